Context: an optimization exercise on an open-source flow, tuned for small area and a short achievable clock period. The choices shown serve that exercise and are no tape-out recipe. At most, simulation tests tie the RTL to the original design; equivalence was not proved. Runs are listed by start time; runs that overlapped did not see each other's results, and the first one shown may already differ from the original design. Not every run is shown, and edits may drop behaviour that the tests do not exercise. The RTL of runs 2 to 7, 11 to 17, 19, 21 and 28 was laid out without a check of its function. No activity file was given, so power comes from the tool's default toggle rates.

`design/flow/design.v`:
```
package cnnPkg;
    localparam int imgSize  = 8;
    localparam int kerSize  = 3;
    localparam int convSize = imgSize - kerSize + 1;
    localparam int poolSize = convSize / 2;
    localparam int numTaps  = kerSize * kerSize;
    localparam int pixW  = 8;
    localparam int wgtW  = 8;
    localparam int prodW = pixW + wgtW;
    localparam int accW  = 20;
    localparam int imgCoordW  = $clog2(imgSize);
    localparam int convCoordW = $clog2(convSize);
    localparam int poolCoordW = $clog2(poolSize);
    localparam int tapIdxW    = 4;
    typedef logic signed [pixW-1:0]  pixelT;
    typedef logic signed [wgtW-1:0]  weightT;
    typedef logic signed [prodW-1:0] prodT;
    typedef logic signed [accW-1:0]  accT;
    typedef logic [tapIdxW-1:0]      tapIdxT;
    localparam tapIdxT biasIdx = tapIdxT'(numTaps);
    typedef struct packed {
        tapIdxT addr;
        weightT data;
    } coefWriteT;
    typedef struct packed {
        weightT [numTaps-1:0] taps;
        weightT               bias;
    } coefSetT;
    typedef struct packed {
        pixelT [numTaps-1:0]   pix;
        logic [convCoordW-1:0] row;
        logic [convCoordW-1:0] col;
    } windowT;
    typedef struct packed {
        accT                   value;
        logic [convCoordW-1:0] row;
        logic [convCoordW-1:0] col;
    } convSampleT;
    typedef struct packed {
        accT                   value;
        logic [poolCoordW-1:0] row;
        logic [poolCoordW-1:0] col;
    } poolSampleT;
endpackage
`timescale 1ns/1ps
module kernelRegs (
    input  logic              clock,
    input  logic              rstN,
    input  logic              coefValid,
    input  cnnPkg::coefWriteT coefWr,
    output cnnPkg::coefSetT   coefs
);
    always_ff @(posedge clock or negedge rstN) begin
        if (!rstN) begin
            coefs <= '0;
        end else if (coefValid) begin
            for (int i = 0; i < cnnPkg::numTaps; i++) begin
                if (coefWr.addr == cnnPkg::tapIdxT'(i)) begin
                    coefs.taps[i] <= coefWr.data;
                end
            end
            if (coefWr.addr == cnnPkg::biasIdx) begin
                coefs.bias <= coefWr.data;
            end
        end
    end
endmodule
`timescale 1ns/1ps
module windowBuffer (
    input  logic           clock,
    input  logic           rstN,
    input  logic           pixValid,
    input  cnnPkg::pixelT  pixData,
    output logic           winValid,
    output cnnPkg::windowT win
);
    logic [cnnPkg::imgCoordW-1:0] rowCnt;
    logic [cnnPkg::imgCoordW-1:0] colCnt;
    logic                         fullWindow;
    cnnPkg::pixelT lineTop [cnnPkg::imgSize];
    cnnPkg::pixelT lineMid [cnnPkg::imgSize];
    cnnPkg::pixelT newCol [cnnPkg::kerSize];
    assign fullWindow = (rowCnt >= cnnPkg::kerSize - 1) && (colCnt >= cnnPkg::kerSize - 1);
    always_comb begin
        newCol[0] = lineTop[colCnt];
        newCol[1] = lineMid[colCnt];
        newCol[2] = pixData;
    end
    always_ff @(posedge clock or negedge rstN) begin
        if (!rstN) begin
            rowCnt   <= '0;
            colCnt   <= '0;
            winValid <= 1'b0;
        end else begin
            winValid <= pixValid && fullWindow;
            if (pixValid) begin
                if (colCnt == cnnPkg::imgCoordW'(cnnPkg::imgSize - 1)) begin
                    colCnt <= '0;
                    if (rowCnt == cnnPkg::imgCoordW'(cnnPkg::imgSize - 1)) begin
                        rowCnt <= '0;
                    end else begin
                        rowCnt <= rowCnt + 1'b1;
                    end
                end else begin
                    colCnt <= colCnt + 1'b1;
                end
            end
        end
    end
    always_ff @(posedge clock) begin
        if (pixValid) begin
            lineTop[colCnt] <= lineMid[colCnt];
            lineMid[colCnt] <= pixData;
            for (int kr = 0; kr < cnnPkg::kerSize; kr++) begin
                for (int kc = 0; kc < cnnPkg::kerSize - 1; kc++) begin
                    win.pix[kr*cnnPkg::kerSize+kc] <= win.pix[kr*cnnPkg::kerSize+kc+1];
                end
                win.pix[kr*cnnPkg::kerSize+cnnPkg::kerSize-1] <= newCol[kr];
            end
            win.row <= cnnPkg::convCoordW'(rowCnt - cnnPkg::imgCoordW'(cnnPkg::kerSize - 1));
            win.col <= cnnPkg::convCoordW'(colCnt - cnnPkg::imgCoordW'(cnnPkg::kerSize - 1));
        end
    end
endmodule
`timescale 1ns/1ps
module convMac (
    input  logic               clock,
    input  logic               rstN,
    input  logic               winValid,
    input  cnnPkg::windowT     win,
    input  cnnPkg::coefSetT    coefs,
    output logic               convValid,
    output cnnPkg::convSampleT conv
);
    cnnPkg::prodT                  prodReg [cnnPkg::numTaps];
    logic                          stageValid;
    logic [cnnPkg::convCoordW-1:0] stageRow;
    logic [cnnPkg::convCoordW-1:0] stageCol;
    cnnPkg::accT                   sumComb;
    always_comb begin
        sumComb = cnnPkg::accT'(coefs.bias);
        for (int i = 0; i < cnnPkg::numTaps; i++) begin
            sumComb = sumComb + cnnPkg::accT'(prodReg[i]);
        end
    end
    always_ff @(posedge clock or negedge rstN) begin
        if (!rstN) begin
            stageValid <= 1'b0;
            convValid  <= 1'b0;
        end else begin
            stageValid <= winValid;
            convValid  <= stageValid;
        end
    end
    always_ff @(posedge clock) begin
        if (winValid) begin
            for (int i = 0; i < cnnPkg::numTaps; i++) begin
                prodReg[i] <= cnnPkg::prodT'(win.pix[i]) * cnnPkg::prodT'(coefs.taps[i]);
            end
            stageRow <= win.row;
            stageCol <= win.col;
        end
        if (stageValid) begin
            conv.value <= sumComb;
            conv.row   <= stageRow;
            conv.col   <= stageCol;
        end
    end
endmodule
`timescale 1ns/1ps
module maxPool (
    input  logic               clock,
    input  logic               rstN,
    input  logic               convValid,
    input  cnnPkg::convSampleT conv,
    output logic               poolValid,
    output cnnPkg::poolSampleT poolOut
);
    cnnPkg::accT hMax;
    cnnPkg::accT partial [cnnPkg::poolSize];
    cnnPkg::accT                   pairMax;
    cnnPkg::accT                   quadMax;
    logic [cnnPkg::poolCoordW-1:0] poolCol;
    logic [cnnPkg::poolCoordW-1:0] poolRow;
    logic                          colOdd;
    logic                          rowOdd;
    assign colOdd  = conv.col[0];
    assign rowOdd  = conv.row[0];
    assign poolCol = conv.col[cnnPkg::convCoordW-1:1];
    assign poolRow = conv.row[cnnPkg::convCoordW-1:1];
    always_comb begin
        pairMax = (conv.value > hMax) ? conv.value : hMax;
        quadMax = (partial[poolCol] > pairMax) ? partial[poolCol] : pairMax;
    end
    always_ff @(posedge clock or negedge rstN) begin
        if (!rstN) begin
            poolValid <= 1'b0;
        end else begin
            poolValid <= convValid && rowOdd && colOdd;
        end
    end
    always_ff @(posedge clock) begin
        if (convValid) begin
            if (!colOdd) begin
                hMax <= conv.value;
            end else if (!rowOdd) begin
                partial[poolCol] <= pairMax;
            end else begin
                poolOut.value <= quadMax;
                poolOut.row   <= poolRow;
                poolOut.col   <= poolCol;
            end
        end
    end
endmodule
`timescale 1ns/1ps
module convPoolLayer (
    input  logic               clock,
    input  logic               rstN,
    input  logic               pixValid,
    input  cnnPkg::pixelT      pixData,
    input  logic               coefValid,
    input  cnnPkg::coefWriteT  coefWr,
    output logic               poolValid,
    output cnnPkg::poolSampleT poolOut
);
    cnnPkg::coefSetT    coefs;
    logic               winValid;
    cnnPkg::windowT     win;
    logic               convValid;
    cnnPkg::convSampleT conv;
    kernelRegs uKernelRegs (
        .clock     (clock),
        .rstN      (rstN),
        .coefValid (coefValid),
        .coefWr    (coefWr),
        .coefs     (coefs)
    );
    windowBuffer uWindowBuffer (
        .clock    (clock),
        .rstN     (rstN),
        .pixValid (pixValid),
        .pixData  (pixData),
        .winValid (winValid),
        .win      (win)
    );
    convMac uConvMac (
        .clock     (clock),
        .rstN      (rstN),
        .winValid  (winValid),
        .win       (win),
        .coefs     (coefs),
        .convValid (convValid),
        .conv      (conv)
    );
    maxPool uMaxPool (
        .clock     (clock),
        .rstN      (rstN),
        .convValid (convValid),
        .conv      (conv),
        .poolValid (poolValid),
        .poolOut   (poolOut)
    );
endmodule
```
`design/flow/run.sh`:
```
#!/bin/bash
# synth_recipe.tcl (not shown) runs the flow's synth.tcl, then flattens the netlist and writes it again
# the make line also repeats each setting of config.mk as NAME=value (left out here)
make -C /OpenROAD-flow-scripts/flow DESIGN_CONFIG=/design/flow/config.mk WORK_HOME=/design/flow/orfs CLKGATE_MAP_FILE= SYNTH_SCRIPT=/design/flow/synth_recipe.tcl finish
```
`design/flow/config.mk`:
```
export PLATFORM = sky130hd
export DESIGN_NAME = convPoolLayer
export DESIGN_NICKNAME = convPoolLayer
export VERILOG_FILES = /design/flow/design.v
export SDC_FILE = /design/flow/constraint.sdc
export NUM_CORES = 4
export LEC_CHECK = 0
export CAP_MARGIN = 20
export CORE_MARGIN = 2
export CORE_UTILIZATION = 40
export SLEW_MARGIN = 20
```
`design/flow/constraint.sdc`:
```
create_clock -name core_clock -period 6.5 [get_ports {clock}]
set_input_delay 1.3000 -clock core_clock [delete_from_list [all_inputs] [get_ports {clock}]]
set_output_delay 1.3000 -clock core_clock [all_outputs]
set_load 0.01 [all_outputs]
```
==> summary.txt, run 1 <==
Logic synthesis
  • Synth Flop Type: edfxtp_1
  • Mapped Cells: 4,108
  • Number of flops mapped to enable cells by yosys: 486
  • Ys async rst share: 0.1557
  • Simple-Gate Fraction of Synth Area: 0.1073
  • Compound-gate portion of the synthesized area: 0.04665
  • Adder-cell share of the synthesized area: 0.3478
  • Synth cell types: 64
  • Yosys warns: 6
  • #FFs+latches synth: 578
  • Synthesized cell area: 48,030 µm²
  • Post-synthesis mux area share: 0.04358
  • Main combinational cell family by area after synthesis: adder cells
  • Xor-xnor portion of the synthesized cell area: 0.02972
  • Synth Net Count: 5,097
  • Avg Cell Area, Syn: 11.69 µm²
  • Sequential fraction of the synthesis area: 0.3516

Worst setup path
  • R2r endpoint: uConvMac.conv[24]
  • Largest fanout on the critical path: 5
  • WS Path Type: flop to flop
  • FF-to-FF Start: uKernelRegs.coefs[1]
  • Required time of the critical path: 6890 ps
  • Worst Setup End Kind: flop
  • Crit path DAT: 6530 ps
  • Setup crit start kind: flop
  • R2R setup slack: 360 ps
  • Reg2reg path depth: 26

Route
  • Final WL: 108,700 µm
  • WL/cell: 18.56 µm
  • TritonRoute pass-1 iters: 6
  • DRT iter0 DRCs: 1,670
  • Drc violations: 0
  • Post-route ant nets: 0
  • Vias per inst: 4.918
  • Via count: 28,810

Global route
  • Gr ovfl total: 0
  • Vias in the first global route: 30,500
  • GR Util All Layers: 0.1849
  • Initial antenna violation count: 7
  • Pin count of the biggest net entering global routing: 80
  • First-pass GRT wire length: 174,900 µm

Layout
  • Multi-input gate area: 27,750 µm²
  • Layout cell share with drive strength beyond 1: 0.06905
  • Fin area: 52,920 µm²
  • Syn-to-layout area delta: 10.18%
  • Filler cell count: 11,130
  • Commonest non-fill, non-tap cells in the layout: inv_1, fa_1, edfxtp_1
  • Most common cell after layout, fill and taps aside: inv_1
  • Nets: 5,177
  • FF+latch area: 16,890 µm²

Timing
  • Min cycle time layout: 6143 ps
  • Final hold violations: 0
  • Slew HR: 0.3190
  • Total negative slack: 0 ps
  • Slew @ Worst Pin: 1021 ps
  • Clock skew: 63.43 ps
  • Slew Viols, Final: 0
  • Max Clk Rate: 162.8 MHz
  • RSZ-0062 raised after global routing: no
  • Final worst path period share: 0.9450
  • Setup violations, final: 0

Min path
  • WHS Endpoint: uConvMac.stageRow[2]
  • Min-delay worst type: flop to flop
  • Hold path cells: 0
  • Hold Startpoint: uWindowBuffer.win[5]

Floorplan
  • Die ar.: 122,900 µm²
  • Die width: 350.5 µm
  • I/O pin count: 49
  • Chip height: 350.5 µm
  • Cell Rows: 127
  • Core box area: 119,500 µm²
  • Initial Util: 0.4020

CTS
  • Cts hold-fix bufs: 0
  • CTS tree: built
  • Root buf cell: clkbuf_16
  • H-tree depth: 3
  • CTS buffer count: 68
  • Clock Sinks: 578
  • Maximum root-to-sink buffer count: 3
  • Clock-pin slew on the worst setup and hold paths: 60 ps
  • Clock latency (worst-skew pair): 650 ps

Outcome
  • Result of the run: finished clean

Job
  • Max cap viols: 0

Placed design
  • PortBufs: 48
  • DP Area: 50,450 µm²
  • Routability Congestion: 0.9549
  • Hpwl dp: 83,810 µm
==> cell usage after synthesis (19+ instances only) <==
master    number  area [µm²]
mux4_2        32       720.7
and3_1        19       118.9
edfxtp_1     486       14590
inv_1        862        3236
nor3_1        36       180.2
nand2_1      294        1104
xor2_1        22       192.7
ha_1         348        4354
clkbuf_1      47       176.4
xnor2_1      141        1235
o21ai_0       67       335.3
mux2_2        81       912.1
dfrtp_1       90        2252
nor2b_1       30       187.7
and2_1       344        2152
nor2_1        79       296.5
a21oi_1       93       465.5
o21a_1        35       262.8
fa_1         617       12350
a31oi_1       31       193.9
nand2b_1      71       444.2
nor4_1        29       181.4
mux2i_1       46       460.4
==> area by class of cell <==
cell class,instances,area share
repair buffers,77,0.01310
inverters,863,0.06121
multi-input cells,2600,0.5244
diodes,3,0.0001419
clock buffers,84,0.03348
well taps,1612,0.03811
clock inverters,41,0.01040
flip-flops and latches,578,0.3192
==> how the worst max path moves through the flow <==
stage	slack [ps]	endpoint	cells past startpoint	startpoint
after floorplan	400	uConvMac.conv[25]	19	uKernelRegs.coefs[7]
after global placement	180	uConvMac.conv[25]	25	uKernelRegs.coefs[1]
after detailed placement	140	uConvMac.conv[25]	22	uKernelRegs.coefs[2]
after CTS	110	uConvMac.conv[25]	22	uKernelRegs.coefs[2]
after global routing	10	uConvMac.conv[24]	27	uConvMac.prodReg[0][1]
final	360	uConvMac.conv[24]	26	uKernelRegs.coefs[1]
==> flip-flops by register name, summed over array words and instances (netlist names), 20 cells and up, named ones only <==
signal and count:
uConvMac.conv 26, uConvMac.prodReg 144, uKernelRegs.coefs 80, uMaxPool.hMax 20, uMaxPool.partial 60, uMaxPool.poolOut 24, uWindowBuffer.lineMid 64, uWindowBuffer.lineTop 64
uWindowBuffer.win 78
==> per-layer routing <==
layer	up-vias	share of wire	global-route usage
met5	-	0	0
met4	0	0.023	0.04922
met3	127	0.039	0.02137
met2	529	0.49	0.3119
met1	14720	0.45	0.2532
li1	13440	-	-
==> kinds of logic (layout without fill, tap and decap cells) <==
family                     after synthesis  after routing
and+or+nand+nor                        977            977
muxes                                  159            159
AOI/OAI and AO/OA                      336            336
buffers and inverters                  930           1065
DFF                                    578            578
adders and majority gates              965            965
other                                    0              3
xor gates and xnor gates               163            163
==> metrics by stage <==
stage	util	cells	setup WS [ps]	hold WS [ps]
global placement	0.4222	5728	182.2	410.8
detailed placement	0.4222	5728	138.7	408.9
CTS	0.4416	5853	105.3	419.0
global route	0.4428	5855	13.24	420.0
floorplan	-	4108	401.6	400.3
finish	0.4429	5858	357.3	418.3
==> what timing repair did <==
item                                    in CTS  in global routing
gates resized for setup                      0                 15
setup buffers                                0                  1
hold endpoints to repair                     0                  0
endpoints found under the setup margin       0                  5
==> worst max-delay path: stages (launching register included) <==
cell and delay (ps):
dfrtp_1 320, inv_1 60, fa_1 530, inv_1 40, ha_1 200, inv_1 90
fa_1 210, nor2b_1 70, o31a_1 320, o41ai_2 220, buf_4 180, o221ai_2 110
a31o_2 250, a21oi_1 180, xnor2_1 110, fa_1 480, inv_1 50, fa_1 460
fa_1 490, inv_1 50, fa_1 480, ha_2 300, a21o_1 170, a21o_1 170
a21oi_1 130, o21ai_1 90, xnor2_1 130
Power of run 1 is not shown: default switching activity piles up to over one toggle a cycle in this logic, so the estimate is an artifact.
==> run 2: too many edits to list; what changed since run 1 <==
design/flow/design.v: 264 -> 3441 lines; modules unchanged: 0
  kernelRegs: edited, 22 -> 24 lines
  windowBuffer: edited, 56 -> 42 lines
  convMac: edited, 44 -> 3212 lines, shown in part
  fullAdder: new, 10 lines
  maxPool: edited, 45 -> 48 lines
  convPoolLayer: edited, 48 -> 56 lines
==> module kernelRegs as of run 2 <==
module kernelRegs (
    input  logic        clock,
    input  logic        rstN,
    input  logic        coefValid,
    input  logic [11:0] coefWr,
    output logic [71:0] wgt,
    output logic [7:0]  bias
);
    always_ff @(posedge clock or negedge rstN) begin
        if (!rstN) begin
            wgt  <= '0;
            bias <= '0;
        end else if (coefValid) begin
            for (int i = 0; i < 9; i++) begin
                if (coefWr[11:8] == 4'(i)) begin
                    wgt[8*i +: 8] <= coefWr[7:0];
                end
            end
            if (coefWr[11:8] == 4'd9) begin
                bias <= coefWr[7:0];
            end
        end
    end
endmodule
==> module windowBuffer as of run 2 <==
module windowBuffer (
    input  logic        clock,
    input  logic        rstN,
    input  logic        pixValid,
    input  logic [7:0]  pixData,
    output logic        winValid,
    output logic [71:0] pix
);
    logic [2:0] rowCnt;
    logic [2:0] colCnt;
    logic [7:0] shift [19];
    always_ff @(posedge clock or negedge rstN) begin
        if (!rstN) begin
            rowCnt   <= '0;
            colCnt   <= '0;
            winValid <= 1'b0;
        end else begin
            winValid <= pixValid && rowCnt >= 3'd2 && colCnt >= 3'd2;
            if (pixValid) begin
                colCnt <= colCnt + 1'b1;
                if (colCnt == 3'd7) begin
                    rowCnt <= rowCnt + 1'b1;
                end
            end
        end
    end
    always_ff @(posedge clock) begin
        if (pixValid) begin
            shift[0] <= pixData;
            for (int k = 1; k < 19; k++) begin
                shift[k] <= shift[k-1];
            end
        end
    end
    always_comb begin
        for (int kr = 0; kr < 3; kr++) begin
            for (int kc = 0; kc < 3; kc++) begin
                pix[8*(3*kr+kc) +: 8] = shift[8*(2-kr) + (2-kc)];
            end
        end
    end
endmodule
==> module convMac, changes in run 2, first 76 of 3250 lines <==
@@ -1,44 +1,3212 @@
 module convMac (
-    input  logic               clock,
-    input  logic               rstN,
-    input  logic               winValid,
-    input  cnnPkg::windowT     win,
-    input  cnnPkg::coefSetT    coefs,
-    output logic               convValid,
-    output cnnPkg::convSampleT conv
+    input  logic          clock,
+    input  logic [71:0]   pix,
+    input  logic [71:0]   wgt,
+    input  logic [7:0]    bias,
+    output logic [18:0]   sum
 );
-    cnnPkg::prodT                  prodReg [cnnPkg::numTaps];
-    logic                          stageValid;
-    logic [cnnPkg::convCoordW-1:0] stageRow;
-    logic [cnnPkg::convCoordW-1:0] stageCol;
-    cnnPkg::accT                   sumComb;
-    always_comb begin
-        sumComb = cnnPkg::accT'(coefs.bias);
-        for (int i = 0; i < cnnPkg::numTaps; i++) begin
-            sumComb = sumComb + cnnPkg::accT'(prodReg[i]);
-        end
+    logic pp0;
+    logic pp1;
+    logic pp2;
+    logic pp3;
+    logic pp4;
+    logic pp5;
+    logic pp6;
+    logic pp7;
+    logic pp8;
+    logic pp9;
+    logic pp10;
+    logic pp11;
+    logic pp12;
+    logic pp13;
+    logic pp14;
+    logic pp15;
+    logic pp16;
+    logic pp17;
+    logic pp18;
+    logic pp19;
+    logic pp20;
+    logic pp21;
+    logic pp22;
+    logic pp23;
+    logic pp24;
+    logic pp25;
+    logic pp26;
+    logic pp27;
+    logic pp28;
+    logic pp29;
+    logic pp30;
+    logic pp31;
+    logic pp32;
+    logic pp33;
+    logic pp34;
+    logic pp35;
+    logic pp36;
+    logic pp37;
+    logic pp38;
+    logic pp39;
+    logic pp40;
+    logic pp41;
+    logic pp42;
+    logic pp43;
+    logic pp44;
+    logic pp45;
+    logic pp46;
+    logic pp47;
+    logic pp48;
+    logic pp49;
+    logic pp50;
==> module fullAdder as of run 2 <==
module fullAdder (
    input  logic a,
    input  logic b,
    input  logic c,
    output logic s,
    output logic co
);
    assign s  = a ^ b ^ c;
    assign co = (a & b) | (a & c) | (b & c);
endmodule
==> module maxPool as of run 2 <==
module maxPool (
    input  logic        clock,
    input  logic        rstN,
    input  logic        convValid,
    input  logic [18:0] conv,
    output logic        poolValid,
    output logic [23:0] poolOut
);
    logic [2:0] convRow;
    logic [2:0] convCol;
    logic signed [18:0] first;
    logic signed [18:0] pairQ [3];
    logic signed [18:0] other;
    logic signed [18:0] best;
    logic signed [18:0] value;
    assign value = conv;
    assign other = convCol[0] ? first : pairQ[2];
    assign best  = (value > other) ? value : other;
    always_ff @(posedge clock or negedge rstN) begin
        if (!rstN) begin
            convRow   <= '0;
            convCol   <= '0;
            poolValid <= 1'b0;
        end else begin
            poolValid <= convValid && convRow[0] && convCol[0];
            if (convValid) begin
                if (convCol == 3'd5) begin
                    convCol <= '0;
                    convRow <= (convRow == 3'd5) ? 3'd0 : convRow + 1'b1;
                end else begin
                    convCol <= convCol + 1'b1;
                end
            end
        end
    end
    always_ff @(posedge clock) begin
        if (convValid) begin
            if (!convCol[0]) begin
                first <= convRow[0] ? best : value;
            end else begin
                pairQ[0] <= best;
                pairQ[1] <= pairQ[0];
                pairQ[2] <= pairQ[1];
            end
        end
        poolOut <= {best[18], best, convRow[2:1], convCol[2:1]};
    end
endmodule
==> module convPoolLayer as of run 2 <==
module convPoolLayer (
    input  logic               clock,
    input  logic               rstN,
    input  logic               pixValid,
    input  cnnPkg::pixelT      pixData,
    input  logic               coefValid,
    input  cnnPkg::coefWriteT  coefWr,
    output logic               poolValid,
    output cnnPkg::poolSampleT poolOut
);
    localparam int macStages = 3;
    logic [71:0] wgt;
    logic [7:0]  bias;
    logic        winValid;
    logic [71:0] pix;
    logic [18:0] sum;
    logic [macStages-1:0] macValid;
    kernelRegs uKernelRegs (
        .clock     (clock),
        .rstN      (rstN),
        .coefValid (coefValid),
        .coefWr    (coefWr),
        .wgt       (wgt),
        .bias      (bias)
    );
    windowBuffer uWindowBuffer (
        .clock    (clock),
        .rstN     (rstN),
        .pixValid (pixValid),
        .pixData  (pixData),
        .winValid (winValid),
        .pix      (pix)
    );
    convMac uConvMac (
        .clock (clock),
        .pix   (pix),
        .wgt   (wgt),
        .bias  (bias),
        .sum   (sum)
    );
    always_ff @(posedge clock or negedge rstN) begin
        if (!rstN) begin
            macValid <= '0;
        end else begin
            macValid <= {macValid[macStages-2:0], winValid};
        end
    end
    maxPool uMaxPool (
        .clock     (clock),
        .rstN      (rstN),
        .convValid (macValid[macStages-1]),
        .conv      (sum),
        .poolValid (poolValid),
        .poolOut   (poolOut)
    );
endmodule
--- a/design/flow/config.mk
+++ b/design/flow/config.mk
@@ -9,3 +9,5 @@
 export CORE_MARGIN = 2
 export CORE_UTILIZATION = 40
+export SETUP_SLACK_MARGIN = 2.5
 export SLEW_MARGIN = 20
+export SYNTH_HIERARCHICAL = 1
==> summary.txt, run 2 <==
Floorplan
  • Die ar.: 80,310 µm² (was 122,900 µm²)
  • I/O pin count: 49 (unchanged)
  • Initial Util: 0.4037 (was 0.4020)
  • Cell Rows: 102 (was 127)
  • Die width: 283.4 µm (was 350.5 µm)
  • Core box area: 77,340 µm² (was 119,500 µm²)
  • Chip height: 283.4 µm (was 350.5 µm)

Layout
  • Most common cell after layout, fill and taps aside: fa_1 (was inv_1)
  • FF+latch area: 13,520 µm² (was 16,890 µm²)
  • Commonest non-fill, non-tap cells in the layout: fa_1, nand2_1, edfxtp_1 (was inv_1, fa_1, edfxtp_1)
  • Multi-input gate area: 16,910 µm² (was 27,750 µm²)
  • Filler cell count: 7,004 (was 11,130)
  • Max reg flops: 152 (was 144)
  • Biggest regs: uWindowBuffer.shift: 152 flops, uKernelRegs.wgt: 72 flops, uMaxPool.pairQ: 57 flops (was uConvMac.prodReg: 144 flops, uKernelRegs.coefs: 80 flops, uWindowBuffer.win: 78 flops)
  • Fin cells: 3,270 (was 5,858)
  • Layout cell share with drive strength beyond 1: 0.1197 (was 0.06905)
  • Syn-to-layout area delta: 10.34% (was 10.18%)
  • Nets: 2,797 (was 5,177)
  • Top reg by flops: uWindowBuffer.shift (was uConvMac.prodReg)
  • # diodes: 0 (was 3)

Worst setup path
  • WS Path Type: flop to flop (unchanged)
  • Worst path bufs/invs: 1 (was 6)
  • Crit-path cells: mux2_2 > inv_1 > ha_1 > a21oi_1 > o21ai_1 > a2111o_1 > or3_4 > nand3_2 > mux2_2
  • R2r endpoint: uMaxPool.pairQ[0][3] (was uConvMac.conv[24])
  • Required time of the critical path: 6840 ps (was 6890 ps)
  • Reg2reg path depth: 9 (was 26)
  • CP peak stage delay: 720 ps (was 530 ps)
  • Crit path DAT: 3970 ps (was 6530 ps)
  • Worst Setup End Kind: flop (unchanged)
  • Largest fanout on the critical path: 22 (was 5)
  • FF-to-FF Start: uMaxPool.convCol[0] (was uKernelRegs.coefs[1])
  • Crit path max-delay family: multiplexers (was adder cells)
  • Most frequent cell on the critical path: mux2_2 (was fa_1)
  • R2R setup slack: 2870 ps (was 360 ps)
  • Worst path slowest cell: dfrtp_2 (was fa_1)
  • Setup crit start kind: flop (unchanged)

CTS
  • Clock Sinks: 537 (was 578)
  • Root buf cell: clkbuf_16 (unchanged)
  • Clock-pin slew on the worst setup and hold paths: 60 ps (about the same)
  • CTS buffer count: 59 (was 68)
  • Clock latency (worst-skew pair): 640 ps (was 650 ps)
  • Maximum root-to-sink buffer count: 3 (unchanged)
  • H-tree depth: 2 (was 3)
  • CTS tree: built (unchanged)

Timing
  • Setup violations, final: 0 (unchanged)
  • Final worst path period share: 0.5584 (was 0.9450)
  • Slew Viols, Final: 0 (unchanged)
  • Total negative slack: 0 ps (unchanged)
  • Min cycle time layout: 3630 ps (was 6143 ps)
  • Slew @ Worst Pin: 795.6 ps (was 1021 ps)
  • Max Clk Rate: 275.5 MHz (was 162.8 MHz)
  • Clock skew: 40.49 ps (was 63.43 ps)
  • RSZ-0062 raised after global routing: no (unchanged)
  • Final hold violations: 0 (unchanged)
  • Slew HR: 0.4696 (was 0.3190)

Route
  • Met2 Routed Length: 38,530 µm (was 52,810 µm)
  • Via count: 16,820 (was 28,810)
  • Top sig layer: met5 (was met4)
  • WL/cell: 24.61 µm (was 18.56 µm)
  • Met3 routed WL: 6153 µm (was 4228 µm)
  • Drc violations: 0 (unchanged)
  • Vias per inst: 5.144 (was 4.918)
  • TritonRoute pass-1 iters: 5 (was 6)
  • Post-route ant nets: 0 (unchanged)
  • DRT iter0 DRCs: 1,251 (was 1,670)
  • Final WL: 80,460 µm (was 108,700 µm)
  • Routed met1 length: 34,120 µm (was 49,170 µm)

Logic synthesis
  • Synthesized cell area: 31,220 µm² (was 48,030 µm²)
  • Mapped Cells: 2,212 (was 4,108)
  • Most frequent cell after synthesis: fa_1 (was inv_1)
  • Synth cell types: 74 (was 64)
  • Ranking of synthesized cells by area: fa_1, edfxtp_1, dfxtp_1 (was edfxtp_1, fa_1, ha_1)
  • Yosys warns: 13 (was 6)
  • Top cell type's share of synthesized area: 0.3559 (was 0.3038)
  • Number of flops mapped to enable cells by yosys: 228 (was 486)
  • Sequential fraction of the synthesis area: 0.4330 (was 0.3516)
  • Avg Cell Area, Syn: 14.12 µm² (was 11.69 µm²)
  • Synth Net Count: 2,829 (was 5,097)
  • Synth Flop Type: edfxtp_1 (unchanged)
  • Ys async rst share: 0.1806 (was 0.1557)
  • Synth cell count leaders: fa_1, nand2_1, edfxtp_1 (was inv_1, fa_1, edfxtp_1)
  • #FFs+latches synth: 537 (was 578)
  • Largest area contributor in the netlist: fa_1 (was edfxtp_1)

Min path
  • WHS Endpoint: uConvMac.s2r128 (was uConvMac.stageRow[2])
  • Hold path cells: 0 (unchanged)
  • Hold Startpoint: uConvMac.s1r0 (was uWindowBuffer.win[5])
  • Min-delay worst type: flop to flop (unchanged)

Outcome
  • Result of the run: finished clean (unchanged)

Placed design
  • PortBufs: 48 (unchanged)
  • Routability Congestion: 0.9448 (was 0.9549)
  • Placed cells: 3,157 (was 5,728)
  • Hpwl dp: 65,050 µm (was 83,810 µm)

Global route
  • Pin count of the biggest net entering global routing: 108 (was 80)
  • Initial antenna violation count: 2 (was 7)
  • Vias in the first global route: 19,060 (was 30,500)
  • First-pass GRT wire length: 124,300 µm (was 174,900 µm)
  • Gr ovfl total: 0 (unchanged)
  • GR Util All Layers: 0.2076 (was 0.1849)

Job
  • Max cap viols: 0 (unchanged)
==> run 2: changes by cell type after synthesis, moves of 44 or more <==
cell,change
dfxtp_1,+210
o21ai_0,-58
nand2b_1,-68
edfxtp_1,-258
xnor2_1,-129
clkbuf_1,+82
nor2_1,-66
and2_1,-216
a21oi_1,-83
ha_1,-310
inv_1,-807
fa_1,-62
nand2_1,+168
mux2i_1,-44
==> run 2: per-layer routing <==
layer | global-route usage | up-vias
met1 | 0.2815 | 9071
met3 | 0.04960 | 138
li1 | - | 7044
met5 | 0 | -
met4 | 0.04722 | 2
met2 | 0.3402 | 567
==> run 2: cell families (layout without fill, tap and decap cells) <==
family | count (synthesis) | after routing | share of synthesized area
AND/OR/NAND/NOR | 664 | 664 | 0.09874
adder cells (fa/ha/maj) | 593 | 593 | 0.3711
flip-flops | 537 | 537 | 0.4330
buffers and inverters | 203 | 221 | 0.02557
multiplexers | 141 | 141 | 0.05294
AO/OA/AOI/OAI | 55 | 55 | 0.01338
XOR/XNOR | 19 | 19 | 0.005330
==> run 2: how the worst max path moves through the flow <==
stage | from | endpoint | slack [ps] | cells past startpoint
3_5_place_dp | uMaxPool.convCol[0] | uMaxPool.first[3] | 2190 | 9
3_3_place_gp | uMaxPool.convCol[0] | uMaxPool.first[5] | 2230 | 9
5_1_grt | uMaxPool.convCol[0] | uMaxPool.pairQ[0][2] | 2690 | 9
2_1_floorplan | uMaxPool.convCol[0] | uMaxPool.first[10] | 3060 | 11
6_report | uMaxPool.convCol[0] | uMaxPool.pairQ[0][3] | 2870 | 9
4_1_cts | uMaxPool.convCol[0] | uMaxPool.first[6] | 2540 | 9
==> run 2: per-module statistics from Yosys (local to each module, per instance) <==
module	cells	times used	flip-flops and latches	area, µm²
convMac	1032	1	189	7747
convPoolLayer	3	1	3	75.07
fullAdder	1	555	0	20.02
kernelRegs	187	1	80	3123
maxPool	258	1	106	4283
windowBuffer	177	1	159	4883
==> run 2: metrics by stage <==
| step | setup WS, ps | util | instance area (µm²) | hold slack [ps] |
|---|---|---|---|---|
| floorplan | 3061 | - | 31220 | 309.6 |
| finish | 2870 | 0.4454 | 34450 | 326.8 |
| CTS | 2537 | 0.4449 | 34410 | 326.2 |
| global placement | 2235 | 0.4198 | 32470 | 318.0 |
| global route | 2691 | 0.4454 | 34450 | 330.6 |
| detailed placement | 2194 | 0.4198 | 32470 | 312.8 |
==> run 2: layout make-up <==
| class | count | share of cell area |
|---|---|---|
| Tap cell | 1040 | 0.03777 |
| Clock buffer | 85 | 0.04979 |
| Sequential cell | 537 | 0.3924 |
| Timing Repair Buffer | 55 | 0.01653 |
| Clock inverter | 26 | 0.006538 |
| Inverter | 55 | 0.005993 |
| Multi-Input combinational cell | 1472 | 0.4909 |
==> run 2: worst reg2reg max path: stages, from the launching register on <==
cell,delay (ps)
dfrtp_2,720
mux2_2,430
inv_1,60
ha_1,230
a21oi_1,190
o21ai_1,100
a2111o_1,420
or3_4,360
nand3_2,420
mux2_2,420
==> run 2: repair_timing <==
action                                  CTS  global route
pin swaps                                 1             1
endpoints found under the setup margin   23             9
gates resized for setup                   1             0
setup buffers                             0             2
hold buffers                              0             0
Power of run 2 is not shown: the default activity estimate is doubtful for this run.
==> run 3, diff against run 2 <==
--- a/design/flow/config.mk
+++ b/design/flow/config.mk
@@ -9,5 +9,5 @@
 export CORE_MARGIN = 2
 export CORE_UTILIZATION = 40
-export SETUP_SLACK_MARGIN = 2.5
+export SETUP_SLACK_MARGIN = 3.5
 export SLEW_MARGIN = 20
 export SYNTH_HIERARCHICAL = 1
==> summary.txt, run 3 <==
Job
  • Max cap viols: 0 (unchanged)

Global route
  • Gr ovfl total: 0 (unchanged)
  • First-pass GRT wire length: 126,200 µm (was 124,300 µm)
  • Vias in the first global route: 19,690 (was 19,060)
  • GR Util All Layers: 0.2128 (was 0.2076)
  • Initial antenna violation count: 3 (was 2)
  • Pin count of the biggest net entering global routing: 93 (was 108)

Layout
  • Layout cell share with drive strength beyond 1: 0.2361 (was 0.1197)
  • Commonest non-fill, non-tap cells in the layout: fa_1, nand2_1, edfxtp_1 (unchanged)
  • Most common cell after layout, fill and taps aside: fa_1 (unchanged)
  • Nets: 2,938 (was 2,797)
  • Top reg by flops: uWindowBuffer.shift (unchanged)
  • # diodes: 0 (unchanged)
  • Biggest regs: uWindowBuffer.shift: 152 flops, uKernelRegs.wgt: 72 flops, uMaxPool.pairQ: 57 flops (unchanged)
  • Syn-to-layout area delta: 16.25% (was 10.34%)
  • Max reg flops: 152 (unchanged)

Route
  • Post-route ant nets: 0 (unchanged)
  • DRT iter0 DRCs: 1,429 (was 1,251)
  • Drc violations: 0 (unchanged)
  • Vias per inst: 5.190 (was 5.144)
  • Via count: 17,710 (was 16,820)
  • WL/cell: 24.61 µm (about the same)
  • TritonRoute pass-1 iters: 5 (unchanged)
  • Final WL: 83,960 µm (was 80,460 µm)

Worst setup path
  • R2r endpoint: uMaxPool.first[4] (was uMaxPool.pairQ[0][3])
  • Reg2reg path depth: 11 (was 9)
  • Worst Setup End Kind: flop (unchanged)
  • Crit path DAT: 3600 ps (was 3970 ps)
  • FF-to-FF Start: uMaxPool.convCol[0] (unchanged)
  • Required time of the critical path: 6860 ps (was 6840 ps)
  • WS Path Type: flop to flop (unchanged)
  • Setup crit start kind: flop (unchanged)
  • Largest fanout on the critical path: 9 (was 22)
  • R2R setup slack: 3260 ps (was 2870 ps)

Timing
  • Clock skew: 48.49 ps (was 40.49 ps)
  • Final hold violations: 0 (unchanged)
  • Total negative slack: 0 ps (unchanged)
  • Slew @ Worst Pin: 795.5 ps (was 795.6 ps)
  • Max Clk Rate: 308.6 MHz (was 275.5 MHz)
  • Hold slack: 325.2 ps (was 326.8 ps)
  • Slew Viols, Final: 0 (unchanged)
  • Setup violations, final: 0 (unchanged)
  • Final worst path period share: 0.4986 (was 0.5584)
  • Fin worst setup slack: 3259 ps (was 2870 ps)
  • RSZ-0062 raised after global routing: yes (was no)
  • Min cycle time layout: 3241 ps (was 3630 ps)
  • Slew HR: 0.4686 (was 0.4696)

Outcome
  • Result of the run: finished clean (unchanged)

Logic synthesis
  • Top cell type's share of synthesized area: 0.3559 (unchanged)
  • Yosys warns: 13 (unchanged)
  • Synth Flop Type: edfxtp_1 (unchanged)
  • Synthesized cell area: 31,220 µm² (unchanged)
  • Synth cell types: 74 (unchanged)
  • Synth cell count leaders: fa_1, nand2_1, edfxtp_1 (unchanged)
  • Number of flops mapped to enable cells by yosys: 228 (unchanged)
  • Most frequent cell after synthesis: fa_1 (unchanged)
  • #FFs+latches synth: 537 (unchanged)
  • Mapped Cells: 2,212 (unchanged)
  • Avg Cell Area, Syn: 14.12 µm² (unchanged)
  • Ranking of synthesized cells by area: fa_1, edfxtp_1, dfxtp_1 (unchanged)
  • Ys async rst share: 0.1806 (unchanged)
  • Synth Net Count: 2,829 (unchanged)
  • Largest area contributor in the netlist: fa_1 (unchanged)
  • Sequential fraction of the synthesis area: 0.4330 (unchanged)

Min path
  • WHS Endpoint: uConvMac.s2r128 (unchanged)
  • Hold Startpoint: uConvMac.s1r0 (unchanged)
  • Hold path cells: 0 (unchanged)
  • Min-delay worst type: flop to flop (unchanged)

Placed design
  • Routability Congestion: 0.9640 (was 0.9448)
  • Post-place setup slack: 2343 ps (was 2194 ps)
  • Hpwl dp: 65,390 µm (was 65,050 µm)
  • PortBufs: 48 (unchanged)

Floorplan
  • Chip height: 283.4 µm (unchanged)
  • Die width: 283.4 µm (unchanged)
  • Initial Util: 0.4037 (unchanged)
  • I/O pin count: 49 (unchanged)
  • Die ar.: 80,310 µm² (unchanged)
  • Core box area: 77,340 µm² (unchanged)
  • Cell Rows: 102 (unchanged)

CTS
  • Maximum root-to-sink buffer count: 3 (unchanged)
  • H-tree depth: 2 (unchanged)
  • Clock-pin slew on the worst setup and hold paths: 60 ps (about the same)
  • Clock latency (worst-skew pair): 650 ps (was 640 ps)
  • CTS tree: built (unchanged)
  • Clock Sinks: 537 (unchanged)
  • Cts hold-fix bufs: 0 (unchanged)
  • Root buf cell: clkbuf_16 (unchanged)
  • CTS buffer count: 59 (unchanged)
==> run 3: cell counts after synthesis <==
Identical to the previous run, type by type.
==> run 3: worst max path at each step <==
stage,startpoint,to
finish,uMaxPool.convCol[0],uMaxPool.first[4]
global route,uMaxPool.convCol[0],uMaxPool.first[1]
CTS,uMaxPool.convCol[0],uMaxPool.first[14]
detailed placement,uMaxPool.convCol[0],uMaxPool.first[3]
global placement,uMaxPool.convCol[0],uMaxPool.first[18]
floorplan,uMaxPool.convCol[0],uMaxPool.first[10]
==> run 3: kinds of logic after synthesis <==
group,share of synthesized area
buffers and inverters,0.02557
AND/OR/NAND/NOR,0.09874
AO/OA/AOI/OAI,0.01338
XOR/XNOR,0.005330
adder cells (fa/ha/maj),0.3711
multiplexers,0.05294
flip-flops,0.4330
==> run 3: per-module statistics from Yosys, one instance, submodules excluded <==
module / flops+latches / area (µm²) / copies in the design
windowBuffer: 159 / 4883 / 1
kernelRegs: 80 / 3123 / 1
fullAdder: 0 / 20.02 / 555
maxPool: 106 / 4283 / 1
convPoolLayer: 3 / 75.07 / 1
convMac: 189 / 7747 / 1
==> run 3: area by class of cell <==
| type | count | area (µm²) |
|---|---|---|
| clock inverter | 36 | 370.4 |
| sequential | 537 | 13600 |
| inverter | 55 | 206.4 |
| fill | 6809 | 41040 |
| clock buffer | 76 | 1645 |
| tap | 1040 | 1301 |
| multi-input combinational | 1472 | 17270 |
| timing repair buffer | 196 | 1897 |
==> run 3: per-layer routing <==
| layer | wire [µm] | track usage | vias up |
|---|---|---|---|
| met2 | 40770 | 0.3562 | 743 |
| met4 | 2640 | 0.05952 | 2 |
| met5 | 13 | 0 | - |
| li1 | - | - | 7317 |
| met1 | 33960 | 0.2801 | 9478 |
| met3 | 6579 | 0.04654 | 169 |
==> run 3: stage by stage <==
stage	instances	area, µm²	util
floorplan	2212	31320	-
global placement	3157	32550	0.4209
detailed placement	3157	32550	0.4209
CTS	3380	35830	0.4633
global route	3412	36300	0.4693
finish	3412	36300	0.4693
==> run 3: timing repair <==
action                     4_1_cts  5_1_grt
pin swaps                       12       33
gates cloned                     1        0
gates resized for setup         94       82
setup endpoints to repair      118       99
setup buffers                  110       32
==> run 3: worst max-delay path, stage by stage, from the launching register on <==
cell and delay (ps):
dfrtp_4 510, buf_12 160, mux2_4 310, inv_2 70, ha_4 190, a21oi_2 150
o21ai_1 80, a2111o_1 410, or3_4 370, a31oi_4 220, buf_12 170, mux2_2 340
Power of run 3 is not shown: the default activity estimate is doubtful for this run.
==> run 4, diff against run 3 <==
--- a/design/flow/design.v
+++ b/design/flow/design.v
@@ -3345,12 +3345,12 @@
     logic [2:0] convRow;
     logic [2:0] convCol;
-    logic signed [18:0] first;
-    logic signed [18:0] pairQ [3];
     logic signed [18:0] other;
-    logic signed [18:0] best;
+    logic signed [18:0] pairQ [2];
     logic signed [18:0] value;
-    assign value = conv;
-    assign other = convCol[0] ? first : pairQ[2];
-    assign best  = (value > other) ? value : other;
+    logic               takeValue;
+    logic signed [18:0] best;
+    assign value     = conv;
+    assign takeValue = (value > other) || (!convRow[0] && !convCol[0]);
+    assign best      = takeValue ? value : other;
     always_ff @(posedge clock or negedge rstN) begin
         if (!rstN) begin
@@ -3373,9 +3373,9 @@
         if (convValid) begin
             if (!convCol[0]) begin
-                first <= convRow[0] ? best : value;
+                other <= best;
             end else begin
+                other    <= pairQ[1];
                 pairQ[0] <= best;
                 pairQ[1] <= pairQ[0];
-                pairQ[2] <= pairQ[1];
             end
         end
--- a/design/flow/config.mk
+++ b/design/flow/config.mk
@@ -9,5 +9,5 @@
 export CORE_MARGIN = 2
 export CORE_UTILIZATION = 40
-export SETUP_SLACK_MARGIN = 3.5
+export SETUP_SLACK_MARGIN = 4.2
 export SLEW_MARGIN = 20
 export SYNTH_HIERARCHICAL = 1
==> summary.txt, run 4 <==
Outcome
  • Result of the run: finished clean (unchanged)

Timing
  • Setup violations, final: 0 (unchanged)
  • Clock skew: 26.49 ps (was 48.49 ps)
  • Total negative slack: 0 ps (unchanged)
  • RSZ-0062 raised after global routing: yes (unchanged)
  • Final hold violations: 0 (unchanged)
  • Min cycle time layout: 3043 ps (was 3241 ps)
  • Final worst path period share: 0.4682 (was 0.4986)
  • Slew HR: 0.3745 (was 0.4686)
  • Slew Viols, Final: 0 (unchanged)
  • Slew @ Worst Pin: 936.8 ps (was 795.5 ps)
  • Max Clk Rate: 328.6 MHz (was 308.6 MHz)

CTS
  • CTS buffer count: 57 (was 59)
  • Clock-pin slew on the worst setup and hold paths: 60 ps (about the same)
  • Clock Sinks: 518 (was 537)
  • Root buf cell: clkbuf_16 (unchanged)
  • CTS tree: built (unchanged)
  • Clock latency (worst-skew pair): 630 ps (was 650 ps)
  • H-tree depth: 2 (unchanged)
  • Maximum root-to-sink buffer count: 3 (unchanged)

Global route
  • Met1 usage: 0.2977 (was 0.2801)
  • GRT met3 Usage: 0.05063 (was 0.04654)
  • Pin count of the biggest net entering global routing: 89 (was 93)
  • Met2 usage: 0.4032 (was 0.3562)
  • Initial antenna violation count: 0 (was 3)
  • Gr ovfl total: 0 (unchanged)
  • GR Util All Layers: 0.2387 (was 0.2128)
  • First-pass GRT wire length: 136,600 µm (was 126,200 µm)
  • Vias in the first global route: 20,890 (was 19,690)
  • GR peak layer: met2 (unchanged)

Placed design
  • Routability Congestion: 0.9438 (was 0.9640)
  • PortBufs: 48 (unchanged)
  • Hpwl dp: 66,540 µm (was 65,390 µm)

Logic synthesis
  • Number of flops mapped to enable cells by yosys: 209 (was 228)
  • Mapped Cells: 2,247 (was 2,212)
  • Largest area contributor in the netlist: fa_1 (unchanged)
  • Ys async rst share: 0.1873 (was 0.1806)
  • Synth cell count leaders: fa_1, nand2_1, dfxtp_1 (was fa_1, nand2_1, edfxtp_1)
  • Most frequent cell after synthesis: fa_1 (unchanged)
  • Synth Flop Type: dfxtp_1 (was edfxtp_1)
  • Synth cell types: 76 (was 74)
  • Synthesized cell area: 30,740 µm² (was 31,220 µm²)
  • Yosys warns: 13 (unchanged)
  • Ranking of synthesized cells by area: fa_1, edfxtp_1, dfxtp_1 (unchanged)
  • Avg Cell Area, Syn: 13.68 µm² (was 14.12 µm²)
  • Top cell type's share of synthesized area: 0.3614 (was 0.3559)
  • #FFs+latches synth: 518 (was 537)
  • Synth Net Count: 2,864 (was 2,829)
  • Sequential fraction of the synthesis area: 0.4212 (was 0.4330)

Layout
  • Syn-to-layout area delta: 29.82% (was 16.25%)
  • Most common cell after layout, fill and taps aside: fa_2 (was fa_1)
  • # diodes: 0 (unchanged)
  • Commonest non-fill, non-tap cells in the layout: fa_2, nand2_1, edfxtp_1 (was fa_1, nand2_1, edfxtp_1)
  • Layout cell share with drive strength beyond 1: 0.5353 (was 0.2361)
  • Top reg by flops: uWindowBuffer.shift (unchanged)
  • Max reg flops: 152 (unchanged)
  • Nets: 3,132 (was 2,938)
  • Biggest regs: uWindowBuffer.shift: 152 flops, uKernelRegs.wgt: 72 flops, uMaxPool.pairQ: 38 flops (was uWindowBuffer.shift: 152 flops, uKernelRegs.wgt: 72 flops, uMaxPool.pairQ: 57 flops)

Floorplan
  • Initial Util: 0.4047 (was 0.4037)
  • Cell Rows: 101 (was 102)
  • Chip height: 281.2 µm (was 283.4 µm)
  • Core box area: 75,950 µm² (was 77,340 µm²)
  • I/O pin count: 49 (unchanged)
  • Die width: 281.2 µm (was 283.4 µm)
  • Die ar.: 79,080 µm² (was 80,310 µm²)

Route
  • Via count: 18,920 (was 17,710)
  • DRT iter0 DRCs: 1,441 (was 1,429)
  • Post-route ant nets: 0 (unchanged)
  • Vias per inst: 5.266 (was 5.190)
  • Final WL: 92,890 µm (was 83,960 µm)
  • TritonRoute pass-1 iters: 5 (unchanged)
  • WL/cell: 25.85 µm (was 24.61 µm)
  • Drc violations: 0 (unchanged)

Worst setup path
  • WS Path Type: flop to flop (unchanged)
  • Worst Setup End Kind: flop (unchanged)
  • Setup crit start kind: flop (unchanged)
  • Crit path DAT: 3540 ps (was 3600 ps)
  • Required time of the critical path: 7000 ps (was 6860 ps)
  • Largest fanout on the critical path: 3 (was 9)

Min path
  • Min-delay worst type: flop to flop (unchanged)

Job
  • Max cap viols: 0 (unchanged)
run 4: cell count changes in the layout (fill, tap and decap cells not counted), sizes merged, moves of 4 or more:
cell / change
buf: +193
clkbuf: +6
clkdlybuf4s50: -30
clkinv: -8
clkinvlp: -4
edfxtp: -19
mux2: -38
nand2: +40
o211ai: +17
o21ai: +4
o311ai: +19
run 4: metal layers:
metal,vias up,share of wire
li1,7787,-
met2,807,0.49
met5,-,0
met3,271,0.071
met1,10050,0.39
met4,0,0.054
run 4: metrics by stage:
step	util	setup slack (ps)	instances	hold WS (ps)	cell area (µm²)
after global routing	0.5254	3380	3593	338.5	39900
after floorplan	-	3485	2247	309.6	33340
after global placement	0.4386	3281	3172	317.5	33310
final	0.5254	3457	3593	329.3	39900
after CTS	0.5100	3398	3530	329.5	38740
after detailed placement	0.4386	3181	3172	312.1	33310
run 4: modules after synthesis, one instance, submodules excluded:
module	flip-flops and latches	area (µm²)	cells inside
convMac	189	7747	1032
windowBuffer	159	4883	177
maxPool	87	3800	293
kernelRegs	80	3123	187
convPoolLayer	3	75.07	3
fullAdder	0	20.02	1
run 4: path summary, 6_finish.rpt:
| path | start | end | slack (ps) | depth (start not counted) |
|---|---|---|---|---|
| hold / removal | uConvMac.s1r10 | uConvMac.s2r133 | 330 | 0 |
| setup / recovery | uConvMac.s2r160 | uConvMac.sum[18] | 3460 | 8 |
| hold reg to reg | uConvMac.s1r10 | uConvMac.s2r133 | 330 | 0 |
| setup reg to reg | uConvMac.s2r160 | uConvMac.sum[18] | 3460 | 8 |
| max in group asynchronous | rstN | uKernelRegs.wgt[1] | 4710 | 2 |
| min in group asynchronous | rstN | uKernelRegs.wgt[22] | 650 | 1 |
run 4: cells by family (layout without fill, tap and decap cells):
family	after synthesis	in the layout	share of synthesized area
buf+inv	215	525	0.02788
mux	103	103	0.03985
flops	518	518	0.4212
simple gates	706	710	0.1056
xor+xnor	19	19	0.005414
compound gates	93	95	0.02312
fa+ha+maj	593	593	0.3769
run 4: repair_timing:
item	CTS	global route
hold buffers	0	0
endpoints found under the setup margin	316	335
resized for setup	523	173
pin swaps	253	162
setup buffers	239	61
cloned	12	2
run 4: area by class of cell:
type	instances	area, µm²
Sequential cell	518	13090
Timing Repair Buffer	363	3839
Fill cell	6185	36040
Tap cell	1030	1289
Clock inverter	26	315.3
Clock buffer	81	1702
Inverter	55	206.4
Multi-Input combinational cell	1520	19470
run 4: critical path, cell delays in order (launching register included):
cell,delay (ps)
dfxtp_2,320
fa_2,380
fa_2,350
fa_2,350
fa_2,440
or3_4,390
or4_4,520
o211ai_2,80
xnor2_1,90
Power of run 4 is not shown: the default activity estimate is doubtful for this run.
==> run 5, diff against run 4 <==
--- a/design/flow/config.mk
+++ b/design/flow/config.mk
@@ -9,5 +9,5 @@
 export CORE_MARGIN = 2
 export CORE_UTILIZATION = 40
-export SETUP_SLACK_MARGIN = 4.2
+export SETUP_SLACK_MARGIN = 3.5
 export SLEW_MARGIN = 20
 export SYNTH_HIERARCHICAL = 1
==> summary.txt, run 5 <==
Floorplan
  • Die width: 281.2 µm (unchanged)
  • Initial Util: 0.4047 (unchanged)
  • Cell Rows: 101 (unchanged)
  • Core box area: 75,950 µm² (unchanged)
  • Chip height: 281.2 µm (unchanged)
  • Die ar.: 79,080 µm² (unchanged)
  • I/O pin count: 49 (unchanged)

Logic synthesis
  • Most frequent cell after synthesis: fa_1 (unchanged)
  • Ys async rst share: 0.1873 (unchanged)
  • Synth Flop Type: dfxtp_1 (unchanged)
  • #FFs+latches synth: 518 (unchanged)
  • Yosys warns: 13 (unchanged)
  • Synth cell count leaders: fa_1, nand2_1, dfxtp_1 (unchanged)
  • Mapped Cells: 2,247 (unchanged)
  • Number of flops mapped to enable cells by yosys: 209 (unchanged)
  • Avg Cell Area, Syn: 13.68 µm² (unchanged)
  • Sequential fraction of the synthesis area: 0.4212 (unchanged)
  • Ranking of synthesized cells by area: fa_1, edfxtp_1, dfxtp_1 (unchanged)
  • Synthesized cell area: 30,740 µm² (unchanged)
  • Largest area contributor in the netlist: fa_1 (unchanged)
  • Top cell type's share of synthesized area: 0.3614 (unchanged)
  • Synth Net Count: 2,864 (unchanged)
  • Synth cell types: 76 (unchanged)

Global route
  • Initial antenna violation count: 4 (was 0)
  • Pin count of the biggest net entering global routing: 68 (was 89)
  • Gr ovfl total: 0 (unchanged)
  • Vias in the first global route: 19,740 (was 20,890)
  • First-pass GRT wire length: 125,200 µm (was 136,600 µm)
  • GR Util All Layers: 0.2167 (was 0.2387)

Worst setup path
  • Worst path bufs/invs: 0 (unchanged)
  • Required time of the critical path: 6970 ps (was 7000 ps)
  • WS Path Type: flop to flop (unchanged)
  • Crit path DAT: 3600 ps (was 3540 ps)
  • Worst path slowest cell: or4_4 (unchanged)
  • Setup crit start kind: flop (unchanged)
  • Most frequent cell on the critical path: fa_2 (unchanged)
  • Largest fanout on the critical path: 3 (unchanged)
  • Worst Setup End Kind: flop (unchanged)
  • Crit path max-delay family: adder cells (unchanged)
  • CP peak stage delay: 530 ps (was 520 ps)
  • Crit-path cells: fa_2 > fa_2 > fa_2 > fa_2 > or3_4 > or4_4 > o211ai_4 > xnor2_2 (was fa_2 > fa_2 > fa_2 > fa_2 > or3_4 > or4_4 > o211ai_2 > xnor2_1)

Timing
  • Min cycle time layout: 3129 ps (was 3043 ps)
  • Slew @ Worst Pin: 985.2 ps (was 936.8 ps)
  • Total negative slack: 0 ps (unchanged)
  • Clock skew: 34.53 ps (was 26.49 ps)
  • Final hold violations: 0 (unchanged)
  • Final worst path period share: 0.4814 (was 0.4682)
  • Slew Viols, Final: 0 (unchanged)
  • Max Clk Rate: 319.6 MHz (was 328.6 MHz)
  • Slew HR: 0.3425 (was 0.3745)
  • RSZ-0062 raised after global routing: yes (unchanged)
  • Setup violations, final: 0 (unchanged)

CTS
  • Clock Sinks: 518 (unchanged)
  • CTS tree: built (unchanged)
  • Clock latency (worst-skew pair): 630 ps (about the same)
  • CTS buffer count: 57 (unchanged)
  • Cts hold-fix bufs: 0 (unchanged)
  • Clock-pin slew on the worst setup and hold paths: 60 ps (about the same)
  • Root buf cell: clkbuf_16 (unchanged)
  • Maximum root-to-sink buffer count: 3 (unchanged)
  • H-tree depth: 2 (unchanged)

Job
  • Max cap viols: 0 (unchanged)

Route
  • Final WL: 84,020 µm (was 92,890 µm)
  • Via count: 17,720 (was 18,920)
  • DRT iter0 DRCs: 1,208 (was 1,441)
  • Post-route ant nets: 0 (unchanged)
  • Drc violations: 0 (unchanged)
  • TritonRoute pass-1 iters: 5 (unchanged)
  • WL/cell: 24.58 µm (was 25.85 µm)
  • Vias per inst: 5.185 (was 5.266)

Layout
  • Biggest regs: uWindowBuffer.shift: 152 flops, uKernelRegs.wgt: 72 flops, uMaxPool.pairQ: 38 flops (unchanged)
  • Most common cell after layout, fill and taps aside: fa_1 (was fa_2)
  • Top reg by flops: uWindowBuffer.shift (unchanged)
  • Max reg flops: 152 (unchanged)
  • Syn-to-layout area delta: 15.17% (was 29.82%)
  • Layout cell share with drive strength beyond 1: 0.2115 (was 0.5353)
  • # diodes: 0 (unchanged)
  • Nets: 2,957 (was 3,132)
  • Commonest non-fill, non-tap cells in the layout: fa_1, nand2_1, dfxtp_1 (was fa_2, nand2_1, edfxtp_1)

Placed design
  • Routability Congestion: 0.9481 (was 0.9438)
  • Hpwl dp: 65,390 µm (was 66,540 µm)
  • PortBufs: 48 (unchanged)

Outcome
  • Result of the run: finished clean (unchanged)

Min path
  • Min-delay worst type: flop to flop (unchanged)
[run 5: cell counts after synthesis]
Identical to the previous run, type by type.
[run 5: final timing paths]
| kind | from | to | slack [ps] | cells after the start |
|---|---|---|---|---|
| worst max-delay path | uConvMac.s2r160 | uConvMac.sum[18] | 3370 | 8 |
| worst min-delay path | uConvMac.s1r120 | uConvMac.s2r162 | 320 | 0 |
| worst max register to register | uConvMac.s2r160 | uConvMac.sum[18] | 3370 | 8 |
| worst min register to register | uConvMac.s1r120 | uConvMac.s2r162 | 320 | 0 |
| max in group asynchronous | rstN | uKernelRegs.wgt[62] | 4460 | 2 |
| min in group asynchronous | rstN | uWindowBuffer.rowCnt[2] | 830 | 1 |
[run 5: cells by family after synthesis]
kind of cell / count (synthesis) / share of synthesized area
compound gates: 93 / 0.02312
xor+xnor: 19 / 0.005414
simple gates: 706 / 0.1056
mux: 103 / 0.03985
fa+ha+maj: 593 / 0.3769
flops: 518 / 0.4212
buf+inv: 215 / 0.02788
[run 5: modules after synthesis (local to each module, per instance)]
module         cell area [µm²]  flops+latches  times used  cells
fullAdder                20.02              0         555      1
convPoolLayer            75.07              3           1      3
maxPool                   3800             87           1    293
windowBuffer              4883            159           1    177
kernelRegs                3123             80           1    187
convMac                   7747            189           1   1032
[run 5: area by class of cell]
type                       instances  area, µm²
fill                            6660      40550
multi-input combinational       1514      17170
sequential                       518      13030
timing repair buffer             194       1678
clock buffer                      74       1613
tap                             1030       1289
clock inverter                    33      414.1
inverter                          55      206.4
[run 5: repair_timing]
action | 4_1_cts | 5_1_grt
setup buffers | 84 | 54
endpoints found under the hold margin | 0 | 0
endpoints found under the setup margin | 84 | 89
pin swaps | 5 | 35
gates resized for setup | 54 | 98
[run 5: metal layers]
metal | GRT usage | vias up | share of wire
li1 | - | 7419 | -
met1 | 0.2825 | 9459 | 0.40
met2 | 0.3641 | 679 | 0.49
met3 | 0.05562 | 160 | 0.082
met4 | 0.05005 | 6 | 0.028
met5 | 0 | - | 0.00046
[run 5: per-stage QoR]
step | cell area [µm²] | util | setup slack [ps] | std cells | hold WS (ps)
2_1_floorplan | 30750 | - | 3485 | 2247 | 309.6
3_3_place_gp | 31930 | 0.4204 | 2904 | 3173 | 315.6
3_5_place_dp | 31930 | 0.4204 | 2771 | 3173 | 312.1
4_1_cts | 34740 | 0.4575 | 3332 | 3364 | 324.8
5_1_grt | 35400 | 0.4662 | 3310 | 3418 | 331.0
6_report | 35400 | 0.4662 | 3371 | 3418 | 324.5
[run 5: worst register-to-register path: cells and delay by family, from the launching register on]
kind                     cells  cell delay, ps
XOR/XNOR                     1              80
AND/OR/NAND/NOR              2             940
AO/OA/AOI/OAI                1             100
flip-flops                   1             320
adder cells (fa/ha/maj)      4            1550
Power of run 5 is not shown: the default activity estimate is doubtful for this run.
==> run 6, diff against run 5 <==
--- a/design/flow/design.v
+++ b/design/flow/design.v
@@ -52,16 +52,28 @@
     output logic [7:0]  bias
 );
+    logic        wrValid;
+    logic [11:0] wr;
+    always_ff @(posedge clock or negedge rstN) begin
+        if (!rstN) begin
+            wrValid <= 1'b0;
+        end else begin
+            wrValid <= coefValid;
+        end
+    end
+    always_ff @(posedge clock) begin
+        wr <= coefWr;
+    end
     always_ff @(posedge clock or negedge rstN) begin
         if (!rstN) begin
             wgt  <= '0;
             bias <= '0;
-        end else if (coefValid) begin
+        end else if (wrValid) begin
             for (int i = 0; i < 9; i++) begin
-                if (coefWr[11:8] == 4'(i)) begin
-                    wgt[8*i +: 8] <= coefWr[7:0];
+                if (wr[11:8] == 4'(i)) begin
+                    wgt[8*i +: 8] <= wr[7:0];
                 end
             end
-            if (coefWr[11:8] == 4'd9) begin
-                bias <= coefWr[7:0];
+            if (wr[11:8] == 4'd9) begin
+                bias <= wr[7:0];
             end
         end
@@ -1967,8 +1979,18 @@
     logic s2r168;
     logic s2r169;
+    logic hs0;
+    logic hc0;
+    logic hs1;
+    logic hc1;
+    logic hs2;
+    logic hc2;
     logic fs547;
     logic fc547;
     logic fs548;
     logic fc548;
+    logic hs3;
+    logic hc3;
+    logic hs4;
+    logic hc4;
     logic fs549;
     logic fc549;
@@ -1983,14 +2005,10 @@
     logic fs554;
     logic fc554;
-    logic fs555;
-    logic fc555;
-    logic fs556;
-    logic fc556;
-    logic fs557;
-    logic fc557;
-    logic fs558;
-    logic fc558;
-    logic fs559;
-    logic fc559;
+    logic hs5;
+    logic hc5;
+    logic hs6;
+    logic hc6;
+    logic hs7;
+    logic hc7;
     logic [18:0] opA;
     logic [18:0] opB;
@@ -3305,19 +3323,30 @@
         s2r169 <= fc535;
     end
-    fullAdder uFa547 (.a(s2r136), .b(s2r137), .c(s2r138), .s(fs547), .co(fc547));
-    fullAdder uFa548 (.a(s2r140), .b(s2r141), .c(s2r142), .s(fs548), .co(fc548));
-    fullAdder uFa549 (.a(s2r144), .b(s2r145), .c(s2r146), .s(fs549), .co(fc549));
-    fullAdder uFa550 (.a(s2r147), .b(s2r148), .c(s2r149), .s(fs550), .co(fc550));
-    fullAdder uFa551 (.a(s2r150), .b(s2r151), .c(s2r152), .s(fs551), .co(fc551));
-    fullAdder uFa552 (.a(s2r154), .b(s2r155), .c(s2r156), .s(fs552), .co(fc552));
-    fullAdder uFa553 (.a(s2r160), .b(s2r161), .c(s2r162), .s(fs553), .co(fc553));
-    fullAdder uFa554 (.a(fc550), .b(fs551), .c(s2r153), .s(fs554), .co(fc554));
-    fullAdder uFa555 (.a(fc551), .b(fs552), .c(s2r157), .s(fs555), .co(fc555));
-    fullAdder uFa556 (.a(fc552), .b(s2r158), .c(s2r159), .s(fs556), .co(fc556));
-    fullAdder uFa557 (.a(fc553), .b(s2r163), .c(s2r164), .s(fs557), .co(fc557));
-    fullAdder uFa558 (.a(fc557), .b(s2r165), .c(s2r166), .s(fs558), .co(fc558));
-    fullAdder uFa559 (.a(fc558), .b(s2r167), .c(s2r168), .s(fs559), .co(fc559));
-    assign opA = {fc559, fs559, fs558, fs557, fc556, fc555, fc554, fs554, fc549, fc548, fs548, fc547, fs547, s2r135, s2r134, s2r132, s2r131, s2r130, s2r128};
-    assign opB = {s2r169, 1'b1, 1'b1, 1'b1, fs553, fs556, fs555, 1'b1, fs550, fs549, s2r143, s2r139, 1'b1, 1'b1, 1'b1, s2r133, 1'b1, 1'b1, s2r129};
+    assign hs0 = ~(s2r140 ^ s2r141);
+    assign hc0 = s2r140 | s2r141;
+    assign hs1 = ~(s2r144 ^ s2r145);
+    assign hc1 = s2r144 | s2r145;
+    assign hs2 = ~(s2r147 ^ s2r148);
+    assign hc2 = s2r147 | s2r148;
+    fullAdder uFa547 (.a(s2r150), .b(s2r151), .c(s2r152), .s(fs547), .co(fc547));
+    fullAdder uFa548 (.a(s2r154), .b(s2r155), .c(s2r156), .s(fs548), .co(fc548));
+    assign hs3 = ~(s2r136 ^ s2r137);
+    assign hc3 = s2r136 | s2r137;
+    assign hs4 = ~(hs0 ^ s2r142);
+    assign hc4 = hs0 | s2r142;
+    fullAdder uFa549 (.a(hc0), .b(hs1), .c(s2r146), .s(fs549), .co(fc549));
+    fullAdder uFa550 (.a(hc1), .b(hs2), .c(s2r149), .s(fs550), .co(fc550));
+    fullAdder uFa551 (.a(hc2), .b(fs547), .c(s2r153), .s(fs551), .co(fc551));
+    fullAdder uFa552 (.a(fc547), .b(fs548), .c(s2r157), .s(fs552), .co(fc552));
+    fullAdder uFa553 (.a(fc548), .b(s2r158), .c(s2r159), .s(fs553), .co(fc553));
+    fullAdder uFa554 (.a(s2r160), .b(s2r161), .c(s2r162), .s(fs554), .co(fc554));
+    assign hs5 = ~(s2r163 ^ s2r164);
+    assign hc5 = s2r163 | s2r164;
+    assign hs6 = ~(s2r165 ^ s2r166);
+    assign hc6 = s2r165 | s2r166;
+    assign hs7 = ~(s2r167 ^ s2r168);
+    assign hc7 = s2r167 | s2r168;
+    assign opA = {hc7, hc6, hc5, fc554, fc553, fc552, fc551, fc550, fc549, hc4, hs4, hc3, hs3, s2r135, s2r134, s2r132, s2r131, s2r130, s2r128};
+    assign opB = {s2r169, hs7, hs6, hs5, fs554, fs553, fs552, fs551, fs550, fs549, s2r143, s2r139, s2r138, 1'b1, 1'b1, s2r133, 1'b1, 1'b1, s2r129};
     always_ff @(posedge clock) begin
         sum <= ~opA + ~opB;
==> summary.txt, run 6 <==
Logic synthesis
  • Synthesized cell area: 30,710 µm² (was 30,740 µm²)
  • Synth Flop Type: dfxtp_1 (unchanged)
  • #FFs+latches synth: 531 (was 518)
  • Sequential fraction of the synthesis area: 0.4302 (was 0.4212)
  • Most frequent cell after synthesis: fa_1 (unchanged)
  • Mapped Cells: 2,191 (was 2,247)
  • Synth cell types: 66 (was 76)
  • Synth Net Count: 2,816 (was 2,864)
  • Ys async rst share: 0.1846 (was 0.1873)
  • Top cell type's share of synthesized area: 0.3585 (was 0.3614)
  • Yosys warns: 13 (unchanged)
  • Ranking of synthesized cells by area: fa_1, edfxtp_1, dfxtp_1 (unchanged)
  • Avg Cell Area, Syn: 14.02 µm² (was 13.68 µm²)
  • Synth cell count leaders: fa_1, nand2_1, dfxtp_1 (unchanged)
  • Number of flops mapped to enable cells by yosys: 209 (unchanged)
  • Largest area contributor in the netlist: fa_1 (unchanged)

Layout
  • Multi-input gate area: 17,030 µm² (was 17,170 µm²)
  • Nets: 2,987 (was 2,957)
  • Layout cell share with drive strength beyond 1: 0.1754 (was 0.2115)
  • FF+latch area: 13,280 µm² (was 13,030 µm²)
  • Commonest non-fill, non-tap cells in the layout: fa_1, nand2_1, dfxtp_1 (unchanged)
  • Syn-to-layout area delta: 16.00% (was 15.17%)
  • Top reg by flops: uWindowBuffer.shift (unchanged)
  • Most common cell after layout, fill and taps aside: fa_1 (unchanged)
  • Filler cell count: 6,672 (was 6,660)
  • Fin cells: 3,444 (was 3,418)
  • Max reg flops: 152 (unchanged)
  • Biggest regs: uWindowBuffer.shift: 152 flops, uKernelRegs.wgt: 72 flops, uMaxPool.pairQ: 38 flops (unchanged)

CTS
  • Maximum root-to-sink buffer count: 3 (unchanged)
  • Clock Sinks: 531 (was 518)
  • Clock-pin slew on the worst setup and hold paths: 60 ps (about the same)
  • Root buf cell: clkbuf_16 (unchanged)
  • Clock latency (worst-skew pair): 630 ps (about the same)
  • CTS buffer count: 57 (unchanged)
  • H-tree depth: 2 (unchanged)
  • CTS tree: built (unchanged)

Timing
  • Final hold violations: 0 (unchanged)
  • Clock skew: 29.18 ps (was 34.53 ps)
  • Final worst path period share: 0.4621 (was 0.4814)
  • Total negative slack: 0 ps (unchanged)
  • Setup violations, final: 0 (unchanged)
  • Max Clk Rate: 333.0 MHz (was 319.6 MHz)
  • Slew @ Worst Pin: 1082 ps (was 985.2 ps)
  • Min cycle time layout: 3003 ps (was 3129 ps)
  • Slew HR: 0.2751 (was 0.3425)
  • Slew Viols, Final: 0 (unchanged)
  • RSZ-0062 raised after global routing: yes (unchanged)

Worst setup path
  • WS Path Type: flop to flop (unchanged)
  • Largest fanout on the critical path: 9 (was 3)
  • R2R setup slack: 3500 ps (was 3370 ps)
  • Required time of the critical path: 6980 ps (was 6970 ps)
  • Crit path DAT: 3490 ps (was 3600 ps)
  • Setup crit start kind: flop (unchanged)
  • Reg2reg path depth: 5 (was 8)
  • Worst Setup End Kind: flop (unchanged)

Placed design
  • Hpwl dp: 67,670 µm (was 65,390 µm)
  • Routability Congestion: 0.9754 (was 0.9481)
  • PortBufs: 48 (unchanged)
  • Placed cells: 3,213 (was 3,173)

Floorplan
  • Die width: 281.1 µm (was 281.2 µm)
  • Core box area: 75,950 µm² (unchanged)
  • Initial Util: 0.4044 (was 0.4047)
  • I/O pin count: 49 (unchanged)
  • Die ar.: 79,010 µm² (was 79,080 µm²)
  • Chip height: 281.1 µm (was 281.2 µm)
  • Cell Rows: 101 (unchanged)

Route
  • Post-route ant nets: 0 (unchanged)
  • Via count: 17,950 (was 17,720)
  • Drc violations: 0 (unchanged)
  • TritonRoute pass-1 iters: 6 (was 5)
  • Vias per inst: 5.213 (was 5.185)
  • WL/cell: 25.97 µm (was 24.58 µm)
  • DRT iter0 DRCs: 1,256 (was 1,208)
  • Final WL: 89,430 µm (was 84,020 µm)

Global route
  • GRT met3 Usage: 0.05030 (was 0.05562)
  • Met1 usage: 0.3075 (was 0.2825)
  • Met2 usage: 0.3796 (was 0.3641)
  • Initial antenna violation count: 4 (unchanged)
  • Gr ovfl total: 0 (unchanged)
  • GR Util All Layers: 0.2352 (was 0.2167)
  • Pin count of the biggest net entering global routing: 94 (was 68)
  • Vias in the first global route: 20,100 (was 19,740)
  • First-pass GRT wire length: 133,100 µm (was 125,200 µm)
  • GR peak layer: met2 (unchanged)

Job
  • Max cap viols: 0 (unchanged)

Outcome
  • Result of the run: finished clean (unchanged)

Min path
  • Min-delay worst type: flop to flop (unchanged)
  • Hold path cells: 0 (unchanged)
run 6: changes by cell type after synthesis, sizes merged, moves of 3 or more:
cell    before  now
clkbuf     140   39
ha          38   51
a21oi       14   19
dfxtp      212  224
a31oi        0    3
or3          5    2
a21o         2    6
inv         55   75
o22ai        3    0
nand2      502  510
buf         20   23
and2       129  132
fa         555  550
run 6: worst paths after layout:
path	start	end
max	uKernelRegs.wgt[16]	uConvMac.s1r45
min	uConvMac.s1r0	uConvMac.s2r128
max reg2reg	uKernelRegs.wgt[16]	uConvMac.s1r45
min reg2reg	uConvMac.s1r0	uConvMac.s2r128
max in group asynchronous	rstN	macValid[2]
min in group asynchronous	rstN	uKernelRegs.wgt[36]
run 6: worst max-delay path, cell delays in order (launching register included):
cell and delay, ps:
dfrtp_2 530, and2_1 230, fa_1 480, fa_2 630
fa_1 490, fa_1 510
run 6: Yosys stat by module (local to each module, per instance):
module / cells / area, µm² / copies in the design / flip-flops and latches
kernelRegs: 200 / 3384 / 1 / 93
convMac: 968 / 7560 / 1 / 189
fullAdder: 1 / 20.02 / 550 / 0
convPoolLayer: 3 / 75.07 / 1 / 3
maxPool: 293 / 3800 / 1 / 87
windowBuffer: 177 / 4883 / 1 / 159
run 6: area by class of cell:
class                           count  share of cell area
Inverter                           75            0.007902
Timing Repair Buffer              174             0.04688
Clock inverter                     29             0.01075
Antenna cell                        3           0.0002107
Clock buffer                       79             0.04734
Tap cell                         1030             0.03617
Multi-Input combinational cell   1523              0.4780
Sequential cell                   531              0.3727
run 6: kinds of logic after synthesis:
logic type / synth area share
AO/OA/AOI/OAI: 0.02334
XOR/XNOR: 0.005703
flip-flops: 0.4302
multiplexers: 0.03988
buffers and inverters: 0.01874
adder cells (fa/ha/maj): 0.3793
AND/OR/NAND/NOR: 0.1029
run 6: per-layer routing:
metal	up-vias	wire length [µm]	share of wire
li1	7480	-	-
met1	9589	36160	0.40
met2	701	42190	0.47
met3	184	6684	0.075
met4	0	4401	0.049
met5	-	0	0
run 6: per-stage QoR:
stage | cell area, µm² | hold slack [ps] | util | worst slack (ps)
final | 35630 | 326.0 | 0.4691 | 3497
after global routing | 35620 | 337.5 | 0.4690 | 3465
after floorplan | 30710 | 309.6 | - | 3737
after detailed placement | 32260 | 312.1 | 0.4248 | 3000
after CTS | 35330 | 324.1 | 0.4651 | 3500
after global placement | 32260 | 312.7 | 0.4248 | 2972
run 6: repair_timing:
action / CTS / global route
gates cloned: 0 / 0
hold buffers: 0 / 0
pin swaps: 3 / 10
endpoints found under the setup margin: 120 / 83
endpoints found under the hold margin: 0 / 0
setup buffers: 96 / 24
gates resized for setup: 40 / 48
Power of run 6 is not shown: the default activity estimate is doubtful for this run.
==> run 7, diff against run 6 <==
--- a/design/flow/design.v
+++ b/design/flow/design.v
@@ -1523,114 +1523,4 @@
     logic fs403;
     logic fc403;
-    logic fs404;
-    logic fc404;
-    logic fs405;
-    logic fc405;
-    logic fs406;
-    logic fc406;
-    logic fs407;
-    logic fc407;
-    logic fs408;
-    logic fc408;
-    logic fs409;
-    logic fc409;
-    logic fs410;
-    logic fc410;
-    logic fs411;
-    logic fc411;
-    logic fs412;
-    logic fc412;
-    logic fs413;
-    logic fc413;
-    logic fs414;
-    logic fc414;
-    logic fs415;
-    logic fc415;
-    logic fs416;
-    logic fc416;
-    logic fs417;
-    logic fc417;
-    logic fs418;
-    logic fc418;
-    logic fs419;
-    logic fc419;
-    logic fs420;
-    logic fc420;
-    logic fs421;
-    logic fc421;
-    logic fs422;
-    logic fc422;
-    logic fs423;
-    logic fc423;
-    logic fs424;
-    logic fc424;
-    logic fs425;
-    logic fc425;
-    logic fs426;
-    logic fc426;
-    logic fs427;
-    logic fc427;
-    logic fs428;
-    logic fc428;
-    logic fs429;
-    logic fc429;
-    logic fs430;
-    logic fc430;
-    logic fs431;
-    logic fc431;
-    logic fs432;
-    logic fc432;
-    logic fs433;
-    logic fc433;
-    logic fs434;
-    logic fc434;
-    logic fs435;
-    logic fc435;
-    logic fs436;
-    logic fc436;
-    logic fs437;
-    logic fc437;
-    logic fs438;
-    logic fc438;
-    logic fs439;
-    logic fc439;
-    logic fs440;
-    logic fc440;
-    logic fs441;
-    logic fc441;
-    logic fs442;
-    logic fc442;
-    logic fs443;
-    logic fc443;
-    logic fs444;
-    logic fc444;
-    logic fs445;
-    logic fc445;
-    logic fs446;
-    logic fc446;
-    logic fs447;
-    logic fc447;
-    logic fs448;
-    logic fc448;
-    logic fs449;
-    logic fc449;
-    logic fs450;
-    logic fc450;
-    logic fs451;
-    logic fc451;
-    logic fs452;
-    logic fc452;
-    logic fs453;
-    logic fc453;
-    logic fs454;
-    logic fc454;
-    logic fs455;
-    logic fc455;
-    logic fs456;
-    logic fc456;
-    logic fs457;
-    logic fc457;
-    logic fs458;
-    logic fc458;
     logic s1r0;
     logic s1r1;
@@ -1761,4 +1651,168 @@
     logic s1r126;
     logic s1r127;
+    logic s1r128;
+    logic s1r129;
+    logic s1r130;
+    logic s1r131;
+    logic s1r132;
+    logic s1r133;
+    logic s1r134;
+    logic s1r135;
+    logic s1r136;
+    logic s1r137;
+    logic s1r138;
+    logic s1r139;
+    logic s1r140;
+    logic s1r141;
+    logic s1r142;
+    logic s1r143;
+    logic s1r144;
+    logic s1r145;
+    logic s1r146;
+    logic s1r147;
+    logic s1r148;
+    logic s1r149;
+    logic s1r150;
+    logic s1r151;
+    logic s1r152;
+    logic s1r153;
+    logic s1r154;
+    logic s1r155;
+    logic s1r156;
+    logic s1r157;
+    logic s1r158;
+    logic s1r159;
+    logic s1r160;
+    logic s1r161;
+    logic s1r162;
+    logic s1r163;
+    logic s1r164;
+    logic s1r165;
+    logic s1r166;
+    logic s1r167;
+    logic s1r168;
+    logic s1r169;
+    logic s1r170;
+    logic s1r171;
+    logic s1r172;
+    logic s1r173;
+    logic s1r174;
+    logic s1r175;
+    logic s1r176;
+    logic s1r177;
+    logic s1r178;
+    logic s1r179;
+    logic s1r180;
+    logic s1r181;
+    logic fs404;
+    logic fc404;
+    logic fs405;
+    logic fc405;
+    logic fs406;
+    logic fc406;
+    logic fs407;
+    logic fc407;
+    logic fs408;
+    logic fc408;
+    logic fs409;
+    logic fc409;
+    logic fs410;
+    logic fc410;
+    logic fs411;
+    logic fc411;
+    logic fs412;
+    logic fc412;
+    logic fs413;
+    logic fc413;
+    logic fs414;
+    logic fc414;
+    logic fs415;
+    logic fc415;
+    logic fs416;
+    logic fc416;
+    logic fs417;
+    logic fc417;
+    logic fs418;
+    logic fc418;
+    logic fs419;
+    logic fc419;
+    logic fs420;
+    logic fc420;
+    logic fs421;
+    logic fc421;
+    logic fs422;
+    logic fc422;
+    logic fs423;
+    logic fc423;
+    logic fs424;
+    logic fc424;
+    logic fs425;
+    logic fc425;
+    logic fs426;
+    logic fc426;
+    logic fs427;
+    logic fc427;
+    logic fs428;
+    logic fc428;
+    logic fs429;
+    logic fc429;
+    logic fs430;
+    logic fc430;
+    logic fs431;
+    logic fc431;
+    logic fs432;
+    logic fc432;
+    logic fs433;
+    logic fc433;
+    logic fs434;
+    logic fc434;
+    logic fs435;
+    logic fc435;
+    logic fs436;
+    logic fc436;
+    logic fs437;
+    logic fc437;
+    logic fs438;
+    logic fc438;
+    logic fs439;
+    logic fc439;
+    logic fs440;
+    logic fc440;
+    logic fs441;
+    logic fc441;
+    logic fs442;
+    logic fc442;
+    logic fs443;
+    logic fc443;
+    logic fs444;
+    logic fc444;
+    logic fs445;
+    logic fc445;
+    logic fs446;
+    logic fc446;
+    logic fs447;
+    logic fc447;
+    logic fs448;
+    logic fc448;
+    logic fs449;
+    logic fc449;
+    logic fs450;
+    logic fc450;
+    logic fs451;
+    logic fc451;
+    logic fs452;
+    logic fc452;
+    logic fs453;
+    logic fc453;
+    logic fs454;
+    logic fc454;
+    logic fs455;
+    logic fc455;
+    logic fs456;
+    logic fc456;
+    logic fs457;
+    logic fc457;
+    logic fs458;
+    logic fc458;
     logic fs459;
     logic fc459;
@@ -1881,4 +1935,72 @@
     logic fs518;
     logic fc518;
+    logic s2r182;
+    logic s2r183;
+    logic s2r184;
+    logic s2r185;
+    logic s2r186;
+    logic s2r187;
+    logic s2r188;
+    logic s2r189;
+    logic s2r190;
+    logic s2r191;
+    logic s2r192;
+    logic s2r193;
+    logic s2r194;
+    logic s2r195;
+    logic s2r196;
+    logic s2r197;
+    logic s2r198;
+    logic s2r199;
+    logic s2r200;
+    logic s2r201;
+    logic s2r202;
+    logic s2r203;
+    logic s2r204;
+    logic s2r205;
+    logic s2r206;
+    logic s2r207;
+    logic s2r208;
+    logic s2r209;
+    logic s2r210;
+    logic s2r211;
+    logic s2r212;
+    logic s2r213;
+    logic s2r214;
+    logic s2r215;
+    logic s2r216;
+    logic s2r217;
+    logic s2r218;
+    logic s2r219;
+    logic s2r220;
+    logic s2r221;
+    logic s2r222;
+    logic s2r223;
+    logic s2r224;
+    logic s2r225;
+    logic s2r226;
+    logic s2r227;
+    logic s2r228;
+    logic s2r229;
+    logic s2r230;
+    logic s2r231;
+    logic s2r232;
+    logic s2r233;
+    logic s2r234;
+    logic s2r235;
+    logic s2r236;
+    logic s2r237;
+    logic s2r238;
+    logic s2r239;
+    logic s2r240;
+    logic s2r241;
+    logic s2r242;
+    logic s2r243;
+    logic s2r244;
+    logic s2r245;
+    logic s2r246;
+    logic s2r247;
+    logic s2r248;
+    logic s2r249;
     logic fs519;
     logic fc519;
@@ -1937,60 +2059,8 @@
     logic fs546;
     logic fc546;
-    logic s2r128;
-    logic s2r129;
-    logic s2r130;
-    logic s2r131;
-    logic s2r132;
-    logic s2r133;
-    logic s2r134;
-    logic s2r135;
-    logic s2r136;
-    logic s2r137;
-    logic s2r138;
-    logic s2r139;
-    logic s2r140;
-    logic s2r141;
-    logic s2r142;
-    logic s2r143;
-    logic s2r144;
-    logic s2r145;
-    logic s2r146;
-    logic s2r147;
-    logic s2r148;
-    logic s2r149;
-    logic s2r150;
-    logic s2r151;
-    logic s2r152;
-    logic s2r153;
-    logic s2r154;
-    logic s2r155;
-    logic s2r156;
-    logic s2r157;
-    logic s2r158;
-    logic s2r159;
-    logic s2r160;
-    logic s2r161;
-    logic s2r162;
-    logic s2r163;
-    logic s2r164;
-    logic s2r165;
-    logic s2r166;
-    logic s2r167;
-    logic s2r168;
-    logic s2r169;
-    logic hs0;
-    logic hc0;
-    logic hs1;
-    logic hc1;
-    logic hs2;
-    logic hc2;
     logic fs547;
     logic fc547;
     logic fs548;
     logic fc548;
-    logic hs3;
-    logic hc3;
-    logic hs4;
-    logic hc4;
     logic fs549;
     logic fc549;
@@ -2003,12 +2073,51 @@
     logic fs553;
     logic fc553;
+    logic s3r250;
+    logic s3r251;
+    logic s3r252;
+    logic s3r253;
+    logic s3r254;
+    logic s3r255;
+    logic s3r256;
+    logic s3r257;
+    logic s3r258;
+    logic s3r259;
+    logic s3r260;
+    logic s3r261;
+    logic s3r262;
+    logic s3r263;
+    logic s3r264;
+    logic s3r265;
+    logic s3r266;
+    logic s3r267;
+    logic s3r268;
+    logic s3r269;
+    logic s3r270;
+    logic s3r271;
+    logic s3r272;
+    logic s3r273;
+    logic s3r274;
+    logic s3r275;
+    logic s3r276;
+    logic s3r277;
+    logic s3r278;
+    logic s3r279;
+    logic s3r280;
+    logic s3r281;
+    logic s3r282;
+    logic s3r283;
+    logic s3r284;
+    logic hs0;
+    logic hc0;
     logic fs554;
     logic fc554;
-    logic hs5;
-    logic hc5;
-    logic hs6;
-    logic hc6;
-    logic hs7;
-    logic hc7;
+    logic fs555;
+    logic fc555;
+    logic hs1;
+    logic hc1;
+    logic hs2;
+    logic hc2;
+    logic hs3;
+    logic hc3;
     logic [18:0] opA;
     logic [18:0] opB;
@@ -3003,241 +3112,295 @@
     fullAdder uFa402 (.a(fc314), .b(fc315), .c(fs316), .s(fs402), .co(fc402));
     fullAdder uFa403 (.a(fc316), .b(fc317), .c(fc318), .s(fs403), .co(fc403));
-    fullAdder uFa404 (.a(fs320), .b(fs195), .c(pp28), .s(fs404), .co(fc404));
-    fullAdder uFa405 (.a(fc320), .b(fs321), .c(fs322), .s(fs405), .co(fc405));
-    fullAdder uFa406 (.a(fc321), .b(fc322), .c(fc323), .s(fs406), .co(fc406));
-    fullAdder uFa407 (.a(fs324), .b(fs325), .c(fs326), .s(fs407), .co(fc407));
-    fullAdder uFa408 (.a(fc324), .b(fc325), .c(fc326), .s(fs408), .co(fc408));
-    fullAdder uFa409 (.a(fc327), .b(fs328), .c(fs329), .s(fs409), .co(fc409));
-    fullAdder uFa410 (.a(fs330), .b(fs331), .c(fs332), .s(fs410), .co(fc410));
-    fullAdder uFa411 (.a(fc328), .b(fc329), .c(fc330), .s(fs411), .co(fc411));
-    fullAdder uFa412 (.a(fc331), .b(fc332), .c(fs333), .s(fs412), .co(fc412));
-    fullAdder uFa413 (.a(fs334), .b(fs335), .c(fs336), .s(fs413), .co(fc413));
-    fullAdder uFa414 (.a(fs337), .b(fs338), .c(fs339), .s(fs414), .co(fc414));
-    fullAdder uFa415 (.a(fc333), .b(fc334), .c(fc335), .s(fs415), .co(fc415));
-    fullAdder uFa416 (.a(fc336), .b(fc337), .c(fc338), .s(fs416), .co(fc416));
-    fullAdder uFa417 (.a(fc339), .b(fs340), .c(fs341), .s(fs417), .co(fc417));
-    fullAdder uFa418 (.a(fs342), .b(fs343), .c(fs344), .s(fs418), .co(fc418));
-    fullAdder uFa419 (.a(fs345), .b(fs346), .c(fs347), .s(fs419), .co(fc419));
-    fullAdder uFa420 (.a(fc340), .b(fc341), .c(fc342), .s(fs420), .co(fc420));
-    fullAdder uFa421 (.a(fc343), .b(fc344), .c(fc345), .s(fs421), .co(fc421));
-    fullAdder uFa422 (.a(fc346), .b(fc347), .c(fs348), .s(fs422), .co(fc422));
-    fullAdder uFa423 (.a(fs349), .b(fs350), .c(fs351), .s(fs423), .co(fc423));
-    fullAdder uFa424 (.a(fs352), .b(fs353), .c(fs354), .s(fs424), .co(fc424));
-    fullAdder uFa425 (.a(fs355), .b(fs356), .c(fs357), .s(fs425), .co(fc425));
-    fullAdder uFa426 (.a(fc348), .b(fc349), .c(fc350), .s(fs426), .co(fc426));
-    fullAdder uFa427 (.a(fc351), .b(fc352), .c(fc353), .s(fs427), .co(fc427));
-    fullAdder uFa428 (.a(fc354), .b(fc355), .c(fc356), .s(fs428), .co(fc428));
-    fullAdder uFa429 (.a(fc357), .b(fs358), .c(fs359), .s(fs429), .co(fc429));
-    fullAdder uFa430 (.a(fs360), .b(fs361), .c(fs362), .s(fs430), .co(fc430));
-    fullAdder uFa431 (.a(fs363), .b(fs364), .c(fs365), .s(fs431), .co(fc431));
-    fullAdder uFa432 (.a(fc358), .b(fc359), .c(fc360), .s(fs432), .co(fc432));
-    fullAdder uFa433 (.a(fc361), .b(fc362), .c(fc363), .s(fs433), .co(fc433));
-    fullAdder uFa434 (.a(fc364), .b(fc365), .c(fc366), .s(fs434), .co(fc434));
-    fullAdder uFa435 (.a(fc367), .b(fs368), .c(fs369), .s(fs435), .co(fc435));
-    fullAdder uFa436 (.a(fs370), .b(fs371), .c(fs372), .s(fs436), .co(fc436));
-    fullAdder uFa437 (.a(fs373), .b(fs374), .c(fs375), .s(fs437), .co(fc437));
-    fullAdder uFa438 (.a(fc368), .b(fc369), .c(fc370), .s(fs438), .co(fc438));
-    fullAdder uFa439 (.a(fc371), .b(fc372), .c(fc373), .s(fs439), .co(fc439));
-    fullAdder uFa440 (.a(fc374), .b(fc375), .c(fc376), .s(fs440), .co(fc440));
-    fullAdder uFa441 (.a(fs377), .b(fs378), .c(fs379), .s(fs441), .co(fc441));
-    fullAdder uFa442 (.a(fs380), .b(fs381), .c(fs382), .s(fs442), .co(fc442));
-    fullAdder uFa443 (.a(fc377), .b(fc378), .c(fc379), .s(fs443), .co(fc443));
-    fullAdder uFa444 (.a(fc380), .b(fc381), .c(fc382), .s(fs444), .co(fc444));
-    fullAdder uFa445 (.a(fc383), .b(fc384), .c(fs385), .s(fs445), .co(fc445));
-    fullAdder uFa446 (.a(fs386), .b(fs387), .c(fs388), .s(fs446), .co(fc446));
-    fullAdder uFa447 (.a(fs389), .b(fs390), .c(fs391), .s(fs447), .co(fc447));
-    fullAdder uFa448 (.a(fc385), .b(fc386), .c(fc387), .s(fs448), .co(fc448));
-    fullAdder uFa449 (.a(fc388), .b(fc389), .c(fc390), .s(fs449), .co(fc449));
-    fullAdder uFa450 (.a(fc391), .b(fs392), .c(fs393), .s(fs450), .co(fc450));
-    fullAdder uFa451 (.a(fs394), .b(fs395), .c(fs396), .s(fs451), .co(fc451));
-    fullAdder uFa452 (.a(fc392), .b(fc393), .c(fc394), .s(fs452), .co(fc452));
-    fullAdder uFa453 (.a(fc395), .b(fc396), .c(fs397), .s(fs453), .co(fc453));
-    fullAdder uFa454 (.a(fs398), .b(fs399), .c(fs400), .s(fs454), .co(fc454));
-    fullAdder uFa455 (.a(fc397), .b(fc398), .c(fc399), .s(fs455), .co(fc455));
-    fullAdder uFa456 (.a(fc400), .b(fs401), .c(fs402), .s(fs456), .co(fc456));
-    fullAdder uFa457 (.a(fc401), .b(fc402), .c(fs403), .s(fs457), .co(fc457));
-    assign fs458 = fc403 ^ fc319;
-    assign fc458 = fc403 & fc319;
     always_ff @(posedge clock) begin
         s1r0 <= fs192;
         s1r1 <= pp9;
-        s1r2 <= fs404;
-        s1r3 <= fc404;
-        s1r4 <= fs405;
-        s1r5 <= fs323;
-        s1r6 <= fc405;
-        s1r7 <= fs406;
-        s1r8 <= fs407;
-        s1r9 <= fs327;
-        s1r10 <= pp93;
-        s1r11 <= fc406;
-        s1r12 <= fc407;
-        s1r13 <= fs408;
-        s1r14 <= fs409;
-        s1r15 <= fs410;
-        s1r16 <= fs216;
-        s1r17 <= pp139;
-        s1r18 <= fc408;
-        s1r19 <= fc409;
-        s1r20 <= fc410;
-        s1r21 <= fs411;
-        s1r22 <= fs412;
-        s1r23 <= fs413;
-        s1r24 <= fs414;
-        s1r25 <= fc411;
-        s1r26 <= fc412;
-        s1r27 <= fc413;
-        s1r28 <= fc414;
-        s1r29 <= fs415;
-        s1r30 <= fs416;
-        s1r31 <= fs417;
-        s1r32 <= fs418;
-        s1r33 <= fs419;
-        s1r34 <= pp258;
-        s1r35 <= fc415;
-        s1r36 <= fc416;
-        s1r37 <= fc417;
-        s1r38 <= fc418;
-        s1r39 <= fc419;
-        s1r40 <= fs420;
-        s1r41 <= fs421;
-        s1r42 <= fs422;
-        s1r43 <= fs423;
-        s1r44 <= fs424;
-        s1r45 <= fs425;
-        s1r46 <= fc420;
-        s1r47 <= fc421;
-        s1r48 <= fc422;
-        s1r49 <= fc423;
-        s1r50 <= fc424;
-        s1r51 <= fc425;
-        s1r52 <= fs426;
-        s1r53 <= fs427;
-        s1r54 <= fs428;
-        s1r55 <= fs429;
-        s1r56 <= fs430;
-        s1r57 <= fs431;
-        s1r58 <= fs366;
-        s1r59 <= fs367;
-        s1r60 <= fc426;
-        s1r61 <= fc427;
-        s1r62 <= fc428;
-        s1r63 <= fc429;
-        s1r64 <= fc430;
-        s1r65 <= fc431;
-        s1r66 <= fs432;
-        s1r67 <= fs433;
-        s1r68 <= fs434;
-        s1r69 <= fs435;
-        s1r70 <= fs436;
-        s1r71 <= fs437;
-        s1r72 <= fs376;
-        s1r73 <= fs283;
-        s1r74 <= fc432;
-        s1r75 <= fc433;
-        s1r76 <= fc434;
-        s1r77 <= fc435;
-        s1r78 <= fc436;
-        s1r79 <= fc437;
-        s1r80 <= fs438;
-        s1r81 <= fs439;
-        s1r82 <= fs440;
-        s1r83 <= fs441;
-        s1r84 <= fs442;
-        s1r85 <= fs383;
-        s1r86 <= fs384;
-        s1r87 <= fc438;
-        s1r88 <= fc439;
-        s1r89 <= fc440;
-        s1r90 <= fc441;
-        s1r91 <= fc442;
-        s1r92 <= fs443;
-        s1r93 <= fs444;
-        s1r94 <= fs445;
-        s1r95 <= fs446;
-        s1r96 <= fs447;
-        s1r97 <= fc443;
-        s1r98 <= fc444;
-        s1r99 <= fc445;
-        s1r100 <= fc446;
-        s1r101 <= fc447;
-        s1r102 <= fs448;
-        s1r103 <= fs449;
-        s1r104 <= fs450;
-        s1r105 <= fs451;
-        s1r106 <= fs310;
-        s1r107 <= fc448;
-        s1r108 <= fc449;
-        s1r109 <= fc450;
-        s1r110 <= fc451;
-        s1r111 <= fs452;
-        s1r112 <= fs453;
-        s1r113 <= fs454;
-        s1r114 <= fc452;
-        s1r115 <= fc453;
-        s1r116 <= fc454;
-        s1r117 <= fs455;
-        s1r118 <= fs456;
-        s1r119 <= fs317;
-        s1r120 <= fs318;
-        s1r121 <= fc455;
-        s1r122 <= fc456;
-        s1r123 <= fs457;
-        s1r124 <= fs319;
-        s1r125 <= fc457;
-        s1r126 <= fs458;
-        s1r127 <= fc458;
+        s1r2 <= fs320;
+        s1r3 <= fs195;
+        s1r4 <= pp28;
+        s1r5 <= fc320;
+        s1r6 <= fs321;
+        s1r7 <= fs322;
+        s1r8 <= fs323;
+        s1r9 <= fc321;
+        s1r10 <= fc322;
+        s1r11 <= fc323;
+        s1r12 <= fs324;
+        s1r13 <= fs325;
+        s1r14 <= fs326;
+        s1r15 <= fs327;
+        s1r16 <= pp93;
+        s1r17 <= fc324;
+        s1r18 <= fc325;
+        s1r19 <= fc326;
+        s1r20 <= fc327;
+        s1r21 <= fs328;
+        s1r22 <= fs329;
+        s1r23 <= fs330;
+        s1r24 <= fs331;
+        s1r25 <= fs332;
+        s1r26 <= fs216;
+        s1r27 <= pp139;
+        s1r28 <= fc328;
+        s1r29 <= fc329;
+        s1r30 <= fc330;
+        s1r31 <= fc331;
+        s1r32 <= fc332;
+        s1r33 <= fs333;
+        s1r34 <= fs334;
+        s1r35 <= fs335;
+        s1r36 <= fs336;
+        s1r37 <= fs337;
+        s1r38 <= fs338;
+        s1r39 <= fs339;
+        s1r40 <= fc333;
+        s1r41 <= fc334;
+        s1r42 <= fc335;
+        s1r43 <= fc336;
+        s1r44 <= fc337;
+        s1r45 <= fc338;
+        s1r46 <= fc339;
+        s1r47 <= fs340;
+        s1r48 <= fs341;
+        s1r49 <= fs342;
+        s1r50 <= fs343;
+        s1r51 <= fs344;
+        s1r52 <= fs345;
+        s1r53 <= fs346;
+        s1r54 <= fs347;
+        s1r55 <= pp258;
+        s1r56 <= fc340;
+        s1r57 <= fc341;
+        s1r58 <= fc342;
+        s1r59 <= fc343;
+        s1r60 <= fc344;
+        s1r61 <= fc345;
+        s1r62 <= fc346;
+        s1r63 <= fc347;
+        s1r64 <= fs348;
+        s1r65 <= fs349;
+        s1r66 <= fs350;
+        s1r67 <= fs351;
+        s1r68 <= fs352;
+        s1r69 <= fs353;
+        s1r70 <= fs354;
+        s1r71 <= fs355;
+        s1r72 <= fs356;
+        s1r73 <= fs357;
+        s1r74 <= fc348;
+        s1r75 <= fc349;
+        s1r76 <= fc350;
+        s1r77 <= fc351;
+        s1r78 <= fc352;
+        s1r79 <= fc353;
+        s1r80 <= fc354;
+        s1r81 <= fc355;
+        s1r82 <= fc356;
+        s1r83 <= fc357;
+        s1r84 <= fs358;
+        s1r85 <= fs359;
+        s1r86 <= fs360;
+        s1r87 <= fs361;
+        s1r88 <= fs362;
+        s1r89 <= fs363;
+        s1r90 <= fs364;
+        s1r91 <= fs365;
+        s1r92 <= fs366;
+        s1r93 <= fs367;
+        s1r94 <= fc358;
+        s1r95 <= fc359;
+        s1r96 <= fc360;
+        s1r97 <= fc361;
+        s1r98 <= fc362;
+        s1r99 <= fc363;
+        s1r100 <= fc364;
+        s1r101 <= fc365;
+        s1r102 <= fc366;
+        s1r103 <= fc367;
+        s1r104 <= fs368;
+        s1r105 <= fs369;
+        s1r106 <= fs370;
+        s1r107 <= fs371;
+        s1r108 <= fs372;
+        s1r109 <= fs373;
+        s1r110 <= fs374;
+        s1r111 <= fs375;
+        s1r112 <= fs376;
+        s1r113 <= fs283;
+        s1r114 <= fc368;
+        s1r115 <= fc369;
+        s1r116 <= fc370;
+        s1r117 <= fc371;
+        s1r118 <= fc372;
+        s1r119 <= fc373;
+        s1r120 <= fc374;
+        s1r121 <= fc375;
+        s1r122 <= fc376;
+        s1r123 <= fs377;
+        s1r124 <= fs378;
+        s1r125 <= fs379;
+        s1r126 <= fs380;
+        s1r127 <= fs381;
+        s1r128 <= fs382;
+        s1r129 <= fs383;
+        s1r130 <= fs384;
+        s1r131 <= fc377;
+        s1r132 <= fc378;
+        s1r133 <= fc379;
+        s1r134 <= fc380;
+        s1r135 <= fc381;
+        s1r136 <= fc382;
+        s1r137 <= fc383;
+        s1r138 <= fc384;
+        s1r139 <= fs385;
+        s1r140 <= fs386;
+        s1r141 <= fs387;
+        s1r142 <= fs388;
+        s1r143 <= fs389;
+        s1r144 <= fs390;
+        s1r145 <= fs391;
+        s1r146 <= fc385;
+        s1r147 <= fc386;
+        s1r148 <= fc387;
+        s1r149 <= fc388;
+        s1r150 <= fc389;
+        s1r151 <= fc390;
+        s1r152 <= fc391;
+        s1r153 <= fs392;
+        s1r154 <= fs393;
+        s1r155 <= fs394;
+        s1r156 <= fs395;
+        s1r157 <= fs396;
+        s1r158 <= fs310;
+        s1r159 <= fc392;
+        s1r160 <= fc393;
+        s1r161 <= fc394;
+        s1r162 <= fc395;
+        s1r163 <= fc396;
+        s1r164 <= fs397;
+        s1r165 <= fs398;
+        s1r166 <= fs399;
+        s1r167 <= fs400;
+        s1r168 <= fc397;
+        s1r169 <= fc398;
+        s1r170 <= fc399;
+        s1r171 <= fc400;
+        s1r172 <= fs401;
+        s1r173 <= fs402;
+        s1r174 <= fs317;
+        s1r175 <= fs318;
+        s1r176 <= fc401;
+        s1r177 <= fc402;
+        s1r178 <= fs403;
+        s1r179 <= fs319;
+        s1r180 <= fc403;
+        s1r181 <= fc319;
     end
-    fullAdder uFa459 (.a(s1r3), .b(s1r4), .c(s1r5), .s(fs459), .co(fc459));
-    fullAdder uFa460 (.a(s1r6), .b(s1r7), .c(s1r8), .s(fs460), .co(fc460));
-    fullAdder uFa461 (.a(s1r11), .b(s1r12), .c(s1r13), .s(fs461), .co(fc461));
-    fullAdder uFa462 (.a(s1r14), .b(s1r15), .c(s1r16), .s(fs462), .co(fc462));
-    fullAdder uFa463 (.a(s1r18), .b(s1r19), .c(s1r20), .s(fs463), .co(fc463));
-    fullAdder uFa464 (.a(s1r21), .b(s1r22), .c(s1r23), .s(fs464), .co(fc464));
-    fullAdder uFa465 (.a(s1r25), .b(s1r26), .c(s1r27), .s(fs465), .co(fc465));
-    fullAdder uFa466 (.a(s1r28), .b(s1r29), .c(s1r30), .s(fs466), .co(fc466));
-    fullAdder uFa467 (.a(s1r31), .b(s1r32), .c(s1r33), .s(fs467), .co(fc467));
-    fullAdder uFa468 (.a(s1r35), .b(s1r36), .c(s1r37), .s(fs468), .co(fc468));
-    fullAdder uFa469 (.a(s1r38), .b(s1r39), .c(s1r40), .s(fs469), .co(fc469));
-    fullAdder uFa470 (.a(s1r41), .b(s1r42), .c(s1r43), .s(fs470), .co(fc470));
-    fullAdder uFa471 (.a(s1r46), .b(s1r47), .c(s1r48), .s(fs471), .co(fc471));
-    fullAdder uFa472 (.a(s1r49), .b(s1r50), .c(s1r51), .s(fs472), .co(fc472));
-    fullAdder uFa473 (.a(s1r52), .b(s1r53), .c(s1r54), .s(fs473), .co(fc473));
-    fullAdder uFa474 (.a(s1r55), .b(s1r56), .c(s1r57), .s(fs474), .co(fc474));
-    fullAdder uFa475 (.a(s1r60), .b(s1r61), .c(s1r62), .s(fs475), .co(fc475));
-    fullAdder uFa476 (.a(s1r63), .b(s1r64), .c(s1r65), .s(fs476), .co(fc476));
-    fullAdder uFa477 (.a(s1r66), .b(s1r67), .c(s1r68), .s(fs477), .co(fc477));
-    fullAdder uFa478 (.a(s1r69), .b(s1r70), .c(s1r71), .s(fs478), .co(fc478));
-    fullAdder uFa479 (.a(s1r74), .b(s1r75), .c(s1r76), .s(fs479), .co(fc479));
-    fullAdder uFa480 (.a(s1r77), .b(s1r78), .c(s1r79), .s(fs480), .co(fc480));
-    fullAdder uFa481 (.a(s1r80), .b(s1r81), .c(s1r82), .s(fs481), .co(fc481));
-    fullAdder uFa482 (.a(s1r83), .b(s1r84), .c(s1r85), .s(fs482), .co(fc482));
-    fullAdder uFa483 (.a(s1r87), .b(s1r88), .c(s1r89), .s(fs483), .co(fc483));
-    fullAdder uFa484 (.a(s1r90), .b(s1r91), .c(s1r92), .s(fs484), .co(fc484));
-    fullAdder uFa485 (.a(s1r93), .b(s1r94), .c(s1r95), .s(fs485), .co(fc485));
-    fullAdder uFa486 (.a(s1r97), .b(s1r98), .c(s1r99), .s(fs486), .co(fc486));
-    fullAdder uFa487 (.a(s1r100), .b(s1r101), .c(s1r102), .s(fs487), .co(fc487));
-    fullAdder uFa488 (.a(s1r103), .b(s1r104), .c(s1r105), .s(fs488), .co(fc488));
-    fullAdder uFa489 (.a(s1r107), .b(s1r108), .c(s1r109), .s(fs489), .co(fc489));
-    fullAdder uFa490 (.a(s1r110), .b(s1r111), .c(s1r112), .s(fs490), .co(fc490));
-    fullAdder uFa491 (.a(s1r114), .b(s1r115), .c(s1r116), .s(fs491), .co(fc491));
-    fullAdder uFa492 (.a(s1r117), .b(s1r118), .c(s1r119), .s(fs492), .co(fc492));
-    fullAdder uFa493 (.a(s1r121), .b(s1r122), .c(s1r123), .s(fs493), .co(fc493));
-    fullAdder uFa494 (.a(fc459), .b(fs460), .c(s1r9), .s(fs494), .co(fc494));
+    fullAdder uFa404 (.a(s1r2), .b(s1r3), .c(s1r4), .s(fs404), .co(fc404));
+    fullAdder uFa405 (.a(s1r5), .b(s1r6), .c(s1r7), .s(fs405), .co(fc405));
+    fullAdder uFa406 (.a(s1r9), .b(s1r10), .c(s1r11), .s(fs406), .co(fc406));
+    fullAdder uFa407 (.a(s1r12), .b(s1r13), .c(s1r14), .s(fs407), .co(fc407));
+    fullAdder uFa408 (.a(s1r17), .b(s1r18), .c(s1r19), .s(fs408), .co(fc408));
+    fullAdder uFa409 (.a(s1r20), .b(s1r21), .c(s1r22), .s(fs409), .co(fc409));
+    fullAdder uFa410 (.a(s1r23), .b(s1r24), .c(s1r25), .s(fs410), .co(fc410));
+    fullAdder uFa411 (.a(s1r28), .b(s1r29), .c(s1r30), .s(fs411), .co(fc411));
+    fullAdder uFa412 (.a(s1r31), .b(s1r32), .c(s1r33), .s(fs412), .co(fc412));
+    fullAdder uFa413 (.a(s1r34), .b(s1r35), .c(s1r36), .s(fs413), .co(fc413));
+    fullAdder uFa414 (.a(s1r37), .b(s1r38), .c(s1r39), .s(fs414), .co(fc414));
+    fullAdder uFa415 (.a(s1r40), .b(s1r41), .c(s1r42), .s(fs415), .co(fc415));
+    fullAdder uFa416 (.a(s1r43), .b(s1r44), .c(s1r45), .s(fs416), .co(fc416));
+    fullAdder uFa417 (.a(s1r46), .b(s1r47), .c(s1r48), .s(fs417), .co(fc417));
+    fullAdder uFa418 (.a(s1r49), .b(s1r50), .c(s1r51), .s(fs418), .co(fc418));
+    fullAdder uFa419 (.a(s1r52), .b(s1r53), .c(s1r54), .s(fs419), .co(fc419));
+    fullAdder uFa420 (.a(s1r56), .b(s1r57), .c(s1r58), .s(fs420), .co(fc420));
+    fullAdder uFa421 (.a(s1r59), .b(s1r60), .c(s1r61), .s(fs421), .co(fc421));
+    fullAdder uFa422 (.a(s1r62), .b(s1r63), .c(s1r64), .s(fs422), .co(fc422));
+    fullAdder uFa423 (.a(s1r65), .b(s1r66), .c(s1r67), .s(fs423), .co(fc423));
+    fullAdder uFa424 (.a(s1r68), .b(s1r69), .c(s1r70), .s(fs424), .co(fc424));
+    fullAdder uFa425 (.a(s1r71), .b(s1r72), .c(s1r73), .s(fs425), .co(fc425));
+    fullAdder uFa426 (.a(s1r74), .b(s1r75), .c(s1r76), .s(fs426), .co(fc426));
+    fullAdder uFa427 (.a(s1r77), .b(s1r78), .c(s1r79), .s(fs427), .co(fc427));
+    fullAdder uFa428 (.a(s1r80), .b(s1r81), .c(s1r82), .s(fs428), .co(fc428));
+    fullAdder uFa429 (.a(s1r83), .b(s1r84), .c(s1r85), .s(fs429), .co(fc429));
+    fullAdder uFa430 (.a(s1r86), .b(s1r87), .c(s1r88), .s(fs430), .co(fc430));
+    fullAdder uFa431 (.a(s1r89), .b(s1r90), .c(s1r91), .s(fs431), .co(fc431));
+    fullAdder uFa432 (.a(s1r94), .b(s1r95), .c(s1r96), .s(fs432), .co(fc432));
+    fullAdder uFa433 (.a(s1r97), .b(s1r98), .c(s1r99), .s(fs433), .co(fc433));
+    fullAdder uFa434 (.a(s1r100), .b(s1r101), .c(s1r102), .s(fs434), .co(fc434));
+    fullAdder uFa435 (.a(s1r103), .b(s1r104), .c(s1r105), .s(fs435), .co(fc435));
+    fullAdder uFa436 (.a(s1r106), .b(s1r107), .c(s1r108), .s(fs436), .co(fc436));
+    fullAdder uFa437 (.a(s1r109), .b(s1r110), .c(s1r111), .s(fs437), .co(fc437));
+    fullAdder uFa438 (.a(s1r114), .b(s1r115), .c(s1r116), .s(fs438), .co(fc438));
+    fullAdder uFa439 (.a(s1r117), .b(s1r118), .c(s1r119), .s(fs439), .co(fc439));
+    fullAdder uFa440 (.a(s1r120), .b(s1r121), .c(s1r122), .s(fs440), .co(fc440));
+    fullAdder uFa441 (.a(s1r123), .b(s1r124), .c(s1r125), .s(fs441), .co(fc441));
+    fullAdder uFa442 (.a(s1r126), .b(s1r127), .c(s1r128), .s(fs442), .co(fc442));
+    fullAdder uFa443 (.a(s1r131), .b(s1r132), .c(s1r133), .s(fs443), .co(fc443));
+    fullAdder uFa444 (.a(s1r134), .b(s1r135), .c(s1r136), .s(fs444), .co(fc444));
+    fullAdder uFa445 (.a(s1r137), .b(s1r138), .c(s1r139), .s(fs445), .co(fc445));
+    fullAdder uFa446 (.a(s1r140), .b(s1r141), .c(s1r142), .s(fs446), .co(fc446));
+    fullAdder uFa447 (.a(s1r143), .b(s1r144), .c(s1r145), .s(fs447), .co(fc447));
+    fullAdder uFa448 (.a(s1r146), .b(s1r147), .c(s1r148), .s(fs448), .co(fc448));
+    fullAdder uFa449 (.a(s1r149), .b(s1r150), .c(s1r151), .s(fs449), .co(fc449));
+    fullAdder uFa450 (.a(s1r152), .b(s1r153), .c(s1r154), .s(fs450), .co(fc450));
+    fullAdder uFa451 (.a(s1r155), .b(s1r156), .c(s1r157), .s(fs451), .co(fc451));
+    fullAdder uFa452 (.a(s1r159), .b(s1r160), .c(s1r161), .s(fs452), .co(fc452));
+    fullAdder uFa453 (.a(s1r162), .b(s1r163), .c(s1r164), .s(fs453), .co(fc453));
+    fullAdder uFa454 (.a(s1r165), .b(s1r166), .c(s1r167), .s(fs454), .co(fc454));
+    fullAdder uFa455 (.a(s1r168), .b(s1r169), .c(s1r170), .s(fs455), .co(fc455));
+    fullAdder uFa456 (.a(s1r171), .b(s1r172), .c(s1r173), .s(fs456), .co(fc456));
+    fullAdder uFa457 (.a(s1r176), .b(s1r177), .c(s1r178), .s(fs457), .co(fc457));
+    assign fs458 = s1r180 ^ s1r181;
+    assign fc458 = s1r180 & s1r181;
+    fullAdder uFa459 (.a(fc404), .b(fs405), .c(s1r8), .s(fs459), .co(fc459));
+    fullAdder uFa460 (.a(fc405), .b(fs406), .c(fs407), .s(fs460), .co(fc460));
+    fullAdder uFa461 (.a(fc406), .b(fc407), .c(fs408), .s(fs461), .co(fc461));
+    fullAdder uFa462 (.a(fs409), .b(fs410), .c(s1r26), .s(fs462), .co(fc462));
+    fullAdder uFa463 (.a(fc408), .b(fc409), .c(fc410), .s(fs463), .co(fc463));
+    fullAdder uFa464 (.a(fs411), .b(fs412), .c(fs413), .s(fs464), .co(fc464));
+    fullAdder uFa465 (.a(fc411), .b(fc412), .c(fc413), .s(fs465), .co(fc465));
+    fullAdder uFa466 (.a(fc414), .b(fs415), .c(fs416), .s(fs466), .co(fc466));
+    fullAdder uFa467 (.a(fs417), .b(fs418), .c(fs419), .s(fs467), .co(fc467));
+    fullAdder uFa468 (.a(fc415), .b(fc416), .c(fc417), .s(fs468), .co(fc468));
+    fullAdder uFa469 (.a(fc418), .b(fc419), .c(fs420), .s(fs469), .co(fc469));
+    fullAdder uFa470 (.a(fs421), .b(fs422), .c(fs423), .s(fs470), .co(fc470));
+    fullAdder uFa471 (.a(fc420), .b(fc421), .c(fc422), .s(fs471), .co(fc471));
+    fullAdder uFa472 (.a(fc423), .b(fc424), .c(fc425), .s(fs472), .co(fc472));
+    fullAdder uFa473 (.a(fs426), .b(fs427), .c(fs428), .s(fs473), .co(fc473));
+    fullAdder uFa474 (.a(fs429), .b(fs430), .c(fs431), .s(fs474), .co(fc474));
+    fullAdder uFa475 (.a(fc426), .b(fc427), .c(fc428), .s(fs475), .co(fc475));
+    fullAdder uFa476 (.a(fc429), .b(fc430), .c(fc431), .s(fs476), .co(fc476));
+    fullAdder uFa477 (.a(fs432), .b(fs433), .c(fs434), .s(fs477), .co(fc477));
+    fullAdder uFa478 (.a(fs435), .b(fs436), .c(fs437), .s(fs478), .co(fc478));
+    fullAdder uFa479 (.a(fc432), .b(fc433), .c(fc434), .s(fs479), .co(fc479));
+    fullAdder uFa480 (.a(fc435), .b(fc436), .c(fc437), .s(fs480), .co(fc480));
+    fullAdder uFa481 (.a(fs438), .b(fs439), .c(fs440), .s(fs481), .co(fc481));
+    fullAdder uFa482 (.a(fs441), .b(fs442), .c(s1r129), .s(fs482), .co(fc482));
+    fullAdder uFa483 (.a(fc438), .b(fc439), .c(fc440), .s(fs483), .co(fc483));
+    fullAdder uFa484 (.a(fc441), .b(fc442), .c(fs443), .s(fs484), .co(fc484));
+    fullAdder uFa485 (.a(fs444), .b(fs445), .c(fs446), .s(fs485), .co(fc485));
+    fullAdder uFa486 (.a(fc443), .b(fc444), .c(fc445), .s(fs486), .co(fc486));
+    fullAdder uFa487 (.a(fc446), .b(fc447), .c(fs448), .s(fs487), .co(fc487));
+    fullAdder uFa488 (.a(fs449), .b(fs450), .c(fs451), .s(fs488), .co(fc488));
+    fullAdder uFa489 (.a(fc448), .b(fc449), .c(fc450), .s(fs489), .co(fc489));
+    fullAdder uFa490 (.a(fc451), .b(fs452), .c(fs453), .s(fs490), .co(fc490));
+    fullAdder uFa491 (.a(fc452), .b(fc453), .c(fc454), .s(fs491), .co(fc491));
+    fullAdder uFa492 (.a(fs455), .b(fs456), .c(s1r174), .s(fs492), .co(fc492));
+    fullAdder uFa493 (.a(fc455), .b(fc456), .c(fs457), .s(fs493), .co(fc493));
+    fullAdder uFa494 (.a(fc459), .b(fs460), .c(s1r15), .s(fs494), .co(fc494));
     fullAdder uFa495 (.a(fc460), .b(fs461), .c(fs462), .s(fs495), .co(fc495));
     fullAdder uFa496 (.a(fc461), .b(fc462), .c(fs463), .s(fs496), .co(fc496));
     fullAdder uFa497 (.a(fc463), .b(fc464), .c(fs465), .s(fs497), .co(fc497));
-    fullAdder uFa498 (.a(fs466), .b(fs467), .c(s1r34), .s(fs498), .co(fc498));
+    fullAdder uFa498 (.a(fs466), .b(fs467), .c(s1r55), .s(fs498), .co(fc498));
     fullAdder uFa499 (.a(fc465), .b(fc466), .c(fc467), .s(fs499), .co(fc499));
     fullAdder uFa500 (.a(fs468), .b(fs469), .c(fs470), .s(fs500), .co(fc500));
     fullAdder uFa501 (.a(fc468), .b(fc469), .c(fc470), .s(fs501), .co(fc501));
     fullAdder uFa502 (.a(fs471), .b(fs472), .c(fs473), .s(fs502), .co(fc502));
-    fullAdder uFa503 (.a(fs474), .b(s1r58), .c(s1r59), .s(fs503), .co(fc503));
+    fullAdder uFa503 (.a(fs474), .b(s1r92), .c(s1r93), .s(fs503), .co(fc503));
     fullAdder uFa504 (.a(fc471), .b(fc472), .c(fc473), .s(fs504), .co(fc504));
     fullAdder uFa505 (.a(fc474), .b(fs475), .c(fs476), .s(fs505), .co(fc505));
-    fullAdder uFa506 (.a(fs477), .b(fs478), .c(s1r72), .s(fs506), .co(fc506));
+    fullAdder uFa506 (.a(fs477), .b(fs478), .c(s1r112), .s(fs506), .co(fc506));
     fullAdder uFa507 (.a(fc475), .b(fc476), .c(fc477), .s(fs507), .co(fc507));
     fullAdder uFa508 (.a(fc478), .b(fs479), .c(fs480), .s(fs508), .co(fc508));
-    fullAdder uFa509 (.a(fs481), .b(fs482), .c(s1r86), .s(fs509), .co(fc509));
+    fullAdder uFa509 (.a(fs481), .b(fs482), .c(s1r130), .s(fs509), .co(fc509));
     fullAdder uFa510 (.a(fc479), .b(fc480), .c(fc481), .s(fs510), .co(fc510));
     fullAdder uFa511 (.a(fc482), .b(fs483), .c(fs484), .s(fs511), .co(fc511));
@@ -3245,27 +3408,97 @@
     fullAdder uFa513 (.a(fs486), .b(fs487), .c(fs488), .s(fs513), .co(fc513));
     fullAdder uFa514 (.a(fc486), .b(fc487), .c(fc488), .s(fs514), .co(fc514));
-    fullAdder uFa515 (.a(fs489), .b(fs490), .c(s1r113), .s(fs515), .co(fc515));
+    fullAdder uFa515 (.a(fs489), .b(fs490), .c(fs454), .s(fs515), .co(fc515));
     fullAdder uFa516 (.a(fc489), .b(fc490), .c(fs491), .s(fs516), .co(fc516));
     fullAdder uFa517 (.a(fc491), .b(fc492), .c(fs493), .s(fs517), .co(fc517));
-    fullAdder uFa518 (.a(fc493), .b(s1r125), .c(s1r126), .s(fs518), .co(fc518));
-    fullAdder uFa519 (.a(fc494), .b(fs495), .c(s1r17), .s(fs519), .co(fc519));
-    fullAdder uFa520 (.a(fc495), .b(fs496), .c(fs464), .s(fs520), .co(fc520));
-    fullAdder uFa521 (.a(fc496), .b(fs497), .c(fs498), .s(fs521), .co(fc521));
-    fullAdder uFa522 (.a(fc497), .b(fc498), .c(fs499), .s(fs522), .co(fc522));
-    fullAdder uFa523 (.a(fs500), .b(s1r44), .c(s1r45), .s(fs523), .co(fc523));
-    fullAdder uFa524 (.a(fc499), .b(fc500), .c(fs501), .s(fs524), .co(fc524));
-    fullAdder uFa525 (.a(fc501), .b(fc502), .c(fc503), .s(fs525), .co(fc525));
-    fullAdder uFa526 (.a(fs504), .b(fs505), .c(fs506), .s(fs526), .co(fc526));
-    fullAdder uFa527 (.a(fc504), .b(fc505), .c(fc506), .s(fs527), .co(fc527));
-    fullAdder uFa528 (.a(fs507), .b(fs508), .c(fs509), .s(fs528), .co(fc528));
-    fullAdder uFa529 (.a(fc507), .b(fc508), .c(fc509), .s(fs529), .co(fc529));
-    fullAdder uFa530 (.a(fs510), .b(fs511), .c(fs485), .s(fs530), .co(fc530));
-    fullAdder uFa531 (.a(fc510), .b(fc511), .c(fs512), .s(fs531), .co(fc531));
-    fullAdder uFa532 (.a(fc512), .b(fc513), .c(fs514), .s(fs532), .co(fc532));
-    fullAdder uFa533 (.a(fc514), .b(fc515), .c(fs516), .s(fs533), .co(fc533));
-    fullAdder uFa534 (.a(fc516), .b(fs517), .c(s1r124), .s(fs534), .co(fc534));
-    assign fs535 = fc518 ^ s1r127;
-    assign fc535 = fc518 & s1r127;
-    fullAdder uFa536 (.a(fc519), .b(fs520), .c(s1r24), .s(fs536), .co(fc536));
+    fullAdder uFa518 (.a(fc493), .b(fc457), .c(fs458), .s(fs518), .co(fc518));
+    always_ff @(posedge clock) begin
+        s2r182 <= s1r0;
+        s2r183 <= s1r1;
+        s2r184 <= fs404;
+        s2r185 <= fs459;
+        s2r186 <= fs494;
+        s2r187 <= s1r16;
+        s2r188 <= fc494;
+        s2r189 <= fs495;
+        s2r190 <= s1r27;
+        s2r191 <= fc495;
+        s2r192 <= fs496;
+        s2r193 <= fs464;
+        s2r194 <= fs414;
+        s2r195 <= fc496;
+        s2r196 <= fs497;
+        s2r197 <= fs498;
+        s2r198 <= fc497;
+        s2r199 <= fc498;
+        s2r200 <= fs499;
+        s2r201 <= fs500;
+        s2r202 <= fs424;
+        s2r203 <= fs425;
+        s2r204 <= fc499;
+        s2r205 <= fc500;
+        s2r206 <= fs501;
+        s2r207 <= fs502;
+        s2r208 <= fs503;
+        s2r209 <= fc501;
+        s2r210 <= fc502;
+        s2r211 <= fc503;
+        s2r212 <= fs504;
+        s2r213 <= fs505;
+        s2r214 <= fs506;
+        s2r215 <= s1r113;
+        s2r216 <= fc504;
+        s2r217 <= fc505;
+        s2r218 <= fc506;
+        s2r219 <= fs507;
+        s2r220 <= fs508;
+        s2r221 <= fs509;
+        s2r222 <= fc507;
+        s2r223 <= fc508;
+        s2r224 <= fc509;
+        s2r225 <= fs510;
+        s2r226 <= fs511;
+        s2r227 <= fs485;
+        s2r228 <= fs447;
+        s2r229 <= fc510;
+        s2r230 <= fc511;
+        s2r231 <= fs512;
+        s2r232 <= fs513;
+        s2r233 <= s1r158;
+        s2r234 <= fc512;
+        s2r235 <= fc513;
+        s2r236 <= fs514;
+        s2r237 <= fs515;
+        s2r238 <= fc514;
+        s2r239 <= fc515;
+        s2r240 <= fs516;
+        s2r241 <= fs492;
+        s2r242 <= s1r175;
+        s2r243 <= fc516;
+        s2r244 <= fs517;
+        s2r245 <= s1r179;
+        s2r246 <= fc517;
+        s2r247 <= fs518;
+        s2r248 <= fc518;
+        s2r249 <= fc458;
+    end
+    fullAdder uFa519 (.a(s2r188), .b(s2r189), .c(s2r190), .s(fs519), .co(fc519));
+    fullAdder uFa520 (.a(s2r191), .b(s2r192), .c(s2r193), .s(fs520), .co(fc520));
+    fullAdder uFa521 (.a(s2r195), .b(s2r196), .c(s2r197), .s(fs521), .co(fc521));
+    fullAdder uFa522 (.a(s2r198), .b(s2r199), .c(s2r200), .s(fs522), .co(fc522));
+    fullAdder uFa523 (.a(s2r201), .b(s2r202), .c(s2r203), .s(fs523), .co(fc523));
+    fullAdder uFa524 (.a(s2r204), .b(s2r205), .c(s2r206), .s(fs524), .co(fc524));
+    fullAdder uFa525 (.a(s2r209), .b(s2r210), .c(s2r211), .s(fs525), .co(fc525));
+    fullAdder uFa526 (.a(s2r212), .b(s2r213), .c(s2r214), .s(fs526), .co(fc526));
+    fullAdder uFa527 (.a(s2r216), .b(s2r217), .c(s2r218), .s(fs527), .co(fc527));
+    fullAdder uFa528 (.a(s2r219), .b(s2r220), .c(s2r221), .s(fs528), .co(fc528));
+    fullAdder uFa529 (.a(s2r222), .b(s2r223), .c(s2r224), .s(fs529), .co(fc529));
+    fullAdder uFa530 (.a(s2r225), .b(s2r226), .c(s2r227), .s(fs530), .co(fc530));
+    fullAdder uFa531 (.a(s2r229), .b(s2r230), .c(s2r231), .s(fs531), .co(fc531));
+    fullAdder uFa532 (.a(s2r234), .b(s2r235), .c(s2r236), .s(fs532), .co(fc532));
+    fullAdder uFa533 (.a(s2r238), .b(s2r239), .c(s2r240), .s(fs533), .co(fc533));
+    fullAdder uFa534 (.a(s2r243), .b(s2r244), .c(s2r245), .s(fs534), .co(fc534));
+    assign fs535 = s2r248 ^ s2r249;
+    assign fc535 = s2r248 & s2r249;
+    fullAdder uFa536 (.a(fc519), .b(fs520), .c(s2r194), .s(fs536), .co(fc536));
     fullAdder uFa537 (.a(fc521), .b(fs522), .c(fs523), .s(fs537), .co(fc537));
     fullAdder uFa538 (.a(fc522), .b(fc523), .c(fs524), .s(fs538), .co(fc538));
@@ -3274,79 +3507,65 @@
     fullAdder uFa541 (.a(fc527), .b(fc528), .c(fs529), .s(fs541), .co(fc541));
     fullAdder uFa542 (.a(fc529), .b(fc530), .c(fs531), .s(fs542), .co(fc542));
-    fullAdder uFa543 (.a(fc531), .b(fs532), .c(fs515), .s(fs543), .co(fc543));
-    fullAdder uFa544 (.a(fc532), .b(fs533), .c(fs492), .s(fs544), .co(fc544));
+    fullAdder uFa543 (.a(fc531), .b(fs532), .c(s2r237), .s(fs543), .co(fc543));
+    fullAdder uFa544 (.a(fc532), .b(fs533), .c(s2r241), .s(fs544), .co(fc544));
     assign fs545 = fc533 ^ fs534;
     assign fc545 = fc533 & fs534;
-    fullAdder uFa546 (.a(fc534), .b(fc517), .c(fs518), .s(fs546), .co(fc546));
+    fullAdder uFa546 (.a(fc534), .b(s2r246), .c(s2r247), .s(fs546), .co(fc546));
+    fullAdder uFa547 (.a(fc536), .b(fc520), .c(fs521), .s(fs547), .co(fc547));
+    fullAdder uFa548 (.a(fc537), .b(fs538), .c(s2r207), .s(fs548), .co(fc548));
+    fullAdder uFa549 (.a(fc538), .b(fs539), .c(s2r215), .s(fs549), .co(fc549));
+    fullAdder uFa550 (.a(fc539), .b(fs540), .c(fs528), .s(fs550), .co(fc550));
+    fullAdder uFa551 (.a(fc540), .b(fs541), .c(fs530), .s(fs551), .co(fc551));
+    fullAdder uFa552 (.a(fc541), .b(fs542), .c(s2r232), .s(fs552), .co(fc552));
+    fullAdder uFa553 (.a(fc543), .b(fs544), .c(s2r242), .s(fs553), .co(fc553));
     always_ff @(posedge clock) begin
-        s2r128 <= s1r0;
-        s2r129 <= s1r1;
-        s2r130 <= s1r2;
-        s2r131 <= fs459;
-        s2r132 <= fs494;
-        s2r133 <= s1r10;
-        s2r134 <= fs519;
-        s2r135 <= fs536;
-        s2r136 <= fc536;
-        s2r137 <= fc520;
-        s2r138 <= fs521;
-        s2r139 <= fs537;
-        s2r140 <= fc537;
-        s2r141 <= fs538;
-        s2r142 <= fs502;
-        s2r143 <= fs503;
-        s2r144 <= fc538;
-        s2r145 <= fs539;
-        s2r146 <= s1r73;
-        s2r147 <= fc539;
-        s2r148 <= fs540;
-        s2r149 <= fs528;
-        s2r150 <= fc540;
-        s2r151 <= fs541;
-        s2r152 <= fs530;
-        s2r153 <= s1r96;
-        s2r154 <= fc541;
-        s2r155 <= fs542;
-        s2r156 <= fs513;
-        s2r157 <= s1r106;
-        s2r158 <= fc542;
-        s2r159 <= fs543;
-        s2r160 <= fc543;
-        s2r161 <= fs544;
-        s2r162 <= s1r120;
-        s2r163 <= fc544;
-        s2r164 <= fs545;
-        s2r165 <= fc545;
-        s2r166 <= fs546;
-        s2r167 <= fc546;
-        s2r168 <= fs535;
-        s2r169 <= fc535;
+        s3r250 <= s2r182;
+        s3r251 <= s2r183;
+        s3r252 <= s2r184;
+        s3r253 <= s2r185;
+        s3r254 <= s2r186;
+        s3r255 <= s2r187;
+        s3r256 <= fs519;
+        s3r257 <= fs536;
+        s3r258 <= fs547;
+        s3r259 <= fc547;
+        s3r260 <= fs537;
+        s3r261 <= fs548;
+        s3r262 <= s2r208;
+        s3r263 <= fc548;
+        s3r264 <= fs549;
+        s3r265 <= fc549;
+        s3r266 <= fs550;
+        s3r267 <= fc550;
+        s3r268 <= fs551;
+        s3r269 <= s2r228;
+        s3r270 <= fc551;
+        s3r271 <= fs552;
+        s3r272 <= s2r233;
+        s3r273 <= fc552;
+        s3r274 <= fc542;
+        s3r275 <= fs543;
+        s3r276 <= fs553;
+        s3r277 <= fc553;
+        s3r278 <= fc544;
+        s3r279 <= fs545;
+        s3r280 <= fc545;
+        s3r281 <= fs546;
+        s3r282 <= fc546;
+        s3r283 <= fs535;
+        s3r284 <= fc535;
     end
-    assign hs0 = ~(s2r140 ^ s2r141);
-    assign hc0 = s2r140 | s2r141;
-    assign hs1 = ~(s2r144 ^ s2r145);
-    assign hc1 = s2r144 | s2r145;
-    assign hs2 = ~(s2r147 ^ s2r148);
-    assign hc2 = s2r147 | s2r148;
-    fullAdder uFa547 (.a(s2r150), .b(s2r151), .c(s2r152), .s(fs547), .co(fc547));
-    fullAdder uFa548 (.a(s2r154), .b(s2r155), .c(s2r156), .s(fs548), .co(fc548));
-    assign hs3 = ~(s2r136 ^ s2r137);
-    assign hc3 = s2r136 | s2r137;
-    assign hs4 = ~(hs0 ^ s2r142);
-    assign hc4 = hs0 | s2r142;
-    fullAdder uFa549 (.a(hc0), .b(hs1), .c(s2r146), .s(fs549), .co(fc549));
-    fullAdder uFa550 (.a(hc1), .b(hs2), .c(s2r149), .s(fs550), .co(fc550));
-    fullAdder uFa551 (.a(hc2), .b(fs547), .c(s2r153), .s(fs551), .co(fc551));
-    fullAdder uFa552 (.a(fc547), .b(fs548), .c(s2r157), .s(fs552), .co(fc552));
-    fullAdder uFa553 (.a(fc548), .b(s2r158), .c(s2r159), .s(fs553), .co(fc553));
-    fullAdder uFa554 (.a(s2r160), .b(s2r161), .c(s2r162), .s(fs554), .co(fc554));
-    assign hs5 = ~(s2r163 ^ s2r164);
-    assign hc5 = s2r163 | s2r164;
-    assign hs6 = ~(s2r165 ^ s2r166);
-    assign hc6 = s2r165 | s2r166;
-    assign hs7 = ~(s2r167 ^ s2r168);
-    assign hc7 = s2r167 | s2r168;
-    assign opA = {hc7, hc6, hc5, fc554, fc553, fc552, fc551, fc550, fc549, hc4, hs4, hc3, hs3, s2r135, s2r134, s2r132, s2r131, s2r130, s2r128};
-    assign opB = {s2r169, hs7, hs6, hs5, fs554, fs553, fs552, fs551, fs550, fs549, s2r143, s2r139, s2r138, 1'b1, 1'b1, s2r133, 1'b1, 1'b1, s2r129};
+    assign hs0 = ~(s3r267 ^ s3r268);
+    assign hc0 = s3r267 | s3r268;
+    fullAdder uFa554 (.a(s3r270), .b(s3r271), .c(s3r272), .s(fs554), .co(fc554));
+    fullAdder uFa555 (.a(s3r273), .b(s3r274), .c(s3r275), .s(fs555), .co(fc555));
+    assign hs1 = ~(s3r277 ^ s3r278);
+    assign hc1 = s3r277 | s3r278;
+    assign hs2 = ~(s3r280 ^ s3r281);
+    assign hc2 = s3r280 | s3r281;
+    assign hs3 = ~(s3r282 ^ s3r283);
+    assign hc3 = s3r282 | s3r283;
+    assign opA = {hc3, hc2, hc1, hs1, fc555, fc554, hc0, hs0, s3r265, s3r263, s3r261, s3r259, s3r258, s3r257, s3r256, s3r254, s3r253, s3r252, s3r250};
+    assign opB = {s3r284, hs3, hs2, s3r279, s3r276, fs555, fs554, s3r269, s3r266, s3r264, s3r262, s3r260, 1'b1, 1'b1, 1'b1, s3r255, 1'b1, 1'b1, s3r251};
     always_ff @(posedge clock) begin
         sum <= ~opA + ~opB;
@@ -3423,5 +3642,5 @@
     output cnnPkg::poolSampleT poolOut
 );
-    localparam int macStages = 3;
+    localparam int macStages = 4;
     logic [71:0] wgt;
     logic [7:0]  bias;
--- a/design/flow/config.mk
+++ b/design/flow/config.mk
@@ -9,5 +9,5 @@
 export CORE_MARGIN = 2
 export CORE_UTILIZATION = 40
-export SETUP_SLACK_MARGIN = 3.5
+export SETUP_SLACK_MARGIN = 4.0
 export SLEW_MARGIN = 20
 export SYNTH_HIERARCHICAL = 1
==> summary.txt, run 7 <==
Outcome
  • Result of the run: finished clean (unchanged)

Power
  • Leakage: 14.46 nW
  • Comb power frac: 0.475
  • Pint: 12.97 mW
  • Sw power: 8.408 mW
  • Pwr per Cell Area: 553.1 nW/µm²
  • Clock Power Share: 0.193
  • Sequential Power Share: 0.331
  • Switch share: 0.3933
  • Worst VDD drop: 310.4 µV

Route
  • TritonRoute pass-1 iters: 5 (was 6)
  • WL/cell: 25.65 µm (was 25.97 µm)
  • Final WL: 92,760 µm (was 89,430 µm)
  • Via count: 18,920 (was 17,950)
  • DRT iter0 DRCs: 1,490 (was 1,256)
  • Post-route ant nets: 0 (unchanged)
  • Vias per inst: 5.233 (was 5.213)
  • Drc violations: 0 (unchanged)

Placed design
  • Hpwl dp: 69,370 µm (was 67,670 µm)
  • Placed cells: 3,338 (was 3,213)
  • PortBufs: 48 (unchanged)
  • Post-place setup slack: 3126 ps (was 3000 ps)
  • Routability Congestion: 0.9281 (was 0.9754)

Layout
  • Layout cell share with drive strength beyond 1: 0.2011 (was 0.1754)
  • # diodes: 0 (was 3)
  • Fin cells: 3,616 (was 3,444)
  • Biggest regs: uWindowBuffer.shift: 152 flops, uKernelRegs.wgt: 72 flops, uMaxPool.pairQ: 38 flops (unchanged)
  • Top reg by flops: uWindowBuffer.shift (unchanged)
  • Commonest non-fill, non-tap cells in the layout: fa_1, nand2_1, dfxtp_1 (unchanged)
  • Most common cell after layout, fill and taps aside: fa_1 (unchanged)
  • Syn-to-layout area delta: 16.29% (was 16.00%)
  • Nets: 3,110 (was 2,987)
  • Max reg flops: 152 (unchanged)

Global route
  • Gr ovfl total: 0 (unchanged)
  • GR Util All Layers: 0.2215 (was 0.2352)
  • Vias in the first global route: 21,090 (was 20,100)
  • Initial antenna violation count: 3 (was 4)
  • First-pass GRT wire length: 136,800 µm (was 133,100 µm)
  • Pin count of the biggest net entering global routing: 96 (was 94)

Logic synthesis
  • Synth cell types: 65 (was 66)
  • Ys async rst share: 0.1530 (was 0.1846)
  • Yosys warns: 13 (unchanged)
  • Sequential fraction of the synthesis area: 0.4676 (was 0.4302)
  • Avg Cell Area, Syn: 14.01 µm² (was 14.02 µm²)
  • Top cell type's share of synthesized area: 0.3319 (was 0.3585)
  • Most frequent cell after synthesis: fa_1 (unchanged)
  • Synth cell count leaders: fa_1, nand2_1, dfxtp_1 (unchanged)
  • Largest area contributor in the netlist: fa_1 (unchanged)
  • Synth Net Count: 2,993 (was 2,816)
  • Synthesized cell area: 33,240 µm² (was 30,710 µm²)
  • Number of flops mapped to enable cells by yosys: 209 (unchanged)
  • #FFs+latches synth: 647 (was 531)
  • Synth Flop Type: dfxtp_1 (unchanged)
  • Mapped Cells: 2,372 (was 2,191)
  • Ranking of synthesized cells by area: fa_1, dfxtp_1, edfxtp_1 (was fa_1, edfxtp_1, dfxtp_1)

Timing
  • Slew @ Worst Pin: 1036 ps (was 1082 ps)
  • RSZ-0062 raised after global routing: yes (unchanged)
  • Clock skew: 18.48 ps (was 29.18 ps)
  • Setup violations, final: 0 (unchanged)
  • Fin worst setup slack: 3678 ps (was 3497 ps)
  • Min cycle time layout: 2822 ps (was 3003 ps)
  • Final worst path period share: 0.4341 (was 0.4621)
  • Final hold violations: 0 (unchanged)
  • Total negative slack: 0 ps (unchanged)
  • Slew Viols, Final: 0 (unchanged)
  • Max Clk Rate: 354.4 MHz (was 333.0 MHz)
  • Slew HR: 0.3083 (was 0.2751)

CTS
  • Clock latency (worst-skew pair): 620 ps (was 630 ps)
  • Root buf cell: clkbuf_16 (unchanged)
  • CTS buffer count: 72 (was 57)
  • Cts hold-fix bufs: 0 (unchanged)
  • CTS tree: built (unchanged)
  • Clock Sinks: 647 (was 531)
  • Clock-pin slew on the worst setup and hold paths: 60 ps (about the same)
  • Maximum root-to-sink buffer count: 3 (unchanged)
  • H-tree depth: 3 (was 2)

Worst setup path
  • CP Depth: 10 (was 5)
  • Crit path max-delay family: simple AND/OR/NAND/NOR gates (was adder cells)
  • Crit path DAT: 3180 ps (was 3490 ps)
  • Reg2reg path depth: 10 (was 5)
  • Required time of the critical path: 6860 ps (was 6980 ps)
  • Crit-path cells: inv_2 > ha_4 > nand4_1 > nor4_4 > o31ai_4 > and4_4 > o32ai_4 > buf_4 > buf_8 > mux2_4 (was and2_1 > fa_1 > fa_2 > fa_1 > fa_1)
  • Worst path bufs/invs: 3 (was 0)
  • Largest fanout on the critical path: 6 (was 9)
  • Worst Setup End Kind: flop (unchanged)
  • WS Path Type: flop to flop (unchanged)
  • Setup crit start kind: flop (unchanged)
  • Worst path slowest cell: nor4_4 (was fa_2)
  • CP peak stage delay: 410 ps (was 630 ps)

Floorplan
  • Core box area: 82,110 µm² (was 75,950 µm²)
  • Cell Rows: 105 (was 101)
  • Chip height: 292.3 µm (was 281.1 µm)
  • I/O pin count: 49 (unchanged)
  • Initial Util: 0.4048 (was 0.4044)
  • Die ar.: 85,410 µm² (was 79,010 µm²)
  • Die width: 292.3 µm (was 281.1 µm)

Job
  • Max cap viols: 0 (unchanged)

Min path
  • Hold path cells: 0 (unchanged)
  • Min-delay worst type: flop to flop (unchanged)
## run 7: path summary, 6_finish.rpt
path	end	slack [ps]	from
max reg2reg	uMaxPool.pairQ[0][0]	3680	uMaxPool.other[14]
min reg2reg	uConvMac.s2r183	330	uConvMac.s1r1
max in group asynchronous	uKernelRegs.wgt[58]	4340	rstN
min	uConvMac.s2r183	330	uConvMac.s1r1
max	uMaxPool.pairQ[0][0]	3680	uMaxPool.other[14]
min in group asynchronous	uKernelRegs.wgt[15]	800	rstN
## run 7: kinds of logic (layout without fill, tap and decap cells)
| logic type | Yosys count | count (layout) | share of synthesized area |
|---|---|---|---|
| flip-flops | 647 | 647 | 0.4676 |
| multiplexers | 102 | 102 | 0.03655 |
| AO/OA/AOI/OAI | 91 | 91 | 0.02040 |
| AND/OR/NAND/NOR | 695 | 696 | 0.09438 |
| buffers and inverters | 218 | 391 | 0.02613 |
| adder cells (fa/ha/maj) | 597 | 597 | 0.3492 |
| XOR/XNOR | 22 | 22 | 0.005797 |
## run 7: through the flow
step	hold WS (ps)	power [mW]	area [µm²]	util
6_report	325.7	21.38	38650	0.4707
5_1_grt	328.2	23.01	38650	0.4707
4_1_cts	326.4	21.27	38060	0.4635
3_5_place_dp	312.1	16.98	34510	0.4203
3_3_place_gp	310.3	16.78	34500	0.4202
2_1_floorplan	309.6	12.80	33260	-
## run 7: cell type report
class | instances | area [µm²]
flip-flops and latches | 647 | 15630
clock buffers | 90 | 1956
fillers | 7025 | 43460
multi-input cells | 1508 | 17030
clock inverters | 41 | 447.9
inverters | 60 | 225.2
repair buffers | 200 | 2021
well taps | 1070 | 1339
## run 7: modules after synthesis (local to each module, per instance)
| module | cells | flip-flops and latches | area, µm² | times used |
|---|---|---|---|---|
| convMac | 1147 | 304 | 10040 | 1 |
| maxPool | 293 | 87 | 3800 | 1 |
| kernelRegs | 200 | 93 | 3384 | 1 |
| windowBuffer | 177 | 159 | 4883 | 1 |
| convPoolLayer | 4 | 4 | 100.1 | 1 |
| fullAdder | 1 | 0 | 20.02 | 551 |
## run 7: power groups by stage
stage / combinational [mW] / sequential [mW] / clock (mW)
2_1_floorplan: 6.29 / 6.51 / 0
3_3_place_gp: 9.61 / 7.17 / 0
3_5_place_dp: 9.76 / 7.22 / 0
4_1_cts: 9.96 / 7.08 / 4.23
5_1_grt: 11.4 / 7.21 / 4.39
6_report: 10.2 / 7.09 / 4.13
## run 7: what timing repair did
action | CTS | global route
gates cloned | 1 | 2
setup endpoints to repair | 185 | 106
hold endpoints to repair | 0 | 0
setup buffers | 95 | 49
pin swaps | 4 | 26
gates resized for setup | 128 | 76
## run 7: routing by layer
| metal | up-vias | part of all wire | track usage |
|---|---|---|---|
| li1 | 7841 | - | - |
| met1 | 9946 | 0.40 | 0.2854 |
| met2 | 870 | 0.47 | 0.3603 |
| met3 | 264 | 0.077 | 0.05349 |
| met4 | 0 | 0.047 | 0.09206 |
| met5 | - | 0 | 0 |
==> run 8, diff against run 7 <==
--- a/design/flow/design.v
+++ b/design/flow/design.v
@@ -3599,5 +3599,11 @@
     logic signed [18:0] best;
     assign value     = conv;
-    assign takeValue = (value > other) || (!convRow[0] && !convCol[0]);
+    logic               greater;
+    gtCompare uGreater (
+        .a  (value),
+        .b  (other),
+        .gt (greater)
+    );
+    assign takeValue = greater || (!convRow[0] && !convCol[0]);
     assign best      = takeValue ? value : other;
     always_ff @(posedge clock or negedge rstN) begin
@@ -3631,4 +3637,175 @@
     end
 endmodule
+module gtCompare (
+    input  logic [18:0] a,
+    input  logic [18:0] b,
+    output logic        gt
+);
+    logic g0_0;
+    logic e0_0;
+    logic g0_1;
+    logic e0_1;
+    logic g0_2;
+    logic e0_2;
+    logic g0_3;
+    logic e0_3;
+    logic g0_4;
+    logic e0_4;
+    logic g0_5;
+    logic e0_5;
+    logic g0_6;
+    logic e0_6;
+    logic g0_7;
+    logic e0_7;
+    logic g0_8;
+    logic e0_8;
+    logic g0_9;
+    logic e0_9;
+    logic g0_10;
+    logic e0_10;
+    logic g0_11;
+    logic e0_11;
+    logic g0_12;
+    logic e0_12;
+    logic g0_13;
+    logic e0_13;
+    logic g0_14;
+    logic e0_14;
+    logic g0_15;
+    logic e0_15;
+    logic g0_16;
+    logic e0_16;
+    logic g0_17;
+    logic e0_17;
+    logic g0_18;
+    logic e0_18;
+    logic g1_0;
+    logic e1_0;
+    logic g1_1;
+    logic e1_1;
+    logic g1_2;
+    logic e1_2;
+    logic g1_3;
+    logic e1_3;
+    logic g1_4;
+    logic e1_4;
+    logic g1_5;
+    logic e1_5;
+    logic g1_6;
+    logic e1_6;
+    logic g1_7;
+    logic e1_7;
+    logic g1_8;
+    logic e1_8;
+    logic g1_9;
+    logic e1_9;
+    logic g2_0;
+    logic e2_0;
+    logic g2_1;
+    logic e2_1;
+    logic g2_2;
+    logic e2_2;
+    logic g2_3;
+    logic e2_3;
+    logic g2_4;
+    logic e2_4;
+    logic g3_0;
+    logic e3_0;
+    logic g3_1;
+    logic e3_1;
+    logic g3_2;
+    logic e3_2;
+    logic g4_0;
+    logic e4_0;
+    logic g4_1;
+    logic e4_1;
+    logic g5_0;
+    logic e5_0;
+    assign g0_0 = a[0] & ~b[0];
+    assign e0_0 = ~(a[0] ^ b[0]);
+    assign g0_1 = a[1] & ~b[1];
+    assign e0_1 = ~(a[1] ^ b[1]);
+    assign g0_2 = a[2] & ~b[2];
+    assign e0_2 = ~(a[2] ^ b[2]);
+    assign g0_3 = a[3] & ~b[3];
+    assign e0_3 = ~(a[3] ^ b[3]);
+    assign g0_4 = a[4] & ~b[4];
+    assign e0_4 = ~(a[4] ^ b[4]);
+    assign g0_5 = a[5] & ~b[5];
+    assign e0_5 = ~(a[5] ^ b[5]);
+    assign g0_6 = a[6] & ~b[6];
+    assign e0_6 = ~(a[6] ^ b[6]);
+    assign g0_7 = a[7] & ~b[7];
+    assign e0_7 = ~(a[7] ^ b[7]);
+    assign g0_8 = a[8] & ~b[8];
+    assign e0_8 = ~(a[8] ^ b[8]);
+    assign g0_9 = a[9] & ~b[9];
+    assign e0_9 = ~(a[9] ^ b[9]);
+    assign g0_10 = a[10] & ~b[10];
+    assign e0_10 = ~(a[10] ^ b[10]);
+    assign g0_11 = a[11] & ~b[11];
+    assign e0_11 = ~(a[11] ^ b[11]);
+    assign g0_12 = a[12] & ~b[12];
+    assign e0_12 = ~(a[12] ^ b[12]);
+    assign g0_13 = a[13] & ~b[13];
+    assign e0_13 = ~(a[13] ^ b[13]);
+    assign g0_14 = a[14] & ~b[14];
+    assign e0_14 = ~(a[14] ^ b[14]);
+    assign g0_15 = a[15] & ~b[15];
+    assign e0_15 = ~(a[15] ^ b[15]);
+    assign g0_16 = a[16] & ~b[16];
+    assign e0_16 = ~(a[16] ^ b[16]);
+    assign g0_17 = a[17] & ~b[17];
+    assign e0_17 = ~(a[17] ^ b[17]);
+    assign g0_18 = ~a[18] & b[18];
+    assign e0_18 = ~(a[18] ^ b[18]);
+    gtNodeP uN1_0 (.gh(g0_1), .eh(e0_1), .gl(g0_0), .el(e0_0), .g(g1_0), .e(e1_0));
+    gtNodeP uN1_1 (.gh(g0_3), .eh(e0_3), .gl(g0_2), .el(e0_2), .g(g1_1), .e(e1_1));
+    gtNodeP uN1_2 (.gh(g0_5), .eh(e0_5), .gl(g0_4), .el(e0_4), .g(g1_2), .e(e1_2));
+    gtNodeP uN1_3 (.gh(g0_7), .eh(e0_7), .gl(g0_6), .el(e0_6), .g(g1_3), .e(e1_3));
+    gtNodeP uN1_4 (.gh(g0_9), .eh(e0_9), .gl(g0_8), .el(e0_8), .g(g1_4), .e(e1_4));
+    gtNodeP uN1_5 (.gh(g0_11), .eh(e0_11), .gl(g0_10), .el(e0_10), .g(g1_5), .e(e1_5));
+    gtNodeP uN1_6 (.gh(g0_13), .eh(e0_13), .gl(g0_12), .el(e0_12), .g(g1_6), .e(e1_6));
+    gtNodeP uN1_7 (.gh(g0_15), .eh(e0_15), .gl(g0_14), .el(e0_14), .g(g1_7), .e(e1_7));
+    gtNodeP uN1_8 (.gh(g0_17), .eh(e0_17), .gl(g0_16), .el(e0_16), .g(g1_8), .e(e1_8));
+    assign g1_9 = ~g0_18;
+    assign e1_9 = ~e0_18;
+    gtNodeN uN2_0 (.gh(g1_1), .eh(e1_1), .gl(g1_0), .el(e1_0), .g(g2_0), .e(e2_0));
+    gtNodeN uN2_1 (.gh(g1_3), .eh(e1_3), .gl(g1_2), .el(e1_2), .g(g2_1), .e(e2_1));
+    gtNodeN uN2_2 (.gh(g1_5), .eh(e1_5), .gl(g1_4), .el(e1_4), .g(g2_2), .e(e2_2));
+    gtNodeN uN2_3 (.gh(g1_7), .eh(e1_7), .gl(g1_6), .el(e1_6), .g(g2_3), .e(e2_3));
+    gtNodeN uN2_4 (.gh(g1_9), .eh(e1_9), .gl(g1_8), .el(e1_8), .g(g2_4), .e(e2_4));
+    gtNodeP uN3_0 (.gh(g2_1), .eh(e2_1), .gl(g2_0), .el(e2_0), .g(g3_0), .e(e3_0));
+    gtNodeP uN3_1 (.gh(g2_3), .eh(e2_3), .gl(g2_2), .el(e2_2), .g(g3_1), .e(e3_1));
+    assign g3_2 = ~g2_4;
+    assign e3_2 = ~e2_4;
+    gtNodeN uN4_0 (.gh(g3_1), .eh(e3_1), .gl(g3_0), .el(e3_0), .g(g4_0), .e(e4_0));
+    assign g4_1 = ~g3_2;
+    assign e4_1 = ~e3_2;
+    gtNodeP uN5_0 (.gh(g4_1), .eh(e4_1), .gl(g4_0), .el(e4_0), .g(g5_0), .e(e5_0));
+    assign gt = ~g5_0;
+endmodule
+module gtNodeP (
+    input  logic gh,
+    input  logic eh,
+    input  logic gl,
+    input  logic el,
+    output logic g,
+    output logic e
+);
+    assign g = ~(gh | (eh & gl));
+    assign e = ~(eh & el);
+endmodule
+module gtNodeN (
+    input  logic gh,
+    input  logic eh,
+    input  logic gl,
+    input  logic el,
+    output logic g,
+    output logic e
+);
+    assign g = ~(gh & (eh | gl));
+    assign e = ~(eh | el);
+endmodule
 `timescale 1ns/1ps
 module convPoolLayer (
==> summary.txt, run 8 <==
Worst setup path
  • Crit path DAT: 3030 ps (was 3180 ps)
  • Required time of the critical path: 6980 ps (was 6860 ps)
  • R2R setup slack: 3950 ps (was 3680 ps)
  • Setup crit start kind: flop (unchanged)
  • Largest fanout on the critical path: 8 (was 6)
  • Reg2reg path depth: 4 (was 10)
  • FF-to-FF Start: uWindowBuffer.shift[9][0] (was uMaxPool.other[14])
  • R2r endpoint: uConvMac.s1r53 (was uMaxPool.pairQ[0][0])
  • Worst Setup End Kind: flop (unchanged)
  • WS Path Type: flop to flop (unchanged)

Route
  • Via count: 18,540 (was 18,920)
  • Drc violations: 0 (unchanged)
  • TritonRoute pass-1 iters: 5 (unchanged)
  • WL/cell: 24.78 µm (was 25.65 µm)
  • Final WL: 88,420 µm (was 92,760 µm)
  • DRT iter0 DRCs: 1,530 (was 1,490)
  • Vias per inst: 5.194 (was 5.233)
  • Post-route ant nets: 0 (unchanged)

Timing
  • Slew @ Worst Pin: 1006 ps (was 1036 ps)
  • Min cycle time layout: 2548 ps (was 2822 ps)
  • Total negative slack: 0 ps (unchanged)
  • Max Clk Rate: 392.4 MHz (was 354.4 MHz)
  • Slew Viols, Final: 0 (unchanged)
  • Slew HR: 0.3293 (was 0.3083)
  • Final worst path period share: 0.3921 (was 0.4341)
  • Clock skew: 28.23 ps (was 18.48 ps)
  • Final hold violations: 0 (unchanged)
  • Setup violations, final: 0 (unchanged)
  • RSZ-0062 raised after global routing: yes (unchanged)

Layout
  • Commonest non-fill, non-tap cells in the layout: fa_1, nand2_1, dfxtp_1 (unchanged)
  • Nets: 3,069 (was 3,110)
  • Filler cell count: 7,019 (was 7,025)
  • Layout cell share with drive strength beyond 1: 0.2033 (was 0.2011)
  • Final core occ: 0.4732 (was 0.4707)
  • Fin cells: 3,569 (was 3,616)
  • Fin area: 38,240 µm² (was 38,650 µm²)
  • Syn-to-layout area delta: 16.79% (was 16.29%)
  • Multi-input gate area: 16,930 µm² (was 17,030 µm²)
  • Max reg flops: 152 (unchanged)
  • Biggest regs: uWindowBuffer.shift: 152 flops, uKernelRegs.wgt: 72 flops, uMaxPool.pairQ: 38 flops (unchanged)
  • Top reg by flops: uWindowBuffer.shift (unchanged)
  • FF+latch area: 15,620 µm² (was 15,630 µm²)
  • Most common cell after layout, fill and taps aside: fa_1 (unchanged)

Min path
  • Hold path cells: 0 (unchanged)
  • WHS Endpoint: uConvMac.s3r262 (was uConvMac.s2r183)
  • Min-delay worst type: flop to flop (unchanged)
  • Hold Startpoint: uConvMac.s2r208 (was uConvMac.s1r1)

CTS
  • Root buf cell: clkbuf_16 (unchanged)
  • CTS buffer count: 72 (unchanged)
  • Cts hold-fix bufs: 0 (unchanged)
  • CTS tree: built (unchanged)
  • Clock latency (worst-skew pair): 640 ps (was 620 ps)
  • Clock-pin slew on the worst setup and hold paths: 60 ps (about the same)
  • Clock Sinks: 647 (unchanged)
  • Maximum root-to-sink buffer count: 3 (unchanged)
  • H-tree depth: 3 (unchanged)

Power
  • Leakage: 14.30 nW (was 14.46 nW)
  • Pwr per Cell Area: 550.6 nW/µm² (was 553.1 nW/µm²)
  • Worst VDD drop: 275.9 µV (was 310.4 µV)

Global route
  • GR Util All Layers: 0.2141 (was 0.2215)
  • Vias in the first global route: 20,630 (was 21,090)
  • Gr ovfl total: 0 (unchanged)
  • First-pass GRT wire length: 132,600 µm (was 136,800 µm)
  • Initial antenna violation count: 11 (was 3)
  • Pin count of the biggest net entering global routing: 104 (was 96)

Floorplan
  • Initial Util: 0.4052 (was 0.4048)
  • I/O pin count: 49 (unchanged)
  • Die width: 290.1 µm (was 292.3 µm)
  • Chip height: 290.1 µm (was 292.3 µm)
  • Cell Rows: 104 (was 105)
  • Die ar.: 84,160 µm² (was 85,410 µm²)
  • Core box area: 80,810 µm² (was 82,110 µm²)

Outcome
  • Result of the run: finished clean (unchanged)

Logic synthesis
  • Synth Net Count: 2,866 (was 2,993)
  • Mapped Cells: 2,245 (was 2,372)
  • Yosys warns: 13 (unchanged)
  • Synthesized cell area: 32,740 µm² (was 33,240 µm²)
  • Avg Cell Area, Syn: 14.58 µm² (was 14.01 µm²)

Placed design
  • Routability Congestion: 0.9630 (was 0.9281)
  • Placed cells: 3,307 (was 3,338)
  • DP Area: 34,370 µm² (was 34,510 µm²)
  • Hpwl dp: 66,420 µm (was 69,370 µm)
  • PortBufs: 48 (unchanged)

Job
  • Max cap viols: 0 (unchanged)
[run 8: worst max-delay path by stage]
stage	slack (ps)	depth (start not counted)	from	to
after detailed placement	3250	2	pixValid	uWindowBuffer.shift[2][2]
after CTS	3970	4	uWindowBuffer.shift[9][3]	uConvMac.s1r15
after global routing	3900	4	uWindowBuffer.shift[9][4]	uConvMac.s1r72
after global placement	3330	2	pixValid	uWindowBuffer.shift[2][2]
after floorplan	4220	5	uWindowBuffer.shift[18][6]	uConvMac.s1r167
final	3950	4	uWindowBuffer.shift[9][0]	uConvMac.s1r53
[run 8: power breakdown]
group	total, mW	internal, mW	switching, mW
Combinational	9.93	4.60	5.34
Sequential	7.03	5.88	1.15
Clock	4.09	2.37	1.72
[run 8: area by class of cell]
class	count	area share
Antenna cell	1	0.00006544
Clock buffer	106	0.05311
Sequential cell	647	0.4085
Timing Repair Buffer	181	0.04568
Inverter	62	0.006086
Multi-Input combinational cell	1484	0.4428
Tap cell	1060	0.03468
Clock inverter	28	0.009096
[run 8: what timing repair did]
action | 4_1_cts | 5_1_grt
pin swaps | 8 | 37
setup endpoints to repair | 221 | 107
setup buffers | 93 | 32
gates resized for setup | 139 | 78
cloned | 1 | 1
[run 8: worst max-delay path, stage by stage (launching register included)]
cell and delay [ps]:
edfxtp_1 590, nand2_1 160, fa_1 510, fa_1 630, fa_2 510
[run 8: through the flow]
| step | worst slack (ps) | total power, mW | hold slack, ps |
|---|---|---|---|
| after global routing | 3902 | 22.68 | 335.5 |
| after CTS | 3971 | 21.05 | 318.3 |
| after detailed placement | 3250 | 16.78 | 312.1 |
| after floorplan | 4220 | 12.66 | 309.6 |
| final | 3952 | 21.05 | 311.2 |
| after global placement | 3329 | 16.46 | 315.2 |
[run 8: routing by layer]
| metal | part of all wire | GRT usage | vias up | wire length (µm) |
|---|---|---|---|---|
| met3 | 0.070 | 0.04052 | 254 | 6205 |
| li1 | - | - | 7647 | - |
| met4 | 0.043 | 0.08016 | 0 | 3831 |
| met5 | 0 | 0 | - | 0 |
| met1 | 0.42 | 0.2871 | 9779 | 36870 |
| met2 | 0.47 | 0.3475 | 857 | 41510 |
==> run 9, diff against run 8 <==
--- a/design/flow/config.mk
+++ b/design/flow/config.mk
@@ -8,5 +8,5 @@
 export CAP_MARGIN = 20
 export CORE_MARGIN = 2
-export CORE_UTILIZATION = 40
+export CORE_UTILIZATION = 65
 export SETUP_SLACK_MARGIN = 4.0
 export SLEW_MARGIN = 20
==> summary.txt, run 9 <==
Worst setup path
  • Beginning of the critical path: uWindowBuffer.shift[16][1] (was uWindowBuffer.shift[9][0])
  • Setup crit start kind: flop (unchanged)
  • R2r endpoint: uConvMac.s1r53 (unchanged)
  • Worst Setup End Kind: flop (unchanged)
  • Crit path DAT: 3060 ps (was 3030 ps)
  • Largest fanout on the critical path: 7 (was 8)
  • CP Depth: 4 (unchanged)
  • Crit path to: uConvMac.s1r53 (unchanged)
  • CP peak stage delay: 650 ps (was 630 ps)
  • Worst path slowest cell: fa_2 (was fa_1)
  • Most frequent cell on the critical path: fa_1 (unchanged)
  • Worst path bufs/invs: 0 (unchanged)
  • R2R setup slack: 3970 ps (was 3950 ps)
  • FF-to-FF Start: uWindowBuffer.shift[16][1] (was uWindowBuffer.shift[9][0])
  • WS Path Type: flop to flop (unchanged)
  • Crit-path cells: nand2_1 > fa_1 > fa_1 > fa_2 (unchanged)
  • Crit path max-delay family: adder cells (unchanged)
  • Reg2reg path depth: 4 (unchanged)
  • Required time of the critical path: 7030 ps (was 6980 ps)

Global route
  • GR Util All Layers: 0.3447 (was 0.2141)
  • Initial antenna violation count: 6 (was 11)
  • Pin count of the biggest net entering global routing: 87 (was 104)
  • First-pass GRT wire length: 129,500 µm (was 132,600 µm)
  • Gr ovfl total: 0 (unchanged)
  • Vias in the first global route: 21,030 (was 20,630)

CTS
  • Clock-pin slew on the worst setup and hold paths: 60 ps (about the same)
  • Clock latency (worst-skew pair): 610 ps (was 640 ps)
  • H-tree depth: 3 (unchanged)
  • Root buf cell: clkbuf_16 (unchanged)
  • CTS tree: built (unchanged)
  • Cts hold-fix bufs: 0 (unchanged)
  • CTS buffer count: 67 (was 72)
  • Clock Sinks: 647 (unchanged)
  • Maximum root-to-sink buffer count: 3 (unchanged)

Layout
  • Layout cell share with drive strength beyond 1: 0.1924 (was 0.2033)
  • Nets: 3,067 (was 3,069)
  • Top reg by flops: uWindowBuffer.shift (unchanged)
  • Most common cell after layout, fill and taps aside: fa_1 (unchanged)
  • Fin area: 37,630 µm² (was 38,240 µm²)
  • Filler cell count: 3,120 (was 7,019)
  • Syn-to-layout area delta: 14.93% (was 16.79%)
  • Fin cells: 3,174 (was 3,569)
  • Biggest regs: uWindowBuffer.shift: 152 flops, uKernelRegs.wgt: 72 flops, uMaxPool.pairQ: 38 flops (unchanged)
  • Commonest non-fill, non-tap cells in the layout: fa_1, nand2_1, dfxtp_1 (unchanged)
  • Max reg flops: 152 (unchanged)

Placed design
  • Placed cells: 2,918 (was 3,307)
  • DP Area: 33,880 µm² (was 34,370 µm²)
  • PortBufs: 48 (unchanged)
  • Routability Congestion: 0.9731 (was 0.9630)
  • Post-place setup slack: 3281 ps (was 3250 ps)
  • Hpwl dp: 63,440 µm (was 66,420 µm)

Power
  • Final Power: 20.64 mW (was 21.05 mW)
  • Pwr per Cell Area: 548.5 nW/µm² (was 550.6 nW/µm²)
  • Leakage: 14.28 nW (was 14.30 nW)
  • Worst VDD drop: 375.5 µV (was 275.9 µV)

Floorplan
  • Initial Util: 0.6553 (was 0.4052)
  • Die ar.: 52,180 µm² (was 84,160 µm²)
  • Core box area: 49,970 µm² (was 80,810 µm²)
  • Cell Rows: 82 (was 104)
  • I/O pin count: 49 (unchanged)
  • Die width: 228.4 µm (was 290.1 µm)
  • Chip height: 228.4 µm (was 290.1 µm)

Logic synthesis
  • Yosys warns: 13 (unchanged)
  • Mapped Cells: 2,245 (unchanged)
  • Synth Net Count: 2,866 (unchanged)
  • Avg Cell Area, Syn: 14.58 µm² (unchanged)
  • Synthesized cell area: 32,740 µm² (unchanged)

Route
  • Vias per inst: 5.917 (was 5.194)
  • Via count: 18,780 (was 18,540)
  • Final WL: 85,400 µm (was 88,420 µm)
  • Post-route ant nets: 0 (unchanged)
  • DRT iter0 DRCs: 1,583 (was 1,530)
  • TritonRoute pass-1 iters: 5 (unchanged)
  • WL/cell: 26.91 µm (was 24.78 µm)
  • Drc violations: 0 (unchanged)

Outcome
  • Result of the run: finished clean (unchanged)

Timing
  • Slew HR: 0.2886 (was 0.3293)
  • Fin worst setup slack: 3970 ps (was 3952 ps)
  • Total negative slack: 0 ps (unchanged)
  • Slew Viols, Final: 0 (unchanged)
  • Final worst path period share: 0.3892 (was 0.3921)
  • Clock skew: 17.26 ps (was 28.23 ps)
  • Final hold violations: 0 (unchanged)
  • Min cycle time layout: 2530 ps (was 2548 ps)
  • Setup violations, final: 0 (unchanged)
  • Slew @ Worst Pin: 1067 ps (was 1006 ps)
  • RSZ-0062 raised after global routing: yes (unchanged)
  • Max Clk Rate: 395.3 MHz (was 392.4 MHz)

Min path
  • Min-delay worst type: flop to flop (unchanged)

Job
  • Max cap viols: 0 (unchanged)
==> run 9: cell types whose count changed in the layout (fill, tap and decap cells not counted), moves of 6 or more <==
cell,before,now
clkbuf_1,25,13
buf_2,14,5
buf_4,92,101
clkdlybuf4s15_1,2,10
dlygate4sd2_1,0,8
fa_1,529,537
fa_2,22,14
clkbuf_2,10,3
buf_6,13,7
==> run 9: area by class of cell <==
| cell class | count | area (µm²) | share of cell area |
|---|---|---|---|
| repair buffers | 184 | 1827 | 0.04854 |
| clock buffers | 97 | 1984 | 0.05273 |
| diodes | 2 | 5.005 | 0.0001330 |
| flip-flops and latches | 647 | 15610 | 0.4148 |
| well taps | 672 | 840.8 | 0.02234 |
| inverters | 62 | 232.7 | 0.006184 |
| clock inverters | 26 | 261.5 | 0.006949 |
| multi-input cells | 1484 | 16870 | 0.4483 |
==> run 9: metrics by stage <==
step,utilization,hold slack (ps)
2_1_floorplan,-,309.6
3_3_place_gp,0.6780,310.1
3_5_place_dp,0.6780,312.1
4_1_cts,0.7445,325.8
5_1_grt,0.7531,332.5
6_report,0.7532,325.1
==> run 9: how the worst min path moves through the flow <==
stage | start | endpoint | depth (start not counted)
finish | uConvMac.s1r0 | uConvMac.s2r182 | 0
floorplan | uConvMac.s1r0 | uConvMac.s2r182 | 0
global placement | uConvMac.s2r182 | uConvMac.s3r250 | 0
CTS | uConvMac.s1r0 | uConvMac.s2r182 | 0
detailed placement | uConvMac.s1r0 | uConvMac.s2r182 | 0
global route | uConvMac.s1r0 | uConvMac.s2r182 | 0
==> run 9: worst reg2reg max path: stages (launching register included) <==
cell and delay [ps]:
edfxtp_1 590, nand2_1 150, fa_1 590, fa_1 470, fa_2 650
==> run 9: repair_timing <==
action / in CTS / in global routing
pin swaps: 4 / 27
setup buffers: 95 / 35
gates cloned: 1 / 0
setup endpoints to repair: 231 / 74
resized for setup: 97 / 60
==> run 9: power by group <==
group          total, mW  switching, mW  leakage [nW]  internal [mW]
Combinational       9.73           5.20          7.15           4.54
Sequential          7.03           1.15          6.02           5.88
Clock               3.87           1.61          1.11           2.26
Total               20.6           7.96          14.3           12.7
==> run 9: layer usage <==
layer	global-route usage	wire (µm)	vias to the layer above
met2	0.5634	41470	1017
met4	0.1403	3647	8
met5	0	53	-
met3	0.09955	8394	293
li1	-	-	7641
met1	0.4392	31840	9821
==> run 10, diff against run 9 <==
--- a/design/flow/config.mk
+++ b/design/flow/config.mk
@@ -9,4 +9,5 @@
 export CORE_MARGIN = 2
 export CORE_UTILIZATION = 65
+export CTS_BUF_LIST = sky130_fd_sc_hd__clkbuf_4 sky130_fd_sc_hd__clkbuf_8
 export SETUP_SLACK_MARGIN = 4.0
 export SLEW_MARGIN = 20
==> summary.txt, run 10 <==
Outcome
  • Result of the run: finished clean (unchanged)

Power
  • Final Power: 20.72 mW (was 20.64 mW)
  • Clock Power Share: 0.192 (was 0.188)
  • Pwr per Cell Area: 548.0 nW/µm² (was 548.5 nW/µm²)
  • Switch share: 0.3840 (was 0.3856)
  • Pint: 12.77 mW (was 12.68 mW)
  • Worst VDD drop: 398.0 µV (was 375.5 µV)
  • Sequential Power Share: 0.339 (was 0.341)
  • Comb power frac: 0.469 (was 0.472)
  • Leakage: 14.46 nW (was 14.28 nW)
  • Sw power: 7.958 mW (was 7.960 mW)

Timing
  • Min cycle time layout: 2595 ps (was 2530 ps)
  • Slew Viols, Final: 0 (unchanged)
  • Final hold violations: 0 (unchanged)
  • Fin worst setup slack: 3905 ps (was 3970 ps)
  • Slew @ Worst Pin: 1095 ps (was 1067 ps)
  • Slew HR: 0.2692 (was 0.2886)
  • Final worst path period share: 0.3993 (was 0.3892)
  • Total negative slack: 0 ps (unchanged)
  • Setup violations, final: 0 (unchanged)
  • RSZ-0062 raised after global routing: yes (unchanged)
  • Hold slack: 325.8 ps (was 325.1 ps)
  • Clock skew: 34.08 ps (was 17.26 ps)
  • Max Clk Rate: 385.3 MHz (was 395.3 MHz)

Global route
  • Gr ovfl total: 0 (unchanged)
  • First-pass GRT wire length: 129,600 µm (was 129,500 µm)
  • Vias in the first global route: 21,150 (was 21,030)
  • Pin count of the biggest net entering global routing: 87 (unchanged)
  • GR Util All Layers: 0.3438 (was 0.3447)
  • Initial antenna violation count: 6 (unchanged)

Placed design
  • PortBufs: 48 (unchanged)
  • DP Area: 33,880 µm² (unchanged)
  • Hpwl dp: 63,440 µm (unchanged)
  • Routability Congestion: 0.9731 (unchanged)
  • Post-place setup slack: 3281 ps (unchanged)
  • Placed cells: 2,918 (unchanged)

CTS
  • H-tree depth: 3 (unchanged)
  • CTS tree: built (unchanged)
  • Clock-pin slew on the worst setup and hold paths: 60 ps (about the same)
  • Clock latency (worst-skew pair): 740 ps (was 610 ps)
  • Maximum root-to-sink buffer count: 3 (unchanged)
  • Clock Sinks: 647 (unchanged)
  • CTS buffer count: 103 (was 67)
  • Root buf cell: clkbuf_8 (was clkbuf_16)

Floorplan
  • Chip height: 228.4 µm (unchanged)
  • Cell Rows: 82 (unchanged)
  • Initial Util: 0.6553 (unchanged)
  • I/O pin count: 49 (unchanged)
  • Core box area: 49,970 µm² (unchanged)
  • Die ar.: 52,180 µm² (unchanged)
  • Die width: 228.4 µm (unchanged)

Layout
  • Fin area: 37,820 µm² (was 37,630 µm²)
  • Biggest regs: uWindowBuffer.shift: 152 flops, uKernelRegs.wgt: 72 flops, uMaxPool.pairQ: 38 flops (unchanged)
  • Top reg by flops: uWindowBuffer.shift (unchanged)
  • Final core occ: 0.7568 (was 0.7532)
  • Commonest non-fill, non-tap cells in the layout: fa_1, nand2_1, dfxtp_1 (unchanged)
  • Fin cells: 3,244 (was 3,174)
  • Layout cell share with drive strength beyond 1: 0.2279 (was 0.1924)
  • Max reg flops: 152 (unchanged)
  • Most common cell after layout, fill and taps aside: fa_1 (unchanged)
  • Nets: 3,101 (was 3,067)
  • Syn-to-layout area delta: 15.50% (was 14.93%)

Worst setup path
  • FF-to-FF Start: uMaxPool.other[3] (was uWindowBuffer.shift[16][1])
  • WS Path Type: flop to flop (unchanged)
  • Reg2reg path depth: 12 (was 4)
  • Crit path DAT: 3040 ps (was 3060 ps)
  • R2R setup slack: 3900 ps (was 3970 ps)
  • Largest fanout on the critical path: 7 (unchanged)
  • Crit path to: uMaxPool.other[3] (was uConvMac.s1r53)
  • R2r endpoint: uMaxPool.other[3] (was uConvMac.s1r53)
  • Beginning of the critical path: uMaxPool.other[3] (was uWindowBuffer.shift[16][1])
  • Required time of the critical path: 6940 ps (was 7030 ps)
  • Worst Setup End Kind: flop (unchanged)
  • Setup crit start kind: flop (unchanged)

Logic synthesis
  • Synthesized cell area: 32,740 µm² (unchanged)
  • Avg Cell Area, Syn: 14.58 µm² (unchanged)
  • Mapped Cells: 2,245 (unchanged)
  • Yosys warns: 13 (unchanged)
  • Synth Net Count: 2,866 (unchanged)

Route
  • Final WL: 85,400 µm (about the same)
  • Vias per inst: 5.781 (was 5.917)
  • Via count: 18,750 (was 18,780)
  • Post-route ant nets: 0 (unchanged)
  • WL/cell: 26.33 µm (was 26.91 µm)
  • TritonRoute pass-1 iters: 6 (was 5)
  • Drc violations: 0 (unchanged)
  • DRT iter0 DRCs: 1,584 (was 1,583)

Job
  • Max cap viols: 0 (unchanged)

Min path
  • Min-delay worst type: flop to flop (unchanged)
## run 10: final cells by class
class,instances,area [µm²]
Antenna cell,1,2.502
Timing Repair Buffer,182,1793
Inverter,62,232.7
Multi-Input combinational cell,1484,16880
Sequential cell,647,15620
Fill cell,3131,12150
Clock inverter,34,402.9
Tap cell,672,840.8
Clock buffer,162,2048
## run 10: layer usage
layer	wire length (µm)	global-route usage	vias to the layer above
li1	-	-	7721
met5	35	0	-
met3	7670	0.09444	268
met2	41880	0.5622	969
met4	3221	0.1289	6
met1	32590	0.4462	9790
## run 10: worst min path at each step
stage	from	endpoint	slack (ps)	cells after the start
finish	uConvMac.s2r187	uConvMac.s3r255	330	0
CTS	uConvMac.s1r0	uConvMac.s2r182	330	0
detailed placement	uConvMac.s1r0	uConvMac.s2r182	310	0
floorplan	uConvMac.s1r0	uConvMac.s2r182	310	0
global placement	uConvMac.s2r182	uConvMac.s3r250	310	0
global route	uConvMac.s1r158	uConvMac.s2r233	330	0
## run 10: critical path: stages, from the launching register on
cell	delay, ps
edfxtp_1	440
inv_2	100
ha_4	200
a21oi_2	140
o21ai_2	90
a21oi_2	230
o21ai_2	80
a21oi_2	130
inv_1	60
and2b_4	320
buf_12	160
mux2i_1	270
o21ai_1	100
## run 10: power by group through the flow
stage / Clock (mW) / Combinational, mW / Sequential [mW]
4_1_cts: 4.04 / 9.54 / 7.00
3_5_place_dp: 0 / 9.33 / 7.12
3_3_place_gp: 0 / 8.90 / 7.06
6_report: 3.98 / 9.72 / 7.03
2_1_floorplan: 0 / 6.05 / 6.61
5_1_grt: 4.23 / 10.9 / 7.15
## run 10: repair_timing
| action | 4_1_cts | 5_1_grt |
|---|---|---|
| pin swaps | 6 | 17 |
| gates resized for setup | 148 | 74 |
| endpoints found under the hold margin | 0 | 0 |
| hold buffers | 0 | 0 |
| endpoints found under the setup margin | 164 | 159 |
| cloned | 1 | 0 |
| setup buffers | 95 | 33 |
## Run 11: large edit since run 10, in outline
design/flow/design.v: 3866 -> 2610 lines; modules unchanged: 6
  kernelRegs: edited, 36 -> 48 lines
  convMac: edited, 3448 -> 2180 lines, shown in part
  convPoolLayer: edited, 56 -> 56 lines
==> module kernelRegs as of run 11 <==
module kernelRegs (
    input  logic         clock,
    input  logic         rstN,
    input  logic         coefValid,
    input  logic [11:0]  coefWr,
    output logic [107:0] wenc,
    output logic [7:0]   bias
);
    logic        wrValid;
    logic [11:0] wr;
    logic [11:0] wrEnc;
    always_ff @(posedge clock or negedge rstN) begin
        if (!rstN) begin
            wrValid <= 1'b0;
        end else begin
            wrValid <= coefValid;
        end
    end
    always_ff @(posedge clock) begin
        wr <= coefWr;
    end
    always_comb begin
        for (int d = 0; d < 4; d++) begin
            logic b2, b1, b0;
            b2 = wr[2*d+1];
            b1 = wr[2*d];
            b0 = (d == 0) ? 1'b0 : wr[2*d-1];
            wrEnc[3*d]   = b1 ^ b0;
            wrEnc[3*d+1] = (b2 & ~b1 & ~b0) | (~b2 & b1 & b0);
            wrEnc[3*d+2] = b2 & ~(b1 & b0);
        end
    end
    always_ff @(posedge clock or negedge rstN) begin
        if (!rstN) begin
            wenc <= '0;
            bias <= '0;
        end else if (wrValid) begin
            for (int i = 0; i < 9; i++) begin
                if (wr[11:8] == 4'(i)) begin
                    wenc[12*i +: 12] <= wrEnc;
                end
            end
            if (wr[11:8] == 4'd9) begin
                bias <= wr[7:0];
            end
        end
    end
endmodule
==> module convMac as of run 11, first 108 of 2180 lines <==
module convMac (
    input  logic          clock,
    input  logic [71:0]   pix,
    input  logic [107:0]  wenc,
    input  logic [7:0]    bias,
    output logic [18:0]   sum
);
    logic pp0;
    logic pp1;
    logic pp2;
    logic pp3;
    logic pp4;
    logic pp5;
    logic pp6;
    logic pp7;
    logic pp8;
    logic pp9;
    logic pp10;
    logic pp11;
    logic pp12;
    logic pp13;
    logic pp14;
    logic pp15;
    logic pp16;
    logic pp17;
    logic pp18;
    logic pp19;
    logic pp20;
    logic pp21;
    logic pp22;
    logic pp23;
    logic pp24;
    logic pp25;
    logic pp26;
    logic pp27;
    logic pp28;
    logic pp29;
    logic pp30;
    logic pp31;
    logic pp32;
    logic pp33;
    logic pp34;
    logic pp35;
    logic pp36;
    logic pp37;
    logic pp38;
    logic pp39;
    logic pp40;
    logic pp41;
    logic pp42;
    logic pp43;
    logic pp44;
    logic pp45;
    logic pp46;
    logic pp47;
    logic pp48;
    logic pp49;
    logic pp50;
    logic pp51;
    logic pp52;
    logic pp53;
    logic pp54;
    logic pp55;
    logic pp56;
    logic pp57;
    logic pp58;
    logic pp59;
    logic pp60;
    logic pp61;
    logic pp62;
    logic pp63;
    logic pp64;
    logic pp65;
    logic pp66;
    logic pp67;
    logic pp68;
    logic pp69;
    logic pp70;
    logic pp71;
    logic pp72;
    logic pp73;
    logic pp74;
    logic pp75;
    logic pp76;
    logic pp77;
    logic pp78;
    logic pp79;
    logic pp80;
    logic pp81;
    logic pp82;
    logic pp83;
    logic pp84;
    logic pp85;
    logic pp86;
    logic pp87;
    logic pp88;
    logic pp89;
    logic pp90;
    logic pp91;
    logic pp92;
    logic pp93;
    logic pp94;
    logic pp95;
    logic pp96;
    logic pp97;
    logic pp98;
    logic pp99;
    logic pp100;
==> module convPoolLayer, changes in run 11 <==
@@ -10,5 +10,5 @@
 );
     localparam int macStages = 4;
-    logic [71:0] wgt;
+    logic [107:0] wenc;
     logic [7:0]  bias;
     logic        winValid;
@@ -21,5 +21,5 @@
         .coefValid (coefValid),
         .coefWr    (coefWr),
-        .wgt       (wgt),
+        .wenc      (wenc),
         .bias      (bias)
     );
@@ -35,5 +35,5 @@
         .clock (clock),
         .pix   (pix),
-        .wgt   (wgt),
+        .wenc  (wenc),
         .bias  (bias),
         .sum   (sum)
--- a/design/flow/config.mk
+++ b/design/flow/config.mk
@@ -9,5 +9,4 @@
 export CORE_MARGIN = 2
 export CORE_UTILIZATION = 65
-export CTS_BUF_LIST = sky130_fd_sc_hd__clkbuf_4 sky130_fd_sc_hd__clkbuf_8
 export SETUP_SLACK_MARGIN = 4.0
 export SLEW_MARGIN = 20
==> summary.txt, run 11 <==
Outcome
  • Result of the run: finished clean (unchanged)

Worst setup path
  • Crit-path cells: a22oi_1 > xnor2_1 > fa_2 > fa_2 > fa_2 (was inv_2 > ha_4 > a21oi_2 > o21ai_2 > a21oi_2 > o21ai_2 > a21oi_2 > inv_1 > and2b_4 > buf_12 > mux2i_1 > o21ai_1)
  • CP peak stage delay: 600 ps (was 440 ps)
  • Setup crit start kind: flop (unchanged)
  • Most frequent cell on the critical path: fa_2 (was a21oi_2)
  • Required time of the critical path: 7020 ps (was 6940 ps)
  • WS Path Type: flop to flop (unchanged)
  • Largest fanout on the critical path: 8 (was 7)
  • Crit path DAT: 3310 ps (was 3040 ps)
  • Worst Setup End Kind: flop (unchanged)
  • Worst path slowest cell: edfxtp_1 (unchanged)

Layout
  • Nets: 2,770 (was 3,101)
  • Biggest regs: uWindowBuffer.shift: 152 flops, uKernelRegs.wenc: 108 flops, uMaxPool.pairQ: 38 flops (was uWindowBuffer.shift: 152 flops, uKernelRegs.wgt: 72 flops, uMaxPool.pairQ: 38 flops)
  • Filler cell count: 2,722 (was 3,131)
  • Commonest non-fill, non-tap cells in the layout: xnor2_1, dfxtp_1, edfxtp_1 (was fa_1, nand2_1, dfxtp_1)
  • Max reg flops: 152 (unchanged)
  • Layout cell share with drive strength beyond 1: 0.3946 (was 0.2279)
  • Multi-input gate area: 16,890 µm² (was 16,880 µm²)
  • Syn-to-layout area delta: 19.55% (was 15.50%)
  • Top reg by flops: uWindowBuffer.shift (unchanged)
  • Most common cell after layout, fill and taps aside: xnor2_1 (was fa_1)
  • FF+latch area: 14,670 µm² (was 15,620 µm²)
  • Final core occ: 0.7909 (was 0.7568)

Timing
  • Min cycle time layout: 2782 ps (was 2595 ps)
  • Final worst path period share: 0.4280 (was 0.3993)
  • RSZ-0062 raised after global routing: yes (unchanged)
  • Slew Viols, Final: 0 (unchanged)
  • Total negative slack: 0 ps (unchanged)
  • Slew @ Worst Pin: 1096 ps (was 1095 ps)
  • Fin worst setup slack: 3718 ps (was 3905 ps)
  • Max Clk Rate: 359.4 MHz (was 385.3 MHz)
  • Clock skew: 37.34 ps (was 34.08 ps)
  • Setup violations, final: 0 (unchanged)
  • Hold slack: 309.4 ps (was 325.8 ps)
  • Slew HR: 0.2692 (about the same)
  • Final hold violations: 0 (unchanged)

Logic synthesis
  • Synth Net Count: 2,618 (was 2,866)
  • Mapped Cells: 2,212 (was 2,245)
  • Avg Cell Area, Syn: 13.98 µm² (was 14.58 µm²)
  • Yosys warns: 13 (unchanged)
  • Synthesized cell area: 30,930 µm² (was 32,740 µm²)

Min path
  • Min-delay worst type: flop to flop (unchanged)

Route
  • DRT iter0 DRCs: 1,885 (was 1,584)
  • Via count: 18,620 (was 18,750)
  • TritonRoute pass-1 iters: 7 (was 6)
  • Top sig layer: met5 (unchanged)
  • Routed met1 length: 32,120 µm (was 32,590 µm)
  • Drc violations: 0 (unchanged)
  • Met3 routed WL: 7441 µm (was 7670 µm)
  • Vias per inst: 6.156 (was 5.781)
  • WL/cell: 27.37 µm (was 26.33 µm)
  • Final WL: 82,770 µm (was 85,400 µm)
  • Post-route ant nets: 0 (unchanged)
  • Met2 Routed Length: 38,620 µm (was 41,880 µm)

Floorplan
  • Die width: 222.1 µm (was 228.4 µm)
  • Core box area: 46,750 µm² (was 49,970 µm²)
  • Cell Rows: 79 (was 82)
  • I/O pin count: 49 (unchanged)
  • Chip height: 222.1 µm (was 228.4 µm)
  • Die ar.: 49,340 µm² (was 52,180 µm²)
  • Initial Util: 0.6615 (was 0.6553)

Placed design
  • PortBufs: 48 (unchanged)
  • Routability Congestion: 0.9206 (was 0.9731)
  • Hpwl dp: 57,090 µm (was 63,440 µm)
  • Post-place setup slack: 3463 ps (was 3281 ps)

Global route
  • Pin count of the biggest net entering global routing: 104 (was 87)
  • Gr ovfl total: 0 (unchanged)
  • Vias in the first global route: 19,250 (was 21,150)
  • GR Util All Layers: 0.3398 (was 0.3438)
  • Initial antenna violation count: 1 (was 6)
  • First-pass GRT wire length: 122,100 µm (was 129,600 µm)

CTS
  • H-tree depth: 2 (was 3)
  • CTS tree: built (unchanged)
  • Clock-pin slew on the worst setup and hold paths: 60 ps (about the same)
  • Root buf cell: clkbuf_16 (was clkbuf_8)
  • Clock Sinks: 591 (was 647)
  • Maximum root-to-sink buffer count: 3 (unchanged)
  • Cts hold-fix bufs: 0 (unchanged)
  • Clock latency (worst-skew pair): 650 ps (was 740 ps)
  • CTS buffer count: 59 (was 103)

Job
  • Max cap viols: 0 (unchanged)
run 11: path summary, 6_finish.rpt:
kind	from	to	slack, ps	cells past startpoint
worst min-delay path	uConvMac.s1r22	uConvMac.s2r123	310	0
min in group asynchronous	rstN	uMaxPool.poolValid	590	1
worst max register to register	uWindowBuffer.shift[10][1]	uConvMac.s1r52	3720	5
max in group asynchronous	rstN	uKernelRegs.wenc[78]	4760	2
worst min register to register	uConvMac.s1r22	uConvMac.s2r123	310	0
worst max-delay path	uWindowBuffer.shift[10][1]	uConvMac.s1r52	3720	5
run 11: area by class of cell:
type / instances / share of cell area
clock inverter: 40 / 0.01421
timing repair buffer: 251 / 0.05647
clock buffer: 72 / 0.04467
antenna: 2 / 0.0001354
sequential: 591 / 0.3968
inverter: 101 / 0.01039
multi-input combinational: 1360 / 0.4568
tap: 607 / 0.02054
run 11: routing by layer:
layer | up-vias | global-route usage
li1 | 7867 | -
met1 | 9601 | 0.4605
met2 | 939 | 0.5293
met3 | 206 | 0.07487
met4 | 2 | 0.1606
met5 | - | 0
run 11: stage by stage:
stage | instance area, µm² | cells
final | 36980 | 3024
after global routing | 36970 | 3022
after CTS | 35620 | 2975
after detailed placement | 31660 | 2720
after global placement | 31650 | 2720
after floorplan | 30930 | 2212
run 11: worst max-delay path: cells and delay by family, from the launching register on:
kind                     cells  cell delay (ps)
AO/OA/AOI/OAI                1              200
flip-flops                   1              600
XOR/XNOR                     1              300
adder cells (fa/ha/maj)      3             1560
run 11: repair_timing:
action,CTS,global route
setup endpoints to repair,162,157
setup buffers,143,46
gates cloned,0,1
gates resized for setup,305,260
pin swaps,108,164
Power of run 11 is not shown: the default activity estimate is doubtful for this run.
## Run 12: large edit since run 11, in outline
design/flow/design.v: 2610 -> 3866 lines; modules unchanged: 6
  kernelRegs: edited, 48 -> 36 lines
  convMac: edited, 2180 -> 3448 lines, shown in part
  convPoolLayer: edited, 56 -> 56 lines
==> module kernelRegs as of run 12 <==
module kernelRegs (
    input  logic        clock,
    input  logic        rstN,
    input  logic        coefValid,
    input  logic [11:0] coefWr,
    output logic [71:0] wgt,
    output logic [7:0]  bias
);
    logic        wrValid;
    logic [11:0] wr;
    always_ff @(posedge clock or negedge rstN) begin
        if (!rstN) begin
            wrValid <= 1'b0;
        end else begin
            wrValid <= coefValid;
        end
    end
    always_ff @(posedge clock) begin
        wr <= coefWr;
    end
    always_ff @(posedge clock or negedge rstN) begin
        if (!rstN) begin
            wgt  <= '0;
            bias <= '0;
        end else if (wrValid) begin
            for (int i = 0; i < 9; i++) begin
                if (wr[11:8] == 4'(i)) begin
                    wgt[8*i +: 8] <= wr[7:0];
                end
            end
            if (wr[11:8] == 4'd9) begin
                bias <= wr[7:0];
            end
        end
    end
endmodule
==> module convMac, changes in run 12, first 95 of 3455 lines <==
@@ -2,5 +2,5 @@
     input  logic          clock,
     input  logic [71:0]   pix,
-    input  logic [107:0]  wenc,
+    input  logic [71:0]   wgt,
     input  logic [7:0]    bias,
     output logic [18:0]   sum
@@ -374,4 +374,220 @@
     logic pp366;
     logic pp367;
+    logic pp368;
+    logic pp369;
+    logic pp370;
+    logic pp371;
+    logic pp372;
+    logic pp373;
+    logic pp374;
+    logic pp375;
+    logic pp376;
+    logic pp377;
+    logic pp378;
+    logic pp379;
+    logic pp380;
+    logic pp381;
+    logic pp382;
+    logic pp383;
+    logic pp384;
+    logic pp385;
+    logic pp386;
+    logic pp387;
+    logic pp388;
+    logic pp389;
+    logic pp390;
+    logic pp391;
+    logic pp392;
+    logic pp393;
+    logic pp394;
+    logic pp395;
+    logic pp396;
+    logic pp397;
+    logic pp398;
+    logic pp399;
+    logic pp400;
+    logic pp401;
+    logic pp402;
+    logic pp403;
+    logic pp404;
+    logic pp405;
+    logic pp406;
+    logic pp407;
+    logic pp408;
+    logic pp409;
+    logic pp410;
+    logic pp411;
+    logic pp412;
+    logic pp413;
+    logic pp414;
+    logic pp415;
+    logic pp416;
+    logic pp417;
+    logic pp418;
+    logic pp419;
+    logic pp420;
+    logic pp421;
+    logic pp422;
+    logic pp423;
+    logic pp424;
+    logic pp425;
+    logic pp426;
+    logic pp427;
+    logic pp428;
+    logic pp429;
+    logic pp430;
+    logic pp431;
+    logic pp432;
+    logic pp433;
+    logic pp434;
+    logic pp435;
+    logic pp436;
+    logic pp437;
+    logic pp438;
+    logic pp439;
+    logic pp440;
+    logic pp441;
+    logic pp442;
+    logic pp443;
+    logic pp444;
+    logic pp445;
+    logic pp446;
+    logic pp447;
+    logic pp448;
+    logic pp449;
+    logic pp450;
+    logic pp451;
+    logic pp452;
==> module convPoolLayer, changes in run 12 <==
@@ -10,5 +10,5 @@
 );
     localparam int macStages = 4;
-    logic [107:0] wenc;
+    logic [71:0] wgt;
     logic [7:0]  bias;
     logic        winValid;
@@ -21,5 +21,5 @@
         .coefValid (coefValid),
         .coefWr    (coefWr),
-        .wenc      (wenc),
+        .wgt       (wgt),
         .bias      (bias)
     );
@@ -35,5 +35,5 @@
         .clock (clock),
         .pix   (pix),
-        .wenc  (wenc),
+        .wgt   (wgt),
         .bias  (bias),
         .sum   (sum)
--- a/design/flow/config.mk
+++ b/design/flow/config.mk
@@ -9,5 +9,5 @@
 export CORE_MARGIN = 2
 export CORE_UTILIZATION = 65
-export SETUP_SLACK_MARGIN = 4.0
+export SETUP_SLACK_MARGIN = 4.3
 export SLEW_MARGIN = 20
 export SYNTH_HIERARCHICAL = 1
==> summary.txt, run 12 <==
Outcome
  • Result of the run: finished clean (unchanged)

Timing
  • Slew Viols, Final: 0 (unchanged)
  • Min cycle time layout: 2514 ps (was 2782 ps)
  • Slew @ Worst Pin: 849.9 ps (was 1096 ps)
  • Clock skew: 34.32 ps (was 37.34 ps)
  • Final worst path period share: 0.3868 (was 0.4280)
  • Slew HR: 0.4328 (was 0.2692)
  • Hold slack: 325.3 ps (was 309.4 ps)
  • Max Clk Rate: 397.8 MHz (was 359.4 MHz)
  • Total negative slack: 0 ps (unchanged)
  • Setup violations, final: 0 (unchanged)
  • Final hold violations: 0 (unchanged)
  • RSZ-0062 raised after global routing: yes (unchanged)

Worst setup path
  • Worst path slowest cell: edfxtp_1 (unchanged)
  • Most frequent cell on the critical path: fa_2 (unchanged)
  • CP peak stage delay: 560 ps (was 600 ps)
  • Setup crit start kind: flop (unchanged)
  • Worst Setup End Kind: flop (unchanged)
  • Reg2reg path depth: 4 (was 5)
  • R2R setup slack: 3990 ps (was 3720 ps)
  • FF-to-FF Start: uWindowBuffer.shift[18][7] (was uWindowBuffer.shift[10][1])
  • Crit-path cells: and2_4 > fa_2 > fa_2 > fa_1 (was a22oi_1 > xnor2_1 > fa_2 > fa_2 > fa_2)
  • Largest fanout on the critical path: 8 (unchanged)
  • WS Path Type: flop to flop (unchanged)
  • Required time of the critical path: 6950 ps (was 7020 ps)
  • Crit path DAT: 2970 ps (was 3310 ps)
  • R2r endpoint: uConvMac.s1r111 (was uConvMac.s1r52)

Placed design
  • Hpwl dp: 64,590 µm (was 57,090 µm)
  • Routability Congestion: 0.9935 (was 0.9206)
  • DP Area: 34,010 µm² (was 31,660 µm²)
  • PortBufs: 48 (unchanged)

Global route
  • Pin count of the biggest net entering global routing: 60 (was 104)
  • Met2 usage: 0.5960 (was 0.5293)
  • GRT met3 Usage: 0.1004 (was 0.07487)
  • GR peak layer: met2 (unchanged)
  • GR Util All Layers: 0.3837 (was 0.3398)
  • Gr ovfl total: 0 (unchanged)
  • Met1 usage: 0.4744 (was 0.4605)
  • Initial antenna violation count: 2 (was 1)
  • Vias in the first global route: 22,250 (was 19,250)
  • First-pass GRT wire length: 141,400 µm (was 122,100 µm)

Route
  • Vias per inst: 6.093 (was 6.156)
  • WL/cell: 29.92 µm (was 27.37 µm)
  • TritonRoute pass-1 iters: 8 (was 7)
  • Via count: 20,350 (was 18,620)
  • Drc violations: 0 (unchanged)
  • Post-route ant nets: 0 (unchanged)
  • DRT iter0 DRCs: 2,159 (was 1,885)
  • Final WL: 99,910 µm (was 82,770 µm)

Power
  • Clock Power Share: 0.176
  • Leakage: 15.54 nW
  • Sequential Power Share: 0.317
  • Pwr per Cell Area: 544.0 nW/µm²
  • Switch share: 0.3866
  • Comb power frac: 0.507
  • Worst VDD drop: 327.3 µV
  • Sw power: 8.641 mW
  • Pint: 13.71 mW

Layout
  • Biggest regs: uWindowBuffer.shift: 152 flops, uKernelRegs.wgt: 72 flops, uMaxPool.pairQ: 38 flops (was uWindowBuffer.shift: 152 flops, uKernelRegs.wenc: 108 flops, uMaxPool.pairQ: 38 flops)
  • Top reg by flops: uWindowBuffer.shift (unchanged)
  • Nets: 3,231 (was 2,770)
  • Fin area: 41,090 µm² (was 36,980 µm²)
  • Layout cell share with drive strength beyond 1: 0.4200 (was 0.3946)
  • Filler cell count: 2,550 (was 2,722)
  • Syn-to-layout area delta: 25.48% (was 19.55%)
  • Most common cell after layout, fill and taps aside: nand2_1 (was xnor2_1)
  • Max reg flops: 152 (unchanged)
  • Commonest non-fill, non-tap cells in the layout: nand2_1, dfxtp_1, fa_2 (was xnor2_1, dfxtp_1, edfxtp_1)

Floorplan
  • Die ar.: 52,180 µm² (was 49,340 µm²)
  • Chip height: 228.4 µm (was 222.1 µm)
  • I/O pin count: 49 (unchanged)
  • Cell Rows: 82 (was 79)
  • Core box area: 49,970 µm² (was 46,750 µm²)
  • Die width: 228.4 µm (was 222.1 µm)
  • Initial Util: 0.6553 (was 0.6615)

CTS
  • Root buf cell: clkbuf_16 (unchanged)
  • H-tree depth: 3 (was 2)
  • Clock Sinks: 647 (was 591)
  • Cts hold-fix bufs: 0 (unchanged)
  • CTS buffer count: 68 (was 59)
  • CTS tree: built (unchanged)
  • Clock latency (worst-skew pair): 620 ps (was 650 ps)
  • Maximum root-to-sink buffer count: 3 (unchanged)
  • Clock-pin slew on the worst setup and hold paths: 60 ps (about the same)

Logic synthesis
  • Mapped Cells: 2,245 (was 2,212)
  • Synthesized cell area: 32,740 µm² (was 30,930 µm²)
  • Yosys warns: 13 (unchanged)
  • Synth Net Count: 2,866 (was 2,618)
  • Avg Cell Area, Syn: 14.58 µm² (was 13.98 µm²)

Min path
  • WHS Endpoint: uConvMac.s3r253 (was uConvMac.s2r123)
  • Hold Startpoint: uConvMac.s2r185 (was uConvMac.s1r22)
  • Min-delay worst type: flop to flop (unchanged)
  • Hold path cells: 0 (unchanged)

Job
  • Max cap viols: 0 (unchanged)
run 12: cell types whose count changed in the layout (fill, tap and decap cells not counted), moves of 58 or more:
cell	delta
xnor2_1	-274
a22oi_2	-141
buf_6	+58
buf_12	+60
fa_2	+155
nand2_1	+337
dfxtp_1	+77
a22oi_1	-110
and2_4	+69
run 12: how the worst max path moves through the flow:
stage | from | to | slack, ps | cells past startpoint
final | uWindowBuffer.shift[18][7] | uConvMac.s1r111 | 3990 | 4
after global routing | uMaxPool.other[7] | uMaxPool.other[2] | 3940 | 12
after CTS | uWindowBuffer.shift[18][7] | uConvMac.s1r111 | 4050 | 4
after detailed placement | uMaxPool.other[5] | uMaxPool.other[14] | 3440 | 11
after global placement | uMaxPool.other[1] | uMaxPool.other[1] | 3490 | 11
after floorplan | uWindowBuffer.shift[9][6] | uConvMac.s1r167 | 4250 | 5
run 12: timing repair:
action | in CTS | in global routing
endpoints found under the hold margin | 0 | 0
cloned | 1 | 1
setup buffers | 216 | 75
gates resized for setup | 494 | 295
pin swaps | 131 | 203
setup endpoints to repair | 293 | 354
run 12: metrics by stage:
stage | utilization | setup WS, ps | power (mW) | cells
floorplan | - | 4251 | 12.52 | 2245
global placement | 0.6804 | 3489 | 15.91 | 2919
detailed placement | 0.6806 | 3437 | 16.32 | 2919
CTS | 0.7894 | 4047 | 21.40 | 3260
global route | 0.8222 | 3937 | 23.60 | 3336
finish | 0.8223 | 3986 | 22.35 | 3339
run 12: final cells by class:
class	instances	area [µm²]	area share
Multi-Input combinational cell	1484	18240	0.4438
Sequential cell	647	15670	0.3813
Timing Repair Buffer	347	3855	0.09382
Clock buffer	101	1992	0.04848
Tap cell	672	840.8	0.02046
Clock inverter	23	257.7	0.006273
Inverter	62	232.7	0.005664
Antenna cell	3	7.507	0.0001827
run 12: power groups by stage:
stage,sequential (mW),clock [mW],combinational (mW)
2_1_floorplan,6.67,0,5.85
3_3_place_gp,7.21,0,8.70
3_5_place_dp,7.27,0,9.05
4_1_cts,7.05,3.96,10.4
5_1_grt,7.20,4.14,12.3
6_report,7.08,3.93,11.3
run 12: per-layer routing:
metal,vias up,part of all wire
li1,7982,-
met2,1451,0.46
met4,2,0.093
met3,537,0.11
met1,10370,0.34
met5,-,0.00012
run 12: worst max-delay path, delay by kind of cell (launching register included):
family                     cells  cell delay, ps
adders and majority gates      3            1560
DFF                            1             560
and+or+nand+nor                1             240
==> run 13, diff against run 12 <==
--- a/design/flow/config.mk
+++ b/design/flow/config.mk
@@ -9,5 +9,7 @@
 export CORE_MARGIN = 2
 export CORE_UTILIZATION = 65
-export SETUP_SLACK_MARGIN = 4.3
+export CTS_CLUSTER_DIAMETER = 80
+export CTS_CLUSTER_SIZE = 20
+export SETUP_SLACK_MARGIN = 4.0
 export SLEW_MARGIN = 20
 export SYNTH_HIERARCHICAL = 1
==> summary.txt, run 13 <==
Outcome
  • Result of the run: finished clean (unchanged)

Route
  • Post-route ant nets: 0 (unchanged)
  • Vias per inst: 5.996 (was 6.093)
  • DRT iter0 DRCs: 1,769 (was 2,159)
  • Via count: 18,760 (was 20,350)
  • TritonRoute pass-1 iters: 5 (was 8)
  • WL/cell: 28.14 µm (was 29.92 µm)
  • Final WL: 88,060 µm (was 99,910 µm)
  • Drc violations: 0 (unchanged)

Worst setup path
  • Reg2reg path depth: 4 (unchanged)
  • Worst path bufs/invs: 0 (unchanged)
  • Worst Setup End Kind: flop (unchanged)
  • WS Path Type: flop to flop (unchanged)
  • R2r endpoint: uConvMac.s1r93 (was uConvMac.s1r111)
  • Required time of the critical path: 6970 ps (was 6950 ps)
  • FF-to-FF Start: uKernelRegs.wgt[57] (was uWindowBuffer.shift[18][7])
  • Crit-path cells: and2_1 > fa_1 > fa_1 > fa_1 (was and2_4 > fa_2 > fa_2 > fa_1)
  • Most frequent cell on the critical path: fa_1 (was fa_2)
  • Worst path slowest cell: dfrtp_1 (was edfxtp_1)
  • CP peak stage delay: 700 ps (was 560 ps)
  • Crit path max-delay family: adder cells (unchanged)
  • Setup crit start kind: flop (unchanged)
  • R2R setup slack: 3970 ps (was 3990 ps)
  • Largest fanout on the critical path: 9 (was 8)
  • Crit path DAT: 3000 ps (was 2970 ps)

Logic synthesis
  • Synthesized cell area: 32,740 µm² (unchanged)
  • Avg Cell Area, Syn: 14.58 µm² (unchanged)
  • Synth Net Count: 2,866 (unchanged)
  • Mapped Cells: 2,245 (unchanged)
  • Yosys warns: 13 (unchanged)

Timing
  • Setup violations, final: 0 (unchanged)
  • Final worst path period share: 0.3891 (was 0.3868)
  • Slew @ Worst Pin: 1066 ps (was 849.9 ps)
  • Slew HR: 0.2893 (was 0.4328)
  • Clock skew: 37.93 ps (was 34.32 ps)
  • Final hold violations: 0 (unchanged)
  • Fin worst setup slack: 3971 ps (was 3986 ps)
  • Slew Viols, Final: 0 (unchanged)
  • Total negative slack: 0 ps (unchanged)
  • RSZ-0062 raised after global routing: yes (unchanged)
  • Max Clk Rate: 395.4 MHz (was 397.8 MHz)
  • Min cycle time layout: 2529 ps (was 2514 ps)
  • Hold slack: 319.8 ps (was 325.3 ps)

CTS
  • Clock-pin slew on the worst setup and hold paths: 80 ps (was 60 ps)
  • CTS tree: built (unchanged)
  • Cts hold-fix bufs: 0 (unchanged)
  • CTS buffer count: 43 (was 68)
  • Maximum root-to-sink buffer count: 3 (unchanged)
  • Root buf cell: clkbuf_16 (unchanged)
  • Clock Sinks: 647 (unchanged)
  • Clock latency (worst-skew pair): 620 ps (about the same)
  • H-tree depth: 2 (was 3)

Power
  • Pwr per Cell Area: 523.5 nW/µm² (was 544.0 nW/µm²)
  • Switch share: 0.4015 (was 0.3866)
  • Sequential Power Share: 0.371 (was 0.317)
  • Clock Power Share: 0.143 (was 0.176)
  • Comb power frac: 0.487 (was 0.507)
  • Sw power: 7.725 mW (was 8.641 mW)
  • Pint: 11.51 mW (was 13.71 mW)
  • Worst VDD drop: 260.5 µV (was 327.3 µV)
  • Leakage: 13.82 nW (was 15.54 nW)

Job
  • Max cap viols: 0 (unchanged)

Floorplan
  • Die ar.: 52,180 µm² (unchanged)
  • I/O pin count: 49 (unchanged)
  • Core box area: 49,970 µm² (unchanged)
  • Initial Util: 0.6553 (unchanged)
  • Die width: 228.4 µm (unchanged)
  • Cell Rows: 82 (unchanged)
  • Chip height: 228.4 µm (unchanged)

Layout
  • Top reg by flops: uWindowBuffer.shift (unchanged)
  • Layout cell share with drive strength beyond 1: 0.1739 (was 0.4200)
  • Most common cell after layout, fill and taps aside: fa_1 (was nand2_1)
  • Biggest regs: uWindowBuffer.shift: 152 flops, uKernelRegs.wgt: 72 flops, uMaxPool.pairQ: 38 flops (unchanged)
  • Commonest non-fill, non-tap cells in the layout: fa_1, nand2_1, dfxtp_1 (was nand2_1, dfxtp_1, fa_2)
  • Filler cell count: 3,166 (was 2,550)
  • Syn-to-layout area delta: 12.24% (was 25.48%)
  • Max reg flops: 152 (unchanged)
  • Nets: 3,044 (was 3,231)

Global route
  • First-pass GRT wire length: 131,300 µm (was 141,400 µm)
  • Initial antenna violation count: 3 (was 2)
  • Gr ovfl total: 0 (unchanged)
  • Pin count of the biggest net entering global routing: 103 (was 60)
  • Vias in the first global route: 20,620 (was 22,250)
  • GR Util All Layers: 0.3515 (was 0.3837)

Placed design
  • PortBufs: 48 (unchanged)
  • Routability Congestion: 1.001 (was 0.9935)
  • Hpwl dp: 64,730 µm (was 64,590 µm)
  • Post-place setup slack: 3274 ps (was 3437 ps)

Min path
  • Hold Startpoint: uConvMac.s2r185 (unchanged)
  • Min-delay worst type: flop to flop (unchanged)
  • Hold path cells: 0 (unchanged)
  • WHS Endpoint: uConvMac.s3r253 (unchanged)
==> run 13: metrics by stage <==
step | power, mW | utilization | instances | instance area [µm²]
detailed placement | 16.28 | 0.6780 | 2919 | 33880
global placement | 15.91 | 0.6780 | 2919 | 33880
global route | 20.67 | 0.7354 | 3128 | 36750
floorplan | 12.44 | - | 2245 | 32740
CTS | 19.13 | 0.7278 | 3094 | 36370
finish | 19.24 | 0.7355 | 3129 | 36750
==> run 13: how the worst max path moves through the flow <==
stage,startpoint,endpoint,slack (ps),depth (start not counted)
after floorplan,uWindowBuffer.shift[18][6],uConvMac.s1r167,4220,5
after global placement,pixValid,uWindowBuffer.shift[9][3],3360,2
after detailed placement,pixValid,uWindowBuffer.shift[10][3],3270,2
after CTS,uMaxPool.poolOut[5],poolOut[5],3910,1
after global routing,uMaxPool.other[2],uMaxPool.other[18],3930,12
final,uKernelRegs.wgt[57],uConvMac.s1r93,3970,4
==> run 13: what timing repair did <==
action | 4_1_cts | 5_1_grt
setup buffers | 97 | 33
setup endpoints to repair | 233 | 117
gates cloned | 0 | 1
pin swaps | 4 | 26
resized for setup | 91 | 77
==> run 13: layer usage <==
layer	wire length [µm]	part of all wire	vias up	GRT usage
met2	41850	0.48	1100	0.5705
met5	0	0	-	0
li1	-	-	7567	-
met4	5154	0.059	0	0.1548
met1	32360	0.37	9773	0.4575
met3	8699	0.099	322	0.08620
==> run 13: cell type report <==
class | instances | area (µm²) | area share
clock buffers | 66 | 1172 | 0.03190
clock inverters | 12 | 157.7 | 0.004290
flip-flops and latches | 647 | 15620 | 0.4250
repair buffers | 185 | 1894 | 0.05155
diodes | 1 | 2.502 | 0.00006809
well taps | 672 | 840.8 | 0.02288
inverters | 62 | 232.7 | 0.006333
multi-input cells | 1484 | 16830 | 0.4579
==> run 13: power groups by stage <==
stage	logic [mW]	clock network [mW]	registers, mW
after detailed placement	9.07	0	7.21
after global routing	10.5	2.94	7.24
after CTS	9.28	2.78	7.08
after global placement	8.76	0	7.15
final	9.37	2.74	7.13
after floorplan	5.79	0	6.66
==> run 14, diff against run 13 <==
--- a/design/flow/config.mk
+++ b/design/flow/config.mk
@@ -11,5 +11,5 @@
 export CTS_CLUSTER_DIAMETER = 80
 export CTS_CLUSTER_SIZE = 20
-export SETUP_SLACK_MARGIN = 4.0
+export SETUP_SLACK_MARGIN = 3.6
 export SLEW_MARGIN = 20
 export SYNTH_HIERARCHICAL = 1
==> summary.txt, run 14 <==
Worst setup path
  • WS Path Type: flop to output port (was flop to flop)
  • Worst path slowest cell: clkdlybuf4s50_1 (was dfrtp_1)
  • Setup crit start kind: flop (unchanged)
  • Worst path bufs/invs: 1 (was 0)
  • Largest fanout on the critical path: 1 (was 9)
  • CP Depth: 1 (was 4)
  • Crit path DAT: 1510 ps (was 3000 ps)
  • Crit path max-delay family: buffers and inverters (was adder cells)
  • Required time of the critical path: 5200 ps (was 6970 ps)
  • Worst Setup End Kind: output port (was flop)
  • Reg2reg path depth: 4 (unchanged)
  • Crit-path cells: clkdlybuf4s50_1 (was and2_1 > fa_1 > fa_1 > fa_1)
  • CP peak stage delay: 570 ps (was 700 ps)

Layout
  • Nets: 2,913 (was 3,044)
  • Max reg flops: 152 (unchanged)
  • Most common cell after layout, fill and taps aside: fa_1 (unchanged)
  • Syn-to-layout area delta: 7.536% (was 12.24%)
  • Biggest regs: uWindowBuffer.shift: 152 flops, uKernelRegs.wgt: 72 flops, uMaxPool.pairQ: 38 flops (unchanged)
  • Filler cell count: 3,352 (was 3,166)
  • Layout cell share with drive strength beyond 1: 0.08688 (was 0.1739)
  • Commonest non-fill, non-tap cells in the layout: fa_1, nand2_1, dfxtp_1 (unchanged)
  • Top reg by flops: uWindowBuffer.shift (unchanged)
  • Fin area: 35,210 µm² (was 36,750 µm²)

Global route
  • Gr ovfl total: 0 (unchanged)
  • First-pass GRT wire length: 128,600 µm (was 131,300 µm)
  • Pin count of the biggest net entering global routing: 103 (unchanged)
  • Vias in the first global route: 20,140 (was 20,620)
  • Initial antenna violation count: 3 (unchanged)
  • GR Util All Layers: 0.3443 (was 0.3515)

Route
  • TritonRoute pass-1 iters: 5 (unchanged)
  • Final WL: 84,890 µm (was 88,060 µm)
  • Via count: 18,070 (was 18,760)
  • DRT iter0 DRCs: 1,489 (was 1,769)
  • Vias per inst: 6.027 (was 5.996)
  • WL/cell: 28.32 µm (was 28.14 µm)
  • Drc violations: 0 (unchanged)
  • Post-route ant nets: 0 (unchanged)

Logic synthesis
  • Mapped Cells: 2,245 (unchanged)
  • Avg Cell Area, Syn: 14.58 µm² (unchanged)
  • Synth Net Count: 2,866 (unchanged)
  • Synthesized cell area: 32,740 µm² (unchanged)
  • Yosys warns: 13 (unchanged)

Power
  • Worst VDD drop: 250.6 µV (was 260.5 µV)
  • Sequential Power Share: 0.379 (was 0.371)
  • Pint: 11.33 mW (was 11.51 mW)
  • Final Power: 18.91 mW (was 19.24 mW)
  • Clock Power Share: 0.144 (was 0.143)
  • Comb power frac: 0.477 (was 0.487)
  • Pwr per Cell Area: 536.9 nW/µm² (was 523.5 nW/µm²)
  • Sw power: 7.578 mW (was 7.725 mW)
  • Switch share: 0.4008 (was 0.4015)
  • Leakage: 13.07 nW (was 13.82 nW)

Floorplan
  • Initial Util: 0.6553 (unchanged)
  • Chip height: 228.4 µm (unchanged)
  • Core box area: 49,970 µm² (unchanged)
  • I/O pin count: 49 (unchanged)
  • Die width: 228.4 µm (unchanged)
  • Die ar.: 52,180 µm² (unchanged)
  • Cell Rows: 82 (unchanged)

Timing
  • Hold slack: 320.0 ps (was 319.8 ps)
  • Final hold violations: 0 (unchanged)
  • Final worst path period share: 0.4324 (was 0.3891)
  • Max Clk Rate: 355.8 MHz (was 395.4 MHz)
  • Total negative slack: 0 ps (unchanged)
  • Clock skew: 37.24 ps (was 37.93 ps)
  • Min cycle time layout: 2810 ps (was 2529 ps)
  • Slew HR: 0.2990 (was 0.2893)
  • Slew @ Worst Pin: 1052 ps (was 1066 ps)
  • RSZ-0062 raised after global routing: no (was yes)
  • Slew Viols, Final: 0 (unchanged)
  • Setup violations, final: 0 (unchanged)

Placed design
  • PortBufs: 48 (unchanged)
  • Routability Congestion: 1.001 (unchanged)
  • Hpwl dp: 64,730 µm (unchanged)
  • DP Area: 33,880 µm² (unchanged)

CTS
  • Maximum root-to-sink buffer count: 3 (unchanged)
  • CTS tree: built (unchanged)
  • Clock Sinks: 647 (unchanged)
  • Clock-pin slew on the worst setup and hold paths: 80 ps (about the same)
  • H-tree depth: 2 (unchanged)
  • Clock latency (worst-skew pair): 610 ps (was 620 ps)
  • Post-CTS Setup Repair Bufs: 0 (was 97)
  • Post-CTS resize count: 0 (was 91)
  • Cts hold-fix bufs: 0 (unchanged)
  • CTS buffer count: 43 (unchanged)
  • Root buf cell: clkbuf_16 (unchanged)

Min path
  • Min-delay worst type: flop to flop (unchanged)
  • Hold path cells: 0 (unchanged)

Job
  • Max cap viols: 0 (unchanged)

Outcome
  • Result of the run: finished clean (unchanged)
-- run 14: metrics by stage --
stage                     worst slack, ps  instances  utilization
final                                3690       2998       0.7047
after global routing                 3622       2997       0.7046
after CTS                            3642       2997       0.7046
after detailed placement             3274       2919       0.6780
after global placement               3355       2919       0.6780
after floorplan                      4220       2245            -
-- run 14: power groups by stage --
stage               clock, mW  combinational, mW  sequential [mW]
finish                   2.73               9.01             7.17
global route             2.94               10.2             7.28
CTS                      2.78               9.11             7.13
detailed placement          0               9.07             7.21
global placement            0               8.76             7.15
floorplan                   0               5.79             6.66
-- run 14: final timing paths --
check	start	slack, ps	endpoint
setup / recovery	uMaxPool.poolOut[5]	3690	poolOut[5]
hold / removal	uConvMac.s2r185	320	uConvMac.s3r253
setup reg to reg	uWindowBuffer.shift[2][4]	3710	uConvMac.s1r93
hold reg to reg	uConvMac.s2r185	320	uConvMac.s3r253
max in group asynchronous	rstN	4500	uMaxPool.convCol[0]
min in group asynchronous	rstN	690	uKernelRegs.wrValid
-- run 14: layout make-up --
cell class	instances	area, µm²	area share
Clock buffer	66	1172	0.03330
Sequential cell	647	15540	0.4413
Inverter	62	232.7	0.006610
Tap cell	672	840.8	0.02388
Timing Repair Buffer	54	524.3	0.01489
Multi-Input combinational cell	1484	16740	0.4754
Antenna cell	1	2.502	0.00007107
Clock inverter	12	157.7	0.004477
-- run 14: per-layer routing --
| layer | track usage | vias to the layer above | share of wire |
|---|---|---|---|
| met5 | 0 | - | 0.00028 |
| met3 | 0.09780 | 304 | 0.098 |
| met4 | 0.1658 | 4 | 0.060 |
| li1 | - | 7299 | - |
| met2 | 0.5474 | 1031 | 0.47 |
| met1 | 0.4431 | 9432 | 0.37 |
==> run 15, diff against run 14 <==
--- a/design/flow/config.mk
+++ b/design/flow/config.mk
@@ -9,7 +9,7 @@
 export CORE_MARGIN = 2
 export CORE_UTILIZATION = 65
-export CTS_CLUSTER_DIAMETER = 80
-export CTS_CLUSTER_SIZE = 20
-export SETUP_SLACK_MARGIN = 3.6
+export CTS_CLUSTER_DIAMETER = 100
+export CTS_CLUSTER_SIZE = 25
+export SETUP_SLACK_MARGIN = 4.0
 export SLEW_MARGIN = 20
 export SYNTH_HIERARCHICAL = 1
==> summary.txt, run 15 <==
Outcome
  • Result of the run: finished clean (unchanged)

Global route
  • GR Util All Layers: 0.3456 (was 0.3443)
  • Initial antenna violation count: 4 (was 3)
  • Pin count of the biggest net entering global routing: 103 (unchanged)
  • First-pass GRT wire length: 129,900 µm (was 128,600 µm)
  • Vias in the first global route: 20,440 (was 20,140)
  • Gr ovfl total: 0 (unchanged)

Route
  • Routed met1 length: 32,130 µm (was 31,520 µm)
  • Top sig layer: met4 (was met5)
  • Met2 Routed Length: 41,200 µm (was 39,960 µm)
  • Drc violations: 0 (unchanged)
  • Vias per inst: 6.010 (was 6.027)
  • Met3 routed WL: 8562 µm (was 8288 µm)
  • Via count: 18,650 (was 18,070)
  • WL/cell: 28.04 µm (was 28.32 µm)
  • Final WL: 87,000 µm (was 84,890 µm)
  • DRT iter0 DRCs: 1,697 (was 1,489)
  • Post-route ant nets: 0 (unchanged)
  • TritonRoute pass-1 iters: 5 (unchanged)

Worst setup path
  • CP peak stage delay: 730 ps (was 570 ps)
  • WS Path Type: flop to flop (was flop to output port)
  • Crit-path cells: nand2_1 > fa_1 > fa_1 > fa_1 (was clkdlybuf4s50_1)
  • Required time of the critical path: 7000 ps (was 5200 ps)
  • Most frequent cell on the critical path: fa_1
  • Crit path DAT: 3040 ps (was 1510 ps)
  • Worst path slowest cell: dfrtp_1 (was clkdlybuf4s50_1)
  • Worst path bufs/invs: 0 (was 1)
  • Worst Setup End Kind: flop (was output port)
  • Crit path max-delay family: adder cells (was buffers and inverters)
  • Largest fanout on the critical path: 9 (was 1)
  • Setup crit start kind: flop (unchanged)

Timing
  • Slew @ Worst Pin: 1065 ps (was 1052 ps)
  • Slew HR: 0.2899 (was 0.2990)
  • Total negative slack: 0 ps (unchanged)
  • Final worst path period share: 0.3914 (was 0.4324)
  • Final hold violations: 0 (unchanged)
  • Clock skew: 18.13 ps (was 37.24 ps)
  • Min cycle time layout: 2544 ps (was 2810 ps)
  • Setup violations, final: 0 (unchanged)
  • RSZ-0062 raised after global routing: yes (was no)
  • Max Clk Rate: 393.1 MHz (was 355.8 MHz)
  • Hold slack: 329.7 ps (was 320.0 ps)
  • Slew Viols, Final: 0 (unchanged)

CTS
  • Clock Sinks: 647 (unchanged)
  • CTS tree: built (unchanged)
  • Clock latency (worst-skew pair): 630 ps (was 610 ps)
  • CTS buffer count: 31 (was 43)
  • Clock-pin slew on the worst setup and hold paths: 110 ps (was 80 ps)
  • Maximum root-to-sink buffer count: 3 (unchanged)
  • Root buf cell: clkbuf_16 (unchanged)
  • H-tree depth: 1 (was 2)

Floorplan
  • Cell Rows: 82 (unchanged)
  • Die ar.: 52,180 µm² (unchanged)
  • Die width: 228.4 µm (unchanged)
  • I/O pin count: 49 (unchanged)
  • Core box area: 49,970 µm² (unchanged)
  • Initial Util: 0.6553 (unchanged)
  • Chip height: 228.4 µm (unchanged)

Placed design
  • Routability Congestion: 1.001 (unchanged)
  • PortBufs: 48 (unchanged)
  • DP Area: 33,880 µm² (unchanged)
  • Hpwl dp: 64,730 µm (unchanged)

Logic synthesis
  • Synth Net Count: 2,866 (unchanged)
  • Mapped Cells: 2,245 (unchanged)
  • Avg Cell Area, Syn: 14.58 µm² (unchanged)
  • Synthesized cell area: 32,740 µm² (unchanged)
  • Yosys warns: 13 (unchanged)

Layout
  • FF+latch area: 15,630 µm² (was 15,540 µm²)
  • Fin area: 36,320 µm² (was 35,210 µm²)
  • Most common cell after layout, fill and taps aside: fa_1 (unchanged)
  • Filler cell count: 3,207 (was 3,352)
  • Nets: 3,027 (was 2,913)
  • Final core occ: 0.7268 (was 0.7047)
  • Top reg by flops: uWindowBuffer.shift (unchanged)
  • Layout cell share with drive strength beyond 1: 0.1737 (was 0.08688)
  • Biggest regs: uWindowBuffer.shift: 152 flops, uKernelRegs.wgt: 72 flops, uMaxPool.pairQ: 38 flops (unchanged)
  • Commonest non-fill, non-tap cells in the layout: fa_1, nand2_1, dfxtp_1 (unchanged)
  • Syn-to-layout area delta: 10.92% (was 7.536%)
  • Max reg flops: 152 (unchanged)
  • Multi-input gate area: 16,820 µm² (was 16,740 µm²)

Power
  • Leakage: 13.60 nW (was 13.07 nW)
  • Pwr per Cell Area: 515.1 nW/µm² (was 536.9 nW/µm²)
  • Worst VDD drop: 306.1 µV (was 250.6 µV)

Job
  • Max cap viols: 0 (unchanged)

Min path
  • Min-delay worst type: flop to flop (unchanged)
## run 15: cell type report
type                    count  share of cell area
diodes                      1          0.00006890
clock buffers              51             0.02343
clock inverters             6            0.002274
inverters                  62            0.006408
multi-input cells        1484              0.4630
flip-flops and latches    647              0.4304
well taps                 672             0.02315
repair buffers            180             0.05126
## run 15: where the power goes
group	switching (mW)	total [mW]	internal, mW
clock network	1.29	2.23	0.941
registers	1.22	7.11	5.89
logic	5.04	9.37	4.33
total	7.55	18.7	11.2
## run 15: timing repair
item,CTS,global route
hold buffers,0,0
gates resized for setup,130,65
endpoints found under the setup margin,233,97
setup buffers,95,30
gates cloned,0,1
pin swaps,4,23
## run 15: metal layers
layer  GRT usage  vias up
li1            -     7507
met1      0.4494     9709
met2      0.5664     1122
met3     0.07959      312
met4      0.1497        0
met5           0        -
## run 15: worst register-to-register path, stage by stage (launching register included)
cell and delay [ps]:
dfrtp_1 730, nand2_1 170, fa_1 610, fa_1 450
fa_1 450
## run 15: through the flow
step,std cells,total power [mW],setup WS [ps]
5_1_grt,3102,20.13,3937
3_3_place_gp,2919,15.91,3355
2_1_floorplan,2245,12.44,4220
3_5_place_dp,2919,16.28,3274
6_report,3103,18.71,3956
4_1_cts,3071,18.63,3928
## run 15: worst paths after layout
path	startpoint	end	slack [ps]	depth (start not counted)
worst max-delay path	uKernelRegs.wgt[67]	uConvMac.s1r93	3960	4
worst min-delay path	uConvMac.s2r187	uConvMac.s3r255	330	0
worst max register to register	uKernelRegs.wgt[67]	uConvMac.s1r93	3960	4
worst min register to register	uConvMac.s2r187	uConvMac.s3r255	330	0
max in group asynchronous	rstN	uKernelRegs.wgt[61]	4490	2
min in group asynchronous	rstN	uKernelRegs.bias[3]	660	1
==> run 16, diff against run 15 <==
--- a/design/flow/design.v
+++ b/design/flow/design.v
@@ -3598,4 +3598,5 @@
     logic               takeValue;
     logic signed [18:0] best;
+    logic [3:0]         poolPos;
     assign value     = conv;
     logic               greater;
@@ -3634,6 +3635,7 @@
             end
         end
-        poolOut <= {best[18], best, convRow[2:1], convCol[2:1]};
+        poolPos <= {convRow[2:1], convCol[2:1]};
     end
+    assign poolOut = {pairQ[0][18], pairQ[0], poolPos};
 endmodule
 module gtCompare (
--- a/design/flow/config.mk
+++ b/design/flow/config.mk
@@ -9,6 +9,6 @@
 export CORE_MARGIN = 2
 export CORE_UTILIZATION = 65
-export CTS_CLUSTER_DIAMETER = 100
-export CTS_CLUSTER_SIZE = 25
+export CTS_CLUSTER_DIAMETER = 80
+export CTS_CLUSTER_SIZE = 20
 export SETUP_SLACK_MARGIN = 4.0
 export SLEW_MARGIN = 20
==> summary.txt, run 16 <==
Outcome
  • Result of the run: finished clean (unchanged)

Worst setup path
  • WS Path Type: flop to flop (unchanged)
  • Crit path DAT: 3010 ps (was 3040 ps)
  • Setup crit start kind: flop (unchanged)
  • Worst Setup End Kind: flop (unchanged)
  • Reg2reg path depth: 4 (unchanged)
  • FF-to-FF Start: uWindowBuffer.shift[1][2] (was uKernelRegs.wgt[67])
  • R2r endpoint: uConvMac.s1r70 (was uConvMac.s1r93)
  • Beginning of the critical path: uWindowBuffer.shift[1][2] (was uKernelRegs.wgt[67])
  • Largest fanout on the critical path: 9 (unchanged)
  • Required time of the critical path: 6960 ps (was 7000 ps)
  • R2R setup slack: 3960 ps (about the same)

Layout
  • Most common cell after layout, fill and taps aside: fa_1 (unchanged)
  • Nets: 3,024 (was 3,027)
  • Biggest regs: uWindowBuffer.shift: 152 flops, uKernelRegs.wgt: 72 flops, uMaxPool.pairQ: 38 flops (unchanged)
  • Top reg by flops: uWindowBuffer.shift (unchanged)
  • Max reg flops: 152 (unchanged)
  • Layout cell share with drive strength beyond 1: 0.1813 (was 0.1737)
  • Commonest non-fill, non-tap cells in the layout: fa_1, nand2_1, dfxtp_1 (unchanged)
  • Fin cells: 3,098 (was 3,103)
  • Final core occ: 0.7404 (was 0.7268)
  • Syn-to-layout area delta: 12.23% (was 10.92%)

Logic synthesis
  • Mapped Cells: 2,227 (was 2,245)
  • Synth Net Count: 2,848 (was 2,866)
  • Synthesized cell area: 32,360 µm² (was 32,740 µm²)
  • Yosys warns: 13 (unchanged)
  • Avg Cell Area, Syn: 14.53 µm² (was 14.58 µm²)

Route
  • Drc violations: 0 (unchanged)
  • TritonRoute pass-1 iters: 6 (was 5)
  • DRT iter0 DRCs: 1,789 (was 1,697)
  • Vias per inst: 5.996 (was 6.010)
  • Via count: 18,580 (was 18,650)
  • WL/cell: 28.21 µm (was 28.04 µm)
  • Final WL: 87,390 µm (was 87,000 µm)
  • Post-route ant nets: 0 (unchanged)

Timing
  • Clock skew: 28.95 ps (was 18.13 ps)
  • Setup violations, final: 0 (unchanged)
  • Fin worst setup slack: 3957 ps (was 3956 ps)
  • Max Clk Rate: 393.2 MHz (was 393.1 MHz)
  • Final worst path period share: 0.3913 (was 0.3914)
  • RSZ-0062 raised after global routing: yes (unchanged)
  • Min cycle time layout: 2543 ps (was 2544 ps)
  • Final hold violations: 0 (unchanged)
  • Slew HR: 0.4010 (was 0.2899)
  • Total negative slack: 0 ps (unchanged)
  • Slew @ Worst Pin: 898.5 ps (was 1065 ps)
  • Slew Viols, Final: 0 (unchanged)

Floorplan
  • Die width: 227.1 µm (was 228.4 µm)
  • I/O pin count: 49 (unchanged)
  • Core box area: 49,050 µm² (was 49,970 µm²)
  • Initial Util: 0.6597 (was 0.6553)
  • Die ar.: 51,580 µm² (was 52,180 µm²)
  • Cell Rows: 81 (was 82)
  • Chip height: 227.1 µm (was 228.4 µm)

Global route
  • First-pass GRT wire length: 128,900 µm (was 129,900 µm)
  • Gr ovfl total: 0 (unchanged)
  • Vias in the first global route: 20,340 (was 20,440)
  • GR Util All Layers: 0.3564 (was 0.3456)
  • Initial antenna violation count: 2 (was 4)
  • Pin count of the biggest net entering global routing: 70 (was 103)

CTS
  • Clock-pin slew on the worst setup and hold paths: 100 ps (was 110 ps)
  • Root buf cell: clkbuf_16 (unchanged)
  • Maximum root-to-sink buffer count: 3 (unchanged)
  • Clock Sinks: 628 (was 647)
  • CTS tree: built (unchanged)
  • H-tree depth: 2 (was 1)
  • Cts hold-fix bufs: 0 (unchanged)
  • CTS buffer count: 40 (was 31)
  • Clock latency (worst-skew pair): 590 ps (was 630 ps)

Job
  • Max cap viols: 0 (unchanged)

Placed design
  • PortBufs: 48 (unchanged)
  • Hpwl dp: 64,110 µm (was 64,730 µm)
  • Routability Congestion: 1.007 (was 1.001)
  • Post-place setup slack: 3578 ps (was 3274 ps)
  • Placed cells: 2,893 (was 2,919)

Power
  • Worst VDD drop: 376.2 µV (was 306.1 µV)
  • Leakage: 13.63 nW (was 13.60 nW)
  • Pwr per Cell Area: 519.3 nW/µm² (was 515.1 nW/µm²)
  • Final Power: 18.86 mW (was 18.71 mW)

Min path
  • Hold Startpoint: uConvMac.s2r182 (was uConvMac.s2r187)
  • WHS Endpoint: uConvMac.s3r250 (was uConvMac.s3r255)
  • Min-delay worst type: flop to flop (unchanged)
  • Hold path cells: 0 (unchanged)
-- run 16: cell type report --
class	count	area, µm²
sequential	628	15240
timing repair buffer	186	1897
inverter	62	232.7
tap	664	830.8
clock inverter	9	105.1
clock buffer	63	1140
antenna	1	2.502
multi-input combinational	1485	16860
fill	3189	12730
-- run 16: metrics by stage --
step	hold slack (ps)	area, µm²
2_1_floorplan	309.6	32360
3_3_place_gp	310.1	33480
3_5_place_dp	312.1	33490
4_1_cts	330.9	35730
5_1_grt	338.7	36310
6_report	329.6	36320
-- run 16: how the worst max path moves through the flow --
stage | to | cells after the start | slack (ps)
floorplan | uConvMac.s1r167 | 5 | 4220
finish | uConvMac.s1r70 | 4 | 3960
detailed placement | uWindowBuffer.shift[9][0] | 2 | 3580
global route | uMaxPool.other[3] | 12 | 3920
global placement | uMaxPool.other[10] | 11 | 3400
CTS | poolOut[6] | 1 | 3840
-- run 16: layer usage --
layer / up-vias / routed length, µm / global-route usage
li1: 7498 / - / -
met1: 9637 / 31630 / 0.4564
met2: 1112 / 41190 / 0.5696
met3: 328 / 8726 / 0.08544
met4: 0 / 5844 / 0.1938
met5: - / 0 / 0
-- run 16: power by group --
group          leakage (nW)  total, mW  internal, mW  switching, mW
combinational          7.17       9.31          4.36           4.95
clock                 0.608       2.60          1.27           1.33
sequential             5.85       6.95          5.71           1.25
-- run 16: critical path: stages, from the launching register on --
cell and delay [ps]:
edfxtp_1 700, nand2_1 170, fa_1 500, fa_1 600
fa_1 440
-- run 16: repair_timing --
item / in CTS / in global routing
pin swaps: 3 / 28
gates resized for setup: 121 / 69
setup buffers: 88 / 42
cloned: 1 / 1
setup endpoints to repair: 170 / 110
--- run 17: outline of the changes from run 16 ---
design/flow/design.v: 3868 -> 2739 lines; modules unchanged: 4
  kernelRegs: edited, 36 -> 48 lines
  convMac: edited, 3448 -> 2310 lines, shown in part
  maxPool: edited, 56 -> 55 lines
  gtCompare: edited, 149 -> 147 lines
  convPoolLayer: edited, 56 -> 56 lines
==> module kernelRegs as of run 17 <==
module kernelRegs (
    input  logic         clock,
    input  logic         rstN,
    input  logic         coefValid,
    input  logic [11:0]  coefWr,
    output logic [107:0] wenc,
    output logic [7:0]   bias
);
    logic        wrValid;
    logic [11:0] wr;
    logic [11:0] wrEnc;
    always_ff @(posedge clock or negedge rstN) begin
        if (!rstN) begin
            wrValid <= 1'b0;
        end else begin
            wrValid <= coefValid;
        end
    end
    always_ff @(posedge clock) begin
        wr <= coefWr;
    end
    always_comb begin
        for (int d = 0; d < 4; d++) begin
            logic b2, b1, b0;
            b2 = wr[2*d+1];
            b1 = wr[2*d];
            b0 = (d == 0) ? 1'b0 : wr[2*d-1];
            wrEnc[3*d]   = b1 ^ b0;
            wrEnc[3*d+1] = (b2 & ~b1 & ~b0) | (~b2 & b1 & b0);
            wrEnc[3*d+2] = b2 & ~(b1 & b0);
        end
    end
    always_ff @(posedge clock or negedge rstN) begin
        if (!rstN) begin
            wenc <= '0;
            bias <= '0;
        end else if (wrValid) begin
            for (int i = 0; i < 9; i++) begin
                if (wr[11:8] == 4'(i)) begin
                    wenc[12*i +: 12] <= wrEnc;
                end
            end
            if (wr[11:8] == 4'd9) begin
                bias <= wr[7:0];
            end
        end
    end
endmodule
==> module convMac as of run 17, first 108 of 2310 lines <==
module convMac (
    input  logic          clock,
    input  logic [71:0]   pix,
    input  logic [107:0]  wenc,
    input  logic [7:0]    bias,
    output logic [18:0]   sum
);
    logic pp0;
    logic pp1;
    logic pp2;
    logic pp3;
    logic pp4;
    logic pp5;
    logic pp6;
    logic pp7;
    logic pp8;
    logic pp9;
    logic pp10;
    logic pp11;
    logic pp12;
    logic pp13;
    logic pp14;
    logic pp15;
    logic pp16;
    logic pp17;
    logic pp18;
    logic pp19;
    logic pp20;
    logic pp21;
    logic pp22;
    logic pp23;
    logic pp24;
    logic pp25;
    logic pp26;
    logic pp27;
    logic pp28;
    logic pp29;
    logic pp30;
    logic pp31;
    logic pp32;
    logic pp33;
    logic pp34;
    logic pp35;
    logic pp36;
    logic pp37;
    logic pp38;
    logic pp39;
    logic pp40;
    logic pp41;
    logic pp42;
    logic pp43;
    logic pp44;
    logic pp45;
    logic pp46;
    logic pp47;
    logic pp48;
    logic pp49;
    logic pp50;
    logic pp51;
    logic pp52;
    logic pp53;
    logic pp54;
    logic pp55;
    logic pp56;
    logic pp57;
    logic pp58;
    logic pp59;
    logic pp60;
    logic pp61;
    logic pp62;
    logic pp63;
    logic pp64;
    logic pp65;
    logic pp66;
    logic pp67;
    logic pp68;
    logic pp69;
    logic pp70;
    logic pp71;
    logic pp72;
    logic pp73;
    logic pp74;
    logic pp75;
    logic pp76;
    logic pp77;
    logic pp78;
    logic pp79;
    logic pp80;
    logic pp81;
    logic pp82;
    logic pp83;
    logic pp84;
    logic pp85;
    logic pp86;
    logic pp87;
    logic pp88;
    logic pp89;
    logic pp90;
    logic pp91;
    logic pp92;
    logic pp93;
    logic pp94;
    logic pp95;
    logic pp96;
    logic pp97;
    logic pp98;
    logic pp99;
    logic pp100;
==> module maxPool, changes in run 17 <==
@@ -16,11 +16,10 @@
     logic [3:0]         poolPos;
     assign value     = conv;
-    logic               greater;
     gtCompare uGreater (
-        .a  (value),
-        .b  (other),
-        .gt (greater)
+        .a     (value),
+        .b     (other),
+        .first (!convRow[0] && !convCol[0]),
+        .gt    (takeValue)
     );
-    assign takeValue = greater || (!convRow[0] && !convCol[0]);
     assign best      = takeValue ? value : other;
     always_ff @(posedge clock or negedge rstN) begin
==> module gtCompare, changes in run 17 <==
@@ -2,4 +2,5 @@
     input  logic [18:0] a,
     input  logic [18:0] b,
+    input  logic        first,
     output logic        gt
 );
@@ -82,6 +83,4 @@
     logic g4_1;
     logic e4_1;
-    logic g5_0;
-    logic e5_0;
     assign g0_0 = a[0] & ~b[0];
     assign e0_0 = ~(a[0] ^ b[0]);
@@ -145,5 +144,4 @@
     assign g4_1 = ~g3_2;
     assign e4_1 = ~e3_2;
-    gtNodeP uN5_0 (.gh(g4_1), .eh(e4_1), .gl(g4_0), .el(e4_0), .g(g5_0), .e(e5_0));
-    assign gt = ~g5_0;
+    assign gt = first | g4_1 | (e4_1 & g4_0);
 endmodule
==> module convPoolLayer, changes in run 17 <==
@@ -10,5 +10,5 @@
 );
     localparam int macStages = 4;
-    logic [71:0] wgt;
+    logic [107:0] wenc;
     logic [7:0]  bias;
     logic        winValid;
@@ -21,5 +21,5 @@
         .coefValid (coefValid),
         .coefWr    (coefWr),
-        .wgt       (wgt),
+        .wenc      (wenc),
         .bias      (bias)
     );
@@ -35,5 +35,5 @@
         .clock (clock),
         .pix   (pix),
-        .wgt   (wgt),
+        .wenc  (wenc),
         .bias  (bias),
         .sum   (sum)
==> summary.txt, run 17 <==
Outcome
  • Result of the run: finished clean (unchanged)

Placed design
  • Routability Congestion: 0.9475 (was 1.007)
  • PortBufs: 48 (unchanged)
  • Hpwl dp: 57,200 µm (was 64,110 µm)
  • DP Area: 32,380 µm² (was 33,490 µm²)

Worst setup path
  • FF-to-FF Start: uMaxPool.other[5] (was uWindowBuffer.shift[1][2])
  • Reg2reg path depth: 9 (was 4)
  • WS Path Type: flop to flop (unchanged)
  • R2r endpoint: uMaxPool.other[14] (was uConvMac.s1r70)
  • Setup crit start kind: flop (unchanged)
  • Required time of the critical path: 6830 ps (was 6960 ps)
  • Crit path DAT: 2890 ps (was 3010 ps)
  • R2R setup slack: 3930 ps (was 3960 ps)
  • Worst Setup End Kind: flop (unchanged)
  • Largest fanout on the critical path: 5 (was 9)

Global route
  • GR Util All Layers: 0.3181 (was 0.3564)
  • Pin count of the biggest net entering global routing: 96 (was 70)
  • Gr ovfl total: 0 (unchanged)
  • Initial antenna violation count: 6 (was 2)
  • Vias in the first global route: 17,770 (was 20,340)
  • First-pass GRT wire length: 115,300 µm (was 128,900 µm)

Route
  • Drc violations: 0 (unchanged)
  • Final WL: 76,970 µm (was 87,390 µm)
  • DRT iter0 DRCs: 1,632 (was 1,789)
  • Top sig layer: met4 (unchanged)
  • Met2 Routed Length: 36,170 µm (was 41,190 µm)
  • Met3 routed WL: 6026 µm (was 8726 µm)
  • Via count: 17,300 (was 18,580)
  • Routed met1 length: 31,700 µm (was 31,630 µm)
  • TritonRoute pass-1 iters: 7 (was 6)
  • Post-route ant nets: 0 (unchanged)
  • Vias per inst: 6.136 (was 5.996)
  • WL/cell: 27.30 µm (was 28.21 µm)

CTS
  • Clock-pin slew on the worst setup and hold paths: 80 ps (was 100 ps)
  • CTS buffer count: 40 (unchanged)
  • Cts hold-fix bufs: 0 (unchanged)
  • H-tree depth: 2 (unchanged)
  • Maximum root-to-sink buffer count: 3 (unchanged)
  • Clock latency (worst-skew pair): 580 ps (was 590 ps)
  • Clock Sinks: 637 (was 628)
  • CTS tree: built (unchanged)
  • Root buf cell: clkbuf_16 (unchanged)

Job
  • Max cap viols: 0 (unchanged)

Timing
  • Final hold violations: 0 (unchanged)
  • Total negative slack: 0 ps (unchanged)
  • RSZ-0062 raised after global routing: yes (unchanged)
  • Slew HR: 0.2406 (was 0.4010)
  • Slew Viols, Final: 0 (unchanged)
  • Final worst path period share: 0.3947 (was 0.3913)
  • Setup violations, final: 0 (unchanged)
  • Slew @ Worst Pin: 1139 ps (was 898.5 ps)
  • Clock skew: 22.14 ps (was 28.95 ps)
  • Max Clk Rate: 389.8 MHz (was 393.2 MHz)
  • Min cycle time layout: 2565 ps (was 2543 ps)

Layout
  • Max reg flops: 152 (unchanged)
  • Commonest non-fill, non-tap cells in the layout: fa_1, xnor2_1, dfxtp_1 (was fa_1, nand2_1, dfxtp_1)
  • Layout cell share with drive strength beyond 1: 0.1553 (was 0.1813)
  • Nets: 2,581 (was 3,024)
  • Syn-to-layout area delta: 6.582% (was 12.23%)
  • Filler cell count: 3,247 (was 3,189)
  • Most common cell after layout, fill and taps aside: fa_1 (unchanged)
  • Top reg by flops: uWindowBuffer.shift (unchanged)
  • Fin area: 33,750 µm² (was 36,320 µm²)
  • Biggest regs: uWindowBuffer.shift: 152 flops, uKernelRegs.wenc: 108 flops, uMaxPool.pairQ: 38 flops (was uWindowBuffer.shift: 152 flops, uKernelRegs.wgt: 72 flops, uMaxPool.pairQ: 38 flops)

Min path
  • Min-delay worst type: flop to flop (unchanged)
  • WHS Endpoint: uConvMac.s3r230 (was uConvMac.s3r250)
  • Hold path cells: 0 (unchanged)
  • Hold Startpoint: uConvMac.s2r169 (was uConvMac.s2r182)

Floorplan
  • Chip height: 224.7 µm (was 227.1 µm)
  • Die ar.: 50,500 µm² (was 51,580 µm²)
  • Die width: 224.7 µm (was 227.1 µm)
  • Initial Util: 0.6605 (was 0.6597)
  • I/O pin count: 49 (unchanged)
  • Core box area: 47,950 µm² (was 49,050 µm²)
  • Cell Rows: 80 (was 81)

Logic synthesis
  • Mapped Cells: 2,215 (was 2,227)
  • Avg Cell Area, Syn: 14.30 µm² (was 14.53 µm²)
  • Synth Net Count: 2,621 (was 2,848)
  • Synthesized cell area: 31,670 µm² (was 32,360 µm²)
  • Yosys warns: 13 (unchanged)
run 17: layout make-up:
class                           count  area, µm²  share of cell area
Timing Repair Buffer               71      550.5             0.01631
Multi-Input combinational cell   1325      15300              0.4534
Sequential cell                   637      15520              0.4598
Clock inverter                      6      57.56            0.001705
Antenna cell                        2      5.005           0.0001483
Inverter                          100      375.4             0.01112
Clock buffer                       63       1170             0.03466
Tap cell                          615      769.5             0.02280
run 17: routing by layer:
layer,track usage,vias to the layer above
met3,0.06153,140
met1,0.4468,8998
met4,0.1207,0
met5,0,-
met2,0.4993,710
li1,-,7449
run 17: how the worst max path moves through the flow:
stage               slack [ps]  depth (start not counted)                         end         startpoint
floorplan                 4120                         11           uMaxPool.other[0]  uMaxPool.other[3]
global placement          3370                          2  uWindowBuffer.shift[18][0]           pixValid
detailed placement        3320                          2  uWindowBuffer.shift[18][5]           pixValid
CTS                       3850                          9          uMaxPool.other[14]  uMaxPool.other[1]
global route              3890                          9          uMaxPool.other[14]  uMaxPool.other[9]
finish                    3930                          9          uMaxPool.other[14]  uMaxPool.other[5]
run 17: repair_timing:
| action | 4_1_cts | 5_1_grt |
|---|---|---|
| endpoints found under the setup margin | 127 | 62 |
| setup buffers | 8 | 5 |
| pin swaps | 7 | 12 |
| gates cloned | 3 | 0 |
| resized for setup | 94 | 13 |
| endpoints found under the hold margin | 0 | 0 |
run 17: worst max-delay path: stages (launching register included):
cell	delay (ps)
edfxtp_1	420
inv_2	90
ha_4	210
a21oi_4	140
o21ai_2	90
a21oi_4	180
o21ai_4	130
a211o_4	430
mux2_4	330
mux2_4	280
run 17: stage by stage:
stage | std cells | setup slack (ps) | hold slack (ps) | utilization
floorplan | 2215 | 4117 | 309.6 | -
global placement | 2732 | 3373 | 312.7 | 0.6753
detailed placement | 2732 | 3321 | 312.1 | 0.6754
CTS | 2812 | 3855 | 331.2 | 0.7017
global route | 2817 | 3889 | 336.2 | 0.7039
finish | 2819 | 3935 | 331.6 | 0.7040
Power of run 17 is not shown: the default activity estimate is doubtful for this run.
==> run 18, diff against run 17 <==
--- a/design/flow/design.v
+++ b/design/flow/design.v
@@ -2474,10 +2474,11 @@
     logic [3:0]         poolPos;
     assign value     = conv;
+    logic               greater;
     gtCompare uGreater (
-        .a     (value),
-        .b     (other),
-        .first (!convRow[0] && !convCol[0]),
-        .gt    (takeValue)
+        .a  (value),
+        .b  (other),
+        .gt (greater)
     );
+    assign takeValue = greater || (!convRow[0] && !convCol[0]);
     assign best      = takeValue ? value : other;
     always_ff @(posedge clock or negedge rstN) begin
@@ -2515,5 +2516,4 @@
     input  logic [18:0] a,
     input  logic [18:0] b,
-    input  logic        first,
     output logic        gt
 );
@@ -2596,4 +2596,6 @@
     logic g4_1;
     logic e4_1;
+    logic g5_0;
+    logic e5_0;
     assign g0_0 = a[0] & ~b[0];
     assign e0_0 = ~(a[0] ^ b[0]);
@@ -2657,5 +2659,6 @@
     assign g4_1 = ~g3_2;
     assign e4_1 = ~e3_2;
-    assign gt = first | g4_1 | (e4_1 & g4_0);
+    gtNodeP uN5_0 (.gh(g4_1), .eh(e4_1), .gl(g4_0), .el(e4_0), .g(g5_0), .e(e5_0));
+    assign gt = ~g5_0;
 endmodule
 module gtNodeP (
==> summary.txt, run 18 <==
Outcome
  • Result of the run: finished clean (unchanged)

Layout
  • Commonest non-fill, non-tap cells in the layout: fa_1, xnor2_1, dfxtp_1 (unchanged)
  • Most common cell after layout, fill and taps aside: fa_1 (unchanged)
  • Biggest regs: uWindowBuffer.shift: 152 flops, uKernelRegs.wenc: 108 flops, uMaxPool.pairQ: 38 flops (unchanged)
  • Fin cells: 2,864 (was 2,819)
  • Nets: 2,621 (was 2,581)
  • Syn-to-layout area delta: 6.235% (was 6.582%)
  • Filler cell count: 3,438 (was 3,247)
  • Top reg by flops: uWindowBuffer.shift (unchanged)
  • Layout cell share with drive strength beyond 1: 0.1410 (was 0.1553)
  • Max reg flops: 152 (unchanged)

Timing
  • Total negative slack: 0 ps (unchanged)
  • RSZ-0062 raised after global routing: yes (unchanged)
  • Clock skew: 26.10 ps (was 22.14 ps)
  • Max Clk Rate: 397.1 MHz (was 389.8 MHz)
  • Fin worst setup slack: 3982 ps (was 3935 ps)
  • Hold slack: 331.9 ps (was 331.6 ps)
  • Slew Viols, Final: 0 (unchanged)
  • Min cycle time layout: 2518 ps (was 2565 ps)
  • Slew HR: 0.2108 (was 0.2406)
  • Final hold violations: 0 (unchanged)
  • Setup violations, final: 0 (unchanged)
  • Final worst path period share: 0.3874 (was 0.3947)
  • Slew @ Worst Pin: 1184 ps (was 1139 ps)

Worst setup path
  • Worst path slowest cell: edfxtp_1 (was a211o_4)
  • Crit path DAT: 2840 ps (was 2890 ps)
  • Worst path bufs/invs: 3 (was 1)
  • Crit path max-delay family: compound AO/OA/AOI/OAI gates (unchanged)
  • Beginning of the critical path: uMaxPool.other[5] (unchanged)
  • Largest fanout on the critical path: 6 (was 5)
  • WS Path Type: flop to flop (unchanged)
  • Most frequent cell on the critical path: a21oi_2
  • CP Depth: 12 (was 9)
  • R2r endpoint: uMaxPool.other[0] (was uMaxPool.other[14])
  • CP peak stage delay: 390 ps (was 430 ps)
  • Reg2reg path depth: 12 (was 9)
  • FF-to-FF Start: uMaxPool.other[5] (unchanged)
  • R2R setup slack: 3980 ps (was 3930 ps)
  • Required time of the critical path: 6820 ps (was 6830 ps)
  • Crit path to: uMaxPool.other[0] (was uMaxPool.other[14])
  • Crit-path cells: inv_1 > ha_1 > a21oi_2 > o21ai_2 > a21oi_2 > o21ai_2 > a21oi_2 > inv_1 > and2b_4 > buf_12 > mux2i_2 > o21ai_1 (was inv_2 > ha_4 > a21oi_4 > o21ai_2 > a21oi_4 > o21ai_4 > a211o_4 > mux2_4 > mux2_4)
  • Setup crit start kind: flop (unchanged)
  • Worst Setup End Kind: flop (unchanged)

Placed design
  • Placed cells: 2,781 (was 2,732)
  • Hpwl dp: 57,820 µm (was 57,200 µm)
  • Post-place setup slack: 3434 ps (was 3321 ps)
  • Routability Congestion: 0.9344 (was 0.9475)
  • PortBufs: 48 (unchanged)

Route
  • WL/cell: 27.04 µm (was 27.30 µm)
  • TritonRoute pass-1 iters: 6 (was 7)
  • Drc violations: 0 (unchanged)
  • DRT iter0 DRCs: 1,754 (was 1,632)
  • Via count: 17,560 (was 17,300)
  • Post-route ant nets: 0 (unchanged)
  • Vias per inst: 6.130 (was 6.136)
  • Final WL: 77,450 µm (was 76,970 µm)

Floorplan
  • Core box area: 48,650 µm² (was 47,950 µm²)
  • Initial Util: 0.6547 (was 0.6605)
  • Cell Rows: 81 (was 80)
  • Die width: 225.4 µm (was 224.7 µm)
  • Die ar.: 50,780 µm² (was 50,500 µm²)
  • I/O pin count: 49 (unchanged)
  • Chip height: 225.4 µm (was 224.7 µm)

Global route
  • Initial antenna violation count: 4 (was 6)
  • Pin count of the biggest net entering global routing: 99 (was 96)
  • GR Util All Layers: 0.3166 (was 0.3181)
  • Gr ovfl total: 0 (unchanged)
  • Vias in the first global route: 18,180 (was 17,770)
  • First-pass GRT wire length: 114,800 µm (was 115,300 µm)

Job
  • Max cap viols: 0 (unchanged)

Min path
  • Min-delay worst type: flop to flop (unchanged)

CTS
  • Root buf cell: clkbuf_16 (unchanged)
  • H-tree depth: 2 (unchanged)
  • Clock Sinks: 637 (unchanged)
  • Maximum root-to-sink buffer count: 3 (unchanged)
  • CTS buffer count: 39 (was 40)
  • Clock-pin slew on the worst setup and hold paths: 80 ps (about the same)
  • CTS tree: built (unchanged)
  • Clock latency (worst-skew pair): 590 ps (was 580 ps)

Logic synthesis
  • Mapped Cells: 2,259 (was 2,215)
  • Yosys warns: 13 (unchanged)
  • Synth Net Count: 2,665 (was 2,621)
  • Synthesized cell area: 31,850 µm² (was 31,670 µm²)
  • Avg Cell Area, Syn: 14.10 µm² (was 14.30 µm²)
-- run 18: cell type report --
type                    instances  area, µm²  share of cell area
diodes                          1      2.502          0.00007396
clock buffers                  61       1132             0.03347
clock inverters                 6      45.04            0.001331
inverters                     101      379.1             0.01121
multi-input cells            1361      15350              0.4536
flip-flops and latches        637      15520              0.4587
well taps                     622      778.2             0.02300
repair buffers                 75      629.4             0.01860
-- run 18: worst min path at each step --
stage	from	end	slack, ps	cells after the start
floorplan	uConvMac.s2r168	uConvMac.s3r229	310	0
global placement	uConvMac.s2r170	uConvMac.s3r231	310	0
detailed placement	uConvMac.s2r169	uConvMac.s3r230	320	0
CTS	uConvMac.s2r169	uConvMac.s3r230	340	0
global route	uConvMac.s2r169	uConvMac.s3r230	340	0
finish	uConvMac.s2r169	uConvMac.s3r230	330	0
-- run 18: timing repair --
item / in CTS / in global routing
pin swaps: 2 / 8
cloned: 1 / 0
setup endpoints to repair: 52 / 47
setup buffers: 12 / 2
hold buffers: 0 / 0
gates resized for setup: 89 / 13
-- run 18: worst register-to-register path, stage by stage (launching register included) --
cell      delay (ps)
edfxtp_1         390
inv_1             70
ha_1             250
a21oi_2          190
o21ai_2           80
a21oi_2          190
o21ai_2          100
a21oi_2          150
inv_1             60
and2b_4          330
buf_12           160
mux2i_2          210
o21ai_1           90
-- run 18: per-stage QoR --
step / util / area (µm²)
after global placement: 0.6692 / 32560
after global routing: 0.6954 / 33830
after floorplan: - / 31850
final: 0.6955 / 33830
after CTS: 0.6943 / 33770
after detailed placement: 0.6695 / 32570
-- run 18: routing by layer --
layer	GRT usage	share of wire	up-vias
met3	0.07771	0.082	150
met4	0.1361	0.047	0
met2	0.4851	0.46	714
li1	-	-	7563
met5	0	0	-
met1	0.4360	0.41	9129
Power of run 18 is not shown: the default activity estimate is doubtful for this run.
==> run 19, diff against run 18 <==
--- a/design/flow/design.v
+++ b/design/flow/design.v
@@ -55,14 +55,6 @@
     logic [11:0] wr;
     logic [11:0] wrEnc;
-    always_ff @(posedge clock or negedge rstN) begin
-        if (!rstN) begin
-            wrValid <= 1'b0;
-        end else begin
-            wrValid <= coefValid;
-        end
-    end
-    always_ff @(posedge clock) begin
-        wr <= coefWr;
-    end
+    assign wrValid = coefValid;
+    assign wr      = coefWr;
     always_comb begin
         for (int d = 0; d < 4; d++) begin
@@ -78,10 +70,18 @@
     always_ff @(posedge clock or negedge rstN) begin
         if (!rstN) begin
-            wenc <= '0;
             bias <= '0;
+            for (int i = 0; i < 9; i++) begin
+                for (int d = 0; d < 4; d++) begin
+                    wenc[12*i + 3*d]     <= 1'b0;
+                    wenc[12*i + 3*d + 1] <= 1'b0;
+                end
+            end
         end else if (wrValid) begin
             for (int i = 0; i < 9; i++) begin
                 if (wr[11:8] == 4'(i)) begin
-                    wenc[12*i +: 12] <= wrEnc;
+                    for (int d = 0; d < 4; d++) begin
+                        wenc[12*i + 3*d]     <= wrEnc[3*d];
+                        wenc[12*i + 3*d + 1] <= wrEnc[3*d + 1];
+                    end
                 end
             end
@@ -91,4 +91,15 @@
         end
     end
+    always_ff @(posedge clock) begin
+        if (wrValid) begin
+            for (int i = 0; i < 9; i++) begin
+                if (wr[11:8] == 4'(i)) begin
+                    for (int d = 0; d < 4; d++) begin
+                        wenc[12*i + 3*d + 2] <= wrEnc[3*d + 2];
+                    end
+                end
+            end
+        end
+    end
 endmodule
 `timescale 1ns/1ps
@@ -119,7 +130,15 @@
         end
     end
+    logic shiftNext;
+    always_ff @(posedge clock or negedge rstN) begin
+        if (!rstN) begin
+            shiftNext <= 1'b0;
+        end else begin
+            shiftNext <= pixValid;
+        end
+    end
     always_ff @(posedge clock) begin
-        if (pixValid) begin
-            shift[0] <= pixData;
+        shift[0] <= pixData;
+        if (shiftNext) begin
             for (int k = 1; k < 19; k++) begin
                 shift[k] <= shift[k-1];
@@ -2470,9 +2489,8 @@
     logic signed [18:0] pairQ [2];
     logic signed [18:0] value;
-    logic               takeValue;
-    logic signed [18:0] best;
-    logic [3:0]         poolPos;
-    assign value     = conv;
     logic               greater;
+    logic               takeOther;
+    logic [3:0]         poolPos;
+    assign value = conv;
     gtCompare uGreater (
         .a  (value),
@@ -2480,6 +2498,5 @@
         .gt (greater)
     );
-    assign takeValue = greater || (!convRow[0] && !convCol[0]);
-    assign best      = takeValue ? value : other;
+    assign takeOther = convValid && (convCol[0] || !convRow[0] || greater);
     always_ff @(posedge clock or negedge rstN) begin
         if (!rstN) begin
@@ -2500,12 +2517,10 @@
     end
     always_ff @(posedge clock) begin
-        if (convValid) begin
-            if (!convCol[0]) begin
-                other <= best;
-            end else begin
-                other    <= pairQ[1];
-                pairQ[0] <= best;
-                pairQ[1] <= pairQ[0];
-            end
+        if (takeOther) begin
+            other <= convCol[0] ? pairQ[1] : value;
+        end
+        if (convValid && convCol[0]) begin
+            pairQ[0] <= greater ? value : other;
+            pairQ[1] <= pairQ[0];
         end
         poolPos <= {convRow[2:1], convCol[2:1]};
==> summary.txt, run 19 <==
Outcome
  • Result of the run: finished clean (unchanged)

Worst setup path
  • Worst Setup End Kind: flop (unchanged)
  • Setup crit start kind: input port (was flop)
  • WS Path Type: input port to flop (was flop to flop)
  • Required time of the critical path: 6980 ps (was 6820 ps)
  • Crit path DAT: 3030 ps (was 2840 ps)
  • Largest fanout on the critical path: 9 (was 6)

CTS
  • Maximum root-to-sink buffer count: 3 (unchanged)
  • Cts hold-fix bufs: 0 (unchanged)
  • Clock-pin slew on the worst setup and hold paths: 80 ps (about the same)
  • Root buf cell: clkbuf_16 (unchanged)
  • Clock latency (worst-skew pair): 600 ps (was 590 ps)
  • CTS buffer count: 38 (was 39)
  • CTS tree: built (unchanged)
  • Clock Sinks: 625 (was 637)
  • H-tree depth: 2 (unchanged)

Global route
  • First-pass GRT wire length: 116,700 µm (was 114,800 µm)
  • GR Util All Layers: 0.3266 (was 0.3166)
  • Met2 usage: 0.5051 (was 0.4851)
  • Initial antenna violation count: 2 (was 4)
  • Pin count of the biggest net entering global routing: 76 (was 99)
  • Gr ovfl total: 0 (unchanged)
  • GR peak layer: met2 (unchanged)
  • Vias in the first global route: 17,740 (was 18,180)
  • Met1 usage: 0.4583 (was 0.4360)
  • GRT met3 Usage: 0.05713 (was 0.07771)

Placed design
  • PortBufs: 48 (unchanged)
  • Hpwl dp: 59,910 µm (was 57,820 µm)
  • Routability Congestion: 0.9766 (was 0.9344)

Power
  • Final Power: 17.19 mW
  • Leakage: 12.42 nW
  • Worst VDD drop: 223.6 µV
  • Comb power frac: 0.458
  • Pint: 10.54 mW
  • Pwr per Cell Area: 520.3 nW/µm²
  • Clock Power Share: 0.141
  • Switch share: 0.3872
  • Sequential Power Share: 0.400
  • Sw power: 6.657 mW

Route
  • Post-route ant nets: 0 (unchanged)
  • DRT iter0 DRCs: 1,944 (was 1,754)
  • Drc violations: 0 (unchanged)
  • Via count: 17,120 (was 17,560)
  • WL/cell: 28.13 µm (was 27.04 µm)
  • TritonRoute pass-1 iters: 8 (was 6)
  • Final WL: 77,740 µm (was 77,450 µm)
  • Vias per inst: 6.193 (was 6.130)

Logic synthesis
  • Synthesized cell area: 31,050 µm² (was 31,850 µm²)
  • Mapped Cells: 2,166 (was 2,259)
  • Avg Cell Area, Syn: 14.33 µm² (was 14.10 µm²)
  • Synth Net Count: 2,573 (was 2,665)
  • Yosys warns: 13 (unchanged)

Timing
  • Min cycle time layout: 2551 ps (was 2518 ps)
  • Total negative slack: 0 ps (unchanged)
  • Max Clk Rate: 392.0 MHz (was 397.1 MHz)
  • Final hold violations: 0 (unchanged)
  • RSZ-0062 raised after global routing: yes (unchanged)
  • Slew @ Worst Pin: 1016 ps (was 1184 ps)
  • Final worst path period share: 0.3925 (was 0.3874)
  • Setup violations, final: 0 (unchanged)
  • Clock skew: 38.70 ps (was 26.10 ps)
  • Slew HR: 0.3225 (was 0.2108)
  • Slew Viols, Final: 0 (unchanged)

Layout
  • Max reg flops: 152 (unchanged)
  • Commonest non-fill, non-tap cells in the layout: fa_1, xnor2_1, dfxtp_1 (unchanged)
  • Syn-to-layout area delta: 6.452% (was 6.235%)
  • FF+latch area: 15,380 µm² (was 15,520 µm²)
  • Top reg by flops: uWindowBuffer.shift (unchanged)
  • Nets: 2,529 (was 2,621)
  • Layout cell share with drive strength beyond 1: 0.1350 (was 0.1410)
  • Biggest regs: uWindowBuffer.shift: 152 flops, uKernelRegs.wenc: 108 flops, uMaxPool.pairQ: 38 flops (unchanged)
  • Multi-input gate area: 14,840 µm² (was 15,350 µm²)
  • Most common cell after layout, fill and taps aside: fa_1 (unchanged)
  • Filler cell count: 3,331 (was 3,438)

Floorplan
  • Chip height: 222.5 µm (was 225.4 µm)
  • I/O pin count: 49 (unchanged)
  • Initial Util: 0.6544 (was 0.6547)
  • Die ar.: 49,530 µm² (was 50,780 µm²)
  • Cell Rows: 80 (was 81)
  • Die width: 222.5 µm (was 225.4 µm)
  • Core box area: 47,450 µm² (was 48,650 µm²)

Min path
  • Min-delay worst type: flop to flop (unchanged)

Job
  • Max cap viols: 0 (unchanged)
## run 19: per-stage QoR
step | cells | hold slack [ps] | cell area, µm² | utilization | worst slack, ps
after global routing | 2763 | 339.6 | 33050 | 0.6965 | 3907
final | 2764 | 331.5 | 33050 | 0.6966 | 3949
after CTS | 2761 | 335.6 | 32920 | 0.6939 | 3968
after detailed placement | 2684 | 316.4 | 31750 | 0.6692 | 3161
after global placement | 2684 | 310.0 | 31740 | 0.6691 | 3135
after floorplan | 2166 | 309.6 | 31050 | - | 3916
## run 19: power groups by stage
stage / Combinational, mW / Clock (mW) / Sequential, mW
floorplan: 5.26 / 0 / 6.33
global placement: 7.60 / 0 / 6.88
detailed placement: 7.86 / 0 / 6.94
CTS: 7.95 / 2.48 / 6.85
global route: 8.92 / 2.62 / 7.02
finish: 7.88 / 2.43 / 6.88
## run 19: final cells by class
cell class / instances / share of cell area
Antenna cell: 1 / 0.00007572
Clock buffer: 59 / 0.03210
Clock inverter: 7 / 0.001704
Inverter: 108 / 0.01238
Multi-Input combinational cell: 1285 / 0.4489
Sequential cell: 625 / 0.4655
Tap cell: 615 / 0.02328
Timing Repair Buffer: 63 / 0.01582
Timing Repair inverter: 1 / 0.0002272
## run 19: repair_timing
item | CTS | global route
gates cloned | 1 | 0
gates resized for setup | 107 | 16
pin swaps | 1 | 9
setup endpoints to repair | 168 | 150
setup buffers | 10 | 2
## run 19: final timing paths
path	slack, ps	to	startpoint	depth (start not counted)
worst max-delay path	3950	uKernelRegs.wenc[4]	coefValid	4
worst min-delay path	330	uConvMac.s3r230	uConvMac.s2r169	0
worst max register to register	4040	uConvMac.s1r158	uWindowBuffer.shift[10][6]	4
worst min register to register	330	uConvMac.s3r230	uConvMac.s2r169	0
max in group asynchronous	4310	uWindowBuffer.shiftNext	rstN	2
min in group asynchronous	660	uKernelRegs.wenc[21]	rstN	1
## run 19: critical path, stage by stage
cell,delay (ps)
clkdlybuf4s50_1,510
or3b_1,430
or3_4,450
mux2_1,340
## run 19: routing by layer
metal	part of all wire	routed length (µm)
met1	0.40	31140
met2	0.46	36040
met3	0.081	6329
met4	0.054	4230
met5	0	0
==> run 20, diff against run 19 <==
--- a/design/flow/design.v
+++ b/design/flow/design.v
@@ -55,6 +55,14 @@
     logic [11:0] wr;
     logic [11:0] wrEnc;
-    assign wrValid = coefValid;
-    assign wr      = coefWr;
+    always_ff @(posedge clock or negedge rstN) begin
+        if (!rstN) begin
+            wrValid <= 1'b0;
+        end else begin
+            wrValid <= coefValid;
+        end
+    end
+    always_ff @(posedge clock) begin
+        wr <= coefWr;
+    end
     always_comb begin
         for (int d = 0; d < 4; d++) begin
@@ -130,15 +138,7 @@
         end
     end
-    logic shiftNext;
-    always_ff @(posedge clock or negedge rstN) begin
-        if (!rstN) begin
-            shiftNext <= 1'b0;
-        end else begin
-            shiftNext <= pixValid;
-        end
-    end
     always_ff @(posedge clock) begin
-        shift[0] <= pixData;
-        if (shiftNext) begin
+        if (pixValid) begin
+            shift[0] <= pixData;
             for (int k = 1; k < 19; k++) begin
                 shift[k] <= shift[k-1];
==> summary.txt, run 20 <==
Outcome
  • Result of the run: finished clean (unchanged)

Worst setup path
  • Worst path bufs/invs: 1 (unchanged)
  • Worst Setup End Kind: output port (was flop)
  • Largest fanout on the critical path: 2 (was 9)
  • Crit-path cells: buf_2 (was clkdlybuf4s50_1 > or3b_1 > or3_4 > mux2_1)
  • Setup crit start kind: flop (was input port)
  • Worst path slowest cell: edfxtp_1 (was clkdlybuf4s50_1)
  • WS Path Type: flop to output port (was input port to flop)
  • CP peak stage delay: 430 ps (was 510 ps)
  • Required time of the critical path: 5200 ps (was 6980 ps)
  • Crit path DAT: 1180 ps (was 3030 ps)
  • Crit path max-delay family: flip-flops (was simple AND/OR/NAND/NOR gates)

Layout
  • Syn-to-layout area delta: 6.358% (was 6.452%)
  • Most common cell after layout, fill and taps aside: fa_1 (unchanged)
  • Nets: 2,542 (was 2,529)
  • Max reg flops: 152 (unchanged)
  • Biggest regs: uWindowBuffer.shift: 152 flops, uKernelRegs.wenc: 108 flops, uMaxPool.pairQ: 38 flops (unchanged)
  • Commonest non-fill, non-tap cells in the layout: fa_1, xnor2_1, dfxtp_1 (unchanged)
  • Layout cell share with drive strength beyond 1: 0.1300 (was 0.1350)
  • # diodes: 0 (was 1)
  • Top reg by flops: uWindowBuffer.shift (unchanged)
  • Fin cells: 2,776 (was 2,764)
  • Final core occ: 0.7002 (was 0.6966)

Placed design
  • Hpwl dp: 56,480 µm (was 59,910 µm)
  • Placed cells: 2,698 (was 2,684)
  • PortBufs: 48 (unchanged)
  • Routability Congestion: 0.9400 (was 0.9766)

Route
  • Vias per inst: 6.098 (was 6.193)
  • TritonRoute pass-1 iters: 8 (unchanged)
  • Final WL: 75,600 µm (was 77,740 µm)
  • DRT iter0 DRCs: 1,769 (was 1,944)
  • WL/cell: 27.23 µm (was 28.13 µm)
  • Post-route ant nets: 0 (unchanged)
  • Via count: 16,930 (was 17,120)
  • Drc violations: 0 (unchanged)

Power
  • Worst VDD drop: 288.5 µV (was 223.6 µV)
  • Pwr per Cell Area: 520.2 nW/µm² (was 520.3 nW/µm²)
  • Final Power: 17.35 mW (was 17.19 mW)
  • Leakage: 12.57 nW (was 12.42 nW)

CTS
  • Clock Sinks: 637 (was 625)
  • CTS tree: built (unchanged)
  • H-tree depth: 2 (unchanged)
  • Clock latency (worst-skew pair): 590 ps (was 600 ps)
  • Clock-pin slew on the worst setup and hold paths: 80 ps (about the same)
  • CTS buffer count: 40 (was 38)
  • Maximum root-to-sink buffer count: 3 (unchanged)
  • Root buf cell: clkbuf_16 (unchanged)

Timing
  • Slew HR: 0.1850 (was 0.3225)
  • Min cycle time layout: 2482 ps (was 2551 ps)
  • Setup violations, final: 0 (unchanged)
  • Slew Viols, Final: 0 (unchanged)
  • Clock skew: 17.30 ps (was 38.70 ps)
  • Final worst path period share: 0.3819 (was 0.3925)
  • Total negative slack: 0 ps (unchanged)
  • RSZ-0062 raised after global routing: yes (unchanged)
  • Final hold violations: 0 (unchanged)
  • Max Clk Rate: 402.8 MHz (was 392.0 MHz)
  • Slew @ Worst Pin: 1217 ps (was 1016 ps)

Floorplan
  • Die width: 223.7 µm (was 222.5 µm)
  • Core box area: 47,650 µm² (was 47,450 µm²)
  • I/O pin count: 49 (unchanged)
  • Initial Util: 0.6583 (was 0.6544)
  • Chip height: 223.7 µm (was 222.5 µm)
  • Die ar.: 50,030 µm² (was 49,530 µm²)
  • Cell Rows: 80 (unchanged)

Global route
  • Gr ovfl total: 0 (unchanged)
  • Initial antenna violation count: 3 (was 2)
  • Met2 usage: 0.4988 (was 0.5051)
  • GR peak layer: met2 (unchanged)
  • Met1 usage: 0.4429 (was 0.4583)
  • GR Util All Layers: 0.3161 (was 0.3266)
  • Vias in the first global route: 17,620 (was 17,740)
  • Pin count of the biggest net entering global routing: 96 (was 76)
  • First-pass GRT wire length: 113,600 µm (was 116,700 µm)
  • GRT met3 Usage: 0.06519 (was 0.05713)

Logic synthesis
  • Synthesized cell area: 31,370 µm² (was 31,050 µm²)
  • Avg Cell Area, Syn: 14.40 µm² (was 14.33 µm²)
  • Synth Net Count: 2,585 (was 2,573)
  • Mapped Cells: 2,178 (was 2,166)
  • Yosys warns: 13 (unchanged)

Min path
  • Min-delay worst type: flop to flop (unchanged)

Job
  • Max cap viols: 0 (unchanged)
-- run 20: stage by stage --
step	hold WS, ps	setup WS [ps]	instance area, µm²
after floorplan	309.6	4079	31370
after global placement	311.8	3031	32100
after detailed placement	315.0	3216	32120
after CTS	339.1	3964	33320
after global routing	343.7	3964	33360
final	336.4	4018	33360
-- run 20: report_power, final --
group,internal (mW),switching [mW],leakage [nW],total [mW]
registers,5.77,1.18,6.05,6.95
logic,3.73,4.10,5.93,7.83
clock network,1.24,1.33,0.589,2.57
-- run 20: metal layers --
| layer | wire length, µm | vias up |
|---|---|---|
| li1 | - | 7309 |
| met4 | 2723 | 0 |
| met2 | 35630 | 696 |
| met1 | 31130 | 8814 |
| met5 | 0 | - |
| met3 | 6113 | 110 |
-- run 20: worst paths after layout --
kind	slack [ps]	cells after the start	end	startpoint
max reg2reg	4090	11	uMaxPool.pairQ[0][5]	uMaxPool.other[3]
min	340	0	uConvMac.s3r257	uConvMac.s2r228
max	4020	1	poolOut[8]	uMaxPool.pairQ[0][4]
min reg2reg	340	0	uConvMac.s3r257	uConvMac.s2r228
max in group asynchronous	4480	2	uKernelRegs.wenc[36]	rstN
min in group asynchronous	800	1	uKernelRegs.bias[2]	rstN
-- run 20: what timing repair did --
action	CTS	global route
gates resized for setup	91	4
hold buffers	0	0
pin swaps	1	4
setup buffers	7	2
endpoints found under the setup margin	127	35
gates cloned	1	0
-- run 20: final cells by class --
class / count / area, µm²
Timing Repair inverter: 1 / 7.507
Clock buffer: 60 / 1140
Sequential cell: 637 / 15700
Timing Repair Buffer: 62 / 524.3
Tap cell: 615 / 769.5
Clock inverter: 8 / 71.32
Fill cell: 3262 / 14290
Multi-Input combinational cell: 1285 / 14740
Inverter: 108 / 409.1
==> run 21, diff against run 20 <==
--- a/design/flow/design.v
+++ b/design/flow/design.v
@@ -118,5 +118,5 @@
     input  logic [7:0]  pixData,
     output logic        winValid,
-    output logic [71:0] pix
+    output logic [71:0] pixN
 );
     logic [2:0] rowCnt;
@@ -140,5 +140,5 @@
     always_ff @(posedge clock) begin
         if (pixValid) begin
-            shift[0] <= pixData;
+            shift[0] <= ~pixData;
             for (int k = 1; k < 19; k++) begin
                 shift[k] <= shift[k-1];
@@ -149,5 +149,5 @@
         for (int kr = 0; kr < 3; kr++) begin
             for (int kc = 0; kc < 3; kc++) begin
-                pix[8*(3*kr+kc) +: 8] = shift[8*(2-kr) + (2-kc)];
+                pixN[8*(3*kr+kc) +: 8] = shift[8*(2-kr) + (2-kc)];
             end
         end
@@ -157,5 +157,5 @@
 module convMac (
     input  logic          clock,
-    input  logic [71:0]   pix,
+    input  logic [71:0]   pixN,
     input  logic [107:0]  wenc,
     input  logic [7:0]    bias,
@@ -1478,372 +1478,372 @@
     logic [18:0] opA;
     logic [18:0] opB;
-    assign pp0 = ~((wenc[0] & pix[0]) ^ wenc[2]);
+    assign pp0 = ~((wenc[0] & (~pixN[0])) ^ wenc[2]);
     assign pp1 = ~wenc[2];
-    assign pp2 = ~((wenc[12] & pix[8]) ^ wenc[14]);
+    assign pp2 = ~((wenc[12] & (~pixN[8])) ^ wenc[14]);
     assign pp3 = ~wenc[14];
-    assign pp4 = ~((wenc[24] & pix[16]) ^ wenc[26]);
+    assign pp4 = ~((wenc[24] & (~pixN[16])) ^ wenc[26]);
     assign pp5 = ~wenc[26];
-    assign pp6 = ~((wenc[36] & pix[24]) ^ wenc[38]);
+    assign pp6 = ~((wenc[36] & (~pixN[24])) ^ wenc[38]);
     assign pp7 = ~wenc[38];
-    assign pp8 = ~((wenc[48] & pix[32]) ^ wenc[50]);
+    assign pp8 = ~((wenc[48] & (~pixN[32])) ^ wenc[50]);
     assign pp9 = ~wenc[50];
-    assign pp10 = ~((wenc[60] & pix[40]) ^ wenc[62]);
+    assign pp10 = ~((wenc[60] & (~pixN[40])) ^ wenc[62]);
     assign pp11 = ~wenc[62];
-    assign pp12 = ~((wenc[72] & pix[48]) ^ wenc[74]);
+    assign pp12 = ~((wenc[72] & (~pixN[48])) ^ wenc[74]);
     assign pp13 = ~wenc[74];
-    assign pp14 = ~((wenc[84] & pix[56]) ^ wenc[86]);
+    assign pp14 = ~((wenc[84] & (~pixN[56])) ^ wenc[86]);
     assign pp15 = ~wenc[86];
-    assign pp16 = ~((wenc[96] & pix[64]) ^ wenc[98]);
+    assign pp16 = ~((wenc[96] & (~pixN[64])) ^ wenc[98]);
     assign pp17 = ~wenc[98];
     assign pp18 = ~bias[0];
-    assign pp19 = ~(((wenc[0] & pix[1]) | (wenc[1] & pix[0])) ^ wenc[2]);
-    assign pp20 = ~(((wenc[12] & pix[9]) | (wenc[13] & pix[8])) ^ wenc[14]);
-    assign pp21 = ~(((wenc[24] & pix[17]) | (wenc[25] & pix[16])) ^ wenc[26]);
-    assign pp22 = ~(((wenc[36] & pix[25]) | (wenc[37] & pix[24])) ^ wenc[38]);
-    assign pp23 = ~(((wenc[48] & pix[33]) | (wenc[49] & pix[32])) ^ wenc[50]);
-    assign pp24 = ~(((wenc[60] & pix[41]) | (wenc[61] & pix[40])) ^ wenc[62]);
-    assign pp25 = ~(((wenc[72] & pix[49]) | (wenc[73] & pix[48])) ^ wenc[74]);
-    assign pp26 = ~(((wenc[84] & pix[57]) | (wenc[85] & pix[56])) ^ wenc[86]);
-    assign pp27 = ~(((wenc[96] & pix[65]) | (wenc[97] & pix[64])) ^ wenc[98]);
+    assign pp19 = ~(((wenc[0] & (~pixN[1])) | (wenc[1] & (~pixN[0]))) ^ wenc[2]);
+    assign pp20 = ~(((wenc[12] & (~pixN[9])) | (wenc[13] & (~pixN[8]))) ^ wenc[14]);
+    assign pp21 = ~(((wenc[24] & (~pixN[17])) | (wenc[25] & (~pixN[16]))) ^ wenc[26]);
+    assign pp22 = ~(((wenc[36] & (~pixN[25])) | (wenc[37] & (~pixN[24]))) ^ wenc[38]);
+    assign pp23 = ~(((wenc[48] & (~pixN[33])) | (wenc[49] & (~pixN[32]))) ^ wenc[50]);
+    assign pp24 = ~(((wenc[60] & (~pixN[41])) | (wenc[61] & (~pixN[40]))) ^ wenc[62]);
+    assign pp25 = ~(((wenc[72] & (~pixN[49])) | (wenc[73] & (~pixN[48]))) ^ wenc[74]);
+    assign pp26 = ~(((wenc[84] & (~pixN[57])) | (wenc[85] & (~pixN[56]))) ^ wenc[86]);
+    assign pp27 = ~(((wenc[96] & (~pixN[65])) | (wenc[97] & (~pixN[64]))) ^ wenc[98]);
     assign pp28 = ~bias[1];
-    assign pp29 = ~(((wenc[0] & pix[2]) | (wenc[1] & pix[1])) ^ wenc[2]);
-    assign pp30 = ~((wenc[3] & pix[0]) ^ wenc[5]);
+    assign pp29 = ~(((wenc[0] & (~pixN[2])) | (wenc[1] & (~pixN[1]))) ^ wenc[2]);
+    assign pp30 = ~((wenc[3] & (~pixN[0])) ^ wenc[5]);
     assign pp31 = ~wenc[5];
-    assign pp32 = ~(((wenc[12] & pix[10]) | (wenc[13] & pix[9])) ^ wenc[14]);
-    assign pp33 = ~((wenc[15] & pix[8]) ^ wenc[17]);
+    assign pp32 = ~(((wenc[12] & (~pixN[10])) | (wenc[13] & (~pixN[9]))) ^ wenc[14]);
+    assign pp33 = ~((wenc[15] & (~pixN[8])) ^ wenc[17]);
     assign pp34 = ~wenc[17];
-    assign pp35 = ~(((wenc[24] & pix[18]) | (wenc[25] & pix[17])) ^ wenc[26]);
-    assign pp36 = ~((wenc[27] & pix[16]) ^ wenc[29]);
+    assign pp35 = ~(((wenc[24] & (~pixN[18])) | (wenc[25] & (~pixN[17]))) ^ wenc[26]);
+    assign pp36 = ~((wenc[27] & (~pixN[16])) ^ wenc[29]);
     assign pp37 = ~wenc[29];
-    assign pp38 = ~(((wenc[36] & pix[26]) | (wenc[37] & pix[25])) ^ wenc[38]);
-    assign pp39 = ~((wenc[39] & pix[24]) ^ wenc[41]);
+    assign pp38 = ~(((wenc[36] & (~pixN[26])) | (wenc[37] & (~pixN[25]))) ^ wenc[38]);
+    assign pp39 = ~((wenc[39] & (~pixN[24])) ^ wenc[41]);
     assign pp40 = ~wenc[41];
-    assign pp41 = ~(((wenc[48] & pix[34]) | (wenc[49] & pix[33])) ^ wenc[50]);
-    assign pp42 = ~((wenc[51] & pix[32]) ^ wenc[53]);
+    assign pp41 = ~(((wenc[48] & (~pixN[34])) | (wenc[49] & (~pixN[33]))) ^ wenc[50]);
+    assign pp42 = ~((wenc[51] & (~pixN[32])) ^ wenc[53]);
     assign pp43 = ~wenc[53];
-    assign pp44 = ~(((wenc[60] & pix[42]) | (wenc[61] & pix[41])) ^ wenc[62]);
-    assign pp45 = ~((wenc[63] & pix[40]) ^ wenc[65]);
+    assign pp44 = ~(((wenc[60] & (~pixN[42])) | (wenc[61] & (~pixN[41]))) ^ wenc[62]);
+    assign pp45 = ~((wenc[63] & (~pixN[40])) ^ wenc[65]);
     assign pp46 = ~wenc[65];
-    assign pp47 = ~(((wenc[72] & pix[50]) | (wenc[73] & pix[49])) ^ wenc[74]);
-    assign pp48 = ~((wenc[75] & pix[48]) ^ wenc[77]);
+    assign pp47 = ~(((wenc[72] & (~pixN[50])) | (wenc[73] & (~pixN[49]))) ^ wenc[74]);
+    assign pp48 = ~((wenc[75] & (~pixN[48])) ^ wenc[77]);
     assign pp49 = ~wenc[77];
-    assign pp50 = ~(((wenc[84] & pix[58]) | (wenc[85] & pix[57])) ^ wenc[86]);
-    assign pp51 = ~((wenc[87] & pix[56]) ^ wenc[89]);
+    assign pp50 = ~(((wenc[84] & (~pixN[58])) | (wenc[85] & (~pixN[57]))) ^ wenc[86]);
+    assign pp51 = ~((wenc[87] & (~pixN[56])) ^ wenc[89]);
     assign pp52 = ~wenc[89];
-    assign pp53 = ~(((wenc[96] & pix[66]) | (wenc[97] & pix[65])) ^ wenc[98]);
-    assign pp54 = ~((wenc[99] & pix[64]) ^ wenc[101]);
+    assign pp53 = ~(((wenc[96] & (~pixN[66])) | (wenc[97] & (~pixN[65]))) ^ wenc[98]);
+    assign pp54 = ~((wenc[99] & (~pixN[64])) ^ wenc[101]);
     assign pp55 = ~wenc[101];
     assign pp56 = ~bias[2];
-    assign pp57 = ~(((wenc[0] & pix[3]) | (wenc[1] & pix[2])) ^ wenc[2]);
-    assign pp58 = ~(((wenc[3] & pix[1]) | (wenc[4] & pix[0])) ^ wenc[5]);
-    assign pp59 = ~(((wenc[12] & pix[11]) | (wenc[13] & pix[10])) ^ wenc[14]);
-    assign pp60 = ~(((wenc[15] & pix[9]) | (wenc[16] & pix[8])) ^ wenc[17]);
-    assign pp61 = ~(((wenc[24] & pix[19]) | (wenc[25] & pix[18])) ^ wenc[26]);
-    assign pp62 = ~(((wenc[27] & pix[17]) | (wenc[28] & pix[16])) ^ wenc[29]);
-    assign pp63 = ~(((wenc[36] & pix[27]) | (wenc[37] & pix[26])) ^ wenc[38]);
-    assign pp64 = ~(((wenc[39] & pix[25]) | (wenc[40] & pix[24])) ^ wenc[41]);
-    assign pp65 = ~(((wenc[48] & pix[35]) | (wenc[49] & pix[34])) ^ wenc[50]);
-    assign pp66 = ~(((wenc[51] & pix[33]) | (wenc[52] & pix[32])) ^ wenc[53]);
-    assign pp67 = ~(((wenc[60] & pix[43]) | (wenc[61] & pix[42])) ^ wenc[62]);
-    assign pp68 = ~(((wenc[63] & pix[41]) | (wenc[64] & pix[40])) ^ wenc[65]);
-    assign pp69 = ~(((wenc[72] & pix[51]) | (wenc[73] & pix[50])) ^ wenc[74]);
-    assign pp70 = ~(((wenc[75] & pix[49]) | (wenc[76] & pix[48])) ^ wenc[77]);
-    assign pp71 = ~(((wenc[84] & pix[59]) | (wenc[85] & pix[58])) ^ wenc[86]);
-    assign pp72 = ~(((wenc[87] & pix[57]) | (wenc[88] & pix[56])) ^ wenc[89]);
-    assign pp73 = ~(((wenc[96] & pix[67]) | (wenc[97] & pix[66])) ^ wenc[98]);
-    assign pp74 = ~(((wenc[99] & pix[65]) | (wenc[100] & pix[64])) ^ wenc[101]);
+    assign pp57 = ~(((wenc[0] & (~pixN[3])) | (wenc[1] & (~pixN[2]))) ^ wenc[2]);
+    assign pp58 = ~(((wenc[3] & (~pixN[1])) | (wenc[4] & (~pixN[0]))) ^ wenc[5]);
+    assign pp59 = ~(((wenc[12] & (~pixN[11])) | (wenc[13] & (~pixN[10]))) ^ wenc[14]);
+    assign pp60 = ~(((wenc[15] & (~pixN[9])) | (wenc[16] & (~pixN[8]))) ^ wenc[17]);
+    assign pp61 = ~(((wenc[24] & (~pixN[19])) | (wenc[25] & (~pixN[18]))) ^ wenc[26]);
+    assign pp62 = ~(((wenc[27] & (~pixN[17])) | (wenc[28] & (~pixN[16]))) ^ wenc[29]);
+    assign pp63 = ~(((wenc[36] & (~pixN[27])) | (wenc[37] & (~pixN[26]))) ^ wenc[38]);
+    assign pp64 = ~(((wenc[39] & (~pixN[25])) | (wenc[40] & (~pixN[24]))) ^ wenc[41]);
+    assign pp65 = ~(((wenc[48] & (~pixN[35])) | (wenc[49] & (~pixN[34]))) ^ wenc[50]);
+    assign pp66 = ~(((wenc[51] & (~pixN[33])) | (wenc[52] & (~pixN[32]))) ^ wenc[53]);
+    assign pp67 = ~(((wenc[60] & (~pixN[43])) | (wenc[61] & (~pixN[42]))) ^ wenc[62]);
+    assign pp68 = ~(((wenc[63] & (~pixN[41])) | (wenc[64] & (~pixN[40]))) ^ wenc[65]);
+    assign pp69 = ~(((wenc[72] & (~pixN[51])) | (wenc[73] & (~pixN[50]))) ^ wenc[74]);
+    assign pp70 = ~(((wenc[75] & (~pixN[49])) | (wenc[76] & (~pixN[48]))) ^ wenc[77]);
+    assign pp71 = ~(((wenc[84] & (~pixN[59])) | (wenc[85] & (~pixN[58]))) ^ wenc[86]);
+    assign pp72 = ~(((wenc[87] & (~pixN[57])) | (wenc[88] & (~pixN[56]))) ^ wenc[89]);
+    assign pp73 = ~(((wenc[96] & (~pixN[67])) | (wenc[97] & (~pixN[66]))) ^ wenc[98]);
+    assign pp74 = ~(((wenc[99] & (~pixN[65])) | (wenc[100] & (~pixN[64]))) ^ wenc[101]);
     assign pp75 = ~bias[3];
-    assign pp76 = ~(((wenc[0] & pix[4]) | (wenc[1] & pix[3])) ^ wenc[2]);
-    assign pp77 = ~(((wenc[3] & pix[2]) | (wenc[4] & pix[1])) ^ wenc[5]);
-    assign pp78 = ~((wenc[6] & pix[0]) ^ wenc[8]);
+    assign pp76 = ~(((wenc[0] & (~pixN[4])) | (wenc[1] & (~pixN[3]))) ^ wenc[2]);
+    assign pp77 = ~(((wenc[3] & (~pixN[2])) | (wenc[4] & (~pixN[1]))) ^ wenc[5]);
+    assign pp78 = ~((wenc[6] & (~pixN[0])) ^ wenc[8]);
     assign pp79 = ~wenc[8];
-    assign pp80 = ~(((wenc[12] & pix[12]) | (wenc[13] & pix[11])) ^ wenc[14]);
-    assign pp81 = ~(((wenc[15] & pix[10]) | (wenc[16] & pix[9])) ^ wenc[17]);
-    assign pp82 = ~((wenc[18] & pix[8]) ^ wenc[20]);
+    assign pp80 = ~(((wenc[12] & (~pixN[12])) | (wenc[13] & (~pixN[11]))) ^ wenc[14]);
+    assign pp81 = ~(((wenc[15] & (~pixN[10])) | (wenc[16] & (~pixN[9]))) ^ wenc[17]);
+    assign pp82 = ~((wenc[18] & (~pixN[8])) ^ wenc[20]);
     assign pp83 = ~wenc[20];
-    assign pp84 = ~(((wenc[24] & pix[20]) | (wenc[25] & pix[19])) ^ wenc[26]);
-    assign pp85 = ~(((wenc[27] & pix[18]) | (wenc[28] & pix[17])) ^ wenc[29]);
-    assign pp86 = ~((wenc[30] & pix[16]) ^ wenc[32]);
+    assign pp84 = ~(((wenc[24] & (~pixN[20])) | (wenc[25] & (~pixN[19]))) ^ wenc[26]);
+    assign pp85 = ~(((wenc[27] & (~pixN[18])) | (wenc[28] & (~pixN[17]))) ^ wenc[29]);
+    assign pp86 = ~((wenc[30] & (~pixN[16])) ^ wenc[32]);
     assign pp87 = ~wenc[32];
-    assign pp88 = ~(((wenc[36] & pix[28]) | (wenc[37] & pix[27])) ^ wenc[38]);
-    assign pp89 = ~(((wenc[39] & pix[26]) | (wenc[40] & pix[25])) ^ wenc[41]);
-    assign pp90 = ~((wenc[42] & pix[24]) ^ wenc[44]);
+    assign pp88 = ~(((wenc[36] & (~pixN[28])) | (wenc[37] & (~pixN[27]))) ^ wenc[38]);
+    assign pp89 = ~(((wenc[39] & (~pixN[26])) | (wenc[40] & (~pixN[25]))) ^ wenc[41]);
+    assign pp90 = ~((wenc[42] & (~pixN[24])) ^ wenc[44]);
     assign pp91 = ~wenc[44];
-    assign pp92 = ~(((wenc[48] & pix[36]) | (wenc[49] & pix[35])) ^ wenc[50]);
-    assign pp93 = ~(((wenc[51] & pix[34]) | (wenc[52] & pix[33])) ^ wenc[53]);
-    assign pp94 = ~((wenc[54] & pix[32]) ^ wenc[56]);
+    assign pp92 = ~(((wenc[48] & (~pixN[36])) | (wenc[49] & (~pixN[35]))) ^ wenc[50]);
+    assign pp93 = ~(((wenc[51] & (~pixN[34])) | (wenc[52] & (~pixN[33]))) ^ wenc[53]);
+    assign pp94 = ~((wenc[54] & (~pixN[32])) ^ wenc[56]);
     assign pp95 = ~wenc[56];
-    assign pp96 = ~(((wenc[60] & pix[44]) | (wenc[61] & pix[43])) ^ wenc[62]);
-    assign pp97 = ~(((wenc[63] & pix[42]) | (wenc[64] & pix[41])) ^ wenc[65]);
-    assign pp98 = ~((wenc[66] & pix[40]) ^ wenc[68]);
+    assign pp96 = ~(((wenc[60] & (~pixN[44])) | (wenc[61] & (~pixN[43]))) ^ wenc[62]);
+    assign pp97 = ~(((wenc[63] & (~pixN[42])) | (wenc[64] & (~pixN[41]))) ^ wenc[65]);
+    assign pp98 = ~((wenc[66] & (~pixN[40])) ^ wenc[68]);
     assign pp99 = ~wenc[68];
-    assign pp100 = ~(((wenc[72] & pix[52]) | (wenc[73] & pix[51])) ^ wenc[74]);
-    assign pp101 = ~(((wenc[75] & pix[50]) | (wenc[76] & pix[49])) ^ wenc[77]);
-    assign pp102 = ~((wenc[78] & pix[48]) ^ wenc[80]);
+    assign pp100 = ~(((wenc[72] & (~pixN[52])) | (wenc[73] & (~pixN[51]))) ^ wenc[74]);
+    assign pp101 = ~(((wenc[75] & (~pixN[50])) | (wenc[76] & (~pixN[49]))) ^ wenc[77]);
+    assign pp102 = ~((wenc[78] & (~pixN[48])) ^ wenc[80]);
     assign pp103 = ~wenc[80];
-    assign pp104 = ~(((wenc[84] & pix[60]) | (wenc[85] & pix[59])) ^ wenc[86]);
-    assign pp105 = ~(((wenc[87] & pix[58]) | (wenc[88] & pix[57])) ^ wenc[89]);
-    assign pp106 = ~((wenc[90] & pix[56]) ^ wenc[92]);
+    assign pp104 = ~(((wenc[84] & (~pixN[60])) | (wenc[85] & (~pixN[59]))) ^ wenc[86]);
+    assign pp105 = ~(((wenc[87] & (~pixN[58])) | (wenc[88] & (~pixN[57]))) ^ wenc[89]);
+    assign pp106 = ~((wenc[90] & (~pixN[56])) ^ wenc[92]);
     assign pp107 = ~wenc[92];
-    assign pp108 = ~(((wenc[96] & pix[68]) | (wenc[97] & pix[67])) ^ wenc[98]);
-    assign pp109 = ~(((wenc[99] & pix[66]) | (wenc[100] & pix[65])) ^ wenc[101]);
-    assign pp110 = ~((wenc[102] & pix[64]) ^ wenc[104]);
+    assign pp108 = ~(((wenc[96] & (~pixN[68])) | (wenc[97] & (~pixN[67]))) ^ wenc[98]);
+    assign pp109 = ~(((wenc[99] & (~pixN[66])) | (wenc[100] & (~pixN[65]))) ^ wenc[101]);
+    assign pp110 = ~((wenc[102] & (~pixN[64])) ^ wenc[104]);
     assign pp111 = ~wenc[104];
     assign pp112 = ~bias[4];
-    assign pp113 = ~(((wenc[0] & pix[5]) | (wenc[1] & pix[4])) ^ wenc[2]);
-    assign pp114 = ~(((wenc[3] & pix[3]) | (wenc[4] & pix[2])) ^ wenc[5]);
-    assign pp115 = ~(((wenc[6] & pix[1]) | (wenc[7] & pix[0])) ^ wenc[8]);
-    assign pp116 = ~(((wenc[12] & pix[13]) | (wenc[13] & pix[12])) ^ wenc[14]);
-    assign pp117 = ~(((wenc[15] & pix[11]) | (wenc[16] & pix[10])) ^ wenc[17]);
-    assign pp118 = ~(((wenc[18] & pix[9]) | (wenc[19] & pix[8])) ^ wenc[20]);
-    assign pp119 = ~(((wenc[24] & pix[21]) | (wenc[25] & pix[20])) ^ wenc[26]);
-    assign pp120 = ~(((wenc[27] & pix[19]) | (wenc[28] & pix[18])) ^ wenc[29]);
-    assign pp121 = ~(((wenc[30] & pix[17]) | (wenc[31] & pix[16])) ^ wenc[32]);
-    assign pp122 = ~(((wenc[36] & pix[29]) | (wenc[37] & pix[28])) ^ wenc[38]);
-    assign pp123 = ~(((wenc[39] & pix[27]) | (wenc[40] & pix[26])) ^ wenc[41]);
-    assign pp124 = ~(((wenc[42] & pix[25]) | (wenc[43] & pix[24])) ^ wenc[44]);
-    assign pp125 = ~(((wenc[48] & pix[37]) | (wenc[49] & pix[36])) ^ wenc[50]);
-    assign pp126 = ~(((wenc[51] & pix[35]) | (wenc[52] & pix[34])) ^ wenc[53]);
-    assign pp127 = ~(((wenc[54] & pix[33]) | (wenc[55] & pix[32])) ^ wenc[56]);
-    assign pp128 = ~(((wenc[60] & pix[45]) | (wenc[61] & pix[44])) ^ wenc[62]);
-    assign pp129 = ~(((wenc[63] & pix[43]) | (wenc[64] & pix[42])) ^ wenc[65]);
-    assign pp130 = ~(((wenc[66] & pix[41]) | (wenc[67] & pix[40])) ^ wenc[68]);
-    assign pp131 = ~(((wenc[72] & pix[53]) | (wenc[73] & pix[52])) ^ wenc[74]);
-    assign pp132 = ~(((wenc[75] & pix[51]) | (wenc[76] & pix[50])) ^ wenc[77]);
-    assign pp133 = ~(((wenc[78] & pix[49]) | (wenc[79] & pix[48])) ^ wenc[80]);
-    assign pp134 = ~(((wenc[84] & pix[61]) | (wenc[85] & pix[60])) ^ wenc[86]);
-    assign pp135 = ~(((wenc[87] & pix[59]) | (wenc[88] & pix[58])) ^ wenc[89]);
-    assign pp136 = ~(((wenc[90] & pix[57]) | (wenc[91] & pix[56])) ^ wenc[92]);
-    assign pp137 = ~(((wenc[96] & pix[69]) | (wenc[97] & pix[68])) ^ wenc[98]);
-    assign pp138 = ~(((wenc[99] & pix[67]) | (wenc[100] & pix[66])) ^ wenc[101]);
-    assign pp139 = ~(((wenc[102] & pix[65]) | (wenc[103] & pix[64])) ^ wenc[104]);
+    assign pp113 = ~(((wenc[0] & (~pixN[5])) | (wenc[1] & (~pixN[4]))) ^ wenc[2]);
+    assign pp114 = ~(((wenc[3] & (~pixN[3])) | (wenc[4] & (~pixN[2]))) ^ wenc[5]);
+    assign pp115 = ~(((wenc[6] & (~pixN[1])) | (wenc[7] & (~pixN[0]))) ^ wenc[8]);
+    assign pp116 = ~(((wenc[12] & (~pixN[13])) | (wenc[13] & (~pixN[12]))) ^ wenc[14]);
+    assign pp117 = ~(((wenc[15] & (~pixN[11])) | (wenc[16] & (~pixN[10]))) ^ wenc[17]);
+    assign pp118 = ~(((wenc[18] & (~pixN[9])) | (wenc[19] & (~pixN[8]))) ^ wenc[20]);
+    assign pp119 = ~(((wenc[24] & (~pixN[21])) | (wenc[25] & (~pixN[20]))) ^ wenc[26]);
+    assign pp120 = ~(((wenc[27] & (~pixN[19])) | (wenc[28] & (~pixN[18]))) ^ wenc[29]);
+    assign pp121 = ~(((wenc[30] & (~pixN[17])) | (wenc[31] & (~pixN[16]))) ^ wenc[32]);
+    assign pp122 = ~(((wenc[36] & (~pixN[29])) | (wenc[37] & (~pixN[28]))) ^ wenc[38]);
+    assign pp123 = ~(((wenc[39] & (~pixN[27])) | (wenc[40] & (~pixN[26]))) ^ wenc[41]);
+    assign pp124 = ~(((wenc[42] & (~pixN[25])) | (wenc[43] & (~pixN[24]))) ^ wenc[44]);
+    assign pp125 = ~(((wenc[48] & (~pixN[37])) | (wenc[49] & (~pixN[36]))) ^ wenc[50]);
+    assign pp126 = ~(((wenc[51] & (~pixN[35])) | (wenc[52] & (~pixN[34]))) ^ wenc[53]);
+    assign pp127 = ~(((wenc[54] & (~pixN[33])) | (wenc[55] & (~pixN[32]))) ^ wenc[56]);
+    assign pp128 = ~(((wenc[60] & (~pixN[45])) | (wenc[61] & (~pixN[44]))) ^ wenc[62]);
+    assign pp129 = ~(((wenc[63] & (~pixN[43])) | (wenc[64] & (~pixN[42]))) ^ wenc[65]);
+    assign pp130 = ~(((wenc[66] & (~pixN[41])) | (wenc[67] & (~pixN[40]))) ^ wenc[68]);
+    assign pp131 = ~(((wenc[72] & (~pixN[53])) | (wenc[73] & (~pixN[52]))) ^ wenc[74]);
+    assign pp132 = ~(((wenc[75] & (~pixN[51])) | (wenc[76] & (~pixN[50]))) ^ wenc[77]);
+    assign pp133 = ~(((wenc[78] & (~pixN[49])) | (wenc[79] & (~pixN[48]))) ^ wenc[80]);
+    assign pp134 = ~(((wenc[84] & (~pixN[61])) | (wenc[85] & (~pixN[60]))) ^ wenc[86]);
+    assign pp135 = ~(((wenc[87] & (~pixN[59])) | (wenc[88] & (~pixN[58]))) ^ wenc[89]);
+    assign pp136 = ~(((wenc[90] & (~pixN[57])) | (wenc[91] & (~pixN[56]))) ^ wenc[92]);
+    assign pp137 = ~(((wenc[96] & (~pixN[69])) | (wenc[97] & (~pixN[68]))) ^ wenc[98]);
+    assign pp138 = ~(((wenc[99] & (~pixN[67])) | (wenc[100] & (~pixN[66]))) ^ wenc[101]);
+    assign pp139 = ~(((wenc[102] & (~pixN[65])) | (wenc[103] & (~pixN[64]))) ^ wenc[104]);
     assign pp140 = ~bias[5];
-    assign pp141 = ~(((wenc[0] & pix[6]) | (wenc[1] & pix[5])) ^ wenc[2]);
-    assign pp142 = ~(((wenc[3] & pix[4]) | (wenc[4] & pix[3])) ^ wenc[5]);
-    assign pp143 = ~(((wenc[6] & pix[2]) | (wenc[7] & pix[1])) ^ wenc[8]);
-    assign pp144 = ~((wenc[9] & pix[0]) ^ wenc[11]);
+    assign pp141 = ~(((wenc[0] & (~pixN[6])) | (wenc[1] & (~pixN[5]))) ^ wenc[2]);
+    assign pp142 = ~(((wenc[3] & (~pixN[4])) | (wenc[4] & (~pixN[3]))) ^ wenc[5]);
+    assign pp143 = ~(((wenc[6] & (~pixN[2])) | (wenc[7] & (~pixN[1]))) ^ wenc[8]);
+    assign pp144 = ~((wenc[9] & (~pixN[0])) ^ wenc[11]);
     assign pp145 = ~wenc[11];
-    assign pp146 = ~(((wenc[12] & pix[14]) | (wenc[13] & pix[13])) ^ wenc[14]);
-    assign pp147 = ~(((wenc[15] & pix[12]) | (wenc[16] & pix[11])) ^ wenc[17]);
-    assign pp148 = ~(((wenc[18] & pix[10]) | (wenc[19] & pix[9])) ^ wenc[20]);
-    assign pp149 = ~((wenc[21] & pix[8]) ^ wenc[23]);
+    assign pp146 = ~(((wenc[12] & (~pixN[14])) | (wenc[13] & (~pixN[13]))) ^ wenc[14]);
+    assign pp147 = ~(((wenc[15] & (~pixN[12])) | (wenc[16] & (~pixN[11]))) ^ wenc[17]);
+    assign pp148 = ~(((wenc[18] & (~pixN[10])) | (wenc[19] & (~pixN[9]))) ^ wenc[20]);
+    assign pp149 = ~((wenc[21] & (~pixN[8])) ^ wenc[23]);
     assign pp150 = ~wenc[23];
-    assign pp151 = ~(((wenc[24] & pix[22]) | (wenc[25] & pix[21])) ^ wenc[26]);
-    assign pp152 = ~(((wenc[27] & pix[20]) | (wenc[28] & pix[19])) ^ wenc[29]);
-    assign pp153 = ~(((wenc[30] & pix[18]) | (wenc[31] & pix[17])) ^ wenc[32]);
-    assign pp154 = ~((wenc[33] & pix[16]) ^ wenc[35]);
+    assign pp151 = ~(((wenc[24] & (~pixN[22])) | (wenc[25] & (~pixN[21]))) ^ wenc[26]);
+    assign pp152 = ~(((wenc[27] & (~pixN[20])) | (wenc[28] & (~pixN[19]))) ^ wenc[29]);
+    assign pp153 = ~(((wenc[30] & (~pixN[18])) | (wenc[31] & (~pixN[17]))) ^ wenc[32]);
+    assign pp154 = ~((wenc[33] & (~pixN[16])) ^ wenc[35]);
     assign pp155 = ~wenc[35];
-    assign pp156 = ~(((wenc[36] & pix[30]) | (wenc[37] & pix[29])) ^ wenc[38]);
-    assign pp157 = ~(((wenc[39] & pix[28]) | (wenc[40] & pix[27])) ^ wenc[41]);
-    assign pp158 = ~(((wenc[42] & pix[26]) | (wenc[43] & pix[25])) ^ wenc[44]);
-    assign pp159 = ~((wenc[45] & pix[24]) ^ wenc[47]);
+    assign pp156 = ~(((wenc[36] & (~pixN[30])) | (wenc[37] & (~pixN[29]))) ^ wenc[38]);
+    assign pp157 = ~(((wenc[39] & (~pixN[28])) | (wenc[40] & (~pixN[27]))) ^ wenc[41]);
+    assign pp158 = ~(((wenc[42] & (~pixN[26])) | (wenc[43] & (~pixN[25]))) ^ wenc[44]);
+    assign pp159 = ~((wenc[45] & (~pixN[24])) ^ wenc[47]);
     assign pp160 = ~wenc[47];
-    assign pp161 = ~(((wenc[48] & pix[38]) | (wenc[49] & pix[37])) ^ wenc[50]);
-    assign pp162 = ~(((wenc[51] & pix[36]) | (wenc[52] & pix[35])) ^ wenc[53]);
-    assign pp163 = ~(((wenc[54] & pix[34]) | (wenc[55] & pix[33])) ^ wenc[56]);
-    assign pp164 = ~((wenc[57] & pix[32]) ^ wenc[59]);
+    assign pp161 = ~(((wenc[48] & (~pixN[38])) | (wenc[49] & (~pixN[37]))) ^ wenc[50]);
+    assign pp162 = ~(((wenc[51] & (~pixN[36])) | (wenc[52] & (~pixN[35]))) ^ wenc[53]);
+    assign pp163 = ~(((wenc[54] & (~pixN[34])) | (wenc[55] & (~pixN[33]))) ^ wenc[56]);
+    assign pp164 = ~((wenc[57] & (~pixN[32])) ^ wenc[59]);
     assign pp165 = ~wenc[59];
-    assign pp166 = ~(((wenc[60] & pix[46]) | (wenc[61] & pix[45])) ^ wenc[62]);
-    assign pp167 = ~(((wenc[63] & pix[44]) | (wenc[64] & pix[43])) ^ wenc[65]);
-    assign pp168 = ~(((wenc[66] & pix[42]) | (wenc[67] & pix[41])) ^ wenc[68]);
-    assign pp169 = ~((wenc[69] & pix[40]) ^ wenc[71]);
+    assign pp166 = ~(((wenc[60] & (~pixN[46])) | (wenc[61] & (~pixN[45]))) ^ wenc[62]);
+    assign pp167 = ~(((wenc[63] & (~pixN[44])) | (wenc[64] & (~pixN[43]))) ^ wenc[65]);
+    assign pp168 = ~(((wenc[66] & (~pixN[42])) | (wenc[67] & (~pixN[41]))) ^ wenc[68]);
+    assign pp169 = ~((wenc[69] & (~pixN[40])) ^ wenc[71]);
     assign pp170 = ~wenc[71];
-    assign pp171 = ~(((wenc[72] & pix[54]) | (wenc[73] & pix[53])) ^ wenc[74]);
-    assign pp172 = ~(((wenc[75] & pix[52]) | (wenc[76] & pix[51])) ^ wenc[77]);
-    assign pp173 = ~(((wenc[78] & pix[50]) | (wenc[79] & pix[49])) ^ wenc[80]);
-    assign pp174 = ~((wenc[81] & pix[48]) ^ wenc[83]);
+    assign pp171 = ~(((wenc[72] & (~pixN[54])) | (wenc[73] & (~pixN[53]))) ^ wenc[74]);
+    assign pp172 = ~(((wenc[75] & (~pixN[52])) | (wenc[76] & (~pixN[51]))) ^ wenc[77]);
+    assign pp173 = ~(((wenc[78] & (~pixN[50])) | (wenc[79] & (~pixN[49]))) ^ wenc[80]);
+    assign pp174 = ~((wenc[81] & (~pixN[48])) ^ wenc[83]);
     assign pp175 = ~wenc[83];
-    assign pp176 = ~(((wenc[84] & pix[62]) | (wenc[85] & pix[61])) ^ wenc[86]);
-    assign pp177 = ~(((wenc[87] & pix[60]) | (wenc[88] & pix[59])) ^ wenc[89]);
-    assign pp178 = ~(((wenc[90] & pix[58]) | (wenc[91] & pix[57])) ^ wenc[92]);
-    assign pp179 = ~((wenc[93] & pix[56]) ^ wenc[95]);
+    assign pp176 = ~(((wenc[84] & (~pixN[62])) | (wenc[85] & (~pixN[61]))) ^ wenc[86]);
+    assign pp177 = ~(((wenc[87] & (~pixN[60])) | (wenc[88] & (~pixN[59]))) ^ wenc[89]);
+    assign pp178 = ~(((wenc[90] & (~pixN[58])) | (wenc[91] & (~pixN[57]))) ^ wenc[92]);
+    assign pp179 = ~((wenc[93] & (~pixN[56])) ^ wenc[95]);
     assign pp180 = ~wenc[95];
-    assign pp181 = ~(((wenc[96] & pix[70]) | (wenc[97] & pix[69])) ^ wenc[98]);
-    assign pp182 = ~(((wenc[99] & pix[68]) | (wenc[100] & pix[67])) ^ wenc[101]);
-    assign pp183 = ~(((wenc[102] & pix[66]) | (wenc[103] & pix[65])) ^ wenc[104]);
-    assign pp184 = ~((wenc[105] & pix[64]) ^ wenc[107]);
+    assign pp181 = ~(((wenc[96] & (~pixN[70])) | (wenc[97] & (~pixN[69]))) ^ wenc[98]);
+    assign pp182 = ~(((wenc[99] & (~pixN[68])) | (wenc[100] & (~pixN[67]))) ^ wenc[101]);
+    assign pp183 = ~(((wenc[102] & (~pixN[66])) | (wenc[103] & (~pixN[65]))) ^ wenc[104]);
+    assign pp184 = ~((wenc[105] & (~pixN[64])) ^ wenc[107]);
     assign pp185 = ~wenc[107];
     assign pp186 = ~bias[6];
-    assign pp187 = ~(((wenc[0] & pix[7]) | (wenc[1] & pix[6])) ^ wenc[2]);
-    assign pp188 = ~(((wenc[3] & pix[5]) | (wenc[4] & pix[4])) ^ wenc[5]);
-    assign pp189 = ~(((wenc[6] & pix[3]) | (wenc[7] & pix[2])) ^ wenc[8]);
-    assign pp190 = ~(((wenc[9] & pix[1]) | (wenc[10] & pix[0])) ^ wenc[11]);
-    assign pp191 = ~(((wenc[12] & pix[15]) | (wenc[13] & pix[14])) ^ wenc[14]);
-    assign pp192 = ~(((wenc[15] & pix[13]) | (wenc[16] & pix[12])) ^ wenc[17]);
-    assign pp193 = ~(((wenc[18] & pix[11]) | (wenc[19] & pix[10])) ^ wenc[20]);
-    assign pp194 = ~(((wenc[21] & pix[9]) | (wenc[22] & pix[8])) ^ wenc[23]);
-    assign pp195 = ~(((wenc[24] & pix[23]) | (wenc[25] & pix[22])) ^ wenc[26]);
-    assign pp196 = ~(((wenc[27] & pix[21]) | (wenc[28] & pix[20])) ^ wenc[29]);
-    assign pp197 = ~(((wenc[30] & pix[19]) | (wenc[31] & pix[18])) ^ wenc[32]);
-    assign pp198 = ~(((wenc[33] & pix[17]) | (wenc[34] & pix[16])) ^ wenc[35]);
-    assign pp199 = ~(((wenc[36] & pix[31]) | (wenc[37] & pix[30])) ^ wenc[38]);
-    assign pp200 = ~(((wenc[39] & pix[29]) | (wenc[40] & pix[28])) ^ wenc[41]);
-    assign pp201 = ~(((wenc[42] & pix[27]) | (wenc[43] & pix[26])) ^ wenc[44]);
-    assign pp202 = ~(((wenc[45] & pix[25]) | (wenc[46] & pix[24])) ^ wenc[47]);
-    assign pp203 = ~(((wenc[48] & pix[39]) | (wenc[49] & pix[38])) ^ wenc[50]);
-    assign pp204 = ~(((wenc[51] & pix[37]) | (wenc[52] & pix[36])) ^ wenc[53]);
-    assign pp205 = ~(((wenc[54] & pix[35]) | (wenc[55] & pix[34])) ^ wenc[56]);
-    assign pp206 = ~(((wenc[57] & pix[33]) | (wenc[58] & pix[32])) ^ wenc[59]);
-    assign pp207 = ~(((wenc[60] & pix[47]) | (wenc[61] & pix[46])) ^ wenc[62]);
-    assign pp208 = ~(((wenc[63] & pix[45]) | (wenc[64] & pix[44])) ^ wenc[65]);
-    assign pp209 = ~(((wenc[66] & pix[43]) | (wenc[67] & pix[42])) ^ wenc[68]);
-    assign pp210 = ~(((wenc[69] & pix[41]) | (wenc[70] & pix[40])) ^ wenc[71]);
-    assign pp211 = ~(((wenc[72] & pix[55]) | (wenc[73] & pix[54])) ^ wenc[74]);
-    assign pp212 = ~(((wenc[75] & pix[53]) | (wenc[76] & pix[52])) ^ wenc[77]);
-    assign pp213 = ~(((wenc[78] & pix[51]) | (wenc[79] & pix[50])) ^ wenc[80]);
-    assign pp214 = ~(((wenc[81] & pix[49]) | (wenc[82] & pix[48])) ^ wenc[83]);
-    assign pp215 = ~(((wenc[84] & pix[63]) | (wenc[85] & pix[62])) ^ wenc[86]);
-    assign pp216 = ~(((wenc[87] & pix[61]) | (wenc[88] & pix[60])) ^ wenc[89]);
-    assign pp217 = ~(((wenc[90] & pix[59]) | (wenc[91] & pix[58])) ^ wenc[92]);
-    assign pp218 = ~(((wenc[93] & pix[57]) | (wenc[94] & pix[56])) ^ wenc[95]);
-    assign pp219 = ~(((wenc[96] & pix[71]) | (wenc[97] & pix[70])) ^ wenc[98]);
-    assign pp220 = ~(((wenc[99] & pix[69]) | (wenc[100] & pix[68])) ^ wenc[101]);
-    assign pp221 = ~(((wenc[102] & pix[67]) | (wenc[103] & pix[66])) ^ wenc[104]);
-    assign pp222 = ~(((wenc[105] & pix[65]) | (wenc[106] & pix[64])) ^ wenc[107]);
+    assign pp187 = ~(((wenc[0] & (~pixN[7])) | (wenc[1] & (~pixN[6]))) ^ wenc[2]);
+    assign pp188 = ~(((wenc[3] & (~pixN[5])) | (wenc[4] & (~pixN[4]))) ^ wenc[5]);
+    assign pp189 = ~(((wenc[6] & (~pixN[3])) | (wenc[7] & (~pixN[2]))) ^ wenc[8]);
+    assign pp190 = ~(((wenc[9] & (~pixN[1])) | (wenc[10] & (~pixN[0]))) ^ wenc[11]);
+    assign pp191 = ~(((wenc[12] & (~pixN[15])) | (wenc[13] & (~pixN[14]))) ^ wenc[14]);
+    assign pp192 = ~(((wenc[15] & (~pixN[13])) | (wenc[16] & (~pixN[12]))) ^ wenc[17]);
+    assign pp193 = ~(((wenc[18] & (~pixN[11])) | (wenc[19] & (~pixN[10]))) ^ wenc[20]);
+    assign pp194 = ~(((wenc[21] & (~pixN[9])) | (wenc[22] & (~pixN[8]))) ^ wenc[23]);
+    assign pp195 = ~(((wenc[24] & (~pixN[23])) | (wenc[25] & (~pixN[22]))) ^ wenc[26]);
+    assign pp196 = ~(((wenc[27] & (~pixN[21])) | (wenc[28] & (~pixN[20]))) ^ wenc[29]);
+    assign pp197 = ~(((wenc[30] & (~pixN[19])) | (wenc[31] & (~pixN[18]))) ^ wenc[32]);
+    assign pp198 = ~(((wenc[33] & (~pixN[17])) | (wenc[34] & (~pixN[16]))) ^ wenc[35]);
+    assign pp199 = ~(((wenc[36] & (~pixN[31])) | (wenc[37] & (~pixN[30]))) ^ wenc[38]);
+    assign pp200 = ~(((wenc[39] & (~pixN[29])) | (wenc[40] & (~pixN[28]))) ^ wenc[41]);
+    assign pp201 = ~(((wenc[42] & (~pixN[27])) | (wenc[43] & (~pixN[26]))) ^ wenc[44]);
+    assign pp202 = ~(((wenc[45] & (~pixN[25])) | (wenc[46] & (~pixN[24]))) ^ wenc[47]);
+    assign pp203 = ~(((wenc[48] & (~pixN[39])) | (wenc[49] & (~pixN[38]))) ^ wenc[50]);
+    assign pp204 = ~(((wenc[51] & (~pixN[37])) | (wenc[52] & (~pixN[36]))) ^ wenc[53]);
+    assign pp205 = ~(((wenc[54] & (~pixN[35])) | (wenc[55] & (~pixN[34]))) ^ wenc[56]);
+    assign pp206 = ~(((wenc[57] & (~pixN[33])) | (wenc[58] & (~pixN[32]))) ^ wenc[59]);
+    assign pp207 = ~(((wenc[60] & (~pixN[47])) | (wenc[61] & (~pixN[46]))) ^ wenc[62]);
+    assign pp208 = ~(((wenc[63] & (~pixN[45])) | (wenc[64] & (~pixN[44]))) ^ wenc[65]);
+    assign pp209 = ~(((wenc[66] & (~pixN[43])) | (wenc[67] & (~pixN[42]))) ^ wenc[68]);
+    assign pp210 = ~(((wenc[69] & (~pixN[41])) | (wenc[70] & (~pixN[40]))) ^ wenc[71]);
+    assign pp211 = ~(((wenc[72] & (~pixN[55])) | (wenc[73] & (~pixN[54]))) ^ wenc[74]);
+    assign pp212 = ~(((wenc[75] & (~pixN[53])) | (wenc[76] & (~pixN[52]))) ^ wenc[77]);
+    assign pp213 = ~(((wenc[78] & (~pixN[51])) | (wenc[79] & (~pixN[50]))) ^ wenc[80]);
+    assign pp214 = ~(((wenc[81] & (~pixN[49])) | (wenc[82] & (~pixN[48]))) ^ wenc[83]);
+    assign pp215 = ~(((wenc[84] & (~pixN[63])) | (wenc[85] & (~pixN[62]))) ^ wenc[86]);
+    assign pp216 = ~(((wenc[87] & (~pixN[61])) | (wenc[88] & (~pixN[60]))) ^ wenc[89]);
+    assign pp217 = ~(((wenc[90] & (~pixN[59])) | (wenc[91] & (~pixN[58]))) ^ wenc[92]);
+    assign pp218 = ~(((wenc[93] & (~pixN[57])) | (wenc[94] & (~pixN[56]))) ^ wenc[95]);
+    assign pp219 = ~(((wenc[96] & (~pixN[71])) | (wenc[97] & (~pixN[70]))) ^ wenc[98]);
+    assign pp220 = ~(((wenc[99] & (~pixN[69])) | (wenc[100] & (~pixN[68]))) ^ wenc[101]);
+    assign pp221 = ~(((wenc[102] & (~pixN[67])) | (wenc[103] & (~pixN[66]))) ^ wenc[104]);
+    assign pp222 = ~(((wenc[105] & (~pixN[65])) | (wenc[106] & (~pixN[64]))) ^ wenc[107]);
     assign pp223 = bias[7];
-    assign pp224 = (((wenc[0] & pix[7]) | (wenc[1] & pix[7])) ^ wenc[2]);
-    assign pp225 = ~(((wenc[3] & pix[6]) | (wenc[4] & pix[5])) ^ wenc[5]);
-    assign pp226 = ~(((wenc[6] & pix[4]) | (wenc[7] & pix[3])) ^ wenc[8]);
-    assign pp227 = ~(((wenc[9] & pix[2]) | (wenc[10] & pix[1])) ^ wenc[11]);
-    assign pp228 = (((wenc[12] & pix[15]) | (wenc[13] & pix[15])) ^ wenc[14]);
-    assign pp229 = ~(((wenc[15] & pix[14]) | (wenc[16] & pix[13])) ^ wenc[17]);
-    assign pp230 = ~(((wenc[18] & pix[12]) | (wenc[19] & pix[11])) ^ wenc[20]);
-    assign pp231 = ~(((wenc[21] & pix[10]) | (wenc[22] & pix[9])) ^ wenc[23]);
-    assign pp232 = (((wenc[24] & pix[23]) | (wenc[25] & pix[23])) ^ wenc[26]);
-    assign pp233 = ~(((wenc[27] & pix[22]) | (wenc[28] & pix[21])) ^ wenc[29]);
-    assign pp234 = ~(((wenc[30] & pix[20]) | (wenc[31] & pix[19])) ^ wenc[32]);
-    assign pp235 = ~(((wenc[33] & pix[18]) | (wenc[34] & pix[17])) ^ wenc[35]);
-    assign pp236 = (((wenc[36] & pix[31]) | (wenc[37] & pix[31])) ^ wenc[38]);
-    assign pp237 = ~(((wenc[39] & pix[30]) | (wenc[40] & pix[29])) ^ wenc[41]);
-    assign pp238 = ~(((wenc[42] & pix[28]) | (wenc[43] & pix[27])) ^ wenc[44]);
-    assign pp239 = ~(((wenc[45] & pix[26]) | (wenc[46] & pix[25])) ^ wenc[47]);
-    assign pp240 = (((wenc[48] & pix[39]) | (wenc[49] & pix[39])) ^ wenc[50]);
-    assign pp241 = ~(((wenc[51] & pix[38]) | (wenc[52] & pix[37])) ^ wenc[53]);
-    assign pp242 = ~(((wenc[54] & pix[36]) | (wenc[55] & pix[35])) ^ wenc[56]);
-    assign pp243 = ~(((wenc[57] & pix[34]) | (wenc[58] & pix[33])) ^ wenc[59]);
-    assign pp244 = (((wenc[60] & pix[47]) | (wenc[61] & pix[47])) ^ wenc[62]);
-    assign pp245 = ~(((wenc[63] & pix[46]) | (wenc[64] & pix[45])) ^ wenc[65]);
-    assign pp246 = ~(((wenc[66] & pix[44]) | (wenc[67] & pix[43])) ^ wenc[68]);
-    assign pp247 = ~(((wenc[69] & pix[42]) | (wenc[70] & pix[41])) ^ wenc[71]);
-    assign pp248 = (((wenc[72] & pix[55]) | (wenc[73] & pix[55])) ^ wenc[74]);
-    assign pp249 = ~(((wenc[75] & pix[54]) | (wenc[76] & pix[53])) ^ wenc[77]);
-    assign pp250 = ~(((wenc[78] & pix[52]) | (wenc[79] & pix[51])) ^ wenc[80]);
-    assign pp251 = ~(((wenc[81] & pix[50]) | (wenc[82] & pix[49])) ^ wenc[83]);
-    assign pp252 = (((wenc[84] & pix[63]) | (wenc[85] & pix[63])) ^ wenc[86]);
-    assign pp253 = ~(((wenc[87] & pix[62]) | (wenc[88] & pix[61])) ^ wenc[89]);
-    assign pp254 = ~(((wenc[90] & pix[60]) | (wenc[91] & pix[59])) ^ wenc[92]);
-    assign pp255 = ~(((wenc[93] & pix[58]) | (wenc[94] & pix[57])) ^ wenc[95]);
-    assign pp256 = (((wenc[96] & pix[71]) | (wenc[97] & pix[71])) ^ wenc[98]);
-    assign pp257 = ~(((wenc[99] & pix[70]) | (wenc[100] & pix[69])) ^ wenc[101]);
-    assign pp258 = ~(((wenc[102] & pix[68]) | (wenc[103] & pix[67])) ^ wenc[104]);
-    assign pp259 = ~(((wenc[105] & pix[66]) | (wenc[106] & pix[65])) ^ wenc[107]);
-    assign pp260 = ~(((wenc[3] & pix[7]) | (wenc[4] & pix[6])) ^ wenc[5]);
-    assign pp261 = ~(((wenc[6] & pix[5]) | (wenc[7] & pix[4])) ^ wenc[8]);
-    assign pp262 = ~(((wenc[9] & pix[3]) | (wenc[10] & pix[2])) ^ wenc[11]);
-    assign pp263 = ~(((wenc[15] & pix[15]) | (wenc[16] & pix[14])) ^ wenc[17]);
-    assign pp264 = ~(((wenc[18] & pix[13]) | (wenc[19] & pix[12])) ^ wenc[20]);
-    assign pp265 = ~(((wenc[21] & pix[11]) | (wenc[22] & pix[10])) ^ wenc[23]);
-    assign pp266 = ~(((wenc[27] & pix[23]) | (wenc[28] & pix[22])) ^ wenc[29]);
-    assign pp267 = ~(((wenc[30] & pix[21]) | (wenc[31] & pix[20])) ^ wenc[32]);
-    assign pp268 = ~(((wenc[33] & pix[19]) | (wenc[34] & pix[18])) ^ wenc[35]);
-    assign pp269 = ~(((wenc[39] & pix[31]) | (wenc[40] & pix[30])) ^ wenc[41]);
-    assign pp270 = ~(((wenc[42] & pix[29]) | (wenc[43] & pix[28])) ^ wenc[44]);
-    assign pp271 = ~(((wenc[45] & pix[27]) | (wenc[46] & pix[26])) ^ wenc[47]);
-    assign pp272 = ~(((wenc[51] & pix[39]) | (wenc[52] & pix[38])) ^ wenc[53]);
-    assign pp273 = ~(((wenc[54] & pix[37]) | (wenc[55] & pix[36])) ^ wenc[56]);
-    assign pp274 = ~(((wenc[57] & pix[35]) | (wenc[58] & pix[34])) ^ wenc[59]);
-    assign pp275 = ~(((wenc[63] & pix[47]) | (wenc[64] & pix[46])) ^ wenc[65]);
-    assign pp276 = ~(((wenc[66] & pix[45]) | (wenc[67] & pix[44])) ^ wenc[68]);
-    assign pp277 = ~(((wenc[69] & pix[43]) | (wenc[70] & pix[42])) ^ wenc[71]);
-    assign pp278 = ~(((wenc[75] & pix[55]) | (wenc[76] & pix[54])) ^ wenc[77]);
-    assign pp279 = ~(((wenc[78] & pix[53]) | (wenc[79] & pix[52])) ^ wenc[80]);
-    assign pp280 = ~(((wenc[81] & pix[51]) | (wenc[82] & pix[50])) ^ wenc[83]);
-    assign pp281 = ~(((wenc[87] & pix[63]) | (wenc[88] & pix[62])) ^ wenc[89]);
-    assign pp282 = ~(((wenc[90] & pix[61]) | (wenc[91] & pix[60])) ^ wenc[92]);
-    assign pp283 = ~(((wenc[93] & pix[59]) | (wenc[94] & pix[58])) ^ wenc[95]);
-    assign pp284 = ~(((wenc[99] & pix[71]) | (wenc[100] & pix[70])) ^ wenc[101]);
-    assign pp285 = ~(((wenc[102] & pix[69]) | (wenc[103] & pix[68])) ^ wenc[104]);
-    assign pp286 = ~(((wenc[105] & pix[67]) | (wenc[106] & pix[66])) ^ wenc[107]);
-    assign pp287 = (((wenc[3] & pix[7]) | (wenc[4] & pix[7])) ^ wenc[5]);
-    assign pp288 = ~(((wenc[6] & pix[6]) | (wenc[7] & pix[5])) ^ wenc[8]);
-    assign pp289 = ~(((wenc[9] & pix[4]) | (wenc[10] & pix[3])) ^ wenc[11]);
-    assign pp290 = (((wenc[15] & pix[15]) | (wenc[16] & pix[15])) ^ wenc[17]);
-    assign pp291 = ~(((wenc[18] & pix[14]) | (wenc[19] & pix[13])) ^ wenc[20]);
-    assign pp292 = ~(((wenc[21] & pix[12]) | (wenc[22] & pix[11])) ^ wenc[23]);
-    assign pp293 = (((wenc[27] & pix[23]) | (wenc[28] & pix[23])) ^ wenc[29]);
-    assign pp294 = ~(((wenc[30] & pix[22]) | (wenc[31] & pix[21])) ^ wenc[32]);
-    assign pp295 = ~(((wenc[33] & pix[20]) | (wenc[34] & pix[19])) ^ wenc[35]);
-    assign pp296 = (((wenc[39] & pix[31]) | (wenc[40] & pix[31])) ^ wenc[41]);
-    assign pp297 = ~(((wenc[42] & pix[30]) | (wenc[43] & pix[29])) ^ wenc[44]);
-    assign pp298 = ~(((wenc[45] & pix[28]) | (wenc[46] & pix[27])) ^ wenc[47]);
-    assign pp299 = (((wenc[51] & pix[39]) | (wenc[52] & pix[39])) ^ wenc[53]);
-    assign pp300 = ~(((wenc[54] & pix[38]) | (wenc[55] & pix[37])) ^ wenc[56]);
-    assign pp301 = ~(((wenc[57] & pix[36]) | (wenc[58] & pix[35])) ^ wenc[59]);
-    assign pp302 = (((wenc[63] & pix[47]) | (wenc[64] & pix[47])) ^ wenc[65]);
-    assign pp303 = ~(((wenc[66] & pix[46]) | (wenc[67] & pix[45])) ^ wenc[68]);
-    assign pp304 = ~(((wenc[69] & pix[44]) | (wenc[70] & pix[43])) ^ wenc[71]);
-    assign pp305 = (((wenc[75] & pix[55]) | (wenc[76] & pix[55])) ^ wenc[77]);
-    assign pp306 = ~(((wenc[78] & pix[54]) | (wenc[79] & pix[53])) ^ wenc[80]);
-    assign pp307 = ~(((wenc[81] & pix[52]) | (wenc[82] & pix[51])) ^ wenc[83]);
-    assign pp308 = (((wenc[87] & pix[63]) | (wenc[88] & pix[63])) ^ wenc[89]);
-    assign pp309 = ~(((wenc[90] & pix[62]) | (wenc[91] & pix[61])) ^ wenc[92]);
-    assign pp310 = ~(((wenc[93] & pix[60]) | (wenc[94] & pix[59])) ^ wenc[95]);
-    assign pp311 = (((wenc[99] & pix[71]) | (wenc[100] & pix[71])) ^ wenc[101]);
-    assign pp312 = ~(((wenc[102] & pix[70]) | (wenc[103] & pix[69])) ^ wenc[104]);
-    assign pp313 = ~(((wenc[105] & pix[68]) | (wenc[106] & pix[67])) ^ wenc[107]);
-    assign pp314 = ~(((wenc[6] & pix[7]) | (wenc[7] & pix[6])) ^ wenc[8]);
-    assign pp315 = ~(((wenc[9] & pix[5]) | (wenc[10] & pix[4])) ^ wenc[11]);
-    assign pp316 = ~(((wenc[18] & pix[15]) | (wenc[19] & pix[14])) ^ wenc[20]);
-    assign pp317 = ~(((wenc[21] & pix[13]) | (wenc[22] & pix[12])) ^ wenc[23]);
-    assign pp318 = ~(((wenc[30] & pix[23]) | (wenc[31] & pix[22])) ^ wenc[32]);
-    assign pp319 = ~(((wenc[33] & pix[21]) | (wenc[34] & pix[20])) ^ wenc[35]);
-    assign pp320 = ~(((wenc[42] & pix[31]) | (wenc[43] & pix[30])) ^ wenc[44]);
-    assign pp321 = ~(((wenc[45] & pix[29]) | (wenc[46] & pix[28])) ^ wenc[47]);
-    assign pp322 = ~(((wenc[54] & pix[39]) | (wenc[55] & pix[38])) ^ wenc[56]);
-    assign pp323 = ~(((wenc[57] & pix[37]) | (wenc[58] & pix[36])) ^ wenc[59]);
-    assign pp324 = ~(((wenc[66] & pix[47]) | (wenc[67] & pix[46])) ^ wenc[68]);
-    assign pp325 = ~(((wenc[69] & pix[45]) | (wenc[70] & pix[44])) ^ wenc[71]);
-    assign pp326 = ~(((wenc[78] & pix[55]) | (wenc[79] & pix[54])) ^ wenc[80]);
-    assign pp327 = ~(((wenc[81] & pix[53]) | (wenc[82] & pix[52])) ^ wenc[83]);
-    assign pp328 = ~(((wenc[90] & pix[63]) | (wenc[91] & pix[62])) ^ wenc[92]);
-    assign pp329 = ~(((wenc[93] & pix[61]) | (wenc[94] & pix[60])) ^ wenc[95]);
-    assign pp330 = ~(((wenc[102] & pix[71]) | (wenc[103] & pix[70])) ^ wenc[104]);
-    assign pp331 = ~(((wenc[105] & pix[69]) | (wenc[106] & pix[68])) ^ wenc[107]);
-    assign pp332 = (((wenc[6] & pix[7]) | (wenc[7] & pix[7])) ^ wenc[8]);
-    assign pp333 = ~(((wenc[9] & pix[6]) | (wenc[10] & pix[5])) ^ wenc[11]);
-    assign pp334 = (((wenc[18] & pix[15]) | (wenc[19] & pix[15])) ^ wenc[20]);
-    assign pp335 = ~(((wenc[21] & pix[14]) | (wenc[22] & pix[13])) ^ wenc[23]);
-    assign pp336 = (((wenc[30] & pix[23]) | (wenc[31] & pix[23])) ^ wenc[32]);
-    assign pp337 = ~(((wenc[33] & pix[22]) | (wenc[34] & pix[21])) ^ wenc[35]);
-    assign pp338 = (((wenc[42] & pix[31]) | (wenc[43] & pix[31])) ^ wenc[44]);
-    assign pp339 = ~(((wenc[45] & pix[30]) | (wenc[46] & pix[29])) ^ wenc[47]);
-    assign pp340 = (((wenc[54] & pix[39]) | (wenc[55] & pix[39])) ^ wenc[56]);
-    assign pp341 = ~(((wenc[57] & pix[38]) | (wenc[58] & pix[37])) ^ wenc[59]);
-    assign pp342 = (((wenc[66] & pix[47]) | (wenc[67] & pix[47])) ^ wenc[68]);
-    assign pp343 = ~(((wenc[69] & pix[46]) | (wenc[70] & pix[45])) ^ wenc[71]);
-    assign pp344 = (((wenc[78] & pix[55]) | (wenc[79] & pix[55])) ^ wenc[80]);
-    assign pp345 = ~(((wenc[81] & pix[54]) | (wenc[82] & pix[53])) ^ wenc[83]);
-    assign pp346 = (((wenc[90] & pix[63]) | (wenc[91] & pix[63])) ^ wenc[92]);
-    assign pp347 = ~(((wenc[93] & pix[62]) | (wenc[94] & pix[61])) ^ wenc[95]);
-    assign pp348 = (((wenc[102] & pix[71]) | (wenc[103] & pix[71])) ^ wenc[104]);
-    assign pp349 = ~(((wenc[105] & pix[70]) | (wenc[106] & pix[69])) ^ wenc[107]);
-    assign pp350 = ~(((wenc[9] & pix[7]) | (wenc[10] & pix[6])) ^ wenc[11]);
-    assign pp351 = ~(((wenc[21] & pix[15]) | (wenc[22] & pix[14])) ^ wenc[23]);
-    assign pp352 = ~(((wenc[33] & pix[23]) | (wenc[34] & pix[22])) ^ wenc[35]);
-    assign pp353 = ~(((wenc[45] & pix[31]) | (wenc[46] & pix[30])) ^ wenc[47]);
-    assign pp354 = ~(((wenc[57] & pix[39]) | (wenc[58] & pix[38])) ^ wenc[59]);
-    assign pp355 = ~(((wenc[69] & pix[47]) | (wenc[70] & pix[46])) ^ wenc[71]);
-    assign pp356 = ~(((wenc[81] & pix[55]) | (wenc[82] & pix[54])) ^ wenc[83]);
-    assign pp357 = ~(((wenc[93] & pix[63]) | (wenc[94] & pix[62])) ^ wenc[95]);
-    assign pp358 = ~(((wenc[105] & pix[71]) | (wenc[106] & pix[70])) ^ wenc[107]);
-    assign pp359 = (((wenc[9] & pix[7]) | (wenc[10] & pix[7])) ^ wenc[11]);
-    assign pp360 = (((wenc[21] & pix[15]) | (wenc[22] & pix[15])) ^ wenc[23]);
-    assign pp361 = (((wenc[33] & pix[23]) | (wenc[34] & pix[23])) ^ wenc[35]);
-    assign pp362 = (((wenc[45] & pix[31]) | (wenc[46] & pix[31])) ^ wenc[47]);
-    assign pp363 = (((wenc[57] & pix[39]) | (wenc[58] & pix[39])) ^ wenc[59]);
-    assign pp364 = (((wenc[69] & pix[47]) | (wenc[70] & pix[47])) ^ wenc[71]);
-    assign pp365 = (((wenc[81] & pix[55]) | (wenc[82] & pix[55])) ^ wenc[83]);
-    assign pp366 = (((wenc[93] & pix[63]) | (wenc[94] & pix[63])) ^ wenc[95]);
-    assign pp367 = (((wenc[105] & pix[71]) | (wenc[106] & pix[71])) ^ wenc[107]);
+    assign pp224 = (((wenc[0] & (~pixN[7])) | (wenc[1] & (~pixN[7]))) ^ wenc[2]);
+    assign pp225 = ~(((wenc[3] & (~pixN[6])) | (wenc[4] & (~pixN[5]))) ^ wenc[5]);
+    assign pp226 = ~(((wenc[6] & (~pixN[4])) | (wenc[7] & (~pixN[3]))) ^ wenc[8]);
+    assign pp227 = ~(((wenc[9] & (~pixN[2])) | (wenc[10] & (~pixN[1]))) ^ wenc[11]);
+    assign pp228 = (((wenc[12] & (~pixN[15])) | (wenc[13] & (~pixN[15]))) ^ wenc[14]);
+    assign pp229 = ~(((wenc[15] & (~pixN[14])) | (wenc[16] & (~pixN[13]))) ^ wenc[17]);
+    assign pp230 = ~(((wenc[18] & (~pixN[12])) | (wenc[19] & (~pixN[11]))) ^ wenc[20]);
+    assign pp231 = ~(((wenc[21] & (~pixN[10])) | (wenc[22] & (~pixN[9]))) ^ wenc[23]);
+    assign pp232 = (((wenc[24] & (~pixN[23])) | (wenc[25] & (~pixN[23]))) ^ wenc[26]);
+    assign pp233 = ~(((wenc[27] & (~pixN[22])) | (wenc[28] & (~pixN[21]))) ^ wenc[29]);
+    assign pp234 = ~(((wenc[30] & (~pixN[20])) | (wenc[31] & (~pixN[19]))) ^ wenc[32]);
+    assign pp235 = ~(((wenc[33] & (~pixN[18])) | (wenc[34] & (~pixN[17]))) ^ wenc[35]);
+    assign pp236 = (((wenc[36] & (~pixN[31])) | (wenc[37] & (~pixN[31]))) ^ wenc[38]);
+    assign pp237 = ~(((wenc[39] & (~pixN[30])) | (wenc[40] & (~pixN[29]))) ^ wenc[41]);
+    assign pp238 = ~(((wenc[42] & (~pixN[28])) | (wenc[43] & (~pixN[27]))) ^ wenc[44]);
+    assign pp239 = ~(((wenc[45] & (~pixN[26])) | (wenc[46] & (~pixN[25]))) ^ wenc[47]);
+    assign pp240 = (((wenc[48] & (~pixN[39])) | (wenc[49] & (~pixN[39]))) ^ wenc[50]);
+    assign pp241 = ~(((wenc[51] & (~pixN[38])) | (wenc[52] & (~pixN[37]))) ^ wenc[53]);
+    assign pp242 = ~(((wenc[54] & (~pixN[36])) | (wenc[55] & (~pixN[35]))) ^ wenc[56]);
+    assign pp243 = ~(((wenc[57] & (~pixN[34])) | (wenc[58] & (~pixN[33]))) ^ wenc[59]);
+    assign pp244 = (((wenc[60] & (~pixN[47])) | (wenc[61] & (~pixN[47]))) ^ wenc[62]);
+    assign pp245 = ~(((wenc[63] & (~pixN[46])) | (wenc[64] & (~pixN[45]))) ^ wenc[65]);
+    assign pp246 = ~(((wenc[66] & (~pixN[44])) | (wenc[67] & (~pixN[43]))) ^ wenc[68]);
+    assign pp247 = ~(((wenc[69] & (~pixN[42])) | (wenc[70] & (~pixN[41]))) ^ wenc[71]);
+    assign pp248 = (((wenc[72] & (~pixN[55])) | (wenc[73] & (~pixN[55]))) ^ wenc[74]);
+    assign pp249 = ~(((wenc[75] & (~pixN[54])) | (wenc[76] & (~pixN[53]))) ^ wenc[77]);
+    assign pp250 = ~(((wenc[78] & (~pixN[52])) | (wenc[79] & (~pixN[51]))) ^ wenc[80]);
+    assign pp251 = ~(((wenc[81] & (~pixN[50])) | (wenc[82] & (~pixN[49]))) ^ wenc[83]);
+    assign pp252 = (((wenc[84] & (~pixN[63])) | (wenc[85] & (~pixN[63]))) ^ wenc[86]);
+    assign pp253 = ~(((wenc[87] & (~pixN[62])) | (wenc[88] & (~pixN[61]))) ^ wenc[89]);
+    assign pp254 = ~(((wenc[90] & (~pixN[60])) | (wenc[91] & (~pixN[59]))) ^ wenc[92]);
+    assign pp255 = ~(((wenc[93] & (~pixN[58])) | (wenc[94] & (~pixN[57]))) ^ wenc[95]);
+    assign pp256 = (((wenc[96] & (~pixN[71])) | (wenc[97] & (~pixN[71]))) ^ wenc[98]);
+    assign pp257 = ~(((wenc[99] & (~pixN[70])) | (wenc[100] & (~pixN[69]))) ^ wenc[101]);
+    assign pp258 = ~(((wenc[102] & (~pixN[68])) | (wenc[103] & (~pixN[67]))) ^ wenc[104]);
+    assign pp259 = ~(((wenc[105] & (~pixN[66])) | (wenc[106] & (~pixN[65]))) ^ wenc[107]);
+    assign pp260 = ~(((wenc[3] & (~pixN[7])) | (wenc[4] & (~pixN[6]))) ^ wenc[5]);
+    assign pp261 = ~(((wenc[6] & (~pixN[5])) | (wenc[7] & (~pixN[4]))) ^ wenc[8]);
+    assign pp262 = ~(((wenc[9] & (~pixN[3])) | (wenc[10] & (~pixN[2]))) ^ wenc[11]);
+    assign pp263 = ~(((wenc[15] & (~pixN[15])) | (wenc[16] & (~pixN[14]))) ^ wenc[17]);
+    assign pp264 = ~(((wenc[18] & (~pixN[13])) | (wenc[19] & (~pixN[12]))) ^ wenc[20]);
+    assign pp265 = ~(((wenc[21] & (~pixN[11])) | (wenc[22] & (~pixN[10]))) ^ wenc[23]);
+    assign pp266 = ~(((wenc[27] & (~pixN[23])) | (wenc[28] & (~pixN[22]))) ^ wenc[29]);
+    assign pp267 = ~(((wenc[30] & (~pixN[21])) | (wenc[31] & (~pixN[20]))) ^ wenc[32]);
+    assign pp268 = ~(((wenc[33] & (~pixN[19])) | (wenc[34] & (~pixN[18]))) ^ wenc[35]);
+    assign pp269 = ~(((wenc[39] & (~pixN[31])) | (wenc[40] & (~pixN[30]))) ^ wenc[41]);
+    assign pp270 = ~(((wenc[42] & (~pixN[29])) | (wenc[43] & (~pixN[28]))) ^ wenc[44]);
+    assign pp271 = ~(((wenc[45] & (~pixN[27])) | (wenc[46] & (~pixN[26]))) ^ wenc[47]);
+    assign pp272 = ~(((wenc[51] & (~pixN[39])) | (wenc[52] & (~pixN[38]))) ^ wenc[53]);
+    assign pp273 = ~(((wenc[54] & (~pixN[37])) | (wenc[55] & (~pixN[36]))) ^ wenc[56]);
+    assign pp274 = ~(((wenc[57] & (~pixN[35])) | (wenc[58] & (~pixN[34]))) ^ wenc[59]);
+    assign pp275 = ~(((wenc[63] & (~pixN[47])) | (wenc[64] & (~pixN[46]))) ^ wenc[65]);
+    assign pp276 = ~(((wenc[66] & (~pixN[45])) | (wenc[67] & (~pixN[44]))) ^ wenc[68]);
+    assign pp277 = ~(((wenc[69] & (~pixN[43])) | (wenc[70] & (~pixN[42]))) ^ wenc[71]);
+    assign pp278 = ~(((wenc[75] & (~pixN[55])) | (wenc[76] & (~pixN[54]))) ^ wenc[77]);
+    assign pp279 = ~(((wenc[78] & (~pixN[53])) | (wenc[79] & (~pixN[52]))) ^ wenc[80]);
+    assign pp280 = ~(((wenc[81] & (~pixN[51])) | (wenc[82] & (~pixN[50]))) ^ wenc[83]);
+    assign pp281 = ~(((wenc[87] & (~pixN[63])) | (wenc[88] & (~pixN[62]))) ^ wenc[89]);
+    assign pp282 = ~(((wenc[90] & (~pixN[61])) | (wenc[91] & (~pixN[60]))) ^ wenc[92]);
+    assign pp283 = ~(((wenc[93] & (~pixN[59])) | (wenc[94] & (~pixN[58]))) ^ wenc[95]);
+    assign pp284 = ~(((wenc[99] & (~pixN[71])) | (wenc[100] & (~pixN[70]))) ^ wenc[101]);
+    assign pp285 = ~(((wenc[102] & (~pixN[69])) | (wenc[103] & (~pixN[68]))) ^ wenc[104]);
+    assign pp286 = ~(((wenc[105] & (~pixN[67])) | (wenc[106] & (~pixN[66]))) ^ wenc[107]);
+    assign pp287 = (((wenc[3] & (~pixN[7])) | (wenc[4] & (~pixN[7]))) ^ wenc[5]);
+    assign pp288 = ~(((wenc[6] & (~pixN[6])) | (wenc[7] & (~pixN[5]))) ^ wenc[8]);
+    assign pp289 = ~(((wenc[9] & (~pixN[4])) | (wenc[10] & (~pixN[3]))) ^ wenc[11]);
+    assign pp290 = (((wenc[15] & (~pixN[15])) | (wenc[16] & (~pixN[15]))) ^ wenc[17]);
+    assign pp291 = ~(((wenc[18] & (~pixN[14])) | (wenc[19] & (~pixN[13]))) ^ wenc[20]);
+    assign pp292 = ~(((wenc[21] & (~pixN[12])) | (wenc[22] & (~pixN[11]))) ^ wenc[23]);
+    assign pp293 = (((wenc[27] & (~pixN[23])) | (wenc[28] & (~pixN[23]))) ^ wenc[29]);
+    assign pp294 = ~(((wenc[30] & (~pixN[22])) | (wenc[31] & (~pixN[21]))) ^ wenc[32]);
+    assign pp295 = ~(((wenc[33] & (~pixN[20])) | (wenc[34] & (~pixN[19]))) ^ wenc[35]);
+    assign pp296 = (((wenc[39] & (~pixN[31])) | (wenc[40] & (~pixN[31]))) ^ wenc[41]);
+    assign pp297 = ~(((wenc[42] & (~pixN[30])) | (wenc[43] & (~pixN[29]))) ^ wenc[44]);
+    assign pp298 = ~(((wenc[45] & (~pixN[28])) | (wenc[46] & (~pixN[27]))) ^ wenc[47]);
+    assign pp299 = (((wenc[51] & (~pixN[39])) | (wenc[52] & (~pixN[39]))) ^ wenc[53]);
+    assign pp300 = ~(((wenc[54] & (~pixN[38])) | (wenc[55] & (~pixN[37]))) ^ wenc[56]);
+    assign pp301 = ~(((wenc[57] & (~pixN[36])) | (wenc[58] & (~pixN[35]))) ^ wenc[59]);
+    assign pp302 = (((wenc[63] & (~pixN[47])) | (wenc[64] & (~pixN[47]))) ^ wenc[65]);
+    assign pp303 = ~(((wenc[66] & (~pixN[46])) | (wenc[67] & (~pixN[45]))) ^ wenc[68]);
+    assign pp304 = ~(((wenc[69] & (~pixN[44])) | (wenc[70] & (~pixN[43]))) ^ wenc[71]);
+    assign pp305 = (((wenc[75] & (~pixN[55])) | (wenc[76] & (~pixN[55]))) ^ wenc[77]);
+    assign pp306 = ~(((wenc[78] & (~pixN[54])) | (wenc[79] & (~pixN[53]))) ^ wenc[80]);
+    assign pp307 = ~(((wenc[81] & (~pixN[52])) | (wenc[82] & (~pixN[51]))) ^ wenc[83]);
+    assign pp308 = (((wenc[87] & (~pixN[63])) | (wenc[88] & (~pixN[63]))) ^ wenc[89]);
+    assign pp309 = ~(((wenc[90] & (~pixN[62])) | (wenc[91] & (~pixN[61]))) ^ wenc[92]);
+    assign pp310 = ~(((wenc[93] & (~pixN[60])) | (wenc[94] & (~pixN[59]))) ^ wenc[95]);
+    assign pp311 = (((wenc[99] & (~pixN[71])) | (wenc[100] & (~pixN[71]))) ^ wenc[101]);
+    assign pp312 = ~(((wenc[102] & (~pixN[70])) | (wenc[103] & (~pixN[69]))) ^ wenc[104]);
+    assign pp313 = ~(((wenc[105] & (~pixN[68])) | (wenc[106] & (~pixN[67]))) ^ wenc[107]);
+    assign pp314 = ~(((wenc[6] & (~pixN[7])) | (wenc[7] & (~pixN[6]))) ^ wenc[8]);
+    assign pp315 = ~(((wenc[9] & (~pixN[5])) | (wenc[10] & (~pixN[4]))) ^ wenc[11]);
+    assign pp316 = ~(((wenc[18] & (~pixN[15])) | (wenc[19] & (~pixN[14]))) ^ wenc[20]);
+    assign pp317 = ~(((wenc[21] & (~pixN[13])) | (wenc[22] & (~pixN[12]))) ^ wenc[23]);
+    assign pp318 = ~(((wenc[30] & (~pixN[23])) | (wenc[31] & (~pixN[22]))) ^ wenc[32]);
+    assign pp319 = ~(((wenc[33] & (~pixN[21])) | (wenc[34] & (~pixN[20]))) ^ wenc[35]);
+    assign pp320 = ~(((wenc[42] & (~pixN[31])) | (wenc[43] & (~pixN[30]))) ^ wenc[44]);
+    assign pp321 = ~(((wenc[45] & (~pixN[29])) | (wenc[46] & (~pixN[28]))) ^ wenc[47]);
+    assign pp322 = ~(((wenc[54] & (~pixN[39])) | (wenc[55] & (~pixN[38]))) ^ wenc[56]);
+    assign pp323 = ~(((wenc[57] & (~pixN[37])) | (wenc[58] & (~pixN[36]))) ^ wenc[59]);
+    assign pp324 = ~(((wenc[66] & (~pixN[47])) | (wenc[67] & (~pixN[46]))) ^ wenc[68]);
+    assign pp325 = ~(((wenc[69] & (~pixN[45])) | (wenc[70] & (~pixN[44]))) ^ wenc[71]);
+    assign pp326 = ~(((wenc[78] & (~pixN[55])) | (wenc[79] & (~pixN[54]))) ^ wenc[80]);
+    assign pp327 = ~(((wenc[81] & (~pixN[53])) | (wenc[82] & (~pixN[52]))) ^ wenc[83]);
+    assign pp328 = ~(((wenc[90] & (~pixN[63])) | (wenc[91] & (~pixN[62]))) ^ wenc[92]);
+    assign pp329 = ~(((wenc[93] & (~pixN[61])) | (wenc[94] & (~pixN[60]))) ^ wenc[95]);
+    assign pp330 = ~(((wenc[102] & (~pixN[71])) | (wenc[103] & (~pixN[70]))) ^ wenc[104]);
+    assign pp331 = ~(((wenc[105] & (~pixN[69])) | (wenc[106] & (~pixN[68]))) ^ wenc[107]);
+    assign pp332 = (((wenc[6] & (~pixN[7])) | (wenc[7] & (~pixN[7]))) ^ wenc[8]);
+    assign pp333 = ~(((wenc[9] & (~pixN[6])) | (wenc[10] & (~pixN[5]))) ^ wenc[11]);
+    assign pp334 = (((wenc[18] & (~pixN[15])) | (wenc[19] & (~pixN[15]))) ^ wenc[20]);
+    assign pp335 = ~(((wenc[21] & (~pixN[14])) | (wenc[22] & (~pixN[13]))) ^ wenc[23]);
+    assign pp336 = (((wenc[30] & (~pixN[23])) | (wenc[31] & (~pixN[23]))) ^ wenc[32]);
+    assign pp337 = ~(((wenc[33] & (~pixN[22])) | (wenc[34] & (~pixN[21]))) ^ wenc[35]);
+    assign pp338 = (((wenc[42] & (~pixN[31])) | (wenc[43] & (~pixN[31]))) ^ wenc[44]);
+    assign pp339 = ~(((wenc[45] & (~pixN[30])) | (wenc[46] & (~pixN[29]))) ^ wenc[47]);
+    assign pp340 = (((wenc[54] & (~pixN[39])) | (wenc[55] & (~pixN[39]))) ^ wenc[56]);
+    assign pp341 = ~(((wenc[57] & (~pixN[38])) | (wenc[58] & (~pixN[37]))) ^ wenc[59]);
+    assign pp342 = (((wenc[66] & (~pixN[47])) | (wenc[67] & (~pixN[47]))) ^ wenc[68]);
+    assign pp343 = ~(((wenc[69] & (~pixN[46])) | (wenc[70] & (~pixN[45]))) ^ wenc[71]);
+    assign pp344 = (((wenc[78] & (~pixN[55])) | (wenc[79] & (~pixN[55]))) ^ wenc[80]);
+    assign pp345 = ~(((wenc[81] & (~pixN[54])) | (wenc[82] & (~pixN[53]))) ^ wenc[83]);
+    assign pp346 = (((wenc[90] & (~pixN[63])) | (wenc[91] & (~pixN[63]))) ^ wenc[92]);
+    assign pp347 = ~(((wenc[93] & (~pixN[62])) | (wenc[94] & (~pixN[61]))) ^ wenc[95]);
+    assign pp348 = (((wenc[102] & (~pixN[71])) | (wenc[103] & (~pixN[71]))) ^ wenc[104]);
+    assign pp349 = ~(((wenc[105] & (~pixN[70])) | (wenc[106] & (~pixN[69]))) ^ wenc[107]);
+    assign pp350 = ~(((wenc[9] & (~pixN[7])) | (wenc[10] & (~pixN[6]))) ^ wenc[11]);
+    assign pp351 = ~(((wenc[21] & (~pixN[15])) | (wenc[22] & (~pixN[14]))) ^ wenc[23]);
+    assign pp352 = ~(((wenc[33] & (~pixN[23])) | (wenc[34] & (~pixN[22]))) ^ wenc[35]);
+    assign pp353 = ~(((wenc[45] & (~pixN[31])) | (wenc[46] & (~pixN[30]))) ^ wenc[47]);
+    assign pp354 = ~(((wenc[57] & (~pixN[39])) | (wenc[58] & (~pixN[38]))) ^ wenc[59]);
+    assign pp355 = ~(((wenc[69] & (~pixN[47])) | (wenc[70] & (~pixN[46]))) ^ wenc[71]);
+    assign pp356 = ~(((wenc[81] & (~pixN[55])) | (wenc[82] & (~pixN[54]))) ^ wenc[83]);
+    assign pp357 = ~(((wenc[93] & (~pixN[63])) | (wenc[94] & (~pixN[62]))) ^ wenc[95]);
+    assign pp358 = ~(((wenc[105] & (~pixN[71])) | (wenc[106] & (~pixN[70]))) ^ wenc[107]);
+    assign pp359 = (((wenc[9] & (~pixN[7])) | (wenc[10] & (~pixN[7]))) ^ wenc[11]);
+    assign pp360 = (((wenc[21] & (~pixN[15])) | (wenc[22] & (~pixN[15]))) ^ wenc[23]);
+    assign pp361 = (((wenc[33] & (~pixN[23])) | (wenc[34] & (~pixN[23]))) ^ wenc[35]);
+    assign pp362 = (((wenc[45] & (~pixN[31])) | (wenc[46] & (~pixN[31]))) ^ wenc[47]);
+    assign pp363 = (((wenc[57] & (~pixN[39])) | (wenc[58] & (~pixN[39]))) ^ wenc[59]);
+    assign pp364 = (((wenc[69] & (~pixN[47])) | (wenc[70] & (~pixN[47]))) ^ wenc[71]);
+    assign pp365 = (((wenc[81] & (~pixN[55])) | (wenc[82] & (~pixN[55]))) ^ wenc[83]);
+    assign pp366 = (((wenc[93] & (~pixN[63])) | (wenc[94] & (~pixN[63]))) ^ wenc[95]);
+    assign pp367 = (((wenc[105] & (~pixN[71])) | (wenc[106] & (~pixN[71]))) ^ wenc[107]);
     fullAdder uFa0 (.a(pp0), .b(pp1), .c(pp2), .s(fs0), .co(fc0));
     fullAdder uFa1 (.a(pp3), .b(pp4), .c(pp5), .s(fs1), .co(fc1));
@@ -2714,5 +2714,5 @@
     logic [7:0]  bias;
     logic        winValid;
-    logic [71:0] pix;
+    logic [71:0] pixN;
     logic [18:0] sum;
     logic [macStages-1:0] macValid;
@@ -2731,9 +2731,9 @@
         .pixData  (pixData),
         .winValid (winValid),
-        .pix      (pix)
+        .pixN     (pixN)
     );
     convMac uConvMac (
         .clock (clock),
-        .pix   (pix),
+        .pixN  (pixN),
         .wenc  (wenc),
         .bias  (bias),
--- a/design/flow/config.mk
+++ b/design/flow/config.mk
@@ -9,6 +9,6 @@
 export CORE_MARGIN = 2
 export CORE_UTILIZATION = 65
-export CTS_CLUSTER_DIAMETER = 80
-export CTS_CLUSTER_SIZE = 20
+export CTS_CLUSTER_DIAMETER = 100
+export CTS_CLUSTER_SIZE = 25
 export SETUP_SLACK_MARGIN = 4.0
 export SLEW_MARGIN = 20
==> summary.txt, run 21 <==
Logic synthesis
  • Synth Net Count: 2,645 (was 2,585)
  • Mapped Cells: 2,238 (was 2,178)
  • Synthesized cell area: 31,250 µm² (was 31,370 µm²)
  • Yosys warns: 13 (unchanged)
  • Avg Cell Area, Syn: 13.97 µm² (was 14.40 µm²)

Timing
  • RSZ-0062 raised after global routing: yes (unchanged)
  • Clock skew: 28.05 ps (was 17.30 ps)
  • Min cycle time layout: 2552 ps (was 2482 ps)
  • Final worst path period share: 0.3926 (was 0.3819)
  • Slew @ Worst Pin: 1151 ps (was 1217 ps)
  • Final hold violations: 0 (unchanged)
  • Slew Viols, Final: 0 (unchanged)
  • Setup violations, final: 0 (unchanged)
  • Max Clk Rate: 391.9 MHz (was 402.8 MHz)
  • Total negative slack: 0 ps (unchanged)
  • Slew HR: 0.2315 (was 0.1850)

Worst setup path
  • Worst path bufs/invs: 1 (unchanged)
  • Crit path DAT: 1250 ps (was 1180 ps)
  • Crit path max-delay family: flip-flops (unchanged)
  • WS Path Type: flop to output port (unchanged)
  • Worst Setup End Kind: output port (unchanged)
  • CP peak stage delay: 450 ps (was 430 ps)
  • Setup crit start kind: flop (unchanged)
  • Crit-path cells: buf_2 (unchanged)
  • Worst path slowest cell: edfxtp_1 (unchanged)
  • Largest fanout on the critical path: 2 (unchanged)
  • Required time of the critical path: 5200 ps (about the same)

Layout
  • Max reg flops: 152 (unchanged)
  • Multi-input gate area: 14,440 µm² (was 14,740 µm²)
  • Layout cell share with drive strength beyond 1: 0.1126 (was 0.1300)
  • Fin cells: 2,855 (was 2,776)
  • Filler cell count: 3,330 (was 3,262)
  • Most common cell after layout, fill and taps aside: fa_1 (unchanged)
  • Top reg by flops: uWindowBuffer.shift (unchanged)
  • FF+latch area: 15,700 µm² (about the same)
  • Nets: 2,627 (was 2,542)
  • Syn-to-layout area delta: 5.829% (was 6.358%)
  • Commonest non-fill, non-tap cells in the layout: fa_1, xnor2_1, dfxtp_1 (unchanged)
  • Biggest regs: uWindowBuffer.shift: 152 flops, uKernelRegs.wenc: 108 flops, uMaxPool.pairQ: 38 flops (unchanged)

Route
  • Post-route ant nets: 0 (unchanged)
  • DRT iter0 DRCs: 1,903 (was 1,769)
  • Final WL: 75,580 µm (was 75,600 µm)
  • TritonRoute pass-1 iters: 5 (was 8)
  • Drc violations: 0 (unchanged)
  • Vias per inst: 6.025 (was 6.098)
  • WL/cell: 26.47 µm (was 27.23 µm)
  • Via count: 17,200 (was 16,930)

Floorplan
  • Chip height: 223.3 µm (was 223.7 µm)
  • I/O pin count: 49 (unchanged)
  • Core box area: 47,650 µm² (unchanged)
  • Cell Rows: 80 (unchanged)
  • Initial Util: 0.6560 (was 0.6583)
  • Die width: 223.3 µm (was 223.7 µm)
  • Die ar.: 49,850 µm² (was 50,030 µm²)

CTS
  • Clock-pin slew on the worst setup and hold paths: 100 ps (was 80 ps)
  • Maximum root-to-sink buffer count: 3 (unchanged)
  • CTS buffer count: 30 (was 40)
  • H-tree depth: 1 (was 2)
  • CTS tree: built (unchanged)
  • Root buf cell: clkbuf_16 (unchanged)
  • Clock Sinks: 637 (unchanged)
  • Clock latency (worst-skew pair): 630 ps (was 590 ps)

Job
  • Max cap viols: 0 (unchanged)

Placed design
  • Placed cells: 2,788 (was 2,698)
  • Hpwl dp: 57,000 µm (was 56,480 µm)
  • PortBufs: 48 (unchanged)
  • Routability Congestion: 0.9639 (was 0.9400)

Global route
  • Vias in the first global route: 17,760 (was 17,620)
  • First-pass GRT wire length: 113,900 µm (was 113,600 µm)
  • Pin count of the biggest net entering global routing: 110 (was 96)
  • Gr ovfl total: 0 (unchanged)
  • Initial antenna violation count: 8 (was 3)
  • GR Util All Layers: 0.3149 (was 0.3161)

Outcome
  • Result of the run: finished clean (unchanged)

Min path
  • Min-delay worst type: flop to flop (unchanged)

Power
  • Pwr per Cell Area: 516.6 nW/µm² (was 520.2 nW/µm²)
  • Worst VDD drop: 322.0 µV (was 288.5 µV)
  • Leakage: 12.43 nW (was 12.57 nW)
## run 21: what timing repair did
action	4_1_cts	5_1_grt
setup endpoints to repair	63	107
pin swaps	1	0
setup buffers	7	7
hold buffers	0	0
gates resized for setup	103	5
gates cloned	1	0
## run 21: metrics by stage
step                hold slack [ps]  utilization  power, mW  worst slack, ps  cell area, µm²
floorplan                     309.6            -      11.66             4079           31260
global placement              311.2       0.6740      14.64             3178           32110
detailed placement            314.3       0.6743      14.95             3087           32130
CTS                           332.8       0.6927      17.11             3905           33000
global route                  345.0       0.6942      18.40             3900           33070
finish                        330.4       0.6942      17.09             3948           33080
## run 21: metal layers
| metal | vias up | GRT usage | part of all wire |
|---|---|---|---|
| met1 | 8844 | 0.4587 | 0.42 |
| li1 | 7483 | - | - |
| met5 | - | 0 | 0 |
| met2 | 765 | 0.5005 | 0.46 |
| met4 | 0 | 0.09462 | 0.038 |
| met3 | 110 | 0.04596 | 0.076 |
## run 21: path summary, 6_finish.rpt
kind | from | end | slack (ps) | depth (start not counted)
max in group asynchronous | rstN | uMaxPool.convCol[0] | 4630 | 2
worst max register to register | uKernelRegs.wenc[47] | uConvMac.s1r163 | 4060 | 4
worst max-delay path | uMaxPool.pairQ[0][5] | poolOut[9] | 3950 | 1
min in group asynchronous | rstN | uKernelRegs.wenc[42] | 660 | 1
worst min-delay path | uConvMac.s2r168 | uConvMac.s3r229 | 330 | 0
worst min register to register | uConvMac.s2r168 | uConvMac.s3r229 | 330 | 0
## run 21: final cells by class
cell class,instances,share of cell area
Inverter,187,0.02133
Clock inverter,6,0.001854
Clock buffer,45,0.02534
Tap cell,615,0.02326
Timing Repair Buffer,70,0.01664
Sequential cell,637,0.4747
Multi-Input combinational cell,1293,0.4366
Antenna cell,1,0.00007565
Timing Repair inverter,1,0.0002270
## run 21: report_power, final
part           internal (mW)  switching (mW)
Sequential              5.77           0.948
Combinational           3.78            4.44
Clock                  0.909            1.24
Total                   10.5            6.62
## run 21: worst register-to-register path: cells and delay by family (launching register included)
| family | cells | cell delay [ps] |
|---|---|---|
| buffers and inverters | 1 | 170 |
| adders and majority gates | 2 | 1070 |
| xor gates and xnor gates | 1 | 450 |
| DFF | 1 | 650 |
==> run 22, diff against run 21 <==
==> design/flow/design.v: back to that of run 20 <==
--- a/design/flow/config.mk
+++ b/design/flow/config.mk
@@ -8,7 +8,8 @@
 export CAP_MARGIN = 20
 export CORE_MARGIN = 2
-export CORE_UTILIZATION = 65
-export CTS_CLUSTER_DIAMETER = 100
-export CTS_CLUSTER_SIZE = 25
+export CORE_UTILIZATION = 75
+export CTS_CLUSTER_DIAMETER = 80
+export CTS_CLUSTER_SIZE = 20
+export PLACE_DENSITY = 0.72
 export SETUP_SLACK_MARGIN = 4.0
 export SLEW_MARGIN = 20
==> summary.txt, run 22 <==
Layout
  • Most common cell after layout, fill and taps aside: fa_1 (unchanged)
  • Commonest non-fill, non-tap cells in the layout: fa_1, xnor2_1, dfxtp_1 (unchanged)
  • Fin area: 33,320 µm² (was 33,080 µm²)
  • Final core occ: 0.8125 (was 0.6942)
  • Layout cell share with drive strength beyond 1: 0.1320 (was 0.1126)
  • Nets: 2,546 (was 2,627)
  • Max reg flops: 152 (unchanged)
  • Biggest regs: uWindowBuffer.shift: 152 flops, uKernelRegs.wenc: 108 flops, uMaxPool.pairQ: 38 flops (unchanged)
  • Syn-to-layout area delta: 6.243% (was 5.829%)
  • Top reg by flops: uWindowBuffer.shift (unchanged)

Min path
  • Min-delay worst type: flop to flop (unchanged)
  • WHS Endpoint: uConvMac.s3r230 (was uConvMac.s3r229)
  • Hold path cells: 0 (unchanged)
  • Hold Startpoint: uConvMac.s2r169 (was uConvMac.s2r168)

Logic synthesis
  • Mapped Cells: 2,178 (was 2,238)
  • Synthesized cell area: 31,370 µm² (was 31,250 µm²)
  • Yosys warns: 13 (unchanged)
  • Synth Net Count: 2,585 (was 2,645)
  • Avg Cell Area, Syn: 14.40 µm² (was 13.97 µm²)

Power
  • Pwr per Cell Area: 531.6 nW/µm² (was 516.6 nW/µm²)
  • Sequential Power Share: 0.396 (was 0.393)
  • Comb power frac: 0.458 (was 0.481)
  • Final Power: 17.71 mW (was 17.09 mW)
  • Worst VDD drop: 378.4 µV (was 322.0 µV)
  • Switch share: 0.3882 (was 0.3876)
  • Sw power: 6.876 mW (was 6.624 mW)
  • Leakage: 12.59 nW (was 12.43 nW)
  • Pint: 10.84 mW (was 10.46 mW)
  • Clock Power Share: 0.146 (was 0.126)

Timing
  • Slew Viols, Final: 0 (unchanged)
  • RSZ-0062 raised after global routing: yes (unchanged)
  • Hold slack: 332.3 ps (was 330.4 ps)
  • Final worst path period share: 0.3956 (was 0.3926)
  • Final hold violations: 0 (unchanged)
  • Setup violations, final: 0 (unchanged)
  • Slew HR: 0.2101 (was 0.2315)
  • Slew @ Worst Pin: 1179 ps (was 1151 ps)
  • Min cycle time layout: 2572 ps (was 2552 ps)
  • Max Clk Rate: 388.9 MHz (was 391.9 MHz)
  • Clock skew: 18.50 ps (was 28.05 ps)
  • Total negative slack: 0 ps (unchanged)

Route
  • Final WL: 77,630 µm (was 75,580 µm)
  • Post-route ant nets: 0 (unchanged)
  • DRT iter0 DRCs: 2,227 (was 1,903)
  • TritonRoute pass-1 iters: 6 (was 5)
  • Via count: 17,610 (was 17,200)
  • Vias per inst: 6.519 (was 6.025)
  • Drc violations: 0 (unchanged)
  • WL/cell: 28.74 µm (was 26.47 µm)

Floorplan
  • Die ar.: 43,470 µm² (was 49,850 µm²)
  • Core box area: 41,020 µm² (was 47,650 µm²)
  • Die width: 208.5 µm (was 223.3 µm)
  • Chip height: 208.5 µm (was 223.3 µm)
  • Initial Util: 0.7647 (was 0.6560)
  • I/O pin count: 49 (unchanged)
  • Cell Rows: 74 (was 80)

Worst setup path
  • FF-to-FF Start: uMaxPool.other[1] (was uKernelRegs.wenc[47])
  • Setup crit start kind: flop (unchanged)
  • R2r endpoint: uMaxPool.pairQ[0][3] (was uConvMac.s1r163)
  • Worst Setup End Kind: output port (unchanged)
  • Largest fanout on the critical path: 2 (unchanged)
  • Required time of the critical path: 5200 ps (about the same)
  • R2R setup slack: 4040 ps (was 4060 ps)
  • Reg2reg path depth: 10 (was 4)
  • WS Path Type: flop to output port (unchanged)
  • Crit path DAT: 1270 ps (was 1250 ps)

Global route
  • First-pass GRT wire length: 116,200 µm (was 113,900 µm)
  • Initial antenna violation count: 4 (was 8)
  • Pin count of the biggest net entering global routing: 96 (was 110)
  • Gr ovfl total: 0 (unchanged)
  • GR Util All Layers: 0.3716 (was 0.3149)
  • Vias in the first global route: 18,370 (was 17,760)

CTS
  • H-tree depth: 2 (was 1)
  • Clock Sinks: 637 (unchanged)
  • Clock latency (worst-skew pair): 590 ps (was 630 ps)
  • CTS tree: built (unchanged)
  • Maximum root-to-sink buffer count: 3 (unchanged)
  • Root buf cell: clkbuf_16 (unchanged)
  • Clock-pin slew on the worst setup and hold paths: 80 ps (was 100 ps)
  • CTS buffer count: 40 (was 30)

Placed design
  • Hpwl dp: 56,390 µm (was 57,000 µm)
  • PortBufs: 48 (unchanged)
  • Routability Congestion: 0.9905 (was 0.9639)
  • DP Area: 32,020 µm² (was 32,130 µm²)

Outcome
  • Result of the run: finished clean (unchanged)

Job
  • Max cap viols: 0 (unchanged)
## run 22: per-layer routing
metal,track usage,wire [µm],vias to the layer above
li1,-,-,7309
met1,0.4986,28860,9098
met2,0.5983,37310,1004
met3,0.06687,7287,194
met4,0.1791,4142,4
met5,0,26,-
## run 22: worst max-delay path, cell delays in order (launching register included)
cell and delay [ps]:
edfxtp_1 430, buf_6 150, buf_6 110
## run 22: power groups by stage
stage               Sequential, mW  Clock [mW]  Combinational [mW]
floorplan                     6.40           0                5.26
CTS                           6.99        2.60                8.06
finish                        7.02        2.58                8.11
global route                  7.14        2.72                8.99
global placement              6.97           0                7.22
detailed placement            7.06           0                7.77
## run 22: cell type report
class                   count  area (µm²)
flip-flops and latches    637       15700
multi-input cells        1285       14760
fillers                  2207        7692
clock buffers              64        1155
well taps                 532       665.6
repair buffers             66       553.0
inverters                 108       409.1
clock inverters             6       71.32
repair inverters            1       7.507
diodes                      2       5.005
## run 22: how the worst max path moves through the flow
stage | to | from | cells past startpoint | slack, ps
2_1_floorplan | uMaxPool.other[0] | uMaxPool.other[15] | 11 | 4080
4_1_cts | poolOut[22] | uMaxPool.pairQ[0][18] | 2 | 3900
5_1_grt | poolOut[22] | uMaxPool.pairQ[0][18] | 2 | 3900
6_report | poolOut[22] | uMaxPool.pairQ[0][18] | 2 | 3930
3_5_place_dp | uMaxPool.other[2] | uMaxPool.other[1] | 10 | 3240
3_3_place_gp | uMaxPool.other[2] | uMaxPool.other[3] | 10 | 3090
## run 22: per-stage QoR
step                instances  setup WS, ps
floorplan                2178          4079
global placement         2615          3091
detailed placement       2615          3239
CTS                      2698          3902
global route             2699          3903
finish                   2701          3928
## run 22: what timing repair did
| item | CTS | global route |
|---|---|---|
| setup endpoints to repair | 127 | 40 |
| gates resized for setup | 96 | 6 |
| pin swaps | 8 | 4 |
| gates cloned | 1 | 0 |
| hold buffers | 0 | 0 |
| setup buffers | 12 | 1 |
==> run 23, diff against run 22 <==
--- a/design/flow/config.mk
+++ b/design/flow/config.mk
@@ -8,9 +8,8 @@
 export CAP_MARGIN = 20
 export CORE_MARGIN = 2
-export CORE_UTILIZATION = 75
+export CORE_UTILIZATION = 65
 export CTS_CLUSTER_DIAMETER = 80
 export CTS_CLUSTER_SIZE = 20
-export PLACE_DENSITY = 0.72
-export SETUP_SLACK_MARGIN = 4.0
+export SETUP_SLACK_MARGIN = 4.1
 export SLEW_MARGIN = 20
 export SYNTH_HIERARCHICAL = 1
==> summary.txt, run 23 <==
Outcome
  • Result of the run: finished clean (unchanged)

Power
  • Pwr per Cell Area: 521.9 nW/µm² (was 531.6 nW/µm²)
  • Worst VDD drop: 222.0 µV (was 378.4 µV)
  • Final Power: 17.57 mW (was 17.71 mW)
  • Leakage: 12.72 nW (was 12.59 nW)

Timing
  • Slew @ Worst Pin: 1176 ps (was 1179 ps)
  • Fin worst setup slack: 3966 ps (was 3928 ps)
  • Slew Viols, Final: 0 (unchanged)
  • Final hold violations: 0 (unchanged)
  • RSZ-0062 raised after global routing: yes (unchanged)
  • Max Clk Rate: 394.6 MHz (was 388.9 MHz)
  • Total negative slack: 0 ps (unchanged)
  • Final worst path period share: 0.3899 (was 0.3956)
  • Setup violations, final: 0 (unchanged)
  • Slew HR: 0.2127 (was 0.2101)
  • Min cycle time layout: 2534 ps (was 2572 ps)
  • Clock skew: 23.61 ps (was 18.50 ps)

Worst setup path
  • Worst path slowest cell: edfxtp_1 (unchanged)
  • Crit-path cells: inv_2 > ha_4 > nand2_1 > o21ai_2 > a21oi_2 > o21ai_2 > a21oi_4 > clkinvlp_4 > buf_6 > nor2_4 > a21boi_4 > clkbuf_16 (was buf_6 > buf_6)
  • WS Path Type: flop to flop (was flop to output port)
  • Largest fanout on the critical path: 5 (was 2)
  • Setup crit start kind: flop (unchanged)
  • CP peak stage delay: 390 ps (was 430 ps)
  • Worst Setup End Kind: flop (was output port)
  • Worst path bufs/invs: 4 (was 2)
  • Required time of the critical path: 6800 ps (was 5200 ps)
  • Most frequent cell on the critical path: o21ai_2 (was buf_6)
  • Crit path DAT: 2830 ps (was 1270 ps)
  • Crit path max-delay family: compound AO/OA/AOI/OAI gates (was flip-flops)

Placed design
  • Post-place setup slack: 3173 ps (was 3239 ps)
  • PortBufs: 48 (unchanged)
  • DP Area: 32,120 µm² (was 32,020 µm²)
  • Hpwl dp: 56,610 µm (was 56,390 µm)
  • Routability Congestion: 0.9174 (was 0.9905)

CTS
  • Cts hold-fix bufs: 0 (unchanged)
  • Maximum root-to-sink buffer count: 3 (unchanged)
  • CTS tree: built (unchanged)
  • Clock latency (worst-skew pair): 590 ps (about the same)
  • Clock-pin slew on the worst setup and hold paths: 80 ps (about the same)
  • Root buf cell: clkbuf_16 (unchanged)
  • Clock Sinks: 637 (unchanged)
  • CTS buffer count: 40 (unchanged)
  • H-tree depth: 2 (unchanged)

Route
  • Drc violations: 0 (unchanged)
  • TritonRoute pass-1 iters: 6 (unchanged)
  • Met2 Routed Length: 35,940 µm (was 37,310 µm)
  • Top sig layer: met5 (unchanged)
  • Routed met1 length: 30,680 µm (was 28,860 µm)
  • Post-route ant nets: 0 (unchanged)
  • Via count: 17,000 (was 17,610)
  • WL/cell: 27.27 µm (was 28.74 µm)
  • Final WL: 76,340 µm (was 77,630 µm)
  • DRT iter0 DRCs: 1,781 (was 2,227)
  • Vias per inst: 6.070 (was 6.519)
  • Met3 routed WL: 6460 µm (was 7287 µm)

Floorplan
  • I/O pin count: 49 (unchanged)
  • Initial Util: 0.6583 (was 0.7647)
  • Chip height: 223.7 µm (was 208.5 µm)
  • Cell Rows: 80 (was 74)
  • Die ar.: 50,030 µm² (was 43,470 µm²)
  • Core box area: 47,650 µm² (was 41,020 µm²)
  • Die width: 223.7 µm (was 208.5 µm)

Logic synthesis
  • Synthesized cell area: 31,370 µm² (unchanged)
  • Mapped Cells: 2,178 (unchanged)
  • Yosys warns: 13 (unchanged)
  • Avg Cell Area, Syn: 14.40 µm² (unchanged)
  • Synth Net Count: 2,585 (unchanged)

Min path
  • Min-delay worst type: flop to flop (unchanged)

Global route
  • Initial antenna violation count: 6 (was 4)
  • First-pass GRT wire length: 112,300 µm (was 116,200 µm)
  • Pin count of the biggest net entering global routing: 94 (was 96)
  • GR Util All Layers: 0.3142 (was 0.3716)
  • Gr ovfl total: 0 (unchanged)
  • Vias in the first global route: 17,410 (was 18,370)

Layout
  • Max reg flops: 152 (unchanged)
  • Syn-to-layout area delta: 7.304% (was 6.243%)
  • Final core occ: 0.7064 (was 0.8125)
  • Commonest non-fill, non-tap cells in the layout: fa_1, xnor2_1, dfxtp_1 (unchanged)
  • Most common cell after layout, fill and taps aside: fa_1 (unchanged)
  • Top reg by flops: uWindowBuffer.shift (unchanged)
  • Fin area: 33,660 µm² (was 33,320 µm²)
  • Layout cell share with drive strength beyond 1: 0.1480 (was 0.1320)
  • Nets: 2,563 (was 2,546)
  • Biggest regs: uWindowBuffer.shift: 152 flops, uKernelRegs.wenc: 108 flops, uMaxPool.pairQ: 38 flops (unchanged)
  • Filler cell count: 3,262 (was 2,207)

Job
  • Max cap viols: 0 (unchanged)
run 23: area by class of cell:
class                      count  area, µm²  share of cell area
multi-input combinational   1285      14830              0.4407
tap                          615      769.5             0.02286
antenna                        3      7.507           0.0002230
timing repair buffer          83      728.2             0.02164
sequential                   637      15700              0.4665
clock inverter                 9      68.82            0.002045
clock buffer                  59       1134             0.03368
timing repair inverter         1      7.507           0.0002230
inverter                     108      409.1             0.01216
run 23: layer usage:
layer  track usage  vias up
met5             0        -
met4        0.1135        4
met3       0.08381      141
met2        0.4943      720
met1        0.4274     8782
li1              -     7349
run 23: final timing paths:
kind / depth (start not counted) / to / startpoint / slack, ps
min reg2reg: 0 / uConvMac.s3r231 / uConvMac.s2r170 / 330
max in group asynchronous: 2 / uKernelRegs.wenc[84] / rstN / 4520
max: 12 / uMaxPool.other[18] / uMaxPool.other[3] / 3970
min: 0 / uConvMac.s3r231 / uConvMac.s2r170 / 330
min in group asynchronous: 1 / uKernelRegs.bias[3] / rstN / 780
max reg2reg: 12 / uMaxPool.other[18] / uMaxPool.other[3] / 3970
run 23: per-stage QoR:
step	hold WS (ps)	std cells
6_report	330.9	2800
3_3_place_gp	313.6	2698
3_5_place_dp	318.5	2698
4_1_cts	335.3	2778
2_1_floorplan	309.6	2178
5_1_grt	343.6	2797
run 23: what timing repair did:
action / CTS / global route
cloned: 2 / 2
pin swaps: 7 / 6
endpoints found under the setup margin: 129 / 133
gates resized for setup: 112 / 17
setup buffers: 10 / 17
run 23: power by group:
| part | switching (mW) | internal [mW] |
|---|---|---|
| clock | 1.32 | 1.23 |
| combinational | 4.18 | 3.87 |
| sequential | 1.19 | 5.77 |
| total | 6.69 | 10.9 |
==> run 24, diff against run 23 <==
--- a/design/flow/config.mk
+++ b/design/flow/config.mk
@@ -11,5 +11,5 @@
 export CTS_CLUSTER_DIAMETER = 80
 export CTS_CLUSTER_SIZE = 20
-export SETUP_SLACK_MARGIN = 4.1
+export SETUP_SLACK_MARGIN = 3.9
 export SLEW_MARGIN = 20
 export SYNTH_HIERARCHICAL = 1
==> summary.txt, run 24 <==
Worst setup path
  • Crit path DAT: 1260 ps (was 2830 ps)
  • R2r endpoint: uMaxPool.pairQ[0][12] (was uMaxPool.other[18])
  • Required time of the critical path: 5200 ps (was 6800 ps)
  • Setup crit start kind: flop (unchanged)
  • Worst Setup End Kind: output port (was flop)
  • CP peak stage delay: 390 ps (about the same)
  • FF-to-FF Start: uMaxPool.other[3] (unchanged)
  • Worst path slowest cell: edfxtp_1 (unchanged)
  • Crit-path cells: dlygate4sd2_1 (was inv_2 > ha_4 > nand2_1 > o21ai_2 > a21oi_2 > o21ai_2 > a21oi_4 > clkinvlp_4 > buf_6 > nor2_4 > a21boi_4 > clkbuf_16)
  • R2R setup slack: 4040 ps (was 3970 ps)
  • WS Path Type: flop to output port (was flop to flop)
  • Worst path bufs/invs: 1 (was 4)
  • Reg2reg path depth: 10 (was 12)
  • Crit path max-delay family: flip-flops (was compound AO/OA/AOI/OAI gates)
  • Largest fanout on the critical path: 2 (was 5)

Route
  • Final WL: 75,550 µm (was 76,340 µm)
  • Post-route ant nets: 0 (unchanged)
  • Via count: 16,860 (was 17,000)
  • Vias per inst: 6.072 (was 6.070)
  • Drc violations: 0 (unchanged)
  • WL/cell: 27.21 µm (was 27.27 µm)
  • TritonRoute pass-1 iters: 6 (unchanged)
  • DRT iter0 DRCs: 1,684 (was 1,781)

CTS
  • Root buf cell: clkbuf_16 (unchanged)
  • CTS tree: built (unchanged)
  • Clock latency (worst-skew pair): 590 ps (about the same)
  • Maximum root-to-sink buffer count: 3 (unchanged)
  • Clock Sinks: 637 (unchanged)
  • H-tree depth: 2 (unchanged)
  • Clock-pin slew on the worst setup and hold paths: 80 ps (about the same)
  • CTS buffer count: 40 (unchanged)

Timing
  • Hold slack: 336.4 ps (was 330.9 ps)
  • RSZ-0062 raised after global routing: no (was yes)
  • Clock skew: 19.22 ps (was 23.61 ps)
  • Slew HR: 0.1766 (was 0.2127)
  • Setup violations, final: 0 (unchanged)
  • Final worst path period share: 0.3938 (was 0.3899)
  • Slew Viols, Final: 0 (unchanged)
  • Slew @ Worst Pin: 1230 ps (was 1176 ps)
  • Final hold violations: 0 (unchanged)
  • Min cycle time layout: 2560 ps (was 2534 ps)
  • Total negative slack: 0 ps (unchanged)
  • Max Clk Rate: 390.7 MHz (was 394.6 MHz)

Outcome
  • Result of the run: finished clean (unchanged)

Layout
  • Commonest non-fill, non-tap cells in the layout: fa_1, xnor2_1, dfxtp_1 (unchanged)
  • Layout cell share with drive strength beyond 1: 0.1221 (was 0.1480)
  • Filler cell count: 3,248 (was 3,262)
  • Multi-input gate area: 14,730 µm² (was 14,830 µm²)
  • Top reg by flops: uWindowBuffer.shift (unchanged)
  • Nets: 2,543 (was 2,563)
  • Most common cell after layout, fill and taps aside: fa_1 (unchanged)
  • Max reg flops: 152 (unchanged)
  • Fin area: 33,430 µm² (was 33,660 µm²)
  • Syn-to-layout area delta: 6.570% (was 7.304%)
  • Biggest regs: uWindowBuffer.shift: 152 flops, uKernelRegs.wenc: 108 flops, uMaxPool.pairQ: 38 flops (unchanged)
  • FF+latch area: 15,700 µm² (about the same)
  • # diodes: 0 (was 3)

Logic synthesis
  • Avg Cell Area, Syn: 14.40 µm² (unchanged)
  • Yosys warns: 13 (unchanged)
  • Mapped Cells: 2,178 (unchanged)
  • Synth Net Count: 2,585 (unchanged)
  • Synthesized cell area: 31,370 µm² (unchanged)

Min path
  • Hold path cells: 0 (unchanged)
  • WHS Endpoint: uConvMac.s3r257 (was uConvMac.s3r231)
  • Min-delay worst type: flop to flop (unchanged)
  • Hold Startpoint: uConvMac.s2r228 (was uConvMac.s2r170)

Power
  • Leakage: 12.59 nW (was 12.72 nW)
  • Pint: 10.74 mW (was 10.88 mW)
  • Worst VDD drop: 288.0 µV (was 222.0 µV)
  • Comb power frac: 0.451 (was 0.458)
  • Final Power: 17.35 mW (was 17.57 mW)
  • Sw power: 6.606 mW (was 6.690 mW)
  • Sequential Power Share: 0.401 (was 0.397)
  • Clock Power Share: 0.148 (was 0.145)
  • Pwr per Cell Area: 518.9 nW/µm² (was 521.9 nW/µm²)
  • Switch share: 0.3809 (was 0.3808)

Placed design
  • Routability Congestion: 0.9400 (was 0.9174)
  • Hpwl dp: 56,480 µm (was 56,610 µm)
  • PortBufs: 48 (unchanged)
  • DP Area: 32,120 µm² (about the same)

Floorplan
  • I/O pin count: 49 (unchanged)
  • Die ar.: 50,030 µm² (unchanged)
  • Die width: 223.7 µm (unchanged)
  • Core box area: 47,650 µm² (unchanged)
  • Cell Rows: 80 (unchanged)
  • Chip height: 223.7 µm (unchanged)
  • Initial Util: 0.6583 (unchanged)

Job
  • Max cap viols: 0 (unchanged)

Global route
  • First-pass GRT wire length: 113,600 µm (was 112,300 µm)
  • Vias in the first global route: 17,630 (was 17,410)
  • Pin count of the biggest net entering global routing: 96 (was 94)
  • GR Util All Layers: 0.3161 (was 0.3142)
  • Gr ovfl total: 0 (unchanged)
  • Initial antenna violation count: 3 (was 6)
run 24: worst max path at each step:
stage	slack (ps)	depth (start not counted)	endpoint	startpoint
final	3940	1	poolOut[17]	uMaxPool.pairQ[0][13]
after floorplan	4080	11	uMaxPool.other[0]	uMaxPool.other[15]
after global placement	3030	10	uMaxPool.other[2]	uMaxPool.other[3]
after CTS	3900	1	poolOut[15]	uMaxPool.pairQ[0][11]
after detailed placement	3220	10	uMaxPool.other[3]	uMaxPool.other[3]
after global routing	3890	1	poolOut[17]	uMaxPool.pairQ[0][13]
run 24: stage by stage:
stage               worst slack, ps  cells    util
CTS                            3901   2773  0.7005
detailed placement             3216   2698  0.6741
floorplan                      4079   2178       -
global placement               3031   2698  0.6737
global route                   3890   2777  0.7016
finish                         3940   2777  0.7016
run 24: routing by layer:
| metal | GRT usage | vias up | routed length, µm |
|---|---|---|---|
| met2 | 0.4995 | 701 | 35530 |
| met5 | 0 | - | 0 |
| met1 | 0.4423 | 8748 | 31110 |
| met3 | 0.06519 | 110 | 6163 |
| met4 | 0.1120 | 0 | 2738 |
| li1 | - | 7304 | - |
run 24: timing repair:
| item | CTS | global route |
|---|---|---|
| pin swaps | 1 | 0 |
| cloned | 1 | 0 |
| hold buffers | 0 | 0 |
| endpoints found under the setup margin | 63 | 110 |
| gates resized for setup | 44 | 9 |
| setup buffers | 6 | 4 |
run 24: layout make-up:
type / instances / share of cell area
Inverter: 108 / 0.01224
Timing Repair Buffer: 63 / 0.01782
Clock buffer: 60 / 0.03410
Sequential cell: 637 / 0.4697
Clock inverter: 8 / 0.002134
Timing Repair inverter: 1 / 0.0002246
Multi-Input combinational cell: 1285 / 0.4408
Tap cell: 615 / 0.02302
run 24: power by group through the flow:
stage / clock [mW] / sequential [mW] / combinational (mW)
global placement: 0 / 6.98 / 7.47
floorplan: 0 / 6.40 / 5.26
global route: 2.74 / 7.09 / 8.88
detailed placement: 0 / 7.03 / 7.73
CTS: 2.62 / 6.95 / 7.84
finish: 2.57 / 6.95 / 7.83
==> run 25, diff against run 24 <==
--- a/design/flow/config.mk
+++ b/design/flow/config.mk
@@ -11,5 +11,6 @@
 export CTS_CLUSTER_DIAMETER = 80
 export CTS_CLUSTER_SIZE = 20
-export SETUP_SLACK_MARGIN = 3.9
+export SETUP_SLACK_MARGIN = 4.0
 export SLEW_MARGIN = 20
 export SYNTH_HIERARCHICAL = 1
+export TNS_END_PERCENT = 30
==> summary.txt, run 25 <==
Logic synthesis
  • Synthesized cell area: 31,370 µm² (unchanged)
  • Yosys warns: 13 (unchanged)
  • Synth Net Count: 2,585 (unchanged)
  • Mapped Cells: 2,178 (unchanged)
  • Avg Cell Area, Syn: 14.40 µm² (unchanged)

Route
  • Vias per inst: 6.097 (was 6.072)
  • Drc violations: 0 (unchanged)
  • WL/cell: 27.21 µm (about the same)
  • Final WL: 75,430 µm (was 75,550 µm)
  • Post-route ant nets: 0 (unchanged)
  • TritonRoute pass-1 iters: 7 (was 6)
  • DRT iter0 DRCs: 1,636 (was 1,684)
  • Via count: 16,900 (was 16,860)

Power
  • Clock Power Share: 0.149 (was 0.148)
  • Sw power: 6.592 mW (was 6.606 mW)
  • Switch share: 0.3813 (was 0.3809)
  • Worst VDD drop: 289.2 µV (was 288.0 µV)
  • Pint: 10.70 mW (was 10.74 mW)
  • Leakage: 12.59 nW (about the same)
  • Comb power frac: 0.450 (was 0.451)
  • Pwr per Cell Area: 518.9 nW/µm² (about the same)
  • Sequential Power Share: 0.402 (was 0.401)

Timing
  • Slew @ Worst Pin: 1209 ps (was 1230 ps)
  • Total negative slack: 0 ps (unchanged)
  • RSZ-0062 raised after global routing: yes (was no)
  • Final worst path period share: 0.3920 (was 0.3938)
  • Max Clk Rate: 392.4 MHz (was 390.7 MHz)
  • Clock skew: 18.77 ps (was 19.22 ps)
  • Min cycle time layout: 2548 ps (was 2560 ps)
  • Slew Viols, Final: 0 (unchanged)
  • Setup violations, final: 0 (unchanged)
  • Final hold violations: 0 (unchanged)
  • Slew HR: 0.1905 (was 0.1766)

Floorplan
  • Initial Util: 0.6583 (unchanged)
  • Chip height: 223.7 µm (unchanged)
  • Die ar.: 50,030 µm² (unchanged)
  • Die width: 223.7 µm (unchanged)
  • Cell Rows: 80 (unchanged)
  • I/O pin count: 49 (unchanged)
  • Core box area: 47,650 µm² (unchanged)

CTS
  • CTS buffer count: 40 (unchanged)
  • CTS tree: built (unchanged)
  • Clock Sinks: 637 (unchanged)
  • Maximum root-to-sink buffer count: 3 (unchanged)
  • Clock-pin slew on the worst setup and hold paths: 80 ps (about the same)
  • H-tree depth: 2 (unchanged)
  • Clock latency (worst-skew pair): 590 ps (about the same)
  • Root buf cell: clkbuf_16 (unchanged)

Global route
  • Pin count of the biggest net entering global routing: 96 (unchanged)
  • Gr ovfl total: 0 (unchanged)
  • First-pass GRT wire length: 113,500 µm (was 113,600 µm)
  • Initial antenna violation count: 3 (unchanged)
  • Vias in the first global route: 17,610 (was 17,630)
  • GR Util All Layers: 0.3158 (was 0.3161)

Worst setup path
  • Worst path bufs/invs: 1 (unchanged)
  • CP peak stage delay: 380 ps (was 390 ps)
  • WS Path Type: flop to output port (unchanged)
  • Largest fanout on the critical path: 2 (unchanged)
  • Required time of the critical path: 5200 ps (about the same)
  • Crit path max-delay family: flip-flops (unchanged)
  • Worst path slowest cell: edfxtp_1 (unchanged)
  • Setup crit start kind: flop (unchanged)
  • Worst Setup End Kind: output port (unchanged)
  • Crit path DAT: 1250 ps (was 1260 ps)
  • Crit-path cells: dlygate4sd2_1 (unchanged)

Placed design
  • Routability Congestion: 0.9400 (unchanged)
  • Hpwl dp: 56,480 µm (unchanged)
  • PortBufs: 48 (unchanged)

Layout
  • Layout cell share with drive strength beyond 1: 0.1270 (was 0.1221)
  • Nets: 2,538 (was 2,543)
  • Commonest non-fill, non-tap cells in the layout: fa_1, xnor2_1, dfxtp_1 (unchanged)
  • Most common cell after layout, fill and taps aside: fa_1 (unchanged)
  • Top reg by flops: uWindowBuffer.shift (unchanged)
  • Biggest regs: uWindowBuffer.shift: 152 flops, uKernelRegs.wenc: 108 flops, uMaxPool.pairQ: 38 flops (unchanged)
  • Final core occ: 0.6993 (was 0.7016)
  • # diodes: 0 (unchanged)
  • Syn-to-layout area delta: 6.231% (was 6.570%)
  • Max reg flops: 152 (unchanged)

Outcome
  • Result of the run: finished clean (unchanged)

Job
  • Max cap viols: 0 (unchanged)

Min path
  • Min-delay worst type: flop to flop (unchanged)
-- run 25: cell types whose count changed in the layout (fill, tap and decap cells not counted) --
cell	previous run	this run
nor2_1	8	9
buf_2	3	19
clkdlybuf4s15_1	14	0
buf_4	13	8
nor2_2	6	5
dlygate4sd2_1	8	3
dlymetal6s2s_1	0	3
-- run 25: final timing paths --
kind                       cells after the start                     to             startpoint  slack (ps)
min                                            0        uConvMac.s3r257        uConvMac.s2r228         340
max in group asynchronous                      2   uKernelRegs.wenc[49]                   rstN        4500
max                                            1            poolOut[18]  uMaxPool.pairQ[0][14]        3950
min in group asynchronous                      1    uKernelRegs.bias[2]                   rstN         790
min reg2reg                                    0        uConvMac.s3r257        uConvMac.s2r228         340
max reg2reg                                    9  uMaxPool.pairQ[0][14]      uMaxPool.other[3]        4000
-- run 25: final cells by class --
cell class | instances | area, µm²
repair buffers | 58 | 491.7
multi-input cells | 1285 | 14730
inverters | 108 | 409.1
clock inverters | 8 | 71.32
clock buffers | 60 | 1140
flip-flops and latches | 637 | 15700
fillers | 3258 | 14330
well taps | 615 | 769.5
repair inverters | 1 | 7.507
-- run 25: power groups by stage --
stage	Clock [mW]	Combinational, mW	Sequential, mW
2_1_floorplan	0	5.26	6.40
5_1_grt	2.74	8.82	7.09
6_report	2.57	7.77	6.95
4_1_cts	2.62	7.83	6.95
3_5_place_dp	0	7.73	7.03
3_3_place_gp	0	7.47	6.98
-- run 25: timing repair --
action | CTS | global route
setup buffers | 5 | 0
hold buffers | 0 | 0
pin swaps | 1 | 0
setup endpoints to repair | 127 | 111
cloned | 1 | 0
gates resized for setup | 82 | 4
-- run 25: metal layers --
metal  wire length [µm]  vias to the layer above  GRT usage
li1                   -                     7301          -
met1              31130                     8805     0.4420
met2              35490                      681     0.4988
met3               6040                      113    0.06519
met4               2765                        0     0.1120
met5                  0                        -          0
-- run 25: per-stage QoR --
stage	hold slack [ps]	cell area, µm²	total power, mW	instances	worst slack (ps)
floorplan	309.6	31370	11.67	2178	4079
global placement	311.8	32100	14.46	2698	3031
detailed placement	315.0	32120	14.76	2698	3216
CTS	339.1	33310	17.39	2772	3742
global route	343.7	33320	18.66	2772	3865
finish	336.3	33320	17.29	2772	3952
-- run 25: worst register-to-register path: cells and delay by family, from the launching register on --
family,cells,cell delay [ps]
buf+inv,2,420
mux,1,370
fa+ha+maj,1,240
flops,1,400
compound gates,5,830
==> run 26, diff against run 25 <==
--- a/design/flow/design.v
+++ b/design/flow/design.v
@@ -2494,9 +2494,11 @@
     assign value = conv;
     gtCompare uGreater (
-        .a  (value),
-        .b  (other),
-        .gt (greater)
+        .a      (value),
+        .b      (other),
+        .first  (!convRow[0] && !convCol[0]),
+        .first2 (convCol[0] || !convRow[0]),
+        .gt     (greater),
+        .gt2    (takeOther)
     );
-    assign takeOther = convValid && (convCol[0] || !convRow[0] || greater);
     always_ff @(posedge clock or negedge rstN) begin
         if (!rstN) begin
@@ -2517,5 +2519,5 @@
     end
     always_ff @(posedge clock) begin
-        if (takeOther) begin
+        if (convValid && takeOther) begin
             other <= convCol[0] ? pairQ[1] : value;
         end
@@ -2531,5 +2533,8 @@
     input  logic [18:0] a,
     input  logic [18:0] b,
-    output logic        gt
+    input  logic        first,
+    input  logic        first2,
+    output logic        gt,
+    output logic        gt2
 );
     logic g0_0;
@@ -2611,6 +2616,4 @@
     logic g4_1;
     logic e4_1;
-    logic g5_0;
-    logic e5_0;
     assign g0_0 = a[0] & ~b[0];
     assign e0_0 = ~(a[0] ^ b[0]);
@@ -2674,6 +2677,15 @@
     assign g4_1 = ~g3_2;
     assign e4_1 = ~e3_2;
-    gtNodeP uN5_0 (.gh(g4_1), .eh(e4_1), .gl(g4_0), .el(e4_0), .g(g5_0), .e(e5_0));
-    assign gt = ~g5_0;
+    gtTopP uTop_gt (.gh(g4_1), .eh(e4_1), .gl(g4_0), .first(first), .gt(gt));
+    gtTopP uTop_gt2 (.gh(g4_1), .eh(e4_1), .gl(g4_0), .first(first2), .gt(gt2));
+endmodule
+module gtTopP (
+    input  logic gh,
+    input  logic eh,
+    input  logic gl,
+    input  logic first,
+    output logic gt
+);
+    assign gt = first | gh | (eh & gl);
 endmodule
 module gtNodeP (
--- a/design/flow/config.mk
+++ b/design/flow/config.mk
@@ -14,3 +14,2 @@
 export SLEW_MARGIN = 20
 export SYNTH_HIERARCHICAL = 1
-export TNS_END_PERCENT = 30
==> summary.txt, run 26 <==
Min path
  • Hold Startpoint: uConvMac.s2r170 (was uConvMac.s2r228)
  • Min-delay worst type: flop to flop (unchanged)

Power
  • Pwr per Cell Area: 520.3 nW/µm² (was 518.9 nW/µm²)
  • Worst VDD drop: 315.9 µV (was 289.2 µV)
  • Sequential Power Share: 0.400 (was 0.402)
  • Sw power: 6.619 mW (was 6.592 mW)
  • Switch share: 0.3822 (was 0.3813)
  • Clock Power Share: 0.147 (was 0.149)
  • Leakage: 12.57 nW (was 12.59 nW)
  • Comb power frac: 0.453 (was 0.450)
  • Pint: 10.70 mW (about the same)

Route
  • Post-route ant nets: 0 (unchanged)
  • DRT iter0 DRCs: 1,581 (was 1,636)
  • Via count: 16,990 (was 16,900)
  • Final WL: 75,760 µm (was 75,430 µm)
  • WL/cell: 27.31 µm (was 27.21 µm)
  • TritonRoute pass-1 iters: 6 (was 7)
  • Vias per inst: 6.124 (was 6.097)
  • Drc violations: 0 (unchanged)

Timing
  • Total negative slack: 0 ps (unchanged)
  • Setup violations, final: 0 (unchanged)
  • Slew HR: 0.2127 (was 0.1905)
  • Max Clk Rate: 406.5 MHz (was 392.4 MHz)
  • Slew Viols, Final: 0 (unchanged)
  • Min cycle time layout: 2460 ps (was 2548 ps)
  • Slew @ Worst Pin: 1179 ps (was 1209 ps)
  • Final hold violations: 0 (unchanged)
  • Clock skew: 18.63 ps (was 18.77 ps)
  • Final worst path period share: 0.3785 (was 0.3920)
  • RSZ-0062 raised after global routing: no (was yes)
  • Hold slack: 328.8 ps (was 336.3 ps)

Layout
  • Nets: 2,539 (was 2,538)
  • Layout cell share with drive strength beyond 1: 0.1278 (was 0.1270)
  • Top reg by flops: uWindowBuffer.shift (unchanged)
  • # diodes: 0 (unchanged)
  • Most common cell after layout, fill and taps aside: fa_1 (unchanged)
  • Biggest regs: uWindowBuffer.shift: 152 flops, uKernelRegs.wenc: 108 flops, uMaxPool.pairQ: 38 flops (unchanged)
  • Syn-to-layout area delta: 5.979% (was 6.231%)
  • Commonest non-fill, non-tap cells in the layout: fa_1, xnor2_1, dfxtp_1 (unchanged)
  • Max reg flops: 152 (unchanged)
  • Fin cells: 2,774 (was 2,772)

Worst setup path
  • Required time of the critical path: 5200 ps (about the same)
  • Crit-path cells: dlygate4sd2_1 (unchanged)
  • Crit path max-delay family: flip-flops (unchanged)
  • Beginning of the critical path: uMaxPool.poolPos[1] (was uMaxPool.pairQ[0][14])
  • FF-to-FF Start: uMaxPool.other[1] (was uMaxPool.other[3])
  • Worst path slowest cell: dfxtp_1 (was edfxtp_1)
  • Crit path DAT: 1160 ps (was 1250 ps)
  • Worst path bufs/invs: 1 (unchanged)
  • CP peak stage delay: 310 ps (was 380 ps)
  • Setup crit start kind: flop (unchanged)
  • WS Path Type: flop to output port (unchanged)
  • Largest fanout on the critical path: 1 (was 2)
  • Worst Setup End Kind: output port (unchanged)

Logic synthesis
  • Synth Net Count: 2,587 (was 2,585)
  • Avg Cell Area, Syn: 14.41 µm² (was 14.40 µm²)
  • Mapped Cells: 2,180 (was 2,178)
  • Yosys warns: 13 (unchanged)
  • Synthesized cell area: 31,410 µm² (was 31,370 µm²)

Floorplan
  • I/O pin count: 49 (unchanged)
  • Core box area: 47,750 µm² (was 47,650 µm²)
  • Chip height: 223.8 µm (was 223.7 µm)
  • Cell Rows: 80 (unchanged)
  • Die width: 223.8 µm (was 223.7 µm)
  • Initial Util: 0.6579 (was 0.6583)
  • Die ar.: 50,100 µm² (was 50,030 µm²)

CTS
  • CTS tree: built (unchanged)
  • Clock latency (worst-skew pair): 590 ps (about the same)
  • Maximum root-to-sink buffer count: 3 (unchanged)
  • H-tree depth: 2 (unchanged)
  • Clock-pin slew on the worst setup and hold paths: 80 ps (about the same)
  • Cts hold-fix bufs: 0 (unchanged)
  • Clock Sinks: 637 (unchanged)
  • Root buf cell: clkbuf_16 (unchanged)
  • CTS buffer count: 39 (was 40)

Global route
  • Gr ovfl total: 0 (unchanged)
  • Met2 usage: 0.5018 (was 0.4988)
  • First-pass GRT wire length: 113,400 µm (was 113,500 µm)
  • Initial antenna violation count: 5 (was 3)
  • Met1 usage: 0.4429 (was 0.4420)
  • Pin count of the biggest net entering global routing: 98 (was 96)
  • GR Util All Layers: 0.3158 (about the same)
  • GR peak layer: met2 (unchanged)
  • Vias in the first global route: 17,550 (was 17,610)
  • GRT met3 Usage: 0.05037 (was 0.06519)

Placed design
  • Routability Congestion: 0.9021 (was 0.9400)
  • Placed cells: 2,702 (was 2,698)
  • PortBufs: 48 (unchanged)
  • Hpwl dp: 56,880 µm (was 56,480 µm)

Job
  • Max cap viols: 0 (unchanged)

Outcome
  • Result of the run: finished clean (unchanged)
[run 26: through the flow]
stage | util | setup slack (ps) | power (mW) | area [µm²]
detailed placement | 0.6736 | 3312 | 14.87 | 32160
floorplan | - | 4334 | 11.68 | 31410
global placement | 0.6733 | 3378 | 14.52 | 32150
finish | 0.6972 | 4040 | 17.32 | 33290
CTS | 0.6972 | 3855 | 17.40 | 33290
global route | 0.6972 | 4003 | 18.55 | 33290
[run 26: worst paths after layout]
check / endpoint / slack [ps] / cells after the start
min in group asynchronous: uKernelRegs.wrValid / 690 / 1
worst max register to register: uMaxPool.pairQ[0][1] / 4130 / 8
max in group asynchronous: uMaxPool.convCol[0] / 4420 / 2
worst max-delay path: poolOut[1] / 4040 / 1
worst min register to register: uConvMac.s3r231 / 330 / 0
worst min-delay path: uConvMac.s3r231 / 330 / 0
[run 26: power groups by stage]
stage | sequential (mW) | combinational [mW] | clock (mW)
after floorplan | 6.40 | 5.27 | 0
after global placement | 6.97 | 7.55 | 0
after detailed placement | 7.02 | 7.85 | 0
after CTS | 6.94 | 7.87 | 2.59
after global routing | 7.09 | 8.75 | 2.71
final | 6.94 | 7.84 | 2.54
[run 26: repair_timing]
| item | 4_1_cts | 5_1_grt |
|---|---|---|
| gates cloned | 0 | 0 |
| pin swaps | 0 | 0 |
| setup buffers | 4 | 0 |
| gates resized for setup | 87 | 6 |
| setup endpoints to repair | 125 | 21 |
[run 26: per-layer routing]
| layer | up-vias | part of all wire |
|---|---|---|
| met1 | 8957 | 0.42 |
| met2 | 613 | 0.47 |
| met4 | 0 | 0.044 |
| li1 | 7289 | - |
| met5 | - | 0 |
| met3 | 129 | 0.065 |
[run 26: layout make-up]
class | count | area (µm²)
sequential | 637 | 15700
multi-input combinational | 1287 | 14750
fill | 3282 | 14460
clock buffer | 65 | 1147
tap | 615 | 769.5
timing repair buffer | 60 | 471.7
inverter | 107 | 401.6
clock inverter | 3 | 43.79
==> run 27, diff against run 26 <==
--- a/design/flow/config.mk
+++ b/design/flow/config.mk
@@ -9,4 +9,5 @@
 export CORE_MARGIN = 2
 export CORE_UTILIZATION = 65
+export CTS_BUF_LIST = sky130_fd_sc_hd__clkbuf_8 sky130_fd_sc_hd__clkbuf_16
 export CTS_CLUSTER_DIAMETER = 80
 export CTS_CLUSTER_SIZE = 20
==> summary.txt, run 27 <==
Outcome
  • Result of the run: finished clean (unchanged)

Timing
  • Total negative slack: 0 ps (unchanged)
  • Slew Viols, Final: 0 (unchanged)
  • Min cycle time layout: 2460 ps (about the same)
  • Clock skew: 17.40 ps (was 18.63 ps)
  • Final worst path period share: 0.3785 (about the same)
  • Slew HR: 0.1993 (was 0.2127)
  • Final hold violations: 0 (unchanged)
  • Slew @ Worst Pin: 1199 ps (was 1179 ps)
  • Setup violations, final: 0 (unchanged)
  • RSZ-0062 raised after global routing: no (unchanged)
  • Max Clk Rate: 406.4 MHz (was 406.5 MHz)

Worst setup path
  • WS Path Type: flop to output port (unchanged)
  • Worst Setup End Kind: output port (unchanged)
  • Crit-path cells: dlygate4sd2_1 (unchanged)
  • Largest fanout on the critical path: 1 (unchanged)
  • Required time of the critical path: 5200 ps (about the same)
  • CP peak stage delay: 310 ps (about the same)
  • Crit path DAT: 1160 ps (about the same)
  • Crit path max-delay family: flip-flops (unchanged)
  • Setup crit start kind: flop (unchanged)
  • Worst path bufs/invs: 1 (unchanged)
  • Worst path slowest cell: dfxtp_1 (unchanged)

Route
  • Vias per inst: 6.134 (was 6.124)
  • Post-route ant nets: 0 (unchanged)
  • WL/cell: 27.34 µm (was 27.31 µm)
  • Drc violations: 0 (unchanged)
  • Via count: 17,020 (was 16,990)
  • DRT iter0 DRCs: 1,561 (was 1,581)
  • Final WL: 75,850 µm (was 75,760 µm)
  • TritonRoute pass-1 iters: 6 (unchanged)

Floorplan
  • Initial Util: 0.6579 (unchanged)
  • Cell Rows: 80 (unchanged)
  • Chip height: 223.8 µm (unchanged)
  • Die width: 223.8 µm (unchanged)
  • Die ar.: 50,100 µm² (unchanged)
  • I/O pin count: 49 (unchanged)
  • Core box area: 47,750 µm² (unchanged)

Logic synthesis
  • Synthesized cell area: 31,410 µm² (unchanged)
  • Synth Net Count: 2,587 (unchanged)
  • Avg Cell Area, Syn: 14.41 µm² (unchanged)
  • Mapped Cells: 2,180 (unchanged)
  • Yosys warns: 13 (unchanged)

Layout
  • Most common cell after layout, fill and taps aside: fa_1 (unchanged)
  • Nets: 2,539 (unchanged)
  • Filler cell count: 3,282 (unchanged)
  • FF+latch area: 15,700 µm² (unchanged)
  • Multi-input gate area: 14,750 µm² (unchanged)
  • Commonest non-fill, non-tap cells in the layout: fa_1, xnor2_1, dfxtp_1 (unchanged)
  • Layout cell share with drive strength beyond 1: 0.1278 (unchanged)
  • Max reg flops: 152 (unchanged)
  • Top reg by flops: uWindowBuffer.shift (unchanged)
  • Biggest regs: uWindowBuffer.shift: 152 flops, uKernelRegs.wenc: 108 flops, uMaxPool.pairQ: 38 flops (unchanged)
  • Syn-to-layout area delta: 5.979% (unchanged)
  • # diodes: 0 (unchanged)
  • Fin area: 33,290 µm² (unchanged)

CTS
  • Root buf cell: clkbuf_16 (unchanged)
  • Maximum root-to-sink buffer count: 3 (unchanged)
  • Cts hold-fix bufs: 0 (unchanged)
  • Clock-pin slew on the worst setup and hold paths: 80 ps (about the same)
  • CTS buffer count: 39 (unchanged)
  • Clock latency (worst-skew pair): 590 ps (about the same)
  • H-tree depth: 2 (unchanged)
  • Clock Sinks: 637 (unchanged)
  • CTS tree: built (unchanged)

Power
  • Leakage: 12.66 nW (was 12.57 nW)
  • Final Power: 17.29 mW (was 17.32 mW)
  • Pwr per Cell Area: 519.4 nW/µm² (was 520.3 nW/µm²)
  • Worst VDD drop: 318.7 µV (was 315.9 µV)

Global route
  • First-pass GRT wire length: 113,400 µm (about the same)
  • Gr ovfl total: 0 (unchanged)
  • Initial antenna violation count: 5 (unchanged)
  • Pin count of the biggest net entering global routing: 98 (unchanged)
  • Vias in the first global route: 17,560 (was 17,550)
  • GR Util All Layers: 0.3158 (unchanged)

Placed design
  • PortBufs: 48 (unchanged)
  • Hpwl dp: 56,880 µm (unchanged)
  • DP Area: 32,160 µm² (unchanged)
  • Routability Congestion: 0.9021 (unchanged)

Job
  • Max cap viols: 0 (unchanged)

Min path
  • Min-delay worst type: flop to flop (unchanged)
-- run 27: routing by layer --
layer  GRT usage  vias up  wire [µm]  part of all wire
li1            -     7292          -                 -
met4      0.1277        0       3349             0.044
met1      0.4429     8953      31430              0.41
met2      0.5018      639      36020              0.47
met3     0.05037      133       5046             0.067
met5           0        -          0                 0
-- run 27: layout make-up --
type | count | area share
Timing Repair Buffer | 60 | 0.01417
Sequential cell | 637 | 0.4717
Clock inverter | 25 | 0.003796
Multi-Input combinational cell | 1287 | 0.4432
Inverter | 107 | 0.01206
Clock buffer | 43 | 0.03199
Tap cell | 615 | 0.02312
-- run 27: worst paths after layout --
| path | slack [ps] | from | endpoint | cells past startpoint |
|---|---|---|---|---|
| max | 4040 | uMaxPool.poolPos[1] | poolOut[1] | 1 |
| min | 330 | uConvMac.s2r170 | uConvMac.s3r231 | 0 |
| max reg2reg | 4110 | uWindowBuffer.shift[10][7] | uConvMac.s1r163 | 4 |
| min reg2reg | 330 | uConvMac.s2r170 | uConvMac.s3r231 | 0 |
| max in group asynchronous | 4430 | rstN | uMaxPool.convCol[0] | 2 |
| min in group asynchronous | 690 | rstN | uKernelRegs.wrValid | 1 |
-- run 27: through the flow --
step                        util  setup slack (ps)  hold WS (ps)  std cells
after global routing      0.6972              4003         335.0       2774
after CTS                 0.6972              3854         333.8       2774
after detailed placement  0.6736              3312         315.3       2702
after floorplan                -              4334         309.6       2180
final                     0.6972              4040         329.1       2774
after global placement    0.6733              3378         313.7       2701
-- run 27: timing repair --
action                                  CTS  global route
pin swaps                                 0             0
endpoints found under the setup margin  125            21
resized for setup                        87             6
setup buffers                             4             0
-- run 27: report_power, final --
part	switching (mW)	total (mW)	internal [mW]
clock	1.32	2.51	1.19
sequential	1.17	6.94	5.77
combinational	4.14	7.84	3.70
total	6.62	17.3	10.7
==> run 28, diff against run 27 <==
--- a/design/flow/design.v
+++ b/design/flow/design.v
@@ -138,7 +138,15 @@
         end
     end
+    logic shiftNext;
+    always_ff @(posedge clock or negedge rstN) begin
+        if (!rstN) begin
+            shiftNext <= 1'b0;
+        end else begin
+            shiftNext <= pixValid;
+        end
+    end
     always_ff @(posedge clock) begin
-        if (pixValid) begin
-            shift[0] <= pixData;
+        shift[0] <= pixData;
+        if (shiftNext) begin
             for (int k = 1; k < 19; k++) begin
                 shift[k] <= shift[k-1];
--- a/design/flow/config.mk
+++ b/design/flow/config.mk
@@ -9,5 +9,4 @@
 export CORE_MARGIN = 2
 export CORE_UTILIZATION = 65
-export CTS_BUF_LIST = sky130_fd_sc_hd__clkbuf_8 sky130_fd_sc_hd__clkbuf_16
 export CTS_CLUSTER_DIAMETER = 80
 export CTS_CLUSTER_SIZE = 20
==> summary.txt, run 28 <==
Timing
  • RSZ-0062 raised after global routing: yes (was no)
  • Setup violations, final: 0 (unchanged)
  • Final hold violations: 0 (unchanged)
  • Final worst path period share: 0.3799 (was 0.3785)
  • Slew @ Worst Pin: 1170 ps (was 1199 ps)
  • Slew HR: 0.2165 (was 0.1993)
  • Clock skew: 25.68 ps (was 17.40 ps)
  • Max Clk Rate: 405.0 MHz (was 406.4 MHz)
  • Fin worst setup slack: 4031 ps (was 4040 ps)
  • Total negative slack: 0 ps (unchanged)
  • Slew Viols, Final: 0 (unchanged)
  • Min cycle time layout: 2469 ps (was 2460 ps)

Power
  • Final Power: 17.23 mW (was 17.29 mW)
  • Switch share: 0.3809 (was 0.3830)
  • Sw power: 6.563 mW (was 6.623 mW)
  • Pint: 10.67 mW (about the same)
  • Leakage: 12.57 nW (was 12.66 nW)
  • Comb power frac: 0.449 (was 0.454)
  • Pwr per Cell Area: 518.3 nW/µm² (was 519.4 nW/µm²)
  • Worst VDD drop: 357.7 µV (was 318.7 µV)
  • Sequential Power Share: 0.403 (was 0.401)
  • Clock Power Share: 0.148 (was 0.145)

Worst setup path
  • Worst Setup End Kind: output port (unchanged)
  • Worst path bufs/invs: 1 (unchanged)
  • Setup crit start kind: flop (unchanged)
  • Crit path DAT: 1170 ps (was 1160 ps)
  • Required time of the critical path: 5200 ps (about the same)
  • Crit path max-delay family: flip-flops (unchanged)
  • Largest fanout on the critical path: 3 (was 1)
  • CP peak stage delay: 430 ps (was 310 ps)
  • Crit-path cells: buf_2 (was dlygate4sd2_1)
  • Worst path slowest cell: edfxtp_1 (was dfxtp_1)
  • WS Path Type: flop to output port (unchanged)

Floorplan
  • Core box area: 47,650 µm² (was 47,750 µm²)
  • Die ar.: 50,010 µm² (was 50,100 µm²)
  • Cell Rows: 80 (unchanged)
  • Chip height: 223.6 µm (was 223.8 µm)
  • I/O pin count: 49 (unchanged)
  • Initial Util: 0.6581 (was 0.6579)
  • Die width: 223.6 µm (was 223.8 µm)

Placed design
  • Post-place setup slack: 3811 ps (was 3312 ps)
  • PortBufs: 48 (unchanged)
  • Routability Congestion: 0.9227 (was 0.9021)
  • Hpwl dp: 56,820 µm (was 56,880 µm)

Route
  • Post-route ant nets: 0 (unchanged)
  • DRT iter0 DRCs: 1,812 (was 1,561)
  • Via count: 16,920 (was 17,020)
  • Drc violations: 0 (unchanged)
  • Final WL: 75,250 µm (was 75,850 µm)
  • TritonRoute pass-1 iters: 6 (unchanged)
  • Vias per inst: 6.093 (was 6.134)
  • WL/cell: 27.10 µm (was 27.34 µm)

CTS
  • Root buf cell: clkbuf_16 (unchanged)
  • CTS tree: built (unchanged)
  • Clock latency (worst-skew pair): 590 ps (about the same)
  • Clock Sinks: 638 (was 637)
  • Maximum root-to-sink buffer count: 3 (unchanged)
  • CTS buffer count: 39 (unchanged)
  • Clock-pin slew on the worst setup and hold paths: 80 ps (about the same)
  • H-tree depth: 2 (unchanged)

Min path
  • Min-delay worst type: flop to flop (unchanged)

Logic synthesis
  • Mapped Cells: 2,181 (was 2,180)
  • Yosys warns: 13 (unchanged)
  • Synth Net Count: 2,588 (was 2,587)
  • Synthesized cell area: 31,360 µm² (was 31,410 µm²)
  • Avg Cell Area, Syn: 14.38 µm² (was 14.41 µm²)

Global route
  • GR Util All Layers: 0.3127 (was 0.3158)
  • Pin count of the biggest net entering global routing: 76 (was 98)
  • Initial antenna violation count: 2 (was 5)
  • Gr ovfl total: 0 (unchanged)
  • First-pass GRT wire length: 112,700 µm (was 113,400 µm)
  • Vias in the first global route: 17,550 (was 17,560)

Outcome
  • Result of the run: finished clean (unchanged)

Layout
  • Nets: 2,539 (unchanged)
  • Max reg flops: 152 (unchanged)
  • Biggest regs: uWindowBuffer.shift: 152 flops, uKernelRegs.wenc: 108 flops, uMaxPool.pairQ: 38 flops (unchanged)
  • Most common cell after layout, fill and taps aside: fa_1 (unchanged)
  • Syn-to-layout area delta: 6.033% (was 5.979%)
  • Layout cell share with drive strength beyond 1: 0.1278 (about the same)
  • Commonest non-fill, non-tap cells in the layout: fa_1, xnor2_1, dfxtp_1 (unchanged)
  • Top reg by flops: uWindowBuffer.shift (unchanged)

Job
  • Max cap viols: 0 (unchanged)
==> run 28: area by class of cell <==
type / instances / area [µm²]
Antenna cell: 2 / 5.005
Clock buffer: 66 / 1159
Clock inverter: 3 / 38.79
Fill cell: 3319 / 14400
Inverter: 107 / 401.6
Multi-Input combinational cell: 1287 / 14770
Sequential cell: 638 / 15650
Tap cell: 615 / 769.5
Timing Repair Buffer: 59 / 456.7
==> run 28: metrics by stage <==
stage               utilization  instance area, µm²  std cells  hold slack [ps]
floorplan                     -               31360       2181            309.6
global placement         0.6735               32090       2701            311.7
finish                   0.6978               33250       2777            332.8
global route             0.6977               33240       2775            333.8
CTS                      0.6975               33230       2775            332.4
detailed placement       0.6736               32090       2701            313.6
==> run 28: what timing repair did <==
| item | in CTS | in global routing |
|---|---|---|
| setup buffers | 5 | 0 |
| endpoints found under the hold margin | 0 | 0 |
| setup endpoints to repair | 63 | 94 |
| hold buffers | 0 | 0 |
| gates resized for setup | 86 | 7 |
==> run 28: routing by layer <==
layer / wire length (µm) / part of all wire / track usage
met5: 14 / 0.00019 / 0
met3: 4939 / 0.066 / 0.04433
met2: 35580 / 0.47 / 0.4992
met1: 32020 / 0.43 / 0.4485
met4: 2703 / 0.036 / 0.1065
==> run 28: worst paths after layout <==
path / start / endpoint / slack [ps] / cells after the start
max in group asynchronous: rstN / uWindowBuffer.shiftNext / 4540 / 2
min in group asynchronous: rstN / uKernelRegs.wrValid / 790 / 1
worst max-delay path: uMaxPool.pairQ[0][18] / poolOut[23] / 4030 / 1
worst max register to register: uWindowBuffer.shift[2][1] / uConvMac.s1r13 / 4130 / 4
worst min register to register: uConvMac.s2r228 / uConvMac.s3r257 / 330 / 0
worst min-delay path: uConvMac.s2r228 / uConvMac.s3r257 / 330 / 0
==> run 28: power by group through the flow <==
stage | Combinational (mW) | Sequential, mW | Clock [mW]
finish | 7.74 | 6.95 | 2.55
global route | 8.71 | 7.09 | 2.73
CTS | 7.78 | 6.95 | 2.60
detailed placement | 7.80 | 7.03 | 0
global placement | 7.55 | 6.99 | 0
floorplan | 5.27 | 6.41 | 0

## port drivers added, routing unchanged
In the flow no input, the clock included, has a driving cell. The finished layouts below were timed again as built, in two steps.
Step 1 sets driving cells, clkbuf_16 on the clock port and buf_2 on the other inputs (assumed; they add their load-dependent delay and slew).
Step 2 adds t to the input delays and takes it off the output delays; t is the mean of the earliest and latest rising clock arrival at the registers after step 1. Input paths then give back, and output paths get back, about the clock's delay inside the block.
Slacks: ideal ports / drivers / drivers and shift; pairs: ideal ports / drivers.
run	t (ns)	setup slack, ns	latest minus earliest clock arrival (ns)	worst slew at a driven data input, ns
run 1	0.692	0.357 / 0.357 / 0.357	0.073 / 0.074	0.04
run 2	0.681	2.870 / 2.870 / 2.870	0.042 / 0.042	0.04
run 3	0.691	3.259 / 3.259 / 3.244	0.049 / 0.049	0.04
run 4	0.681	3.457 / 3.457 / 3.457	0.027 / 0.028	0.05
run 5	0.674	3.371 / 3.371 / 3.114	0.035 / 0.035	0.04
run 6	0.683	3.497 / 3.497 / 3.497	0.030 / 0.030	0.04
run 7	0.678	3.678 / 3.678 / 3.678	0.020 / 0.020	0.05
run 8	0.691	3.952 / 3.952 / 3.447	0.029 / 0.029	0.04
run 9	0.664	3.970 / 3.970 / 3.519	0.018 / 0.018	0.04
run 10	0.774	3.905 / 3.905 / 3.475	0.037 / 0.037	0.04
run 11	0.692	3.718 / 3.718 / 3.481	0.038 / 0.038	0.05
run 12	0.666	3.986 / 3.986 / 3.782	0.034 / 0.034	0.04
run 13	0.656	3.971 / 3.971 / 3.500	0.039 / 0.038	0.04
run 14	0.654	3.690 / 3.629 / 3.249	0.037 / 0.038	0.04
run 15	0.679	3.956 / 3.956 / 3.461	0.018 / 0.019	0.04
run 16	0.639	3.957 / 3.957 / 3.565	0.030 / 0.031	0.04
run 17	0.627	3.935 / 3.935 / 3.542	0.032 / 0.032	0.04
run 18	0.643	3.982 / 3.948 / 3.569	0.026 / 0.026	0.05
run 19	0.636	3.949 / 3.939 / 3.348	0.040 / 0.040	0.04
run 20	0.639	4.018 / 3.957 / 3.508	0.020 / 0.019	0.04
run 21	0.677	3.948 / 3.889 / 3.589	0.028 / 0.028	0.04
run 22	0.643	3.928 / 3.868 / 3.483	0.023 / 0.023	0.05
run 23	0.638	3.966 / 3.948 / 3.636	0.025 / 0.024	0.04
run 24	0.639	3.940 / 3.880 / 3.514	0.021 / 0.021	0.04
run 25	0.639	3.952 / 3.891 / 3.506	0.022 / 0.022	0.04
run 26	0.636	4.040 / 3.981 / 3.533	0.020 / 0.020	0.04
run 27	0.636	4.040 / 3.980 / 3.521	0.019 / 0.020	0.04
run 28	0.637	4.031 / 3.971 / 3.935	0.029 / 0.029	0.04
After both steps setup and hold are still met in every run listed. The setup slack of run 19, which loses most, moves by -0.010 ns with the drivers and by -0.601 ns with both steps. Setup slack includes reset recovery checks.
